From an optimization exercise on the open Yosys and OpenROAD flow, aimed at small area and a short achievable clock period; shortcuts taken in it are not production practice.
At most, simulation tests tie the RTL to the original design; equivalence was not proved.
The runs stand in the order in which they began. Some may have run side by side, so a run need not build on the results above it, and the first need not be the original design.
The series may have gaps, and a smaller design here may also do less where the tests do not look.
For runs 5 to 7, 9 to 12, 16, 19 to 25, 27 to 29, 34 and 35, only the layout was checked, not whether the RTL still works.

$ cat flow/design.v
package mac_pkg;
  localparam int DATA_W = 8;
  localparam int ACC_W  = 32;
  typedef logic signed [DATA_W-1:0] operand_t;
  typedef logic signed [ACC_W-1:0]  acc_t;
  typedef operand_t operand_arr_t [2][2];
  typedef acc_t     acc_arr_t     [2][2];
endpackage
module mac_pe
#(
  parameter int DATA_W = mac_pkg::DATA_W,
  parameter int ACC_W  = mac_pkg::ACC_W
) (
  input  logic                     clk,
  input  logic                     rst_n,
  input  logic                     en,
  input  logic                     clear,
  input  logic signed [DATA_W-1:0] a,
  input  logic signed [DATA_W-1:0] b,
  output logic signed [ACC_W-1:0]  acc
);
  localparam int PROD_W = 2 * DATA_W;
  logic signed [PROD_W-1:0] prod_s;
  logic signed [ACC_W-1:0]  prod_ext_s;
  logic signed [ACC_W-1:0]  acc_next_s;
  logic signed [ACC_W-1:0]  acc_r;
  always_comb begin
    prod_s     = PROD_W'(a) * PROD_W'(b);
    prod_ext_s = ACC_W'(prod_s);
  end
  always_comb begin
    acc_next_s = acc_r;
    if (clear) begin
      acc_next_s = '0;
    end else if (en) begin
      acc_next_s = acc_r + prod_ext_s;
    end else begin
      acc_next_s = acc_r;
    end
  end
  always_ff @(posedge clk) begin
    if (!rst_n) begin
      acc_r <= '0;
    end else begin
      acc_r <= acc_next_s;
    end
  end
  assign acc = acc_r;
endmodule
module mac_array_2x2
#(
  parameter int DATA_W = mac_pkg::DATA_W,
  parameter int ACC_W  = mac_pkg::ACC_W
) (
  input  logic                  clk,
  input  logic                  rst_n,
  input  logic                  en,
  input  logic                  clear,
  input  logic [4*DATA_W-1:0]   a,
  input  logic [4*DATA_W-1:0]   b,
  output logic [4*ACC_W-1:0]    acc
);
  for (genvar gi = 0; gi < 2; gi++) begin : g_row
    for (genvar gj = 0; gj < 2; gj++) begin : g_col
      mac_pe #(
        .DATA_W (DATA_W),
        .ACC_W  (ACC_W)
      ) u_pe (
        .clk   (clk),
        .rst_n (rst_n),
        .en    (en),
        .clear (clear),
        .a     (a[(2*gi+gj)*DATA_W +: DATA_W]),
        .b     (b[(2*gi+gj)*DATA_W +: DATA_W]),
        .acc   (acc[(2*gi+gj)*ACC_W +: ACC_W])
      );
    end
  end
endmodule
$ cat flow/run.sh
#!/bin/bash
# synth_recipe.tcl (not shown) runs the flow's synth.tcl, then flattens the netlist and writes it again
# the make line also repeats each setting of config.mk as NAME=value (left out here)
make -C /OpenROAD-flow-scripts/flow DESIGN_CONFIG=/design/flow/config.mk WORK_HOME=/design/flow/orfs CLKGATE_MAP_FILE= SYNTH_SCRIPT=/design/flow/synth_recipe.tcl finish
$ cat flow/config.mk
export PLATFORM = sky130hd
export DESIGN_NAME = mac_array_2x2
export DESIGN_NICKNAME = mac_array_2x2
export VERILOG_FILES = /design/flow/design.v
export SDC_FILE = /design/flow/constraint.sdc
export NUM_CORES = 4
export LEC_CHECK = 0
export CAP_MARGIN = 20
export CORE_MARGIN = 2
export CORE_UTILIZATION = 40
export SLEW_MARGIN = 20
$ cat flow/constraint.sdc
create_clock -name core_clock -period 6.5 [get_ports {clk}]
set_input_delay 1.3000 -clock core_clock [delete_from_list [all_inputs] [get_ports {clk}]]
set_output_delay 1.3000 -clock core_clock [all_outputs]
set_load 0.01 [all_outputs]
==> results.tsv, run 1 <==
metric	value	unit
cts_buffers	17	
antenna_found_initial	0	
layout-drive-gt1-share	0.178	
ys_seq_area_frac	0.100	
grtUsageTotal	0.211	
cpMostUsedCell	fa_1	
vias	19900	
async_flop_share	0	
crit_type	input port to register	
layoutNonFillerInstCount	4019	
slowest_delay	0.58	ns
ctsHoldBuffers	0	
io_pins	196	
setup_viol	0	
hold_viol	0	
fmax	158	MHz
design.core.area	63200	um^2
grt_pass1_wl	112000	um
synth-edff-count	0	
maxSlewHeadroom	0.486	
crit_path_top_delay_cell	fa_1	
status	complete, no violations	
reg2reg_from	g_row[1].g_col[0].u_pe.acc_r[6]	
crit_buf_inv	3	
top_register	g_row.g_col.u_pe.acc_r	
initial_core_util	0.406	
cts_sinks	128	
numPortBuffers	195	
place_hpwl	55100	um
hold_slack	0.488	ns
rows	92	
first_pass_iters	5	
crit_family	adder cells	
syn_inst	2580	
post-route-util	0.522	
rr_worst_depth	20	
netlist-cell-type-count	78	
crit_path_max_fanout	8	
syn_to_final_growth	28.7	%
num_antenna_cells	0	
placed_cells	3980	
synthesis.nets	3472	
grt_pass1_vias	22300	
clk_pin_slew	0.06	ns
die_w	257	um
fin_crit_sh	0.975	
via_per_inst	4.94	
worstMarginPinSlew	0.772	ns
worstPathCellList	clkdlybuf4s15_1, and2_4, inv_1, fa_1, inv_1, fa_1, fa_1, fa_1, fa_1, ha_4, a21oi_2, nor2b_2, o311ai_4, a211oi_2, o21ai_2, a21oi_2, o21a_2, mux2_4, or4_1, o21ai_1	
cts_tree	built	
ys_seq_elements	128	
wl_per_cell	16.3	um
die_h	257	um
ys.flop_type	dfxtp_1	
hold_path_startpoint	g_row[1].g_col[0].u_pe.acc_r[31]	
syn_area_per_cell	9.94	um^2
skew	0.0118	ns
layout.nets	4056	
drtAntennaViolNets	0	
period_needed	6.34	ns
globalplace.congestion	0.911	
insertion_delay	0.49	ns
largest_reg_flops	128	
holdPathStages	2	
worstSetupStartpoint	b[16]	
cp.arrival	6.76	ns
yosysWarnings	1	
die_area	66100	um^2
cts_root_buffer	clkbuf_16	
h-tree-depth	4	
min_path_type	register to register	
largest_registers	g_row.g_col.u_pe.acc_r (128)	
placed_area	31700	um^2
start_kind	input port	
maxSlewViolCount	0	
crit_path_end_kind	register	
drtIter0Drc	793	
cp.required	6.92	ns
gr-total-overflow	0	
final_area	33000	um^2
postRouteWirelength	65500	um
cts.path.max_buffers	2	
syn_area	25600	um^2
drv_cap	0	
worstSetupPathDepth	20	
grt_max_degree	63	
drc_errors	0	
[cell usage in the layout, fill, tap and decap left out, types with 21 or more instances in the layout]
cell type	n
fa_1	540
inv_1	407
nand2_1	194
ha_4	27
dlymetal6s2s_1	39
a21oi_1	101
buf_4	398
a21o_1	42
nand3_1	21
mux2i_1	58
nor2_1	169
dfxtp_1	128
nor3_1	22
clkdlybuf4s50_1	149
ha_1	252
and2_1	126
o21ai_0	60
xor2_1	29
xnor2_1	83
[worst reg2reg max path: cells and delay by family (launching register included)]
kind	cells	cell delay, ns
AO/OA/AOI/OAI	7	1.23
multiplexers	1	0.30
buffers and inverters	4	0.25
flip-flops	1	0.35
AND/OR/NAND/NOR	2	0.55
adder cells (fa/ha/maj)	6	2.74
[timing repair]
item                       4_1_cts  5_1_grt
setup endpoints to repair       16       37
gates cloned                     0        1
setup buffers                    1        9
resized for setup               25      133
pin swaps                        3       52
[final timing paths]
path	endpoint	slack, ns
hold reg to reg	g_row[1].g_col[0].u_pe.acc_r[31]	0.49
hold / removal	g_row[1].g_col[0].u_pe.acc_r[31]	0.49
setup / recovery	g_row[1].g_col[0].u_pe.acc_r[31]	0.16
setup reg to reg	g_row[1].g_col[0].u_pe.acc_r[31]	1.03
[metal layers]
metal,global-route usage,share of wire
met2,0.366,0.50
met5,0,0
met1,0.268,0.44
met3,0.0354,0.036
met4,0.0673,0.027
[kinds of logic after synthesis]
family,after synthesis,synth area share
AO/OA/AOI/OAI,368,0.0929
buffers and inverters,463,0.0682
multiplexers,60,0.0237
flip-flops,128,0.100
AND/OR/NAND/NOR,625,0.115
adder cells (fa/ha/maj),824,0.562
XOR/XNOR,112,0.0383
[cell type report]
type / count / area [um^2]
timing repair buffer: 609 / 5340
multi-input combinational: 1990 / 21900
clock inverter: 8 / 70.1
tap: 846 / 1060
fill: 5649 / 30200
inverter: 418 / 1580
sequential: 128 / 2560
clock buffer: 20 / 437
[cells in the mapped netlist (10+ instances only)]
master	instances	area, um^2
nand3_1	24	120
o21ai_0	70	350
o21bai_1	20	150
nor2b_1	16	100
a21o_1	42	315
mux2i_1	58	581
dfxtp_1	128	2560
xor2_1	29	254
o21ai_1	10	50.1
xnor2_1	83	727
inv_1	414	1550
fa_1	544	10900
nor2_1	172	646
nand2_1	195	732
nand2b_1	17	106
and2_1	137	857
a21oi_1	113	566
ha_1	280	3500
nor3_1	24	120
clkbuf_1	36	135
o21a_1	10	75.1
o211ai_1	12	90.1
a211oi_1	24	180
[metrics by stage]
| step | setup TNS (ns) | setup WS, ns |
|---|---|---|
| after global placement | -17.84 | -0.635 |
| after global routing | -0.0161 | -0.0161 |
| after detailed placement | -21.20 | -0.693 |
| final | 0 | 0.161 |
| after floorplan | -0.0940 | -0.0940 |
| after CTS | 0 | 0.0171 |
Power of run 1 is not shown: the default activity estimate is doubtful for this run.
==> inputs of run 2 (changes only) <==
--- a/flow/design.v
+++ b/flow/design.v
@@ -20,31 +20,203 @@
   output logic signed [ACC_W-1:0]  acc
 );
-  localparam int PROD_W = 2 * DATA_W;
-  logic signed [PROD_W-1:0] prod_s;
-  logic signed [ACC_W-1:0]  prod_ext_s;
-  logic signed [ACC_W-1:0]  acc_next_s;
-  logic signed [ACC_W-1:0]  acc_r;
-  always_comb begin
-    prod_s     = PROD_W'(a) * PROD_W'(b);
-    prod_ext_s = ACC_W'(prod_s);
-  end
-  always_comb begin
-    acc_next_s = acc_r;
-    if (clear) begin
-      acc_next_s = '0;
-    end else if (en) begin
-      acc_next_s = acc_r + prod_ext_s;
+  logic [31:0] acc_r;
+  logic        inc_r, dec_r;
+  wire  [7:0]  ag = a & {8{en}};
+  wire pp1 = ag[0] & b[0];
+  wire pp2 = ag[0] & b[1];
+  wire pp3 = ag[0] & b[2];
+  wire pp4 = ag[0] & b[3];
+  wire pp5 = ag[0] & b[4];
+  wire pp6 = ag[0] & b[5];
+  wire pp7 = ag[0] & b[6];
+  wire pp8 = ~(ag[0] & b[7]);
+  wire pp9 = ag[1] & b[0];
+  wire pp10 = ag[1] & b[1];
+  wire pp11 = ag[1] & b[2];
+  wire pp12 = ag[1] & b[3];
+  wire pp13 = ag[1] & b[4];
+  wire pp14 = ag[1] & b[5];
+  wire pp15 = ag[1] & b[6];
+  wire pp16 = ~(ag[1] & b[7]);
+  wire pp17 = ag[2] & b[0];
+  wire pp18 = ag[2] & b[1];
+  wire pp19 = ag[2] & b[2];
+  wire pp20 = ag[2] & b[3];
+  wire pp21 = ag[2] & b[4];
+  wire pp22 = ag[2] & b[5];
+  wire pp23 = ag[2] & b[6];
+  wire pp24 = ~(ag[2] & b[7]);
+  wire pp25 = ag[3] & b[0];
+  wire pp26 = ag[3] & b[1];
+  wire pp27 = ag[3] & b[2];
+  wire pp28 = ag[3] & b[3];
+  wire pp29 = ag[3] & b[4];
+  wire pp30 = ag[3] & b[5];
+  wire pp31 = ag[3] & b[6];
+  wire pp32 = ~(ag[3] & b[7]);
+  wire pp33 = ag[4] & b[0];
+  wire pp34 = ag[4] & b[1];
+  wire pp35 = ag[4] & b[2];
+  wire pp36 = ag[4] & b[3];
+  wire pp37 = ag[4] & b[4];
+  wire pp38 = ag[4] & b[5];
+  wire pp39 = ag[4] & b[6];
+  wire pp40 = ~(ag[4] & b[7]);
+  wire pp41 = ag[5] & b[0];
+  wire pp42 = ag[5] & b[1];
+  wire pp43 = ag[5] & b[2];
+  wire pp44 = ag[5] & b[3];
+  wire pp45 = ag[5] & b[4];
+  wire pp46 = ag[5] & b[5];
+  wire pp47 = ag[5] & b[6];
+  wire pp48 = ~(ag[5] & b[7]);
+  wire pp49 = ag[6] & b[0];
+  wire pp50 = ag[6] & b[1];
+  wire pp51 = ag[6] & b[2];
+  wire pp52 = ag[6] & b[3];
+  wire pp53 = ag[6] & b[4];
+  wire pp54 = ag[6] & b[5];
+  wire pp55 = ag[6] & b[6];
+  wire pp56 = ~(ag[6] & b[7]);
+  wire pp57 = ~(ag[7] & b[0]);
+  wire pp58 = ~(ag[7] & b[1]);
+  wire pp59 = ~(ag[7] & b[2]);
+  wire pp60 = ~(ag[7] & b[3]);
+  wire pp61 = ~(ag[7] & b[4]);
+  wire pp62 = ~(ag[7] & b[5]);
+  wire pp63 = ~(ag[7] & b[6]);
+  wire pp64 = ag[7] & b[7];
+  wire s65 = pp41 ^ pp34;
+  wire c66 = pp41 & pp34;
+  wire s67 = pp49 ^ pp42 ^ pp35;
+  wire c68 = (pp49 & pp42) | (pp49 & pp35) | (pp42 & pp35);
+  wire s69 = pp28 ^ pp21;
+  wire c70 = pp28 & pp21;
+  wire s71 = pp57 ^ pp50 ^ pp43;
+  wire c72 = (pp57 & pp50) | (pp57 & pp43) | (pp50 & pp43);
+  wire s73 = pp36 ^ pp29 ^ pp22;
+  wire c74 = (pp36 & pp29) | (pp36 & pp22) | (pp29 & pp22);
+  wire s75 = pp15 ^ pp8;
+  wire c76 = pp15 & pp8;
+  wire s77 = ~(pp58 ^ pp51);
+  wire c78 = pp58 | pp51;
+  wire s79 = pp44 ^ pp37 ^ pp30;
+  wire c80 = (pp44 & pp37) | (pp44 & pp30) | (pp37 & pp30);
+  wire s81 = pp23 ^ pp16 ^ acc_r[8];
+  wire c82 = (pp23 & pp16) | (pp23 & acc_r[8]) | (pp16 & acc_r[8]);
+  wire s83 = pp59 ^ pp52 ^ pp45;
+  wire c84 = (pp59 & pp52) | (pp59 & pp45) | (pp52 & pp45);
+  wire s85 = pp38 ^ pp31 ^ pp24;
+  wire c86 = (pp38 & pp31) | (pp38 & pp24) | (pp31 & pp24);
+  wire s87 = pp60 ^ pp53 ^ pp46;
+  wire c88 = (pp60 & pp53) | (pp60 & pp46) | (pp53 & pp46);
+  wire s89 = pp25 ^ pp18;
+  wire c90 = pp25 & pp18;
+  wire s91 = pp33 ^ pp26 ^ pp19;
+  wire c92 = (pp33 & pp26) | (pp33 & pp19) | (pp26 & pp19);
+  wire s93 = pp12 ^ pp5;
+  wire c94 = pp12 & pp5;
+  wire s95 = s65 ^ pp27 ^ pp20;
+  wire c96 = (s65 & pp27) | (s65 & pp20) | (pp27 & pp20);
+  wire s97 = pp13 ^ pp6 ^ acc_r[5];
+  wire c98 = (pp13 & pp6) | (pp13 & acc_r[5]) | (pp6 & acc_r[5]);
+  wire s99 = c66 ^ s69 ^ s67;
+  wire c100 = (c66 & s69) | (c66 & s67) | (s69 & s67);
+  wire s101 = pp14 ^ pp7 ^ acc_r[6];
+  wire c102 = (pp14 & pp7) | (pp14 & acc_r[6]) | (pp7 & acc_r[6]);
+  wire s103 = c70 ^ c68 ^ s75;
+  wire c104 = (c70 & c68) | (c70 & s75) | (c68 & s75);
+  wire s105 = s73 ^ s71 ^ acc_r[7];
+  wire c106 = (s73 & s71) | (s73 & acc_r[7]) | (s71 & acc_r[7]);
+  wire s107 = c76 ^ c74 ^ c72;
+  wire c108 = (c76 & c74) | (c76 & c72) | (c74 & c72);
+  wire s109 = s81 ^ s79 ^ s77;
+  wire c110 = (s81 & s79) | (s81 & s77) | (s79 & s77);
+  wire s111 = c82 ^ c80 ^ c78;
+  wire c112 = (c82 & c80) | (c82 & c78) | (c80 & c78);
+  wire s113 = s85 ^ s83 ^ acc_r[9];
+  wire c114 = (s85 & s83) | (s85 & acc_r[9]) | (s83 & acc_r[9]);
+  wire s115 = c86 ^ c84 ^ s87;
+  wire c116 = (c86 & c84) | (c86 & s87) | (c84 & s87);
+  wire s117 = pp39 ^ pp32 ^ acc_r[10];
+  wire c118 = (pp39 & pp32) | (pp39 & acc_r[10]) | (pp32 & acc_r[10]);
+  wire s119 = c88 ^ pp61 ^ pp54;
+  wire c120 = (c88 & pp61) | (c88 & pp54) | (pp61 & pp54);
+  wire s121 = pp47 ^ pp40 ^ acc_r[11];
+  wire c122 = (pp47 & pp40) | (pp47 & acc_r[11]) | (pp40 & acc_r[11]);
+  wire s123 = pp62 ^ pp55 ^ pp48;
+  wire c124 = (pp62 & pp55) | (pp62 & pp48) | (pp55 & pp48);
+  wire s125 = pp17 ^ pp10;
+  wire c126 = pp17 & pp10;
+  wire s127 = s89 ^ pp11 ^ pp4;
+  wire c128 = (s89 & pp11) | (s89 & pp4) | (pp11 & pp4);
+  wire s129 = c90 ^ s93 ^ s91;
+  wire c130 = (c90 & s93) | (c90 & s91) | (s93 & s91);
+  wire s131 = c94 ^ c92 ^ s97;
+  wire c132 = (c94 & c92) | (c94 & s97) | (c92 & s97);
+  wire s133 = c98 ^ c96 ^ s101;
+  wire c134 = (c98 & c96) | (c98 & s101) | (c96 & s101);
+  wire s135 = c102 ^ c100 ^ s105;
+  wire c136 = (c102 & c100) | (c102 & s105) | (c100 & s105);
+  wire s137 = c106 ^ c104 ^ s109;
+  wire c138 = (c106 & c104) | (c106 & s109) | (c104 & s109);
+  wire s139 = c110 ^ c108 ^ s113;
+  wire c140 = (c110 & c108) | (c110 & s113) | (c108 & s113);
+  wire s141 = c114 ^ c112 ^ s117;
+  wire c142 = (c114 & c112) | (c114 & s117) | (c112 & s117);
+  wire s143 = c118 ^ c116 ^ s121;
+  wire c144 = (c118 & c116) | (c118 & s121) | (c116 & s121);
+  wire s145 = c122 ^ c120 ^ s123;
+  wire c146 = (c122 & c120) | (c122 & s123) | (c120 & s123);
+  wire s147 = c124 ^ pp63 ^ pp56;
+  wire c148 = (c124 & pp63) | (c124 & pp56) | (pp63 & pp56);
+  wire s149 = pp9 ^ pp2;
+  wire c150 = pp9 & pp2;
+  wire s151 = s125 ^ pp3 ^ acc_r[2];
+  wire c152 = (s125 & pp3) | (s125 & acc_r[2]) | (pp3 & acc_r[2]);
+  wire s153 = c126 ^ s127 ^ acc_r[3];
+  wire c154 = (c126 & s127) | (c126 & acc_r[3]) | (s127 & acc_r[3]);
+  wire s155 = c128 ^ s129 ^ acc_r[4];
+  wire c156 = (c128 & s129) | (c128 & acc_r[4]) | (s129 & acc_r[4]);
+  wire s157 = c130 ^ s131 ^ s95;
+  wire c158 = (c130 & s131) | (c130 & s95) | (s131 & s95);
+  wire s159 = c132 ^ s133 ^ s99;
+  wire c160 = (c132 & s133) | (c132 & s99) | (s133 & s99);
+  wire s161 = c134 ^ s135 ^ s103;
+  wire c162 = (c134 & s135) | (c134 & s103) | (s135 & s103);
+  wire s163 = c136 ^ s137 ^ s107;
+  wire c164 = (c136 & s137) | (c136 & s107) | (s137 & s107);
+  wire s165 = c138 ^ s139 ^ s111;
+  wire c166 = (c138 & s139) | (c138 & s111) | (s139 & s111);
+  wire s167 = c140 ^ s141 ^ s115;
+  wire c168 = (c140 & s141) | (c140 & s115) | (s141 & s115);
+  wire s169 = c142 ^ s143 ^ s119;
+  wire c170 = (c142 & s143) | (c142 & s119) | (s143 & s119);
+  wire s171 = c144 ^ s145 ^ acc_r[12];
+  wire c172 = (c144 & s145) | (c144 & acc_r[12]) | (s145 & acc_r[12]);
+  wire s173 = c146 ^ s147 ^ acc_r[13];
+  wire c174 = (c146 & s147) | (c146 & acc_r[13]) | (s147 & acc_r[13]);
+  wire s175 = c148 ^ pp64 ^ acc_r[14];
+  wire c176 = (c148 & pp64) | (c148 & acc_r[14]) | (pp64 & acc_r[14]);
+  wire s177 = ~acc_r[15];
+  wire [17:0] r0 = {1'b0, acc_r[15], s177, s175, s173, s171, s169, s167, s165, s163, s161, s159, s157, s155, s153, s151, acc_r[1], acc_r[0]};
+  wire [17:0] r1 = {1'b0, 1'b0, c176, c174, c172, c170, c168, c166, c164, c162, c160, c158, c156, c154, c152, c150, s149, pp1};
+  wire [17:0] lo = r0 + r1;
+  wire [15:0] hi_res = acc_r[31:16] + {{15{dec_r}}, inc_r | dec_r};
+  wire [31:0] sum = {hi_res, lo[15:0]};
+  wire inc_n = lo[17];
+  wire dec_n = ~lo[17] & ~lo[16];
+  always_ff @(posedge clk) begin
+    if (!rst_n || clear) begin
+      acc_r <= '0;
+      inc_r <= 1'b0;
+      dec_r <= 1'b0;
     end else begin
-      acc_next_s = acc_r;
+      acc_r <= sum;
+      inc_r <= inc_n;
+      dec_r <= dec_n;
     end
   end
-  always_ff @(posedge clk) begin
-    if (!rst_n) begin
-      acc_r <= '0;
-    end else begin
-      acc_r <= acc_next_s;
-    end
-  end
-  assign acc = acc_r;
+  assign acc = {hi_res, acc_r[15:0]};
 endmodule
 module mac_array_2x2
==> results.tsv, run 2 <==
metric	value	unit	change
status	complete, no violations		
ys_seq_elements	136		+6.3%
synth_most_common_cell	inv_1		
layout.nets	2412		-41%
crit_path_end_kind	register		
die_area	42800	um^2	-35%
place_hpwl	31700	um	-42%
cts_tree	built		
placed_area	18500	um^2	-42%
slowest_delay	0.54	ns	-0.04 ns
syn_area_per_cell	8.82	um^2	-11%
grt_pass1_vias	13200		-41%
final_area	19100	um^2	-42%
cts_root_buffer	clkbuf_16		
clk_pin_slew	0.07	ns	about the same
largest_registers	g_row.g_col.u_pe.acc_r (128), g_row.g_col.u_pe.dec_r (4), g_row.g_col.u_pe.inc_r (4)		
synth_fa_ha_area_frac	0.365		-0.197
final_common_cell	inv_1		
antenna_found_initial	0		unchanged
synthXorXnorAreaFrac	0.0522		+0.0139
cts_buffers	17		unchanged
cts_sinks	136		+6.3%
cts_resized	0		-100%
gr-total-overflow	0		unchanged
synthesis.nets	2294		-34%
largest_reg_flops	128		unchanged
ys_seq_area_frac	0.165		+0.0655
syn_inst	1866		-28%
ctsHoldBuffers	0		unchanged
io_pins	196		unchanged
layout-drive-gt1-share	0.0361		-0.142
die_w	207	um	-20%
h-tree-depth	4		unchanged
cp.arrival	6.02	ns	-0.74 ns
met1_usage	0.262		-0.00633
setup_viol	0		unchanged
min_path_type	register to register		
cpMostUsedCell	fa_1		
fin_crit_sh	0.871		-0.104
initial_core_util	0.404		-0.00169
postRouteWirelength	40000	um	-39%
crit_path_top_delay_cell	fa_1		
grt.met2_usage	0.315		-0.0506
grt_setup_unrepaired	no		
cts_setup_buffers	0		-1
crit_type	input port to register		
drv_cap	0		unchanged
vias	13000		-35%
start_kind	input port		
synthTopCellsByArea	fa_1 24%, dfxtp_1 17%, ha_1 12%		
period_needed	5.66	ns	-0.677 ns
numPortBuffers	195		unchanged
yosysWarnings	1		unchanged
worstPathCellList	buf_4, buf_4, nand3_1, fa_1, inv_1, fa_1, inv_1, fa_1, inv_1, fa_1, ha_1, and2_1, nand4_1, a31o_2, o21ai_0, nand2_1, and3_1		
grt.met3_usage	0.0367		+0.00137
insertion_delay	0.47	ns	-0.02 ns
rows	74		-20%
synth_comb_area_leader	adder cells		
syn_area	16500	um^2	-36%
crit_path_max_fanout	77		+69
first_pass_iters	5		unchanged
synth-edff-count	0		unchanged
synthTopCellsByCount	285 x inv_1, 200 x fa_1, 173 x and3_1		
grt-busiest-layer	met2		
maxSlewViolCount	0		unchanged
skew	0.0114	ns	-0.000363 ns
yosysTopAreaCell	fa_1		
worstMarginPinSlew	0.924	ns	+0.153 ns
grt_pass1_wl	66000	um	-41%
cp.required	6.86	ns	-0.06 ns
fmax	177	MHz	+12%
hold_viol	0		unchanged
globalplace.congestion	0.877		-3.7%
via_per_inst	5.12		+3.7%
die_h	207	um	-20%
layout_common_cells	285 x inv_1, 200 x fa_1, 194 x clkdlybuf4s50_1		
synth_compound_area_frac	0.122		+0.0288
ys.flop_type	dfxtp_1		
async_flop_share	0		unchanged
wl_per_cell	15.8	um	-3.0%
syn_to_final_growth	16.2	%	
cts.path.max_buffers	2		unchanged
drc_errors	0		unchanged
design.core.area	40700	um^2	-36%
drtAntennaViolNets	0		unchanged
grt_max_degree	78		+24%
grtUsageTotal	0.194		-0.0171
yosys-mux-area-fraction	0.00365		-0.0200
fin_tns_setup	0	ns	unchanged
maxSlewHeadroom	0.383		-0.103
drtIter0Drc	643		-19%
yosys.area_share.simple	0.188		+0.0721
synth_top_cell_area_share	0.243		-0.182
netlist-cell-type-count	65		-17%
top_register	g_row.g_col.u_pe.acc_r		
-- run 2: cell type report --
cell class / instances / area [um^2]
Tap cell: 532 / 666
Antenna cell: 1 / 2.50
Clock inverter: 14 / 149
Timing Repair Buffer: 208 / 2050
Multi-Input combinational cell: 1336 / 12000
Inverter: 285 / 1070
Clock buffer: 18 / 439
Fill cell: 3955 / 21600
Sequential cell: 136 / 2720
-- run 2: cell families (layout without fill, tap and decap cells) --
kind of cell / count (synthesis) / in the layout
simple gates: 578 / 578
buf+inv: 394 / 525
fa+ha+maj: 360 / 360
compound gates: 294 / 294
flops: 136 / 136
xor+xnor: 98 / 98
mux: 6 / 6
other cells: 0 / 1
-- run 2: path summary, 6_finish.rpt --
check	from	to	slack, ns	cells after the start
hold / removal	g_row[0].g_col[0].u_pe.acc_r[15]	g_row[0].g_col[0].u_pe.inc_r	0.53	2
setup reg to reg	g_row[0].g_col[1].u_pe.acc_r[8]	g_row[0].g_col[1].u_pe.dec_r	2.11	15
hold reg to reg	g_row[0].g_col[0].u_pe.acc_r[15]	g_row[0].g_col[0].u_pe.inc_r	0.53	2
setup / recovery	en	g_row[1].g_col[0].u_pe.dec_r	0.84	17
-- run 2: routing by layer --
metal	up-vias	routed length [um]
met5	-	0
met4	0	793
met3	47	1530
met2	235	18500
met1	6283	19200
li1	6390	-
-- run 2: worst max-delay path, delay by kind of cell --
family | cells | cell delay (ns)
adder cells (fa/ha/maj) | 5 | 2.34
buffers and inverters | 5 | 1.02
AND/OR/NAND/NOR | 5 | 0.75
AO/OA/AOI/OAI | 2 | 0.57
-- run 2: per-stage QoR --
step	util	hold slack (ns)	instances	worst slack [ns]
2_1_floorplan	-	0.489	1866	0.583
3_3_place_gp	0.455	0.528	2497	0.472
3_5_place_dp	0.455	0.535	2497	0.404
4_1_cts	0.469	0.543	2529	0.825
5_1_grt	0.469	0.586	2529	0.522
6_report	0.469	0.530	2530	0.838
Power of run 2 is not shown: the default activity estimate is doubtful for this run.
==> inputs of run 3 (changes only) <==
--- a/flow/config.mk
+++ b/flow/config.mk
@@ -9,3 +9,4 @@
 export CORE_MARGIN = 2
 export CORE_UTILIZATION = 40
+export SETUP_SLACK_MARGIN = 1.0
 export SLEW_MARGIN = 20
==> results.tsv, run 3 <==
metric	value	unit	change
layout-drive-gt1-share	0.0460		+0.00995
h-tree-depth	4		unchanged
crit_path_top_delay_cell	clkdlybuf4s50_1		
maxSlewHeadroom	0.446		+0.0628
ys.flop_type	dfxtp_1		
grt_pass1_wl	66600	um	+0.85%
final_common_cell	inv_1		
yosysWarnings	1		unchanged
place_hpwl	31500	um	-0.50%
numPortBuffers	195		unchanged
start_kind	input port		
rrSetupSlack	2.14	ns	+0.03 ns
crit_family	adder cells		
cts_buffers	17		unchanged
synthTopCellsByArea	fa_1 24%, dfxtp_1 17%, ha_1 12%		
period_needed	5.37	ns	-0.289 ns
io_pins	196		unchanged
fin_crit_sh	0.827		-0.0445
die_area	42800	um^2	unchanged
clk_pin_slew	0.06	ns	about the same
ys_seq_elements	136		unchanged
crit_type	input port to register		
postRouteWirelength	40300	um	+0.77%
synth-edff-count	0		unchanged
syn_to_final_growth	17.7	%	
hold_viol	0		unchanged
drc_errors	0		unchanged
final-seq-area	2730	um^2	about the same
multi_input_area	12100	um^2	+0.82%
insertion_delay	0.49	ns	+0.02 ns
cp.arrival	5.76	ns	-0.26 ns
crit_buf_inv	3		-2
rr_worst_depth	15		unchanged
async_flop_share	0		unchanged
reg2reg_from	g_row[0].g_col[1].u_pe.acc_r[8]		
holdPathStages	2		unchanged
largest_reg_flops	128		unchanged
skew	0.0138	ns	+0.00238 ns
cts.path.max_buffers	2		unchanged
worstMarginPinSlew	0.831	ns	-0.0929 ns
cp.required	6.89	ns	+0.03 ns
initial_core_util	0.404		unchanged
syn_inst	1866		unchanged
syn_area_per_cell	8.82	um^2	unchanged
synth_top_cell_area_share	0.243		unchanged
vias	13000		+0.46%
slowest_delay	0.55	ns	about the same
grt_pass1_vias	13200		+0.38%
min_path_type	register to register		
first_pass_iters	5		unchanged
crit_path_end_kind	register		
grt_max_degree	69		-12%
wl_per_cell	15.9	um	+0.69%
gr-total-overflow	0		unchanged
r2r_end	g_row[0].g_col[1].u_pe.dec_r		
status	complete, no violations		
synthTopCellsByCount	285 x inv_1, 200 x fa_1, 173 x and3_1		
syn_area	16500	um^2	unchanged
drtIter0Drc	692		+7.6%
fillers	3971		+0.40%
cts_root_buffer	clkbuf_16		
top_register	g_row.g_col.u_pe.acc_r		
layout.nets	2415		+0.12%
yosysTopAreaCell	fa_1		
drtAntennaViolNets	0		unchanged
synth_most_common_cell	inv_1		
crit_path_max_fanout	8		-90%
globalplace.congestion	0.859		-2.1%
die_w	207	um	unchanged
rows	74		unchanged
synthesis.nets	2294		unchanged
cts_tree	built		
cts_sinks	136		unchanged
setup_viol	0		unchanged
grtUsageTotal	0.198		+0.00452
cpMostUsedCell	fa_1		
grt_setup_unrepaired	yes		
layout_common_cells	285 x inv_1, 200 x fa_1, 173 x and3_1		
die_h	207	um	unchanged
worstHoldEndpoint	g_row[0].g_col[0].u_pe.inc_r		
fmax	186	MHz	+5.4%
num_antenna_cells	0		-1
drv_cap	0		unchanged
design.core.area	40700	um^2	unchanged
fin_tns_setup	0	ns	unchanged
via_per_inst	5.14		+0.38%
netlist-cell-type-count	65		unchanged
largest_registers	g_row.g_col.u_pe.acc_r (128), g_row.g_col.u_pe.dec_r (4), g_row.g_col.u_pe.inc_r (4)		
worstPathCellList	clkdlybuf4s50_1, and3_1, fa_1, fa_1, inv_1, fa_1, inv_1, fa_1, ha_1, a21oi_1, nor2_1, o41ai_2, o31ai_1, o21ai_1, xnor2_1, nor4b_2		
ys_seq_area_frac	0.165		unchanged
antenna_found_initial	0		unchanged
maxSlewViolCount	0		unchanged
hold_path_startpoint	g_row[0].g_col[0].u_pe.acc_r[15]		
## run 3: cell types whose count changed in the layout (fill, tap and decap cells not counted), moves of 4 or more
cell / before / now
clkdlybuf4s50_1: 194 / 145
dlymetal6s2s_1: 0 / 33
dlygate4sd2_1: 0 / 16
and2_1: 72 / 66
clkinv_2: 0 / 4
## run 3: routing by layer
| layer | share of wire | wire length, um | GRT usage | up-vias |
|---|---|---|---|---|
| li1 | - | - | - | 6394 |
| met1 | 0.47 | 18900 | 0.264 | 6369 |
| met2 | 0.47 | 19100 | 0.323 | 204 |
| met3 | 0.037 | 1490 | 0.0374 | 48 |
| met4 | 0.020 | 818 | 0.0689 | 0 |
| met5 | 0 | 0 | 0 | - |
## run 3: worst max-delay path by stage
stage,end,slack (ns),from,cells past startpoint
final,g_row[0].g_col[0].u_pe.dec_r,1.13,a[6],16
after global routing,g_row[0].g_col[0].u_pe.dec_r,0.93,a[7],17
after CTS,g_row[0].g_col[0].u_pe.dec_r,0.99,en,17
after detailed placement,g_row[0].g_col[0].u_pe.dec_r,0.28,en,17
after global placement,g_row[0].g_col[0].u_pe.dec_r,0.44,en,18
after floorplan,g_row[0].g_col[1].u_pe.dec_r,0.99,en,18
## run 3: timing repair
action,CTS,global route
endpoints found under the setup margin,13,27
hold buffers,0,0
setup buffers,0,5
gates resized for setup,21,57
pin swaps,1,5
## run 3: area by class of cell
type	instances	area share
clock buffer	18	0.0227
clock inverter	14	0.00989
inverter	285	0.0552
multi-input combinational	1336	0.626
sequential	136	0.141
tap	532	0.0344
timing repair buffer	211	0.111
## run 3: metrics by stage
step           std cells  hold slack [ns]   util  worst slack (ns)  cell area [um^2]
6_report            2532            0.534  0.475              1.13             19400
5_1_grt             2532            0.564  0.475             0.927             19400
4_1_cts             2527            0.541  0.471             0.991             19200
3_5_place_dp        2495            0.525  0.455             0.285             18500
3_3_place_gp        2495            0.524  0.455             0.439             18500
2_1_floorplan       1866            0.489      -             0.992             16500
## run 3: cell families after synthesis
group	Yosys count	synth area share
AND/OR/NAND/NOR	578	0.188
buffers and inverters	394	0.104
adder cells (fa/ha/maj)	360	0.365
AO/OA/AOI/OAI	294	0.122
flip-flops	136	0.165
XOR/XNOR	98	0.0522
multiplexers	6	0.00365
## run 3: worst min-delay path, cell delays in order, from the launching register on
cell     delay [ns]
dfxtp_1        0.36
nand2_1        0.08
a21oi_1        0.06
Power of run 3 is not shown: the default activity estimate is doubtful for this run.
==> inputs of run 4 (changes only) <==
--- a/flow/config.mk
+++ b/flow/config.mk
@@ -9,4 +9,4 @@
 export CORE_MARGIN = 2
 export CORE_UTILIZATION = 40
-export SETUP_SLACK_MARGIN = 1.0
+export SETUP_SLACK_MARGIN = 2.0
 export SLEW_MARGIN = 20
==> results.tsv, run 4 <==
metric	value	unit	change
status	complete, no violations		
numPortBuffers	195		unchanged
cts_buffers	17		unchanged
grt_pass1_vias	13800		+4.3%
wl_per_cell	16.9	um	+6.0%
die_w	207	um	unchanged
rows	74		unchanged
synth_most_common_cell	inv_1		
first_pass_iters	5		unchanged
syn_inst	1866		unchanged
fin_crit_sh	0.769		-0.0572
clk_pin_slew	0.07	ns	about the same
worstMarginPinSlew	0.913	ns	+0.0816 ns
timing.final.ws_setup	1.50	ns	+0.372 ns
synthTopCellsByCount	285 x inv_1, 200 x fa_1, 173 x and3_1		
insertion_delay	0.48	ns	about the same
grt_max_degree	50		-28%
rrSetupSlack	2.38	ns	+0.24 ns
gr-total-overflow	0		unchanged
setup_viol	0		unchanged
vias	13500		+3.7%
cts_sinks	136		unchanged
cp.arrival	5.39	ns	-0.37 ns
top_register	g_row.g_col.u_pe.acc_r		
layout.nets	2493		+3.2%
grt_pass1_wl	70700	um	+6.3%
cts_root_buffer	clkbuf_16		
io_pins	196		unchanged
hold_slack	0.562	ns	+0.0276 ns
yosysWarnings	1		unchanged
rr_worst_depth	16		+1
fin_tns_setup	0	ns	unchanged
synthTopCellsByArea	fa_1 24%, dfxtp_1 17%, ha_1 12%		
crit_type	input port to register		
min_path_type	register to register		
cp.required	6.88	ns	about the same
maxSlewViolCount	0		unchanged
design.core.area	40700	um^2	unchanged
antenna_found_initial	1		+1
reg2reg_from	g_row[1].g_col[1].u_pe.acc_r[8]		
netlist-cell-type-count	65		unchanged
yosysTopAreaCell	fa_1		
drc_errors	0		unchanged
skew	0.0124	ns	-0.00137 ns
syn_area	16500	um^2	unchanged
crit_path_max_fanout	11		+3
r2r_end	g_row[1].g_col[1].u_pe.acc_r[15]		
ys_seq_elements	136		unchanged
synth_top_cell_area_share	0.243		unchanged
layout_common_cells	271 x inv_1, 185 x fa_1, 156 x and3_1		
cts.path.max_buffers	2		unchanged
period_needed	5.00	ns	-0.372 ns
cpMostUsedCell	fa_1		
ys_seq_area_frac	0.165		unchanged
start_kind	input port		
largest_reg_flops	128		unchanged
die_area	42800	um^2	unchanged
syn_to_final_growth	28.6	%	
maxSlewHeadroom	0.391		-0.0544
synth-edff-count	0		unchanged
ctsHoldBuffers	0		unchanged
async_flop_share	0		unchanged
syn_area_per_cell	8.82	um^2	unchanged
synthesis.nets	2294		unchanged
place_hpwl	32400	um	+2.7%
worstSetupStartpoint	en		
die_h	207	um	unchanged
h-tree-depth	4		unchanged
layout-drive-gt1-share	0.183		+0.137
worstHoldEndpoint	g_row[1].g_col[0].u_pe.inc_r		
worstPathCellList	buf_16, buf_4, buf_16, and3_4, fa_1, fa_1, inv_1, fa_1, inv_1, fa_1, ha_4, a21o_1, a31oi_4, o21ai_4, a211o_1, a41oi_2, nor4b_2		
fmax	200	MHz	+7.4%
crit_path_end_kind	register		
grtUsageTotal	0.211		+0.0124
largest_registers	g_row.g_col.u_pe.acc_r (128), g_row.g_col.u_pe.dec_r (4), g_row.g_col.u_pe.inc_r (4)		
hold_viol	0		unchanged
via_per_inst	5.17		+0.54%
final_common_cell	inv_1		
slowest_delay	0.52	ns	-0.03 ns
initial_core_util	0.404		unchanged
holdPathStages	2		unchanged
crit_path_top_delay_cell	fa_1		
hold_path_startpoint	g_row[1].g_col[0].u_pe.acc_r[15]		
pre_cts_slack	0.501	ns	+0.216 ns
postRouteWirelength	44000	um	+9.3%
grt_setup_unrepaired	yes		
drv_cap	0		unchanged
drtAntennaViolNets	0		unchanged
cts_tree	built		
ys.flop_type	dfxtp_1		
drtIter0Drc	696		+0.58%
globalplace.congestion	0.880		+2.5%
==> run 4: worst max-delay path by stage <==
stage                                             endpoint  slack (ns)  cells past startpoint
after CTS                     g_row[1].g_col[1].u_pe.dec_r        1.53                     16
after detailed placement      g_row[0].g_col[1].u_pe.dec_r        0.50                     17
after global placement    g_row[0].g_col[1].u_pe.acc_r[14]        0.60                     18
after global routing          g_row[1].g_col[0].u_pe.dec_r        1.39                     19
after floorplan               g_row[1].g_col[1].u_pe.dec_r        1.13                     18
final                         g_row[0].g_col[1].u_pe.dec_r        1.50                     17
==> run 4: final cells by class <==
| cell class | count | area (um^2) |
|---|---|---|
| fillers | 3782 | 19600 |
| multi-input cells | 1336 | 13100 |
| repair buffers | 289 | 2970 |
| flip-flops and latches | 136 | 2730 |
| inverters | 285 | 1070 |
| well taps | 532 | 666 |
| clock buffers | 18 | 439 |
| clock inverters | 14 | 151 |
| diodes | 1 | 2.50 |
==> run 4: through the flow <==
step           cell area [um^2]   util  cells
6_report                  21200  0.520   2611
5_1_grt                   21200  0.520   2611
3_5_place_dp              18900  0.463   2493
2_1_floorplan             16900      -   1866
4_1_cts                   20700  0.507   2593
3_3_place_gp              18900  0.463   2493
==> run 4: logic make-up (layout without fill, tap and decap cells) <==
kind of cell,count (synthesis),in the layout,synth area share
buffers and inverters,394,606,0.104
adder cells (fa/ha/maj),360,360,0.365
flip-flops,136,136,0.165
other,0,1,0
multiplexers,6,6,0.00365
AND/OR/NAND/NOR,578,578,0.188
AO/OA/AOI/OAI,294,294,0.122
XOR/XNOR,98,98,0.0522
==> run 4: metal layers <==
metal  track usage  vias to the layer above  share of wire
met5             0                        -              0
met4        0.0605                        0          0.018
met3        0.0391                       57          0.042
met2         0.355                      294           0.49
met1         0.277                     6582           0.46
li1              -                     6561              -
==> run 4: repair_timing <==
| action | in CTS | in global routing |
|---|---|---|
| hold endpoints to repair | 0 | 0 |
| cloned | 10 | 1 |
| gates resized for setup | 337 | 127 |
| pin swaps | 89 | 95 |
| setup endpoints to repair | 88 | 68 |
| setup buffers | 58 | 16 |
==> run 4: critical path: cells and delay by family <==
family          cells  cell delay, ns
compound gates      5            0.95
buf+inv             5            0.51
simple gates        2            0.38
fa+ha+maj           5            2.23
Power of run 4 is not shown: the default activity estimate is doubtful for this run.
==> inputs of run 5 (changes only) <==
==> flow/design.v (replaced) <==
package mac_pkg;
  localparam int DATA_W = 8;
  localparam int ACC_W  = 32;
  typedef logic signed [DATA_W-1:0] operand_t;
  typedef logic signed [ACC_W-1:0]  acc_t;
  typedef operand_t operand_arr_t [2][2];
  typedef acc_t     acc_arr_t     [2][2];
endpackage
module mac_pe
#(
  parameter int DATA_W = mac_pkg::DATA_W,
  parameter int ACC_W  = mac_pkg::ACC_W
) (
  input  logic                     clk,
  input  logic                     rst_n,
  input  logic                     en,
  input  logic                     clear,
  input  logic signed [DATA_W-1:0] a,
  input  logic signed [DATA_W-1:0] b,
  output logic signed [ACC_W-1:0]  acc
);
  logic [31:0]     acc_r;
  logic [16:0] r0_r, r1_r;
  logic            pv_r;
  wire pp1 = (a[0] & b[0]);
  wire pp2 = (a[0] & b[1]);
  wire pp3 = (a[0] & b[2]);
  wire pp4 = (a[0] & b[3]);
  wire pp5 = (a[0] & b[4]);
  wire pp6 = (a[0] & b[5]);
  wire pp7 = (a[0] & b[6]);
  wire pp8 = ~(a[0] & b[7]);
  wire pp9 = (a[1] & b[0]);
  wire pp10 = (a[1] & b[1]);
  wire pp11 = (a[1] & b[2]);
  wire pp12 = (a[1] & b[3]);
  wire pp13 = (a[1] & b[4]);
  wire pp14 = (a[1] & b[5]);
  wire pp15 = (a[1] & b[6]);
  wire pp16 = ~(a[1] & b[7]);
  wire pp17 = (a[2] & b[0]);
  wire pp18 = (a[2] & b[1]);
  wire pp19 = (a[2] & b[2]);
  wire pp20 = (a[2] & b[3]);
  wire pp21 = (a[2] & b[4]);
  wire pp22 = (a[2] & b[5]);
  wire pp23 = (a[2] & b[6]);
  wire pp24 = ~(a[2] & b[7]);
  wire pp25 = (a[3] & b[0]);
  wire pp26 = (a[3] & b[1]);
  wire pp27 = (a[3] & b[2]);
  wire pp28 = (a[3] & b[3]);
  wire pp29 = (a[3] & b[4]);
  wire pp30 = (a[3] & b[5]);
  wire pp31 = (a[3] & b[6]);
  wire pp32 = ~(a[3] & b[7]);
  wire pp33 = (a[4] & b[0]);
  wire pp34 = (a[4] & b[1]);
  wire pp35 = (a[4] & b[2]);
  wire pp36 = (a[4] & b[3]);
  wire pp37 = (a[4] & b[4]);
  wire pp38 = (a[4] & b[5]);
  wire pp39 = (a[4] & b[6]);
  wire pp40 = ~(a[4] & b[7]);
  wire pp41 = (a[5] & b[0]);
  wire pp42 = (a[5] & b[1]);
  wire pp43 = (a[5] & b[2]);
  wire pp44 = (a[5] & b[3]);
  wire pp45 = (a[5] & b[4]);
  wire pp46 = (a[5] & b[5]);
  wire pp47 = (a[5] & b[6]);
  wire pp48 = ~(a[5] & b[7]);
  wire pp49 = (a[6] & b[0]);
  wire pp50 = (a[6] & b[1]);
  wire pp51 = (a[6] & b[2]);
  wire pp52 = (a[6] & b[3]);
  wire pp53 = (a[6] & b[4]);
  wire pp54 = (a[6] & b[5]);
  wire pp55 = (a[6] & b[6]);
  wire pp56 = ~(a[6] & b[7]);
  wire pp57 = ~(a[7] & b[0]);
  wire pp58 = ~(a[7] & b[1]);
  wire pp59 = ~(a[7] & b[2]);
  wire pp60 = ~(a[7] & b[3]);
  wire pp61 = ~(a[7] & b[4]);
  wire pp62 = ~(a[7] & b[5]);
  wire pp63 = ~(a[7] & b[6]);
  wire pp64 = (a[7] & b[7]);
  wire s65 = pp49 ^ pp42;
  wire c66 = pp49 & pp42;
  wire s67 = pp57 ^ pp50 ^ pp43;
  wire c68 = (pp57 & pp50) | (pp57 & pp43) | (pp50 & pp43);
  wire s69 = pp36 ^ pp29;
  wire c70 = pp36 & pp29;
  wire s71 = ~(pp58 ^ pp51);
  wire c72 = pp58 | pp51;
  wire s73 = pp44 ^ pp37 ^ pp30;
  wire c74 = (pp44 & pp37) | (pp44 & pp30) | (pp37 & pp30);
  wire s75 = pp59 ^ pp52 ^ pp45;
  wire c76 = (pp59 & pp52) | (pp59 & pp45) | (pp52 & pp45);
  wire s77 = pp33 ^ pp26;
  wire c78 = pp33 & pp26;
  wire s79 = pp41 ^ pp34 ^ pp27;
  wire c80 = (pp41 & pp34) | (pp41 & pp27) | (pp34 & pp27);
  wire s81 = pp20 ^ pp13;
  wire c82 = pp20 & pp13;
  wire s83 = s65 ^ pp35 ^ pp28;
  wire c84 = (s65 & pp35) | (s65 & pp28) | (pp35 & pp28);
  wire s85 = pp21 ^ pp14 ^ pp7;
  wire c86 = (pp21 & pp14) | (pp21 & pp7) | (pp14 & pp7);
  wire s87 = c66 ^ s69 ^ s67;
  wire c88 = (c66 & s69) | (c66 & s67) | (s69 & s67);
  wire s89 = pp22 ^ pp15 ^ pp8;
  wire c90 = (pp22 & pp15) | (pp22 & pp8) | (pp15 & pp8);
  wire s91 = c70 ^ c68 ^ s73;
  wire c92 = (c70 & c68) | (c70 & s73) | (c68 & s73);
  wire s93 = s71 ^ pp23 ^ pp16;
  wire c94 = (s71 & pp23) | (s71 & pp16) | (pp23 & pp16);
  wire s95 = c74 ^ c72 ^ s75;
  wire c96 = (c74 & c72) | (c74 & s75) | (c72 & s75);
  wire s97 = pp38 ^ pp31 ^ pp24;
  wire c98 = (pp38 & pp31) | (pp38 & pp24) | (pp31 & pp24);
  wire s99 = c76 ^ pp60 ^ pp53;
  wire c100 = (c76 & pp60) | (c76 & pp53) | (pp60 & pp53);
  wire s101 = pp46 ^ pp39 ^ pp32;
  wire c102 = (pp46 & pp39) | (pp46 & pp32) | (pp39 & pp32);
  wire s103 = pp61 ^ pp54 ^ pp47;
  wire c104 = (pp61 & pp54) | (pp61 & pp47) | (pp54 & pp47);
  wire s105 = pp25 ^ pp18;
  wire c106 = pp25 & pp18;
  wire s107 = s77 ^ pp19 ^ pp12;
  wire c108 = (s77 & pp19) | (s77 & pp12) | (pp19 & pp12);
  wire s109 = c78 ^ s81 ^ s79;
  wire c110 = (c78 & s81) | (c78 & s79) | (s81 & s79);
  wire s111 = c82 ^ c80 ^ s85;
  wire c112 = (c82 & c80) | (c82 & s85) | (c80 & s85);
  wire s113 = c86 ^ c84 ^ s89;
  wire c114 = (c86 & c84) | (c86 & s89) | (c84 & s89);
  wire s115 = c90 ^ c88 ^ s93;
  wire c116 = (c90 & c88) | (c90 & s93) | (c88 & s93);
  wire s117 = c94 ^ c92 ^ s97;
  wire c118 = (c94 & c92) | (c94 & s97) | (c92 & s97);
  wire s119 = c98 ^ c96 ^ s101;
  wire c120 = (c98 & c96) | (c98 & s101) | (c96 & s101);
  wire s121 = c102 ^ c100 ^ s103;
  wire c122 = (c102 & c100) | (c102 & s103) | (c100 & s103);
  wire s123 = c104 ^ pp62 ^ pp55;
  wire c124 = (c104 & pp62) | (c104 & pp55) | (pp62 & pp55);
  wire s125 = pp17 ^ pp10;
  wire c126 = pp17 & pp10;
  wire s127 = s105 ^ pp11 ^ pp4;
  wire c128 = (s105 & pp11) | (s105 & pp4) | (pp11 & pp4);
  wire s129 = c106 ^ s107 ^ pp5;
  wire c130 = (c106 & s107) | (c106 & pp5) | (s107 & pp5);
  wire s131 = c108 ^ s109 ^ pp6;
  wire c132 = (c108 & s109) | (c108 & pp6) | (s109 & pp6);
  wire s133 = c110 ^ s111 ^ s83;
  wire c134 = (c110 & s111) | (c110 & s83) | (s111 & s83);
  wire s135 = c112 ^ s113 ^ s87;
  wire c136 = (c112 & s113) | (c112 & s87) | (s113 & s87);
  wire s137 = c114 ^ s115 ^ s91;
  wire c138 = (c114 & s115) | (c114 & s91) | (s115 & s91);
  wire s139 = c116 ^ s117 ^ s95;
  wire c140 = (c116 & s117) | (c116 & s95) | (s117 & s95);
  wire s141 = c118 ^ s119 ^ s99;
  wire c142 = (c118 & s119) | (c118 & s99) | (s119 & s99);
  wire s143 = c120 ^ s121 ^ pp40;
  wire c144 = (c120 & s121) | (c120 & pp40) | (s121 & pp40);
  wire s145 = c122 ^ s123 ^ pp48;
  wire c146 = (c122 & s123) | (c122 & pp48) | (s123 & pp48);
  wire s147 = c124 ^ pp63 ^ pp56;
  wire c148 = (c124 & pp63) | (c124 & pp56) | (pp63 & pp56);
  wire s149 = r1_r[1] ^ r0_r[1];
  wire c150 = r1_r[1] & r0_r[1];
  wire s151 = r1_r[2] ^ r0_r[2] ^ acc_r[2];
  wire c152 = (r1_r[2] & r0_r[2]) | (r1_r[2] & acc_r[2]) | (r0_r[2] & acc_r[2]);
  wire s153 = r1_r[3] ^ r0_r[3] ^ acc_r[3];
  wire c154 = (r1_r[3] & r0_r[3]) | (r1_r[3] & acc_r[3]) | (r0_r[3] & acc_r[3]);
  wire s155 = r1_r[4] ^ r0_r[4] ^ acc_r[4];
  wire c156 = (r1_r[4] & r0_r[4]) | (r1_r[4] & acc_r[4]) | (r0_r[4] & acc_r[4]);
  wire s157 = r1_r[5] ^ r0_r[5] ^ acc_r[5];
  wire c158 = (r1_r[5] & r0_r[5]) | (r1_r[5] & acc_r[5]) | (r0_r[5] & acc_r[5]);
  wire s159 = r1_r[6] ^ r0_r[6] ^ acc_r[6];
  wire c160 = (r1_r[6] & r0_r[6]) | (r1_r[6] & acc_r[6]) | (r0_r[6] & acc_r[6]);
  wire s161 = r1_r[7] ^ r0_r[7] ^ acc_r[7];
  wire c162 = (r1_r[7] & r0_r[7]) | (r1_r[7] & acc_r[7]) | (r0_r[7] & acc_r[7]);
  wire s163 = r1_r[8] ^ r0_r[8] ^ acc_r[8];
  wire c164 = (r1_r[8] & r0_r[8]) | (r1_r[8] & acc_r[8]) | (r0_r[8] & acc_r[8]);
  wire s165 = r1_r[9] ^ r0_r[9] ^ acc_r[9];
  wire c166 = (r1_r[9] & r0_r[9]) | (r1_r[9] & acc_r[9]) | (r0_r[9] & acc_r[9]);
  wire s167 = r1_r[10] ^ r0_r[10] ^ acc_r[10];
  wire c168 = (r1_r[10] & r0_r[10]) | (r1_r[10] & acc_r[10]) | (r0_r[10] & acc_r[10]);
  wire s169 = r1_r[11] ^ r0_r[11] ^ acc_r[11];
  wire c170 = (r1_r[11] & r0_r[11]) | (r1_r[11] & acc_r[11]) | (r0_r[11] & acc_r[11]);
  wire s171 = r1_r[12] ^ r0_r[12] ^ acc_r[12];
  wire c172 = (r1_r[12] & r0_r[12]) | (r1_r[12] & acc_r[12]) | (r0_r[12] & acc_r[12]);
  wire s173 = r1_r[13] ^ r0_r[13] ^ acc_r[13];
  wire c174 = (r1_r[13] & r0_r[13]) | (r1_r[13] & acc_r[13]) | (r0_r[13] & acc_r[13]);
  wire s175 = r1_r[14] ^ r0_r[14] ^ acc_r[14];
  wire c176 = (r1_r[14] & r0_r[14]) | (r1_r[14] & acc_r[14]) | (r0_r[14] & acc_r[14]);
  wire s177 = pv_r ^ acc_r[15];
  wire c178 = pv_r & acc_r[15];
  wire s179 = pv_r ^ acc_r[16];
  wire c180 = pv_r & acc_r[16];
  wire s181 = pv_r ^ acc_r[17];
  wire c182 = pv_r & acc_r[17];
  wire s183 = pv_r ^ acc_r[18];
  wire c184 = pv_r & acc_r[18];
  wire s185 = pv_r ^ acc_r[19];
  wire c186 = pv_r & acc_r[19];
  wire s187 = pv_r ^ acc_r[20];
  wire c188 = pv_r & acc_r[20];
  wire s189 = pv_r ^ acc_r[21];
  wire c190 = pv_r & acc_r[21];
  wire s191 = pv_r ^ acc_r[22];
  wire c192 = pv_r & acc_r[22];
  wire s193 = pv_r ^ acc_r[23];
  wire c194 = pv_r & acc_r[23];
  wire s195 = pv_r ^ acc_r[24];
  wire c196 = pv_r & acc_r[24];
  wire s197 = pv_r ^ acc_r[25];
  wire c198 = pv_r & acc_r[25];
  wire s199 = pv_r ^ acc_r[26];
  wire c200 = pv_r & acc_r[26];
  wire s201 = pv_r ^ acc_r[27];
  wire c202 = pv_r & acc_r[27];
  wire s203 = pv_r ^ acc_r[28];
  wire c204 = pv_r & acc_r[28];
  wire s205 = pv_r ^ acc_r[29];
  wire c206 = pv_r & acc_r[29];
  wire s207 = pv_r ^ acc_r[30];
  wire c208 = pv_r & acc_r[30];
  wire s209 = pv_r ^ acc_r[31];
  wire c210 = pv_r & acc_r[31];
  wire g211 = acc_r[0] & r0_r[0];
  wire g212 = acc_r[1] & s149;
  wire g213 = s151 & c150;
  wire g214 = s153 & c152;
  wire g215 = s155 & c154;
  wire g216 = s157 & c156;
  wire g217 = s159 & c158;
  wire g218 = s161 & c160;
  wire g219 = s163 & c162;
  wire g220 = s165 & c164;
  wire g221 = s167 & c166;
  wire g222 = s169 & c168;
  wire g223 = s171 & c170;
  wire g224 = s173 & c172;
  wire g225 = s175 & c174;
  wire g226 = s177 & c176;
  wire g227 = s179 & c178;
  wire g228 = s181 & c180;
  wire g229 = s183 & c182;
  wire g230 = s185 & c184;
  wire g231 = s187 & c186;
  wire g232 = s189 & c188;
  wire g233 = s191 & c190;
  wire g234 = s193 & c192;
  wire g235 = s195 & c194;
  wire g236 = s197 & c196;
  wire g237 = s199 & c198;
  wire g238 = s201 & c200;
  wire g239 = s203 & c202;
  wire g240 = s205 & c204;
  wire g241 = s207 & c206;
  wire g242 = s209 & c208;
  wire p243 = acc_r[0] ^ r0_r[0];
  wire p244 = acc_r[1] ^ s149;
  wire p245 = s151 ^ c150;
  wire p246 = s153 ^ c152;
  wire p247 = s155 ^ c154;
  wire p248 = s157 ^ c156;
  wire p249 = s159 ^ c158;
  wire p250 = s161 ^ c160;
  wire p251 = s163 ^ c162;
  wire p252 = s165 ^ c164;
  wire p253 = s167 ^ c166;
  wire p254 = s169 ^ c168;
  wire p255 = s171 ^ c170;
  wire p256 = s173 ^ c172;
  wire p257 = s175 ^ c174;
  wire p258 = s177 ^ c176;
  wire p259 = s179 ^ c178;
  wire p260 = s181 ^ c180;
  wire p261 = s183 ^ c182;
  wire p262 = s185 ^ c184;
  wire p263 = s187 ^ c186;
  wire p264 = s189 ^ c188;
  wire p265 = s191 ^ c190;
  wire p266 = s193 ^ c192;
  wire p267 = s195 ^ c194;
  wire p268 = s197 ^ c196;
  wire p269 = s199 ^ c198;
  wire p270 = s201 ^ c200;
  wire p271 = s203 ^ c202;
  wire p272 = s205 ^ c204;
  wire p273 = s207 ^ c206;
  wire p274 = s209 ^ c208;
  wire G275 = g212 | (p244 & g211);
  wire P276 = p244 & p243;
  wire G277 = g214 | (p246 & g213);
  wire P278 = p246 & p245;
  wire G279 = g216 | (p248 & g215);
  wire P280 = p248 & p247;
  wire G281 = g218 | (p250 & g217);
  wire P282 = p250 & p249;
  wire G283 = g220 | (p252 & g219);
  wire P284 = p252 & p251;
  wire G285 = g222 | (p254 & g221);
  wire P286 = p254 & p253;
  wire G287 = g224 | (p256 & g223);
  wire P288 = p256 & p255;
  wire G289 = g226 | (p258 & g225);
  wire P290 = p258 & p257;
  wire G291 = g228 | (p260 & g227);
  wire P292 = p260 & p259;
  wire G293 = g230 | (p262 & g229);
  wire P294 = p262 & p261;
  wire G295 = g232 | (p264 & g231);
  wire P296 = p264 & p263;
  wire G297 = g234 | (p266 & g233);
  wire P298 = p266 & p265;
  wire G299 = g236 | (p268 & g235);
  wire P300 = p268 & p267;
  wire G301 = g238 | (p270 & g237);
  wire P302 = p270 & p269;
  wire G303 = g240 | (p272 & g239);
  wire P304 = p272 & p271;
  wire G305 = g242 | (p274 & g241);
  wire P306 = p274 & p273;
  wire G307 = g213 | (p245 & G275);
  wire P308 = p245 & P276;
  wire G309 = G277 | (P278 & G275);
  wire P310 = P278 & P276;
  wire G311 = g217 | (p249 & G279);
  wire P312 = p249 & P280;
  wire G313 = G281 | (P282 & G279);
  wire P314 = P282 & P280;
  wire G315 = g221 | (p253 & G283);
  wire P316 = p253 & P284;
  wire G317 = G285 | (P286 & G283);
  wire P318 = P286 & P284;
  wire G319 = g225 | (p257 & G287);
  wire P320 = p257 & P288;
  wire G321 = G289 | (P290 & G287);
  wire P322 = P290 & P288;
  wire G323 = g229 | (p261 & G291);
  wire P324 = p261 & P292;
  wire G325 = G293 | (P294 & G291);
  wire P326 = P294 & P292;
  wire G327 = g233 | (p265 & G295);
  wire P328 = p265 & P296;
  wire G329 = G297 | (P298 & G295);
  wire P330 = P298 & P296;
  wire G331 = g237 | (p269 & G299);
  wire P332 = p269 & P300;
  wire G333 = G301 | (P302 & G299);
  wire P334 = P302 & P300;
  wire G335 = g241 | (p273 & G303);
  wire P336 = p273 & P304;
  wire G337 = G305 | (P306 & G303);
  wire P338 = P306 & P304;
  wire G339 = g215 | (p247 & G309);
  wire P340 = p247 & P310;
  wire G341 = G279 | (P280 & G309);
  wire P342 = P280 & P310;
  wire G343 = G311 | (P312 & G309);
  wire P344 = P312 & P310;
  wire G345 = G313 | (P314 & G309);
  wire P346 = P314 & P310;
  wire G347 = g223 | (p255 & G317);
  wire P348 = p255 & P318;
  wire G349 = G287 | (P288 & G317);
  wire P350 = P288 & P318;
  wire G351 = G319 | (P320 & G317);
  wire P352 = P320 & P318;
  wire G353 = G321 | (P322 & G317);
  wire P354 = P322 & P318;
  wire G355 = g231 | (p263 & G325);
  wire P356 = p263 & P326;
  wire G357 = G295 | (P296 & G325);
  wire P358 = P296 & P326;
  wire G359 = G327 | (P328 & G325);
  wire P360 = P328 & P326;
  wire G361 = G329 | (P330 & G325);
  wire P362 = P330 & P326;
  wire G363 = g239 | (p271 & G333);
  wire P364 = p271 & P334;
  wire G365 = G303 | (P304 & G333);
  wire P366 = P304 & P334;
  wire G367 = G335 | (P336 & G333);
  wire P368 = P336 & P334;
  wire G369 = G337 | (P338 & G333);
  wire P370 = P338 & P334;
  wire G371 = g219 | (p251 & G345);
  wire P372 = p251 & P346;
  wire G373 = G283 | (P284 & G345);
  wire P374 = P284 & P346;
  wire G375 = G315 | (P316 & G345);
  wire P376 = P316 & P346;
  wire G377 = G317 | (P318 & G345);
  wire P378 = P318 & P346;
  wire G379 = G347 | (P348 & G345);
  wire P380 = P348 & P346;
  wire G381 = G349 | (P350 & G345);
  wire P382 = P350 & P346;
  wire G383 = G351 | (P352 & G345);
  wire P384 = P352 & P346;
  wire G385 = G353 | (P354 & G345);
  wire P386 = P354 & P346;
  wire G387 = g235 | (p267 & G361);
  wire P388 = p267 & P362;
  wire G389 = G299 | (P300 & G361);
  wire P390 = P300 & P362;
  wire G391 = G331 | (P332 & G361);
  wire P392 = P332 & P362;
  wire G393 = G333 | (P334 & G361);
  wire P394 = P334 & P362;
  wire G395 = G363 | (P364 & G361);
  wire P396 = P364 & P362;
  wire G397 = G365 | (P366 & G361);
  wire P398 = P366 & P362;
  wire G399 = G367 | (P368 & G361);
  wire P400 = P368 & P362;
  wire G401 = G369 | (P370 & G361);
  wire P402 = P370 & P362;
  wire G403 = g227 | (p259 & G385);
  wire P404 = p259 & P386;
  wire G405 = G291 | (P292 & G385);
  wire P406 = P292 & P386;
  wire G407 = G323 | (P324 & G385);
  wire P408 = P324 & P386;
  wire G409 = G325 | (P326 & G385);
  wire P410 = P326 & P386;
  wire G411 = G355 | (P356 & G385);
  wire P412 = P356 & P386;
  wire G413 = G357 | (P358 & G385);
  wire P414 = P358 & P386;
  wire G415 = G359 | (P360 & G385);
  wire P416 = P360 & P386;
  wire G417 = G361 | (P362 & G385);
  wire P418 = P362 & P386;
  wire G419 = G387 | (P388 & G385);
  wire P420 = P388 & P386;
  wire G421 = G389 | (P390 & G385);
  wire P422 = P390 & P386;
  wire G423 = G391 | (P392 & G385);
  wire P424 = P392 & P386;
  wire G425 = G393 | (P394 & G385);
  wire P426 = P394 & P386;
  wire G427 = G395 | (P396 & G385);
  wire P428 = P396 & P386;
  wire G429 = G397 | (P398 & G385);
  wire P430 = P398 & P386;
  wire G431 = G399 | (P400 & G385);
  wire P432 = P400 & P386;
  wire G433 = G401 | (P402 & G385);
  wire P434 = P402 & P386;
  wire sum435 = p244 ^ g211;
  wire sum436 = p245 ^ G275;
  wire sum437 = p246 ^ G307;
  wire sum438 = p247 ^ G309;
  wire sum439 = p248 ^ G339;
  wire sum440 = p249 ^ G341;
  wire sum441 = p250 ^ G343;
  wire sum442 = p251 ^ G345;
  wire sum443 = p252 ^ G371;
  wire sum444 = p253 ^ G373;
  wire sum445 = p254 ^ G375;
  wire sum446 = p255 ^ G377;
  wire sum447 = p256 ^ G379;
  wire sum448 = p257 ^ G381;
  wire sum449 = p258 ^ G383;
  wire sum450 = p259 ^ G385;
  wire sum451 = p260 ^ G403;
  wire sum452 = p261 ^ G405;
  wire sum453 = p262 ^ G407;
  wire sum454 = p263 ^ G409;
  wire sum455 = p264 ^ G411;
  wire sum456 = p265 ^ G413;
  wire sum457 = p266 ^ G415;
  wire sum458 = p267 ^ G417;
  wire sum459 = p268 ^ G419;
  wire sum460 = p269 ^ G421;
  wire sum461 = p270 ^ G423;
  wire sum462 = p271 ^ G425;
  wire sum463 = p272 ^ G427;
  wire sum464 = p273 ^ G429;
  wire sum465 = p274 ^ G431;
  wire [31:0] acc_v = {sum465, sum464, sum463, sum462, sum461, sum460, sum459, sum458, sum457, sum456, sum455, sum454, sum453, sum452, sum451, sum450, sum449, sum448, sum447, sum446, sum445, sum444, sum443, sum442, sum441, sum440, sum439, sum438, sum437, sum436, sum435, p243};
  always_ff @(posedge clk) begin
    if (!rst_n || clear) begin
      acc_r <= '0;
      r0_r  <= '0;
      r1_r  <= '0;
      pv_r  <= 1'b0;
    end else begin
      acc_r <= acc_v;
      r0_r  <= '0;
      r1_r  <= '0;
      pv_r  <= en;
      if (en) begin
      r0_r[0] <= pp1;
      r0_r[1] <= pp2;
      r1_r[1] <= pp9;
      r0_r[2] <= pp3;
      r1_r[2] <= s125;
      r0_r[3] <= s127;
      r1_r[3] <= c126;
      r0_r[4] <= s129;
      r1_r[4] <= c128;
      r0_r[5] <= s131;
      r1_r[5] <= c130;
      r0_r[6] <= s133;
      r1_r[6] <= c132;
      r0_r[7] <= s135;
      r1_r[7] <= c134;
      r0_r[8] <= s137;
      r1_r[8] <= c136;
      r0_r[9] <= s139;
      r1_r[9] <= c138;
      r0_r[10] <= s141;
      r1_r[10] <= c140;
      r0_r[11] <= s143;
      r1_r[11] <= c142;
      r0_r[12] <= s145;
      r1_r[12] <= c144;
      r0_r[13] <= s147;
      r1_r[13] <= c146;
      r0_r[14] <= pp64;
      r1_r[14] <= c148;
      end
    end
  end
  assign acc = acc_v;
endmodule
module mac_array_2x2
#(
  parameter int DATA_W = mac_pkg::DATA_W,
  parameter int ACC_W  = mac_pkg::ACC_W
) (
  input  logic                  clk,
  input  logic                  rst_n,
  input  logic                  en,
  input  logic                  clear,
  input  logic [4*DATA_W-1:0]   a,
  input  logic [4*DATA_W-1:0]   b,
  output logic [4*ACC_W-1:0]    acc
);
  for (genvar gi = 0; gi < 2; gi++) begin : g_row
    for (genvar gj = 0; gj < 2; gj++) begin : g_col
      mac_pe #(
        .DATA_W (DATA_W),
        .ACC_W  (ACC_W)
      ) u_pe (
        .clk   (clk),
        .rst_n (rst_n),
        .en    (en),
        .clear (clear),
        .a     (a[(2*gi+gj)*DATA_W +: DATA_W]),
        .b     (b[(2*gi+gj)*DATA_W +: DATA_W]),
        .acc   (acc[(2*gi+gj)*ACC_W +: ACC_W])
      );
    end
  end
endmodule
--- a/flow/config.mk
+++ b/flow/config.mk
@@ -9,4 +9,3 @@
 export CORE_MARGIN = 2
 export CORE_UTILIZATION = 40
-export SETUP_SLACK_MARGIN = 2.0
 export SLEW_MARGIN = 20
==> results.tsv, run 5 <==
metric	value	unit	change
h-tree-depth	1		-3
crit_path_end_kind	output port		
globalplace.congestion	0.805		-8.5%
grt_pass1_vias	13500		-2.4%
post-route-util	0.461		-0.0590
maxSlewViolCount	0		unchanged
hold_path_startpoint	g_row[1].g_col[0].u_pe.acc_r[0]		
rows	80		+8.1%
top_register	g_row.g_col.u_pe.acc_r		
drv_cap	0		unchanged
postRouteWirelength	40800	um	-7.3%
largest_reg_flops	128		unchanged
syn_to_final_growth	13.5	%	
via_per_inst	4.79		-7.3%
fin_tns_setup	0	ns	unchanged
final_common_cell	dfxtp_1		
synth-edff-count	0		unchanged
final-seq-area	4910	um^2	+80%
slowest_delay	0.74	ns	+0.22 ns
synthTopCellsByCount	245 x dfxtp_1, 235 x and2_1, 233 x inv_1		
r2r_end	g_row[0].g_col[0].u_pe.acc_r[27]		
first_pass_iters	4		-1
start_kind	register		
cts_setup_buffers	0		-100%
antenna_found_initial	0		-1
crit_end	acc[27]		
insertion_delay	0.57	ns	+0.09 ns
place_hpwl	32300	um	-0.20%
yosysWarnings	1		unchanged
cts_buffers	30		+13
cts.path.max_buffers	3		+1
io_pins	196		unchanged
numPortBuffers	195		unchanged
maxSlewHeadroom	0.452		+0.0606
ys.flop_type	dfxtp_1		
drtIter0Drc	461		-34%
cp.arrival	4.53	ns	-0.86 ns
syn_inst	1986		+6.4%
syn_area	19400	um^2	+18%
grt_setup_unrepaired	no		
synth_top_cell_area_share	0.253		+0.00935
fillers	4539		+20%
cts_root_buffer	clkbuf_16		
async_flop_share	0		unchanged
wl_per_cell	15.2	um	-9.8%
grt_max_degree	178		+260%
multi_input_area	12500	um^2	-4.7%
layout-drive-gt1-share	0.0382		-0.145
grtUsageTotal	0.166		-0.0452
die_w	224	um	+8.4%
ctsHoldBuffers	0		unchanged
setup_viol	0		unchanged
hold_viol	0		unchanged
reg2reg_from	g_row[0].g_col[0].u_pe.r1_r[3]		
layout.nets	2543		+2.0%
rr_worst_depth	12		-4
period_needed	5.83	ns	+0.833 ns
clk_pin_slew	0.06	ns	about the same
synthesis.nets	2482		+8.2%
worstSetupStartpoint	g_row[0].g_col[0].u_pe.r1_r[3]		
syn_area_per_cell	9.77	um^2	+11%
ys_seq_area_frac	0.253		+0.0872
status	complete, no violations		
synthTopCellsByArea	dfxtp_1 25%, fa_1 22%, ha_1 14%		
pre_cts_slack	1.22	ns	+0.722 ns
yosysTopAreaCell	dfxtp_1		
min_path_type	register to register		
crit_path_top_delay_cell	a211oi_1		
gr-total-overflow	0		unchanged
cp.required	5.20	ns	-1.68 ns
vias	12900		-4.7%
worstMarginPinSlew	0.817	ns	-0.0958 ns
ys_seq_elements	245		+80%
worstPathCellList	inv_1, fa_1, inv_1, ha_1, nand4_1, a211oi_1, o211ai_1, a211oi_1, or2_1, a41o_1, xor2_1, clkdlybuf4s50_1		
die_h	224	um	+8.4%
largest_registers	g_row.g_col.u_pe.acc_r (128), g_row.g_col.u_pe.r0_r (60), g_row.g_col.u_pe.r1_r (56)		
rrSetupSlack	2.87	ns	+0.49 ns
netlist-cell-type-count	57		-12%
initial_core_util	0.406		+0.00180
grt_pass1_wl	68100	um	-3.8%
drtAntennaViolNets	0		unchanged
die_area	50300	um^2	+18%
hold_slack	0.577	ns	+0.0148 ns
cts_tree	built		
fmax	171	MHz	-14%
skew	0.0119	ns	-0.000531 ns
crit_path_max_fanout	4		-7
cts_resized	0		-100%
cts_sinks	245		+80%
layout_common_cells	244 x dfxtp_1, 235 x and2_1, 233 x inv_1		
synth_most_common_cell	dfxtp_1		
num_antenna_cells	0		-1
drc_errors	0		unchanged
design.core.area	47800	um^2	+17%
timing.final.ws_setup	0.666	ns	-0.833 ns
crit_type	register to output port		
fin_crit_sh	0.898		+0.128
run 5: stage by stage:
| step | area [um^2] | instances |
|---|---|---|
| after floorplan | 19400 | 1986 |
| after global placement | 21100 | 2630 |
| after detailed placement | 21100 | 2630 |
| after CTS | 22000 | 2683 |
| after global routing | 22000 | 2683 |
| final | 22000 | 2683 |
run 5: routing by layer:
layer	track usage	vias to the layer above	wire [um]
met2	0.281	196	18900
met4	0.0376	0	701
met1	0.222	6218	19300
met3	0.0268	42	1920
li1	-	6400	-
met5	0	-	0
run 5: cell type report:
| cell class | instances | share of cell area |
|---|---|---|
| multi-input cells | 1335 | 0.568 |
| inverters | 233 | 0.0397 |
| well taps | 615 | 0.0349 |
| flip-flops and latches | 245 | 0.223 |
| clock buffers | 40 | 0.0390 |
| clock inverters | 13 | 0.00471 |
| repair buffers | 202 | 0.0913 |
run 5: cells by family (layout without fill, tap and decap cells):
group	after synthesis	in the layout	share of synthesized area
flops	245	245	0.253
simple gates	609	609	0.171
buf+inv	406	488	0.103
fa+ha+maj	428	428	0.358
mux	4	4	0.00206
xor+xnor	103	103	0.0465
compound gates	191	191	0.0670
run 5: worst min-delay path by stage:
stage	end	slack, ns	cells past startpoint
after CTS	g_row[1].g_col[0].u_pe.acc_r[0]	0.58	2
after global placement	g_row[1].g_col[0].u_pe.acc_r[0]	0.55	2
after detailed placement	g_row[1].g_col[1].u_pe.acc_r[0]	0.57	2
after global routing	g_row[1].g_col[0].u_pe.acc_r[0]	0.61	2
final	g_row[1].g_col[0].u_pe.acc_r[0]	0.58	2
after floorplan	g_row[0].g_col[0].u_pe.acc_r[0]	0.54	2
run 5: worst max-delay path, delay by kind of cell, from the launching register on:
family	cells	cell delay [ns]
fa+ha+maj	2	0.84
compound gates	4	1.55
buf+inv	3	0.65
xor+xnor	1	0.19
simple gates	2	0.43
flops	1	0.31
Power of run 5 is not shown: the default activity estimate is doubtful for this run.
==> inputs of run 6 (changes only) <==
--- a/flow/config.mk
+++ b/flow/config.mk
@@ -9,3 +9,4 @@
 export CORE_MARGIN = 2
 export CORE_UTILIZATION = 40
+export SETUP_SLACK_MARGIN = 1.5
 export SLEW_MARGIN = 20
==> results.tsv, run 6 <==
metric	value	unit	change
final_common_cell	dfxtp_1		
ys_seq_elements	245		unchanged
slowest_delay	0.54	ns	-0.20 ns
drtIter0Drc	571		+24%
die_h	224	um	unchanged
worstMarginPinSlew	0.865	ns	+0.0476 ns
grt_setup_unrepaired	yes		
vias	13300		+3.6%
ctsHoldBuffers	0		unchanged
final-seq-area	4910	um^2	+0.10%
drtAntennaViolNets	0		unchanged
synthTopCellsByArea	dfxtp_1 25%, fa_1 22%, ha_1 14%		
yosysWarnings	1		unchanged
cts_sinks	245		unchanged
crit_path_end_kind	output port		
wl_per_cell	15.8	um	+3.6%
h-tree-depth	1		unchanged
grt_pass1_vias	13900		+3.4%
cts_tree	built		
crit_path_max_fanout	4		unchanged
syn_inst	1986		unchanged
fmax	196	MHz	+15%
layout.nets	2618		+2.9%
async_flop_share	0		unchanged
gr-total-overflow	0		unchanged
design.core.area	47800	um^2	unchanged
ys.flop_type	dfxtp_1		
grt_max_degree	98		-45%
place_hpwl	31800	um	-1.6%
worstPathCellList	inv_2, fa_1, inv_2, ha_4, o211ai_1, o211ai_1, a21oi_2, buf_4, o211a_4, buf_6, o21ai_4, a41o_4, a31oi_4, xnor2_2, buf_2		
cts_buffers	30		unchanged
cp.required	5.20	ns	about the same
numPortBuffers	195		unchanged
fillers	4382		-3.5%
synth-edff-count	0		unchanged
die_area	50300	um^2	unchanged
crit_type	register to output port		
syn_to_final_growth	21.9	%	
setup_viol	0		unchanged
first_pass_iters	5		+1
antenna_found_initial	1		+1
netlist-cell-type-count	57		unchanged
fin_crit_sh	0.784		-0.114
cp.arrival	3.79	ns	-0.74 ns
largest_reg_flops	128		unchanged
syn_area_per_cell	9.77	um^2	unchanged
yosysTopAreaCell	dfxtp_1		
synthesis.nets	2482		unchanged
via_per_inst	4.83		+0.71%
start_kind	register		
maxSlewHeadroom	0.424		-0.0284
status	complete, no violations		
synth_top_cell_area_share	0.253		unchanged
io_pins	196		unchanged
multi_input_area	13600	um^2	+9.0%
maxSlewViolCount	0		unchanged
globalplace.congestion	0.836		+3.8%
crit_buf_inv	5		+2
skew	0.0210	ns	+0.00917 ns
period_needed	5.09	ns	-0.741 ns
synthTopCellsByCount	245 x dfxtp_1, 235 x and2_1, 233 x inv_1		
postRouteWirelength	43500	um	+6.6%
grt_pass1_wl	71000	um	+4.3%
min_path_type	register to register		
fin_tns_setup	0	ns	unchanged
cts_root_buffer	clkbuf_16		
synth_most_common_cell	dfxtp_1		
crit_path_top_delay_cell	fa_1		
ys_seq_area_frac	0.253		unchanged
grtUsageTotal	0.174		+0.00810
insertion_delay	0.58	ns	about the same
drv_cap	0		unchanged
layout-drive-gt1-share	0.163		+0.125
drc_errors	0		unchanged
top_register	g_row.g_col.u_pe.acc_r		
initial_core_util	0.406		unchanged
die_w	224	um	unchanged
rows	80		unchanged
layout_common_cells	240 x dfxtp_1, 234 x and2_1, 227 x inv_1		
largest_registers	g_row.g_col.u_pe.acc_r (128), g_row.g_col.u_pe.r0_r (60), g_row.g_col.u_pe.r1_r (56)		
clk_pin_slew	0.06	ns	about the same
syn_area	19400	um^2	unchanged
num_antenna_cells	0		unchanged
cts.path.max_buffers	3		unchanged
hold_viol	0		unchanged
crit_family	compound AO/OA/AOI/OAI gates		
[run 6: kinds of logic after synthesis]
kind of cell               count (synthesis)  synth area share
and+or+nand+nor                          609             0.171
adders and majority gates                428             0.358
buffers and inverters                    406             0.103
DFF                                      245             0.253
AOI/OAI and AO/OA                        191            0.0670
xor gates and xnor gates                 103            0.0465
muxes                                      4           0.00206
[run 6: through the flow]
step	setup slack, ns	std cells	hold WS, ns	util	instance area (um^2)
global route	1.24	2761	0.635	0.495	23700
CTS	1.26	2730	0.577	0.480	23000
global placement	1.31	2629	0.553	0.440	21100
finish	1.41	2761	0.580	0.495	23700
floorplan	1.69	1986	0.541	-	19400
detailed placement	1.26	2629	0.558	0.440	21100
[run 6: area by class of cell]
class,count,share of cell area
Clock buffer,38,0.0356
Sequential cell,245,0.208
Inverter,233,0.0369
Timing Repair Buffer,277,0.102
Multi-Input combinational cell,1335,0.576
Tap cell,615,0.0325
Clock inverter,18,0.00930
[run 6: path summary, 6_finish.rpt]
kind                                                       from                               end  slack [ns]  depth (start not counted)
worst min-delay path            g_row[0].g_col[0].u_pe.acc_r[0]   g_row[0].g_col[0].u_pe.acc_r[0]        0.58                          2
worst max-delay path             g_row[1].g_col[1].u_pe.r1_r[3]                          acc[126]        1.41                         15
worst max register to register   g_row[1].g_col[1].u_pe.r1_r[3]  g_row[1].g_col[1].u_pe.acc_r[21]        2.90                         20
worst min register to register  g_row[0].g_col[0].u_pe.acc_r[0]   g_row[0].g_col[0].u_pe.acc_r[0]        0.58                          2
[run 6: worst min-delay path, stage by stage, from the launching register on]
cell and delay, ns:
dfxtp_1 0.31, ha_1 0.13, and2_1 0.11
[run 6: repair_timing]
action / in CTS / in global routing
setup endpoints to repair: 90 / 76
gates resized for setup: 245 / 184
pin swaps: 70 / 93
setup buffers: 45 / 31
[run 6: metal layers]
| layer | vias to the layer above | global-route usage | routed length [um] |
|---|---|---|---|
| met5 | - | 0 | 0 |
| li1 | 6526 | - | - |
| met4 | 0 | 0.0417 | 861 |
| met2 | 207 | 0.300 | 20700 |
| met3 | 50 | 0.0246 | 1760 |
| met1 | 6541 | 0.231 | 20200 |
Power of run 6 is not shown: the default activity estimate is doubtful for this run.
## Run 7: large edit since run 6, in outline
flow/design.v: 566 -> 374 lines; modules unchanged: 1
  mac_pe: edited, 528 -> 336 lines, shown in part
==> module mac_pe as of run 7, first 58 of 336 lines <==
module mac_pe
#(
  parameter int DATA_W = mac_pkg::DATA_W,
  parameter int ACC_W  = mac_pkg::ACC_W
) (
  input  logic                     clk,
  input  logic                     rst_n,
  input  logic                     en,
  input  logic                     clear,
  input  logic signed [DATA_W-1:0] a,
  input  logic signed [DATA_W-1:0] b,
  output logic signed [ACC_W-1:0]  acc
);
  logic [15:0] h_r;
  logic [17:0] r0_r, r1_r;
  wire g1 = r0_r[0] & r1_r[0];
  wire g2 = r0_r[1] & r1_r[1];
  wire g3 = r0_r[2] & r1_r[2];
  wire g4 = r0_r[3] & r1_r[3];
  wire g5 = r0_r[4] & r1_r[4];
  wire g6 = r0_r[5] & r1_r[5];
  wire g7 = r0_r[6] & r1_r[6];
  wire g8 = r0_r[7] & r1_r[7];
  wire g9 = r0_r[8] & r1_r[8];
  wire g10 = r0_r[9] & r1_r[9];
  wire g11 = r0_r[10] & r1_r[10];
  wire g12 = r0_r[11] & r1_r[11];
  wire g13 = r0_r[12] & r1_r[12];
  wire g14 = r0_r[13] & r1_r[13];
  wire g15 = r0_r[14] & r1_r[14];
  wire g16 = r0_r[15] & r1_r[15];
  wire g17 = r0_r[16] & r1_r[16];
  wire g18 = r0_r[17] & r1_r[17];
  wire p19 = r0_r[0] ^ r1_r[0];
  wire p20 = r0_r[1] ^ r1_r[1];
  wire p21 = r0_r[2] ^ r1_r[2];
  wire p22 = r0_r[3] ^ r1_r[3];
  wire p23 = r0_r[4] ^ r1_r[4];
  wire p24 = r0_r[5] ^ r1_r[5];
  wire p25 = r0_r[6] ^ r1_r[6];
  wire p26 = r0_r[7] ^ r1_r[7];
  wire p27 = r0_r[8] ^ r1_r[8];
  wire p28 = r0_r[9] ^ r1_r[9];
  wire p29 = r0_r[10] ^ r1_r[10];
  wire p30 = r0_r[11] ^ r1_r[11];
  wire p31 = r0_r[12] ^ r1_r[12];
  wire p32 = r0_r[13] ^ r1_r[13];
  wire p33 = r0_r[14] ^ r1_r[14];
  wire p34 = r0_r[15] ^ r1_r[15];
  wire p35 = r0_r[16] ^ r1_r[16];
  wire p36 = r0_r[17] ^ r1_r[17];
  wire G37 = g2 | (p20 & g1);
  wire P38 = p20 & p19;
  wire G39 = g4 | (p22 & g3);
  wire P40 = p22 & p21;
  wire G41 = g6 | (p24 & g5);
  wire P42 = p24 & p23;
  wire G43 = g8 | (p26 & g7);
removed: flow/run.sh
==> flow/flow/run.sh (new file) <==
#!/bin/bash
# Layout: the standard flow (standard.sh), with the port buffers that
# global placement inserts made plain buf_2 cells instead of the delay buffers
# the resizer picks by default.  make's full output goes to standard.log; each
# ORFS step also keeps its own log under orfs/logs/.
set -euo pipefail
export BUFFER_PORTS_ARGS="-buffer_cell sky130_fd_sc_hd__buf_2"
bash standard.sh > standard.log 2>&1
==> flow/standard.sh (new file) <==
#!/bin/bash
# synth_recipe.tcl (not shown) runs the flow's synth.tcl, then flattens the netlist and writes it again
# the make line also repeats each setting of config.mk as NAME=value (left out here)
make -C /OpenROAD-flow-scripts/flow DESIGN_CONFIG=/design/flow/config.mk WORK_HOME=/design/flow/orfs CLKGATE_MAP_FILE= SYNTH_SCRIPT=/design/flow/synth_recipe.tcl "${@:-finish}"
==> results.tsv, run 7 <==
metric	value	unit	change
status	complete, no violations		
rrSetupSlack	1.94	ns	-0.96 ns
gr-total-overflow	0		unchanged
place_hpwl	32300	um	+1.6%
syn_area_per_cell	9.21	um^2	-5.8%
rows	76		-5.0%
yosysWarnings	1		unchanged
post-route-util	0.477		-0.0175
worstMarginPinSlew	0.873	ns	+0.00826 ns
cp.arrival	4.06	ns	+0.27 ns
first_pass_iters	5		unchanged
start_kind	register		
final_common_cell	inv_1		
fmax	187	MHz	-5.0%
clk_pin_slew	0.07	ns	about the same
skew	0.0128	ns	-0.00819 ns
cts_root_buffer	clkbuf_16		
reg2reg_from	g_row[0].g_col[0].u_pe.r1_r[0]		
cts_sinks	196		-20%
min_path_type	register to register		
die_h	213	um	-5.3%
fin_tns_setup	0	ns	unchanged
ys_seq_elements	196		-20%
die_w	213	um	-5.3%
cp.required	5.20	ns	about the same
drtAntennaViolNets	0		unchanged
largest_registers	g_row.g_col.u_pe.r0_r (68), g_row.g_col.u_pe.h_r (64), g_row.g_col.u_pe.r1_r (64)		
final_area	20500	um^2	-13%
grtUsageTotal	0.192		+0.0184
grt_pass1_vias	13200		-5.5%
grt_pass1_wl	68200	um	-3.9%
drc_errors	0		unchanged
globalplace.congestion	0.920		+10%
async_flop_share	0		unchanged
synthesis.nets	2268		-8.6%
vias	13500		+1.3%
grt_setup_unrepaired	yes		
synth_most_common_cell	inv_1		
ys_seq_area_frac	0.226		-0.0270
syn_area	17400	um^2	-10%
layout.nets	2426		-7.3%
top_register	g_row.g_col.u_pe.r0_r		
cts_buffers	17		-43%
period_needed	5.36	ns	+0.268 ns
ys.flop_type	dfxtp_1		
die_area	45200	um^2	-10%
synth-edff-count	0		unchanged
insertion_delay	0.50	ns	-0.08 ns
netlist-cell-type-count	66		+16%
cts.path.max_buffers	2		-1
largest_reg_flops	68		-47%
layout_common_cells	267 x inv_1, 204 x fa_1, 193 x buf_2		
io_pins	196		unchanged
setup_viol	0		unchanged
maxSlewHeadroom	0.413		-0.0109
synth_top_cell_area_share	0.239		-0.0132
syn_to_final_growth	18.0	%	
rr_worst_depth	16		-20%
r2r_end	g_row[0].g_col[0].u_pe.r0_r[11]		
syn_inst	1888		-4.9%
crit_end	acc[120]		
drtIter0Drc	778		+36%
h-tree-depth	4		+3
initial_core_util	0.405		-0.00109
crit_path_end_kind	output port		
drv_cap	0		unchanged
cts_tree	built		
fin_crit_sh	0.825		+0.0412
fillers	4047		-7.6%
via_per_inst	5.10		+5.7%
postRouteWirelength	42600	um	-2.0%
design.core.area	43000	um^2	-10%
numPortBuffers	195		unchanged
synthTopCellsByArea	fa_1 24%, dfxtp_1 23%, ha_1 7.5%		
crit_path_max_fanout	4		unchanged
placed_area	18400	um^2	-13%
yosysTopAreaCell	fa_1		
hold_viol	0		unchanged
placed_cells	2543		-3.3%
crit_type	register to output port		
grt_max_degree	70		-29%
layoutNonFillerInstCount	2646		-4.2%
synthTopCellsByCount	267 x inv_1, 208 x fa_1, 196 x dfxtp_1		
layout-drive-gt1-share	0.218		+0.0545
maxSlewViolCount	0		unchanged
antenna_found_initial	7		+6
wl_per_cell	16.1	um	+2.3%
worstSetupStartpoint	g_row[1].g_col[1].u_pe.r1_r[0]		
## run 7: changes by cell type after synthesis, sizes merged, moves of 15 or more
cell and change:
inv +34, nand3 +75, o21bai -17, and2 -44
and3 +48, a21oi -34, nand2 -64, or4 +15
clkbuf +17, buf -59, dfxtp -49, ha -112
## run 7: logic make-up after synthesis
logic type | after synthesis | synth area share
xor+xnor | 104 | 0.0528
simple gates | 693 | 0.228
buf+inv | 398 | 0.101
mux | 13 | 0.00777
compound gates | 172 | 0.0714
fa+ha+maj | 312 | 0.314
flops | 196 | 0.226
## run 7: worst max-delay path: stages (launching register included)
cell and delay, ns:
dfxtp_2 0.33, ha_4 0.15, fa_2 0.33, a21o_1 0.20, and3_4 0.19, o311ai_4 0.33, a21oi_2 0.10, a211o_1 0.35
ha_4 0.24, buf_6 0.11, or3b_4 0.39, or2_4 0.30, o31ai_4 0.21, xor2_2 0.18, buf_2 0.16
## run 7: how the worst min path moves through the flow
| stage | start | endpoint | slack, ns | depth (start not counted) |
|---|---|---|---|---|
| 6_report | g_row[1].g_col[1].u_pe.h_r[15] | g_row[1].g_col[1].u_pe.h_r[15] | 0.49 | 2 |
| 5_1_grt | g_row[0].g_col[1].u_pe.h_r[15] | g_row[0].g_col[1].u_pe.h_r[15] | 0.51 | 2 |
| 4_1_cts | g_row[1].g_col[1].u_pe.h_r[15] | g_row[1].g_col[1].u_pe.h_r[15] | 0.49 | 2 |
| 3_5_place_dp | g_row[1].g_col[1].u_pe.h_r[15] | g_row[1].g_col[1].u_pe.h_r[15] | 0.48 | 2 |
| 3_3_place_gp | g_row[1].g_col[1].u_pe.h_r[15] | g_row[1].g_col[1].u_pe.h_r[15] | 0.47 | 2 |
| 2_1_floorplan | g_row[0].g_col[1].u_pe.h_r[15] | g_row[0].g_col[1].u_pe.h_r[15] | 0.46 | 2 |
## run 7: what timing repair did
action | 4_1_cts | 5_1_grt
setup endpoints to repair | 61 | 56
resized for setup | 121 | 61
hold buffers | 0 | 0
pin swaps | 76 | 53
setup buffers | 47 | 21
## run 7: layout make-up
type | instances | area, um^2 | share of cell area
multi-input combinational | 1294 | 12600 | 0.612
sequential | 196 | 3930 | 0.192
timing repair buffer | 270 | 1640 | 0.0798
inverter | 267 | 1000 | 0.0489
tap | 585 | 732 | 0.0357
clock buffer | 19 | 443 | 0.0216
clock inverter | 13 | 204 | 0.00994
antenna | 2 | 5.00 | 0.000244
## run 7: layer usage
layer | vias to the layer above | part of all wire | GRT usage
li1 | 6457 | - | -
met1 | 6676 | 0.46 | 0.262
met2 | 305 | 0.46 | 0.303
met3 | 55 | 0.053 | 0.0443
met4 | 10 | 0.018 | 0.0588
met5 | - | 0.0017 | 0
## run 7: metrics by stage
stage	hold WS [ns]	setup slack [ns]
6_report	0.487	1.14
5_1_grt	0.510	0.980
4_1_cts	0.493	1.12
3_5_place_dp	0.480	0.738
3_3_place_gp	0.471	0.786
2_1_floorplan	0.456	1.58
Power of run 7 is not shown: the default activity estimate is doubtful for this run.
==> inputs of run 8 (changes only) <==
==> flow/design.v: back to that of run 2 <==
--- a/flow/config.mk
+++ b/flow/config.mk
@@ -9,4 +9,4 @@
 export CORE_MARGIN = 2
 export CORE_UTILIZATION = 40
-export SETUP_SLACK_MARGIN = 1.5
+export SETUP_SLACK_MARGIN = 1.0
 export SLEW_MARGIN = 20
==> results.tsv, run 8 <==
metric	value	unit	change
status	complete, no violations		
io_pins	196		unchanged
place_hpwl	31000	um	-4.2%
drtIter0Drc	750		-3.6%
synth_most_common_cell	inv_1		
holdPathStages	2		unchanged
crit_family	adder cells		
numPortBuffers	195		unchanged
rows	74		-2.6%
vias	13000		-3.7%
maxSlewViolCount	0		unchanged
clk_pin_slew	0.07	ns	about the same
min_path_type	register to register		
yosysWarnings	1		unchanged
die_w	207	um	-2.7%
final_common_cell	inv_1		
cts_buffers	17		unchanged
placed_cells	2492		-2.0%
crit_type	input port to register		
wl_per_cell	15.7	um	-2.8%
initial_core_util	0.404		-0.000703
cts_tree	built		
period_needed	5.30	ns	-0.0556 ns
fmax	189	MHz	+1.0%
layout_common_cells	285 x inv_1, 200 x fa_1, 194 x buf_2		
drtAntennaViolNets	0		unchanged
synth_fa_ha_area_frac	0.365		+0.0507
yosysTopAreaCell	fa_1		
via_per_inst	5.15		+0.90%
rrSetupSlack	2.15	ns	+0.21 ns
ys.flop_type	dfxtp_1		
insertion_delay	0.49	ns	about the same
hold_viol	0		unchanged
crit_buf_inv	3		+1
yosys-mux-area-fraction	0.00365		-0.00412
syn_to_final_growth	10.6	%	
cts.path.max_buffers	2		unchanged
largest_registers	g_row.g_col.u_pe.acc_r (128), g_row.g_col.u_pe.dec_r (4), g_row.g_col.u_pe.inc_r (4)		
design.core.area	40700	um^2	-5.2%
num_antenna_cells	0		-2
slowest_delay	0.52	ns	+0.13 ns
synth_comb_area_leader	adder cells		
top_register	g_row.g_col.u_pe.acc_r		
fin_tns_setup	0	ns	unchanged
async_flop_share	0		unchanged
hold_path_startpoint	g_row[0].g_col[0].u_pe.acc_r[15]		
die_area	42800	um^2	-5.3%
synthesis.nets	2294		+1.1%
grt_setup_unrepaired	no		
synth-edff-count	0		unchanged
h-tree-depth	4		unchanged
crit_path_top_delay_cell	fa_1		
synthTopCellsByCount	285 x inv_1, 200 x fa_1, 173 x and3_1		
ys_seq_elements	136		-31%
cp.required	6.88	ns	+1.68 ns
worstHoldEndpoint	g_row[0].g_col[0].u_pe.inc_r		
ctsHoldBuffers	0		unchanged
drv_cap	0		unchanged
drc_errors	0		unchanged
start_kind	input port		
worstMarginPinSlew	0.875	ns	+0.00221 ns
die_h	207	um	-2.7%
netlist-cell-type-count	65		-1.5%
postRouteWirelength	39500	um	-7.3%
layout-drive-gt1-share	0.133		-0.0846
cts_sinks	136		-31%
cp.arrival	5.68	ns	+1.62 ns
first_pass_iters	5		unchanged
syn_inst	1866		-1.2%
synth_compound_area_frac	0.122		+0.0503
crit_path_max_fanout	70		+66
worstSetupStartpoint	en		
grt_pass1_vias	13100		-0.67%
layout.nets	2408		-0.74%
yosys.area_share.simple	0.188		-0.0400
skew	0.0161	ns	+0.00321 ns
setup_viol	0		unchanged
syn_area_per_cell	8.82	um^2	-4.3%
r2r_end	g_row[0].g_col[1].u_pe.dec_r		
globalplace.congestion	0.904		-1.7%
maxSlewHeadroom	0.416		+0.00310
largest_reg_flops	128		+88%
cpMostUsedCell	fa_1		
cts_root_buffer	clkbuf_16		
crit_path_end_kind	register		
ys_seq_area_frac	0.165		-0.0602
gr-total-overflow	0		unchanged
synth_top_cell_area_share	0.243		+0.00388
layoutNonFillerInstCount	2525		-4.6%
grt_max_degree	70		unchanged
fin_crit_sh	0.816		-0.00855
rr_worst_depth	15		-1
worstPathCellList	buf_16, and2_1, nand2_1, fa_1, fa_1, inv_1, fa_1, fa_1, inv_1, ha_1, or4_1, o22ai_2, o31a_1, o2bb2ai_1, mux2i_1, a2111oi_2		
syn_area	16500	um^2	-5.4%
reg2reg_from	g_row[0].g_col[1].u_pe.acc_r[8]		
antenna_found_initial	0		-7
post-route-util	0.447		-0.0307
synthXorXnorAreaFrac	0.0522		-0.000646
grt_pass1_wl	64800	um	-5.0%
synthTopCellsByArea	fa_1 24%, dfxtp_1 17%, ha_1 12%		
grtUsageTotal	0.191		-0.000728
[run 8: how the worst max path moves through the flow]
stage	cells after the start	end	slack, ns
final	16	g_row[1].g_col[1].u_pe.dec_r	1.20
after floorplan	18	g_row[0].g_col[1].u_pe.dec_r	0.99
after global routing	17	g_row[0].g_col[1].u_pe.acc_r[14]	0.99
after global placement	18	g_row[0].g_col[1].u_pe.acc_r[14]	0.44
after detailed placement	17	g_row[0].g_col[1].u_pe.acc_r[14]	0.34
after CTS	17	g_row[0].g_col[1].u_pe.acc_r[14]	1.05
[run 8: through the flow]
| step | setup WS, ns | hold slack [ns] | instance area, um^2 |
|---|---|---|---|
| 2_1_floorplan | 0.992 | 0.489 | 16500 |
| 3_3_place_gp | 0.441 | 0.515 | 17600 |
| 3_5_place_dp | 0.344 | 0.537 | 17600 |
| 4_1_cts | 1.05 | 0.553 | 18100 |
| 5_1_grt | 0.990 | 0.584 | 18200 |
| 6_report | 1.20 | 0.537 | 18200 |
[run 8: per-layer routing]
| metal | track usage | share of wire |
|---|---|---|
| met3 | 0.0370 | 0.047 |
| met1 | 0.257 | 0.47 |
| met5 | 0 | 0 |
| met2 | 0.309 | 0.47 |
| met4 | 0.0653 | 0.019 |
[run 8: worst register-to-register path: stages (launching register included)]
cell and delay, ns:
dfxtp_1 0.37, inv_1 0.10, fa_1 0.53, inv_1 0.05, fa_1 0.47, inv_1 0.06
fa_1 0.52, inv_1 0.05, fa_1 0.45, ha_1 0.35, and2_1 0.20, a31oi_2 0.25
o21ai_2 0.12, a211o_1 0.33, a41oi_2 0.22, nor4b_2 0.20
[run 8: final cells by class]
| type | instances | area [um^2] |
|---|---|---|
| Fill cell | 4038 | 22500 |
| Clock buffer | 19 | 453 |
| Tap cell | 532 | 666 |
| Timing Repair Buffer | 204 | 1110 |
| Clock inverter | 13 | 120 |
| Sequential cell | 136 | 2720 |
| Inverter | 285 | 1070 |
| Multi-Input combinational cell | 1336 | 12100 |
[run 8: cells by family after synthesis]
family	after synthesis
AO/OA/AOI/OAI	294
XOR/XNOR	98
adder cells (fa/ha/maj)	360
buffers and inverters	394
flip-flops	136
multiplexers	6
AND/OR/NAND/NOR	578
[run 8: timing repair]
item,4_1_cts,5_1_grt
pin swaps,0,1
cloned,0,1
gates resized for setup,1,7
setup buffers,0,0
endpoints found under the setup margin,5,17
Power of run 8 is not shown: the default activity estimate is doubtful for this run.
## Run 9: large edit since run 8, in outline
flow/design.v: 251 -> 422 lines; modules unchanged: 1
  mac_pe: edited, 213 -> 384 lines, shown in part
==> module mac_pe as of run 9, first 58 of 384 lines <==
module mac_pe
#(
  parameter int DATA_W = mac_pkg::DATA_W,
  parameter int ACC_W  = mac_pkg::ACC_W
) (
  input  logic                     clk,
  input  logic                     rst_n,
  input  logic                     en,
  input  logic                     clear,
  input  logic signed [DATA_W-1:0] a,
  input  logic signed [DATA_W-1:0] b,
  output logic signed [ACC_W-1:0]  acc
);
  logic [15:0] h_r;
  logic [17:0] r0_r, r1_r;
  wire g1 = r0_r[0] & r1_r[0];
  wire g2 = r0_r[1] & r1_r[1];
  wire g3 = r0_r[2] & r1_r[2];
  wire g4 = r0_r[3] & r1_r[3];
  wire g5 = r0_r[4] & r1_r[4];
  wire g6 = r0_r[5] & r1_r[5];
  wire g7 = r0_r[6] & r1_r[6];
  wire g8 = r0_r[7] & r1_r[7];
  wire g9 = r0_r[8] & r1_r[8];
  wire g10 = r0_r[9] & r1_r[9];
  wire g11 = r0_r[10] & r1_r[10];
  wire g12 = r0_r[11] & r1_r[11];
  wire g13 = r0_r[12] & r1_r[12];
  wire g14 = r0_r[13] & r1_r[13];
  wire g15 = r0_r[14] & r1_r[14];
  wire g16 = r0_r[15] & r1_r[15];
  wire g17 = r0_r[16] & r1_r[16];
  wire g18 = r0_r[17] & r1_r[17];
  wire p19 = r0_r[0] ^ r1_r[0];
  wire p20 = r0_r[1] ^ r1_r[1];
  wire p21 = r0_r[2] ^ r1_r[2];
  wire p22 = r0_r[3] ^ r1_r[3];
  wire p23 = r0_r[4] ^ r1_r[4];
  wire p24 = r0_r[5] ^ r1_r[5];
  wire p25 = r0_r[6] ^ r1_r[6];
  wire p26 = r0_r[7] ^ r1_r[7];
  wire p27 = r0_r[8] ^ r1_r[8];
  wire p28 = r0_r[9] ^ r1_r[9];
  wire p29 = r0_r[10] ^ r1_r[10];
  wire p30 = r0_r[11] ^ r1_r[11];
  wire p31 = r0_r[12] ^ r1_r[12];
  wire p32 = r0_r[13] ^ r1_r[13];
  wire p33 = r0_r[14] ^ r1_r[14];
  wire p34 = r0_r[15] ^ r1_r[15];
  wire p35 = r0_r[16] ^ r1_r[16];
  wire p36 = r0_r[17] ^ r1_r[17];
  wire G37 = g2 | (p20 & g1);
  wire P38 = p20 & p19;
  wire G39 = g3 | (p21 & g2);
  wire P40 = p21 & p20;
  wire G41 = g4 | (p22 & g3);
  wire P42 = p22 & p21;
  wire G43 = g5 | (p23 & g4);
--- a/flow/config.mk
+++ b/flow/config.mk
@@ -9,4 +9,4 @@
 export CORE_MARGIN = 2
 export CORE_UTILIZATION = 40
-export SETUP_SLACK_MARGIN = 1.0
+export SETUP_SLACK_MARGIN = 1.5
 export SLEW_MARGIN = 20
==> results.tsv, run 9 <==
metric	value	unit	change
synthTopCellsByCount	269 x inv_1, 196 x dfxtp_1, 196 x fa_1		
syn_area	18000	um^2	+9.2%
async_flop_share	0		unchanged
initial_core_util	0.406		+0.00169
postRouteWirelength	43200	um	+9.4%
start_kind	register		
place_hpwl	34600	um	+12%
hold_path_startpoint	g_row[0].g_col[0].u_pe.h_r[15]		
setup_viol	0		unchanged
ys_seq_area_frac	0.218		+0.0528
maxSlewViolCount	0		unchanged
skew	0.0105	ns	-0.00552 ns
wl_per_cell	15.8	um	+0.70%
crit_path_max_fanout	13		-81%
layout.nets	2504		+4.0%
cts.path.max_buffers	2		unchanged
syn_inst	2042		+9.4%
synthesis.nets	2410		+5.1%
min_path_type	register to register		
drv_cap	0		unchanged
syn_to_final_growth	10.2	%	
r2r_end	g_row[0].g_col[0].u_pe.r0_r[11]		
antenna_found_initial	1		+1
crit_path_top_delay_cell	or4_1		
period_needed	4.87	ns	-0.437 ns
numPortBuffers	195		unchanged
maxSlewHeadroom	0.410		-0.00584
rows	77		+4.1%
syn_area_per_cell	8.80	um^2	-0.18%
h-tree-depth	4		unchanged
clk_pin_slew	0.08	ns	about the same
yosysTopAreaCell	dfxtp_1		
grt_pass1_vias	13900		+6.3%
synthTopCellsByArea	dfxtp_1 22%, fa_1 22%, ha_1 7.2%		
netlist-cell-type-count	70		+7.7%
status	complete, no violations		
synth_top_cell_area_share	0.218		-0.0250
die_w	216	um	+4.4%
slowest_delay	0.55	ns	+0.03 ns
via_per_inst	5.12		-0.65%
synth-edff-count	0		unchanged
layout-drive-gt1-share	0.128		-0.00500
ys_seq_elements	196		+44%
largest_registers	g_row.g_col.u_pe.r0_r (68), g_row.g_col.u_pe.h_r (64), g_row.g_col.u_pe.r1_r (64)		
worstMarginPinSlew	0.885	ns	+0.00996 ns
reg2reg_from	g_row[0].g_col[0].u_pe.r1_r[0]		
drc_errors	0		unchanged
cts_buffers	17		unchanged
die_h	216	um	+4.4%
grtUsageTotal	0.189		-0.00271
die_area	46700	um^2	+9.1%
globalplace.congestion	0.895		-0.97%
rrSetupSlack	2.07	ns	-0.08 ns
yosys-mux-area-fraction	0.0120		+0.00839
gr-total-overflow	0		unchanged
grt_pass1_wl	71300	um	+10%
cts_tree	built		
synth_most_common_cell	inv_1		
first_pass_iters	5		unchanged
largest_reg_flops	68		-47%
drtAntennaViolNets	0		unchanged
design.core.area	44300	um^2	+8.8%
grt_max_degree	104		+49%
top_register	g_row.g_col.u_pe.r0_r		
crit_path_end_kind	output port		
hold_viol	0		unchanged
ys.flop_type	dfxtp_1		
crit_type	register to output port		
drtIter0Drc	853		+14%
yosysWarnings	1		unchanged
insertion_delay	0.46	ns	-0.03 ns
vias	14000		+7.9%
cp.arrival	3.57	ns	-2.11 ns
cts_sinks	196		+44%
layout_common_cells	269 x inv_1, 196 x dfxtp_1, 195 x fa_1		
fmax	205	MHz	+9.0%
fillers	4372		+8.3%
cts_root_buffer	clkbuf_16		
final_common_cell	inv_1		
io_pins	196		unchanged
cp.required	5.20	ns	-1.68 ns
fin_crit_sh	0.749		-0.0673
worstHoldEndpoint	g_row[0].g_col[0].u_pe.h_r[15]		
yosys.area_share.simple	0.236		+0.0485
worstSetupStartpoint	g_row[0].g_col[1].u_pe.r1_r[9]		
synth_comb_area_leader	adder cells		
synthXorXnorAreaFrac	0.0540		+0.00185
grt_setup_unrepaired	yes		
synth_compound_area_frac	0.0900		-0.0317
holdPathStages	2		unchanged
rr_worst_depth	15		unchanged
worstPathCellList	ha_1, or4_1, a21oi_2, a31oi_2, a311o_1, a211oi_2, buf_4, and3_1, a21oi_1, xnor2_1, buf_2		
fin_tns_setup	0	ns	unchanged
synth_fa_ha_area_frac	0.291		-0.0743
[run 9: changes by cell type in the layout (fill, tap and decap cells not counted), moves of 17 or more]
| cell | previous run | this run |
|---|---|---|
| xnor2_1 | 51 | 75 |
| nor2_1 | 106 | 64 |
| and2_1 | 72 | 170 |
| nand2_1 | 69 | 109 |
| ha_1 | 158 | 104 |
| nand2b_1 | 16 | 33 |
| nand3_1 | 77 | 96 |
| o21a_1 | 30 | 11 |
| nor3_1 | 21 | 40 |
| dfxtp_1 | 136 | 196 |
| o21ai_0 | 51 | 33 |
| a211oi_1 | 26 | 8 |
[run 9: stage by stage]
step | cell area (um^2) | utilization | cells | setup WS [ns] | hold slack (ns)
after floorplan | 18000 | - | 2042 | 2.21 | 0.454
after global placement | 19000 | 0.429 | 2701 | 1.74 | 0.466
after detailed placement | 19000 | 0.429 | 2701 | 1.70 | 0.481
after CTS | 19600 | 0.443 | 2733 | 1.40 | 0.492
after global routing | 19800 | 0.447 | 2742 | 1.39 | 0.526
final | 19800 | 0.447 | 2742 | 1.63 | 0.491
[run 9: cells by family (layout without fill, tap and decap cells)]
family | after synthesis | count (layout)
AND/OR/NAND/NOR | 770 | 770
buffers and inverters | 407 | 514
adder cells (fa/ha/maj) | 300 | 300
AO/OA/AOI/OAI | 238 | 238
flip-flops | 196 | 196
XOR/XNOR | 110 | 110
multiplexers | 21 | 21
other | 0 | 1
[run 9: metal layers]
metal / GRT usage / share of wire / up-vias
li1: - / - / 6872
met1: 0.269 / 0.49 / 6772
met4: 0.0562 / 0.017 / 0
met2: 0.294 / 0.44 / 338
met3: 0.0302 / 0.045 / 44
met5: 0 / 0 / -
[run 9: worst max path at each step]
stage | end | slack [ns] | cells after the start
4_1_cts | acc[126] | 1.40 | 12
3_5_place_dp | g_row[1].g_col[1].u_pe.r0_r[7] | 1.70 | 10
5_1_grt | acc[127] | 1.39 | 10
3_3_place_gp | acc[95] | 1.74 | 12
2_1_floorplan | g_row[0].g_col[0].u_pe.r0_r[8] | 2.21 | 11
6_report | acc[55] | 1.63 | 11
[run 9: area by class of cell]
type | instances | area (um^2) | share of cell area
Sequential cell | 196 | 3920 | 0.198
Tap cell | 592 | 741 | 0.0374
Timing Repair Buffer | 213 | 1110 | 0.0562
Multi-Input combinational cell | 1439 | 12400 | 0.628
Inverter | 269 | 1010 | 0.0510
Clock inverter | 15 | 164 | 0.00827
Antenna cell | 1 | 2.50 | 0.000126
Clock buffer | 17 | 425 | 0.0215
[run 9: critical path: cells and delay by family (launching register included)]
| kind | cells | cell delay (ns) |
|---|---|---|
| AND/OR/NAND/NOR | 2 | 0.75 |
| AO/OA/AOI/OAI | 5 | 1.04 |
| XOR/XNOR | 1 | 0.33 |
| adder cells (fa/ha/maj) | 1 | 0.24 |
| buffers and inverters | 2 | 0.43 |
| flip-flops | 1 | 0.30 |
[run 9: what timing repair did]
action,4_1_cts,5_1_grt
resized for setup,8,20
endpoints found under the setup margin,24,31
hold buffers,0,0
pin swaps,0,6
setup buffers,0,8
Power of run 9 is not shown: the default activity estimate is doubtful for this run.
--- run 10: outline of the changes from run 9 ---
flow/design.v: 422 -> 398 lines; modules unchanged: 1
  mac_pe: edited, 384 -> 360 lines, shown in part
==> module mac_pe, changes in run 10, first 55 of 645 lines <==
@@ -30,344 +30,320 @@
   wire g15 = r0_r[14] & r1_r[14];
   wire g16 = r0_r[15] & r1_r[15];
-  wire g17 = r0_r[16] & r1_r[16];
-  wire g18 = r0_r[17] & r1_r[17];
-  wire p19 = r0_r[0] ^ r1_r[0];
-  wire p20 = r0_r[1] ^ r1_r[1];
-  wire p21 = r0_r[2] ^ r1_r[2];
-  wire p22 = r0_r[3] ^ r1_r[3];
-  wire p23 = r0_r[4] ^ r1_r[4];
-  wire p24 = r0_r[5] ^ r1_r[5];
-  wire p25 = r0_r[6] ^ r1_r[6];
-  wire p26 = r0_r[7] ^ r1_r[7];
-  wire p27 = r0_r[8] ^ r1_r[8];
-  wire p28 = r0_r[9] ^ r1_r[9];
-  wire p29 = r0_r[10] ^ r1_r[10];
-  wire p30 = r0_r[11] ^ r1_r[11];
-  wire p31 = r0_r[12] ^ r1_r[12];
-  wire p32 = r0_r[13] ^ r1_r[13];
-  wire p33 = r0_r[14] ^ r1_r[14];
-  wire p34 = r0_r[15] ^ r1_r[15];
-  wire p35 = r0_r[16] ^ r1_r[16];
-  wire p36 = r0_r[17] ^ r1_r[17];
-  wire G37 = g2 | (p20 & g1);
+  wire p17 = r0_r[0] ^ r1_r[0];
+  wire p18 = r0_r[1] ^ r1_r[1];
+  wire p19 = r0_r[2] ^ r1_r[2];
+  wire p20 = r0_r[3] ^ r1_r[3];
+  wire p21 = r0_r[4] ^ r1_r[4];
+  wire p22 = r0_r[5] ^ r1_r[5];
+  wire p23 = r0_r[6] ^ r1_r[6];
+  wire p24 = r0_r[7] ^ r1_r[7];
+  wire p25 = r0_r[8] ^ r1_r[8];
+  wire p26 = r0_r[9] ^ r1_r[9];
+  wire p27 = r0_r[10] ^ r1_r[10];
+  wire p28 = r0_r[11] ^ r1_r[11];
+  wire p29 = r0_r[12] ^ r1_r[12];
+  wire p30 = r0_r[13] ^ r1_r[13];
+  wire p31 = r0_r[14] ^ r1_r[14];
+  wire p32 = r0_r[15] ^ r1_r[15];
+  wire G33 = g2 | (p18 & g1);
+  wire P34 = p18 & p17;
+  wire G35 = g3 | (p19 & g2);
+  wire P36 = p19 & p18;
+  wire G37 = g4 | (p20 & g3);
   wire P38 = p20 & p19;
-  wire G39 = g3 | (p21 & g2);
+  wire G39 = g5 | (p21 & g4);
   wire P40 = p21 & p20;
-  wire G41 = g4 | (p22 & g3);
+  wire G41 = g6 | (p22 & g5);
   wire P42 = p22 & p21;
-  wire G43 = g5 | (p23 & g4);
+  wire G43 = g7 | (p23 & g6);
   wire P44 = p23 & p22;
--- a/flow/config.mk
+++ b/flow/config.mk
@@ -9,4 +9,4 @@
 export CORE_MARGIN = 2
 export CORE_UTILIZATION = 40
-export SETUP_SLACK_MARGIN = 1.5
+export SETUP_SLACK_MARGIN = 2.0
 export SLEW_MARGIN = 20
==> results.tsv, run 10 <==
metric	value	unit	change
grt.met3_usage	0.0362		+0.00605
largest_registers	g_row.g_col.u_pe.r0_r (68), g_row.g_col.u_pe.h_r (64), g_row.g_col.u_pe.r1_r (64)		
layout.nets	2528		+0.96%
synthTopCellsByArea	dfxtp_1 22%, fa_1 22%, ha_1 7.2%		
largest_reg_flops	68		unchanged
globalplace.congestion	0.890		-0.53%
crit_path_end_kind	output port		
ys_seq_elements	196		unchanged
synthTopCellsByCount	287 x inv_1, 196 x dfxtp_1, 196 x fa_1		
post-route-util	0.467		+0.0199
drc_errors	0		unchanged
ys.flop_type	dfxtp_1		
vias	14200		+0.98%
period_needed	4.48	ns	-0.391 ns
top_register	g_row.g_col.u_pe.r0_r		
rrSetupSlack	2.46	ns	+0.39 ns
die_h	216	um	about the same
synth_top_cell_area_share	0.218		about the same
skew	0.0128	ns	+0.00228 ns
synth-edff-count	0		unchanged
crit_buf_inv	4		+2
antenna_found_initial	4		+3
layout_common_cells	285 x inv_1, 194 x buf_2, 192 x fa_1		
via_per_inst	5.12		about the same
crit_path_max_fanout	6		-7
cts.path.max_buffers	2		unchanged
ctsHoldBuffers	0		unchanged
reg2reg_from	g_row[0].g_col[0].u_pe.r1_r[0]		
drtIter0Drc	940		+10%
start_kind	register		
grt_max_degree	129		+24%
grt_pass1_vias	14000		+0.99%
rr_worst_depth	16		+1
grt_pass1_wl	72600	um	+1.7%
crit_type	register to output port		
yosysTopAreaCell	dfxtp_1		
yosysWarnings	1		unchanged
setup_viol	0		unchanged
fin_tns_setup	0	ns	unchanged
grtUsageTotal	0.194		+0.00546
worstSetupStartpoint	g_row[1].g_col[1].u_pe.r0_r[0]		
syn_to_final_growth	15.0	%	
maxSlewViolCount	0		unchanged
grt_setup_unrepaired	yes		
crit_family	compound AO/OA/AOI/OAI gates		
gr-total-overflow	0		unchanged
clk_pin_slew	0.07	ns	about the same
r2r_end	g_row[0].g_col[0].u_pe.r0_r[10]		
worstPathCellList	ha_4, inv_2, fa_2, nand2b_4, a21oi_4, o21ai_4, o41ai_4, buf_4, buf_8, mux2i_2, xor2_1, buf_2		
worstSetupPathDepth	12		+1
hold_slack	0.483	ns	-0.00784 ns
final-seq-area	3930	um^2	+0.19%
io_pins	196		unchanged
place_hpwl	34100	um	-1.4%
maxSlewHeadroom	0.355		-0.0545
cts_root_buffer	clkbuf_16		
met1_usage	0.256		-0.0133
syn_area	18000	um^2	about the same
cts_buffers	17		unchanged
fmax	223	MHz	+8.7%
crit_path_top_delay_cell	o41ai_4		
syn_inst	2024		-0.88%
numPortBuffers	195		unchanged
insertion_delay	0.49	ns	+0.03 ns
die_area	46700	um^2	about the same
layout-drive-gt1-share	0.173		+0.0451
die_w	216	um	about the same
status	complete, no violations		
slowest_delay	0.40	ns	-0.15 ns
synth_most_common_cell	inv_1		
first_pass_iters	5		unchanged
wl_per_cell	16.3	um	+3.4%
drv_cap	0		unchanged
fillers	4262		-2.5%
grt-busiest-layer	met2		
postRouteWirelength	45200	um	+4.4%
rows	77		unchanged
initial_core_util	0.406		about the same
cp.required	5.20	ns	about the same
cts_sinks	196		unchanged
netlist-cell-type-count	63		-10%
syn_area_per_cell	8.89	um^2	+0.98%
cp.arrival	3.18	ns	-0.39 ns
crit_end	acc[124]		
min_path_type	register to register		
cts_tree	built		
h-tree-depth	4		unchanged
design.core.area	44300	um^2	unchanged
async_flop_share	0		unchanged
final_common_cell	inv_1		
multi_input_area	12800	um^2	+2.7%
worstMarginPinSlew	0.965	ns	+0.0797 ns
drtAntennaViolNets	0		unchanged
grt.met2_usage	0.318		+0.0237
hold_viol	0		unchanged
synthesis.nets	2392		-0.75%
ys_seq_area_frac	0.218		about the same
fin_crit_sh	0.689		-0.0602
==> run 10: worst register-to-register path: stages (launching register included) <==
cell and delay, ns:
dfxtp_1 0.30, ha_1 0.23, inv_1 0.08, fa_2 0.21
nand2b_4 0.15, a21oi_4 0.08, or3_1 0.37, a21oi_1 0.30
o21bai_1 0.10, a21oi_1 0.20, xnor2_1 0.17, fa_1 0.56
inv_1 0.05, fa_1 0.52, inv_1 0.05, fa_1 0.43
and2_1 0.14
==> run 10: logic make-up after synthesis <==
kind of cell    Yosys count  share of synthesized area
simple gates            750                      0.236
flops                   196                      0.218
compound gates          186                     0.0666
fa+ha+maj               302                      0.292
buf+inv                 425                      0.103
xor+xnor                110                     0.0535
mux                      55                     0.0308
==> run 10: cell type report <==
class,count,area share
antenna,4,0.000484
clock buffer,19,0.0214
clock inverter,13,0.00707
inverter,287,0.0521
multi-input combinational,1403,0.617
sequential,196,0.190
tap,592,0.0358
timing repair buffer,255,0.0761
==> run 10: timing repair <==
action,in CTS,in global routing
endpoints found under the setup margin,68,79
gates resized for setup,40,84
pin swaps,13,36
setup buffers,26,23
endpoints found under the hold margin,0,0
cloned,2,0
==> run 10: how the worst min path moves through the flow <==
stage                                         startpoint  depth (start not counted)                        endpoint
after floorplan           g_row[1].g_col[0].u_pe.h_r[15]                          2  g_row[1].g_col[0].u_pe.h_r[15]
after global placement    g_row[1].g_col[0].u_pe.h_r[15]                          2  g_row[1].g_col[0].u_pe.h_r[15]
after detailed placement  g_row[1].g_col[0].u_pe.h_r[15]                          2  g_row[1].g_col[0].u_pe.h_r[15]
after CTS                 g_row[1].g_col[0].u_pe.h_r[15]                          2  g_row[1].g_col[0].u_pe.h_r[15]
after global routing      g_row[1].g_col[1].u_pe.h_r[15]                          2  g_row[1].g_col[1].u_pe.h_r[15]
final                     g_row[1].g_col[0].u_pe.h_r[15]                          2  g_row[1].g_col[0].u_pe.h_r[15]
==> run 10: per-layer routing <==
layer | part of all wire | vias to the layer above
met5 | 0.00053 | -
met4 | 0.020 | 4
met3 | 0.049 | 54
met2 | 0.48 | 332
met1 | 0.45 | 6936
li1 | - | 6838
==> run 10: per-stage QoR <==
step / instances / setup WS, ns / cell area, um^2
4_1_cts: 2742 / 2.00 / 20100
3_3_place_gp: 2682 / 1.55 / 19000
2_1_floorplan: 2024 / 2.01 / 18000
6_report: 2769 / 2.02 / 20700
3_5_place_dp: 2682 / 1.48 / 19000
5_1_grt: 2767 / 1.83 / 20700
Power of run 10 is not shown: the default activity estimate is doubtful for this run.
==> inputs of run 11 (changes only) <==
--- a/flow/config.mk
+++ b/flow/config.mk
@@ -9,4 +9,4 @@
 export CORE_MARGIN = 2
 export CORE_UTILIZATION = 40
-export SETUP_SLACK_MARGIN = 2.0
+export SETUP_SLACK_MARGIN = 1.5
 export SLEW_MARGIN = 20
==> results.tsv, run 11 <==
metric	value	unit	change
status	complete, no violations		
ys_seq_area_frac	0.218		unchanged
fmax	210	MHz	-6.0%
layout.nets	2479		-1.9%
crit_buf_inv	3		-1
slowest_delay	0.40	ns	about the same
netlist-cell-type-count	63		unchanged
crit_path_top_delay_cell	o41ai_2		
cp.arrival	3.46	ns	+0.28 ns
synthesis.nets	2392		unchanged
wl_per_cell	16.0	um	-1.9%
setup_viol	0		unchanged
drc_errors	0		unchanged
crit_type	register to output port		
initial_core_util	0.406		unchanged
crit_path_end_kind	output port		
hold_viol	0		unchanged
numPortBuffers	195		unchanged
drtIter0Drc	773		-18%
timing.final.ws_setup	1.74	ns	-0.287 ns
die_h	216	um	unchanged
via_per_inst	5.08		-0.68%
cts_tree	built		
syn_area	18000	um^2	unchanged
pre_cts_slack	1.56	ns	+0.0722 ns
cts_root_buffer	clkbuf_16		
final_common_cell	inv_1		
gr-total-overflow	0		unchanged
first_pass_iters	7		+2
synthTopCellsByCount	287 x inv_1, 196 x dfxtp_1, 196 x fa_1		
syn_inst	2024		unchanged
grtUsageTotal	0.192		-0.00229
grt_pass1_vias	14000		-0.050%
final_area	19700	um^2	-4.7%
crit_path_max_fanout	18		+12
cts.path.max_buffers	2		unchanged
worstMarginPinSlew	0.885	ns	-0.0798 ns
yosysTopAreaCell	dfxtp_1		
largest_reg_flops	68		unchanged
io_pins	196		unchanged
period_needed	4.76	ns	+0.287 ns
synth_top_cell_area_share	0.218		unchanged
cts_sinks	196		unchanged
start_kind	register		
maxSlewViolCount	0		unchanged
layout-drive-gt1-share	0.121		-0.0516
largest_registers	g_row.g_col.u_pe.r0_r (68), g_row.g_col.u_pe.h_r (64), g_row.g_col.u_pe.r1_r (64)		
placed_area	19000	um^2	about the same
maxSlewHeadroom	0.410		+0.0545
globalplace.congestion	0.859		-3.5%
drv_cap	0		unchanged
ctsHoldBuffers	0		unchanged
vias	13800		-2.5%
drtAntennaViolNets	0		unchanged
grt_pass1_wl	71800	um	-1.0%
synthTopCellsByArea	dfxtp_1 22%, fa_1 22%, ha_1 7.2%		
die_area	46700	um^2	unchanged
fin_crit_sh	0.733		+0.0442
min_path_type	register to register		
syn_to_final_growth	9.62	%	
top_register	g_row.g_col.u_pe.r0_r		
grt_setup_unrepaired	no		
yosysWarnings	1		unchanged
reg2reg_from	g_row[0].g_col[0].u_pe.r1_r[0]		
worstPathCellList	ha_1, inv_1, fa_1, nand2b_1, a21oi_1, o21ai_1, o41ai_2, buf_6, nor4_1, a41oi_1, xnor2_1, buf_2		
hold_path_startpoint	g_row[1].g_col[0].u_pe.h_r[15]		
synth-edff-count	0		unchanged
syn_area_per_cell	8.89	um^2	unchanged
ys_seq_elements	196		unchanged
worstSetupStartpoint	g_row[1].g_col[1].u_pe.r1_r[0]		
place_hpwl	34200	um	+0.33%
layout_common_cells	287 x inv_1, 196 x fa_1, 196 x dfxtp_1		
rows	77		unchanged
insertion_delay	0.49	ns	about the same
crit_family	compound AO/OA/AOI/OAI gates		
h-tree-depth	4		unchanged
ys.flop_type	dfxtp_1		
fin_tns_setup	0	ns	unchanged
cp.required	5.20	ns	about the same
synth_most_common_cell	inv_1		
cts_buffers	17		unchanged
antenna_found_initial	3		-1
skew	0.0146	ns	+0.00180 ns
grt_max_degree	100		-22%
clk_pin_slew	0.07	ns	about the same
postRouteWirelength	43500	um	-3.7%
design.core.area	44300	um^2	unchanged
async_flop_share	0		unchanged
die_w	216	um	unchanged
run 11: cell counts after synthesis:
No cell type changed its count.
run 11: cells by family (layout without fill, tap and decap cells):
group	count (synthesis)	after routing	synth area share
other cells	0	3	0
mux	55	55	0.0308
compound gates	186	186	0.0666
buf+inv	425	525	0.103
simple gates	750	750	0.236
fa+ha+maj	302	302	0.292
xor+xnor	110	110	0.0535
flops	196	196	0.218
run 11: final timing paths:
check | end | slack (ns) | cells after the start
worst max-delay path | acc[127] | 1.74 | 12
worst min-delay path | g_row[1].g_col[0].u_pe.h_r[15] | 0.49 | 2
worst max register to register | g_row[0].g_col[0].u_pe.r0_r[10] | 2.48 | 16
worst min register to register | g_row[1].g_col[0].u_pe.h_r[15] | 0.49 | 2
run 11: area by class of cell:
type / count / area, um^2
Tap cell: 592 / 741
Clock buffer: 22 / 494
Sequential cell: 196 / 3920
Fill cell: 4494 / 24600
Antenna cell: 3 / 7.51
Clock inverter: 10 / 145
Inverter: 287 / 1080
Timing Repair Buffer: 206 / 1070
Multi-Input combinational cell: 1403 / 12300
run 11: metal layers:
| layer | up-vias | wire length, um | global-route usage |
|---|---|---|---|
| li1 | 6739 | - | - |
| met1 | 6712 | 19900 | 0.247 |
| met2 | 295 | 20500 | 0.316 |
| met3 | 67 | 1960 | 0.0373 |
| met4 | 0 | 1080 | 0.0776 |
| met5 | - | 0 | 0 |
run 11: through the flow:
step	cells	util	hold WS, ns
after detailed placement	2682	0.430	0.479
final	2719	0.445	0.490
after floorplan	2024	-	0.454
after global routing	2719	0.445	0.519
after global placement	2681	0.429	0.463
after CTS	2716	0.444	0.489
run 11: worst reg2reg max path, cell delays in order, from the launching register on:
cell	delay [ns]
dfxtp_1	0.30
ha_1	0.22
inv_1	0.08
fa_1	0.20
nand2b_1	0.16
a21oi_2	0.10
or3_1	0.36
a21oi_1	0.27
o21bai_1	0.10
a21oi_1	0.18
xnor2_1	0.16
fa_1	0.56
inv_1	0.06
fa_1	0.53
inv_1	0.05
fa_1	0.43
and2_1	0.14
run 11: repair_timing:
item | in CTS | in global routing
endpoints found under the setup margin | 10 | 15
setup buffers | 2 | 0
gates resized for setup | 1 | 6
pin swaps | 1 | 0
Power of run 11 is not shown: the default activity estimate is doubtful for this run.
--- run 12: outline of the changes from run 11 ---
flow/design.v: 398 -> 430 lines; modules unchanged: 1
  mac_pe: edited, 360 -> 392 lines, shown in part
==> module mac_pe as of run 12, first 56 of 392 lines <==
module mac_pe
#(
  parameter int DATA_W = mac_pkg::DATA_W,
  parameter int ACC_W  = mac_pkg::ACC_W
) (
  input  logic                     clk,
  input  logic                     rst_n,
  input  logic                     en,
  input  logic                     clear,
  input  logic signed [DATA_W-1:0] a,
  input  logic signed [DATA_W-1:0] b,
  output logic signed [ACC_W-1:0]  acc
);
  logic [15:0] h_r;
  logic [16:0] r0_r;
  logic [15:0] r1_r;
  wire g129 = r0_r[0] & r1_r[0];
  wire g130 = r0_r[1] & r1_r[1];
  wire g131 = r0_r[2] & r1_r[2];
  wire g132 = r0_r[3] & r1_r[3];
  wire g133 = r0_r[4] & r1_r[4];
  wire g134 = r0_r[5] & r1_r[5];
  wire g135 = r0_r[6] & r1_r[6];
  wire g136 = r0_r[7] & r1_r[7];
  wire g137 = r0_r[8] & r1_r[8];
  wire g138 = r0_r[9] & r1_r[9];
  wire g139 = r0_r[10] & r1_r[10];
  wire g140 = r0_r[11] & r1_r[11];
  wire g141 = r0_r[12] & r1_r[12];
  wire g142 = r0_r[13] & r1_r[13];
  wire g143 = r0_r[14] & r1_r[14];
  wire g144 = r0_r[15] & r1_r[15];
  wire p145 = r0_r[0] ^ r1_r[0];
  wire p146 = r0_r[1] ^ r1_r[1];
  wire p147 = r0_r[2] ^ r1_r[2];
  wire p148 = r0_r[3] ^ r1_r[3];
  wire p149 = r0_r[4] ^ r1_r[4];
  wire p150 = r0_r[5] ^ r1_r[5];
  wire p151 = r0_r[6] ^ r1_r[6];
  wire p152 = r0_r[7] ^ r1_r[7];
  wire p153 = r0_r[8] ^ r1_r[8];
  wire p154 = r0_r[9] ^ r1_r[9];
  wire p155 = r0_r[10] ^ r1_r[10];
  wire p156 = r0_r[11] ^ r1_r[11];
  wire p157 = r0_r[12] ^ r1_r[12];
  wire p158 = r0_r[13] ^ r1_r[13];
  wire p159 = r0_r[14] ^ r1_r[14];
  wire p160 = r0_r[15] ^ r1_r[15];
  wire G161 = g130 | (p146 & g129);
  wire P162 = p146 & p145;
  wire G163 = g131 | (p147 & g130);
  wire P164 = p147 & p146;
  wire G165 = g132 | (p148 & g131);
  wire P166 = p148 & p147;
  wire G167 = g133 | (p149 & g132);
  wire P168 = p149 & p148;
--- a/flow/config.mk
+++ b/flow/config.mk
@@ -9,4 +9,4 @@
 export CORE_MARGIN = 2
 export CORE_UTILIZATION = 40
-export SETUP_SLACK_MARGIN = 1.5
+export SETUP_SLACK_MARGIN = 2.0
 export SLEW_MARGIN = 20
==> results.tsv, run 12 <==
metric	value	unit	change
async_flop_share	0		unchanged
cp.required	5.20	ns	about the same
rows	75		-2.6%
ys.flop_type	dfxtp_1		
fillers	3947		-12%
die_h	209	um	-3.3%
first_pass_iters	5		-2
cts.path.max_buffers	2		unchanged
crit_type	register to output port		
ys_seq_area_frac	0.233		+0.0153
yosysWarnings	1		unchanged
die_area	43700	um^2	-6.4%
synthTopCellsByCount	206 x inv_1, 196 x dfxtp_1, 196 x fa_1		
rrSetupSlack	2.53	ns	+0.05 ns
start_kind	register		
pre_cts_slack	1.74	ns	+0.182 ns
cts_sinks	196		unchanged
drtAntennaViolNets	0		unchanged
cts_buffers	17		unchanged
final_common_cell	inv_1		
h-tree-depth	4		unchanged
wl_met1	19300	um	-2.9%
period_needed	4.67	ns	-0.0926 ns
grt_setup_unrepaired	yes		
hold_viol	0		unchanged
grt_pass1_wl	66600	um	-7.3%
crit_path_end_kind	output port		
drv_cap	0		unchanged
postRouteWirelength	40400	um	-7.2%
io_pins	196		unchanged
syn_area	16800	um^2	-6.6%
top_layer_used	met4		
synthesis.nets	2159		-9.7%
drc_errors	0		unchanged
skew	0.00698	ns	-0.00764 ns
num_antenna_cells	0		-3
largest_reg_flops	68		unchanged
cts_tree	built		
cp.arrival	3.37	ns	-0.09 ns
synth-edff-count	0		unchanged
clk_pin_slew	0.07	ns	about the same
fmax	214	MHz	+2.0%
yosysTopAreaCell	dfxtp_1		
crit_path_max_fanout	5		-13
grt_max_degree	129		+29%
final_area	19800	um^2	+0.35%
largest_registers	g_row.g_col.u_pe.r0_r (68), g_row.g_col.u_pe.h_r (64), g_row.g_col.u_pe.r1_r (64)		
grtUsageTotal	0.189		-0.00247
synthTopCellsByArea	dfxtp_1 23%, fa_1 23%, and3_1 7.2%		
syn_area_per_cell	9.34	um^2	+5.1%
numPortBuffers	195		unchanged
netlist-cell-type-count	62		-1.6%
vias	12800		-7.4%
ys_seq_elements	196		unchanged
synth_top_cell_area_share	0.233		+0.0153
wl_per_cell	16.0	um	+0.25%
fin_tns_setup	0	ns	unchanged
met2WireLength	19100	um	-6.9%
timing.final.ws_setup	1.83	ns	+0.0926 ns
maxSlewViolCount	0		unchanged
grt_pass1_vias	13000		-7.6%
fin_crit_sh	0.719		-0.0142
layout-drive-gt1-share	0.219		+0.0978
die_w	209	um	-3.3%
cts_root_buffer	clkbuf_16		
top_register	g_row.g_col.u_pe.r0_r		
syn_inst	1799		-11%
layout_common_cells	203 x inv_1, 194 x buf_2, 193 x and3_1		
insertion_delay	0.46	ns	-0.03 ns
via_per_inst	5.08		about the same
globalplace.congestion	0.857		-0.30%
initial_core_util	0.403		-0.00341
setup_viol	0		unchanged
min_path_type	register to register		
ctsHoldBuffers	0		unchanged
syn_to_final_growth	17.7	%	
wl_met3	1410	um	-28%
gr-total-overflow	0		unchanged
status	complete, no violations		
maxSlewHeadroom	0.407		-0.00289
synth_most_common_cell	inv_1		
design.core.area	41800	um^2	-5.8%
placed_area	17800	um^2	-6.4%
layout.nets	2330		-6.0%
drtIter0Drc	683		-12%
worstMarginPinSlew	0.888	ns	+0.00245 ns
place_hpwl	30100	um	-12%
antenna_found_initial	0		-3
run 12: changes by cell type in the layout (fill, tap and decap cells not counted), moves of 14 or more:
cell	before	now
inv_1	287	203
buf_4	10	63
ha_1	104	90
dfxtp_1	196	181
and3_1	172	193
nor3_1	36	10
nand2_1	97	35
or4_1	17	1
buf_6	2	16
o21ai_0	38	12
mux2i_1	52	21
nand4_1	21	6
run 12: worst paths after layout:
kind / endpoint / start / depth (start not counted)
worst min-delay path: g_row[1].g_col[0].u_pe.h_r[15] / g_row[1].g_col[0].u_pe.h_r[15] / 2
worst min register to register: g_row[1].g_col[0].u_pe.h_r[15] / g_row[1].g_col[0].u_pe.h_r[15] / 2
worst max-delay path: acc[26] / g_row[0].g_col[0].u_pe.r0_r[0] / 12
worst max register to register: g_row[0].g_col[1].u_pe.r0_r[10] / g_row[0].g_col[1].u_pe.r1_r[0] / 18
run 12: routing by layer:
| layer | GRT usage | up-vias |
|---|---|---|
| li1 | - | 6207 |
| met1 | 0.262 | 6311 |
| met2 | 0.308 | 237 |
| met3 | 0.0296 | 29 |
| met4 | 0.0507 | 0 |
| met5 | 0 | - |
run 12: timing repair:
item	4_1_cts	5_1_grt
endpoints found under the setup margin	63	64
gates cloned	2	1
setup buffers	44	29
resized for setup	82	93
pin swaps	50	50
run 12: cell families after synthesis:
family          count (synthesis)  share of synthesized area
compound gates                176                     0.0694
xor+xnor                      121                     0.0630
fa+ha+maj                     292                      0.305
buf+inv                       332                     0.0889
flops                         196                      0.233
mux                            22                     0.0131
simple gates                  660                      0.227
run 12: final cells by class:
type	count	area (um^2)	share of cell area
multi-input combinational	1274	12100	0.612
timing repair buffer	275	1660	0.0841
clock inverter	8	151	0.00765
sequential	196	3950	0.200
inverter	206	773	0.0391
clock buffer	20	457	0.0231
tap	539	674	0.0341
run 12: worst max-delay path: stages (launching register included):
cell and delay (ns):
dfxtp_2 0.34, ha_4 0.16, inv_2 0.05, fa_2 0.20
nor2b_2 0.05, o31a_1 0.27, o211a_1 0.26, a211o_1 0.29
a311o_2 0.44, or2_2 0.34, o22ai_2 0.16, xor2_1 0.20
buf_2 0.16
run 12: through the flow:
step           hold slack [ns]  std cells  utilization
6_report                 0.481       2518        0.474
3_5_place_dp             0.469       2414        0.427
2_1_floorplan            0.454       1799            -
5_1_grt                  0.504       2518        0.474
3_3_place_gp             0.461       2414        0.427
4_1_cts                  0.481       2488        0.458
Power of run 12 is not shown: the default activity estimate is doubtful for this run.
==> inputs of run 13 (changes only) <==
--- a/flow/design.v
+++ b/flow/design.v
@@ -169,40 +169,9 @@
   wire sum273 = p160 ^ G255;
   wire [15:0] lo_v = {sum273, sum272, sum271, sum270, sum269, sum268, sum267, sum266, sum265, sum264, sum263, sum262, sum261, sum260, sum259, p145};
-  wire [15:0] h_ones, h_zeros;
-  assign h_ones[0] = 1'b1;
-  assign h_zeros[0] = 1'b1;
-  assign h_ones[1] = h_ones[0] & h_r[0];
-  assign h_zeros[1] = h_zeros[0] & ~h_r[0];
-  assign h_ones[2] = h_ones[1] & h_r[1];
-  assign h_zeros[2] = h_zeros[1] & ~h_r[1];
-  assign h_ones[3] = h_ones[2] & h_r[2];
-  assign h_zeros[3] = h_zeros[2] & ~h_r[2];
-  assign h_ones[4] = h_ones[3] & h_r[3];
-  assign h_zeros[4] = h_zeros[3] & ~h_r[3];
-  assign h_ones[5] = h_ones[4] & h_r[4];
-  assign h_zeros[5] = h_zeros[4] & ~h_r[4];
-  assign h_ones[6] = h_ones[5] & h_r[5];
-  assign h_zeros[6] = h_zeros[5] & ~h_r[5];
-  assign h_ones[7] = h_ones[6] & h_r[6];
-  assign h_zeros[7] = h_zeros[6] & ~h_r[6];
-  assign h_ones[8] = h_ones[7] & h_r[7];
-  assign h_zeros[8] = h_zeros[7] & ~h_r[7];
-  assign h_ones[9] = h_ones[8] & h_r[8];
-  assign h_zeros[9] = h_zeros[8] & ~h_r[8];
-  assign h_ones[10] = h_ones[9] & h_r[9];
-  assign h_zeros[10] = h_zeros[9] & ~h_r[9];
-  assign h_ones[11] = h_ones[10] & h_r[10];
-  assign h_zeros[11] = h_zeros[10] & ~h_r[10];
-  assign h_ones[12] = h_ones[11] & h_r[11];
-  assign h_zeros[12] = h_zeros[11] & ~h_r[11];
-  assign h_ones[13] = h_ones[12] & h_r[12];
-  assign h_zeros[13] = h_zeros[12] & ~h_r[12];
-  assign h_ones[14] = h_ones[13] & h_r[13];
-  assign h_zeros[14] = h_zeros[13] & ~h_r[13];
-  assign h_ones[15] = h_ones[14] & h_r[14];
-  assign h_zeros[15] = h_zeros[14] & ~h_r[14];
-  wire [15:0] h_u = h_ones & {16{r0_r[16]}};
-  wire [15:0] h_d = h_zeros & {16{~r0_r[16]}};
-  wire [15:0] hi_v = h_r ^ (G257 ? h_u : h_d);
+  wire [15:0] h_m1 = h_r - 16'd1;
+  wire [15:0] h_p1 = h_r + 16'd1;
+  wire [15:0] hi_c0 = r0_r[16] ? h_r : h_m1;
+  wire [15:0] hi_c1 = r0_r[16] ? h_p1 : h_r;
+  wire [15:0] hi_v = G257 ? hi_c1 : hi_c0;
   wire [31:0] acc_v = {hi_v, lo_v};
   wire [7:0] ag = a & {8{en}};
==> results.tsv, run 13 <==
metric	value	unit	change
maxSlewHeadroom	0.386		-0.0207
largest_registers	g_row.g_col.u_pe.r0_r (68), g_row.g_col.u_pe.h_r (64), g_row.g_col.u_pe.r1_r (64)		
drtAntennaViolNets	0		unchanged
crit_type	register to output port		
layout.nets	2364		+1.5%
gr-total-overflow	0		unchanged
worstMarginPinSlew	0.920	ns	+0.0329 ns
rows	76		+1.3%
fin_tns_setup	0	ns	unchanged
slowest_delay	0.34	ns	-0.10 ns
setup_viol	0		unchanged
skew	0.0250	ns	+0.0181 ns
cts_root_buffer	clkbuf_16		
yosysWarnings	1		unchanged
worstSetupStartpoint	g_row[0].g_col[1].u_pe.r1_r[0]		
antenna_found_initial	12		+12
yosysTopAreaCell	dfxtp_1		
syn_area	17600	um^2	+4.4%
insertion_delay	0.50	ns	+0.04 ns
syn_to_final_growth	11.0	%	
initial_core_util	0.407		+0.00401
cts_sinks	196		unchanged
top_register	g_row.g_col.u_pe.r0_r		
crit_buf_inv	4		+2
synthTopCellsByArea	dfxtp_1 22%, fa_1 22%, ha_1 7.4%		
hold_path_startpoint	g_row[0].g_col[1].u_pe.h_r[14]		
die_h	213	um	+2.1%
ys_seq_elements	196		unchanged
numPortBuffers	195		unchanged
synth_most_common_cell	inv_1		
die_w	213	um	+2.1%
synthesis.nets	2257		+4.5%
min_path_type	register to register		
drc_errors	0		unchanged
place_hpwl	32600	um	+8.0%
synthTopCellsByCount	211 x inv_1, 202 x and3_1, 196 x dfxtp_1, 196 x fa_1, 189 x and2_1		
synth-edff-count	0		unchanged
reg2reg_from	g_row[1].g_col[0].u_pe.r1_r[1]		
grt_pass1_wl	68900	um	+3.5%
crit_path_end_kind	output port		
netlist-cell-type-count	64		+3.2%
fmax	230	MHz	+7.4%
grt_setup_unrepaired	yes		
h-tree-depth	4		unchanged
vias	13300		+3.9%
globalplace.congestion	0.895		+4.4%
start_kind	register		
largest_reg_flops	68		unchanged
syn_area_per_cell	9.29	um^2	-0.56%
crit_family	compound AO/OA/AOI/OAI gates		
maxSlewViolCount	0		unchanged
cpMostUsedCell	a211oi_4		
period_needed	4.35	ns	-0.322 ns
grtUsageTotal	0.194		+0.00456
final_common_cell	inv_1		
cts_buffers	17		unchanged
async_flop_share	0		unchanged
ys.flop_type	dfxtp_1		
postRouteWirelength	42100	um	+4.1%
cts.path.max_buffers	2		unchanged
io_pins	196		unchanged
grt_max_degree	112		-13%
layout-drive-gt1-share	0.149		-0.0705
design.core.area	43200	um^2	+3.4%
fin_crit_sh	0.669		-0.0496
synth_top_cell_area_share	0.224		-0.00987
hold_viol	0		unchanged
worstPathCellList	ha_4, inv_2, fa_2, nand2b_4, a211oi_4, o21ai_2, a211oi_4, buf_6, buf_16, mux2i_2, xnor2_1, buf_2		
ctsHoldBuffers	0		unchanged
grt_pass1_vias	13600		+5.0%
cp.required	5.20	ns	about the same
clk_pin_slew	0.07	ns	about the same
layout_common_cells	210 x inv_1, 202 x and3_1, 194 x fa_1, 194 x dfxtp_1, 194 x buf_2		
crit_path_top_delay_cell	dfxtp_2		
status	complete, no violations		
first_pass_iters	6		+1
crit_path_max_fanout	8		+3
ys_seq_area_frac	0.224		-0.00987
die_area	45600	um^2	+4.3%
cp.arrival	3.05	ns	-0.32 ns
syn_inst	1889		+5.0%
wl_per_cell	16.2	um	+0.92%
drtIter0Drc	713		+4.4%
cts_tree	built		
via_per_inst	5.11		+0.68%
drv_cap	0		unchanged
## run 13: path summary, 6_finish.rpt
kind                                          to  slack, ns  cells after the start
hold / removal    g_row[0].g_col[1].u_pe.h_r[14]       0.52                      2
setup reg to reg  g_row[1].g_col[0].u_pe.r0_r[9]       2.44                     12
hold reg to reg   g_row[0].g_col[1].u_pe.h_r[14]       0.52                      2
setup / recovery                         acc[61]       2.15                     12
## run 13: area by class of cell
| cell class | count | area (um^2) |
|---|---|---|
| clock inverters | 10 | 72.6 |
| fillers | 4302 | 23700 |
| diodes | 4 | 10.0 |
| repair buffers | 221 | 1240 |
| multi-input cells | 1349 | 12200 |
| clock buffers | 22 | 484 |
| well taps | 585 | 732 |
| inverters | 211 | 792 |
| flip-flops and latches | 196 | 3930 |
## run 13: routing by layer
layer | vias to the layer above | track usage | wire (um)
met1 | 6482 | 0.252 | 19100
li1 | 6409 | - | -
met5 | - | 0 | 108
met3 | 70 | 0.0475 | 2260
met2 | 303 | 0.313 | 19500
met4 | 16 | 0.0742 | 1040
## run 13: worst register-to-register path, cell delays in order, from the launching register on
cell and delay [ns]:
dfxtp_1 0.34, ha_1 0.30, a21o_1 0.18, a21oi_1 0.24, o21bai_1 0.13, a2111o_1 0.44, a31o_2 0.25, a21oi_1 0.17
xnor2_1 0.23, fa_1 0.51, fa_1 0.53, fa_1 0.49, and2_1 0.15
## run 13: cell families after synthesis
kind of cell,share of synthesized area
adders and majority gates,0.298
buffers and inverters,0.0897
and+or+nand+nor,0.235
DFF,0.224
xor gates and xnor gates,0.0589
muxes,0.0379
AOI/OAI and AO/OA,0.0577
## run 13: what timing repair did
item / 4_1_cts / 5_1_grt
pin swaps: 7 / 7
resized for setup: 20 / 20
cloned: 1 / 0
setup buffers: 13 / 5
setup endpoints to repair: 45 / 74
## run 13: through the flow
stage               instance area [um^2]  utilization  cells  hold WS, ns  setup slack [ns]
finish                             19500        0.451   2598        0.520              2.15
CTS                                19300        0.448   2589        0.522              2.01
global placement                   18500        0.430   2542        0.498              1.67
global route                       19500        0.451   2595        0.587              1.99
floorplan                          17600            -   1889        0.479              2.24
detailed placement                 18600        0.430   2543        0.512              1.59
Power of run 13 is not shown: the default activity estimate is doubtful for this run.
==> inputs of run 14 (changes only) <==
--- a/flow/config.mk
+++ b/flow/config.mk
@@ -9,4 +9,4 @@
 export CORE_MARGIN = 2
 export CORE_UTILIZATION = 40
-export SETUP_SLACK_MARGIN = 2.0
+export SETUP_SLACK_MARGIN = 2.5
 export SLEW_MARGIN = 20
==> results.tsv, run 14 <==
metric	value	unit	change
fin_crit_sh	0.661		-0.00769
skew	0.0139	ns	-0.0111 ns
crit_type	register to output port		
setup_viol	0		unchanged
synth_most_common_cell	inv_1		
cts.path.max_buffers	2		unchanged
fmax	233	MHz	+1.2%
place_hpwl	32500	um	-0.25%
start_kind	register		
largest_registers	g_row.g_col.u_pe.r0_r (68), g_row.g_col.u_pe.h_r (64), g_row.g_col.u_pe.r1_r (64)		
maxSlewHeadroom	0.334		-0.0520
syn_area	17600	um^2	unchanged
grt_pass1_vias	13800		+1.9%
worstMarginPinSlew	0.998	ns	+0.0779 ns
cts_root_buffer	clkbuf_16		
maxSlewViolCount	0		unchanged
gr-total-overflow	0		unchanged
antenna_found_initial	10		-2
layout_common_cells	210 x inv_1, 199 x and3_1, 192 x fa_1, 192 x buf_2, 189 x and2_1		
rr_worst_depth	13		+1
syn_inst	1889		unchanged
cpMostUsedCell	a211oi_4		
insertion_delay	0.49	ns	about the same
netlist-cell-type-count	64		unchanged
slowest_delay	0.35	ns	about the same
synthTopCellsByCount	211 x inv_1, 202 x and3_1, 196 x dfxtp_1, 196 x fa_1, 189 x and2_1		
yosysWarnings	1		unchanged
ctsHoldBuffers	0		unchanged
syn_to_final_growth	20.5	%	
ys_seq_elements	196		unchanged
layout.nets	2431		+2.8%
rows	76		unchanged
cts_sinks	196		unchanged
syn_area_per_cell	9.29	um^2	unchanged
min_path_type	register to register		
grt_pass1_wl	71600	um	+3.9%
ys_seq_area_frac	0.224		unchanged
drc_errors	0		unchanged
synthesis.nets	2257		unchanged
drtAntennaViolNets	0		unchanged
crit_path_end_kind	output port		
holdPathStages	2		unchanged
crit_path_top_delay_cell	dfxtp_2		
grtUsageTotal	0.201		+0.00704
first_pass_iters	5		-1
h-tree-depth	4		unchanged
die_w	213	um	unchanged
cts_tree	built		
ys.flop_type	dfxtp_1		
final_common_cell	inv_1		
numPortBuffers	195		unchanged
async_flop_share	0		unchanged
fin_tns_setup	0	ns	unchanged
postRouteWirelength	44700	um	+6.2%
synth_top_cell_area_share	0.224		unchanged
drtIter0Drc	635		-11%
wl_per_cell	16.7	um	+3.4%
crit_path_max_fanout	8		unchanged
via_per_inst	5.10		-0.13%
period_needed	4.30	ns	-0.0500 ns
worstPathCellList	ha_4, inv_2, fa_2, nand2b_4, a211oi_4, o21ai_2, a211oi_4, buf_6, buf_16, mux2i_2, xnor2_2, buf_2		
cp.required	5.20	ns	about the same
layout-drive-gt1-share	0.235		+0.0864
grt_max_degree	103		-8.0%
synth-edff-count	0		unchanged
largest_reg_flops	68		unchanged
status	complete, no violations		
cts_buffers	17		unchanged
die_area	45600	um^2	unchanged
synthTopCellsByArea	dfxtp_1 22%, fa_1 22%, ha_1 7.4%		
grt_setup_unrepaired	yes		
top_register	g_row.g_col.u_pe.r0_r		
initial_core_util	0.407		unchanged
cp.arrival	3.00	ns	-0.05 ns
clk_pin_slew	0.08	ns	about the same
drv_cap	0		unchanged
die_h	213	um	unchanged
globalplace.congestion	0.853		-4.7%
design.core.area	43200	um^2	unchanged
vias	13600		+2.5%
yosysTopAreaCell	dfxtp_1		
io_pins	196		unchanged
hold_viol	0		unchanged
## run 14: area by class of cell
class                   count  area (um^2)
fillers                  4075        22000
multi-input cells        1350        13200
flip-flops and latches    196         3950
repair buffers            287         1900
inverters                 211          792
well taps                 585          732
clock buffers              18          429
clock inverters            13          171
diodes                      7         17.5
## run 14: logic make-up (layout without fill, tap and decap cells)
kind of cell / after synthesis / in the layout / share of synthesized area
compound gates: 151 / 152 / 0.0577
xor+xnor: 118 / 118 / 0.0589
fa+ha+maj: 300 / 300 / 0.298
buf+inv: 344 / 529 / 0.0897
flops: 196 / 196 / 0.224
mux: 66 / 66 / 0.0379
other cells: 0 / 7 / 0
simple gates: 714 / 714 / 0.235
## run 14: metrics by stage
stage | area, um^2 | setup WS [ns] | util | hold slack [ns] | cells
global route | 21100 | 2.03 | 0.489 | 0.586 | 2661
CTS | 20300 | 2.07 | 0.470 | 0.529 | 2632
detailed placement | 18600 | 1.70 | 0.430 | 0.515 | 2543
global placement | 18600 | 1.79 | 0.430 | 0.498 | 2543
floorplan | 17600 | 2.45 | - | 0.479 | 1889
finish | 21100 | 2.20 | 0.490 | 0.521 | 2667
## run 14: timing repair
item	CTS	global route
endpoints found under the hold margin	0	0
setup buffers	55	27
gates resized for setup	130	98
gates cloned	3	1
pin swaps	81	54
endpoints found under the setup margin	108	97
## run 14: routing by layer
layer  wire (um)  part of all wire  vias up  GRT usage
li1            -                 -     6538          -
met1       20100              0.45     6690      0.263
met2       21400              0.48      312      0.333
met3        2380             0.053       65     0.0470
met4         716             0.016       10     0.0575
met5          68            0.0015        -          0
## run 14: worst max-delay path: cells and delay by family (launching register included)
kind / cells / cell delay, ns
XOR/XNOR: 1 / 0.16
adder cells (fa/ha/maj): 2 / 0.47
AO/OA/AOI/OAI: 3 / 0.62
flip-flops: 1 / 0.35
multiplexers: 1 / 0.26
AND/OR/NAND/NOR: 1 / 0.16
buffers and inverters: 4 / 0.48
## run 14: worst paths after layout
| path | startpoint | to | slack (ns) |
|---|---|---|---|
| worst max-delay path | g_row[0].g_col[1].u_pe.r0_r[0] | acc[58] | 2.20 |
| worst max register to register | g_row[1].g_col[0].u_pe.r1_r[1] | g_row[1].g_col[0].u_pe.r0_r[9] | 2.69 |
| worst min register to register | g_row[0].g_col[1].u_pe.h_r[14] | g_row[0].g_col[1].u_pe.h_r[14] | 0.52 |
| worst min-delay path | g_row[0].g_col[1].u_pe.h_r[14] | g_row[0].g_col[1].u_pe.h_r[14] | 0.52 |
Power of run 14 is not shown: the default activity estimate is doubtful for this run.
==> inputs of run 15 (changes only) <==
==> flow/flow/run.sh (replaced) <==
#!/bin/bash
# Layout: the standard flow (standard.sh), with the port buffers that
# global placement inserts made plain buf_2 cells instead of the delay buffers
# the resizer picks by default, and ORFS's power recovery after global route
# (it downsizes gates on paths that keep slack).  make's full output goes to
# standard.log; each ORFS step also keeps its own log under orfs/logs/.
set -euo pipefail
export BUFFER_PORTS_ARGS="-buffer_cell sky130_fd_sc_hd__buf_2"
export RECOVER_POWER=100
bash standard.sh > standard.log 2>&1
--- a/flow/config.mk
+++ b/flow/config.mk
@@ -9,4 +9,4 @@
 export CORE_MARGIN = 2
 export CORE_UTILIZATION = 40
-export SETUP_SLACK_MARGIN = 2.5
+export SETUP_SLACK_MARGIN = 2.0
 export SLEW_MARGIN = 20
==> results.tsv, run 15 <==
metric	value	unit	change
yosysTopAreaCell	dfxtp_1		
crit_type	register to output port		
skew	0.0251	ns	+0.0112 ns
globalplace.congestion	0.895		+4.9%
cts_sinks	196		unchanged
syn_inst	1889		unchanged
synthesis.nets	2257		unchanged
cp.arrival	3.85	ns	+0.85 ns
largest_reg_flops	68		unchanged
drv_cap	2		+2
layout-drive-gt1-share	0.0762		-0.159
cp.required	5.20	ns	about the same
fin_crit_sh	0.792		+0.131
min_path_type	register to register		
numPortBuffers	195		unchanged
initial_core_util	0.407		unchanged
wl_per_cell	16.2	um	-3.2%
start_kind	register		
layout_common_cells	210 x inv_1, 202 x and3_1, 195 x fa_1, 195 x dfxtp_1, 129 x clkbuf_1		
crit_path_max_fanout	17		+9
worstMarginPinSlew	1.81	ns	+0.815 ns
design.core.area	43200	um^2	unchanged
final_common_cell	inv_1		
place_hpwl	32600	um	+0.25%
insertion_delay	0.50	ns	about the same
hold_viol	0		unchanged
rrSetupSlack	2.37	ns	-0.32 ns
cts.path.max_buffers	2		unchanged
netlist-cell-type-count	64		unchanged
fin_tns_setup	0	ns	unchanged
gr-total-overflow	0		unchanged
first_pass_iters	5		unchanged
ys_seq_area_frac	0.224		unchanged
top_register	g_row.g_col.u_pe.r0_r		
synthTopCellsByCount	211 x inv_1, 202 x and3_1, 196 x dfxtp_1, 196 x fa_1, 189 x and2_1		
status	finished with violations		
die_w	213	um	unchanged
ys.flop_type	dfxtp_1		
die_h	213	um	unchanged
so_faults	capacitance limit, slew limit		
grt_pass1_vias	13600		-1.8%
postRouteWirelength	42100	um	-5.7%
drtAntennaViolNets	0		unchanged
synth-edff-count	0		unchanged
cts_root_buffer	clkbuf_16		
die_area	45600	um^2	unchanged
crit_path_end_kind	output port		
cts_buffers	17		unchanged
h-tree-depth	4		unchanged
synth_top_cell_area_share	0.224		unchanged
syn_to_final_growth	8.90	%	
via_per_inst	5.11		+0.12%
async_flop_share	0		unchanged
synthTopCellsByArea	dfxtp_1 22%, fa_1 22%, ha_1 7.4%		
grt_pass1_wl	68900	um	-3.7%
pre_cts_slack	1.59	ns	-0.105 ns
timing.final.ws_setup	1.35	ns	-0.850 ns
synth_most_common_cell	inv_1		
antenna_found_initial	11		+1
grt_setup_unrepaired	yes		
drtIter0Drc	656		+3.3%
maxSlewViolCount	123		+123
layout.nets	2364		-2.8%
vias	13300		-2.4%
syn_area	17600	um^2	unchanged
setup_viol	0		unchanged
maxSlewHeadroom	-0.209		-0.543
clk_pin_slew	0.07	ns	about the same
largest_registers	g_row.g_col.u_pe.r0_r (68), g_row.g_col.u_pe.h_r (64), g_row.g_col.u_pe.r1_r (64)		
cts_tree	built		
grtUsageTotal	0.194		-0.00704
grt_max_degree	112		+8.7%
ys_seq_elements	196		unchanged
yosysWarnings	1		unchanged
period_needed	5.15	ns	+0.850 ns
syn_area_per_cell	9.29	um^2	unchanged
fmax	194	MHz	-17%
io_pins	196		unchanged
drc_errors	0		unchanged
rows	76		unchanged
==> run 15: cell counts after synthesis <==
Identical to the previous run, type by type.
==> run 15: final cells by class <==
class                           instances  area (um^2)
Sequential cell                       196         3930
Antenna cell                            5         12.5
Fill cell                            4375        24100
Multi-Input combinational cell       1349        12100
Inverter                              211          792
Clock buffer                           22          484
Timing Repair Buffer                  221          995
Tap cell                              585          732
Clock inverter                         10         72.6
==> run 15: kinds of logic after synthesis <==
family	count (synthesis)	share of synthesized area
flops	196	0.224
mux	66	0.0379
simple gates	714	0.235
fa+ha+maj	300	0.298
buf+inv	344	0.0897
compound gates	151	0.0577
xor+xnor	118	0.0589
==> run 15: final timing paths <==
check	cells after the start	to	from
max	10	acc[17]	g_row[0].g_col[0].u_pe.r1_r[0]
min reg2reg	2	g_row[0].g_col[1].u_pe.h_r[14]	g_row[0].g_col[1].u_pe.h_r[14]
max reg2reg	14	g_row[0].g_col[0].u_pe.r0_r[10]	g_row[0].g_col[0].u_pe.r1_r[0]
min	2	g_row[0].g_col[1].u_pe.h_r[14]	g_row[0].g_col[1].u_pe.h_r[14]
==> run 15: metal layers <==
layer  part of all wire  GRT usage
met5             0.0022          0
met4              0.022     0.0742
met3              0.052     0.0475
met2               0.47      0.313
met1               0.46      0.252
==> run 15: worst max-delay path: stages (launching register included) <==
cell and delay [ns]:
dfxtp_1 0.31, ha_1 0.22, fa_1 0.40, a21o_1 0.18, a21oi_1 0.30, a31o_1 0.38, o21ai_2 0.12, clkbuf_1 0.54
xor2_1 0.35, a211o_1 0.40, clkbuf_1 0.14
==> run 15: through the flow <==
| stage | util | area [um^2] | instances | hold slack, ns |
|---|---|---|---|---|
| 2_1_floorplan | - | 17600 | 1889 | 0.479 |
| 3_3_place_gp | 0.430 | 18500 | 2542 | 0.498 |
| 3_5_place_dp | 0.430 | 18600 | 2543 | 0.512 |
| 4_1_cts | 0.448 | 19300 | 2589 | 0.522 |
| 5_1_grt | 0.443 | 19100 | 2595 | 0.587 |
| 6_report | 0.443 | 19100 | 2599 | 0.520 |
==> run 15: what timing repair did <==
item | CTS | global route
endpoints found under the setup margin | 45 | 74
cloned | 1 | 0
pin swaps | 7 | 7
hold buffers | 0 | 0
setup buffers | 13 | 5
gates resized for setup | 20 | 20
Power of run 15 is not shown: the default activity estimate is doubtful for this run.
==> inputs of run 16 (changes only) <==
--- a/flow/design.v
+++ b/flow/design.v
@@ -175,5 +175,8 @@
   wire [15:0] hi_v = G257 ? hi_c1 : hi_c0;
   wire [31:0] acc_v = {hi_v, lo_v};
-  wire [7:0] ag = a & {8{en}};
+  wire kill = ~rst_n | clear;
+  wire go = en & ~kill;
+  wire [7:0] ag = a & {8{go}};
+  wire [15:0] lo_g = lo_v & {16{~kill}};
   wire pp1 = (ag[0] & b[0]);
   wire pp2 = (ag[0] & b[1]);
@@ -257,5 +260,5 @@
   assign {c75, s75} = pp37 + pp44 + pp51;
   wire s76, c76;
-  assign {c76, s76} = pp58 + 1 + lo_v[8];
+  assign {c76, s76} = pp58 + 1 + lo_g[8];
   wire s77, c77;
   assign {c77, s77} = pp24 + pp31 + pp38;
@@ -273,13 +276,13 @@
   assign {c85, s85} = pp20 + pp27 + pp34;
   wire s86, c86;
-  assign {c86, s86} = pp41 + s65 + lo_v[5];
+  assign {c86, s86} = pp41 + s65 + lo_g[5];
   wire s87, c87;
   assign {c87, s87} = pp42 + pp49 + c66;
   wire s88, c88;
-  assign {c88, s88} = s68 + s67 + lo_v[6];
+  assign {c88, s88} = s68 + s67 + lo_g[6];
   wire s89, c89;
   assign {c89, s89} = c69 + s72 + c67;
   wire s90, c90;
-  assign {c90, s90} = s70 + s71 + lo_v[7];
+  assign {c90, s90} = s70 + s71 + lo_g[7];
   wire s91, c91;
   assign {c91, s91} = c73 + c70 + c71;
@@ -289,13 +292,13 @@
   assign {c93, s93} = c74 + c75 + s77;
   wire s94, c94;
-  assign {c94, s94} = s78 + lo_v[9] + c76;
+  assign {c94, s94} = s78 + lo_g[9] + c76;
   wire s95, c95;
   assign {c95, s95} = pp53 + pp60 + c77;
   wire s96, c96;
-  assign {c96, s96} = c78 + s79 + lo_v[10];
+  assign {c96, s96} = c78 + s79 + lo_g[10];
   wire s97, c97;
   assign {c97, s97} = pp40 + pp47 + pp54;
   wire s98, c98;
-  assign {c98, s98} = pp61 + c79 + lo_v[11];
+  assign {c98, s98} = pp61 + c79 + lo_g[11];
   wire s99, c99;
   assign {c99, s99} = pp48 + pp55 + pp62;
@@ -321,5 +324,5 @@
   assign {c110, s110} = s97 + c95 + c96;
   wire s111, c111;
-  assign {c111, s111} = c97 + s99 + lo_v[12];
+  assign {c111, s111} = c97 + s99 + lo_g[12];
   wire s112, c112;
   assign {c112, s112} = pp56 + pp63 + c99;
@@ -327,9 +330,9 @@
   wire c114 = pp2 & pp9;
   wire s115, c115;
-  assign {c115, s115} = pp17 + s100 + lo_v[2];
+  assign {c115, s115} = pp17 + s100 + lo_g[2];
   wire s116, c116;
-  assign {c116, s116} = c101 + lo_v[3] + s102;
+  assign {c116, s116} = c101 + lo_g[3] + s102;
   wire s117, c117;
-  assign {c117, s117} = c102 + lo_v[4] + s103;
+  assign {c117, s117} = c102 + lo_g[4] + s103;
   wire s118, c118;
   assign {c118, s118} = c103 + s104 + s86;
@@ -349,20 +352,14 @@
   assign {c125, s125} = c98 + s111 + c110;
   wire s126, c126;
-  assign {c126, s126} = lo_v[13] + s112 + c111;
+  assign {c126, s126} = lo_g[13] + s112 + c111;
   wire s127, c127;
-  assign {c127, s127} = pp64 + lo_v[14] + c112;
-  wire s128 = ~lo_v[15];
-  wire [16:0] r0_n = {lo_v[15], s128, s127, s126, s125, s124, s123, s122, s121, s120, s119, s118, s117, s116, s115, lo_v[1], pp1};
-  wire [15:0] r1_n = {c127, c126, c125, c124, c123, c122, c121, c120, c119, c118, c117, c116, c115, c114, s113, lo_v[0]};
+  assign {c127, s127} = pp64 + lo_g[14] + c112;
+  wire s128 = ~lo_g[15];
+  wire [16:0] r0_n = {lo_g[15], s128, s127, s126, s125, s124, s123, s122, s121, s120, s119, s118, s117, s116, s115, lo_g[1], pp1};
+  wire [15:0] r1_n = {c127, c126, c125, c124, c123, c122, c121, c120, c119, c118, c117, c116, c115, c114, s113, lo_g[0]};
   always_ff @(posedge clk) begin
-    if (!rst_n || clear) begin
-      h_r  <= '0;
-      r0_r <= 17'b10000000000000000;
-      r1_r <= '0;
-    end else begin
-      h_r  <= hi_v;
-      r0_r <= r0_n;
-      r1_r <= r1_n;
-    end
+    h_r  <= kill ? '0 : hi_v;
+    r0_r <= r0_n;
+    r1_r <= r1_n;
   end
   assign acc = acc_v;
==> flow/flow/run.sh (replaced) <==
#!/bin/bash
# Layout: the standard flow (standard.sh), with the port buffers that
# global placement inserts made plain buf_2 cells instead of the delay buffers
# the resizer picks by default.  make's full output goes to standard.log; each
# ORFS step also keeps its own log under orfs/logs/.
set -euo pipefail
export BUFFER_PORTS_ARGS="-buffer_cell sky130_fd_sc_hd__buf_2"
bash standard.sh > standard.log 2>&1
==> results.tsv, run 16 <==
metric	value	unit	change
grt_pass1_vias	13800		+1.4%
ys_seq_elements	196		unchanged
skew	0.0164	ns	-0.00870 ns
ctsHoldBuffers	0		unchanged
postRouteWirelength	44200	um	+4.9%
fmax	227	MHz	+17%
reg2reg_from	g_row[1].g_col[0].u_pe.r1_r[0]		
cts_sinks	196		unchanged
synth_top_cell_area_share	0.225		+0.00106
drc_errors	0		unchanged
syn_area_per_cell	9.19	um^2	-1.2%
synthTopCellsByArea	dfxtp_1 22%, fa_1 22%, ha_1 7.4%		
maxSlewHeadroom	0.424		+0.632
drtIter0Drc	748		+14%
setup_viol	0		unchanged
drv_cap	0		-2
h-tree-depth	4		unchanged
synthesis.nets	2270		+0.58%
clk_pin_slew	0.07	ns	about the same
synth_most_common_cell	inv_1		
syn_area	17500	um^2	-0.47%
numPortBuffers	195		unchanged
first_pass_iters	5		unchanged
grtUsageTotal	0.197		+0.00299
fin_tns_setup	0	ns	unchanged
start_kind	register		
cp.arrival	3.10	ns	-0.75 ns
cts_tree	built		
grt_max_degree	87		-22%
final_area	19600	um^2	+2.7%
period_needed	4.40	ns	-0.746 ns
cp.required	5.20	ns	about the same
vias	13800		+3.7%
globalplace.congestion	0.880		-1.7%
die_area	45400	um^2	-0.46%
gr-total-overflow	0		unchanged
die_w	213	um	-0.23%
holdPathStages	2		unchanged
drtAntennaViolNets	0		unchanged
yosysTopAreaCell	dfxtp_1		
design.core.area	43100	um^2	-0.22%
final_common_cell	inv_1		
yosysWarnings	1		unchanged
cts_buffers	17		unchanged
placed_area	18500	um^2	-0.42%
layout.nets	2389		+1.1%
hold_path_startpoint	g_row[0].g_col[1].u_pe.h_r[15]		
largest_reg_flops	68		unchanged
syn_to_final_growth	12.4	%	
layout_common_cells	200 x inv_1, 195 x buf_2, 194 x dfxtp_1		
worstHoldEndpoint	g_row[0].g_col[1].u_pe.h_r[15]		
place_hpwl	33600	um	+3.3%
rrSetupSlack	2.42	ns	+0.05 ns
fin_crit_sh	0.677		-0.115
maxSlewViolCount	0		-100%
crit_path_end_kind	output port		
synth-edff-count	0		unchanged
synthTopCellsByCount	201 x inv_1, 196 x dfxtp_1, 196 x fa_1		
syn_inst	1902		+0.69%
grt_setup_unrepaired	yes		
layout-drive-gt1-share	0.166		+0.0897
rr_worst_depth	14		unchanged
top_register	g_row.g_col.u_pe.r0_r		
ys.flop_type	dfxtp_1		
io_pins	196		unchanged
antenna_found_initial	10		-1
pre_cts_slack	1.50	ns	-0.0875 ns
die_h	213	um	-0.23%
hold_viol	0		unchanged
crit_type	register to output port		
r2r_end	g_row[1].g_col[0].u_pe.r0_r[9]		
min_path_type	register to register		
timing.final.ws_setup	2.10	ns	+0.746 ns
initial_core_util	0.406		-0.00102
wl_per_cell	16.9	um	+4.0%
cts.path.max_buffers	2		unchanged
insertion_delay	0.49	ns	about the same
worstMarginPinSlew	0.858	ns	-0.955 ns
rows	76		unchanged
status	complete, no violations		
via_per_inst	5.26		+2.9%
ys_seq_area_frac	0.225		+0.00106
largest_registers	g_row.g_col.u_pe.r0_r (68), g_row.g_col.u_pe.h_r (64), g_row.g_col.u_pe.r1_r (64)		
crit_path_max_fanout	9		-8
grt_pass1_wl	70700	um	+2.6%
async_flop_share	0		unchanged
netlist-cell-type-count	73		+14%
cts_root_buffer	clkbuf_16		
fillers	4193		-4.2%
-- run 16: cell count changes after synthesis, sizes merged, moves of 7 or more --
cell    change
xnor2       -9
nand3      +40
nor3       +10
inv        -10
or2         +7
nand2b     +18
o21a       +13
and3       -27
nand2      +41
and2      -102
mux2i       -8
o211ai      +8
-- run 16: how the worst max path moves through the flow --
stage	start	end	slack, ns	depth (start not counted)
after floorplan	rst_n	g_row[0].g_col[1].u_pe.r0_r[9]	1.98	11
after global placement	clear	g_row[1].g_col[0].u_pe.r0_r[9]	1.54	10
after detailed placement	clear	g_row[1].g_col[0].u_pe.r0_r[9]	1.50	10
after CTS	g_row[0].g_col[1].u_pe.r1_r[0]	acc[56]	1.94	11
after global routing	g_row[0].g_col[0].u_pe.r1_r[0]	acc[25]	1.97	10
final	g_row[1].g_col[1].u_pe.r1_r[0]	acc[114]	2.10	9
-- run 16: routing by layer --
| layer | track usage | wire length, um | vias to the layer above | part of all wire |
|---|---|---|---|---|
| li1 | - | - | 6600 | - |
| met1 | 0.262 | 20500 | 6773 | 0.46 |
| met2 | 0.317 | 20200 | 335 | 0.46 |
| met3 | 0.0479 | 2710 | 62 | 0.061 |
| met4 | 0.0584 | 735 | 12 | 0.017 |
| met5 | 0 | 76 | - | 0.0017 |
-- run 16: through the flow --
step           utilization  cells  hold slack [ns]
3_3_place_gp         0.429   2556            0.466
2_1_floorplan            -   1902            0.458
4_1_cts              0.448   2598            0.493
3_5_place_dp         0.429   2556            0.479
6_report             0.456   2621            0.489
5_1_grt              0.456   2620            0.529
-- run 16: logic make-up (layout without fill, tap and decap cells) --
kind of cell / Yosys count / in the layout / synth area share
multiplexers: 58 / 58 / 0.0335
AO/OA/AOI/OAI: 197 / 198 / 0.0786
XOR/XNOR: 111 / 111 / 0.0556
adder cells (fa/ha/maj): 300 / 300 / 0.299
other: 0 / 4 / 0
AND/OR/NAND/NOR: 706 / 709 / 0.221
buffers and inverters: 334 / 460 / 0.0871
flip-flops: 196 / 196 / 0.225
-- run 16: repair_timing --
| action | 4_1_cts | 5_1_grt |
|---|---|---|
| gates resized for setup | 31 | 45 |
| setup buffers | 11 | 16 |
| endpoints found under the setup margin | 64 | 84 |
| gates cloned | 1 | 3 |
| pin swaps | 8 | 20 |
-- run 16: final cells by class --
cell class	count	area, um^2	share of cell area
diodes	4	10.0	0.000510
clock buffers	19	443	0.0226
clock inverters	11	103	0.00522
inverters	201	754	0.0384
multi-input cells	1376	12400	0.632
flip-flops and latches	196	3930	0.200
well taps	585	732	0.0373
repair buffers	229	1260	0.0642
-- run 16: critical path, stage by stage, from the launching register on --
cell and delay, ns:
dfxtp_1 0.30, ha_1 0.23, fa_1 0.45, a211oi_2 0.26, o21ai_0 0.16, o21a_2 0.24
a21o_4 0.31, mux2i_1 0.21, xor2_1 0.27, buf_2 0.19
Power of run 16 is not shown: the default activity estimate is doubtful for this run.
==> inputs of run 17 (changes only) <==
==> flow/design.v: back to that of run 13 <==
--- a/flow/config.mk
+++ b/flow/config.mk
@@ -8,5 +8,5 @@
 export CAP_MARGIN = 20
 export CORE_MARGIN = 2
-export CORE_UTILIZATION = 40
+export CORE_UTILIZATION = 70
 export SETUP_SLACK_MARGIN = 2.0
 export SLEW_MARGIN = 20
==> results.tsv, run 17 <==
metric	value	unit	change
clk_pin_slew	0.07	ns	about the same
numPortBuffers	195		unchanged
drtIter0Drc	911		+22%
syn_area	17600	um^2	+0.47%
postRouteWirelength	39200	um	-11%
drv_cap	0		unchanged
cts_sinks	196		unchanged
hold_viol	0		unchanged
drc_errors	0		unchanged
fin_tns_setup	0	ns	unchanged
final_common_cell	inv_1		
synth_top_cell_area_share	0.224		-0.00106
cp.required	5.20	ns	about the same
start_kind	register		
ys.flop_type	dfxtp_1		
layout.nets	2356		-1.4%
synthesis.nets	2257		-0.57%
synthTopCellsByCount	211 x inv_1, 202 x and3_1, 196 x dfxtp_1, 196 x fa_1, 189 x and2_1		
grt_pass1_wl	65100	um	-8.0%
grtUsageTotal	0.306		+0.109
ctsHoldBuffers	0		unchanged
fin_crit_sh	0.679		+0.00120
min_path_type	register to register		
die_h	162	um	-24%
insertion_delay	0.44	ns	-0.05 ns
maxSlewViolCount	0		unchanged
layout_common_cells	211 x inv_1, 202 x and3_1, 196 x dfxtp_1		
syn_inst	1889		-0.68%
cp.arrival	3.11	ns	about the same
syn_area_per_cell	9.29	um^2	+1.2%
place_hpwl	29400	um	-13%
rows	57		-25%
grt_setup_unrepaired	no		
top_register	g_row.g_col.u_pe.r0_r		
async_flop_share	0		unchanged
layout-drive-gt1-share	0.140		-0.0259
worstMarginPinSlew	0.944	ns	+0.0857 ns
design.core.area	24500	um^2	-43%
syn_to_final_growth	8.18	%	
largest_registers	g_row.g_col.u_pe.r0_r (68), g_row.g_col.u_pe.h_r (64), g_row.g_col.u_pe.r1_r (64)		
first_pass_iters	5		unchanged
grt_pass1_vias	13500		-1.9%
cts_root_buffer	clkbuf_16		
gr-total-overflow	0		unchanged
wl_per_cell	16.8	um	about the same
final_area	19000	um^2	-3.3%
setup_viol	0		unchanged
maxSlewHeadroom	0.371		-0.0528
ys_seq_area_frac	0.224		-0.00106
globalplace.congestion	0.899		+2.2%
via_per_inst	5.81		+11%
crit_path_end_kind	output port		
initial_core_util	0.718		+0.312
antenna_found_initial	2		-8
cts.path.max_buffers	2		unchanged
period_needed	4.41	ns	+0.00782 ns
ys_seq_elements	196		unchanged
h-tree-depth	4		unchanged
synth_most_common_cell	inv_1		
yosysTopAreaCell	dfxtp_1		
die_w	162	um	-24%
netlist-cell-type-count	64		-12%
grt_max_degree	114		+31%
vias	13500		-1.9%
synth-edff-count	0		unchanged
synthTopCellsByArea	dfxtp_1 22%, fa_1 22%, ha_1 7.4%		
cts_buffers	17		unchanged
crit_type	register to output port		
drtAntennaViolNets	0		unchanged
status	complete, no violations		
yosysWarnings	1		unchanged
skew	0.0186	ns	+0.00219 ns
largest_reg_flops	68		unchanged
io_pins	196		unchanged
die_area	26400	um^2	-42%
placed_area	18200	um^2	-1.4%
cts_tree	built		
fmax	227	MHz	-0.18%
crit_path_max_fanout	5		-4
==> run 17: changes by cell type after synthesis, moves of 8 or more <==
cell	change
nand2_1	-42
o211ai_1	-8
xnor2_1	+9
nor3_1	-10
and2_1	+102
nand2b_1	-20
and3_1	+29
inv_1	+10
nand3_1	-40
o21ai_0	-8
o21a_1	-13
mux2i_1	+8
==> run 17: kinds of logic (layout without fill, tap and decap cells) <==
group,after synthesis,after routing,share of synthesized area
fa+ha+maj,300,300,0.298
xor+xnor,118,118,0.0589
mux,66,66,0.0379
flops,196,196,0.224
buf+inv,344,456,0.0897
other cells,0,1,0
compound gates,151,151,0.0577
simple gates,714,714,0.235
==> run 17: worst paths after layout <==
| check | from | endpoint | slack, ns | cells past startpoint |
|---|---|---|---|---|
| worst max-delay path | g_row[1].g_col[0].u_pe.r1_r[1] | acc[77] | 2.09 | 9 |
| worst min-delay path | g_row[0].g_col[1].u_pe.h_r[14] | g_row[0].g_col[1].u_pe.h_r[14] | 0.52 | 2 |
| worst max register to register | g_row[1].g_col[0].u_pe.r1_r[1] | g_row[1].g_col[0].u_pe.r0_r[9] | 2.34 | 12 |
| worst min register to register | g_row[0].g_col[1].u_pe.h_r[14] | g_row[0].g_col[1].u_pe.h_r[14] | 0.52 | 2 |
==> run 17: critical path, cell delays in order, from the launching register on <==
cell	delay, ns
dfxtp_1	0.34
ha_1	0.31
a21o_1	0.19
a21oi_1	0.26
o21bai_1	0.16
a21oi_1	0.30
o21ai_1	0.26
or4_1	0.46
nand4_1	0.21
buf_2	0.19
==> run 17: layout make-up <==
| class | instances | area [um^2] |
|---|---|---|
| multi-input combinational | 1349 | 12200 |
| fill | 1770 | 5470 |
| sequential | 196 | 3920 |
| timing repair buffer | 213 | 1140 |
| inverter | 211 | 792 |
| clock buffer | 19 | 453 |
| tap | 324 | 405 |
| clock inverter | 13 | 111 |
| antenna | 1 | 2.50 |
==> run 17: stage by stage <==
step,hold WS [ns],cells,utilization,worst slack [ns]
2_1_floorplan,0.479,1889,-,2.24
4_1_cts,0.525,2321,0.772,2.02
3_5_place_dp,0.515,2283,0.745,1.62
5_1_grt,0.548,2326,0.776,2.00
3_3_place_gp,0.500,2282,0.745,1.69
6_report,0.524,2326,0.776,2.09
==> run 17: per-layer routing <==
layer	wire length, um	share of wire	global-route usage	vias up
met5	13	0.00033	0	-
met4	1010	0.026	0.101	2
met3	2560	0.065	0.0507	74
met2	19000	0.49	0.514	469
met1	16600	0.42	0.406	6590
li1	-	-	-	6387
==> run 17: what timing repair did <==
| action | 4_1_cts | 5_1_grt |
|---|---|---|
| cloned | 0 | 1 |
| setup endpoints to repair | 36 | 49 |
| setup buffers | 6 | 3 |
| resized for setup | 5 | 17 |
| pin swaps | 3 | 6 |
Power of run 17 is not shown: the default activity estimate is doubtful for this run.
==> inputs of run 18 (changes only) <==
--- a/flow/config.mk
+++ b/flow/config.mk
@@ -8,5 +8,5 @@
 export CAP_MARGIN = 20
 export CORE_MARGIN = 2
-export CORE_UTILIZATION = 70
+export CORE_UTILIZATION = 55
 export SETUP_SLACK_MARGIN = 2.0
 export SLEW_MARGIN = 20
==> results.tsv, run 18 <==
metric	value	unit	change
cts_buffers	17		unchanged
cp.arrival	3.06	ns	-0.05 ns
synthTopCellsByArea	dfxtp_1 22%, fa_1 22%, ha_1 7.4%		
syn_to_final_growth	9.52	%	
h-tree-depth	4		unchanged
numPortBuffers	195		unchanged
layout-drive-gt1-share	0.143		+0.00257
synthesis.nets	2257		unchanged
cts_tree	built		
async_flop_share	0		unchanged
insertion_delay	0.46	ns	+0.02 ns
initial_core_util	0.558		-0.160
synth_top_cell_area_share	0.224		unchanged
final_common_cell	inv_1		
crit_path_end_kind	output port		
maxSlewViolCount	0		unchanged
gr-total-overflow	0		unchanged
cp.required	5.20	ns	about the same
ys_seq_elements	196		unchanged
cts.path.max_buffers	2		unchanged
syn_area_per_cell	9.29	um^2	unchanged
skew	0.0130	ns	-0.00566 ns
drc_errors	0		unchanged
ctsHoldBuffers	0		unchanged
drtAntennaViolNets	0		unchanged
io_pins	196		unchanged
fillers	2848		+61%
maxSlewHeadroom	0.437		+0.0657
antenna_found_initial	9		+7
drv_cap	0		unchanged
top_register	g_row.g_col.u_pe.r0_r		
status	complete, no violations		
postRouteWirelength	39400	um	+0.48%
cts_sinks	196		unchanged
synthTopCellsByCount	211 x inv_1, 202 x and3_1, 196 x dfxtp_1, 196 x fa_1, 189 x and2_1		
die_h	183	um	+12%
yosysWarnings	1		unchanged
crit_type	register to output port		
largest_reg_flops	68		unchanged
drtIter0Drc	552		-39%
layout.nets	2355		-0.042%
place_hpwl	30300	um	+3.0%
design.core.area	31500	um^2	+29%
fin_tns_setup	0	ns	unchanged
netlist-cell-type-count	64		unchanged
syn_area	17600	um^2	unchanged
wl_per_cell	16.4	um	-2.9%
fmax	229	MHz	+1.1%
setup_viol	0		unchanged
grtUsageTotal	0.247		-0.0589
first_pass_iters	4		-1
clk_pin_slew	0.08	ns	about the same
crit_path_max_fanout	8		+3
rows	65		+14%
min_path_type	register to register		
grt_max_degree	111		-2.6%
ys.flop_type	dfxtp_1		
via_per_inst	5.41		-6.9%
period_needed	4.36	ns	-0.0460 ns
layout_common_cells	210 x inv_1, 202 x and3_1, 194 x fa_1, 194 x dfxtp_1, 194 x buf_2		
vias	13000		-3.6%
yosysTopAreaCell	dfxtp_1		
grt_pass1_wl	66400	um	+2.0%
die_area	33400	um^2	+27%
start_kind	register		
hold_viol	0		unchanged
cts_root_buffer	clkbuf_16		
syn_inst	1889		unchanged
ys_seq_area_frac	0.224		unchanged
largest_registers	g_row.g_col.u_pe.r0_r (68), g_row.g_col.u_pe.h_r (64), g_row.g_col.u_pe.r1_r (64)		
die_w	183	um	+12%
grt_pass1_vias	13000		-3.6%
grt_setup_unrepaired	yes		
fin_crit_sh	0.671		-0.00708
worstMarginPinSlew	0.845	ns	-0.0985 ns
synth_most_common_cell	inv_1		
globalplace.congestion	0.839		-6.7%
synth-edff-count	0		unchanged
==> run 18: cell types whose count changed in the layout (fill, tap and decap cells not counted), moves of 3 or more <==
cell      change
inv_6         -5
diode_2       +4
inv_8         +3
buf_12        +3
clkinv_8      +6
==> run 18: final cells by class <==
type,count,area (um^2),share of cell area
diodes,5,12.5,0.000651
clock buffers,17,425,0.0221
clock inverters,15,195,0.0102
inverters,211,792,0.0412
multi-input cells,1349,12200,0.634
flip-flops and latches,196,3930,0.204
well taps,402,503,0.0262
repair buffers,212,1180,0.0616
==> run 18: per-layer routing <==
layer  share of wire  routed length (um)  global-route usage
met1            0.47               18600               0.342
met2            0.46               18100               0.392
met3           0.053                2100              0.0583
met4           0.015                 571              0.0610
met5         0.00081                  32                   0
==> run 18: worst paths after layout <==
check,startpoint,endpoint,slack (ns),cells past startpoint
worst min register to register,g_row[0].g_col[1].u_pe.h_r[14],g_row[0].g_col[1].u_pe.h_r[14],0.53,2
worst max register to register,g_row[1].g_col[0].u_pe.r1_r[1],g_row[1].g_col[0].u_pe.r0_r[9],2.45,12
worst max-delay path,g_row[0].g_col[1].u_pe.r0_r[0],acc[49],2.14,12
worst min-delay path,g_row[0].g_col[1].u_pe.h_r[14],g_row[0].g_col[1].u_pe.h_r[14],0.53,2
==> run 18: metrics by stage <==
| step | util | setup slack (ns) | instances | hold WS, ns | instance area (um^2) |
|---|---|---|---|---|---|
| 3_5_place_dp | 0.582 | 1.70 | 2358 | 0.524 | 18300 |
| 3_3_place_gp | 0.582 | 1.73 | 2358 | 0.504 | 18300 |
| 2_1_floorplan | - | 2.24 | 1889 | 0.479 | 17600 |
| 5_1_grt | 0.611 | 1.97 | 2405 | 0.576 | 19200 |
| 6_report | 0.611 | 2.14 | 2407 | 0.531 | 19200 |
| 4_1_cts | 0.607 | 2.00 | 2398 | 0.534 | 19100 |
==> run 18: logic make-up (layout without fill, tap and decap cells) <==
group                      after synthesis  in the layout  share of synthesized area
and+or+nand+nor                        714            714                      0.235
buffers and inverters                  344            455                     0.0897
adders and majority gates              300            300                      0.298
DFF                                    196            196                      0.224
AOI/OAI and AO/OA                      151            151                     0.0577
xor gates and xnor gates               118            118                     0.0589
muxes                                   66             66                     0.0379
other                                    0              5                          0
==> run 18: repair_timing <==
action,4_1_cts,5_1_grt
hold endpoints to repair,0,0
pin swaps,4,9
setup buffers,7,4
resized for setup,11,20
cloned,1,0
setup endpoints to repair,51,55
==> run 18: worst max-delay path, cell delays in order (launching register included) <==
cell and delay [ns]:
dfxtp_2 0.35, ha_4 0.14, inv_2 0.04, fa_2 0.36, nand2b_4 0.17, a211oi_4 0.28, o21ai_2 0.13, a211oi_4 0.24
buf_4 0.16, buf_12 0.12, mux2_2 0.33, mux2i_1 0.14, buf_2 0.15
Power of run 18 is not shown: the default activity estimate is doubtful for this run.
==> inputs of run 19 (changes only) <==
==> flow/design.v (replaced) <==
package mac_pkg;
  localparam int DATA_W = 8;
  localparam int ACC_W  = 32;
  typedef logic signed [DATA_W-1:0] operand_t;
  typedef logic signed [ACC_W-1:0]  acc_t;
  typedef operand_t operand_arr_t [2][2];
  typedef acc_t     acc_arr_t     [2][2];
endpackage
module mac_pe
#(
  parameter int DATA_W = mac_pkg::DATA_W,
  parameter int ACC_W  = mac_pkg::ACC_W
) (
  input  logic                     clk,
  input  logic                     rst_n,
  input  logic                     en,
  input  logic                     clear,
  input  logic signed [DATA_W-1:0] a,
  input  logic signed [DATA_W-1:0] b,
  output logic signed [ACC_W-1:0]  acc
);
  logic [15:0] h_r;
  logic [3:0] s_r;
  logic        cl_r;
  logic [12:0] r0_r;
  logic [11:0] r1_r;
  wire g151 = r0_r[0] & r1_r[0];
  wire g152 = r0_r[1] & r1_r[1];
  wire g153 = r0_r[2] & r1_r[2];
  wire g154 = r0_r[3] & r1_r[3];
  wire g155 = r0_r[4] & r1_r[4];
  wire g156 = r0_r[5] & r1_r[5];
  wire g157 = r0_r[6] & r1_r[6];
  wire g158 = r0_r[7] & r1_r[7];
  wire g159 = r0_r[8] & r1_r[8];
  wire g160 = r0_r[9] & r1_r[9];
  wire g161 = r0_r[10] & r1_r[10];
  wire g162 = r0_r[11] & r1_r[11];
  wire p163 = r0_r[0] ^ r1_r[0];
  wire p164 = r0_r[1] ^ r1_r[1];
  wire p165 = r0_r[2] ^ r1_r[2];
  wire p166 = r0_r[3] ^ r1_r[3];
  wire p167 = r0_r[4] ^ r1_r[4];
  wire p168 = r0_r[5] ^ r1_r[5];
  wire p169 = r0_r[6] ^ r1_r[6];
  wire p170 = r0_r[7] ^ r1_r[7];
  wire p171 = r0_r[8] ^ r1_r[8];
  wire p172 = r0_r[9] ^ r1_r[9];
  wire p173 = r0_r[10] ^ r1_r[10];
  wire p174 = r0_r[11] ^ r1_r[11];
  wire G175 = g151 | (p163 & cl_r);
  wire P176 = p163 & 1'b0;
  wire G177 = g152 | (p164 & g151);
  wire P178 = p164 & p163;
  wire G179 = g153 | (p165 & g152);
  wire P180 = p165 & p164;
  wire G181 = g154 | (p166 & g153);
  wire P182 = p166 & p165;
  wire G183 = g155 | (p167 & g154);
  wire P184 = p167 & p166;
  wire G185 = g156 | (p168 & g155);
  wire P186 = p168 & p167;
  wire G187 = g157 | (p169 & g156);
  wire P188 = p169 & p168;
  wire G189 = g158 | (p170 & g157);
  wire P190 = p170 & p169;
  wire G191 = g159 | (p171 & g158);
  wire P192 = p171 & p170;
  wire G193 = g160 | (p172 & g159);
  wire P194 = p172 & p171;
  wire G195 = g161 | (p173 & g160);
  wire P196 = p173 & p172;
  wire G197 = g162 | (p174 & g161);
  wire P198 = p174 & p173;
  wire G199 = G177 | (P178 & cl_r);
  wire P200 = P178 & 1'b0;
  wire G201 = G179 | (P180 & G175);
  wire P202 = P180 & P176;
  wire G203 = G181 | (P182 & G177);
  wire P204 = P182 & P178;
  wire G205 = G183 | (P184 & G179);
  wire P206 = P184 & P180;
  wire G207 = G185 | (P186 & G181);
  wire P208 = P186 & P182;
  wire G209 = G187 | (P188 & G183);
  wire P210 = P188 & P184;
  wire G211 = G189 | (P190 & G185);
  wire P212 = P190 & P186;
  wire G213 = G191 | (P192 & G187);
  wire P214 = P192 & P188;
  wire G215 = G193 | (P194 & G189);
  wire P216 = P194 & P190;
  wire G217 = G195 | (P196 & G191);
  wire P218 = P196 & P192;
  wire G219 = G197 | (P198 & G193);
  wire P220 = P198 & P194;
  wire G221 = G203 | (P204 & cl_r);
  wire P222 = P204 & 1'b0;
  wire G223 = G205 | (P206 & G175);
  wire P224 = P206 & P176;
  wire G225 = G207 | (P208 & G199);
  wire P226 = P208 & P200;
  wire G227 = G209 | (P210 & G201);
  wire P228 = P210 & P202;
  wire G229 = G211 | (P212 & G203);
  wire P230 = P212 & P204;
  wire G231 = G213 | (P214 & G205);
  wire P232 = P214 & P206;
  wire G233 = G215 | (P216 & G207);
  wire P234 = P216 & P208;
  wire G235 = G217 | (P218 & G209);
  wire P236 = P218 & P210;
  wire G237 = G219 | (P220 & G211);
  wire P238 = P220 & P212;
  wire G239 = G229 | (P230 & cl_r);
  wire P240 = P230 & 1'b0;
  wire G241 = G231 | (P232 & G175);
  wire P242 = P232 & P176;
  wire G243 = G233 | (P234 & G199);
  wire P244 = P234 & P200;
  wire G245 = G235 | (P236 & G201);
  wire P246 = P236 & P202;
  wire G247 = G237 | (P238 & G221);
  wire P248 = P238 & P222;
  wire sum249 = p163 ^ cl_r;
  wire sum250 = p164 ^ G175;
  wire sum251 = p165 ^ G199;
  wire sum252 = p166 ^ G201;
  wire sum253 = p167 ^ G221;
  wire sum254 = p168 ^ G223;
  wire sum255 = p169 ^ G225;
  wire sum256 = p170 ^ G227;
  wire sum257 = p171 ^ G239;
  wire sum258 = p172 ^ G241;
  wire sum259 = p173 ^ G243;
  wire sum260 = p174 ^ G245;
  wire [15:0] lo_v = {sum260, sum259, sum258, sum257, sum256, sum255, sum254, sum253, sum252, sum251, sum250, sum249, s_r[3], s_r[2], s_r[1], s_r[0]};
  wire [15:0] h_m1 = h_r - 16'd1;
  wire [15:0] h_p1 = h_r + 16'd1;
  wire [15:0] hi_c0 = r0_r[12] ? h_r : h_m1;
  wire [15:0] hi_c1 = r0_r[12] ? h_p1 : h_r;
  wire [15:0] hi_v = G247 ? hi_c1 : hi_c0;
  wire [31:0] acc_v = {hi_v, lo_v};
  wire [7:0] ag = a & {8{en}};
  wire pp1 = (ag[0] & b[0]);
  wire pp2 = (ag[0] & b[1]);
  wire pp3 = (ag[0] & b[2]);
  wire pp4 = (ag[0] & b[3]);
  wire pp5 = (ag[0] & b[4]);
  wire pp6 = (ag[0] & b[5]);
  wire pp7 = (ag[0] & b[6]);
  wire pp8 = ~(ag[0] & b[7]);
  wire pp9 = (ag[1] & b[0]);
  wire pp10 = (ag[1] & b[1]);
  wire pp11 = (ag[1] & b[2]);
  wire pp12 = (ag[1] & b[3]);
  wire pp13 = (ag[1] & b[4]);
  wire pp14 = (ag[1] & b[5]);
  wire pp15 = (ag[1] & b[6]);
  wire pp16 = ~(ag[1] & b[7]);
  wire pp17 = (ag[2] & b[0]);
  wire pp18 = (ag[2] & b[1]);
  wire pp19 = (ag[2] & b[2]);
  wire pp20 = (ag[2] & b[3]);
  wire pp21 = (ag[2] & b[4]);
  wire pp22 = (ag[2] & b[5]);
  wire pp23 = (ag[2] & b[6]);
  wire pp24 = ~(ag[2] & b[7]);
  wire pp25 = (ag[3] & b[0]);
  wire pp26 = (ag[3] & b[1]);
  wire pp27 = (ag[3] & b[2]);
  wire pp28 = (ag[3] & b[3]);
  wire pp29 = (ag[3] & b[4]);
  wire pp30 = (ag[3] & b[5]);
  wire pp31 = (ag[3] & b[6]);
  wire pp32 = ~(ag[3] & b[7]);
  wire pp33 = (ag[4] & b[0]);
  wire pp34 = (ag[4] & b[1]);
  wire pp35 = (ag[4] & b[2]);
  wire pp36 = (ag[4] & b[3]);
  wire pp37 = (ag[4] & b[4]);
  wire pp38 = (ag[4] & b[5]);
  wire pp39 = (ag[4] & b[6]);
  wire pp40 = ~(ag[4] & b[7]);
  wire pp41 = (ag[5] & b[0]);
  wire pp42 = (ag[5] & b[1]);
  wire pp43 = (ag[5] & b[2]);
  wire pp44 = (ag[5] & b[3]);
  wire pp45 = (ag[5] & b[4]);
  wire pp46 = (ag[5] & b[5]);
  wire pp47 = (ag[5] & b[6]);
  wire pp48 = ~(ag[5] & b[7]);
  wire pp49 = (ag[6] & b[0]);
  wire pp50 = (ag[6] & b[1]);
  wire pp51 = (ag[6] & b[2]);
  wire pp52 = (ag[6] & b[3]);
  wire pp53 = (ag[6] & b[4]);
  wire pp54 = (ag[6] & b[5]);
  wire pp55 = (ag[6] & b[6]);
  wire pp56 = ~(ag[6] & b[7]);
  wire pp57 = ~(ag[7] & b[0]);
  wire pp58 = ~(ag[7] & b[1]);
  wire pp59 = ~(ag[7] & b[2]);
  wire pp60 = ~(ag[7] & b[3]);
  wire pp61 = ~(ag[7] & b[4]);
  wire pp62 = ~(ag[7] & b[5]);
  wire pp63 = ~(ag[7] & b[6]);
  wire pp64 = (ag[7] & b[7]);
  wire s65 = pp6 ^ pp13;
  wire c66 = pp6 & pp13;
  wire s67, c67;
  assign {c67, s67} = pp7 + pp14 + pp21;
  wire s68 = pp28 ^ pp35;
  wire c69 = pp28 & pp35;
  wire s70, c70;
  assign {c70, s70} = pp8 + pp15 + pp22;
  wire s71, c71;
  assign {c71, s71} = pp29 + pp36 + pp43;
  wire s72 = pp50 ^ pp57;
  wire c73 = pp50 & pp57;
  wire s74 = ~(pp16 ^ pp23);
  wire c75 = pp16 | pp23;
  wire s76, c76;
  assign {c76, s76} = pp30 + pp37 + pp44;
  wire s77, c77;
  assign {c77, s77} = pp51 + pp58 + lo_v[8];
  wire s78, c78;
  assign {c78, s78} = pp24 + pp31 + pp38;
  wire s79, c79;
  assign {c79, s79} = pp45 + pp52 + pp59;
  wire s80, c80;
  assign {c80, s80} = pp32 + pp39 + pp46;
  wire s81 = pp4 ^ pp11;
  wire c82 = pp4 & pp11;
  wire s83, c83;
  assign {c83, s83} = pp5 + pp12 + pp19;
  wire s84 = pp26 ^ pp33;
  wire c85 = pp26 & pp33;
  wire s86, c86;
  assign {c86, s86} = pp20 + pp27 + pp34;
  wire s87, c87;
  assign {c87, s87} = pp41 + s65 + lo_v[5];
  wire s88, c88;
  assign {c88, s88} = pp42 + pp49 + c66;
  wire s89, c89;
  assign {c89, s89} = s68 + s67 + lo_v[6];
  wire s90, c90;
  assign {c90, s90} = c69 + s72 + c67;
  wire s91, c91;
  assign {c91, s91} = s70 + s71 + lo_v[7];
  wire s92, c92;
  assign {c92, s92} = c73 + c70 + c71;
  wire s93, c93;
  assign {c93, s93} = s74 + s76 + s77;
  wire s94, c94;
  assign {c94, s94} = c75 + c76 + s78;
  wire s95, c95;
  assign {c95, s95} = s79 + lo_v[9] + c77;
  wire s96, c96;
  assign {c96, s96} = pp53 + pp60 + c78;
  wire s97, c97;
  assign {c97, s97} = c79 + s80 + lo_v[10];
  wire s98, c98;
  assign {c98, s98} = pp40 + pp47 + pp54;
  wire s99, c99;
  assign {c99, s99} = pp61 + c80 + lo_v[11];
  wire s100, c100;
  assign {c100, s100} = pp48 + pp55 + pp62;
  wire s101 = pp3 ^ pp10;
  wire c102 = pp3 & pp10;
  wire s103, c103;
  assign {c103, s103} = pp18 + pp25 + s81;
  wire s104, c104;
  assign {c104, s104} = c82 + s84 + s83;
  wire s105, c105;
  assign {c105, s105} = c85 + c83 + s86;
  wire s106, c106;
  assign {c106, s106} = c86 + s88 + c87;
  wire s107, c107;
  assign {c107, s107} = c88 + s90 + c89;
  wire s108, c108;
  assign {c108, s108} = c90 + s92 + c91;
  wire s109, c109;
  assign {c109, s109} = c92 + s94 + s95;
  wire s110, c110;
  assign {c110, s110} = s96 + c94 + s97;
  wire s111, c111;
  assign {c111, s111} = s98 + c96 + c97;
  wire s112, c112;
  assign {c112, s112} = c98 + s100 + lo_v[12];
  wire s113, c113;
  assign {c113, s113} = pp56 + pp63 + c100;
  wire s114 = pp2 ^ pp9;
  wire c115 = pp2 & pp9;
  wire s116, c116;
  assign {c116, s116} = pp17 + s101 + lo_v[2];
  wire s117, c117;
  assign {c117, s117} = c102 + lo_v[3] + s103;
  wire s118, c118;
  assign {c118, s118} = c103 + lo_v[4] + s104;
  wire s119, c119;
  assign {c119, s119} = c104 + s105 + s87;
  wire s120, c120;
  assign {c120, s120} = c105 + s89 + s106;
  wire s121, c121;
  assign {c121, s121} = s91 + c106 + s107;
  wire s122, c122;
  assign {c122, s122} = c107 + s108 + s93;
  wire s123, c123;
  assign {c123, s123} = c108 + c93 + s109;
  wire s124, c124;
  assign {c124, s124} = c95 + s110 + c109;
  wire s125, c125;
  assign {c125, s125} = s99 + s111 + c110;
  wire s126, c126;
  assign {c126, s126} = c99 + s112 + c111;
  wire s127, c127;
  assign {c127, s127} = lo_v[13] + s113 + c112;
  wire s128, c128;
  assign {c128, s128} = pp64 + lo_v[14] + c113;
  wire s129 = ~lo_v[15];
  wire g130 = pp1 & lo_v[0];
  wire g131 = lo_v[1] & s114;
  wire g132 = s116 & c115;
  wire g133 = s117 & c116;
  wire p134 = pp1 ^ lo_v[0];
  wire p135 = lo_v[1] ^ s114;
  wire p136 = s116 ^ c115;
  wire p137 = s117 ^ c116;
  wire G138 = g131 | (p135 & g130);
  wire P139 = p135 & p134;
  wire G140 = g132 | (p136 & g131);
  wire P141 = p136 & p135;
  wire G142 = g133 | (p137 & g132);
  wire P143 = p137 & p136;
  wire G144 = G140 | (P141 & g130);
  wire P145 = P141 & p134;
  wire G146 = G142 | (P143 & G138);
  wire P147 = P143 & P139;
  wire sum148 = p135 ^ g130;
  wire sum149 = p136 ^ G138;
  wire sum150 = p137 ^ G144;
  wire [3:0] s_n = {sum150, sum149, sum148, p134};
  wire cl_n = G146;
  wire [12:0] r0_n = {lo_v[15], s129, s128, s127, s126, s125, s124, s123, s122, s121, s120, s119, s118};
  wire [11:0] r1_n = {c128, c127, c126, c125, c124, c123, c122, c121, c120, c119, c118, c117};
  always_ff @(posedge clk) begin
    if (!rst_n || clear) begin
      h_r  <= '0;
      s_r  <= '0;
      cl_r <= 1'b0;
      r0_r <= 13'b1000000000000;
      r1_r <= '0;
    end else begin
      h_r  <= hi_v;
      s_r  <= s_n;
      cl_r <= cl_n;
      r0_r <= r0_n;
      r1_r <= r1_n;
    end
  end
  assign acc = acc_v;
endmodule
module mac_array_2x2
#(
  parameter int DATA_W = mac_pkg::DATA_W,
  parameter int ACC_W  = mac_pkg::ACC_W
) (
  input  logic                  clk,
  input  logic                  rst_n,
  input  logic                  en,
  input  logic                  clear,
  input  logic [4*DATA_W-1:0]   a,
  input  logic [4*DATA_W-1:0]   b,
  output logic [4*ACC_W-1:0]    acc
);
  for (genvar gi = 0; gi < 2; gi++) begin : g_row
    for (genvar gj = 0; gj < 2; gj++) begin : g_col
      mac_pe #(
        .DATA_W (DATA_W),
        .ACC_W  (ACC_W)
      ) u_pe (
        .clk   (clk),
        .rst_n (rst_n),
        .en    (en),
        .clear (clear),
        .a     (a[(2*gi+gj)*DATA_W +: DATA_W]),
        .b     (b[(2*gi+gj)*DATA_W +: DATA_W]),
        .acc   (acc[(2*gi+gj)*ACC_W +: ACC_W])
      );
    end
  end
endmodule
--- a/flow/config.mk
+++ b/flow/config.mk
@@ -8,5 +8,5 @@
 export CAP_MARGIN = 20
 export CORE_MARGIN = 2
-export CORE_UTILIZATION = 55
+export CORE_UTILIZATION = 40
 export SETUP_SLACK_MARGIN = 2.0
 export SLEW_MARGIN = 20
==> results.tsv, run 19 <==
metric	value	unit	change
rr_worst_depth	12		unchanged
cts_tree	built		
crit_path_max_fanout	4		-4
grt_pass1_vias	13700		+5.1%
drtIter0Drc	517		-6.3%
globalplace.congestion	0.862		+2.7%
syn_inst	1852		-2.0%
r2r_end	g_row[0].g_col[0].u_pe.r0_r[5]		
synthTopCellsByCount	256 x inv_1, 200 x fa_1, 199 x and3_1		
syn_to_final_growth	12.8	%	
cp.arrival	3.12	ns	+0.06 ns
via_per_inst	5.12		-5.5%
vias	13000		-0.25%
insertion_delay	0.49	ns	+0.03 ns
min_path_type	register to register		
setup_viol	0		unchanged
rows	75		+15%
ys_seq_area_frac	0.218		-0.00596
design.core.area	41900	um^2	+33%
synthesis.nets	2224		-1.5%
io_pins	196		unchanged
cp.required	5.20	ns	about the same
grt_setup_unrepaired	yes		
cts_sinks	184		-6.1%
hold_path_startpoint	g_row[1].g_col[0].u_pe.h_r[15]		
worstHoldEndpoint	g_row[1].g_col[0].u_pe.h_r[15]		
drtAntennaViolNets	0		unchanged
top_register	g_row.g_col.u_pe.h_r		
layout_common_cells	254 x inv_1, 200 x fa_1, 199 x and3_1		
worstMarginPinSlew	0.781	ns	-0.0640 ns
holdPathStages	2		unchanged
grtUsageTotal	0.196		-0.0512
crit_type	register to output port		
ys.flop_type	dfxtp_1		
hold_slack	0.487	ns	-0.0439 ns
cts_root_buffer	clkbuf_16		
h-tree-depth	4		unchanged
pre_cts_slack	1.58	ns	-0.121 ns
start_kind	register		
rrSetupSlack	2.74	ns	+0.29 ns
cts_buffers	17		unchanged
largest_registers	g_row.g_col.u_pe.h_r (64), g_row.g_col.u_pe.r0_r (52), g_row.g_col.u_pe.r1_r (48)		
drv_cap	0		unchanged
period_needed	4.42	ns	+0.0521 ns
synthTopCellsByArea	fa_1 24%, dfxtp_1 22%, ha_1 7.7%		
die_h	210	um	+15%
maxSlewViolCount	0		unchanged
timing.final.ws_setup	2.08	ns	-0.0521 ns
crit_path_end_kind	output port		
fin_crit_sh	0.679		+0.00801
fin_tns_setup	0	ns	unchanged
gr-total-overflow	0		unchanged
ctsHoldBuffers	0		unchanged
synth-edff-count	0		unchanged
layoutNonFillerInstCount	2540		+5.5%
grt_max_degree	149		+34%
largest_reg_flops	64		-5.9%
synth_top_cell_area_share	0.236		+0.0130
fmax	226	MHz	-1.2%
netlist-cell-type-count	60		-6.3%
die_w	210	um	+15%
yosysWarnings	1		unchanged
drc_errors	0		unchanged
synth_most_common_cell	inv_1		
syn_area_per_cell	9.14	um^2	-1.6%
multi_input_area	11900	um^2	-2.3%
skew	0.0135	ns	+0.000524 ns
placed_cells	2484		+5.3%
hold_viol	0		unchanged
place_hpwl	30800	um	+1.9%
maxSlewHeadroom	0.479		+0.0427
layout-drive-gt1-share	0.157		+0.0142
reg2reg_from	g_row[0].g_col[0].u_pe.r1_r[0]		
die_area	44000	um^2	+32%
postRouteWirelength	40700	um	+3.3%
layout.nets	2357		+0.085%
async_flop_share	0		unchanged
syn_area	16900	um^2	-3.5%
final_common_cell	inv_1		
ys_seq_elements	184		-6.1%
wl_per_cell	16.0	um	-2.1%
clk_pin_slew	0.07	ns	about the same
grt_pass1_wl	68400	um	+2.9%
first_pass_iters	5		+1
yosysTopAreaCell	fa_1		
cts.path.max_buffers	2		unchanged
initial_core_util	0.405		-0.153
status	complete, no violations		
fillers	4116		+45%
final-seq-area	3690	um^2	-5.9%
antenna_found_initial	5		-4
numPortBuffers	195		unchanged
==> run 19: per-stage QoR <==
| step | area [um^2] | util |
|---|---|---|
| 6_report | 19100 | 0.456 |
| 5_1_grt | 19100 | 0.456 |
| 4_1_cts | 18800 | 0.449 |
| 3_5_place_dp | 18100 | 0.432 |
| 3_3_place_gp | 18100 | 0.432 |
| 2_1_floorplan | 16900 | - |
==> run 19: final cells by class <==
type                    instances  area share
multi-input cells            1301       0.624
flip-flops and latches        184       0.193
diodes                          3    0.000393
well taps                     539      0.0353
repair buffers                225      0.0656
clock inverters                10     0.00623
inverters                     256      0.0505
clock buffers                  22      0.0248
==> run 19: cell families after synthesis <==
family | count (synthesis) | synth area share
buffers and inverters | 367 | 0.0930
XOR/XNOR | 112 | 0.0579
AO/OA/AOI/OAI | 142 | 0.0525
multiplexers | 64 | 0.0380
AND/OR/NAND/NOR | 679 | 0.228
adder cells (fa/ha/maj) | 304 | 0.313
flip-flops | 184 | 0.218
==> run 19: layer usage <==
metal  GRT usage  up-vias  part of all wire
met5           0        -           0.00066
met4      0.0690        4             0.022
met3      0.0501       55             0.050
met2       0.325      251              0.48
met1       0.247     6414              0.45
li1            -     6273                 -
==> run 19: worst max-delay path by stage <==
stage                                         from                        endpoint
detailed placement                              en  g_row[0].g_col[1].u_pe.r0_r[6]
CTS                 g_row[1].g_col[0].u_pe.r1_r[8]                         acc[92]
global placement                                en  g_row[0].g_col[1].u_pe.r0_r[5]
floorplan                                       en  g_row[1].g_col[0].u_pe.r0_r[5]
finish               g_row[0].g_col[0].u_pe.h_r[1]                         acc[28]
global route         g_row[0].g_col[0].u_pe.h_r[1]                         acc[28]
==> run 19: what timing repair did <==
action                                  in CTS  in global routing
cloned                                       1                  0
endpoints found under the setup margin      29                 60
setup buffers                                7                 13
endpoints found under the hold margin        0                  0
gates resized for setup                     19                 40
pin swaps                                    3                 17
==> run 19: critical path: stages, from the launching register on <==
cell     delay (ns)
dfxtp_4        0.36
inv_4          0.06
ha_4           0.12
or4b_4         0.46
or3_4          0.41
or2_4          0.27
or4_1          0.39
mux2i_1        0.17
xor2_1         0.22
buf_2          0.17
Power of run 19 is not shown: the default activity estimate is doubtful for this run.
## Run 20: large edit since run 19, in outline
flow/design.v: 393 -> 469 lines; modules unchanged: 1
  mac_pe: edited, 355 -> 431 lines, shown in part
==> module mac_pe as of run 20, first 58 of 431 lines <==
module mac_pe
#(
  parameter int DATA_W = mac_pkg::DATA_W,
  parameter int ACC_W  = mac_pkg::ACC_W
) (
  input  logic                     clk,
  input  logic                     rst_n,
  input  logic                     en,
  input  logic                     clear,
  input  logic signed [DATA_W-1:0] a,
  input  logic signed [DATA_W-1:0] b,
  output logic signed [ACC_W-1:0]  acc
);
  logic [15:0] h_r;
  logic [3:0] s_r;
  logic        cl_r;
  logic [12:0] r0_r;
  logic [12:0] r1_r;
  wire g228 = r0_r[0] & r1_r[0];
  wire g229 = r0_r[1] & r1_r[1];
  wire g230 = r0_r[2] & r1_r[2];
  wire g231 = r0_r[3] & r1_r[3];
  wire g232 = r0_r[4] & r1_r[4];
  wire g233 = r0_r[5] & r1_r[5];
  wire g234 = r0_r[6] & r1_r[6];
  wire g235 = r0_r[7] & r1_r[7];
  wire g236 = r0_r[8] & r1_r[8];
  wire g237 = r0_r[9] & r1_r[9];
  wire g238 = r0_r[10] & r1_r[10];
  wire g239 = r0_r[11] & r1_r[11];
  wire p240 = r0_r[0] ^ r1_r[0];
  wire p241 = r0_r[1] ^ r1_r[1];
  wire p242 = r0_r[2] ^ r1_r[2];
  wire p243 = r0_r[3] ^ r1_r[3];
  wire p244 = r0_r[4] ^ r1_r[4];
  wire p245 = r0_r[5] ^ r1_r[5];
  wire p246 = r0_r[6] ^ r1_r[6];
  wire p247 = r0_r[7] ^ r1_r[7];
  wire p248 = r0_r[8] ^ r1_r[8];
  wire p249 = r0_r[9] ^ r1_r[9];
  wire p250 = r0_r[10] ^ r1_r[10];
  wire p251 = r0_r[11] ^ r1_r[11];
  wire G252 = g228 | (p240 & cl_r);
  wire P253 = p240 & 1'b0;
  wire G254 = g229 | (p241 & g228);
  wire P255 = p241 & p240;
  wire G256 = g230 | (p242 & g229);
  wire P257 = p242 & p241;
  wire G258 = g231 | (p243 & g230);
  wire P259 = p243 & p242;
  wire G260 = g232 | (p244 & g231);
  wire P261 = p244 & p243;
  wire G262 = g233 | (p245 & g232);
  wire P263 = p245 & p244;
  wire G264 = g234 | (p246 & g233);
  wire P265 = p246 & p245;
  wire G266 = g235 | (p247 & g234);
  wire P267 = p247 & p246;
==> results.tsv, run 20 <==
metric	value	unit	change
crit_path_end_kind	register		
cts_sinks	188		+2.2%
worstHoldEndpoint	g_row[1].g_col[0].u_pe.h_r[15]		
die_w	219	um	+4.5%
cp.required	6.91	ns	+1.71 ns
fin_tns_setup	0	ns	unchanged
cp.arrival	5.18	ns	+2.06 ns
grtUsageTotal	0.200		+0.00413
hold_path_startpoint	g_row[1].g_col[0].u_pe.h_r[15]		
syn_to_final_growth	18.6	%	
synth_most_common_cell	nand2_1		
fmax	210	MHz	-7.4%
layout-drive-gt1-share	0.203		+0.0462
hold_slack	0.485	ns	-0.00152 ns
grt_setup_unrepaired	yes		
cts_buffers	17		unchanged
synth-edff-count	0		unchanged
io_pins	196		unchanged
initial_core_util	0.406		+0.00173
synthesis.nets	2528		+14%
drtAntennaViolNets	0		unchanged
top_register	g_row.g_col.u_pe.h_r		
h-tree-depth	4		unchanged
async_flop_share	0		unchanged
yosysWarnings	1		unchanged
period_needed	4.77	ns	+0.355 ns
numPortBuffers	195		unchanged
die_h	219	um	+4.5%
synthTopCellsByArea	fa_1 22%, dfxtp_1 20%, ha_1 9.7%		
final_common_cell	nand2_1		
rrSetupSlack	1.73	ns	-1.01 ns
vias	15100		+16%
status	complete, no violations		
ys.flop_type	dfxtp_1		
syn_area	18500	um^2	+9.4%
globalplace.congestion	0.891		+3.4%
ys_seq_area_frac	0.203		-0.0143
wl_per_cell	16.1	um	+0.27%
crit_type	register to register		
rr_worst_depth	27		+15
reg2reg_from	g_row[1].g_col[0].u_pe.r1_r[0]		
layout_common_cells	226 x nand2_1, 210 x inv_1, 200 x fa_1		
clk_pin_slew	0.08	ns	about the same
via_per_inst	5.17		+1.0%
cts_tree	built		
min_path_type	register to register		
place_hpwl	35200	um	+14%
grt_max_degree	165		+11%
drv_cap	0		unchanged
grt_pass1_wl	76000	um	+11%
setup_viol	0		unchanged
largest_registers	g_row.g_col.u_pe.h_r (64), g_row.g_col.u_pe.r0_r (52), g_row.g_col.u_pe.r1_r (52)		
postRouteWirelength	46800	um	+15%
cts_root_buffer	clkbuf_16		
start_kind	register		
yosysTopAreaCell	fa_1		
r2r_end	g_row[1].g_col[0].u_pe.h_r[7]		
insertion_delay	0.49	ns	about the same
synth_top_cell_area_share	0.216		-0.0202
ys_seq_elements	188		+2.2%
fillers	4377		+6.3%
fin_crit_sh	0.734		+0.0546
syn_area_per_cell	8.75	um^2	-4.3%
hold_viol	0		unchanged
netlist-cell-type-count	78		+30%
holdPathStages	2		unchanged
synthTopCellsByCount	229 x nand2_1, 210 x inv_1, 200 x fa_1		
rows	78		+4.0%
syn_inst	2116		+14%
drc_errors	0		unchanged
largest_reg_flops	64		unchanged
cts.path.max_buffers	2		unchanged
antenna_found_initial	14		+9
gr-total-overflow	0		unchanged
first_pass_iters	6		+1
maxSlewHeadroom	0.315		-0.165
grt_pass1_vias	14900		+9.2%
design.core.area	45600	um^2	+8.9%
drtIter0Drc	730		+41%
worstMarginPinSlew	1.03	ns	+0.247 ns
skew	0.0113	ns	-0.00220 ns
maxSlewViolCount	0		unchanged
die_area	48000	um^2	+9.2%
ctsHoldBuffers	0		unchanged
layout.nets	2701		+15%
crit_path_max_fanout	4		unchanged
run 20: cell count changes after synthesis, moves of 21 or more:
cell / delta
inv_1: -46
nand2b_1: +30
ha_1: +40
nor2b_1: +25
mux2i_1: -21
nor3_1: +26
and2_1: +28
nor2_1: +32
nand2_1: +173
and3_1: -138
run 20: worst max path at each step:
stage	startpoint	end	slack (ns)	depth (start not counted)
2_1_floorplan	en	g_row[0].g_col[0].u_pe.r0_r[7]	2.18	10
3_3_place_gp	g_row[0].g_col[0].u_pe.r1_r[6]	acc[25]	1.83	10
3_5_place_dp	g_row[0].g_col[0].u_pe.r1_r[6]	acc[25]	1.75	10
4_1_cts	g_row[1].g_col[0].u_pe.r1_r[0]	acc[81]	1.67	10
5_1_grt	g_row[1].g_col[0].u_pe.r1_r[0]	g_row[1].g_col[0].u_pe.h_r[7]	1.57	27
6_report	g_row[1].g_col[0].u_pe.r1_r[0]	g_row[1].g_col[0].u_pe.h_r[7]	1.73	27
run 20: per-stage QoR:
| step | std cells | cell area [um^2] | worst slack, ns | util |
|---|---|---|---|---|
| finish | 2913 | 22000 | 1.73 | 0.482 |
| floorplan | 2116 | 18500 | 2.18 | - |
| CTS | 2876 | 21300 | 1.67 | 0.468 |
| global placement | 2797 | 19700 | 1.83 | 0.431 |
| detailed placement | 2797 | 19700 | 1.75 | 0.431 |
| global route | 2907 | 21900 | 1.57 | 0.481 |
run 20: area by class of cell:
type                            count  area [um^2]  share of cell area
Clock inverter                     15          179             0.00815
Tap cell                          600          751              0.0342
Clock buffer                       17          425              0.0194
Sequential cell                   188         3780               0.172
Timing Repair Buffer              272         1630              0.0744
Inverter                          210          788              0.0359
Antenna cell                       11         27.5             0.00125
Multi-Input combinational cell   1600        14400               0.654
run 20: critical path: stages (launching register included):
cell	delay, ns
dfxtp_2	0.34
ha_4	0.24
a211oi_4	0.22
nor3_2	0.07
or2_1	0.25
or4_4	0.50
a2111o_1	0.45
buf_4	0.16
buf_6	0.13
nor4_4	0.16
a21oi_2	0.08
buf_4	0.14
buf_4	0.12
buf_4	0.12
buf_4	0.12
buf_4	0.12
buf_4	0.12
buf_4	0.12
buf_4	0.12
buf_4	0.12
buf_4	0.12
buf_4	0.12
buf_4	0.12
buf_4	0.12
buf_4	0.12
buf_4	0.12
buf_4	0.12
mux2i_1	0.16
run 20: logic make-up after synthesis:
kind of cell,after synthesis,share of synthesized area
XOR/XNOR,107,0.0506
AND/OR/NAND/NOR,863,0.240
flip-flops,188,0.203
AO/OA/AOI/OAI,238,0.0900
adder cells (fa/ha/maj),344,0.314
buffers and inverters,330,0.0772
multiplexers,46,0.0252
run 20: per-layer routing:
metal / vias to the layer above / routed length (um) / GRT usage
li1: 7298 / - / -
met3: 52 / 2610 / 0.0460
met1: 7327 / 21600 / 0.263
met4: 8 / 758 / 0.0644
met2: 371 / 21700 / 0.324
met5: - / 54 / 0
run 20: repair_timing:
action | in CTS | in global routing
gates cloned | 1 | 1
pin swaps | 40 | 40
setup endpoints to repair | 64 | 61
setup buffers | 46 | 24
resized for setup | 127 | 76
Power of run 20 is not shown: the default activity estimate is doubtful for this run.
==> inputs of run 21 (changes only) <==
==> flow/design.v: back to that of run 19 <==
--- a/flow/config.mk
+++ b/flow/config.mk
@@ -9,4 +9,4 @@
 export CORE_MARGIN = 2
 export CORE_UTILIZATION = 40
-export SETUP_SLACK_MARGIN = 2.0
+export SETUP_SLACK_MARGIN = 2.2
 export SLEW_MARGIN = 20
==> results.tsv, run 21 <==
metric	value	unit	change
status	complete, no violations		
initial_core_util	0.405		-0.00173
syn_area	16900	um^2	-8.6%
drtIter0Drc	608		-17%
clk_pin_slew	0.07	ns	about the same
final-seq-area	3710	um^2	-1.9%
cts_buffers	17		unchanged
cp.arrival	3.07	ns	-2.11 ns
rrSetupSlack	2.74	ns	+1.01 ns
synthTopCellsByCount	256 x inv_1, 200 x fa_1, 199 x and3_1		
cp.required	5.20	ns	-1.71 ns
crit_end	acc[60]		
grt_pass1_wl	70100	um	-7.8%
grt_max_degree	100		-39%
postRouteWirelength	41500	um	-11%
layout_common_cells	254 x inv_1, 199 x and3_1, 199 x fa_1		
cts.path.max_buffers	2		unchanged
h-tree-depth	4		unchanged
setup_viol	0		unchanged
die_area	44000	um^2	-8.4%
via_per_inst	5.11		-1.1%
syn_inst	1852		-12%
worstMarginPinSlew	0.797	ns	-0.231 ns
fin_tns_setup	0	ns	unchanged
fin_crit_sh	0.672		-0.0623
multi_input_area	12200	um^2	-15%
cts_tree	built		
holdPathStages	2		unchanged
async_flop_share	0		unchanged
cts_sinks	184		-2.1%
ys_seq_area_frac	0.218		+0.0143
netlist-cell-type-count	60		-23%
hold_viol	0		unchanged
fmax	229	MHz	+9.3%
syn_to_final_growth	15.8	%	
synth_top_cell_area_share	0.236		+0.0202
r2r_end	g_row[0].g_col[0].u_pe.r0_r[5]		
rr_worst_depth	12		-56%
numPortBuffers	195		unchanged
grtUsageTotal	0.199		-0.000988
skew	0.0116	ns	+0.000297 ns
crit_path_end_kind	output port		
top_register	g_row.g_col.u_pe.h_r		
placed_area	18100	um^2	-8.0%
layoutNonFillerInstCount	2552		-12%
synth_most_common_cell	inv_1		
maxSlewViolCount	0		unchanged
final_common_cell	inv_1		
largest_registers	g_row.g_col.u_pe.h_r (64), g_row.g_col.u_pe.r0_r (52), g_row.g_col.u_pe.r1_r (48)		
die_w	210	um	-4.3%
antenna_found_initial	4		-10
drv_cap	0		unchanged
synthTopCellsByArea	fa_1 24%, dfxtp_1 22%, ha_1 7.7%		
ys.flop_type	dfxtp_1		
first_pass_iters	5		-1
maxSlewHeadroom	0.469		+0.154
wl_per_cell	16.3	um	+1.3%
largest_reg_flops	64		unchanged
start_kind	register		
synth-edff-count	0		unchanged
layout-drive-gt1-share	0.183		-0.0195
syn_area_per_cell	9.14	um^2	+4.5%
post-route-util	0.468		-0.0133
place_hpwl	31200	um	-11%
grt_setup_unrepaired	yes		
die_h	210	um	-4.3%
worstSetupStartpoint	g_row[0].g_col[1].u_pe.r0_r[0]		
ys_seq_elements	184		-2.1%
min_path_type	register to register		
layout.nets	2371		-12%
yosysTopAreaCell	fa_1		
cts_root_buffer	clkbuf_16		
globalplace.congestion	0.845		-5.2%
fillers	4009		-8.4%
design.core.area	41900	um^2	-8.2%
crit_type	register to output port		
final_area	19600	um^2	-11%
yosysWarnings	1		unchanged
rows	75		-3.8%
drtAntennaViolNets	0		unchanged
placed_cells	2484		-11%
gr-total-overflow	0		unchanged
synthesis.nets	2224		-12%
vias	13000		-13%
drc_errors	0		unchanged
period_needed	4.37	ns	-0.405 ns
crit_path_max_fanout	6		+2
grt_pass1_vias	13900		-7.1%
insertion_delay	0.47	ns	-0.02 ns
reg2reg_from	g_row[0].g_col[0].u_pe.r1_r[0]		
io_pins	196		unchanged
==> run 21: cell count changes after synthesis, moves of 28 or more <==
cell,before,now
nand2_1,229,56
and3_1,61,199
inv_1,210,256
ha_1,144,104
nor2_1,109,77
nand2b_1,55,25
and2_1,169,141
==> run 21: timing repair <==
item                       in CTS  in global routing
setup endpoints to repair      59                 56
pin swaps                      22                 34
hold buffers                    0                  0
gates resized for setup        67                 53
gates cloned                    1                  1
setup buffers                  20                 13
==> run 21: area by class of cell <==
| type | instances | share of cell area |
|---|---|---|
| inverter | 256 | 0.0492 |
| clock inverter | 12 | 0.00945 |
| timing repair buffer | 239 | 0.0719 |
| antenna | 1 | 0.000128 |
| sequential | 184 | 0.189 |
| tap | 539 | 0.0344 |
| clock buffer | 20 | 0.0228 |
| multi-input combinational | 1301 | 0.623 |
==> run 21: how the worst min path moves through the flow <==
stage | to | slack [ns] | startpoint
after global placement | g_row[1].g_col[0].u_pe.h_r[15] | 0.47 | g_row[1].g_col[0].u_pe.h_r[15]
after detailed placement | g_row[1].g_col[0].u_pe.h_r[15] | 0.49 | g_row[1].g_col[0].u_pe.h_r[15]
after global routing | g_row[1].g_col[0].u_pe.h_r[15] | 0.52 | g_row[1].g_col[0].u_pe.h_r[15]
after floorplan | g_row[1].g_col[0].u_pe.h_r[15] | 0.46 | g_row[1].g_col[0].u_pe.h_r[15]
after CTS | g_row[1].g_col[0].u_pe.h_r[15] | 0.50 | g_row[1].g_col[0].u_pe.h_r[15]
final | g_row[1].g_col[0].u_pe.h_r[15] | 0.50 | g_row[1].g_col[0].u_pe.h_r[15]
==> run 21: per-stage QoR <==
stage	hold slack [ns]	setup slack, ns
finish	0.495	2.13
global route	0.522	2.02
CTS	0.499	2.07
detailed placement	0.488	1.54
global placement	0.468	1.62
floorplan	0.458	2.23
==> run 21: cell families after synthesis <==
logic type	Yosys count	synth area share
and+or+nand+nor	679	0.228
buffers and inverters	367	0.0930
adders and majority gates	304	0.313
DFF	184	0.218
AOI/OAI and AO/OA	142	0.0525
xor gates and xnor gates	112	0.0579
muxes	64	0.0380
==> run 21: metal layers <==
layer	GRT usage	share of wire
met5	0	0.00077
met4	0.0531	0.013
met3	0.0416	0.054
met2	0.336	0.49
met1	0.259	0.44
==> run 21: worst max-delay path, cell delays in order (launching register included) <==
cell,delay (ns)
dfxtp_4,0.36
ha_4,0.26
a21oi_2,0.07
o211ai_1,0.32
or3b_4,0.48
a32oi_4,0.27
buf_6,0.20
mux2i_1,0.24
xor2_1,0.23
buf_2,0.17
Power of run 21 is not shown: the default activity estimate is doubtful for this run.
==> inputs of run 22 (changes only) <==
--- a/flow/config.mk
+++ b/flow/config.mk
@@ -9,4 +9,4 @@
 export CORE_MARGIN = 2
 export CORE_UTILIZATION = 40
-export SETUP_SLACK_MARGIN = 2.2
+export SETUP_SLACK_MARGIN = 1.8
 export SLEW_MARGIN = 20
==> results.tsv, run 22 <==
metric	value	unit	change
layout-drive-gt1-share	0.135		-0.0484
fin_crit_sh	0.687		+0.0151
syn_to_final_growth	11.3	%	
cts.path.max_buffers	2		unchanged
via_per_inst	5.11		about the same
crit_path_top_delay_cell	or4_1		
top_register	g_row.g_col.u_pe.h_r		
setup_viol	0		unchanged
h-tree-depth	4		unchanged
insertion_delay	0.49	ns	+0.02 ns
rr_worst_depth	12		unchanged
fin_tns_setup	0	ns	unchanged
vias	12900		-1.2%
ys.flop_type	dfxtp_1		
ctsHoldBuffers	0		unchanged
synth_most_common_cell	inv_1		
status	complete, no violations		
cts_sinks	184		unchanged
grtUsageTotal	0.193		-0.00600
crit_type	register to output port		
globalplace.congestion	0.852		+0.89%
die_h	210	um	unchanged
place_hpwl	30800	um	-1.5%
crit_path_end_kind	output port		
largest_reg_flops	64		unchanged
netlist-cell-type-count	60		unchanged
final_common_cell	inv_1		
drtAntennaViolNets	0		unchanged
syn_inst	1852		unchanged
yosysTopAreaCell	fa_1		
layout.nets	2338		-1.4%
maxSlewHeadroom	0.365		-0.104
async_flop_share	0		unchanged
syn_area_per_cell	9.14	um^2	unchanged
drc_errors	0		unchanged
hold_path_startpoint	g_row[1].g_col[0].u_pe.h_r[15]		
largest_registers	g_row.g_col.u_pe.h_r (64), g_row.g_col.u_pe.r0_r (52), g_row.g_col.u_pe.r1_r (48)		
holdPathStages	2		unchanged
maxSlewViolCount	0		unchanged
grt_setup_unrepaired	no		
design.core.area	41900	um^2	unchanged
grt_max_degree	125		+25%
worstPathCellList	inv_1, ha_1, or4b_1, or3_1, or2_4, or4_1, mux2i_1, xor2_1, buf_2		
skew	0.00950	ns	-0.00210 ns
clk_pin_slew	0.07	ns	about the same
hold_viol	0		unchanged
worstSetupStartpoint	g_row[0].g_col[0].u_pe.h_r[1]		
cts_buffers	17		unchanged
worstMarginPinSlew	0.953	ns	+0.156 ns
syn_area	16900	um^2	unchanged
drv_cap	0		unchanged
drtIter0Drc	596		-2.0%
die_w	210	um	unchanged
antenna_found_initial	6		+2
fmax	224	MHz	-2.2%
initial_core_util	0.405		unchanged
die_area	44000	um^2	unchanged
fillers	4087		+1.9%
synth_top_cell_area_share	0.236		unchanged
yosysWarnings	1		unchanged
slowest_delay	0.46	ns	-0.02 ns
start_kind	register		
cts_root_buffer	clkbuf_16		
crit_path_max_fanout	6		unchanged
gr-total-overflow	0		unchanged
wl_per_cell	15.7	um	-3.6%
postRouteWirelength	39500	um	-4.8%
synthTopCellsByCount	256 x inv_1, 200 x fa_1, 199 x and3_1		
first_pass_iters	5		unchanged
min_path_type	register to register		
cp.required	5.20	ns	about the same
synthTopCellsByArea	fa_1 24%, dfxtp_1 22%, ha_1 7.7%		
rows	75		unchanged
grt_pass1_vias	13500		-2.5%
ys_seq_area_frac	0.218		unchanged
reg2reg_from	g_row[0].g_col[0].u_pe.r1_r[0]		
synthesis.nets	2224		unchanged
cp.arrival	3.17	ns	+0.10 ns
layout_common_cells	256 x inv_1, 200 x fa_1, 199 x and3_1		
period_needed	4.47	ns	+0.0983 ns
io_pins	196		unchanged
cts_tree	built		
synth-edff-count	0		unchanged
ys_seq_elements	184		unchanged
grt_pass1_wl	67100	um	-4.2%
numPortBuffers	195		unchanged
==> run 22: changes by cell type in the layout (fill, tap and decap cells not counted), sizes merged <==
cell and change:
buf -31, bufinv +1, clkbuf -1, clkinv -2, clkinvlp +3, diode +1, inv -4
==> run 22: kinds of logic (layout without fill, tap and decap cells) <==
| group | after synthesis | count (layout) | synth area share |
|---|---|---|---|
| AO/OA/AOI/OAI | 142 | 142 | 0.0525 |
| buffers and inverters | 367 | 493 | 0.0930 |
| multiplexers | 64 | 64 | 0.0380 |
| flip-flops | 184 | 184 | 0.218 |
| XOR/XNOR | 112 | 112 | 0.0579 |
| AND/OR/NAND/NOR | 679 | 679 | 0.228 |
| adder cells (fa/ha/maj) | 304 | 304 | 0.313 |
| other | 0 | 2 | 0 |
==> run 22: worst max-delay path, delay by kind of cell, from the launching register on <==
family / cells / cell delay, ns
and+or+nand+nor: 4 / 1.51
DFF: 1 / 0.36
buffers and inverters: 2 / 0.24
xor gates and xnor gates: 1 / 0.22
adders and majority gates: 1 / 0.17
muxes: 1 / 0.17
==> run 22: area by class of cell <==
cell class	count	area [um^2]	area share
clock buffers	21	460	0.0244
multi-input cells	1301	11800	0.624
repair buffers	206	1100	0.0585
flip-flops and latches	184	3680	0.196
clock inverters	10	193	0.0102
diodes	2	5.00	0.000266
inverters	256	961	0.0510
well taps	539	674	0.0358
==> run 22: path summary, 6_finish.rpt <==
| check | endpoint | slack, ns |
|---|---|---|
| max | acc[28] | 2.03 |
| min | g_row[1].g_col[0].u_pe.h_r[15] | 0.49 |
| max reg2reg | g_row[0].g_col[0].u_pe.r0_r[5] | 2.68 |
| min reg2reg | g_row[1].g_col[0].u_pe.h_r[15] | 0.49 |
==> run 22: per-stage QoR <==
stage	hold slack [ns]	std cells	area [um^2]	worst slack (ns)	utilization
after floorplan	0.458	1852	16900	1.96	-
after global placement	0.467	2484	18100	1.60	0.432
after detailed placement	0.488	2484	18100	1.55	0.432
after CTS	0.499	2517	18800	1.74	0.449
after global routing	0.514	2517	18800	1.82	0.450
final	0.488	2519	18800	2.03	0.450
==> run 22: what timing repair did <==
action / 4_1_cts / 5_1_grt
setup buffers: 2 / 0
resized for setup: 2 / 12
pin swaps: 1 / 1
setup endpoints to repair: 19 / 22
==> run 22: per-layer routing <==
layer  wire, um  track usage  vias up  part of all wire
met5         47            0        -            0.0012
met4        753       0.0631        8             0.019
met3       2270       0.0500       49             0.057
met2      18800        0.324      264              0.48
met1      17700        0.242     6330              0.45
li1           -            -     6231                 -
Power of run 22 is not shown: the default activity estimate is doubtful for this run.
==> inputs of run 23 (changes only) <==
==> flow/flow/run.sh (replaced) <==
#!/bin/bash
# Layout: the standard flow (standard.sh), with the port buffers that
# global placement inserts made plain buf_1 cells (the resizer sizes them up
# where timing needs it) instead of the delay buffers the resizer picks by
# default.  make's full output goes to standard.log; each ORFS step also keeps
# its own log under orfs/logs/.
set -euo pipefail
export BUFFER_PORTS_ARGS="-buffer_cell sky130_fd_sc_hd__buf_1"
bash standard.sh > standard.log 2>&1
--- a/flow/config.mk
+++ b/flow/config.mk
@@ -9,4 +9,4 @@
 export CORE_MARGIN = 2
 export CORE_UTILIZATION = 40
-export SETUP_SLACK_MARGIN = 1.8
+export SETUP_SLACK_MARGIN = 2.0
 export SLEW_MARGIN = 20
==> results.tsv, run 23 <==
metric	value	unit	change
die_w	210	um	unchanged
worstSetupPathDepth	7		-2
io_pins	196		unchanged
grtUsageTotal	0.193		about the same
cts_tree	built		
setup_viol	0		unchanged
r2r_end	g_row[0].g_col[0].u_pe.r0_r[5]		
grt_max_degree	89		-29%
largest_reg_flops	64		unchanged
globalplace.congestion	0.891		+4.5%
syn_inst	1852		unchanged
hold_viol	0		unchanged
fmax	227	MHz	+1.2%
skew	0.0133	ns	+0.00379 ns
syn_to_final_growth	10.8	%	
synth_most_common_cell	inv_1		
initial_core_util	0.405		unchanged
cpMostUsedCell	or4_4		
cp.required	5.20	ns	about the same
largest_registers	g_row.g_col.u_pe.h_r (64), g_row.g_col.u_pe.r0_r (52), g_row.g_col.u_pe.r1_r (48)		
rrSetupSlack	2.78	ns	+0.10 ns
fin_tns_setup	0	ns	unchanged
rr_worst_depth	12		unchanged
synthTopCellsByArea	fa_1 24%, dfxtp_1 22%, ha_1 7.7%		
synthesis.nets	2224		unchanged
layout_common_cells	256 x inv_1, 200 x fa_1, 199 x and3_1		
final-seq-area	3690	um^2	+0.27%
via_per_inst	5.12		+0.17%
multi_input_area	11900	um^2	+0.80%
ys.flop_type	dfxtp_1		
syn_area_per_cell	9.14	um^2	unchanged
cts_buffers	17		unchanged
crit_type	register to output port		
antenna_found_initial	3		-3
drv_cap	0		unchanged
clk_pin_slew	0.07	ns	about the same
synth-edff-count	0		unchanged
crit_path_top_delay_cell	or4_4		
vias	13000		+0.64%
drc_errors	0		unchanged
crit_path_max_fanout	6		unchanged
crit_end	acc[127]		
grt_pass1_wl	67200	um	about the same
async_flop_share	0		unchanged
design.core.area	41900	um^2	unchanged
maxSlewHeadroom	0.472		+0.108
cts.path.max_buffers	2		unchanged
insertion_delay	0.49	ns	about the same
cts_root_buffer	clkbuf_16		
yosysTopAreaCell	fa_1		
rows	75		unchanged
cp.arrival	3.11	ns	-0.06 ns
netlist-cell-type-count	60		unchanged
ys_seq_area_frac	0.218		unchanged
first_pass_iters	4		-1
final_common_cell	inv_1		
synth_top_cell_area_share	0.236		unchanged
crit_family	simple AND/OR/NAND/NOR gates		
yosysWarnings	1		unchanged
drtAntennaViolNets	0		unchanged
drtIter0Drc	493		-17%
grt_pass1_vias	13500		+0.15%
layout-drive-gt1-share	0.0532		-0.0818
numPortBuffers	195		unchanged
period_needed	4.41	ns	-0.0538 ns
layout.nets	2351		+0.56%
h-tree-depth	4		unchanged
min_path_type	register to register		
slowest_delay	0.53	ns	+0.07 ns
crit_buf_inv	1		-1
crit_path_end_kind	output port		
die_h	210	um	unchanged
status	complete, no violations		
fillers	4114		+0.66%
num_antenna_cells	0		-2
worstPathCellList	or4_4, or2_4, or4_4, or3b_1, mux2i_2, xor2_1, buf_2		
postRouteWirelength	40400	um	+2.1%
worstSetupStartpoint	g_row[1].g_col[1].u_pe.r0_r[12]		
ys_seq_elements	184		unchanged
maxSlewViolCount	0		unchanged
grt_setup_unrepaired	yes		
cts_sinks	184		unchanged
top_register	g_row.g_col.u_pe.h_r		
wl_per_cell	15.9	um	+1.6%
start_kind	register		
synthTopCellsByCount	256 x inv_1, 200 x fa_1, 199 x and3_1		
worstMarginPinSlew	0.791	ns	-0.161 ns
die_area	44000	um^2	unchanged
syn_area	16900	um^2	unchanged
place_hpwl	30900	um	+0.36%
fin_crit_sh	0.679		-0.00828
reg2reg_from	g_row[0].g_col[0].u_pe.r1_r[0]		
gr-total-overflow	0		unchanged
## run 23: cell counts after synthesis
No cell type changed its count.
## run 23: cell type report
| cell class | instances | area share |
|---|---|---|
| flip-flops and latches | 184 | 0.197 |
| multi-input cells | 1301 | 0.632 |
| well taps | 539 | 0.0359 |
| clock inverters | 14 | 0.00913 |
| repair buffers | 219 | 0.0524 |
| clock buffers | 18 | 0.0229 |
| inverters | 256 | 0.0512 |
## run 23: how the worst min path moves through the flow
stage	startpoint	endpoint	slack, ns	cells after the start
after floorplan	g_row[1].g_col[0].u_pe.h_r[15]	g_row[1].g_col[0].u_pe.h_r[15]	0.46	2
after CTS	g_row[1].g_col[0].u_pe.h_r[15]	g_row[1].g_col[0].u_pe.h_r[15]	0.49	2
after global placement	g_row[1].g_col[0].u_pe.h_r[15]	g_row[1].g_col[0].u_pe.h_r[15]	0.47	2
final	g_row[1].g_col[0].u_pe.h_r[15]	g_row[1].g_col[0].u_pe.h_r[15]	0.49	2
after global routing	g_row[1].g_col[0].u_pe.h_r[15]	g_row[1].g_col[0].u_pe.h_r[15]	0.50	2
after detailed placement	g_row[1].g_col[0].u_pe.h_r[15]	g_row[1].g_col[0].u_pe.h_r[15]	0.48	2
## run 23: through the flow
| step | cell area, um^2 | hold slack [ns] | util | worst slack [ns] | cells |
|---|---|---|---|---|---|
| after floorplan | 16900 | 0.458 | - | 2.02 | 1852 |
| after global placement | 17800 | 0.469 | 0.426 | 1.66 | 2484 |
| after detailed placement | 17800 | 0.483 | 0.426 | 1.59 | 2484 |
| after CTS | 18600 | 0.494 | 0.444 | 2.00 | 2523 |
| after global routing | 18800 | 0.502 | 0.448 | 1.97 | 2531 |
| final | 18800 | 0.485 | 0.448 | 2.09 | 2531 |
## run 23: metal layers
metal / vias to the layer above / global-route usage / share of wire
li1: 6251 / - / -
met1: 6416 / 0.237 / 0.44
met2: 242 / 0.330 / 0.49
met3: 50 / 0.0498 / 0.056
met4: 6 / 0.0651 / 0.017
met5: - / 0 / 0.0010
## run 23: kinds of logic after synthesis
family / synth area share
buffers and inverters: 0.0930
AO/OA/AOI/OAI: 0.0525
flip-flops: 0.218
multiplexers: 0.0380
adder cells (fa/ha/maj): 0.313
XOR/XNOR: 0.0579
AND/OR/NAND/NOR: 0.228
## run 23: worst min-delay path: stages (launching register included)
cell	delay, ns
dfxtp_1	0.33
nand2_1	0.06
mux2i_1	0.05
## run 23: what timing repair did
| action | in CTS | in global routing |
|---|---|---|
| hold buffers | 0 | 0 |
| pin swaps | 6 | 10 |
| setup endpoints to repair | 33 | 55 |
| setup buffers | 7 | 7 |
| gates cloned | 0 | 0 |
| hold endpoints to repair | 0 | 0 |
| gates resized for setup | 21 | 25 |
Power of run 23 is not shown: the default activity estimate is doubtful for this run.
==> inputs of run 24 (changes only) <==
--- a/flow/design.v
+++ b/flow/design.v
@@ -210,11 +210,11 @@
   wire c66 = pp6 & pp13;
   wire s67, c67;
-  assign {c67, s67} = pp7 + pp14 + pp21;
+  mac_fa u_fa67 (.x(pp7), .y(pp14), .z(pp21), .s(s67), .c(c67));
   wire s68 = pp28 ^ pp35;
   wire c69 = pp28 & pp35;
   wire s70, c70;
-  assign {c70, s70} = pp8 + pp15 + pp22;
+  mac_fa u_fa70 (.x(pp8), .y(pp15), .z(pp22), .s(s70), .c(c70));
   wire s71, c71;
-  assign {c71, s71} = pp29 + pp36 + pp43;
+  mac_fa u_fa71 (.x(pp29), .y(pp36), .z(pp43), .s(s71), .c(c71));
   wire s72 = pp50 ^ pp57;
   wire c73 = pp50 & pp57;
@@ -222,101 +222,101 @@
   wire c75 = pp16 | pp23;
   wire s76, c76;
-  assign {c76, s76} = pp30 + pp37 + pp44;
+  mac_fa u_fa76 (.x(pp30), .y(pp37), .z(pp44), .s(s76), .c(c76));
   wire s77, c77;
-  assign {c77, s77} = pp51 + pp58 + lo_v[8];
+  mac_fa u_fa77 (.x(pp51), .y(pp58), .z(lo_v[8]), .s(s77), .c(c77));
   wire s78, c78;
-  assign {c78, s78} = pp24 + pp31 + pp38;
+  mac_fa u_fa78 (.x(pp24), .y(pp31), .z(pp38), .s(s78), .c(c78));
   wire s79, c79;
-  assign {c79, s79} = pp45 + pp52 + pp59;
+  mac_fa u_fa79 (.x(pp45), .y(pp52), .z(pp59), .s(s79), .c(c79));
   wire s80, c80;
-  assign {c80, s80} = pp32 + pp39 + pp46;
+  mac_fa u_fa80 (.x(pp32), .y(pp39), .z(pp46), .s(s80), .c(c80));
   wire s81 = pp4 ^ pp11;
   wire c82 = pp4 & pp11;
   wire s83, c83;
-  assign {c83, s83} = pp5 + pp12 + pp19;
+  mac_fa u_fa83 (.x(pp5), .y(pp12), .z(pp19), .s(s83), .c(c83));
   wire s84 = pp26 ^ pp33;
   wire c85 = pp26 & pp33;
   wire s86, c86;
-  assign {c86, s86} = pp20 + pp27 + pp34;
+  mac_fa u_fa86 (.x(pp20), .y(pp27), .z(pp34), .s(s86), .c(c86));
   wire s87, c87;
-  assign {c87, s87} = pp41 + s65 + lo_v[5];
+  mac_fa u_fa87 (.x(pp41), .y(s65), .z(lo_v[5]), .s(s87), .c(c87));
   wire s88, c88;
-  assign {c88, s88} = pp42 + pp49 + c66;
+  mac_fa u_fa88 (.x(pp42), .y(pp49), .z(c66), .s(s88), .c(c88));
   wire s89, c89;
-  assign {c89, s89} = s68 + s67 + lo_v[6];
+  mac_fa u_fa89 (.x(s68), .y(s67), .z(lo_v[6]), .s(s89), .c(c89));
   wire s90, c90;
-  assign {c90, s90} = c69 + s72 + c67;
+  mac_fa u_fa90 (.x(c69), .y(s72), .z(c67), .s(s90), .c(c90));
   wire s91, c91;
-  assign {c91, s91} = s70 + s71 + lo_v[7];
+  mac_fa u_fa91 (.x(s70), .y(s71), .z(lo_v[7]), .s(s91), .c(c91));
   wire s92, c92;
-  assign {c92, s92} = c73 + c70 + c71;
+  mac_fa u_fa92 (.x(c73), .y(c70), .z(c71), .s(s92), .c(c92));
   wire s93, c93;
-  assign {c93, s93} = s74 + s76 + s77;
+  mac_fa u_fa93 (.x(s74), .y(s76), .z(s77), .s(s93), .c(c93));
   wire s94, c94;
-  assign {c94, s94} = c75 + c76 + s78;
+  mac_fa u_fa94 (.x(c75), .y(c76), .z(s78), .s(s94), .c(c94));
   wire s95, c95;
-  assign {c95, s95} = s79 + lo_v[9] + c77;
+  mac_fa u_fa95 (.x(s79), .y(lo_v[9]), .z(c77), .s(s95), .c(c95));
   wire s96, c96;
-  assign {c96, s96} = pp53 + pp60 + c78;
+  mac_fa u_fa96 (.x(pp53), .y(pp60), .z(c78), .s(s96), .c(c96));
   wire s97, c97;
-  assign {c97, s97} = c79 + s80 + lo_v[10];
+  mac_fa u_fa97 (.x(c79), .y(s80), .z(lo_v[10]), .s(s97), .c(c97));
   wire s98, c98;
-  assign {c98, s98} = pp40 + pp47 + pp54;
+  mac_fa u_fa98 (.x(pp40), .y(pp47), .z(pp54), .s(s98), .c(c98));
   wire s99, c99;
-  assign {c99, s99} = pp61 + c80 + lo_v[11];
+  mac_fa u_fa99 (.x(pp61), .y(c80), .z(lo_v[11]), .s(s99), .c(c99));
   wire s100, c100;
-  assign {c100, s100} = pp48 + pp55 + pp62;
+  mac_fa u_fa100 (.x(pp48), .y(pp55), .z(pp62), .s(s100), .c(c100));
   wire s101 = pp3 ^ pp10;
   wire c102 = pp3 & pp10;
   wire s103, c103;
-  assign {c103, s103} = pp18 + pp25 + s81;
+  mac_fa u_fa103 (.x(pp18), .y(pp25), .z(s81), .s(s103), .c(c103));
   wire s104, c104;
-  assign {c104, s104} = c82 + s84 + s83;
+  mac_fa u_fa104 (.x(c82), .y(s84), .z(s83), .s(s104), .c(c104));
   wire s105, c105;
-  assign {c105, s105} = c85 + c83 + s86;
+  mac_fa u_fa105 (.x(c85), .y(c83), .z(s86), .s(s105), .c(c105));
   wire s106, c106;
-  assign {c106, s106} = c86 + s88 + c87;
+  mac_fa u_fa106 (.x(c86), .y(s88), .z(c87), .s(s106), .c(c106));
   wire s107, c107;
-  assign {c107, s107} = c88 + s90 + c89;
+  mac_fa u_fa107 (.x(c88), .y(s90), .z(c89), .s(s107), .c(c107));
   wire s108, c108;
-  assign {c108, s108} = c90 + s92 + c91;
+  mac_fa u_fa108 (.x(c90), .y(s92), .z(c91), .s(s108), .c(c108));
   wire s109, c109;
-  assign {c109, s109} = c92 + s94 + s95;
+  mac_fa u_fa109 (.x(c92), .y(s94), .z(s95), .s(s109), .c(c109));
   wire s110, c110;
-  assign {c110, s110} = s96 + c94 + s97;
+  mac_fa u_fa110 (.x(s96), .y(c94), .z(s97), .s(s110), .c(c110));
   wire s111, c111;
-  assign {c111, s111} = s98 + c96 + c97;
+  mac_fa u_fa111 (.x(s98), .y(c96), .z(c97), .s(s111), .c(c111));
   wire s112, c112;
-  assign {c112, s112} = c98 + s100 + lo_v[12];
+  mac_fa u_fa112 (.x(c98), .y(s100), .z(lo_v[12]), .s(s112), .c(c112));
   wire s113, c113;
-  assign {c113, s113} = pp56 + pp63 + c100;
+  mac_fa u_fa113 (.x(pp56), .y(pp63), .z(c100), .s(s113), .c(c113));
   wire s114 = pp2 ^ pp9;
   wire c115 = pp2 & pp9;
   wire s116, c116;
-  assign {c116, s116} = pp17 + s101 + lo_v[2];
+  mac_fa u_fa116 (.x(pp17), .y(s101), .z(lo_v[2]), .s(s116), .c(c116));
   wire s117, c117;
-  assign {c117, s117} = c102 + lo_v[3] + s103;
+  mac_fa u_fa117 (.x(c102), .y(lo_v[3]), .z(s103), .s(s117), .c(c117));
   wire s118, c118;
-  assign {c118, s118} = c103 + lo_v[4] + s104;
+  mac_fa u_fa118 (.x(c103), .y(lo_v[4]), .z(s104), .s(s118), .c(c118));
   wire s119, c119;
-  assign {c119, s119} = c104 + s105 + s87;
+  mac_fa u_fa119 (.x(c104), .y(s105), .z(s87), .s(s119), .c(c119));
   wire s120, c120;
-  assign {c120, s120} = c105 + s89 + s106;
+  mac_fa u_fa120 (.x(c105), .y(s89), .z(s106), .s(s120), .c(c120));
   wire s121, c121;
-  assign {c121, s121} = s91 + c106 + s107;
+  mac_fa u_fa121 (.x(s91), .y(c106), .z(s107), .s(s121), .c(c121));
   wire s122, c122;
-  assign {c122, s122} = c107 + s108 + s93;
+  mac_fa u_fa122 (.x(c107), .y(s108), .z(s93), .s(s122), .c(c122));
   wire s123, c123;
-  assign {c123, s123} = c108 + c93 + s109;
+  mac_fa u_fa123 (.x(c108), .y(c93), .z(s109), .s(s123), .c(c123));
   wire s124, c124;
-  assign {c124, s124} = c95 + s110 + c109;
+  mac_fa u_fa124 (.x(c95), .y(s110), .z(c109), .s(s124), .c(c124));
   wire s125, c125;
-  assign {c125, s125} = s99 + s111 + c110;
+  mac_fa u_fa125 (.x(s99), .y(s111), .z(c110), .s(s125), .c(c125));
   wire s126, c126;
-  assign {c126, s126} = c99 + s112 + c111;
+  mac_fa u_fa126 (.x(c99), .y(s112), .z(c111), .s(s126), .c(c126));
   wire s127, c127;
-  assign {c127, s127} = lo_v[13] + s113 + c112;
+  mac_fa u_fa127 (.x(lo_v[13]), .y(s113), .z(c112), .s(s127), .c(c127));
   wire s128, c128;
-  assign {c128, s128} = pp64 + lo_v[14] + c113;
+  mac_fa u_fa128 (.x(pp64), .y(lo_v[14]), .z(c113), .s(s128), .c(c128));
   wire s129 = ~lo_v[15];
   wire g130 = pp1 & lo_v[0];
@@ -362,4 +362,13 @@
   assign acc = acc_v;
 endmodule
+module mac_fa (
+  input  logic x,
+  input  logic y,
+  input  logic z,
+  output logic s,
+  output logic c
+);
+  assign {c, s} = x + y + z;
+endmodule
 module mac_array_2x2
 #(
==> flow/flow/run.sh (replaced) <==
#!/bin/bash
# Layout: the standard flow (standard.sh), with the port buffers that
# global placement inserts made plain buf_2 cells instead of the delay buffers
# the resizer picks by default.  make's full output goes to standard.log; each
# ORFS step also keeps its own log under orfs/logs/.
set -euo pipefail
export BUFFER_PORTS_ARGS="-buffer_cell sky130_fd_sc_hd__buf_2"
bash standard.sh > standard.log 2>&1
--- a/flow/config.mk
+++ b/flow/config.mk
@@ -11,2 +11,4 @@
 export SETUP_SLACK_MARGIN = 2.0
 export SLEW_MARGIN = 20
+export SYNTH_HIERARCHICAL = 1
+export SYNTH_MINIMUM_KEEP_SIZE = 0
==> results.tsv, run 24 <==
metric	value	unit	change
status	complete, no violations		
drc_errors	0		unchanged
netlist-cell-type-count	45		-25%
cpMostUsedCell	a21o_1		
cts_tree	built		
h-tree-depth	4		unchanged
fin_tns_setup	0	ns	unchanged
layout_common_cells	208 x and3_1, 200 x fa_1, 194 x buf_2		
die_area	45000	um^2	+2.4%
maxSlewHeadroom	0.404		-0.0683
fin_crit_sh	0.670		-0.00884
die_h	212	um	+1.2%
synth_most_common_cell	and3_1		
wl_per_cell	16.1	um	+0.71%
first_pass_iters	5		+1
synth_fa_ha_area_frac	0.306		-0.00753
setup_viol	0		unchanged
crit_type	register to output port		
syn_inst	1812		-2.2%
grt_max_degree	119		+34%
final_area	19300	um^2	+3.1%
hold_viol	0		unchanged
synth-edff-count	0		unchanged
syn_to_final_growth	11.5	%	
min_path_type	register to register		
synthesis.nets	2184		-1.8%
synthTopCellsByCount	208 x and3_1, 200 x fa_1, 184 x dfxtp_1		
fmax	230	MHz	+1.3%
cts_buffers	17		unchanged
die_w	212	um	+1.2%
syn_area_per_cell	9.57	um^2	+4.7%
io_pins	196		unchanged
syn_area	17300	um^2	+2.5%
drtIter0Drc	792		+61%
ys_seq_elements	184		unchanged
maxSlewViolCount	0		unchanged
grtUsageTotal	0.186		-0.00711
gr-total-overflow	0		unchanged
design.core.area	43000	um^2	+2.7%
yosys-mux-area-fraction	0.0415		+0.00356
cp.arrival	3.05	ns	-0.06 ns
synth_top_cell_area_share	0.231		-0.00568
clk_pin_slew	0.07	ns	about the same
initial_core_util	0.404		-0.000928
final_common_cell	and3_1		
async_flop_share	0		unchanged
period_needed	4.35	ns	-0.0575 ns
start_kind	register		
slowest_delay	0.49	ns	-0.04 ns
ys.flop_type	dfxtp_1		
postRouteWirelength	40400	um	about the same
synth_comb_area_leader	adder cells		
largest_registers	g_row.g_col.u_pe.h_r (64), g_row.g_col.u_pe.r0_r (52), g_row.g_col.u_pe.r1_r (48)		
yosysTopAreaCell	fa_1		
cp.required	5.20	ns	about the same
via_per_inst	5.28		+3.1%
cts.path.max_buffers	2		unchanged
crit_path_top_delay_cell	a221o_2		
placed_cells	2459		-1.0%
ctsHoldBuffers	0		unchanged
synth_compound_area_frac	0.0845		+0.0321
vias	13300		+2.3%
crit_path_max_fanout	7		+1
top_register	g_row.g_col.u_pe.h_r		
layoutNonFillerInstCount	2513		-0.71%
layout-drive-gt1-share	0.161		+0.108
worstPathCellList	ha_1, a21o_1, a21o_1, a221o_2, nor2_4, mux2i_1, xor2_1, buf_2		
numPortBuffers	195		unchanged
grt_pass1_wl	66600	um	-0.92%
drv_cap	0		unchanged
globalplace.congestion	0.867		-2.7%
layout.nets	2287		-2.7%
placed_area	18400	um^2	+3.1%
yosysWarnings	7		+6
place_hpwl	31400	um	+1.6%
synthTopCellsByArea	fa_1 23%, dfxtp_1 21%, and3_1 7.5%		
cts_sinks	184		unchanged
post-route-util	0.450		+0.00170
ys_seq_area_frac	0.212		-0.00523
insertion_delay	0.49	ns	about the same
antenna_found_initial	0		-3
largest_reg_flops	64		unchanged
crit_path_end_kind	output port		
skew	0.0119	ns	-0.00142 ns
num_antenna_cells	0		unchanged
grt_setup_unrepaired	yes		
worstMarginPinSlew	0.894	ns	+0.103 ns
yosys.area_share.simple	0.249		+0.0214
rrSetupSlack	2.82	ns	+0.04 ns
grt_pass1_vias	13000		-3.9%
synthXorXnorAreaFrac	0.0563		-0.00168
rows	76		+1.3%
drtAntennaViolNets	0		unchanged
cts_root_buffer	clkbuf_16		
-- run 24: cell count changes in the layout (fill, tap and decap cells not counted), moves of 33 or more --
cell / change
buf_2: +191
nor2_1: -33
nand2_1: +76
nand2b_1: +44
buf_1: -189
inv_1: -224
-- run 24: per-stage QoR --
stage | setup slack (ns) | hold slack (ns)
3_3_place_gp | 1.82 | 0.462
4_1_cts | 1.94 | 0.486
3_5_place_dp | 1.78 | 0.475
5_1_grt | 2.00 | 0.508
6_report | 2.15 | 0.482
2_1_floorplan | 2.44 | 0.454
-- run 24: critical path: cells and delay by family (launching register included) --
family,cells,cell delay [ns]
buffers and inverters,1,0.17
flip-flops,1,0.31
XOR/XNOR,1,0.24
multiplexers,1,0.34
AO/OA/AOI/OAI,3,0.91
adder cells (fa/ha/maj),1,0.36
AND/OR/NAND/NOR,1,0.25
-- run 24: kinds of logic (layout without fill, tap and decap cells) --
logic type	after synthesis	in the layout
AND/OR/NAND/NOR	760	760
adder cells (fa/ha/maj)	304	304
AO/OA/AOI/OAI	212	212
flip-flops	184	184
buffers and inverters	172	288
XOR/XNOR	108	108
multiplexers	72	72
-- run 24: timing repair --
item | in CTS | in global routing
setup buffers | 0 | 20
pin swaps | 0 | 8
endpoints found under the setup margin | 64 | 48
gates resized for setup | 12 | 9
-- run 24: routing by layer --
metal / share of wire / global-route usage / up-vias
met5: 0 / 0 / -
met4: 0.023 / 0.0678 / 0
met3: 0.037 / 0.0341 / 50
met2: 0.48 / 0.307 / 264
met1: 0.46 / 0.243 / 6489
li1: - / - / 6465
-- run 24: final cells by class --
cell class,instances,area [um^2]
Timing Repair Buffer,224,1230
Multi-Input combinational cell,1456,12900
Inverter,32,120
Clock buffer,17,425
Sequential cell,184,3680
Tap cell,585,732
Clock inverter,15,236
Fill cell,4190,23600
-- run 24: path summary, 6_finish.rpt --
check | from | to | depth (start not counted)
worst max-delay path | g_row[0].g_col[1].u_pe.r0_r[9] | acc[56] | 8
worst min-delay path | g_row[1].g_col[1].u_pe.h_r[15] | g_row[1].g_col[1].u_pe.h_r[15] | 2
worst max register to register | g_row[1].g_col[1].u_pe.r0_r[2] | g_row[1].g_col[1].u_pe.r0_r[6] | 11
worst min register to register | g_row[1].g_col[1].u_pe.h_r[15] | g_row[1].g_col[1].u_pe.h_r[15] | 2
Power of run 24 is not shown: the default activity estimate is doubtful for this run.
==> inputs of run 25 (changes only) <==
==> flow/design.v (replaced) <==
package mac_pkg;
  localparam int DATA_W = 8;
  localparam int ACC_W  = 32;
  typedef logic signed [DATA_W-1:0] operand_t;
  typedef logic signed [ACC_W-1:0]  acc_t;
  typedef operand_t operand_arr_t [2][2];
  typedef acc_t     acc_arr_t     [2][2];
endpackage
module mac_pe
#(
  parameter int DATA_W = mac_pkg::DATA_W,
  parameter int ACC_W  = mac_pkg::ACC_W
) (
  input  logic                     clk,
  input  logic                     rst_n,
  input  logic                     en,
  input  logic                     clear,
  input  logic signed [DATA_W-1:0] a,
  input  logic signed [DATA_W-1:0] b,
  output logic signed [ACC_W-1:0]  acc
);
  logic [15:0] h_r;
  logic [3:0] s_r;
  logic        cl_r;
  logic [12:0] r0_r;
  logic [11:0] r1_r;
  wire g87 = r0_r[0] & r1_r[0];
  wire g88 = r0_r[1] & r1_r[1];
  wire g89 = r0_r[2] & r1_r[2];
  wire g90 = r0_r[3] & r1_r[3];
  wire g91 = r0_r[4] & r1_r[4];
  wire g92 = r0_r[5] & r1_r[5];
  wire g93 = r0_r[6] & r1_r[6];
  wire g94 = r0_r[7] & r1_r[7];
  wire g95 = r0_r[8] & r1_r[8];
  wire g96 = r0_r[9] & r1_r[9];
  wire g97 = r0_r[10] & r1_r[10];
  wire g98 = r0_r[11] & r1_r[11];
  wire p99 = r0_r[0] ^ r1_r[0];
  wire p100 = r0_r[1] ^ r1_r[1];
  wire p101 = r0_r[2] ^ r1_r[2];
  wire p102 = r0_r[3] ^ r1_r[3];
  wire p103 = r0_r[4] ^ r1_r[4];
  wire p104 = r0_r[5] ^ r1_r[5];
  wire p105 = r0_r[6] ^ r1_r[6];
  wire p106 = r0_r[7] ^ r1_r[7];
  wire p107 = r0_r[8] ^ r1_r[8];
  wire p108 = r0_r[9] ^ r1_r[9];
  wire p109 = r0_r[10] ^ r1_r[10];
  wire p110 = r0_r[11] ^ r1_r[11];
  wire G111 = g87 | (p99 & cl_r);
  wire P112 = p99 & 1'b0;
  wire G113 = g88 | (p100 & g87);
  wire P114 = p100 & p99;
  wire G115 = g89 | (p101 & g88);
  wire P116 = p101 & p100;
  wire G117 = g90 | (p102 & g89);
  wire P118 = p102 & p101;
  wire G119 = g91 | (p103 & g90);
  wire P120 = p103 & p102;
  wire G121 = g92 | (p104 & g91);
  wire P122 = p104 & p103;
  wire G123 = g93 | (p105 & g92);
  wire P124 = p105 & p104;
  wire G125 = g94 | (p106 & g93);
  wire P126 = p106 & p105;
  wire G127 = g95 | (p107 & g94);
  wire P128 = p107 & p106;
  wire G129 = g96 | (p108 & g95);
  wire P130 = p108 & p107;
  wire G131 = g97 | (p109 & g96);
  wire P132 = p109 & p108;
  wire G133 = g98 | (p110 & g97);
  wire P134 = p110 & p109;
  wire G135 = G113 | (P114 & cl_r);
  wire P136 = P114 & 1'b0;
  wire G137 = G115 | (P116 & G111);
  wire P138 = P116 & P112;
  wire G139 = G117 | (P118 & G113);
  wire P140 = P118 & P114;
  wire G141 = G119 | (P120 & G115);
  wire P142 = P120 & P116;
  wire G143 = G121 | (P122 & G117);
  wire P144 = P122 & P118;
  wire G145 = G123 | (P124 & G119);
  wire P146 = P124 & P120;
  wire G147 = G125 | (P126 & G121);
  wire P148 = P126 & P122;
  wire G149 = G127 | (P128 & G123);
  wire P150 = P128 & P124;
  wire G151 = G129 | (P130 & G125);
  wire P152 = P130 & P126;
  wire G153 = G131 | (P132 & G127);
  wire P154 = P132 & P128;
  wire G155 = G133 | (P134 & G129);
  wire P156 = P134 & P130;
  wire G157 = G139 | (P140 & cl_r);
  wire P158 = P140 & 1'b0;
  wire G159 = G141 | (P142 & G111);
  wire P160 = P142 & P112;
  wire G161 = G143 | (P144 & G135);
  wire P162 = P144 & P136;
  wire G163 = G145 | (P146 & G137);
  wire P164 = P146 & P138;
  wire G165 = G147 | (P148 & G139);
  wire P166 = P148 & P140;
  wire G167 = G149 | (P150 & G141);
  wire P168 = P150 & P142;
  wire G169 = G151 | (P152 & G143);
  wire P170 = P152 & P144;
  wire G171 = G153 | (P154 & G145);
  wire P172 = P154 & P146;
  wire G173 = G155 | (P156 & G147);
  wire P174 = P156 & P148;
  wire G175 = G165 | (P166 & cl_r);
  wire P176 = P166 & 1'b0;
  wire G177 = G167 | (P168 & G111);
  wire P178 = P168 & P112;
  wire G179 = G169 | (P170 & G135);
  wire P180 = P170 & P136;
  wire G181 = G171 | (P172 & G137);
  wire P182 = P172 & P138;
  wire G183 = G173 | (P174 & G157);
  wire P184 = P174 & P158;
  wire sum185 = p99 ^ cl_r;
  wire sum186 = p100 ^ G111;
  wire sum187 = p101 ^ G135;
  wire sum188 = p102 ^ G137;
  wire sum189 = p103 ^ G157;
  wire sum190 = p104 ^ G159;
  wire sum191 = p105 ^ G161;
  wire sum192 = p106 ^ G163;
  wire sum193 = p107 ^ G175;
  wire sum194 = p108 ^ G177;
  wire sum195 = p109 ^ G179;
  wire sum196 = p110 ^ G181;
  wire [15:0] lo_v = {sum196, sum195, sum194, sum193, sum192, sum191, sum190, sum189, sum188, sum187, sum186, sum185, s_r[3], s_r[2], s_r[1], s_r[0]};
  wire [15:0] h_m1 = h_r - 16'd1;
  wire [15:0] h_p1 = h_r + 16'd1;
  wire [15:0] hi_c0 = r0_r[12] ? h_r : h_m1;
  wire [15:0] hi_c1 = r0_r[12] ? h_p1 : h_r;
  wire [15:0] hi_v = G183 ? hi_c1 : hi_c0;
  wire [31:0] acc_v = {hi_v, lo_v};
  wire [7:0] ag = a & {8{en}};
  wire [63:0] pp;
  mac_pp u_pp (.a(ag), .b(b), .pp(pp));
  wire s1 = pp[5] ^ pp[12];
  wire c2 = pp[5] & pp[12];
  wire s3, c3;
  mac_fa u_fa3 (.x(pp[6]), .y(pp[13]), .z(pp[20]), .s(s3), .c(c3));
  wire s4 = pp[27] ^ pp[34];
  wire c5 = pp[27] & pp[34];
  wire s6, c6;
  mac_fa u_fa6 (.x(pp[7]), .y(pp[14]), .z(pp[21]), .s(s6), .c(c6));
  wire s7, c7;
  mac_fa u_fa7 (.x(pp[28]), .y(pp[35]), .z(pp[42]), .s(s7), .c(c7));
  wire s8 = pp[49] ^ pp[56];
  wire c9 = pp[49] & pp[56];
  wire s10 = ~(pp[15] ^ pp[22]);
  wire c11 = pp[15] | pp[22];
  wire s12, c12;
  mac_fa u_fa12 (.x(pp[29]), .y(pp[36]), .z(pp[43]), .s(s12), .c(c12));
  wire s13, c13;
  mac_fa u_fa13 (.x(pp[50]), .y(pp[57]), .z(lo_v[8]), .s(s13), .c(c13));
  wire s14, c14;
  mac_fa u_fa14 (.x(pp[23]), .y(pp[30]), .z(pp[37]), .s(s14), .c(c14));
  wire s15, c15;
  mac_fa u_fa15 (.x(pp[44]), .y(pp[51]), .z(pp[58]), .s(s15), .c(c15));
  wire s16, c16;
  mac_fa u_fa16 (.x(pp[31]), .y(pp[38]), .z(pp[45]), .s(s16), .c(c16));
  wire s17 = pp[3] ^ pp[10];
  wire c18 = pp[3] & pp[10];
  wire s19, c19;
  mac_fa u_fa19 (.x(pp[4]), .y(pp[11]), .z(pp[18]), .s(s19), .c(c19));
  wire s20 = pp[25] ^ pp[32];
  wire c21 = pp[25] & pp[32];
  wire s22, c22;
  mac_fa u_fa22 (.x(pp[19]), .y(pp[26]), .z(pp[33]), .s(s22), .c(c22));
  wire s23, c23;
  mac_fa u_fa23 (.x(pp[40]), .y(s1), .z(lo_v[5]), .s(s23), .c(c23));
  wire s24, c24;
  mac_fa u_fa24 (.x(pp[41]), .y(pp[48]), .z(c2), .s(s24), .c(c24));
  wire s25, c25;
  mac_fa u_fa25 (.x(s4), .y(s3), .z(lo_v[6]), .s(s25), .c(c25));
  wire s26, c26;
  mac_fa u_fa26 (.x(c5), .y(s8), .z(c3), .s(s26), .c(c26));
  wire s27, c27;
  mac_fa u_fa27 (.x(s6), .y(s7), .z(lo_v[7]), .s(s27), .c(c27));
  wire s28, c28;
  mac_fa u_fa28 (.x(c9), .y(c6), .z(c7), .s(s28), .c(c28));
  wire s29, c29;
  mac_fa u_fa29 (.x(s10), .y(s12), .z(s13), .s(s29), .c(c29));
  wire s30, c30;
  mac_fa u_fa30 (.x(c11), .y(c12), .z(s14), .s(s30), .c(c30));
  wire s31, c31;
  mac_fa u_fa31 (.x(s15), .y(lo_v[9]), .z(c13), .s(s31), .c(c31));
  wire s32, c32;
  mac_fa u_fa32 (.x(pp[52]), .y(pp[59]), .z(c14), .s(s32), .c(c32));
  wire s33, c33;
  mac_fa u_fa33 (.x(c15), .y(s16), .z(lo_v[10]), .s(s33), .c(c33));
  wire s34, c34;
  mac_fa u_fa34 (.x(pp[39]), .y(pp[46]), .z(pp[53]), .s(s34), .c(c34));
  wire s35, c35;
  mac_fa u_fa35 (.x(pp[60]), .y(c16), .z(lo_v[11]), .s(s35), .c(c35));
  wire s36, c36;
  mac_fa u_fa36 (.x(pp[47]), .y(pp[54]), .z(pp[61]), .s(s36), .c(c36));
  wire s37 = pp[2] ^ pp[9];
  wire c38 = pp[2] & pp[9];
  wire s39, c39;
  mac_fa u_fa39 (.x(pp[17]), .y(pp[24]), .z(s17), .s(s39), .c(c39));
  wire s40, c40;
  mac_fa u_fa40 (.x(c18), .y(s20), .z(s19), .s(s40), .c(c40));
  wire s41, c41;
  mac_fa u_fa41 (.x(c21), .y(c19), .z(s22), .s(s41), .c(c41));
  wire s42, c42;
  mac_fa u_fa42 (.x(c22), .y(s24), .z(c23), .s(s42), .c(c42));
  wire s43, c43;
  mac_fa u_fa43 (.x(c24), .y(s26), .z(c25), .s(s43), .c(c43));
  wire s44, c44;
  mac_fa u_fa44 (.x(c26), .y(s28), .z(c27), .s(s44), .c(c44));
  wire s45, c45;
  mac_fa u_fa45 (.x(c28), .y(s30), .z(s31), .s(s45), .c(c45));
  wire s46, c46;
  mac_fa u_fa46 (.x(s32), .y(c30), .z(s33), .s(s46), .c(c46));
  wire s47, c47;
  mac_fa u_fa47 (.x(s34), .y(c32), .z(c33), .s(s47), .c(c47));
  wire s48, c48;
  mac_fa u_fa48 (.x(c34), .y(s36), .z(lo_v[12]), .s(s48), .c(c48));
  wire s49, c49;
  mac_fa u_fa49 (.x(pp[55]), .y(pp[62]), .z(c36), .s(s49), .c(c49));
  wire s50 = pp[1] ^ pp[8];
  wire c51 = pp[1] & pp[8];
  wire s52, c52;
  mac_fa u_fa52 (.x(pp[16]), .y(s37), .z(lo_v[2]), .s(s52), .c(c52));
  wire s53, c53;
  mac_fa u_fa53 (.x(c38), .y(lo_v[3]), .z(s39), .s(s53), .c(c53));
  wire s54, c54;
  mac_fa u_fa54 (.x(c39), .y(lo_v[4]), .z(s40), .s(s54), .c(c54));
  wire s55, c55;
  mac_fa u_fa55 (.x(c40), .y(s41), .z(s23), .s(s55), .c(c55));
  wire s56, c56;
  mac_fa u_fa56 (.x(c41), .y(s25), .z(s42), .s(s56), .c(c56));
  wire s57, c57;
  mac_fa u_fa57 (.x(s27), .y(c42), .z(s43), .s(s57), .c(c57));
  wire s58, c58;
  mac_fa u_fa58 (.x(c43), .y(s44), .z(s29), .s(s58), .c(c58));
  wire s59, c59;
  mac_fa u_fa59 (.x(c44), .y(c29), .z(s45), .s(s59), .c(c59));
  wire s60, c60;
  mac_fa u_fa60 (.x(c31), .y(s46), .z(c45), .s(s60), .c(c60));
  wire s61, c61;
  mac_fa u_fa61 (.x(s35), .y(s47), .z(c46), .s(s61), .c(c61));
  wire s62, c62;
  mac_fa u_fa62 (.x(c35), .y(s48), .z(c47), .s(s62), .c(c62));
  wire s63, c63;
  mac_fa u_fa63 (.x(lo_v[13]), .y(s49), .z(c48), .s(s63), .c(c63));
  wire s64, c64;
  mac_fa u_fa64 (.x(pp[63]), .y(lo_v[14]), .z(c49), .s(s64), .c(c64));
  wire s65 = ~lo_v[15];
  wire g66 = pp[0] & lo_v[0];
  wire g67 = lo_v[1] & s50;
  wire g68 = s52 & c51;
  wire g69 = s53 & c52;
  wire p70 = pp[0] ^ lo_v[0];
  wire p71 = lo_v[1] ^ s50;
  wire p72 = s52 ^ c51;
  wire p73 = s53 ^ c52;
  wire G74 = g67 | (p71 & g66);
  wire P75 = p71 & p70;
  wire G76 = g68 | (p72 & g67);
  wire P77 = p72 & p71;
  wire G78 = g69 | (p73 & g68);
  wire P79 = p73 & p72;
  wire G80 = G76 | (P77 & g66);
  wire P81 = P77 & p70;
  wire G82 = G78 | (P79 & G74);
  wire P83 = P79 & P75;
  wire sum84 = p71 ^ g66;
  wire sum85 = p72 ^ G74;
  wire sum86 = p73 ^ G80;
  wire [3:0] s_n = {sum86, sum85, sum84, p70};
  wire cl_n = G82;
  wire [12:0] r0_n = {lo_v[15], s65, s64, s63, s62, s61, s60, s59, s58, s57, s56, s55, s54};
  wire [11:0] r1_n = {c64, c63, c62, c61, c60, c59, c58, c57, c56, c55, c54, c53};
  always_ff @(posedge clk) begin
    if (!rst_n || clear) begin
      h_r  <= '0;
      s_r  <= '0;
      cl_r <= 1'b0;
      r0_r <= 13'b1000000000000;
      r1_r <= '0;
    end else begin
      h_r  <= hi_v;
      s_r  <= s_n;
      cl_r <= cl_n;
      r0_r <= r0_n;
      r1_r <= r1_n;
    end
  end
  assign acc = acc_v;
endmodule
module mac_fa (
  input  logic x,
  input  logic y,
  input  logic z,
  output logic s,
  output logic c
);
  assign {c, s} = x + y + z;
endmodule
module mac_pp (
  input  logic [7:0]  a,
  input  logic [7:0]  b,
  output logic [63:0] pp
);
  for (genvar i = 0; i < 8; i++) begin : g_i
    for (genvar j = 0; j < 8; j++) begin : g_j
      if ((i == 7) != (j == 7)) begin : g_inv
        assign pp[8*i+j] = ~(a[i] & b[j]);
      end else begin : g_pos
        assign pp[8*i+j] = a[i] & b[j];
      end
    end
  end
endmodule
module mac_array_2x2
#(
  parameter int DATA_W = mac_pkg::DATA_W,
  parameter int ACC_W  = mac_pkg::ACC_W
) (
  input  logic                  clk,
  input  logic                  rst_n,
  input  logic                  en,
  input  logic                  clear,
  input  logic [4*DATA_W-1:0]   a,
  input  logic [4*DATA_W-1:0]   b,
  output logic [4*ACC_W-1:0]    acc
);
  for (genvar gi = 0; gi < 2; gi++) begin : g_row
    for (genvar gj = 0; gj < 2; gj++) begin : g_col
      mac_pe #(
        .DATA_W (DATA_W),
        .ACC_W  (ACC_W)
      ) u_pe (
        .clk   (clk),
        .rst_n (rst_n),
        .en    (en),
        .clear (clear),
        .a     (a[(2*gi+gj)*DATA_W +: DATA_W]),
        .b     (b[(2*gi+gj)*DATA_W +: DATA_W]),
        .acc   (acc[(2*gi+gj)*ACC_W +: ACC_W])
      );
    end
  end
endmodule
==> flow/flow/run.sh (replaced) <==
#!/bin/bash
# Layout: the standard flow (standard.sh), with the port buffers that
# global placement inserts made plain buf_1 cells (the resizer sizes them up
# where timing needs it) instead of the delay buffers the resizer picks by
# default.  make's full output goes to standard.log; each ORFS step also keeps
# its own log under orfs/logs/.
set -euo pipefail
export BUFFER_PORTS_ARGS="-buffer_cell sky130_fd_sc_hd__buf_1"
bash standard.sh > standard.log 2>&1
==> results.tsv, run 25 <==
metric	value	unit	change
synth_most_common_cell	and2_1		
rows	76		unchanged
grt_setup_unrepaired	no		
yosysWarnings	7		unchanged
cts_sinks	184		unchanged
maxSlewViolCount	0		unchanged
multi_input_area	13100	um^2	+1.1%
min_path_type	register to register		
crit_family	simple AND/OR/NAND/NOR gates		
synthesis.nets	2196		+0.55%
grtUsageTotal	0.183		-0.00316
worstMarginPinSlew	0.984	ns	+0.0906 ns
synth-edff-count	0		unchanged
gr-total-overflow	0		unchanged
syn_area	17300	um^2	about the same
grt_pass1_vias	12800		-1.3%
period_needed	4.34	ns	-0.0167 ns
crit_path_max_fanout	9		+2
ys_seq_elements	184		unchanged
place_hpwl	32400	um	+3.2%
layout_common_cells	348 x and2_1, 200 x fa_1, 193 x buf_1		
drtIter0Drc	601		-24%
die_h	212	um	about the same
postRouteWirelength	40000	um	-0.93%
numPortBuffers	195		unchanged
antenna_found_initial	0		unchanged
fin_crit_sh	0.667		-0.00257
layout-drive-gt1-share	0.0540		-0.107
hold_viol	0		unchanged
cts_tree	built		
globalplace.congestion	0.839		-3.2%
first_pass_iters	5		unchanged
crit_path_end_kind	output port		
h-tree-depth	4		unchanged
wl_per_cell	15.7	um	-2.3%
skew	0.0101	ns	-0.00178 ns
cts.path.max_buffers	2		unchanged
clk_pin_slew	0.07	ns	about the same
synthTopCellsByArea	fa_1 23%, dfxtp_1 21%, and2_1 13%		
num_antenna_cells	0		unchanged
status	complete, no violations		
drtAntennaViolNets	0		unchanged
crit_buf_inv	1		unchanged
cts_root_buffer	clkbuf_16		
syn_to_final_growth	10.6	%	
hold_path_startpoint	g_row[0].g_col[1].u_pe.h_r[15]		
cp.arrival	3.04	ns	about the same
vias	12800		-3.3%
crit_path_top_delay_cell	or4_4		
maxSlewHeadroom	0.342		-0.0618
cp.required	5.20	ns	about the same
post-route-util	0.447		-0.00329
insertion_delay	0.48	ns	about the same
largest_reg_flops	64		unchanged
async_flop_share	0		unchanged
crit_type	register to output port		
layout.nets	2323		+1.6%
worstSetupStartpoint	g_row[1].g_col[0].u_pe.h_r[6]		
largest_registers	g_row.g_col.u_pe.h_r (64), g_row.g_col.u_pe.r0_r (52), g_row.g_col.u_pe.r1_r (48)		
syn_inst	1824		+0.66%
fmax	231	MHz	+0.38%
fillers	4206		+0.38%
cts_buffers	17		unchanged
syn_area_per_cell	9.50	um^2	-0.74%
via_per_inst	5.03		-4.7%
ctsHoldBuffers	0		unchanged
fin_tns_setup	0	ns	unchanged
grt_max_degree	53		-55%
die_area	45000	um^2	about the same
start_kind	register		
setup_viol	0		unchanged
netlist-cell-type-count	45		unchanged
top_register	g_row.g_col.u_pe.h_r		
design.core.area	42900	um^2	-0.22%
io_pins	196		unchanged
synth_top_cell_area_share	0.231		about the same
initial_core_util	0.404		+0.000545
worstPathCellList	or4_4, or3_4, or4_4, nor4b_4, nor3_1, nor2_2, buf_1		
ys_seq_area_frac	0.213		about the same
die_w	212	um	about the same
grt_pass1_wl	64800	um	-2.7%
reg2reg_from	g_row[0].g_col[0].u_pe.r0_r[2]		
drc_errors	0		unchanged
yosysTopAreaCell	fa_1		
ys.flop_type	dfxtp_1		
cpMostUsedCell	or4_4		
drv_cap	0		unchanged
final-seq-area	3680	um^2	unchanged
synthTopCellsByCount	348 x and2_1, 200 x fa_1, 184 x dfxtp_1		
final_common_cell	and2_1		
slowest_delay	0.56	ns	+0.07 ns
run 25: layer usage:
| metal | share of wire | wire length [um] | global-route usage |
|---|---|---|---|
| met5 | 0 | 0 | 0 |
| met4 | 0.016 | 621 | 0.0563 |
| met3 | 0.042 | 1680 | 0.0365 |
| met2 | 0.48 | 19300 | 0.308 |
| met1 | 0.46 | 18400 | 0.236 |
run 25: repair_timing:
item	CTS	global route
resized for setup	7	21
setup endpoints to repair	45	32
setup buffers	10	0
pin swaps	4	1
run 25: worst reg2reg max path: cells and delay by family (launching register included):
family,cells,cell delay [ns]
DFF,1,0.31
AOI/OAI and AO/OA,4,0.93
adders and majority gates,4,1.87
and+or+nand+nor,2,0.28
xor gates and xnor gates,1,0.27
run 25: worst paths after layout:
| path | endpoint | slack [ns] | depth (start not counted) |
|---|---|---|---|
| worst max-delay path | acc[94] | 2.16 | 7 |
| worst min-delay path | g_row[0].g_col[1].u_pe.h_r[15] | 0.49 | 2 |
| worst min register to register | g_row[0].g_col[1].u_pe.h_r[15] | 0.49 | 2 |
| worst max register to register | g_row[0].g_col[0].u_pe.r0_r[6] | 2.72 | 11 |
run 25: metrics by stage:
stage | worst slack [ns] | instance area, um^2 | hold slack [ns] | std cells
3_3_place_gp | 1.97 | 18300 | 0.466 | 2506
4_1_cts | 2.01 | 19100 | 0.489 | 2548
6_report | 2.16 | 19200 | 0.487 | 2549
2_1_floorplan | 2.62 | 17300 | 0.458 | 1824
5_1_grt | 2.03 | 19200 | 0.526 | 2549
3_5_place_dp | 1.87 | 18300 | 0.477 | 2506
run 25: cells by family (layout without fill, tap and decap cells):
group	count (synthesis)	after routing	synth area share
buffers and inverters	148	288	0.0436
adder cells (fa/ha/maj)	304	304	0.306
AO/OA/AOI/OAI	200	200	0.0751
XOR/XNOR	96	96	0.0485
multiplexers	80	80	0.0468
AND/OR/NAND/NOR	812	812	0.267
flip-flops	184	184	0.213
run 25: cell type report:
cell class | count | area share
inverter | 48 | 0.00940
tap | 585 | 0.0382
multi-input combinational | 1492 | 0.681
timing repair buffer | 208 | 0.0458
clock buffer | 19 | 0.0236
clock inverter | 13 | 0.00953
sequential | 184 | 0.192
run 25: per-module statistics from Yosys (local to each module, per instance), excerpt:
module	times used	cell area, um^2	flip-flops and latches
mac_fa	192	20.0	0
mac_pp	4	370	0
Power of run 25 is not shown: the default activity estimate is doubtful for this run.
==> inputs of run 26 (changes only) <==
--- a/flow/design.v
+++ b/flow/design.v
@@ -136,9 +136,6 @@
   wire sum196 = p110 ^ G181;
   wire [15:0] lo_v = {sum196, sum195, sum194, sum193, sum192, sum191, sum190, sum189, sum188, sum187, sum186, sum185, s_r[3], s_r[2], s_r[1], s_r[0]};
-  wire [15:0] h_m1 = h_r - 16'd1;
-  wire [15:0] h_p1 = h_r + 16'd1;
-  wire [15:0] hi_c0 = r0_r[12] ? h_r : h_m1;
-  wire [15:0] hi_c1 = r0_r[12] ? h_p1 : h_r;
-  wire [15:0] hi_v = G183 ? hi_c1 : hi_c0;
+  wire [15:0] hi_v;
+  mac_hi u_hi (.h(h_r), .q(r0_r[12]), .c(G183), .hi(hi_v));
   wire [31:0] acc_v = {hi_v, lo_v};
   wire [7:0] ag = a & {8{en}};
@@ -309,4 +306,16 @@
   assign {c, s} = x + y + z;
 endmodule
+module mac_hi (
+  input  logic [15:0] h,
+  input  logic        q,
+  input  logic        c,
+  output logic [15:0] hi
+);
+  wire [15:0] h_m1 = h - 16'd1;
+  wire [15:0] h_p1 = h + 16'd1;
+  wire [15:0] hi_c0 = q ? h : h_m1;
+  wire [15:0] hi_c1 = q ? h_p1 : h;
+  assign hi = c ? hi_c1 : hi_c0;
+endmodule
 module mac_pp (
   input  logic [7:0]  a,
==> results.tsv, run 26 <==
metric	value	unit	change
grtUsageTotal	0.180		-0.00273
cts_buffers	17		unchanged
post-route-util	0.459		+0.0119
rrSetupSlack	2.81	ns	+0.09 ns
grt_pass1_vias	11600		-9.5%
insertion_delay	0.50	ns	+0.02 ns
place_hpwl	29000	um	-10%
crit_path_end_kind	output port		
synth-edff-count	0		unchanged
skew	0.0117	ns	+0.00165 ns
largest_registers	g_row.g_col.u_pe.h_r (64), g_row.g_col.u_pe.r0_r (52), g_row.g_col.u_pe.r1_r (48)		
rows	74		-2.6%
first_pass_iters	5		unchanged
period_needed	4.39	ns	+0.0497 ns
grt.met3_usage	0.0432		+0.00672
cp.required	5.20	ns	about the same
yosysWarnings	7		unchanged
syn_area	16400	um^2	-5.7%
ys.flop_type	dfxtp_1		
postRouteWirelength	37000	um	-7.3%
via_per_inst	4.97		-1.3%
status	complete, no violations		
syn_area_per_cell	9.99	um^2	+5.2%
grt-busiest-layer	met2		
synthesis.nets	2008		-8.6%
reg2reg_from	g_row[1].g_col[0].u_pe.r0_r[0]		
final_common_cell	and2_1		
netlist-cell-type-count	49		+8.9%
die_h	206	um	-2.8%
worstHoldEndpoint	g_row[0].g_col[1].u_pe.s_r[0]		
crit_type	register to output port		
wl_per_cell	15.8	um	+0.75%
cp.arrival	3.09	ns	+0.05 ns
ys_seq_elements	184		unchanged
synthTopCellsByArea	fa_1 24%, dfxtp_1 23%, and2_1 15%		
fin_crit_sh	0.675		+0.00765
grt_pass1_wl	59300	um	-8.5%
yosysTopAreaCell	fa_1		
globalplace.congestion	0.858		+2.2%
fmax	228	MHz	-1.1%
drtIter0Drc	454		-24%
drtAntennaViolNets	0		unchanged
layout.nets	2171		-6.5%
grt_setup_unrepaired	yes		
async_flop_share	0		unchanged
vias	11600		-9.3%
layout-drive-gt1-share	0.128		+0.0741
gr-total-overflow	0		unchanged
die_w	206	um	-2.8%
setup_viol	0		unchanged
fin_tns_setup	0	ns	unchanged
hold_path_startpoint	g_row[0].g_col[1].u_pe.s_r[0]		
synth_most_common_cell	and2_1		
die_area	42500	um^2	-5.6%
holdPathStages	2		unchanged
top_register	g_row.g_col.u_pe.h_r		
r2r_end	g_row[1].g_col[0].u_pe.r0_r[5]		
rr_worst_depth	11		unchanged
syn_inst	1636		-10%
drv_cap	0		unchanged
layout_common_cells	396 x and2_1, 200 x fa_1, 172 x dfxtp_1, 172 x buf_1, 132 x nand2_1		
synth_top_cell_area_share	0.245		+0.0139
syn_to_final_growth	13.8	%	
drc_errors	0		unchanged
grt.met2_usage	0.297		-0.0111
io_pins	196		unchanged
min_path_type	register to register		
worstMarginPinSlew	0.752	ns	-0.232 ns
maxSlewHeadroom	0.496		+0.154
cts_tree	built		
design.core.area	40600	um^2	-5.4%
synthTopCellsByCount	396 x and2_1, 200 x fa_1, 184 x dfxtp_1		
grt_max_degree	44		-17%
hold_viol	0		unchanged
met1_usage	0.232		-0.00441
cts_root_buffer	clkbuf_16		
cts_sinks	184		unchanged
h-tree-depth	4		unchanged
start_kind	register		
largest_reg_flops	64		unchanged
antenna_found_initial	0		unchanged
initial_core_util	0.403		-0.000947
clk_pin_slew	0.07	ns	about the same
cts.path.max_buffers	2		unchanged
worstSetupStartpoint	g_row[0].g_col[0].u_pe.r1_r[1]		
ys_seq_area_frac	0.225		+0.0128
crit_path_max_fanout	4		-5
maxSlewViolCount	0		unchanged
numPortBuffers	195		unchanged
run 26: cell count changes after synthesis, moves of 16 or more:
cell      change
a21oi_1      -24
o21ai_1      +16
nand2_1      -28
nand2b_1     -56
and2_1       +48
xor2_1       +20
nand3_1      -28
inv_1        -20
clkbuf_1     -28
mux2i_1      -72
buf_6        +16
run 26: worst max path at each step:
stage                                           to  slack (ns)  cells past startpoint
CTS                                       acc[121]        2.01                     12
detailed placement  g_row[0].g_col[0].u_pe.r0_r[6]        1.82                      8
finish                                     acc[30]        2.11                     11
floorplan           g_row[0].g_col[0].u_pe.r0_r[6]        2.62                      7
global placement    g_row[0].g_col[1].u_pe.r0_r[6]        1.99                      8
global route                               acc[24]        1.94                     11
run 26: cells by family after synthesis:
logic type	Yosys count	synth area share
and+or+nand+nor	732	0.259
adders and majority gates	304	0.324
AOI/OAI and AO/OA	188	0.0857
DFF	184	0.225
buffers and inverters	120	0.0474
xor gates and xnor gates	104	0.0557
muxes	4	0.00275
run 26: layout make-up:
cell class	count	area (um^2)
Fill cell	3879	21900
Multi-Input combinational cell	1332	12400
Sequential cell	184	3710
Timing Repair Buffer	236	1120
Tap cell	532	666
Clock buffer	20	457
Clock inverter	11	195
Inverter	28	105
Antenna cell	1	2.50
run 26: Yosys stat by module (local to each module, per instance), excerpt:
module  flip-flops and latches  times used  cells
mac_hi                       0           4     81
mac_pp                       0           4     65
mac_fa                       0         192      1
run 26: repair_timing:
action | CTS | global route
setup buffers | 21 | 10
resized for setup | 61 | 76
hold buffers | 0 | 0
pin swaps | 33 | 36
cloned | 1 | 1
endpoints found under the setup margin | 49 | 47
run 26: routing by layer:
metal | vias up | wire [um]
met5 | - | 0
met4 | 0 | 753
met3 | 38 | 1600
met2 | 192 | 17700
met1 | 5696 | 17000
li1 | 5713 | -
run 26: stage by stage:
step	cells	worst slack, ns	hold slack [ns]	instance area [um^2]
after global placement	2279	1.99	0.562	17100
final	2344	2.11	0.584	18600
after floorplan	1636	2.62	0.616	16400
after detailed placement	2279	1.82	0.562	17100
after CTS	2332	2.01	0.580	18300
after global routing	2343	1.94	0.641	18600
run 26: critical path, cell delays in order, from the launching register on:
cell	delay [ns]
dfxtp_1	0.31
ha_2	0.36
o21ai_2	0.07
o211ai_1	0.31
a31oi_2	0.16
o21ai_2	0.18
buf_2	0.17
and4_1	0.27
nand4_1	0.18
o22ai_4	0.19
xor2_2	0.22
buf_2	0.17
Power of run 26 is not shown: the default activity estimate is doubtful for this run.
==> inputs of run 27 (changes only) <==
--- a/flow/design.v
+++ b/flow/design.v
@@ -136,6 +136,7 @@
   wire sum196 = p110 ^ G181;
   wire [15:0] lo_v = {sum196, sum195, sum194, sum193, sum192, sum191, sum190, sum189, sum188, sum187, sum186, sum185, s_r[3], s_r[2], s_r[1], s_r[0]};
-  wire [15:0] hi_v;
-  mac_hi u_hi (.h(h_r), .q(r0_r[12]), .c(G183), .hi(hi_v));
+  wire [15:0] hi_c0, hi_c1, hi_v;
+  mac_hipre u_hipre (.h(h_r), .q(r0_r[12]), .hi0(hi_c0), .hi1(hi_c1));
+  mac_hisel u_hisel (.hi0(hi_c0), .hi1(hi_c1), .c(G183), .hi(hi_v));
   wire [31:0] acc_v = {hi_v, lo_v};
   wire [7:0] ag = a & {8{en}};
@@ -306,15 +307,22 @@
   assign {c, s} = x + y + z;
 endmodule
-module mac_hi (
+module mac_hipre (
   input  logic [15:0] h,
   input  logic        q,
-  input  logic        c,
-  output logic [15:0] hi
+  output logic [15:0] hi0,
+  output logic [15:0] hi1
 );
   wire [15:0] h_m1 = h - 16'd1;
   wire [15:0] h_p1 = h + 16'd1;
-  wire [15:0] hi_c0 = q ? h : h_m1;
-  wire [15:0] hi_c1 = q ? h_p1 : h;
-  assign hi = c ? hi_c1 : hi_c0;
+  assign hi0 = q ? h : h_m1;
+  assign hi1 = q ? h_p1 : h;
+endmodule
+module mac_hisel (
+  input  logic [15:0] hi0,
+  input  logic [15:0] hi1,
+  input  logic        c,
+  output logic [15:0] hi
+);
+  assign hi = c ? hi1 : hi0;
 endmodule
 module mac_pp (
--- a/flow/config.mk
+++ b/flow/config.mk
@@ -9,5 +9,5 @@
 export CORE_MARGIN = 2
 export CORE_UTILIZATION = 40
-export SETUP_SLACK_MARGIN = 2.0
+export SETUP_SLACK_MARGIN = 2.2
 export SLEW_MARGIN = 20
 export SYNTH_HIERARCHICAL = 1
==> results.tsv, run 27 <==
metric	value	unit	change
crit_type	register to output port		
start_kind	register		
clk_pin_slew	0.07	ns	about the same
die_w	212	um	+3.0%
ys.flop_type	dfxtp_1		
postRouteWirelength	37800	um	+2.2%
largest_registers	g_row.g_col.u_pe.h_r (64), g_row.g_col.u_pe.r0_r (52), g_row.g_col.u_pe.r1_r (48)		
grtUsageTotal	0.177		-0.00298
grt_pass1_wl	62900	um	+6.0%
synth_fa_ha_area_frac	0.306		-0.0189
rows	76		+2.7%
status	complete, no violations		
globalplace.congestion	0.839		-2.1%
ctsHoldBuffers	0		unchanged
die_h	212	um	+3.0%
synthTopCellsByCount	396 x and2_1, 200 x fa_1, 184 x dfxtp_1		
top_register	g_row.g_col.u_pe.h_r		
cp.required	5.20	ns	about the same
grt_pass1_vias	12500		+7.5%
via_per_inst	4.86		-2.1%
grt_setup_unrepaired	no		
synth_compound_area_frac	0.0551		-0.0306
async_flop_share	0		unchanged
layout_common_cells	396 x and2_1, 200 x fa_1, 195 x buf_1		
hold_viol	0		unchanged
synthTopCellsByArea	fa_1 23%, dfxtp_1 21%, and2_1 14%		
synth-edff-count	0		unchanged
insertion_delay	0.50	ns	about the same
slowest_delay	0.41	ns	+0.05 ns
syn_area	17400	um^2	+6.2%
syn_inst	1740		+6.4%
largest_reg_flops	64		unchanged
synth_most_common_cell	and2_1		
h-tree-depth	4		unchanged
layout.nets	2240		+3.2%
drtAntennaViolNets	0		unchanged
crit_path_top_delay_cell	mux2_2		
yosysTopAreaCell	fa_1		
vias	12000		+2.9%
first_pass_iters	6		+1
maxSlewViolCount	0		unchanged
synthesis.nets	2112		+5.2%
crit_path_max_fanout	8		+4
syn_to_final_growth	9.15	%	
numPortBuffers	195		unchanged
gr-total-overflow	0		unchanged
drtIter0Drc	478		+5.3%
cts.path.max_buffers	2		unchanged
synth_comb_area_leader	adder cells		
cts_root_buffer	clkbuf_16		
crit_buf_inv	1		-1
cts_sinks	184		unchanged
worstMarginPinSlew	0.663	ns	-0.0886 ns
layout-drive-gt1-share	0.0920		-0.0361
io_pins	196		unchanged
yosys-mux-area-fraction	0.0525		+0.0497
crit_family	compound AO/OA/AOI/OAI gates		
yosys.area_share.simple	0.248		-0.0110
worstPathCellList	ha_1, o21ai_0, o211ai_1, a31oi_4, o21ai_4, mux2_2, buf_1		
design.core.area	43000	um^2	+6.0%
die_area	45100	um^2	+6.1%
drv_cap	0		unchanged
fillers	4218		+8.7%
ys_seq_elements	184		unchanged
setup_viol	0		unchanged
period_needed	4.15	ns	-0.240 ns
antenna_found_initial	0		unchanged
ys_seq_area_frac	0.212		-0.0131
wl_per_cell	15.4	um	-2.8%
fin_crit_sh	0.638		-0.0369
cp.arrival	2.85	ns	-0.24 ns
maxSlewHeadroom	0.554		+0.0572
syn_area_per_cell	9.98	um^2	-0.16%
cts_buffers	17		unchanged
synth_top_cell_area_share	0.231		-0.0143
initial_core_util	0.404		+0.000752
crit_path_end_kind	output port		
skew	0.0174	ns	+0.00564 ns
fmax	241	MHz	+5.8%
final_common_cell	and2_1		
drc_errors	0		unchanged
place_hpwl	30300	um	+4.4%
grt_max_degree	44		unchanged
num_antenna_cells	0		-1
min_path_type	register to register		
synthXorXnorAreaFrac	0.0804		+0.0247
cts_tree	built		
fin_tns_setup	0	ns	unchanged
yosysWarnings	7		unchanged
netlist-cell-type-count	47		-4.1%
-- run 27: cell types whose count changed after synthesis, sizes merged, moves of 12 or more --
cell and change:
nor3 -16, xnor2 +36, mux2 +60, nand3 -16, xor2 +16, o22ai -12, clkbuf +12, nor2 +40
o21ai -12, nand4 +12
-- run 27: worst register-to-register path, cell delays in order, from the launching register on --
cell and delay [ns]:
dfxtp_1 0.33, ha_1 0.31, a211oi_1 0.32, nor2_1 0.12
o21a_1 0.18, nor2_1 0.12, xnor2_1 0.18, fa_1 0.47
fa_1 0.50, fa_1 0.54, fa_1 0.41, and2_1 0.14
-- run 27: worst paths after layout --
path / start / end / slack [ns] / depth (start not counted)
hold / removal: g_row[0].g_col[0].u_pe.s_r[0] / g_row[0].g_col[0].u_pe.s_r[0] / 0.60 / 2
setup / recovery: g_row[1].g_col[0].u_pe.r0_r[1] / acc[82] / 2.35 / 7
hold reg to reg: g_row[0].g_col[0].u_pe.s_r[0] / g_row[0].g_col[0].u_pe.s_r[0] / 0.60 / 2
setup reg to reg: g_row[0].g_col[0].u_pe.r0_r[0] / g_row[0].g_col[0].u_pe.r0_r[5] / 2.78 / 11
-- run 27: metal layers --
layer  vias up  GRT usage  wire (um)
li1       5907          -          -
met1      5833      0.233      17900
met2       205      0.291      17900
met3        37     0.0384       1450
met4         0     0.0559        667
met5         -          0          0
-- run 27: stage by stage --
| step | area, um^2 | cells | hold WS (ns) | util | setup WS (ns) |
|---|---|---|---|---|---|
| detailed placement | 18200 | 2429 | 0.591 | 0.424 | 2.03 |
| global route | 18900 | 2465 | 0.645 | 0.441 | 2.24 |
| global placement | 18200 | 2429 | 0.570 | 0.424 | 2.13 |
| finish | 18900 | 2465 | 0.599 | 0.441 | 2.35 |
| floorplan | 17400 | 1740 | 0.620 | - | 2.62 |
| CTS | 18900 | 2463 | 0.611 | 0.439 | 2.21 |
-- run 27: layout make-up --
type / instances / area (um^2) / share of cell area
Multi-Input combinational cell: 1425 / 13000 / 0.685
Sequential cell: 184 / 3680 / 0.194
Timing Repair Buffer: 204 / 837 / 0.0442
Tap cell: 585 / 732 / 0.0386
Clock buffer: 23 / 488 / 0.0258
Inverter: 36 / 135 / 0.00713
Clock inverter: 8 / 88.8 / 0.00469
-- run 27: per-module statistics from Yosys, one instance, submodules excluded, a selection --
module     flip-flops and latches  cells  copies in the design  cell area, um^2
mac_fa                          0      1                   192             20.0
mac_pp                          0     65                     4              370
mac_hisel                       0     18                     4              249
mac_hipre                       0     89                     4              613
-- run 27: kinds of logic after synthesis --
logic type               after synthesis
multiplexers                          68
buffers and inverters                132
AND/OR/NAND/NOR                      756
flip-flops                           184
adder cells (fa/ha/maj)              304
XOR/XNOR                             156
AO/OA/AOI/OAI                        140
-- run 27: what timing repair did --
| item | 4_1_cts | 5_1_grt |
|---|---|---|
| cloned | 1 | 0 |
| endpoints found under the setup margin | 64 | 39 |
| pin swaps | 2 | 2 |
| setup buffers | 2 | 2 |
| resized for setup | 6 | 6 |
Power of run 27 is not shown: the default activity estimate is doubtful for this run.
==> inputs of run 28 (changes only) <==
--- a/flow/config.mk
+++ b/flow/config.mk
@@ -9,5 +9,5 @@
 export CORE_MARGIN = 2
 export CORE_UTILIZATION = 40
-export SETUP_SLACK_MARGIN = 2.2
+export SETUP_SLACK_MARGIN = 2.5
 export SLEW_MARGIN = 20
 export SYNTH_HIERARCHICAL = 1
==> results.tsv, run 28 <==
metric	value	unit	change
status	complete, no violations		
holdPathStages	2		unchanged
cpMostUsedCell	or4_4		
cp.required	5.20	ns	about the same
period_needed	4.09	ns	-0.0526 ns
layout.nets	2258		+0.80%
grt_pass1_wl	63500	um	+1.1%
async_flop_share	0		unchanged
maxSlewHeadroom	0.624		+0.0706
drv_cap	0		unchanged
yosysWarnings	7		unchanged
drc_errors	0		unchanged
largest_registers	g_row.g_col.u_pe.h_r (64), g_row.g_col.u_pe.r0_r (52), g_row.g_col.u_pe.r1_r (48)		
synthTopCellsByCount	396 x and2_1, 200 x fa_1, 184 x dfxtp_1		
r2r_end	g_row[0].g_col[0].u_pe.r0_r[5]		
ys.flop_type	dfxtp_1		
synth-edff-count	0		unchanged
die_w	212	um	unchanged
worstHoldEndpoint	g_row[0].g_col[0].u_pe.s_r[0]		
final_common_cell	and2_1		
netlist-cell-type-count	47		unchanged
vias	12100		+1.2%
crit_family	simple AND/OR/NAND/NOR gates		
cp.arrival	2.79	ns	-0.06 ns
hold_path_startpoint	g_row[0].g_col[0].u_pe.s_r[0]		
rr_worst_depth	11		unchanged
syn_area_per_cell	9.98	um^2	unchanged
crit_path_end_kind	output port		
crit_path_max_fanout	8		unchanged
die_h	212	um	unchanged
worstMarginPinSlew	0.564	ns	-0.0997 ns
postRouteWirelength	38500	um	+1.8%
worstPathCellList	or3_4, or4_4, or4_4, xnor2_2, mux2_4, buf_1		
hold_slack	0.599	ns	-0.0000470 ns
syn_inst	1740		unchanged
reg2reg_from	g_row[0].g_col[0].u_pe.r0_r[0]		
drtIter0Drc	470		-1.7%
grt_max_degree	44		unchanged
synthesis.nets	2112		unchanged
gr-total-overflow	0		unchanged
crit_path_top_delay_cell	or4_4		
synthTopCellsByArea	fa_1 23%, dfxtp_1 21%, and2_1 14%		
setup_viol	0		unchanged
antenna_found_initial	0		unchanged
num_antenna_cells	0		unchanged
grt_setup_unrepaired	yes		
first_pass_iters	6		unchanged
syn_area	17400	um^2	unchanged
hold_viol	0		unchanged
fmax	244	MHz	+1.3%
slowest_delay	0.51	ns	+0.10 ns
ys_seq_elements	184		unchanged
largest_reg_flops	64		unchanged
worstSetupStartpoint	g_row[1].g_col[0].u_pe.h_r[7]		
top_register	g_row.g_col.u_pe.h_r		
fin_tns_setup	0	ns	unchanged
grt_pass1_vias	12600		+1.0%
drtAntennaViolNets	0		unchanged
initial_core_util	0.404		unchanged
globalplace.congestion	0.839		unchanged
h-tree-depth	4		unchanged
maxSlewViolCount	0		unchanged
synth_top_cell_area_share	0.231		unchanged
ctsHoldBuffers	0		unchanged
start_kind	register		
rows	76		unchanged
grtUsageTotal	0.179		+0.00190
synth_most_common_cell	and2_1		
yosysTopAreaCell	fa_1		
via_per_inst	4.88		+0.45%
numPortBuffers	195		unchanged
ys_seq_area_frac	0.212		unchanged
min_path_type	register to register		
clk_pin_slew	0.07	ns	about the same
skew	0.0176	ns	+0.000168 ns
design.core.area	43000	um^2	unchanged
fin_crit_sh	0.630		-0.00809
crit_type	register to output port		
cts_root_buffer	clkbuf_16		
cts.path.max_buffers	2		unchanged
io_pins	196		unchanged
cts_sinks	184		unchanged
layout_common_cells	396 x and2_1, 200 x fa_1, 178 x buf_1		
syn_to_final_growth	12.9	%	
post-route-util	0.456		+0.0151
die_area	45100	um^2	unchanged
cts_tree	built		
crit_buf_inv	1		unchanged
layout-drive-gt1-share	0.138		+0.0460
rrSetupSlack	2.88	ns	+0.10 ns
wl_per_cell	15.5	um	+1.1%
insertion_delay	0.50	ns	about the same
place_hpwl	30300	um	unchanged
cts_buffers	17		unchanged
## run 28: cell counts after synthesis
No cell type changed its count.
## run 28: kinds of logic (layout without fill, tap and decap cells)
family / after synthesis / in the layout / share of synthesized area
buffers and inverters: 132 / 289 / 0.0467
DFF: 184 / 184 / 0.212
xor gates and xnor gates: 156 / 156 / 0.0804
AOI/OAI and AO/OA: 140 / 141 / 0.0551
muxes: 68 / 68 / 0.0525
and+or+nand+nor: 756 / 756 / 0.248
adders and majority gates: 304 / 304 / 0.306
## run 28: worst max path at each step
stage	end	slack, ns	cells after the start
floorplan	g_row[0].g_col[0].u_pe.r0_r[6]	2.62	7
global placement	g_row[1].g_col[0].u_pe.r0_r[5]	2.13	9
detailed placement	g_row[0].g_col[0].u_pe.r0_r[6]	2.03	9
CTS	acc[126]	2.36	6
global route	acc[30]	2.31	6
finish	acc[94]	2.41	6
## run 28: worst reg2reg max path, stage by stage (launching register included)
cell and delay, ns:
dfxtp_1 0.33, ha_1 0.32, a211oi_2 0.24, nor2_1 0.10
o21a_1 0.17, nor2_1 0.12, xnor2_1 0.17, fa_1 0.47
fa_1 0.50, fa_1 0.54, fa_1 0.41, and2_1 0.14
## run 28: area by class of cell
cell class / instances / area, um^2
Clock buffer: 23 / 488
Clock inverter: 8 / 88.8
Fill cell: 4156 / 23400
Inverter: 36 / 135
Multi-Input combinational cell: 1425 / 13300
Sequential cell: 184 / 3720
Tap cell: 585 / 732
Timing Repair Buffer: 222 / 1130
## run 28: metrics by stage
step | setup WS [ns] | instance area [um^2] | std cells
4_1_cts | 2.36 | 19200 | 2476
6_report | 2.41 | 19600 | 2483
2_1_floorplan | 2.62 | 17400 | 1740
3_3_place_gp | 2.13 | 18200 | 2429
5_1_grt | 2.31 | 19600 | 2483
3_5_place_dp | 2.03 | 18200 | 2429
## run 28: what timing repair did
| item | 4_1_cts | 5_1_grt |
|---|---|---|
| setup buffers | 14 | 6 |
| endpoints found under the setup margin | 65 | 78 |
| gates cloned | 2 | 1 |
| pin swaps | 14 | 14 |
| gates resized for setup | 55 | 87 |
## run 28: modules after synthesis (local to each module, per instance), excerpt
module | area, um^2 | cells
mac_fa | 20.0 | 1
mac_hisel | 249 | 18
mac_pp | 370 | 65
mac_hipre | 613 | 89
## run 28: per-layer routing
layer	part of all wire	track usage
met1	0.47	0.236
met2	0.48	0.293
met3	0.037	0.0386
met4	0.018	0.0571
met5	0	0
Power of run 28 is not shown: the default activity estimate is doubtful for this run.
==> inputs of run 29 (changes only) <==
--- a/flow/design.v
+++ b/flow/design.v
@@ -21,122 +21,100 @@
 );
   logic [15:0] h_r;
-  logic [3:0] s_r;
+  logic [5:0] s_r;
   logic        cl_r;
-  logic [12:0] r0_r;
-  logic [11:0] r1_r;
-  wire g87 = r0_r[0] & r1_r[0];
-  wire g88 = r0_r[1] & r1_r[1];
-  wire g89 = r0_r[2] & r1_r[2];
-  wire g90 = r0_r[3] & r1_r[3];
-  wire g91 = r0_r[4] & r1_r[4];
-  wire g92 = r0_r[5] & r1_r[5];
-  wire g93 = r0_r[6] & r1_r[6];
-  wire g94 = r0_r[7] & r1_r[7];
-  wire g95 = r0_r[8] & r1_r[8];
-  wire g96 = r0_r[9] & r1_r[9];
-  wire g97 = r0_r[10] & r1_r[10];
-  wire g98 = r0_r[11] & r1_r[11];
-  wire p99 = r0_r[0] ^ r1_r[0];
-  wire p100 = r0_r[1] ^ r1_r[1];
-  wire p101 = r0_r[2] ^ r1_r[2];
-  wire p102 = r0_r[3] ^ r1_r[3];
-  wire p103 = r0_r[4] ^ r1_r[4];
-  wire p104 = r0_r[5] ^ r1_r[5];
-  wire p105 = r0_r[6] ^ r1_r[6];
-  wire p106 = r0_r[7] ^ r1_r[7];
-  wire p107 = r0_r[8] ^ r1_r[8];
-  wire p108 = r0_r[9] ^ r1_r[9];
-  wire p109 = r0_r[10] ^ r1_r[10];
-  wire p110 = r0_r[11] ^ r1_r[11];
-  wire G111 = g87 | (p99 & cl_r);
-  wire P112 = p99 & 1'b0;
-  wire G113 = g88 | (p100 & g87);
-  wire P114 = p100 & p99;
-  wire G115 = g89 | (p101 & g88);
-  wire P116 = p101 & p100;
-  wire G117 = g90 | (p102 & g89);
-  wire P118 = p102 & p101;
-  wire G119 = g91 | (p103 & g90);
-  wire P120 = p103 & p102;
-  wire G121 = g92 | (p104 & g91);
-  wire P122 = p104 & p103;
-  wire G123 = g93 | (p105 & g92);
-  wire P124 = p105 & p104;
-  wire G125 = g94 | (p106 & g93);
-  wire P126 = p106 & p105;
-  wire G127 = g95 | (p107 & g94);
-  wire P128 = p107 & p106;
-  wire G129 = g96 | (p108 & g95);
-  wire P130 = p108 & p107;
-  wire G131 = g97 | (p109 & g96);
-  wire P132 = p109 & p108;
-  wire G133 = g98 | (p110 & g97);
-  wire P134 = p110 & p109;
-  wire G135 = G113 | (P114 & cl_r);
-  wire P136 = P114 & 1'b0;
-  wire G137 = G115 | (P116 & G111);
-  wire P138 = P116 & P112;
-  wire G139 = G117 | (P118 & G113);
-  wire P140 = P118 & P114;
-  wire G141 = G119 | (P120 & G115);
-  wire P142 = P120 & P116;
-  wire G143 = G121 | (P122 & G117);
-  wire P144 = P122 & P118;
-  wire G145 = G123 | (P124 & G119);
-  wire P146 = P124 & P120;
-  wire G147 = G125 | (P126 & G121);
-  wire P148 = P126 & P122;
-  wire G149 = G127 | (P128 & G123);
-  wire P150 = P128 & P124;
-  wire G151 = G129 | (P130 & G125);
-  wire P152 = P130 & P126;
-  wire G153 = G131 | (P132 & G127);
-  wire P154 = P132 & P128;
-  wire G155 = G133 | (P134 & G129);
-  wire P156 = P134 & P130;
-  wire G157 = G139 | (P140 & cl_r);
-  wire P158 = P140 & 1'b0;
-  wire G159 = G141 | (P142 & G111);
-  wire P160 = P142 & P112;
-  wire G161 = G143 | (P144 & G135);
-  wire P162 = P144 & P136;
-  wire G163 = G145 | (P146 & G137);
-  wire P164 = P146 & P138;
-  wire G165 = G147 | (P148 & G139);
-  wire P166 = P148 & P140;
-  wire G167 = G149 | (P150 & G141);
-  wire P168 = P150 & P142;
-  wire G169 = G151 | (P152 & G143);
-  wire P170 = P152 & P144;
-  wire G171 = G153 | (P154 & G145);
-  wire P172 = P154 & P146;
-  wire G173 = G155 | (P156 & G147);
-  wire P174 = P156 & P148;
-  wire G175 = G165 | (P166 & cl_r);
-  wire P176 = P166 & 1'b0;
-  wire G177 = G167 | (P168 & G111);
-  wire P178 = P168 & P112;
-  wire G179 = G169 | (P170 & G135);
-  wire P180 = P170 & P136;
-  wire G181 = G171 | (P172 & G137);
-  wire P182 = P172 & P138;
-  wire G183 = G173 | (P174 & G157);
-  wire P184 = P174 & P158;
-  wire sum185 = p99 ^ cl_r;
-  wire sum186 = p100 ^ G111;
-  wire sum187 = p101 ^ G135;
-  wire sum188 = p102 ^ G137;
-  wire sum189 = p103 ^ G157;
-  wire sum190 = p104 ^ G159;
-  wire sum191 = p105 ^ G161;
-  wire sum192 = p106 ^ G163;
-  wire sum193 = p107 ^ G175;
-  wire sum194 = p108 ^ G177;
-  wire sum195 = p109 ^ G179;
-  wire sum196 = p110 ^ G181;
-  wire [15:0] lo_v = {sum196, sum195, sum194, sum193, sum192, sum191, sum190, sum189, sum188, sum187, sum186, sum185, s_r[3], s_r[2], s_r[1], s_r[0]};
+  logic [10:0] r0_r;
+  logic [9:0] r1_r;
+  wire g105 = r0_r[0] & r1_r[0];
+  wire g106 = r0_r[1] & r1_r[1];
+  wire g107 = r0_r[2] & r1_r[2];
+  wire g108 = r0_r[3] & r1_r[3];
+  wire g109 = r0_r[4] & r1_r[4];
+  wire g110 = r0_r[5] & r1_r[5];
+  wire g111 = r0_r[6] & r1_r[6];
+  wire g112 = r0_r[7] & r1_r[7];
+  wire g113 = r0_r[8] & r1_r[8];
+  wire g114 = r0_r[9] & r1_r[9];
+  wire p115 = r0_r[0] ^ r1_r[0];
+  wire p116 = r0_r[1] ^ r1_r[1];
+  wire p117 = r0_r[2] ^ r1_r[2];
+  wire p118 = r0_r[3] ^ r1_r[3];
+  wire p119 = r0_r[4] ^ r1_r[4];
+  wire p120 = r0_r[5] ^ r1_r[5];
+  wire p121 = r0_r[6] ^ r1_r[6];
+  wire p122 = r0_r[7] ^ r1_r[7];
+  wire p123 = r0_r[8] ^ r1_r[8];
+  wire p124 = r0_r[9] ^ r1_r[9];
+  wire G125 = g105 | (p115 & cl_r);
+  wire P126 = p115 & 1'b0;
+  wire G127 = g106 | (p116 & g105);
+  wire P128 = p116 & p115;
+  wire G129 = g107 | (p117 & g106);
+  wire P130 = p117 & p116;
+  wire G131 = g108 | (p118 & g107);
+  wire P132 = p118 & p117;
+  wire G133 = g109 | (p119 & g108);
+  wire P134 = p119 & p118;
+  wire G135 = g110 | (p120 & g109);
+  wire P136 = p120 & p119;
+  wire G137 = g111 | (p121 & g110);
+  wire P138 = p121 & p120;
+  wire G139 = g112 | (p122 & g111);
+  wire P140 = p122 & p121;
+  wire G141 = g113 | (p123 & g112);
+  wire P142 = p123 & p122;
+  wire G143 = g114 | (p124 & g113);
+  wire P144 = p124 & p123;
+  wire G145 = G127 | (P128 & cl_r);
+  wire P146 = P128 & 1'b0;
+  wire G147 = G129 | (P130 & G125);
+  wire P148 = P130 & P126;
+  wire G149 = G131 | (P132 & G127);
+  wire P150 = P132 & P128;
+  wire G151 = G133 | (P134 & G129);
+  wire P152 = P134 & P130;
+  wire G153 = G135 | (P136 & G131);
+  wire P154 = P136 & P132;
+  wire G155 = G137 | (P138 & G133);
+  wire P156 = P138 & P134;
+  wire G157 = G139 | (P140 & G135);
+  wire P158 = P140 & P136;
+  wire G159 = G141 | (P142 & G137);
+  wire P160 = P142 & P138;
+  wire G161 = G143 | (P144 & G139);
+  wire P162 = P144 & P140;
+  wire G163 = G149 | (P150 & cl_r);
+  wire P164 = P150 & 1'b0;
+  wire G165 = G151 | (P152 & G125);
+  wire P166 = P152 & P126;
+  wire G167 = G153 | (P154 & G145);
+  wire P168 = P154 & P146;
+  wire G169 = G155 | (P156 & G147);
+  wire P170 = P156 & P148;
+  wire G171 = G157 | (P158 & G149);
+  wire P172 = P158 & P150;
+  wire G173 = G159 | (P160 & G151);
+  wire P174 = P160 & P152;
+  wire G175 = G161 | (P162 & G153);
+  wire P176 = P162 & P154;
+  wire G177 = G171 | (P172 & cl_r);
+  wire P178 = P172 & 1'b0;
+  wire G179 = G173 | (P174 & G125);
+  wire P180 = P174 & P126;
+  wire G181 = G175 | (P176 & G145);
+  wire P182 = P176 & P146;
+  wire sum183 = p115 ^ cl_r;
+  wire sum184 = p116 ^ G125;
+  wire sum185 = p117 ^ G145;
+  wire sum186 = p118 ^ G147;
+  wire sum187 = p119 ^ G163;
+  wire sum188 = p120 ^ G165;
+  wire sum189 = p121 ^ G167;
+  wire sum190 = p122 ^ G169;
+  wire sum191 = p123 ^ G177;
+  wire sum192 = p124 ^ G179;
+  wire [15:0] lo_v = {sum192, sum191, sum190, sum189, sum188, sum187, sum186, sum185, sum184, sum183, s_r[5], s_r[4], s_r[3], s_r[2], s_r[1], s_r[0]};
   wire [15:0] hi_c0, hi_c1, hi_v;
-  mac_hipre u_hipre (.h(h_r), .q(r0_r[12]), .hi0(hi_c0), .hi1(hi_c1));
-  mac_hisel u_hisel (.hi0(hi_c0), .hi1(hi_c1), .c(G183), .hi(hi_v));
+  mac_hipre u_hipre (.h(h_r), .q(r0_r[10]), .hi0(hi_c0), .hi1(hi_c1));
+  mac_hisel u_hisel (.hi0(hi_c0), .hi1(hi_c1), .c(G181), .hi(hi_v));
   wire [31:0] acc_v = {hi_v, lo_v};
   wire [7:0] ag = a & {8{en}};
@@ -260,25 +238,43 @@
   wire g68 = s52 & c51;
   wire g69 = s53 & c52;
-  wire p70 = pp[0] ^ lo_v[0];
-  wire p71 = lo_v[1] ^ s50;
-  wire p72 = s52 ^ c51;
-  wire p73 = s53 ^ c52;
-  wire G74 = g67 | (p71 & g66);
-  wire P75 = p71 & p70;
-  wire G76 = g68 | (p72 & g67);
-  wire P77 = p72 & p71;
-  wire G78 = g69 | (p73 & g68);
+  wire g70 = s54 & c53;
+  wire g71 = s55 & c54;
+  wire p72 = pp[0] ^ lo_v[0];
+  wire p73 = lo_v[1] ^ s50;
+  wire p74 = s52 ^ c51;
+  wire p75 = s53 ^ c52;
+  wire p76 = s54 ^ c53;
+  wire p77 = s55 ^ c54;
+  wire G78 = g67 | (p73 & g66);
   wire P79 = p73 & p72;
-  wire G80 = G76 | (P77 & g66);
-  wire P81 = P77 & p70;
-  wire G82 = G78 | (P79 & G74);
-  wire P83 = P79 & P75;
-  wire sum84 = p71 ^ g66;
-  wire sum85 = p72 ^ G74;
-  wire sum86 = p73 ^ G80;
-  wire [3:0] s_n = {sum86, sum85, sum84, p70};
-  wire cl_n = G82;
-  wire [12:0] r0_n = {lo_v[15], s65, s64, s63, s62, s61, s60, s59, s58, s57, s56, s55, s54};
-  wire [11:0] r1_n = {c64, c63, c62, c61, c60, c59, c58, c57, c56, c55, c54, c53};
+  wire G80 = g68 | (p74 & g67);
+  wire P81 = p74 & p73;
+  wire G82 = g69 | (p75 & g68);
+  wire P83 = p75 & p74;
+  wire G84 = g70 | (p76 & g69);
+  wire P85 = p76 & p75;
+  wire G86 = g71 | (p77 & g70);
+  wire P87 = p77 & p76;
+  wire G88 = G80 | (P81 & g66);
+  wire P89 = P81 & p72;
+  wire G90 = G82 | (P83 & G78);
+  wire P91 = P83 & P79;
+  wire G92 = G84 | (P85 & G80);
+  wire P93 = P85 & P81;
+  wire G94 = G86 | (P87 & G82);
+  wire P95 = P87 & P83;
+  wire G96 = G92 | (P93 & g66);
+  wire P97 = P93 & p72;
+  wire G98 = G94 | (P95 & G78);
+  wire P99 = P95 & P79;
+  wire sum100 = p73 ^ g66;
+  wire sum101 = p74 ^ G78;
+  wire sum102 = p75 ^ G88;
+  wire sum103 = p76 ^ G90;
+  wire sum104 = p77 ^ G96;
+  wire [5:0] s_n = {sum104, sum103, sum102, sum101, sum100, p72};
+  wire cl_n = G98;
+  wire [10:0] r0_n = {lo_v[15], s65, s64, s63, s62, s61, s60, s59, s58, s57, s56};
+  wire [9:0] r1_n = {c64, c63, c62, c61, c60, c59, c58, c57, c56, c55};
   always_ff @(posedge clk) begin
     if (!rst_n || clear) begin
@@ -286,5 +282,5 @@
       s_r  <= '0;
       cl_r <= 1'b0;
-      r0_r <= 13'b1000000000000;
+      r0_r <= 11'b10000000000;
       r1_r <= '0;
     end else begin
--- a/flow/config.mk
+++ b/flow/config.mk
@@ -9,5 +9,5 @@
 export CORE_MARGIN = 2
 export CORE_UTILIZATION = 40
-export SETUP_SLACK_MARGIN = 2.5
+export SETUP_SLACK_MARGIN = 2.3
 export SLEW_MARGIN = 20
 export SYNTH_HIERARCHICAL = 1
==> results.tsv, run 29 <==
metric	value	unit	change
crit_path_top_delay_cell	or4_4		
design.core.area	42200	um^2	-1.8%
numPortBuffers	195		unchanged
syn_to_final_growth	9.80	%	
cp.required	5.20	ns	about the same
die_area	44700	um^2	-0.90%
slowest_delay	0.51	ns	about the same
crit_type	register to output port		
fmax	244	MHz	about the same
die_h	211	um	-0.45%
met1_usage	0.251		+0.0157
ys_seq_area_frac	0.205		-0.00734
io_pins	196		unchanged
grt-busiest-layer	met2		
fin_tns_setup	0	ns	unchanged
cts_tree	built		
first_pass_iters	4		-2
cts_buffers	17		unchanged
timing.final.ws_setup	2.41	ns	-0.000200 ns
cts_sinks	176		-4.3%
via_per_inst	5.03		+3.1%
ys_seq_elements	176		-4.3%
grt_pass1_vias	12900		+2.3%
fin_crit_sh	0.630		about the same
clk_pin_slew	0.06	ns	about the same
globalplace.congestion	0.868		+3.4%
gr-total-overflow	0		unchanged
vias	12200		+0.82%
syn_area_per_cell	9.89	um^2	-0.92%
grt.met2_usage	0.313		+0.0191
synth_most_common_cell	and2_1		
grt_setup_unrepaired	yes		
syn_area	17200	um^2	-0.92%
ctsHoldBuffers	0		unchanged
rows	75		-1.3%
layout-drive-gt1-share	0.107		-0.0315
grt_pass1_wl	66700	um	+5.0%
worstPathCellList	or3_4, or4_4, or4_4, xnor2_2, mux2_4, buf_1		
synthesis.nets	2112		unchanged
period_needed	4.09	ns	+0.000200 ns
post-route-util	0.447		-0.00867
crit_path_end_kind	output port		
skew	0.0108	ns	-0.00678 ns
start_kind	register		
h-tree-depth	4		unchanged
insertion_delay	0.49	ns	about the same
antenna_found_initial	4		+4
ys.flop_type	dfxtp_1		
cts.path.max_buffers	2		unchanged
layout_common_cells	367 x and2_1, 200 x fa_1, 195 x buf_1		
yosysWarnings	7		unchanged
drc_errors	0		unchanged
cts_root_buffer	clkbuf_16		
maxSlewViolCount	0		unchanged
cpMostUsedCell	or4_4		
cp.arrival	2.79	ns	about the same
layout.nets	2247		-0.49%
async_flop_share	0		unchanged
crit_path_max_fanout	8		unchanged
grt.met3_usage	0.0417		+0.00313
yosysTopAreaCell	fa_1		
grt_max_degree	42		-4.5%
synth_top_cell_area_share	0.233		+0.00215
synth-edff-count	0		unchanged
status	complete, no violations		
postRouteWirelength	39900	um	+3.6%
initial_core_util	0.407		+0.00341
grtUsageTotal	0.191		+0.0124
drtIter0Drc	495		+5.3%
drtAntennaViolNets	0		unchanged
min_path_type	register to register		
place_hpwl	31500	um	+3.8%
largest_reg_flops	64		unchanged
worstMarginPinSlew	0.624	ns	+0.0607 ns
setup_viol	0		unchanged
synthTopCellsByArea	fa_1 23%, dfxtp_1 20%, and2_1 14%		
pre_cts_slack	1.78	ns	-0.249 ns
die_w	211	um	-0.45%
wl_per_cell	16.4	um	+5.9%
placed_cells	2387		-1.7%
hold_viol	0		unchanged
layoutNonFillerInstCount	2429		-2.2%
netlist-cell-type-count	52		+11%
maxSlewHeadroom	0.580		-0.0443
syn_inst	1740		unchanged
largest_registers	g_row.g_col.u_pe.h_r (64), g_row.g_col.u_pe.r0_r (44), g_row.g_col.u_pe.r1_r (40)		
synthTopCellsByCount	384 x and2_1, 200 x fa_1, 176 x dfxtp_1		
final_common_cell	and2_1		
top_register	g_row.g_col.u_pe.h_r		
drv_cap	0		unchanged
## run 29: cell types whose count changed in the layout (fill, tap and decap cells not counted), moves of 10 or more
cell and delta:
a21oi_1 +22, and2_1 -29, xor2_1 -11, a21oi_2 -10, and2_2 +16, o21ai_1 -23
ha_1 +10, inv_1 +32, nor2_1 -12, xnor2_1 +12, buf_1 +17, nand2_1 -13
buf_6 -13
## run 29: modules after synthesis (local to each module, per instance), excerpt
module     cell area (um^2)  times used
mac_hisel               249           4
mac_hipre               613           4
mac_fa                 20.0         192
mac_pp                  370           4
## run 29: stage by stage
step,area (um^2),hold slack [ns]
after global routing,18900,0.623
after floorplan,17200,0.620
after detailed placement,18000,0.560
after CTS,18800,0.581
final,18900,0.577
after global placement,18000,0.562
## run 29: final timing paths
check,from,end,slack [ns],depth (start not counted)
setup / recovery,g_row[1].g_col[0].u_pe.h_r[6],acc[94],2.41,6
hold / removal,g_row[1].g_col[0].u_pe.s_r[0],g_row[1].g_col[0].u_pe.s_r[0],0.58,2
setup reg to reg,g_row[1].g_col[0].u_pe.r0_r[0],g_row[1].g_col[0].u_pe.r0_r[3],3.14,9
hold reg to reg,g_row[1].g_col[0].u_pe.s_r[0],g_row[1].g_col[0].u_pe.s_r[0],0.58,2
## run 29: layout make-up
cell class / count / area (um^2)
Clock inverter: 12 / 158
Timing Repair Buffer: 208 / 892
Multi-Input combinational cell: 1404 / 12900
Inverter: 68 / 255
Tap cell: 539 / 674
Antenna cell: 3 / 7.51
Sequential cell: 176 / 3530
Clock buffer: 19 / 433
Fill cell: 4133 / 23300
## run 29: routing by layer
layer / wire length (um) / up-vias
li1: - / 5959
met1: 18600 / 6031
met2: 18900 / 200
met3: 1630 / 33
met4: 799 / 0
met5: 0 / -
## run 29: cell families after synthesis
group,synth area share
xor+xnor,0.0812
simple gates,0.246
compound gates,0.0550
mux,0.0530
flops,0.205
buf+inv,0.0518
fa+ha+maj,0.308
## run 29: timing repair
| item | in CTS | in global routing |
|---|---|---|
| setup buffers | 7 | 1 |
| resized for setup | 11 | 36 |
| hold endpoints to repair | 0 | 0 |
| setup endpoints to repair | 64 | 60 |
| pin swaps | 4 | 1 |
## run 29: critical path, delay by kind of cell, from the launching register on
| kind | cells | cell delay, ns |
|---|---|---|
| XOR/XNOR | 1 | 0.14 |
| buffers and inverters | 1 | 0.13 |
| flip-flops | 1 | 0.41 |
| multiplexers | 1 | 0.28 |
| AND/OR/NAND/NOR | 3 | 1.34 |
Power of run 29 is not shown: the default activity estimate is doubtful for this run.
==> inputs of run 30 (changes only) <==
--- a/flow/design.v
+++ b/flow/design.v
@@ -21,100 +21,78 @@
 );
   logic [15:0] h_r;
-  logic [5:0] s_r;
+  logic [7:0] s_r;
   logic        cl_r;
-  logic [10:0] r0_r;
-  logic [9:0] r1_r;
-  wire g105 = r0_r[0] & r1_r[0];
-  wire g106 = r0_r[1] & r1_r[1];
-  wire g107 = r0_r[2] & r1_r[2];
-  wire g108 = r0_r[3] & r1_r[3];
-  wire g109 = r0_r[4] & r1_r[4];
-  wire g110 = r0_r[5] & r1_r[5];
-  wire g111 = r0_r[6] & r1_r[6];
-  wire g112 = r0_r[7] & r1_r[7];
-  wire g113 = r0_r[8] & r1_r[8];
-  wire g114 = r0_r[9] & r1_r[9];
-  wire p115 = r0_r[0] ^ r1_r[0];
-  wire p116 = r0_r[1] ^ r1_r[1];
-  wire p117 = r0_r[2] ^ r1_r[2];
-  wire p118 = r0_r[3] ^ r1_r[3];
-  wire p119 = r0_r[4] ^ r1_r[4];
-  wire p120 = r0_r[5] ^ r1_r[5];
-  wire p121 = r0_r[6] ^ r1_r[6];
-  wire p122 = r0_r[7] ^ r1_r[7];
-  wire p123 = r0_r[8] ^ r1_r[8];
-  wire p124 = r0_r[9] ^ r1_r[9];
-  wire G125 = g105 | (p115 & cl_r);
-  wire P126 = p115 & 1'b0;
-  wire G127 = g106 | (p116 & g105);
-  wire P128 = p116 & p115;
-  wire G129 = g107 | (p117 & g106);
-  wire P130 = p117 & p116;
-  wire G131 = g108 | (p118 & g107);
-  wire P132 = p118 & p117;
-  wire G133 = g109 | (p119 & g108);
-  wire P134 = p119 & p118;
-  wire G135 = g110 | (p120 & g109);
-  wire P136 = p120 & p119;
-  wire G137 = g111 | (p121 & g110);
-  wire P138 = p121 & p120;
-  wire G139 = g112 | (p122 & g111);
-  wire P140 = p122 & p121;
-  wire G141 = g113 | (p123 & g112);
-  wire P142 = p123 & p122;
-  wire G143 = g114 | (p124 & g113);
-  wire P144 = p124 & p123;
-  wire G145 = G127 | (P128 & cl_r);
-  wire P146 = P128 & 1'b0;
-  wire G147 = G129 | (P130 & G125);
-  wire P148 = P130 & P126;
-  wire G149 = G131 | (P132 & G127);
-  wire P150 = P132 & P128;
-  wire G151 = G133 | (P134 & G129);
-  wire P152 = P134 & P130;
-  wire G153 = G135 | (P136 & G131);
-  wire P154 = P136 & P132;
-  wire G155 = G137 | (P138 & G133);
-  wire P156 = P138 & P134;
-  wire G157 = G139 | (P140 & G135);
-  wire P158 = P140 & P136;
-  wire G159 = G141 | (P142 & G137);
-  wire P160 = P142 & P138;
-  wire G161 = G143 | (P144 & G139);
-  wire P162 = P144 & P140;
-  wire G163 = G149 | (P150 & cl_r);
-  wire P164 = P150 & 1'b0;
-  wire G165 = G151 | (P152 & G125);
-  wire P166 = P152 & P126;
-  wire G167 = G153 | (P154 & G145);
-  wire P168 = P154 & P146;
-  wire G169 = G155 | (P156 & G147);
-  wire P170 = P156 & P148;
-  wire G171 = G157 | (P158 & G149);
-  wire P172 = P158 & P150;
-  wire G173 = G159 | (P160 & G151);
-  wire P174 = P160 & P152;
-  wire G175 = G161 | (P162 & G153);
-  wire P176 = P162 & P154;
-  wire G177 = G171 | (P172 & cl_r);
-  wire P178 = P172 & 1'b0;
-  wire G179 = G173 | (P174 & G125);
-  wire P180 = P174 & P126;
-  wire G181 = G175 | (P176 & G145);
-  wire P182 = P176 & P146;
-  wire sum183 = p115 ^ cl_r;
-  wire sum184 = p116 ^ G125;
-  wire sum185 = p117 ^ G145;
-  wire sum186 = p118 ^ G147;
-  wire sum187 = p119 ^ G163;
-  wire sum188 = p120 ^ G165;
-  wire sum189 = p121 ^ G167;
-  wire sum190 = p122 ^ G169;
-  wire sum191 = p123 ^ G177;
-  wire sum192 = p124 ^ G179;
-  wire [15:0] lo_v = {sum192, sum191, sum190, sum189, sum188, sum187, sum186, sum185, sum184, sum183, s_r[5], s_r[4], s_r[3], s_r[2], s_r[1], s_r[0]};
+  logic [8:0] r0_r;
+  logic [7:0] r1_r;
+  wire g123 = r0_r[0] & r1_r[0];
+  wire g124 = r0_r[1] & r1_r[1];
+  wire g125 = r0_r[2] & r1_r[2];
+  wire g126 = r0_r[3] & r1_r[3];
+  wire g127 = r0_r[4] & r1_r[4];
+  wire g128 = r0_r[5] & r1_r[5];
+  wire g129 = r0_r[6] & r1_r[6];
+  wire g130 = r0_r[7] & r1_r[7];
+  wire p131 = r0_r[0] ^ r1_r[0];
+  wire p132 = r0_r[1] ^ r1_r[1];
+  wire p133 = r0_r[2] ^ r1_r[2];
+  wire p134 = r0_r[3] ^ r1_r[3];
+  wire p135 = r0_r[4] ^ r1_r[4];
+  wire p136 = r0_r[5] ^ r1_r[5];
+  wire p137 = r0_r[6] ^ r1_r[6];
+  wire p138 = r0_r[7] ^ r1_r[7];
+  wire G139 = g123 | (p131 & cl_r);
+  wire P140 = p131 & 1'b0;
+  wire G141 = g124 | (p132 & g123);
+  wire P142 = p132 & p131;
+  wire G143 = g125 | (p133 & g124);
+  wire P144 = p133 & p132;
+  wire G145 = g126 | (p134 & g125);
+  wire P146 = p134 & p133;
+  wire G147 = g127 | (p135 & g126);
+  wire P148 = p135 & p134;
+  wire G149 = g128 | (p136 & g127);
+  wire P150 = p136 & p135;
+  wire G151 = g129 | (p137 & g128);
+  wire P152 = p137 & p136;
+  wire G153 = g130 | (p138 & g129);
+  wire P154 = p138 & p137;
+  wire G155 = G141 | (P142 & cl_r);
+  wire P156 = P142 & 1'b0;
+  wire G157 = G143 | (P144 & G139);
+  wire P158 = P144 & P140;
+  wire G159 = G145 | (P146 & G141);
+  wire P160 = P146 & P142;
+  wire G161 = G147 | (P148 & G143);
+  wire P162 = P148 & P144;
+  wire G163 = G149 | (P150 & G145);
+  wire P164 = P150 & P146;
+  wire G165 = G151 | (P152 & G147);
+  wire P166 = P152 & P148;
+  wire G167 = G153 | (P154 & G149);
+  wire P168 = P154 & P150;
+  wire G169 = G159 | (P160 & cl_r);
+  wire P170 = P160 & 1'b0;
+  wire G171 = G161 | (P162 & G139);
+  wire P172 = P162 & P140;
+  wire G173 = G163 | (P164 & G155);
+  wire P174 = P164 & P156;
+  wire G175 = G165 | (P166 & G157);
+  wire P176 = P166 & P158;
+  wire G177 = G167 | (P168 & G159);
+  wire P178 = P168 & P160;
+  wire G179 = G177 | (P178 & cl_r);
+  wire P180 = P178 & 1'b0;
+  wire sum181 = p131 ^ cl_r;
+  wire sum182 = p132 ^ G139;
+  wire sum183 = p133 ^ G155;
+  wire sum184 = p134 ^ G157;
+  wire sum185 = p135 ^ G169;
+  wire sum186 = p136 ^ G171;
+  wire sum187 = p137 ^ G173;
+  wire sum188 = p138 ^ G175;
+  wire [15:0] lo_v = {sum188, sum187, sum186, sum185, sum184, sum183, sum182, sum181, s_r[7], s_r[6], s_r[5], s_r[4], s_r[3], s_r[2], s_r[1], s_r[0]};
   wire [15:0] hi_c0, hi_c1, hi_v;
-  mac_hipre u_hipre (.h(h_r), .q(r0_r[10]), .hi0(hi_c0), .hi1(hi_c1));
-  mac_hisel u_hisel (.hi0(hi_c0), .hi1(hi_c1), .c(G181), .hi(hi_v));
+  mac_hipre u_hipre (.h(h_r), .q(r0_r[8]), .hi0(hi_c0), .hi1(hi_c1));
+  mac_hisel u_hisel (.hi0(hi_c0), .hi1(hi_c1), .c(G179), .hi(hi_v));
   wire [31:0] acc_v = {hi_v, lo_v};
   wire [7:0] ag = a & {8{en}};
@@ -240,41 +218,59 @@
   wire g70 = s54 & c53;
   wire g71 = s55 & c54;
-  wire p72 = pp[0] ^ lo_v[0];
-  wire p73 = lo_v[1] ^ s50;
-  wire p74 = s52 ^ c51;
-  wire p75 = s53 ^ c52;
-  wire p76 = s54 ^ c53;
-  wire p77 = s55 ^ c54;
-  wire G78 = g67 | (p73 & g66);
-  wire P79 = p73 & p72;
-  wire G80 = g68 | (p74 & g67);
-  wire P81 = p74 & p73;
-  wire G82 = g69 | (p75 & g68);
+  wire g72 = s56 & c55;
+  wire g73 = s57 & c56;
+  wire p74 = pp[0] ^ lo_v[0];
+  wire p75 = lo_v[1] ^ s50;
+  wire p76 = s52 ^ c51;
+  wire p77 = s53 ^ c52;
+  wire p78 = s54 ^ c53;
+  wire p79 = s55 ^ c54;
+  wire p80 = s56 ^ c55;
+  wire p81 = s57 ^ c56;
+  wire G82 = g67 | (p75 & g66);
   wire P83 = p75 & p74;
-  wire G84 = g70 | (p76 & g69);
+  wire G84 = g68 | (p76 & g67);
   wire P85 = p76 & p75;
-  wire G86 = g71 | (p77 & g70);
+  wire G86 = g69 | (p77 & g68);
   wire P87 = p77 & p76;
-  wire G88 = G80 | (P81 & g66);
-  wire P89 = P81 & p72;
-  wire G90 = G82 | (P83 & G78);
-  wire P91 = P83 & P79;
-  wire G92 = G84 | (P85 & G80);
-  wire P93 = P85 & P81;
-  wire G94 = G86 | (P87 & G82);
-  wire P95 = P87 & P83;
-  wire G96 = G92 | (P93 & g66);
-  wire P97 = P93 & p72;
-  wire G98 = G94 | (P95 & G78);
-  wire P99 = P95 & P79;
-  wire sum100 = p73 ^ g66;
-  wire sum101 = p74 ^ G78;
-  wire sum102 = p75 ^ G88;
-  wire sum103 = p76 ^ G90;
-  wire sum104 = p77 ^ G96;
-  wire [5:0] s_n = {sum104, sum103, sum102, sum101, sum100, p72};
-  wire cl_n = G98;
-  wire [10:0] r0_n = {lo_v[15], s65, s64, s63, s62, s61, s60, s59, s58, s57, s56};
-  wire [9:0] r1_n = {c64, c63, c62, c61, c60, c59, c58, c57, c56, c55};
+  wire G88 = g70 | (p78 & g69);
+  wire P89 = p78 & p77;
+  wire G90 = g71 | (p79 & g70);
+  wire P91 = p79 & p78;
+  wire G92 = g72 | (p80 & g71);
+  wire P93 = p80 & p79;
+  wire G94 = g73 | (p81 & g72);
+  wire P95 = p81 & p80;
+  wire G96 = G84 | (P85 & g66);
+  wire P97 = P85 & p74;
+  wire G98 = G86 | (P87 & G82);
+  wire P99 = P87 & P83;
+  wire G100 = G88 | (P89 & G84);
+  wire P101 = P89 & P85;
+  wire G102 = G90 | (P91 & G86);
+  wire P103 = P91 & P87;
+  wire G104 = G92 | (P93 & G88);
+  wire P105 = P93 & P89;
+  wire G106 = G94 | (P95 & G90);
+  wire P107 = P95 & P91;
+  wire G108 = G100 | (P101 & g66);
+  wire P109 = P101 & p74;
+  wire G110 = G102 | (P103 & G82);
+  wire P111 = P103 & P83;
+  wire G112 = G104 | (P105 & G96);
+  wire P113 = P105 & P97;
+  wire G114 = G106 | (P107 & G98);
+  wire P115 = P107 & P99;
+  wire sum116 = p75 ^ g66;
+  wire sum117 = p76 ^ G82;
+  wire sum118 = p77 ^ G96;
+  wire sum119 = p78 ^ G98;
+  wire sum120 = p79 ^ G108;
+  wire sum121 = p80 ^ G110;
+  wire sum122 = p81 ^ G112;
+  wire [7:0] s_n = {sum122, sum121, sum120, sum119, sum118, sum117, sum116, p74};
+  wire cl_n = G114;
+  wire [8:0] r0_n = {lo_v[15], s65, s64, s63, s62, s61, s60, s59, s58};
+  wire [7:0] r1_n = {c64, c63, c62, c61, c60, c59, c58, c57};
   always_ff @(posedge clk) begin
     if (!rst_n || clear) begin
@@ -282,5 +278,5 @@
       s_r  <= '0;
       cl_r <= 1'b0;
-      r0_r <= 11'b10000000000;
+      r0_r <= 9'b100000000;
       r1_r <= '0;
     end else begin
==> results.tsv, run 30 <==
metric	value	unit	change
cp.arrival	4.56	ns	+1.77 ns
design.core.area	41000	um^2	-2.9%
largest_registers	g_row.g_col.u_pe.h_r (64), g_row.g_col.u_pe.r0_r (36)		
holdPathStages	2		unchanged
cts_root_buffer	clkbuf_16		
wl_per_cell	16.6	um	+0.84%
worstSetupPathDepth	11		+5
rrSetupSlack	3.41	ns	+0.27 ns
cts_tree	built		
hold_viol	0		unchanged
setup_viol	0		unchanged
layout.nets	2182		-2.9%
r2r_end	g_row[0].g_col[0].u_pe.r0_r[2]		
place_hpwl	31000	um	-1.3%
hold_path_startpoint	g_row[1].g_col[0].u_pe.s_r[0]		
cp.required	6.92	ns	+1.72 ns
drv_cap	0		unchanged
vias	11800		-3.5%
layout-drive-gt1-share	0.113		+0.00661
period_needed	4.14	ns	+0.0469 ns
antenna_found_initial	4		unchanged
placed_cells	2320		-2.8%
worstMarginPinSlew	0.660	ns	+0.0352 ns
cts.path.max_buffers	2		unchanged
ys_seq_elements	168		-4.5%
hold_slack	0.584	ns	+0.00666 ns
largest_reg_flops	64		unchanged
crit_family	adder cells		
clk_pin_slew	0.07	ns	about the same
worstPathCellList	buf_8, and2_1, and2_1, fa_1, fa_1, fa_1, ha_1, a21oi_1, nor2b_1, a311oi_1, mux2i_1		
fin_crit_sh	0.637		+0.00722
crit_type	input port to register		
die_area	43400	um^2	-2.8%
grtUsageTotal	0.189		-0.00267
rr_worst_depth	8		-1
crit_buf_inv	1		unchanged
crit_path_end_kind	register		
io_pins	196		unchanged
insertion_delay	0.49	ns	about the same
h-tree-depth	4		unchanged
yosysTopAreaCell	fa_1		
gr-total-overflow	0		unchanged
grt_pass1_vias	12400		-3.9%
final_common_cell	and2_1		
die_h	208	um	-1.4%
grt_setup_unrepaired	yes		
ys.flop_type	dfxtp_1		
die_w	208	um	-1.4%
synthTopCellsByCount	360 x and2_1, 200 x fa_1, 168 x dfxtp_1		
grt_pass1_wl	64800	um	-2.8%
worstHoldEndpoint	g_row[1].g_col[0].u_pe.s_r[0]		
via_per_inst	5.00		-0.57%
top_register	g_row.g_col.u_pe.h_r		
ys_seq_area_frac	0.201		-0.00357
layout_common_cells	341 x and2_1, 193 x buf_1, 192 x fa_1		
synth_most_common_cell	and2_1		
crit_path_max_fanout	18		+10
maxSlewViolCount	0		unchanged
maxSlewHeadroom	0.556		-0.0237
numPortBuffers	195		unchanged
synthesis.nets	2040		-3.4%
postRouteWirelength	39100	um	-2.1%
drtAntennaViolNets	0		unchanged
syn_inst	1668		-4.1%
status	complete, no violations		
reg2reg_from	g_row[0].g_col[0].u_pe.r0_r[0]		
synth_top_cell_area_share	0.240		+0.00683
crit_path_top_delay_cell	fa_1		
netlist-cell-type-count	50		-3.8%
cts_sinks	168		-4.5%
cpMostUsedCell	fa_1		
async_flop_share	0		unchanged
layoutNonFillerInstCount	2358		-2.9%
grt_max_degree	36		-14%
rows	74		-1.3%
drc_errors	0		unchanged
globalplace.congestion	0.848		-2.3%
synthTopCellsByArea	fa_1 24%, dfxtp_1 20%, and2_1 13%		
drtIter0Drc	471		-4.8%
min_path_type	register to register		
slowest_delay	0.57	ns	+0.06 ns
syn_area	16700	um^2	-2.9%
syn_to_final_growth	10.8	%	
first_pass_iters	4		unchanged
initial_core_util	0.407		about the same
fmax	241	MHz	-1.1%
cts_buffers	17		unchanged
syn_area_per_cell	10.0	um^2	+1.3%
start_kind	input port		
fin_tns_setup	0	ns	unchanged
synth-edff-count	0		unchanged
skew	0.0115	ns	+0.000736 ns
yosysWarnings	7		unchanged
## run 30: cell types whose count changed after synthesis, moves of 12 or more
| cell | before | now |
|---|---|---|
| a21oi_1 | 48 | 16 |
| o21a_1 | 8 | 20 |
| and2_1 | 384 | 360 |
| xnor2_1 | 92 | 76 |
| nor2b_1 | 4 | 16 |
| inv_1 | 68 | 48 |
## run 30: cells by family after synthesis
family                     count (synthesis)  share of synthesized area
muxes                                     72                     0.0569
and+or+nand+nor                          724                      0.246
AOI/OAI and AO/OA                        124                     0.0545
buffers and inverters                    128                     0.0440
xor gates and xnor gates                 148                     0.0794
DFF                                      168                      0.201
adders and majority gates                304                      0.317
## run 30: cell type report
class                           count  area [um^2]
Antenna cell                        5         12.5
Clock buffer                       20          457
Clock inverter                     10          145
Fill cell                        3975        22500
Inverter                           48          180
Multi-Input combinational cell   1372        12800
Sequential cell                   168         3370
Tap cell                          532          666
Timing Repair Buffer              203          835
## run 30: how the worst max path moves through the flow
stage | start | endpoint | slack, ns
CTS | en | g_row[1].g_col[1].u_pe.s_r[7] | 2.30
detailed placement | en | g_row[1].g_col[1].u_pe.s_r[7] | 1.03
finish | en | g_row[0].g_col[0].u_pe.s_r[7] | 2.36
global placement | en | g_row[1].g_col[0].u_pe.s_r[7] | 1.16
global route | en | g_row[0].g_col[0].u_pe.s_r[7] | 2.18
floorplan | a[1] | g_row[0].g_col[0].u_pe.s_r[7] | 2.30
## run 30: modules after synthesis (local to each module, per instance), excerpt
module | area (um^2) | times used | cells | flip-flops and latches
mac_fa | 20.0 | 192 | 1 | 0
mac_pp | 370 | 4 | 65 | 0
mac_hipre | 613 | 4 | 89 | 0
mac_hisel | 249 | 4 | 18 | 0
## run 30: what timing repair did
action | 4_1_cts | 5_1_grt
setup endpoints to repair | 73 | 60
pin swaps | 2 | 11
gates resized for setup | 21 | 33
hold endpoints to repair | 0 | 0
cloned | 0 | 1
setup buffers | 1 | 1
hold buffers | 0 | 0
## run 30: worst reg2reg max path: stages (launching register included)
cell,delay (ns)
dfxtp_1,0.33
ha_1,0.29
a21o_1,0.17
a21oi_1,0.32
xnor2_1,0.25
fa_1,0.50
fa_1,0.51
fa_1,0.47
and2_1,0.16
## run 30: layer usage
metal	track usage	up-vias	routed length [um]
met1	0.252	5826	18500
li1	-	5761	-
met5	0	-	0
met2	0.308	178	18700
met4	0.0710	0	686
met3	0.0291	33	1150
## run 30: stage by stage
| stage | util | cell area, um^2 | setup slack, ns |
|---|---|---|---|
| after detailed placement | 0.432 | 17700 | 1.03 |
| after floorplan | - | 16800 | 2.30 |
| final | 0.451 | 18500 | 2.36 |
| after CTS | 0.448 | 18400 | 2.30 |
| after global routing | 0.451 | 18500 | 2.18 |
| after global placement | 0.432 | 17700 | 1.16 |
Power of run 30 is not shown: the default activity estimate is doubtful for this run.
==> inputs of run 31 (changes only) <==
--- a/flow/config.mk
+++ b/flow/config.mk
@@ -9,5 +9,5 @@
 export CORE_MARGIN = 2
 export CORE_UTILIZATION = 40
-export SETUP_SLACK_MARGIN = 2.3
+export SETUP_SLACK_MARGIN = 2.5
 export SLEW_MARGIN = 20
 export SYNTH_HIERARCHICAL = 1
==> results.tsv, run 31 <==
metric	value	unit	change
design.core.area	41000	um^2	unchanged
first_pass_iters	5		+1
worstMarginPinSlew	0.612	ns	-0.0471 ns
h-tree-depth	4		unchanged
die_w	208	um	unchanged
syn_area_per_cell	10.0	um^2	unchanged
reg2reg_from	g_row[0].g_col[0].u_pe.cl_r		
cp.arrival	4.46	ns	-0.10 ns
insertion_delay	0.48	ns	about the same
fmax	244	MHz	+1.0%
syn_to_final_growth	14.6	%	
vias	11900		+1.0%
worstPathCellList	buf_12, buf_12, and2_4, and2_4, fa_1, fa_1, fa_1, ha_4, o21a_1, o31a_1, o31a_1, o31a_1		
yosysTopAreaCell	fa_1		
synth_most_common_cell	and2_1		
cts_root_buffer	clkbuf_16		
grt_pass1_vias	12400		+0.19%
grt_max_degree	36		unchanged
min_path_type	register to register		
layout.nets	2202		+0.92%
r2r_end	g_row[0].g_col[0].u_pe.r0_r[1]		
numPortBuffers	195		unchanged
synthTopCellsByArea	fa_1 24%, dfxtp_1 20%, and2_1 13%		
layout-drive-gt1-share	0.162		+0.0491
fin_crit_sh	0.631		-0.00629
drv_cap	0		unchanged
skew	0.0174	ns	+0.00589 ns
drtIter0Drc	477		+1.3%
start_kind	input port		
crit_path_top_delay_cell	fa_1		
crit_path_max_fanout	8		-10
cp.required	6.86	ns	-0.06 ns
layoutNonFillerInstCount	2379		+0.89%
rrSetupSlack	3.40	ns	about the same
synthTopCellsByCount	360 x and2_1, 200 x fa_1, 168 x dfxtp_1		
drc_errors	0		unchanged
synth_top_cell_area_share	0.240		unchanged
io_pins	196		unchanged
cts_tree	built		
netlist-cell-type-count	50		unchanged
status	complete, no violations		
die_area	43400	um^2	unchanged
ys_seq_area_frac	0.201		unchanged
crit_path_end_kind	register		
holdPathStages	2		unchanged
async_flop_share	0		unchanged
hold_viol	0		unchanged
drtAntennaViolNets	0		unchanged
grt_pass1_wl	65500	um	+1.0%
gr-total-overflow	0		unchanged
initial_core_util	0.407		unchanged
yosysWarnings	7		unchanged
syn_inst	1668		unchanged
synthesis.nets	2040		unchanged
largest_reg_flops	64		unchanged
globalplace.congestion	0.853		+0.50%
wl_per_cell	17.0	um	+2.7%
ys_seq_elements	168		unchanged
ys.flop_type	dfxtp_1		
fin_tns_setup	0	ns	unchanged
maxSlewHeadroom	0.592		+0.0355
postRouteWirelength	40500	um	+3.6%
rr_worst_depth	6		-2
slowest_delay	0.56	ns	about the same
final_common_cell	and2_1		
rows	74		unchanged
maxSlewViolCount	0		unchanged
hold_path_startpoint	g_row[0].g_col[1].u_pe.s_r[0]		
die_h	208	um	unchanged
period_needed	4.10	ns	-0.0409 ns
place_hpwl	30700	um	-1.0%
placed_cells	2320		unchanged
top_register	g_row.g_col.u_pe.h_r		
worstSetupStartpoint	en		
grt_setup_unrepaired	yes		
layout_common_cells	311 x and2_1, 191 x buf_1, 188 x fa_1		
cts_sinks	168		unchanged
synth-edff-count	0		unchanged
setup_viol	0		unchanged
worstHoldEndpoint	g_row[0].g_col[1].u_pe.s_r[0]		
clk_pin_slew	0.07	ns	about the same
syn_area	16700	um^2	unchanged
cts_buffers	17		unchanged
via_per_inst	5.01		+0.15%
grtUsageTotal	0.190		+0.00166
largest_registers	g_row.g_col.u_pe.h_r (64), g_row.g_col.u_pe.r0_r (36)		
cts.path.max_buffers	2		unchanged
ctsHoldBuffers	0		unchanged
fillers	3898		-1.9%
crit_type	input port to register		
antenna_found_initial	6		+2
-- run 31: kinds of logic after synthesis --
| family | Yosys count | share of synthesized area |
|---|---|---|
| compound gates | 124 | 0.0545 |
| xor+xnor | 148 | 0.0794 |
| fa+ha+maj | 304 | 0.317 |
| buf+inv | 128 | 0.0440 |
| flops | 168 | 0.201 |
| mux | 72 | 0.0569 |
| simple gates | 724 | 0.246 |
-- run 31: worst max-delay path, delay by kind of cell --
| kind | cells | cell delay (ns) |
|---|---|---|
| fa+ha+maj | 4 | 1.75 |
| compound gates | 4 | 0.79 |
| simple gates | 2 | 0.34 |
| buf+inv | 2 | 0.27 |
-- run 31: routing by layer --
layer / vias to the layer above / GRT usage / wire [um]
li1: 5813 / - / -
met1: 5870 / 0.245 / 18600
met2: 191 / 0.310 / 19200
met3: 47 / 0.0444 / 1620
met4: 0 / 0.0734 / 966
met5: - / 0 / 0
-- run 31: final cells by class --
cell class | instances | area (um^2) | share of cell area
sequential | 168 | 3390 | 0.177
clock buffer | 22 | 484 | 0.0253
inverter | 48 | 180 | 0.00941
clock inverter | 10 | 164 | 0.00856
timing repair buffer | 221 | 1050 | 0.0551
tap | 532 | 666 | 0.0347
antenna | 4 | 10.0 | 0.000523
multi-input combinational | 1374 | 13200 | 0.690
-- run 31: worst max path at each step --
stage                                          to
floorplan             g_row[0].g_col[1].u_pe.cl_r
global placement    g_row[1].g_col[0].u_pe.s_r[7]
detailed placement    g_row[0].g_col[0].u_pe.cl_r
CTS                                       acc[94]
global route                              acc[30]
finish                g_row[1].g_col[0].u_pe.cl_r
-- run 31: per-stage QoR --
stage          instance area (um^2)  setup slack, ns   util  hold slack [ns]
6_report                      19200             2.40  0.467            0.586
5_1_grt                       19200             2.34  0.467            0.604
4_1_cts                       18800             2.38  0.459            0.590
3_5_place_dp                  17900             1.73  0.437            0.574
3_3_place_gp                  17900             1.76  0.437            0.564
2_1_floorplan                 17000             2.40      -            0.620
-- run 31: Yosys stat by module, one instance, submodules excluded, a selection --
module,cells inside,area [um^2],copies in the design,flops+latches
mac_hipre,89,613,4,0
mac_hisel,18,249,4,0
mac_fa,1,20.0,192,0
mac_pp,65,370,4,0
-- run 31: timing repair --
item / CTS / global route
gates cloned: 3 / 2
setup buffers: 7 / 11
endpoints found under the setup margin: 78 / 69
resized for setup: 51 / 45
pin swaps: 11 / 16
Power of run 31 is not shown: the default activity estimate is doubtful for this run.
==> inputs of run 32 (changes only) <==
--- a/flow/config.mk
+++ b/flow/config.mk
@@ -9,5 +9,6 @@
 export CORE_MARGIN = 2
 export CORE_UTILIZATION = 40
-export SETUP_SLACK_MARGIN = 2.5
+export CTS_BUF_LIST = sky130_fd_sc_hd__clkbuf_4 sky130_fd_sc_hd__clkbuf_8
+export SETUP_SLACK_MARGIN = 2.3
 export SLEW_MARGIN = 20
 export SYNTH_HIERARCHICAL = 1
==> results.tsv, run 32 <==
metric	value	unit	change
status	complete, no violations		
worstMarginPinSlew	0.647	ns	+0.0350 ns
final-seq-area	3390	um^2	+0.15%
hold_path_startpoint	g_row[1].g_col[0].u_pe.s_r[0]		
vias	11900		-0.42%
yosysTopAreaCell	fa_1		
crit_path_max_fanout	6		-2
ys_seq_elements	168		unchanged
grt_setup_unrepaired	yes		
largest_reg_flops	64		unchanged
setup_viol	0		unchanged
die_w	208	um	unchanged
maxSlewHeadroom	0.564		-0.0273
start_kind	register		
initial_core_util	0.407		unchanged
synth_top_cell_area_share	0.240		unchanged
cts_buffers	17		unchanged
numPortBuffers	195		unchanged
clk_pin_slew	0.10	ns	+0.03 ns
wl_per_cell	16.5	um	-3.0%
io_pins	196		unchanged
grtUsageTotal	0.188		-0.00196
netlist-cell-type-count	50		unchanged
synthTopCellsByArea	fa_1 24%, dfxtp_1 20%, and2_1 13%		
fin_crit_sh	0.640		+0.00884
first_pass_iters	5		unchanged
skew	0.0184	ns	+0.00103 ns
layout-drive-gt1-share	0.117		-0.0455
insertion_delay	0.55	ns	+0.07 ns
holdPathStages	2		unchanged
layout.nets	2185		-0.77%
fillers	3996		+2.5%
fmax	241	MHz	-1.4%
via_per_inst	5.03		+0.38%
synthesis.nets	2040		unchanged
period_needed	4.16	ns	+0.0575 ns
ys_seq_area_frac	0.201		unchanged
drtIter0Drc	517		+8.4%
drc_errors	0		unchanged
syn_area_per_cell	10.0	um^2	unchanged
ctsHoldBuffers	0		unchanged
min_path_type	register to register		
layout_common_cells	345 x and2_1, 193 x buf_1, 192 x fa_1		
largest_registers	g_row.g_col.u_pe.h_r (64), g_row.g_col.u_pe.r0_r (36)		
grt.met3_usage	0.0302		-0.0142
drv_cap	0		unchanged
synth_most_common_cell	and2_1		
ys.flop_type	dfxtp_1		
rows	74		unchanged
worstHoldEndpoint	g_row[1].g_col[0].u_pe.s_r[0]		
grt-busiest-layer	met2		
cts_root_buffer	clkbuf_8		
rr_worst_depth	8		+2
globalplace.congestion	0.848		-0.49%
gr-total-overflow	0		unchanged
worstSetupStartpoint	g_row[0].g_col[1].u_pe.h_r[8]		
grt_pass1_wl	64700	um	-1.1%
syn_inst	1668		unchanged
yosysWarnings	7		unchanged
synth-edff-count	0		unchanged
grt.met2_usage	0.309		-0.00161
maxSlewViolCount	0		unchanged
postRouteWirelength	38900	um	-3.7%
cts_sinks	168		unchanged
met1_usage	0.252		+0.00714
r2r_end	g_row[1].g_col[0].u_pe.r0_r[2]		
top_register	g_row.g_col.u_pe.h_r		
fin_tns_setup	0	ns	unchanged
crit_path_end_kind	output port		
h-tree-depth	4		unchanged
synthTopCellsByCount	360 x and2_1, 200 x fa_1, 168 x dfxtp_1		
crit_type	register to output port		
die_h	208	um	unchanged
cts.path.max_buffers	2		unchanged
syn_area	16700	um^2	unchanged
rrSetupSlack	3.42	ns	+0.02 ns
grt_pass1_vias	12400		-0.10%
cts_tree	built		
cp.arrival	2.86	ns	-1.60 ns
design.core.area	41000	um^2	unchanged
grt_max_degree	36		unchanged
reg2reg_from	g_row[1].g_col[0].u_pe.r0_r[0]		
place_hpwl	31000	um	+1.0%
multi_input_area	12800	um^2	-2.8%
hold_viol	0		unchanged
cp.required	5.20	ns	-1.66 ns
drtAntennaViolNets	0		unchanged
die_area	43400	um^2	unchanged
async_flop_share	0		unchanged
antenna_found_initial	4		-2
syn_to_final_growth	9.69	%	
final_common_cell	and2_1		
run 32: cell counts after synthesis:
Identical to the previous run, type by type.
run 32: layout make-up:
class                      instances  area share
antenna                            4    0.000546
clock buffer                      20      0.0147
clock inverter                    10     0.00792
inverter                          48     0.00983
multi-input combinational       1372       0.701
sequential                       168       0.185
tap                              532      0.0363
timing repair buffer             206      0.0451
run 32: logic make-up after synthesis:
group           Yosys count  share of synthesized area
compound gates          124                     0.0545
mux                      72                     0.0569
buf+inv                 128                     0.0440
simple gates            724                      0.246
xor+xnor                148                     0.0794
fa+ha+maj               304                      0.317
flops                   168                      0.201
run 32: worst max-delay path by stage:
stage	to	slack [ns]	cells past startpoint
2_1_floorplan	g_row[0].g_col[0].u_pe.s_r[7]	2.30	10
6_report	acc[62]	2.34	6
4_1_cts	g_row[1].g_col[1].u_pe.s_r[7]	2.24	12
3_5_place_dp	g_row[1].g_col[1].u_pe.s_r[7]	1.03	12
3_3_place_gp	g_row[1].g_col[0].u_pe.s_r[7]	1.16	12
5_1_grt	acc[62]	2.23	6
run 32: what timing repair did:
item | CTS | global route
endpoints found under the hold margin | 0 | 0
pin swaps | 0 | 2
endpoints found under the setup margin | 95 | 60
setup buffers | 3 | 3
gates resized for setup | 28 | 28
run 32: Yosys stat by module (local to each module, per instance), a selection:
module	cells	flops+latches	area (um^2)	copies in the design
mac_pp	65	0	370	4
mac_hipre	89	0	613	4
mac_hisel	18	0	249	4
mac_fa	1	0	20.0	192
run 32: per-stage QoR:
| stage | hold WS, ns | cells | util | setup slack, ns | area (um^2) |
|---|---|---|---|---|---|
| 6_report | 0.589 | 2360 | 0.447 | 2.34 | 18300 |
| 4_1_cts | 0.599 | 2353 | 0.445 | 2.24 | 18200 |
| 5_1_grt | 0.619 | 2360 | 0.447 | 2.23 | 18300 |
| 2_1_floorplan | 0.620 | 1668 | - | 2.30 | 16800 |
| 3_3_place_gp | 0.560 | 2320 | 0.432 | 1.16 | 17700 |
| 3_5_place_dp | 0.573 | 2320 | 0.432 | 1.03 | 17700 |
run 32: worst max-delay path, cell delays in order, from the launching register on:
cell	delay (ns)
dfxtp_2	0.37
or3_4	0.39
or4_4	0.46
or4_4	0.51
xnor2_2	0.14
mux2_4	0.29
buf_2	0.15
run 32: metal layers:
layer  vias to the layer above  part of all wire
met3                        31             0.028
met5                         -                 0
met1                      5909              0.48
li1                       5754                 -
met4                         0             0.016
met2                       177              0.48
Power of run 32 is not shown: the default activity estimate is doubtful for this run.
==> inputs of run 33 (changes only) <==
--- a/flow/design.v
+++ b/flow/design.v
@@ -93,6 +93,6 @@
   wire [15:0] lo_v = {sum188, sum187, sum186, sum185, sum184, sum183, sum182, sum181, s_r[7], s_r[6], s_r[5], s_r[4], s_r[3], s_r[2], s_r[1], s_r[0]};
   wire [15:0] hi_c0, hi_c1, hi_v;
-  mac_hipre u_hipre (.h(h_r), .q(r0_r[8]), .hi0(hi_c0), .hi1(hi_c1));
-  mac_hisel u_hisel (.hi0(hi_c0), .hi1(hi_c1), .c(G179), .hi(hi_v));
+  mac_hipre u_hipre (.h(h_r), .q(r0_r[8]), .hi0_n(hi_c0), .hi1_n(hi_c1));
+  mac_hisel u_hisel (.hi0_n(hi_c0), .hi1_n(hi_c1), .c(G179), .hi(hi_v));
   wire [31:0] acc_v = {hi_v, lo_v};
   wire [7:0] ag = a & {8{en}};
@@ -302,19 +302,19 @@
   input  logic [15:0] h,
   input  logic        q,
-  output logic [15:0] hi0,
-  output logic [15:0] hi1
+  output logic [15:0] hi0_n,
+  output logic [15:0] hi1_n
 );
   wire [15:0] h_m1 = h - 16'd1;
   wire [15:0] h_p1 = h + 16'd1;
-  assign hi0 = q ? h : h_m1;
-  assign hi1 = q ? h_p1 : h;
+  assign hi0_n = ~(q ? h : h_m1);
+  assign hi1_n = ~(q ? h_p1 : h);
 endmodule
 module mac_hisel (
-  input  logic [15:0] hi0,
-  input  logic [15:0] hi1,
+  input  logic [15:0] hi0_n,
+  input  logic [15:0] hi1_n,
   input  logic        c,
   output logic [15:0] hi
 );
-  assign hi = c ? hi1 : hi0;
+  assign hi = ~(c ? hi1_n : hi0_n);
 endmodule
 module mac_pp (
==> results.tsv, run 33 <==
metric	value	unit	change
status	complete, no violations		
worstMarginPinSlew	0.588	ns	-0.0591 ns
final_common_cell	and2_1		
yosysWarnings	7		unchanged
layout-drive-gt1-share	0.0692		-0.0475
fin_crit_sh	0.630		-0.00925
num_antenna_cells	0		-4
yosys-mux-area-fraction	0.0463		-0.0106
synth_most_common_cell	and2_1		
cp.arrival	4.59	ns	+1.73 ns
die_area	43000	um^2	-1.1%
skew	0.0146	ns	-0.00386 ns
die_h	207	um	-0.53%
first_pass_iters	4		-1
hold_viol	0		unchanged
largest_registers	g_row.g_col.u_pe.h_r (64), g_row.g_col.u_pe.r0_r (36)		
synth-edff-count	0		unchanged
maxSlewViolCount	0		unchanged
drc_errors	0		unchanged
globalplace.congestion	0.865		+1.9%
drtAntennaViolNets	0		unchanged
synth_fa_ha_area_frac	0.321		+0.00346
setup_viol	0		unchanged
rows	74		unchanged
fmax	244	MHz	+1.5%
synthTopCellsByCount	360 x and2_1, 200 x fa_1, 168 x dfxtp_1		
synthTopCellsByArea	fa_1 24%, dfxtp_1 20%, and2_1 14%		
clk_pin_slew	0.09	ns	about the same
ys_seq_elements	168		unchanged
placed_cells	2319		-0.043%
layout_common_cells	350 x and2_1, 193 x fa_1, 193 x buf_1		
syn_area	16500	um^2	-1.1%
antenna_found_initial	0		-4
die_w	207	um	-0.53%
yosys.area_share.simple	0.249		+0.00269
design.core.area	40800	um^2	-0.45%
postRouteWirelength	37600	um	-3.4%
synth_top_cell_area_share	0.242		+0.00261
crit_type	input port to register		
insertion_delay	0.57	ns	+0.02 ns
wl_per_cell	15.9	um	-3.7%
cts_buffers	17		unchanged
drv_cap	0		unchanged
place_hpwl	30000	um	-3.4%
cts_root_buffer	clkbuf_8		
grtUsageTotal	0.187		-0.00109
cts.path.max_buffers	2		unchanged
cp.required	6.99	ns	+1.79 ns
netlist-cell-type-count	44		-12%
synthXorXnorAreaFrac	0.0763		-0.00307
period_needed	4.10	ns	-0.0601 ns
grt_max_degree	36		unchanged
ys_seq_area_frac	0.203		+0.00219
syn_inst	1680		+0.72%
ys.flop_type	dfxtp_1		
yosysTopAreaCell	fa_1		
largest_reg_flops	64		unchanged
drtIter0Drc	460		-11%
initial_core_util	0.405		-0.00256
start_kind	input port		
h-tree-depth	4		unchanged
synthesis.nets	2052		+0.59%
synth_comb_area_leader	adder cells		
maxSlewHeadroom	0.608		+0.0434
crit_path_max_fanout	32		+26
numPortBuffers	195		unchanged
grt_setup_unrepaired	yes		
pre_cts_slack	1.43	ns	+0.396 ns
vias	11800		-0.61%
syn_area_per_cell	9.84	um^2	-1.8%
grt_pass1_vias	12500		+0.46%
fin_tns_setup	0	ns	unchanged
hold_slack	0.589	ns	-0.000283 ns
io_pins	196		unchanged
async_flop_share	0		unchanged
layoutNonFillerInstCount	2366		+0.25%
syn_to_final_growth	10.2	%	
cts_sinks	168		unchanged
top_register	g_row.g_col.u_pe.h_r		
layout.nets	2193		+0.37%
ctsHoldBuffers	0		unchanged
synth_compound_area_frac	0.0560		+0.00150
cts_tree	built		
crit_path_end_kind	register		
min_path_type	register to register		
gr-total-overflow	0		unchanged
via_per_inst	4.99		-0.87%
grt_pass1_wl	64500	um	-0.42%
timing.final.ws_setup	2.40	ns	+0.0601 ns
run 33: path summary, 6_finish.rpt:
path,from,slack (ns),end,cells past startpoint
setup / recovery,en,2.40,g_row[1].g_col[1].u_pe.s_r[7],11
hold reg to reg,g_row[1].g_col[0].u_pe.s_r[0],0.59,g_row[1].g_col[0].u_pe.s_r[0],2
setup reg to reg,g_row[0].g_col[1].u_pe.cl_r,3.43,g_row[0].g_col[1].u_pe.r0_r[1],6
hold / removal,g_row[1].g_col[0].u_pe.s_r[0],0.59,g_row[1].g_col[0].u_pe.s_r[0],2
run 33: cell type report:
class | instances | area [um^2]
Multi-Input combinational cell | 1372 | 12600
Clock inverter | 15 | 213
Tap cell | 532 | 666
Sequential cell | 168 | 3360
Clock buffer | 17 | 234
Fill cell | 3958 | 22600
Timing Repair Buffer | 214 | 933
Inverter | 48 | 180
run 33: worst max-delay path, stage by stage:
cell      delay (ns)
buf_6           0.23
and2_1          0.31
and2_1          0.19
fa_1            0.44
fa_1            0.48
fa_1            0.53
ha_4            0.22
nand3_1         0.08
o211ai_1        0.16
a311oi_1        0.39
mux2i_1         0.22
run 33: metrics by stage:
| step | utilization | instance area (um^2) |
|---|---|---|
| finish | 0.446 | 18200 |
| global route | 0.446 | 18200 |
| CTS | 0.440 | 18000 |
| detailed placement | 0.428 | 17500 |
| global placement | 0.428 | 17500 |
| floorplan | - | 16600 |
run 33: per-module statistics from Yosys (local to each module, per instance), a selection:
module / cells inside / flip-flops and latches / area, um^2
mac_fa: 1 / 0 / 20.0
mac_pp: 65 / 0 / 370
mac_hisel: 18 / 0 / 191
mac_hipre: 92 / 0 / 626
run 33: kinds of logic (layout without fill, tap and decap cells):
group / after synthesis / in the layout
fa+ha+maj: 304 / 304
buf+inv: 140 / 294
flops: 168 / 168
simple gates: 724 / 724
mux: 76 / 76
compound gates: 124 / 124
xor+xnor: 144 / 144
run 33: timing repair:
action	in CTS	in global routing
pin swaps	0	3
gates resized for setup	9	28
setup buffers	0	15
endpoints found under the setup margin	70	61
run 33: layer usage:
| layer | global-route usage | vias up | share of wire |
|---|---|---|---|
| met5 | 0 | - | 0 |
| met4 | 0.0621 | 0 | 0.016 |
| met3 | 0.0307 | 30 | 0.026 |
| met2 | 0.311 | 156 | 0.48 |
| met1 | 0.248 | 5819 | 0.47 |
| li1 | - | 5793 | - |
Power of run 33 is not shown: the default activity estimate is doubtful for this run.
==> inputs of run 34 (changes only) <==
--- a/flow/design.v
+++ b/flow/design.v
@@ -96,5 +96,8 @@
   mac_hisel u_hisel (.hi0_n(hi_c0), .hi1_n(hi_c1), .c(G179), .hi(hi_v));
   wire [31:0] acc_v = {hi_v, lo_v};
-  wire [7:0] ag = a & {8{en}};
+  wire kill = ~rst_n | clear;
+  wire go = en & ~kill;
+  wire [7:0] ag = a & {8{go}};
+  wire [15:0] lo_g = lo_v & {16{~kill}};
   wire [63:0] pp;
   mac_pp u_pp (.a(ag), .b(b), .pp(pp));
@@ -116,5 +119,5 @@
   mac_fa u_fa12 (.x(pp[29]), .y(pp[36]), .z(pp[43]), .s(s12), .c(c12));
   wire s13, c13;
-  mac_fa u_fa13 (.x(pp[50]), .y(pp[57]), .z(lo_v[8]), .s(s13), .c(c13));
+  mac_fa u_fa13 (.x(pp[50]), .y(pp[57]), .z(lo_g[8]), .s(s13), .c(c13));
   wire s14, c14;
   mac_fa u_fa14 (.x(pp[23]), .y(pp[30]), .z(pp[37]), .s(s14), .c(c14));
@@ -132,13 +135,13 @@
   mac_fa u_fa22 (.x(pp[19]), .y(pp[26]), .z(pp[33]), .s(s22), .c(c22));
   wire s23, c23;
-  mac_fa u_fa23 (.x(pp[40]), .y(s1), .z(lo_v[5]), .s(s23), .c(c23));
+  mac_fa u_fa23 (.x(pp[40]), .y(s1), .z(lo_g[5]), .s(s23), .c(c23));
   wire s24, c24;
   mac_fa u_fa24 (.x(pp[41]), .y(pp[48]), .z(c2), .s(s24), .c(c24));
   wire s25, c25;
-  mac_fa u_fa25 (.x(s4), .y(s3), .z(lo_v[6]), .s(s25), .c(c25));
+  mac_fa u_fa25 (.x(s4), .y(s3), .z(lo_g[6]), .s(s25), .c(c25));
   wire s26, c26;
   mac_fa u_fa26 (.x(c5), .y(s8), .z(c3), .s(s26), .c(c26));
   wire s27, c27;
-  mac_fa u_fa27 (.x(s6), .y(s7), .z(lo_v[7]), .s(s27), .c(c27));
+  mac_fa u_fa27 (.x(s6), .y(s7), .z(lo_g[7]), .s(s27), .c(c27));
   wire s28, c28;
   mac_fa u_fa28 (.x(c9), .y(c6), .z(c7), .s(s28), .c(c28));
@@ -148,13 +151,13 @@
   mac_fa u_fa30 (.x(c11), .y(c12), .z(s14), .s(s30), .c(c30));
   wire s31, c31;
-  mac_fa u_fa31 (.x(s15), .y(lo_v[9]), .z(c13), .s(s31), .c(c31));
+  mac_fa u_fa31 (.x(s15), .y(lo_g[9]), .z(c13), .s(s31), .c(c31));
   wire s32, c32;
   mac_fa u_fa32 (.x(pp[52]), .y(pp[59]), .z(c14), .s(s32), .c(c32));
   wire s33, c33;
-  mac_fa u_fa33 (.x(c15), .y(s16), .z(lo_v[10]), .s(s33), .c(c33));
+  mac_fa u_fa33 (.x(c15), .y(s16), .z(lo_g[10]), .s(s33), .c(c33));
   wire s34, c34;
   mac_fa u_fa34 (.x(pp[39]), .y(pp[46]), .z(pp[53]), .s(s34), .c(c34));
   wire s35, c35;
-  mac_fa u_fa35 (.x(pp[60]), .y(c16), .z(lo_v[11]), .s(s35), .c(c35));
+  mac_fa u_fa35 (.x(pp[60]), .y(c16), .z(lo_g[11]), .s(s35), .c(c35));
   wire s36, c36;
   mac_fa u_fa36 (.x(pp[47]), .y(pp[54]), .z(pp[61]), .s(s36), .c(c36));
@@ -180,5 +183,5 @@
   mac_fa u_fa47 (.x(s34), .y(c32), .z(c33), .s(s47), .c(c47));
   wire s48, c48;
-  mac_fa u_fa48 (.x(c34), .y(s36), .z(lo_v[12]), .s(s48), .c(c48));
+  mac_fa u_fa48 (.x(c34), .y(s36), .z(lo_g[12]), .s(s48), .c(c48));
   wire s49, c49;
   mac_fa u_fa49 (.x(pp[55]), .y(pp[62]), .z(c36), .s(s49), .c(c49));
@@ -186,9 +189,9 @@
   wire c51 = pp[1] & pp[8];
   wire s52, c52;
-  mac_fa u_fa52 (.x(pp[16]), .y(s37), .z(lo_v[2]), .s(s52), .c(c52));
+  mac_fa u_fa52 (.x(pp[16]), .y(s37), .z(lo_g[2]), .s(s52), .c(c52));
   wire s53, c53;
-  mac_fa u_fa53 (.x(c38), .y(lo_v[3]), .z(s39), .s(s53), .c(c53));
+  mac_fa u_fa53 (.x(c38), .y(lo_g[3]), .z(s39), .s(s53), .c(c53));
   wire s54, c54;
-  mac_fa u_fa54 (.x(c39), .y(lo_v[4]), .z(s40), .s(s54), .c(c54));
+  mac_fa u_fa54 (.x(c39), .y(lo_g[4]), .z(s40), .s(s54), .c(c54));
   wire s55, c55;
   mac_fa u_fa55 (.x(c40), .y(s41), .z(s23), .s(s55), .c(c55));
@@ -208,10 +211,10 @@
   mac_fa u_fa62 (.x(c35), .y(s48), .z(c47), .s(s62), .c(c62));
   wire s63, c63;
-  mac_fa u_fa63 (.x(lo_v[13]), .y(s49), .z(c48), .s(s63), .c(c63));
+  mac_fa u_fa63 (.x(lo_g[13]), .y(s49), .z(c48), .s(s63), .c(c63));
   wire s64, c64;
-  mac_fa u_fa64 (.x(pp[63]), .y(lo_v[14]), .z(c49), .s(s64), .c(c64));
-  wire s65 = ~lo_v[15];
-  wire g66 = pp[0] & lo_v[0];
-  wire g67 = lo_v[1] & s50;
+  mac_fa u_fa64 (.x(pp[63]), .y(lo_g[14]), .z(c49), .s(s64), .c(c64));
+  wire s65 = ~lo_g[15];
+  wire g66 = pp[0] & lo_g[0];
+  wire g67 = lo_g[1] & s50;
   wire g68 = s52 & c51;
   wire g69 = s53 & c52;
@@ -220,6 +223,6 @@
   wire g72 = s56 & c55;
   wire g73 = s57 & c56;
-  wire p74 = pp[0] ^ lo_v[0];
-  wire p75 = lo_v[1] ^ s50;
+  wire p74 = pp[0] ^ lo_g[0];
+  wire p75 = lo_g[1] ^ s50;
   wire p76 = s52 ^ c51;
   wire p77 = s53 ^ c52;
@@ -271,20 +274,12 @@
   wire [7:0] s_n = {sum122, sum121, sum120, sum119, sum118, sum117, sum116, p74};
   wire cl_n = G114;
-  wire [8:0] r0_n = {lo_v[15], s65, s64, s63, s62, s61, s60, s59, s58};
+  wire [8:0] r0_n = {lo_g[15], s65, s64, s63, s62, s61, s60, s59, s58};
   wire [7:0] r1_n = {c64, c63, c62, c61, c60, c59, c58, c57};
   always_ff @(posedge clk) begin
-    if (!rst_n || clear) begin
-      h_r  <= '0;
-      s_r  <= '0;
-      cl_r <= 1'b0;
-      r0_r <= 9'b100000000;
-      r1_r <= '0;
-    end else begin
-      h_r  <= hi_v;
-      s_r  <= s_n;
-      cl_r <= cl_n;
-      r0_r <= r0_n;
-      r1_r <= r1_n;
-    end
+    h_r  <= kill ? '0 : hi_v;
+    s_r  <= s_n;
+    cl_r <= cl_n;
+    r0_r <= r0_n;
+    r1_r <= r1_n;
   end
   assign acc = acc_v;
==> results.tsv, run 34 <==
metric	value	unit	change
layout_common_cells	311 x and2_1, 192 x fa_1, 190 x buf_1		
fmax	240	MHz	-1.7%
gr-total-overflow	0		unchanged
cp.required	6.95	ns	-0.04 ns
top_register	g_row.g_col.u_pe.h_r		
drc_errors	0		unchanged
cts_buffers	17		unchanged
yosys-mux-area-fraction	0.0552		+0.00891
worstMarginPinSlew	0.514	ns	-0.0745 ns
crit_path_max_fanout	9		-72%
synthXorXnorAreaFrac	0.0876		+0.0113
largest_registers	g_row.g_col.u_pe.h_r (64), g_row.g_col.u_pe.r0_r (36)		
start_kind	input port		
grtUsageTotal	0.184		-0.00351
antenna_found_initial	0		unchanged
hold_viol	0		unchanged
crit_type	input port to register		
layout-drive-gt1-share	0.0931		+0.0239
synth_compound_area_frac	0.0458		-0.0102
syn_area	16400	um^2	-0.79%
grt_setup_unrepaired	yes		
via_per_inst	4.95		-0.69%
syn_inst	1632		-2.9%
syn_to_final_growth	11.9	%	
place_hpwl	30100	um	+0.42%
cts_root_buffer	clkbuf_8		
numPortBuffers	195		unchanged
design.core.area	40600	um^2	-0.45%
layout.nets	2154		-1.8%
synthTopCellsByArea	fa_1 24%, dfxtp_1 21%, and2_1 12%		
synthesis.nets	2004		-2.3%
drv_cap	0		unchanged
cts_sinks	168		unchanged
globalplace.congestion	0.852		-1.5%
first_pass_iters	4		unchanged
async_flop_share	0		unchanged
yosysWarnings	7		unchanged
num_antenna_cells	0		unchanged
fin_tns_setup	0	ns	unchanged
syn_area_per_cell	10.0	um^2	+2.1%
drtIter0Drc	353		-23%
crit_path_end_kind	register		
initial_core_util	0.403		-0.00136
ys_seq_elements	168		unchanged
die_area	42600	um^2	-0.77%
synth_top_cell_area_share	0.244		+0.00192
yosys.area_share.simple	0.237		-0.0118
period_needed	4.17	ns	+0.0706 ns
cts.path.max_buffers	2		unchanged
grt_max_degree	36		unchanged
rows	74		unchanged
synth_comb_area_leader	adder cells		
insertion_delay	0.56	ns	about the same
placed_area	17600	um^2	+0.59%
die_h	206	um	-0.39%
ctsHoldBuffers	0		unchanged
maxSlewViolCount	0		unchanged
netlist-cell-type-count	40		-9.1%
maxSlewHeadroom	0.656		+0.0484
vias	11500		-2.4%
ys.flop_type	dfxtp_1		
setup_viol	0		unchanged
grt_pass1_wl	60700	um	-5.9%
synth_fa_ha_area_frac	0.323		+0.00255
h-tree-depth	4		unchanged
yosysTopAreaCell	fa_1		
synth-edff-count	0		unchanged
synthTopCellsByCount	320 x and2_1, 200 x fa_1, 168 x dfxtp_1		
fin_crit_sh	0.641		+0.0109
cp.arrival	4.62	ns	+0.03 ns
final_common_cell	and2_1		
largest_reg_flops	64		unchanged
drtAntennaViolNets	0		unchanged
min_path_type	register to register		
die_w	206	um	-0.39%
final_area	18400	um^2	+0.73%
skew	0.0130	ns	-0.00160 ns
ys_seq_area_frac	0.205		+0.00161
synth_most_common_cell	and2_1		
postRouteWirelength	38200	um	+1.5%
clk_pin_slew	0.09	ns	about the same
io_pins	196		unchanged
grt_pass1_vias	11700		-6.4%
cts_tree	built		
wl_per_cell	16.4	um	+3.3%
status	complete, no violations		
==> run 34: layout make-up <==
type / instances / area, um^2
tap: 532 / 666
sequential: 168 / 3360
multi-input combinational: 1337 / 12700
fill: 3884 / 22300
clock buffer: 24 / 318
clock inverter: 6 / 42.5
inverter: 36 / 135
timing repair buffer: 222 / 1090
==> run 34: kinds of logic (layout without fill, tap and decap cells) <==
| family | Yosys count | count (layout) |
|---|---|---|
| fa+ha+maj | 304 | 304 |
| compound gates | 104 | 104 |
| mux | 88 | 88 |
| simple gates | 676 | 677 |
| flops | 168 | 168 |
| xor+xnor | 164 | 164 |
| buf+inv | 128 | 288 |
==> run 34: final timing paths <==
path                                                     start                              to  slack, ns  cells past startpoint
worst min register to register   g_row[1].g_col[0].u_pe.s_r[0]   g_row[1].g_col[0].u_pe.s_r[0]       0.58                      2
worst max-delay path                                     clear   g_row[0].g_col[1].u_pe.s_r[7]       2.33                     14
worst max register to register  g_row[1].g_col[0].u_pe.r0_r[0]  g_row[1].g_col[0].u_pe.r0_r[2]       3.43                      8
worst min-delay path             g_row[1].g_col[0].u_pe.s_r[0]   g_row[1].g_col[0].u_pe.s_r[0]       0.58                      2
==> run 34: per-module statistics from Yosys (local to each module, per instance), a selection <==
module,copies in the design,flip-flops and latches,cell area [um^2],cells
mac_hipre,4,0,626,92
mac_pp,4,0,370,65
mac_hisel,4,0,191,18
mac_fa,192,0,20.0,1
==> run 34: metal layers <==
layer,vias to the layer above,global-route usage,routed length (um)
li1,5654,-,-
met1,5649,0.250,18500
met2,182,0.291,17600
met3,29,0.0418,1530
met4,0,0.0520,500
met5,-,0,0
==> run 34: repair_timing <==
action                                  4_1_cts  5_1_grt
gates resized for setup                       9       28
pin swaps                                     3        8
cloned                                        1        1
endpoints found under the setup margin       65       32
setup buffers                                10       10
==> run 34: metrics by stage <==
stage	setup slack [ns]	cells	utilization	hold WS (ns)
after floorplan	2.05	1632	-	0.614
after global placement	1.32	2273	0.432	0.561
after detailed placement	1.27	2273	0.433	0.563
after CTS	2.30	2314	0.446	0.585
after global routing	2.22	2325	0.452	0.633
final	2.33	2325	0.452	0.581
==> run 34: worst max-delay path, stage by stage <==
cell	delay, ns
buf_12	0.12
buf_12	0.12
nor2b_4	0.12
buf_12	0.14
and3_4	0.22
and2_4	0.15
fa_1	0.42
fa_1	0.51
fa_1	0.45
ha_4	0.28
and3_4	0.18
a221o_1	0.31
o211ai_1	0.19
xnor2_1	0.09
Power of run 34 is not shown: the default activity estimate is doubtful for this run.
==> inputs of run 35 (changes only) <==
==> flow/design.v (replaced) <==
package mac_pkg;
  localparam int DATA_W = 8;
  localparam int ACC_W  = 32;
  typedef logic signed [DATA_W-1:0] operand_t;
  typedef logic signed [ACC_W-1:0]  acc_t;
  typedef operand_t operand_arr_t [2][2];
  typedef acc_t     acc_arr_t     [2][2];
endpackage
module mac_pe
#(
  parameter int DATA_W = mac_pkg::DATA_W,
  parameter int ACC_W  = mac_pkg::ACC_W
) (
  input  logic                     clk,
  input  logic                     rst_n,
  input  logic                     en,
  input  logic                     clear,
  input  logic signed [DATA_W-1:0] a,
  input  logic signed [DATA_W-1:0] b,
  output logic signed [ACC_W-1:0]  acc
);
  logic [15:0] h_r;
  logic [5:0] s_r;
  logic        cl_r;
  logic [10:0] r0_r;
  logic [9:0] r1_r;
  wire g105 = r0_r[0] & r1_r[0];
  wire g106 = r0_r[1] & r1_r[1];
  wire g107 = r0_r[2] & r1_r[2];
  wire g108 = r0_r[3] & r1_r[3];
  wire g109 = r0_r[4] & r1_r[4];
  wire g110 = r0_r[5] & r1_r[5];
  wire g111 = r0_r[6] & r1_r[6];
  wire g112 = r0_r[7] & r1_r[7];
  wire g113 = r0_r[8] & r1_r[8];
  wire g114 = r0_r[9] & r1_r[9];
  wire p115 = r0_r[0] ^ r1_r[0];
  wire p116 = r0_r[1] ^ r1_r[1];
  wire p117 = r0_r[2] ^ r1_r[2];
  wire p118 = r0_r[3] ^ r1_r[3];
  wire p119 = r0_r[4] ^ r1_r[4];
  wire p120 = r0_r[5] ^ r1_r[5];
  wire p121 = r0_r[6] ^ r1_r[6];
  wire p122 = r0_r[7] ^ r1_r[7];
  wire p123 = r0_r[8] ^ r1_r[8];
  wire p124 = r0_r[9] ^ r1_r[9];
  wire G125 = g105 | (p115 & cl_r);
  wire P126 = p115 & 1'b0;
  wire G127 = g106 | (p116 & g105);
  wire P128 = p116 & p115;
  wire G129 = g107 | (p117 & g106);
  wire P130 = p117 & p116;
  wire G131 = g108 | (p118 & g107);
  wire P132 = p118 & p117;
  wire G133 = g109 | (p119 & g108);
  wire P134 = p119 & p118;
  wire G135 = g110 | (p120 & g109);
  wire P136 = p120 & p119;
  wire G137 = g111 | (p121 & g110);
  wire P138 = p121 & p120;
  wire G139 = g112 | (p122 & g111);
  wire P140 = p122 & p121;
  wire G141 = g113 | (p123 & g112);
  wire P142 = p123 & p122;
  wire G143 = g114 | (p124 & g113);
  wire P144 = p124 & p123;
  wire G145 = G127 | (P128 & cl_r);
  wire P146 = P128 & 1'b0;
  wire G147 = G129 | (P130 & G125);
  wire P148 = P130 & P126;
  wire G149 = G131 | (P132 & G127);
  wire P150 = P132 & P128;
  wire G151 = G133 | (P134 & G129);
  wire P152 = P134 & P130;
  wire G153 = G135 | (P136 & G131);
  wire P154 = P136 & P132;
  wire G155 = G137 | (P138 & G133);
  wire P156 = P138 & P134;
  wire G157 = G139 | (P140 & G135);
  wire P158 = P140 & P136;
  wire G159 = G141 | (P142 & G137);
  wire P160 = P142 & P138;
  wire G161 = G143 | (P144 & G139);
  wire P162 = P144 & P140;
  wire G163 = G149 | (P150 & cl_r);
  wire P164 = P150 & 1'b0;
  wire G165 = G151 | (P152 & G125);
  wire P166 = P152 & P126;
  wire G167 = G153 | (P154 & G145);
  wire P168 = P154 & P146;
  wire G169 = G155 | (P156 & G147);
  wire P170 = P156 & P148;
  wire G171 = G157 | (P158 & G149);
  wire P172 = P158 & P150;
  wire G173 = G159 | (P160 & G151);
  wire P174 = P160 & P152;
  wire G175 = G161 | (P162 & G153);
  wire P176 = P162 & P154;
  wire G177 = G171 | (P172 & cl_r);
  wire P178 = P172 & 1'b0;
  wire G179 = G173 | (P174 & G125);
  wire P180 = P174 & P126;
  wire G181 = G175 | (P176 & G145);
  wire P182 = P176 & P146;
  wire sum183 = p115 ^ cl_r;
  wire sum184 = p116 ^ G125;
  wire sum185 = p117 ^ G145;
  wire sum186 = p118 ^ G147;
  wire sum187 = p119 ^ G163;
  wire sum188 = p120 ^ G165;
  wire sum189 = p121 ^ G167;
  wire sum190 = p122 ^ G169;
  wire sum191 = p123 ^ G177;
  wire sum192 = p124 ^ G179;
  wire [15:0] lo_v = {sum192, sum191, sum190, sum189, sum188, sum187, sum186, sum185, sum184, sum183, s_r[5], s_r[4], s_r[3], s_r[2], s_r[1], s_r[0]};
  wire [15:0] hi_c0, hi_c1, hi_v;
  mac_hipre u_hipre (.h(h_r), .q(r0_r[10]), .hi0_n(hi_c0), .hi1_n(hi_c1));
  mac_hisel u_hisel (.hi0_n(hi_c0), .hi1_n(hi_c1), .c(G181), .hi(hi_v));
  wire [31:0] acc_v = {hi_v, lo_v};
  wire [7:0] ag = a & {8{en}};
  wire [63:0] pp;
  mac_pp u_pp (.a(ag), .b(b), .pp(pp));
  wire s1 = pp[5] ^ pp[12];
  wire c2 = pp[5] & pp[12];
  wire s3, c3;
  mac_fa u_fa3 (.x(pp[6]), .y(pp[13]), .z(pp[20]), .s(s3), .c(c3));
  wire s4 = pp[27] ^ pp[34];
  wire c5 = pp[27] & pp[34];
  wire s6, c6;
  mac_fa u_fa6 (.x(pp[7]), .y(pp[14]), .z(pp[21]), .s(s6), .c(c6));
  wire s7, c7;
  mac_fa u_fa7 (.x(pp[28]), .y(pp[35]), .z(pp[42]), .s(s7), .c(c7));
  wire s8 = pp[49] ^ pp[56];
  wire c9 = pp[49] & pp[56];
  wire s10 = ~(pp[15] ^ pp[22]);
  wire c11 = pp[15] | pp[22];
  wire s12, c12;
  mac_fa u_fa12 (.x(pp[29]), .y(pp[36]), .z(pp[43]), .s(s12), .c(c12));
  wire s13, c13;
  mac_fa u_fa13 (.x(pp[50]), .y(pp[57]), .z(lo_v[8]), .s(s13), .c(c13));
  wire s14, c14;
  mac_fa u_fa14 (.x(pp[23]), .y(pp[30]), .z(pp[37]), .s(s14), .c(c14));
  wire s15, c15;
  mac_fa u_fa15 (.x(pp[44]), .y(pp[51]), .z(pp[58]), .s(s15), .c(c15));
  wire s16, c16;
  mac_fa u_fa16 (.x(pp[31]), .y(pp[38]), .z(pp[45]), .s(s16), .c(c16));
  wire s17 = pp[3] ^ pp[10];
  wire c18 = pp[3] & pp[10];
  wire s19, c19;
  mac_fa u_fa19 (.x(pp[4]), .y(pp[11]), .z(pp[18]), .s(s19), .c(c19));
  wire s20 = pp[25] ^ pp[32];
  wire c21 = pp[25] & pp[32];
  wire s22, c22;
  mac_fa u_fa22 (.x(pp[19]), .y(pp[26]), .z(pp[33]), .s(s22), .c(c22));
  wire s23, c23;
  mac_fa u_fa23 (.x(pp[40]), .y(s1), .z(lo_v[5]), .s(s23), .c(c23));
  wire s24, c24;
  mac_fa u_fa24 (.x(pp[41]), .y(pp[48]), .z(c2), .s(s24), .c(c24));
  wire s25, c25;
  mac_fa u_fa25 (.x(s4), .y(s3), .z(lo_v[6]), .s(s25), .c(c25));
  wire s26, c26;
  mac_fa u_fa26 (.x(c5), .y(s8), .z(c3), .s(s26), .c(c26));
  wire s27, c27;
  mac_fa u_fa27 (.x(s6), .y(s7), .z(lo_v[7]), .s(s27), .c(c27));
  wire s28, c28;
  mac_fa u_fa28 (.x(c9), .y(c6), .z(c7), .s(s28), .c(c28));
  wire s29, c29;
  mac_fa u_fa29 (.x(s10), .y(s12), .z(s13), .s(s29), .c(c29));
  wire s30, c30;
  mac_fa u_fa30 (.x(c11), .y(c12), .z(s14), .s(s30), .c(c30));
  wire s31, c31;
  mac_fa u_fa31 (.x(s15), .y(lo_v[9]), .z(c13), .s(s31), .c(c31));
  wire s32, c32;
  mac_fa u_fa32 (.x(pp[52]), .y(pp[59]), .z(c14), .s(s32), .c(c32));
  wire s33, c33;
  mac_fa u_fa33 (.x(c15), .y(s16), .z(lo_v[10]), .s(s33), .c(c33));
  wire s34, c34;
  mac_fa u_fa34 (.x(pp[39]), .y(pp[46]), .z(pp[53]), .s(s34), .c(c34));
  wire s35, c35;
  mac_fa u_fa35 (.x(pp[60]), .y(c16), .z(lo_v[11]), .s(s35), .c(c35));
  wire s36, c36;
  mac_fa u_fa36 (.x(pp[47]), .y(pp[54]), .z(pp[61]), .s(s36), .c(c36));
  wire s37 = pp[2] ^ pp[9];
  wire c38 = pp[2] & pp[9];
  wire s39, c39;
  mac_fa u_fa39 (.x(pp[17]), .y(pp[24]), .z(s17), .s(s39), .c(c39));
  wire s40, c40;
  mac_fa u_fa40 (.x(c18), .y(s20), .z(s19), .s(s40), .c(c40));
  wire s41, c41;
  mac_fa u_fa41 (.x(c21), .y(c19), .z(s22), .s(s41), .c(c41));
  wire s42, c42;
  mac_fa u_fa42 (.x(c22), .y(s24), .z(c23), .s(s42), .c(c42));
  wire s43, c43;
  mac_fa u_fa43 (.x(c24), .y(s26), .z(c25), .s(s43), .c(c43));
  wire s44, c44;
  mac_fa u_fa44 (.x(c26), .y(s28), .z(c27), .s(s44), .c(c44));
  wire s45, c45;
  mac_fa u_fa45 (.x(c28), .y(s30), .z(s31), .s(s45), .c(c45));
  wire s46, c46;
  mac_fa u_fa46 (.x(s32), .y(c30), .z(s33), .s(s46), .c(c46));
  wire s47, c47;
  mac_fa u_fa47 (.x(s34), .y(c32), .z(c33), .s(s47), .c(c47));
  wire s48, c48;
  mac_fa u_fa48 (.x(c34), .y(s36), .z(lo_v[12]), .s(s48), .c(c48));
  wire s49, c49;
  mac_fa u_fa49 (.x(pp[55]), .y(pp[62]), .z(c36), .s(s49), .c(c49));
  wire s50 = pp[1] ^ pp[8];
  wire c51 = pp[1] & pp[8];
  wire s52, c52;
  mac_fa u_fa52 (.x(pp[16]), .y(s37), .z(lo_v[2]), .s(s52), .c(c52));
  wire s53, c53;
  mac_fa u_fa53 (.x(c38), .y(lo_v[3]), .z(s39), .s(s53), .c(c53));
  wire s54, c54;
  mac_fa u_fa54 (.x(c39), .y(lo_v[4]), .z(s40), .s(s54), .c(c54));
  wire s55, c55;
  mac_fa u_fa55 (.x(c40), .y(s41), .z(s23), .s(s55), .c(c55));
  wire s56, c56;
  mac_fa u_fa56 (.x(c41), .y(s25), .z(s42), .s(s56), .c(c56));
  wire s57, c57;
  mac_fa u_fa57 (.x(s27), .y(c42), .z(s43), .s(s57), .c(c57));
  wire s58, c58;
  mac_fa u_fa58 (.x(c43), .y(s44), .z(s29), .s(s58), .c(c58));
  wire s59, c59;
  mac_fa u_fa59 (.x(c44), .y(c29), .z(s45), .s(s59), .c(c59));
  wire s60, c60;
  mac_fa u_fa60 (.x(c31), .y(s46), .z(c45), .s(s60), .c(c60));
  wire s61, c61;
  mac_fa u_fa61 (.x(s35), .y(s47), .z(c46), .s(s61), .c(c61));
  wire s62, c62;
  mac_fa u_fa62 (.x(c35), .y(s48), .z(c47), .s(s62), .c(c62));
  wire s63, c63;
  mac_fa u_fa63 (.x(lo_v[13]), .y(s49), .z(c48), .s(s63), .c(c63));
  wire s64, c64;
  mac_fa u_fa64 (.x(pp[63]), .y(lo_v[14]), .z(c49), .s(s64), .c(c64));
  wire s65 = ~lo_v[15];
  wire g66 = pp[0] & lo_v[0];
  wire g67 = lo_v[1] & s50;
  wire g68 = s52 & c51;
  wire g69 = s53 & c52;
  wire g70 = s54 & c53;
  wire g71 = s55 & c54;
  wire p72 = pp[0] ^ lo_v[0];
  wire p73 = lo_v[1] ^ s50;
  wire p74 = s52 ^ c51;
  wire p75 = s53 ^ c52;
  wire p76 = s54 ^ c53;
  wire p77 = s55 ^ c54;
  wire G78 = g67 | (p73 & g66);
  wire P79 = p73 & p72;
  wire G80 = g68 | (p74 & g67);
  wire P81 = p74 & p73;
  wire G82 = g69 | (p75 & g68);
  wire P83 = p75 & p74;
  wire G84 = g70 | (p76 & g69);
  wire P85 = p76 & p75;
  wire G86 = g71 | (p77 & g70);
  wire P87 = p77 & p76;
  wire G88 = G80 | (P81 & g66);
  wire P89 = P81 & p72;
  wire G90 = G82 | (P83 & G78);
  wire P91 = P83 & P79;
  wire G92 = G84 | (P85 & G80);
  wire P93 = P85 & P81;
  wire G94 = G86 | (P87 & G82);
  wire P95 = P87 & P83;
  wire G96 = G92 | (P93 & g66);
  wire P97 = P93 & p72;
  wire G98 = G94 | (P95 & G78);
  wire P99 = P95 & P79;
  wire sum100 = p73 ^ g66;
  wire sum101 = p74 ^ G78;
  wire sum102 = p75 ^ G88;
  wire sum103 = p76 ^ G90;
  wire sum104 = p77 ^ G96;
  wire [5:0] s_n = {sum104, sum103, sum102, sum101, sum100, p72};
  wire cl_n = G98;
  wire [10:0] r0_n = {lo_v[15], s65, s64, s63, s62, s61, s60, s59, s58, s57, s56};
  wire [9:0] r1_n = {c64, c63, c62, c61, c60, c59, c58, c57, c56, c55};
  always_ff @(posedge clk) begin
    if (!rst_n || clear) begin
      h_r  <= '0;
      s_r  <= '0;
      cl_r <= 1'b0;
      r0_r <= 11'b10000000000;
      r1_r <= '0;
    end else begin
      h_r  <= hi_v;
      s_r  <= s_n;
      cl_r <= cl_n;
      r0_r <= r0_n;
      r1_r <= r1_n;
    end
  end
  assign acc = acc_v;
endmodule
module mac_fa (
  input  logic x,
  input  logic y,
  input  logic z,
  output logic s,
  output logic c
);
  assign {c, s} = x + y + z;
endmodule
module mac_hipre (
  input  logic [15:0] h,
  input  logic        q,
  output logic [15:0] hi0_n,
  output logic [15:0] hi1_n
);
  wire [15:0] h_m1 = h - 16'd1;
  wire [15:0] h_p1 = h + 16'd1;
  assign hi0_n = ~(q ? h : h_m1);
  assign hi1_n = ~(q ? h_p1 : h);
endmodule
module mac_hisel (
  input  logic [15:0] hi0_n,
  input  logic [15:0] hi1_n,
  input  logic        c,
  output logic [15:0] hi
);
  assign hi = ~(c ? hi1_n : hi0_n);
endmodule
module mac_pp (
  input  logic [7:0]  a,
  input  logic [7:0]  b,
  output logic [63:0] pp
);
  for (genvar i = 0; i < 8; i++) begin : g_i
    for (genvar j = 0; j < 8; j++) begin : g_j
      if ((i == 7) != (j == 7)) begin : g_inv
        assign pp[8*i+j] = ~(a[i] & b[j]);
      end else begin : g_pos
        assign pp[8*i+j] = a[i] & b[j];
      end
    end
  end
endmodule
module mac_array_2x2
#(
  parameter int DATA_W = mac_pkg::DATA_W,
  parameter int ACC_W  = mac_pkg::ACC_W
) (
  input  logic                  clk,
  input  logic                  rst_n,
  input  logic                  en,
  input  logic                  clear,
  input  logic [4*DATA_W-1:0]   a,
  input  logic [4*DATA_W-1:0]   b,
  output logic [4*ACC_W-1:0]    acc
);
  for (genvar gi = 0; gi < 2; gi++) begin : g_row
    for (genvar gj = 0; gj < 2; gj++) begin : g_col
      mac_pe #(
        .DATA_W (DATA_W),
        .ACC_W  (ACC_W)
      ) u_pe (
        .clk   (clk),
        .rst_n (rst_n),
        .en    (en),
        .clear (clear),
        .a     (a[(2*gi+gj)*DATA_W +: DATA_W]),
        .b     (b[(2*gi+gj)*DATA_W +: DATA_W]),
        .acc   (acc[(2*gi+gj)*ACC_W +: ACC_W])
      );
    end
  end
endmodule
==> results.tsv, run 35 <==
metric	value	unit	change
crit_type	register to output port		
multi_input_area	12700	um^2	about the same
hold_path_startpoint	g_row[1].g_col[0].u_pe.s_r[0]		
status	complete, no violations		
yosys.area_share.simple	0.248		+0.0110
setup_viol	0		unchanged
cts_sinks	176		+4.8%
ctsHoldBuffers	0		unchanged
cts_tree	built		
ys_seq_area_frac	0.207		+0.00193
cts.path.max_buffers	2		unchanged
synth_most_common_cell	and2_1		
rr_worst_depth	9		+1
fin_crit_sh	0.624		-0.0172
die_area	44200	um^2	+3.7%
syn_to_final_growth	8.39	%	
drtAntennaViolNets	0		unchanged
layoutNonFillerInstCount	2424		+4.3%
drtIter0Drc	583		+65%
vias	12300		+6.6%
worstMarginPinSlew	0.606	ns	+0.0925 ns
wl_per_cell	16.2	um	-1.5%
grt_max_degree	42		+17%
maxSlewViolCount	0		unchanged
cts_buffers	17		unchanged
synthXorXnorAreaFrac	0.0782		-0.00937
synthTopCellsByArea	fa_1 24%, dfxtp_1 21%, and2_1 14%		
design.core.area	41900	um^2	+3.2%
gr-total-overflow	0		unchanged
top_register	g_row.g_col.u_pe.h_r		
drv_cap	0		unchanged
io_pins	196		unchanged
holdPathStages	2		unchanged
die_h	210	um	+1.8%
yosysTopAreaCell	fa_1		
reg2reg_from	g_row[1].g_col[0].u_pe.r0_r[0]		
numPortBuffers	195		unchanged
fillers	4114		+5.9%
start_kind	register		
ys_seq_elements	176		+4.8%
largest_registers	g_row.g_col.u_pe.h_r (64), g_row.g_col.u_pe.r0_r (44), g_row.g_col.u_pe.r1_r (40)		
synth_fa_ha_area_frac	0.312		-0.0118
worstSetupStartpoint	g_row[0].g_col[0].u_pe.r0_r[0]		
syn_area	17000	um^2	+3.8%
crit_path_max_fanout	16		+7
cp.required	5.20	ns	-1.75 ns
async_flop_share	0		unchanged
cp.arrival	2.76	ns	-1.86 ns
skew	0.0172	ns	+0.00426 ns
die_w	210	um	+1.8%
final-seq-area	3530	um^2	+4.8%
placed_cells	2386		+5.0%
min_path_type	register to register		
fmax	246	MHz	+2.7%
maxSlewHeadroom	0.592		-0.0641
synth-edff-count	0		unchanged
num_antenna_cells	0		unchanged
antenna_found_initial	0		unchanged
synthTopCellsByCount	384 x and2_1, 200 x fa_1, 176 x dfxtp_1		
grtUsageTotal	0.188		+0.00429
layout_common_cells	384 x and2_1, 200 x fa_1, 193 x buf_1		
insertion_delay	0.57	ns	about the same
cts_root_buffer	clkbuf_8		
rows	75		+1.4%
postRouteWirelength	39200	um	+2.6%
worstHoldEndpoint	g_row[1].g_col[0].u_pe.s_r[0]		
period_needed	4.06	ns	-0.112 ns
grt_pass1_vias	12400		+6.6%
first_pass_iters	6		+2
globalplace.congestion	0.876		+2.9%
netlist-cell-type-count	46		+15%
syn_inst	1752		+7.4%
initial_core_util	0.406		+0.00229
syn_area_per_cell	9.72	um^2	-3.3%
place_hpwl	31400	um	+4.2%
crit_path_end_kind	output port		
via_per_inst	5.06		+2.2%
synthesis.nets	2124		+6.0%
fin_tns_setup	0	ns	unchanged
clk_pin_slew	0.10	ns	about the same
hold_slack	0.583	ns	+0.00188 ns
final_common_cell	and2_1		
synth_top_cell_area_share	0.235		-0.00890
grt_setup_unrepaired	yes		
rrSetupSlack	3.15	ns	-0.28 ns
largest_reg_flops	64		unchanged
grt_pass1_wl	65400	um	+7.7%
yosysWarnings	7		unchanged
hold_viol	0		unchanged
ys.flop_type	dfxtp_1		
layout.nets	2244		+4.2%
drc_errors	0		unchanged
yosys-mux-area-fraction	0.0426		-0.0126
layout-drive-gt1-share	0.0541		-0.0390
synth_compound_area_frac	0.0565		+0.0107
synth_comb_area_leader	adder cells		
h-tree-depth	4		unchanged
r2r_end	g_row[1].g_col[0].u_pe.r0_r[3]		
run 35: cell types whose count changed after synthesis, sizes merged, moves of 12 or more:
cell and delta:
a21oi +12, and2 +64, mux2i -12, nor2 +32, buf +12, and3 -36, inv +32
run 35: modules after synthesis (local to each module, per instance), excerpt:
module / cells / area (um^2)
mac_fa: 1 / 20.0
mac_hipre: 92 / 626
mac_hisel: 18 / 191
mac_pp: 65 / 370
run 35: metal layers:
layer / share of wire / global-route usage
met1: 0.46 / 0.254
met2: 0.47 / 0.296
met3: 0.052 / 0.0480
met4: 0.018 / 0.0594
met5: 0 / 0
run 35: timing repair:
action,in CTS,in global routing
setup buffers,5,1
pin swaps,6,4
setup endpoints to repair,65,61
gates resized for setup,14,20
cloned,0,0
hold endpoints to repair,0,0
run 35: cell type report:
type | count | share of cell area
clock buffer | 23 | 0.0158
multi-input combinational | 1404 | 0.690
inverter | 68 | 0.0138
tap | 539 | 0.0366
sequential | 176 | 0.191
timing repair buffer | 205 | 0.0467
clock inverter | 9 | 0.00583
run 35: cell families (layout without fill, tap and decap cells):
group / after synthesis / count (layout)
buffers and inverters: 172 / 305
AOI/OAI and AO/OA: 140 / 140
muxes: 72 / 72
xor gates and xnor gates: 152 / 152
adders and majority gates: 304 / 304
and+or+nand+nor: 736 / 736
DFF: 176 / 176
run 35: critical path, stage by stage (launching register included):
cell and delay, ns:
dfxtp_1 0.33, ha_1 0.32, a211oi_2 0.34, o21ai_1 0.18, a31oi_2 0.30, o21ai_4 0.08, buf_12 0.17, mux2i_1 0.27
buf_1 0.19
run 35: worst max path at each step:
stage,cells after the start,endpoint
after global placement,11,g_row[1].g_col[0].u_pe.s_r[5]
after detailed placement,11,g_row[0].g_col[1].u_pe.s_r[5]
after floorplan,10,g_row[0].g_col[0].u_pe.s_r[5]
after CTS,8,acc[50]
final,8,acc[26]
after global routing,6,acc[27]
run 35: per-stage QoR:
stage / worst slack, ns / instance area [um^2] / utilization
finish: 2.44 / 18400 / 0.440
global route: 2.22 / 18400 / 0.440
global placement: 1.80 / 17800 / 0.424
CTS: 2.30 / 18400 / 0.438
detailed placement: 1.64 / 17800 / 0.424
floorplan: 2.48 / 17000 / -
Power of run 35 is not shown: the default activity estimate is doubtful for this run.
==> inputs of run 36 (changes only) <==
==> flow/design.v: back to that of run 33 <==
--- a/flow/config.mk
+++ b/flow/config.mk
@@ -10,5 +10,5 @@
 export CORE_UTILIZATION = 40
 export CTS_BUF_LIST = sky130_fd_sc_hd__clkbuf_4 sky130_fd_sc_hd__clkbuf_8
-export SETUP_SLACK_MARGIN = 2.3
+export SETUP_SLACK_MARGIN = 2.4
 export SLEW_MARGIN = 20
 export SYNTH_HIERARCHICAL = 1
==> results.tsv, run 36 <==
metric	value	unit	change
syn_area	16500	um^2	-2.9%
postRouteWirelength	38200	um	-2.5%
slowest_delay	0.59	ns	+0.25 ns
layout-drive-gt1-share	0.0982		+0.0441
cts.path.max_buffers	2		unchanged
vias	11900		-3.2%
cp.arrival	4.54	ns	+1.78 ns
wl_met1	17900	um	-1.5%
via_per_inst	5.04		-0.35%
crit_path_max_fanout	32		+16
wl_per_cell	16.2	um	+0.39%
rows	74		-1.3%
fin_crit_sh	0.622		-0.00193
period_needed	4.04	ns	-0.0125 ns
die_area	43000	um^2	-2.8%
first_pass_iters	4		-2
final_common_cell	and2_1		
grt_pass1_wl	64300	um	-1.7%
syn_inst	1680		-4.1%
met2WireLength	18100	um	-0.90%
grt_setup_unrepaired	yes		
ys.flop_type	dfxtp_1		
fin_tns_setup	0	ns	unchanged
design.core.area	40800	um^2	-2.7%
antenna_found_initial	1		+1
io_pins	196		unchanged
start_kind	input port		
syn_area_per_cell	9.84	um^2	+1.3%
netlist-cell-type-count	44		-4.3%
maxSlewHeadroom	0.539		-0.0527
ys_seq_area_frac	0.203		-0.00355
die_h	207	um	-1.4%
numPortBuffers	195		unchanged
yosysTopAreaCell	fa_1		
cts_tree	built		
syn_to_final_growth	11.7	%	
synthTopCellsByArea	fa_1 24%, dfxtp_1 20%, and2_1 14%		
layout.nets	2183		-2.7%
drv_cap	0		unchanged
gr-total-overflow	0		unchanged
synthTopCellsByCount	360 x and2_1, 200 x fa_1, 168 x dfxtp_1		
layoutNonFillerInstCount	2354		-2.9%
fmax	247	MHz	+0.31%
yosysWarnings	7		unchanged
largest_reg_flops	64		unchanged
place_hpwl	30400	um	-3.1%
layout_common_cells	324 x and2_1, 188 x fa_1, 186 x buf_1		
async_flop_share	0		unchanged
drtAntennaViolNets	0		unchanged
top_layer_used	met5		
worstMarginPinSlew	0.691	ns	+0.0847 ns
initial_core_util	0.405		-0.000933
synthesis.nets	2052		-3.4%
synth_top_cell_area_share	0.242		+0.00698
wl_met3	1330	um	-35%
crit_path_end_kind	register		
placed_cells	2317		-2.9%
status	complete, no violations		
top_register	g_row.g_col.u_pe.h_r		
worstPathCellList	clkbuf_8, and2_2, and2_1, fa_1, fa_1, fa_1, ha_4, a21oi_1, nor2b_1, a311oi_1, mux2i_1		
grt_max_degree	36		-14%
clk_pin_slew	0.10	ns	about the same
cp.required	7.00	ns	+1.80 ns
grt_pass1_vias	12400		-0.0080%
crit_path_top_delay_cell	fa_1		
crit_buf_inv	1		-1
crit_type	input port to register		
drtIter0Drc	513		-12%
num_antenna_cells	0		unchanged
grtUsageTotal	0.187		-0.00126
hold_viol	0		unchanged
insertion_delay	0.56	ns	about the same
largest_registers	g_row.g_col.u_pe.h_r (64), g_row.g_col.u_pe.r0_r (36)		
maxSlewViolCount	0		unchanged
cts_sinks	168		-4.5%
skew	0.0172	ns	-0.00000600 ns
synth_most_common_cell	and2_1		
min_path_type	register to register		
ys_seq_elements	168		-4.5%
die_w	207	um	-1.4%
synth-edff-count	0		unchanged
h-tree-depth	4		unchanged
setup_viol	0		unchanged
cts_buffers	17		unchanged
crit_family	adder cells		
cts_root_buffer	clkbuf_8		
cpMostUsedCell	fa_1		
drc_errors	0		unchanged
globalplace.congestion	0.854		-2.6%
==> run 36: timing repair <==
item,4_1_cts,5_1_grt
gates resized for setup,27,45
hold buffers,0,0
pin swaps,2,1
setup endpoints to repair,85,63
setup buffers,4,3
gates cloned,0,0
==> run 36: final timing paths <==
check / cells after the start / startpoint / to / slack [ns]
max: 11 / en / g_row[0].g_col[0].u_pe.s_r[7] / 2.46
min reg2reg: 2 / g_row[1].g_col[1].u_pe.s_r[0] / g_row[1].g_col[1].u_pe.s_r[0] / 0.59
max reg2reg: 6 / g_row[0].g_col[0].u_pe.cl_r / g_row[0].g_col[0].u_pe.r0_r[1] / 3.46
min: 2 / g_row[1].g_col[1].u_pe.s_r[0] / g_row[1].g_col[1].u_pe.s_r[0] / 0.59
==> run 36: cells by family (layout without fill, tap and decap cells) <==
| kind of cell | Yosys count | count (layout) | synth area share |
|---|---|---|---|
| mux | 76 | 76 | 0.0463 |
| simple gates | 724 | 724 | 0.249 |
| compound gates | 124 | 124 | 0.0560 |
| xor+xnor | 144 | 144 | 0.0763 |
| flops | 168 | 168 | 0.203 |
| buf+inv | 140 | 282 | 0.0478 |
| fa+ha+maj | 304 | 304 | 0.321 |
==> run 36: tightest hold or removal path, delay by kind of cell (launching register included) <==
kind	cells	cell delay (ns)
adders and majority gates	1	0.12
DFF	1	0.33
and+or+nand+nor	1	0.10
==> run 36: cell type report <==
class	count	area, um^2
Clock inverter	7	141
Fill cell	3984	22400
Clock buffer	23	304
Tap cell	532	666
Inverter	48	180
Timing Repair Buffer	204	872
Multi-Input combinational cell	1372	12900
Sequential cell	168	3380
==> run 36: routing by layer <==
| metal | global-route usage | up-vias |
|---|---|---|
| met3 | 0.0368 | 42 |
| met5 | 0 | - |
| met4 | 0.0648 | 2 |
| met2 | 0.303 | 203 |
| met1 | 0.249 | 5855 |
| li1 | - | 5773 |
==> run 36: stage by stage <==
step	hold slack, ns	worst slack [ns]	utilization	cell area (um^2)
after CTS	0.594	2.41	0.448	18300
after floorplan	0.620	2.39	-	16800
after global placement	0.572	1.50	0.432	17600
after detailed placement	0.574	1.41	0.432	17700
final	0.588	2.46	0.452	18500
after global routing	0.620	2.34	0.452	18500
==> run 36: Yosys stat by module (local to each module, per instance), a selection <==
module / cell area (um^2) / cells inside
mac_pp: 370 / 65
mac_hipre: 626 / 92
mac_fa: 20.0 / 1
mac_hisel: 191 / 18
Power of run 36 is not shown: the default activity estimate is doubtful for this run.
==> inputs of run 37 (changes only) <==
--- a/flow/config.mk
+++ b/flow/config.mk
@@ -8,7 +8,7 @@
 export CAP_MARGIN = 20
 export CORE_MARGIN = 2
-export CORE_UTILIZATION = 40
+export CORE_UTILIZATION = 55
 export CTS_BUF_LIST = sky130_fd_sc_hd__clkbuf_4 sky130_fd_sc_hd__clkbuf_8
-export SETUP_SLACK_MARGIN = 2.4
+export SETUP_SLACK_MARGIN = 2.3
 export SLEW_MARGIN = 20
 export SYNTH_HIERARCHICAL = 1
==> results.tsv, run 37 <==
metric	value	unit	change
status	complete, no violations		
wl_per_cell	16.0	um	-1.6%
hold_path_startpoint	g_row[1].g_col[0].u_pe.s_r[0]		
final_area	17900	um^2	-3.1%
setup_viol	0		unchanged
synthTopCellsByCount	360 x and2_1, 200 x fa_1, 168 x dfxtp_1		
fin_crit_sh	0.638		+0.0162
drtIter0Drc	440		-14%
grt_setup_unrepaired	yes		
period_needed	4.15	ns	+0.106 ns
r2r_end	g_row[0].g_col[0].u_pe.r0_r[2]		
start_kind	input port		
fillers	2722		-32%
initial_core_util	0.558		+0.153
syn_inst	1680		unchanged
min_path_type	register to register		
synth-edff-count	0		unchanged
reg2reg_from	g_row[0].g_col[0].u_pe.r0_r[0]		
crit_type	input port to register		
cts.path.max_buffers	2		unchanged
worstSetupStartpoint	en		
h-tree-depth	4		unchanged
hold_viol	0		unchanged
layoutNonFillerInstCount	2209		-6.2%
layout.nets	2179		-0.18%
grtUsageTotal	0.237		+0.0507
yosysTopAreaCell	fa_1		
die_w	177	um	-14%
die_h	177	um	-14%
maxSlewViolCount	0		unchanged
insertion_delay	0.48	ns	-0.08 ns
place_hpwl	28500	um	-6.3%
drc_errors	0		unchanged
syn_area_per_cell	9.84	um^2	unchanged
layout-drive-gt1-share	0.0616		-0.0367
grt_max_degree	36		unchanged
via_per_inst	5.29		+4.8%
rrSetupSlack	3.41	ns	-0.05 ns
globalplace.congestion	0.879		+3.0%
crit_path_max_fanout	17		-47%
fin_tns_setup	0	ns	unchanged
holdPathStages	2		unchanged
synth_most_common_cell	and2_1		
crit_path_end_kind	register		
synthTopCellsByArea	fa_1 24%, dfxtp_1 20%, and2_1 14%		
synthesis.nets	2052		unchanged
async_flop_share	0		unchanged
cts_sinks	168		unchanged
rr_worst_depth	8		+2
maxSlewHeadroom	0.560		+0.0204
numPortBuffers	195		unchanged
top_register	g_row.g_col.u_pe.h_r		
cp.arrival	4.56	ns	+0.02 ns
worstMarginPinSlew	0.654	ns	-0.0366 ns
final_common_cell	and2_1		
worstHoldEndpoint	g_row[1].g_col[0].u_pe.s_r[0]		
netlist-cell-type-count	44		unchanged
ys.flop_type	dfxtp_1		
cp.required	6.91	ns	-0.09 ns
ys_seq_area_frac	0.203		unchanged
skew	0.00784	ns	-0.00938 ns
clk_pin_slew	0.09	ns	about the same
placed_cells	2177		-6.0%
num_antenna_cells	0		unchanged
gr-total-overflow	0		unchanged
cts_buffers	17		unchanged
largest_reg_flops	64		unchanged
largest_registers	g_row.g_col.u_pe.h_r (64), g_row.g_col.u_pe.r0_r (36)		
drv_cap	0		unchanged
fmax	241	MHz	-2.5%
die_area	31500	um^2	-27%
cts_root_buffer	clkbuf_8		
hold_slack	0.593	ns	+0.00557 ns
design.core.area	29600	um^2	-27%
synth_top_cell_area_share	0.242		unchanged
grt_pass1_wl	59500	um	-7.4%
drtAntennaViolNets	0		unchanged
first_pass_iters	5		+1
vias	11700		-1.6%
rows	63		-15%
layout_common_cells	345 x and2_1, 194 x buf_1, 193 x fa_1		
ctsHoldBuffers	0		unchanged
antenna_found_initial	1		unchanged
io_pins	196		unchanged
syn_to_final_growth	8.23	%	
cts_tree	built		
placed_area	17300	um^2	-2.0%
yosysWarnings	7		unchanged
syn_area	16500	um^2	unchanged
postRouteWirelength	35300	um	-7.6%
ys_seq_elements	168		unchanged
grt_pass1_vias	11900		-4.4%
==> run 37: cell counts after synthesis <==
No cell type changed its count.
==> run 37: cells by family after synthesis <==
group / Yosys count / synth area share
AOI/OAI and AO/OA: 124 / 0.0560
muxes: 76 / 0.0463
xor gates and xnor gates: 144 / 0.0763
and+or+nand+nor: 724 / 0.249
DFF: 168 / 0.203
adders and majority gates: 304 / 0.321
buffers and inverters: 140 / 0.0478
==> run 37: through the flow <==
stage	util	worst slack (ns)
2_1_floorplan	-	2.30
3_3_place_gp	0.584	1.24
3_5_place_dp	0.584	1.11
4_1_cts	0.600	2.31
5_1_grt	0.604	2.21
6_report	0.604	2.35
==> run 37: worst max-delay path by stage <==
stage,end,cells past startpoint,slack (ns)
4_1_cts,g_row[1].g_col[0].u_pe.s_r[7],12,2.31
5_1_grt,g_row[1].g_col[1].u_pe.s_r[7],12,2.21
3_5_place_dp,g_row[1].g_col[0].u_pe.s_r[7],12,1.11
2_1_floorplan,g_row[0].g_col[0].u_pe.s_r[7],10,2.30
6_report,g_row[0].g_col[0].u_pe.s_r[7],12,2.35
3_3_place_gp,g_row[1].g_col[1].u_pe.s_r[7],12,1.24
==> run 37: timing repair <==
action,in CTS,in global routing
cloned,0,0
setup buffers,0,1
gates resized for setup,21,18
endpoints found under the hold margin,0,0
pin swaps,3,6
endpoints found under the setup margin,46,67
==> run 37: worst max-delay path: stages <==
cell and delay (ns):
buf_6 0.15, and2_2 0.24, and2_1 0.19, fa_1 0.56
fa_1 0.46, fa_1 0.55, ha_4 0.23, nand3_1 0.09
o211ai_1 0.10, buf_4 0.16, a311oi_1 0.32, mux2i_1 0.21
==> run 37: Yosys stat by module, one instance, submodules excluded, excerpt <==
module     flip-flops and latches  times used
mac_fa                          0         192
mac_pp                          0           4
mac_hipre                       0           4
mac_hisel                       0           4
==> run 37: final cells by class <==
class / count / area (um^2) / area share
multi-input cells: 1372 / 12600 / 0.706
clock inverters: 9 / 141 / 0.00790
clock buffers: 22 / 297 / 0.0166
flip-flops and latches: 168 / 3360 / 0.188
well taps: 390 / 488 / 0.0273
repair buffers: 200 / 790 / 0.0441
inverters: 48 / 180 / 0.0101
==> run 37: routing by layer <==
layer  share of wire  track usage  routed length (um)  up-vias
met4           0.014       0.0543                 482        2
met2            0.47        0.388               16400      229
met5         0.00037            0                  13        -
li1                -            -                   -     5773
met3           0.054       0.0533                1890       28
met1            0.47        0.322               16500     5649
Power of run 37 is not shown: the default activity estimate is doubtful for this run.
==> inputs of run 38 (changes only) <==
--- a/flow/config.mk
+++ b/flow/config.mk
@@ -6,10 +6,10 @@
 export NUM_CORES = 4
 export LEC_CHECK = 0
-export CAP_MARGIN = 20
+export CAP_MARGIN = 5
 export CORE_MARGIN = 2
-export CORE_UTILIZATION = 55
+export CORE_UTILIZATION = 40
 export CTS_BUF_LIST = sky130_fd_sc_hd__clkbuf_4 sky130_fd_sc_hd__clkbuf_8
 export SETUP_SLACK_MARGIN = 2.3
-export SLEW_MARGIN = 20
+export SLEW_MARGIN = 5
 export SYNTH_HIERARCHICAL = 1
 export SYNTH_MINIMUM_KEEP_SIZE = 0
==> results.tsv, run 38 <==
metric	value	unit	change
maxSlewHeadroom	0.608		+0.0481
synth_top_cell_area_share	0.242		unchanged
fin_crit_sh	0.630		-0.00802
crit_type	input port to register		
rows	74		+17%
postRouteWirelength	37600	um	+6.6%
start_kind	input port		
layout_common_cells	350 x and2_1, 193 x fa_1, 193 x buf_1		
grt_pass1_vias	12500		+4.9%
grt_pass1_wl	64500	um	+8.3%
antenna_found_initial	0		-1
top_register	g_row.g_col.u_pe.h_r		
first_pass_iters	4		-1
cts.path.max_buffers	2		unchanged
rrSetupSlack	3.43	ns	+0.02 ns
cp.arrival	4.59	ns	+0.03 ns
syn_inst	1680		unchanged
r2r_end	g_row[0].g_col[1].u_pe.r0_r[1]		
num_antenna_cells	0		unchanged
drtAntennaViolNets	0		unchanged
layout-drive-gt1-share	0.0692		+0.00768
largest_reg_flops	64		unchanged
die_w	207	um	+17%
insertion_delay	0.57	ns	+0.09 ns
cts_tree	built		
worstMarginPinSlew	0.588	ns	-0.0661 ns
cts_buffers	17		unchanged
layout.nets	2193		+0.64%
yosysTopAreaCell	fa_1		
largest_registers	g_row.g_col.u_pe.h_r (64), g_row.g_col.u_pe.r0_r (36)		
initial_core_util	0.405		-0.153
netlist-cell-type-count	44		unchanged
maxSlewViolCount	0		unchanged
die_h	207	um	+17%
cts_sinks	168		unchanged
hold_path_startpoint	g_row[1].g_col[0].u_pe.s_r[0]		
drtIter0Drc	460		+4.5%
cp.required	6.99	ns	+0.08 ns
wl_per_cell	15.9	um	-0.50%
ys_seq_area_frac	0.203		unchanged
holdPathStages	2		unchanged
place_hpwl	30000	um	+5.3%
syn_area	16500	um^2	unchanged
clk_pin_slew	0.09	ns	about the same
ys_seq_elements	168		unchanged
grtUsageTotal	0.187		-0.0502
synthTopCellsByArea	fa_1 24%, dfxtp_1 20%, and2_1 14%		
worstHoldEndpoint	g_row[1].g_col[0].u_pe.s_r[0]		
crit_path_end_kind	register		
min_path_type	register to register		
crit_path_max_fanout	32		+15
synth-edff-count	0		unchanged
fmax	244	MHz	+1.3%
synthTopCellsByCount	360 x and2_1, 200 x fa_1, 168 x dfxtp_1		
ctsHoldBuffers	0		unchanged
ys.flop_type	dfxtp_1		
drv_cap	0		unchanged
synth_most_common_cell	and2_1		
design.core.area	40800	um^2	+38%
die_area	43000	um^2	+37%
vias	11800		+1.0%
gr-total-overflow	0		unchanged
skew	0.0146	ns	+0.00672 ns
rr_worst_depth	6		-2
hold_viol	0		unchanged
via_per_inst	4.99		-5.7%
synthesis.nets	2052		unchanged
h-tree-depth	4		unchanged
period_needed	4.10	ns	-0.0521 ns
final_common_cell	and2_1		
globalplace.congestion	0.865		-1.6%
yosysWarnings	7		unchanged
drc_errors	0		unchanged
grt_setup_unrepaired	yes		
async_flop_share	0		unchanged
fin_tns_setup	0	ns	unchanged
syn_to_final_growth	10.2	%	
syn_area_per_cell	9.84	um^2	unchanged
cts_root_buffer	clkbuf_8		
io_pins	196		unchanged
numPortBuffers	195		unchanged
reg2reg_from	g_row[0].g_col[1].u_pe.cl_r		
status	complete, no violations		
setup_viol	0		unchanged
grt_max_degree	36		unchanged
==> run 38: how the worst max path moves through the flow <==
stage | from | endpoint | slack, ns | depth (start not counted)
after detailed placement | en | g_row[1].g_col[0].u_pe.s_r[7] | 1.43 | 11
after CTS | g_row[0].g_col[1].u_pe.r0_r[0] | acc[61] | 2.31 | 7
final | en | g_row[1].g_col[1].u_pe.s_r[7] | 2.40 | 11
after floorplan | a[1] | g_row[0].g_col[0].u_pe.s_r[7] | 2.30 | 10
after global placement | en | g_row[1].g_col[0].u_pe.s_r[7] | 1.50 | 11
after global routing | en | g_row[1].g_col[1].u_pe.s_r[7] | 2.28 | 11
==> run 38: layout make-up <==
class / instances / area [um^2]
fillers: 3958 / 22600
well taps: 532 / 666
multi-input cells: 1372 / 12600
inverters: 48 / 180
clock inverters: 15 / 213
flip-flops and latches: 168 / 3360
clock buffers: 17 / 234
repair buffers: 214 / 933
==> run 38: worst max-delay path, cell delays in order <==
cell,delay [ns]
buf_6,0.23
and2_1,0.31
and2_1,0.19
fa_1,0.44
fa_1,0.48
fa_1,0.53
ha_4,0.22
nand3_1,0.08
o211ai_1,0.16
a311oi_1,0.39
mux2i_1,0.22
==> run 38: Yosys stat by module (local to each module, per instance), excerpt <==
module     area, um^2  times used  flip-flops and latches
mac_pp            370           4                       0
mac_hisel         191           4                       0
mac_hipre         626           4                       0
mac_fa           20.0         192                       0
==> run 38: repair_timing <==
item	in CTS	in global routing
setup buffers	0	15
resized for setup	9	28
pin swaps	0	3
endpoints found under the setup margin	70	61
hold endpoints to repair	0	0
==> run 38: layer usage <==
| metal | part of all wire | global-route usage | vias to the layer above |
|---|---|---|---|
| li1 | - | - | 5793 |
| met1 | 0.47 | 0.248 | 5819 |
| met2 | 0.48 | 0.311 | 156 |
| met3 | 0.026 | 0.0307 | 30 |
| met4 | 0.016 | 0.0621 | 0 |
| met5 | 0 | 0 | - |
==> run 38: kinds of logic after synthesis <==
logic type	synth area share
xor gates and xnor gates	0.0763
adders and majority gates	0.321
and+or+nand+nor	0.249
AOI/OAI and AO/OA	0.0560
muxes	0.0463
DFF	0.203
buffers and inverters	0.0478
==> run 38: per-stage QoR <==
step                std cells  instance area [um^2]  setup slack, ns   util  hold slack (ns)
CTS                      2351                 18000             2.31  0.440            0.602
floorplan                1680                 16600             2.30      -            0.620
detailed placement       2319                 17500             1.43  0.428            0.578
global route             2366                 18200             2.28  0.446            0.640
global placement         2319                 17500             1.50  0.428            0.564
finish                   2366                 18200             2.40  0.446            0.589
Power of run 38 is not shown: the default activity estimate is doubtful for this run.
==> inputs of run 39 (changes only) <==
--- a/flow/config.mk
+++ b/flow/config.mk
@@ -6,10 +6,11 @@
 export NUM_CORES = 4
 export LEC_CHECK = 0
-export CAP_MARGIN = 5
+export CAP_MARGIN = 20
 export CORE_MARGIN = 2
-export CORE_UTILIZATION = 40
+export CORE_UTILIZATION = 55
 export CTS_BUF_LIST = sky130_fd_sc_hd__clkbuf_4 sky130_fd_sc_hd__clkbuf_8
+export GPL_ROUTABILITY_DRIVEN = 0
 export SETUP_SLACK_MARGIN = 2.3
-export SLEW_MARGIN = 5
+export SLEW_MARGIN = 20
 export SYNTH_HIERARCHICAL = 1
 export SYNTH_MINIMUM_KEEP_SIZE = 0
==> results.tsv, run 39 <==
metric	value	unit	change
synthTopCellsByArea	fa_1 24%, dfxtp_1 20%, and2_1 14%		
drv_cap	0		unchanged
numPortBuffers	195		unchanged
via_per_inst	5.29		+6.0%
fin_tns_setup	0	ns	unchanged
cts_tree	built		
gr-total-overflow	0		unchanged
insertion_delay	0.48	ns	-0.09 ns
timing.final.ws_setup	2.35	ns	-0.0521 ns
skew	0.00784	ns	-0.00672 ns
fin_crit_sh	0.638		+0.00802
reg2reg_from	g_row[0].g_col[0].u_pe.r0_r[0]		
ys.flop_type	dfxtp_1		
rr_worst_depth	8		+2
rrSetupSlack	3.41	ns	-0.02 ns
drtAntennaViolNets	0		unchanged
drc_errors	0		unchanged
io_pins	196		unchanged
layout.nets	2179		-0.64%
crit_type	input port to register		
grtUsageTotal	0.237		+0.0502
grt.met3_usage	0.0533		+0.0226
placed_cells	2177		-6.1%
async_flop_share	0		unchanged
synth-edff-count	0		unchanged
maxSlewViolCount	0		unchanged
yosysTopAreaCell	fa_1		
drtIter0Drc	440		-4.3%
grt_pass1_vias	11900		-4.7%
fillers	2722		-31%
maxSlewHeadroom	0.560		-0.0481
top_register	g_row.g_col.u_pe.h_r		
cp.required	6.91	ns	-0.08 ns
syn_inst	1680		unchanged
start_kind	input port		
crit_path_max_fanout	17		-47%
place_hpwl	28500	um	-5.0%
crit_path_end_kind	register		
rows	63		-15%
grt_pass1_wl	59500	um	-7.7%
vias	11700		-0.99%
grt_max_degree	36		unchanged
wl_per_cell	16.0	um	+0.50%
die_area	31500	um^2	-27%
largest_reg_flops	64		unchanged
postRouteWirelength	35300	um	-6.2%
ys_seq_elements	168		unchanged
ys_seq_area_frac	0.203		unchanged
holdPathStages	2		unchanged
layout-drive-gt1-share	0.0616		-0.00768
cts_buffers	17		unchanged
pre_cts_slack	1.11	ns	-0.317 ns
fmax	241	MHz	-1.3%
hold_viol	0		unchanged
synth_top_cell_area_share	0.242		unchanged
netlist-cell-type-count	44		unchanged
first_pass_iters	5		+1
cp.arrival	4.56	ns	-0.03 ns
die_h	177	um	-14%
final_common_cell	and2_1		
syn_area_per_cell	9.84	um^2	unchanged
syn_area	16500	um^2	unchanged
largest_registers	g_row.g_col.u_pe.h_r (64), g_row.g_col.u_pe.r0_r (36)		
cts.path.max_buffers	2		unchanged
worstHoldEndpoint	g_row[1].g_col[0].u_pe.s_r[0]		
worstMarginPinSlew	0.654	ns	+0.0661 ns
r2r_end	g_row[0].g_col[0].u_pe.r0_r[2]		
met1_usage	0.322		+0.0740
min_path_type	register to register		
synth_most_common_cell	and2_1		
status	complete, no violations		
cts_sinks	168		unchanged
setup_viol	0		unchanged
grt.met2_usage	0.388		+0.0768
period_needed	4.15	ns	+0.0521 ns
yosysWarnings	7		unchanged
cts_root_buffer	clkbuf_8		
synthTopCellsByCount	360 x and2_1, 200 x fa_1, 168 x dfxtp_1		
synthesis.nets	2052		unchanged
grt_setup_unrepaired	yes		
die_w	177	um	-14%
syn_to_final_growth	8.23	%	
layout_common_cells	345 x and2_1, 194 x buf_1, 193 x fa_1		
layoutNonFillerInstCount	2209		-6.6%
num_antenna_cells	0		unchanged
grt-busiest-layer	met2		
h-tree-depth	4		unchanged
antenna_found_initial	1		+1
hold_path_startpoint	g_row[1].g_col[0].u_pe.s_r[0]		
initial_core_util	0.558		+0.153
clk_pin_slew	0.09	ns	about the same
design.core.area	29600	um^2	-27%
==> run 39: cell families after synthesis <==
| kind of cell | after synthesis | share of synthesized area |
|---|---|---|
| AOI/OAI and AO/OA | 124 | 0.0560 |
| xor gates and xnor gates | 144 | 0.0763 |
| adders and majority gates | 304 | 0.321 |
| buffers and inverters | 140 | 0.0478 |
| DFF | 168 | 0.203 |
| muxes | 76 | 0.0463 |
| and+or+nand+nor | 724 | 0.249 |
==> run 39: how the worst max path moves through the flow <==
stage | startpoint | to | slack, ns | depth (start not counted)
final | en | g_row[0].g_col[0].u_pe.s_r[7] | 2.35 | 12
after global routing | en | g_row[1].g_col[1].u_pe.s_r[7] | 2.21 | 12
after global placement | en | g_row[1].g_col[1].u_pe.s_r[7] | 1.24 | 12
after detailed placement | en | g_row[1].g_col[0].u_pe.s_r[7] | 1.11 | 12
after CTS | en | g_row[1].g_col[0].u_pe.s_r[7] | 2.31 | 12
after floorplan | a[1] | g_row[0].g_col[0].u_pe.s_r[7] | 2.30 | 10
==> run 39: modules after synthesis, one instance, submodules excluded, excerpt <==
module,times used,flops+latches,cells
mac_hipre,4,0,92
mac_pp,4,0,65
mac_hisel,4,0,18
mac_fa,192,0,1
==> run 39: cell type report <==
class | instances | area [um^2] | share of cell area
Multi-Input combinational cell | 1372 | 12600 | 0.706
Sequential cell | 168 | 3360 | 0.188
Timing Repair Buffer | 200 | 790 | 0.0441
Tap cell | 390 | 488 | 0.0273
Clock buffer | 22 | 297 | 0.0166
Inverter | 48 | 180 | 0.0101
Clock inverter | 9 | 141 | 0.00790
==> run 39: worst max-delay path, cell delays in order <==
cell and delay [ns]:
buf_6 0.15, and2_2 0.24, and2_1 0.19, fa_1 0.56
fa_1 0.46, fa_1 0.55, ha_4 0.23, nand3_1 0.09
o211ai_1 0.10, buf_4 0.16, a311oi_1 0.32, mux2i_1 0.21
==> run 39: metal layers <==
| layer | wire [um] | up-vias |
|---|---|---|
| li1 | - | 5773 |
| met1 | 16500 | 5649 |
| met2 | 16400 | 229 |
| met3 | 1890 | 28 |
| met4 | 482 | 2 |
| met5 | 13 | - |
==> run 39: metrics by stage <==
stage | cell area (um^2) | hold slack [ns] | utilization
2_1_floorplan | 16600 | 0.620 | -
6_report | 17900 | 0.593 | 0.604
3_3_place_gp | 17300 | 0.566 | 0.584
5_1_grt | 17900 | 0.638 | 0.604
3_5_place_dp | 17300 | 0.579 | 0.584
4_1_cts | 17800 | 0.603 | 0.600
==> run 39: what timing repair did <==
item / in CTS / in global routing
setup buffers: 0 / 1
hold buffers: 0 / 0
gates resized for setup: 21 / 18
setup endpoints to repair: 46 / 67
pin swaps: 3 / 6
Power of run 39 is not shown: the default activity estimate is doubtful for this run.
==> inputs of run 40 (changes only) <==
--- a/flow/config.mk
+++ b/flow/config.mk
@@ -10,5 +10,5 @@
 export CORE_UTILIZATION = 55
 export CTS_BUF_LIST = sky130_fd_sc_hd__clkbuf_4 sky130_fd_sc_hd__clkbuf_8
-export GPL_ROUTABILITY_DRIVEN = 0
+export PLACE_DENSITY = 0.8
 export SETUP_SLACK_MARGIN = 2.3
 export SLEW_MARGIN = 20
==> results.tsv, run 40 <==
metric	value	unit	change
antenna_found_initial	1		unchanged
status	complete, no violations		
cts_buffers	17		unchanged
layout.nets	2180		+0.046%
yosys.area_share.simple	0.249		unchanged
die_h	177	um	unchanged
skew	0.0164	ns	+0.00857 ns
maxSlewHeadroom	0.570		+0.0104
wl_per_cell	16.4	um	+2.6%
synthesis.nets	2052		unchanged
setup_viol	0		unchanged
cp.required	6.92	ns	about the same
cts_sinks	168		unchanged
grt_pass1_wl	60400	um	+1.5%
place_hpwl	28700	um	+0.77%
min_path_type	register to register		
syn_to_final_growth	8.21	%	about the same
crit_type	input port to register		
synth_top_cell_area_share	0.242		unchanged
synthTopCellsByArea	fa_1 24%, dfxtp_1 20%, and2_1 14%		
design.core.area	29600	um^2	unchanged
syn_inst	1680		unchanged
maxSlewViolCount	0		unchanged
worstSetupStartpoint	en		
layout_common_cells	344 x and2_1, 194 x buf_1, 193 x fa_1		
synth_comb_area_leader	adder cells		
crit_path_end_kind	register		
grt_max_degree	36		unchanged
layout-drive-gt1-share	0.0632		+0.00158
gr-total-overflow	0		unchanged
synth_fa_ha_area_frac	0.321		unchanged
grtUsageTotal	0.241		+0.00320
syn_area	16500	um^2	unchanged
largest_registers	g_row.g_col.u_pe.h_r (64), g_row.g_col.u_pe.r0_r (36)		
synthXorXnorAreaFrac	0.0763		unchanged
yosysTopAreaCell	fa_1		
reg2reg_from	g_row[1].g_col[0].u_pe.r0_r[0]		
async_flop_share	0		unchanged
num_antenna_cells	0		unchanged
postRouteWirelength	36200	um	+2.7%
fin_tns_setup	0	ns	unchanged
crit_path_max_fanout	17		unchanged
netlist-cell-type-count	44		unchanged
h-tree-depth	4		unchanged
grt_setup_unrepaired	yes		
cts_root_buffer	clkbuf_8		
io_pins	196		unchanged
fmax	239	MHz	-0.75%
period_needed	4.18	ns	+0.0315 ns
drtAntennaViolNets	0		unchanged
globalplace.congestion	0.894		
start_kind	input port		
cts.path.max_buffers	2		unchanged
drv_cap	0		unchanged
ys_seq_elements	168		unchanged
fin_crit_sh	0.643		+0.00484
top_register	g_row.g_col.u_pe.h_r		
first_pass_iters	5		unchanged
final_common_cell	and2_1		
initial_core_util	0.558		unchanged
ys_seq_area_frac	0.203		unchanged
vias	12100		+3.6%
numPortBuffers	195		unchanged
hold_path_startpoint	g_row[0].g_col[1].u_pe.s_r[0]		
synthTopCellsByCount	360 x and2_1, 200 x fa_1, 168 x dfxtp_1		
ctsHoldBuffers	0		unchanged
insertion_delay	0.49	ns	about the same
worstMarginPinSlew	0.643	ns	-0.0110 ns
drc_errors	0		unchanged
via_per_inst	5.47		+3.5%
syn_area_per_cell	9.84	um^2	unchanged
die_w	177	um	unchanged
yosys-mux-area-fraction	0.0463		unchanged
synth_compound_area_frac	0.0560		unchanged
drtIter0Drc	581		+32%
die_area	31500	um^2	unchanged
grt_pass1_vias	12800		+7.3%
synth_most_common_cell	and2_1		
cts_tree	built		
synth-edff-count	0		unchanged
clk_pin_slew	0.11	ns	+0.02 ns
cp.arrival	4.60	ns	+0.04 ns
largest_reg_flops	64		unchanged
rows	63		unchanged
ys.flop_type	dfxtp_1		
hold_viol	0		unchanged
yosysWarnings	7		unchanged
[run 40: cell counts after synthesis]
Identical to the previous run, type by type.
[run 40: logic make-up (layout without fill, tap and decap cells)]
| group | Yosys count | after routing |
|---|---|---|
| adder cells (fa/ha/maj) | 304 | 304 |
| buffers and inverters | 140 | 281 |
| AND/OR/NAND/NOR | 724 | 724 |
| flip-flops | 168 | 168 |
| XOR/XNOR | 144 | 144 |
| multiplexers | 76 | 76 |
| AO/OA/AOI/OAI | 124 | 124 |
[run 40: per-stage QoR]
step	hold WS (ns)	setup WS (ns)	cell area, um^2	util	instances
2_1_floorplan	0.620	2.30	16600	-	1680
3_3_place_gp	0.558	1.33	17300	0.584	2178
3_5_place_dp	0.574	1.17	17300	0.584	2178
4_1_cts	0.600	2.30	17800	0.599	2210
5_1_grt	0.619	2.24	17900	0.604	2211
6_report	0.594	2.32	17900	0.604	2211
[run 40: worst paths after layout]
| kind | endpoint | slack [ns] | cells past startpoint |
|---|---|---|---|
| max | g_row[1].g_col[1].u_pe.s_r[7] | 2.32 | 13 |
| min | g_row[0].g_col[1].u_pe.s_r[0] | 0.59 | 2 |
| max reg2reg | g_row[1].g_col[0].u_pe.r0_r[2] | 3.36 | 8 |
| min reg2reg | g_row[0].g_col[1].u_pe.s_r[0] | 0.59 | 2 |
[run 40: metal layers]
| metal | part of all wire | up-vias | wire [um] | GRT usage |
|---|---|---|---|---|
| met2 | 0.50 | 304 | 18100 | 0.421 |
| met1 | 0.43 | 5964 | 15700 | 0.303 |
| li1 | - | 5774 | - | - |
| met3 | 0.043 | 63 | 1570 | 0.0398 |
| met5 | 0 | - | 0 | 0 |
| met4 | 0.024 | 0 | 854 | 0.0803 |
[run 40: cell type report]
cell class                      count  area [um^2]
Clock buffer                       19          262
Clock inverter                     13          168
Fill cell                        2504        11800
Inverter                           48          180
Multi-Input combinational cell   1372        12600
Sequential cell                   168         3360
Tap cell                          390          488
Timing Repair Buffer              201          797
[run 40: per-module statistics from Yosys (local to each module, per instance), a selection]
module | cells | copies in the design | flip-flops and latches
mac_pp | 65 | 4 | 0
mac_fa | 1 | 192 | 0
mac_hipre | 92 | 4 | 0
mac_hisel | 18 | 4 | 0
[run 40: repair_timing]
action                                  in CTS  in global routing
setup buffers                                0                  1
hold endpoints to repair                     0                  0
resized for setup                           12                 27
endpoints found under the setup margin      37                 66
pin swaps                                    1                  5
[run 40: worst max-delay path, cell delays in order]
cell and delay, ns:
buf_6 0.14, buf_12 0.16, and2_4 0.16, and2_1 0.18
fa_1 0.56, fa_1 0.45, fa_1 0.56, ha_4 0.22
nand3_1 0.09, o211ai_1 0.10, buf_4 0.16, a311oi_2 0.30
mux2i_1 0.21
Power of run 40 is not shown: the default activity estimate is doubtful for this run.

## static timing again, ports no longer ideal
The results above use ideal ports. As a check the final layouts listed here were re-extracted and re-timed, cells and wires unchanged. Step 1 sets driving cells, clkbuf_16 on the clock port and buf_2 on the other inputs (assumed; they add their load-dependent delay and slew). Step 2 adds t to the input delays and takes it off the output delays; t is the mean of the earliest and latest rising clock arrival at the registers after step 1. Input paths then give back, and output paths get back, about the clock's delay inside the block. a / b / c = ideal / step 1 / step 2; a / b = the first two.
run	t, ns	setup WS [ns]	hold WS [ns]	worst setup path after step 2
run 1	0.540	0.161 / 0.191 / -0.349	0.488 / 0.488 / 0.488	input to register
run 2	0.512	0.838 / 0.829 / 0.356	0.530 / 0.530 / 0.530	input to register
run 3	0.530	1.127 / 1.157 / 0.626	0.534 / 0.534 / 0.534	input to register
run 4	0.523	1.499 / 1.332 / 0.809	0.562 / 0.562 / 0.562	input to register
run 5	0.617	0.666 / 0.614 / 1.230	0.577 / 0.577 / 0.577	register to output
run 6	0.619	1.407 / 1.355 / 1.975	0.580 / 0.580 / 0.580	register to output
run 7	0.545	1.140 / 1.089 / 1.621	0.487 / 0.487 / 0.487	input to register
run 8	0.529	1.195 / 1.161 / 0.632	0.537 / 0.537 / 0.537	input to register
run 9	0.512	1.632 / 1.574 / 1.634	0.491 / 0.491 / 0.491	input to register
run 10	0.541	2.023 / 1.970 / 1.705	0.483 / 0.483 / 0.483	input to register
run 11	0.536	1.736 / 1.683 / 1.520	0.490 / 0.490 / 0.490	input to register
run 12	0.508	1.829 / 1.777 / 1.853	0.481 / 0.481 / 0.481	input to register
run 13	0.546	2.151 / 2.095 / 1.771	0.520 / 0.520 / 0.520	input to register
run 14	0.536	2.201 / 2.150 / 2.121	0.521 / 0.521 / 0.521	input to register
run 15	0.546	1.351 / 1.295 / 0.835	0.520 / 0.520 / 0.520	input to register
run 16	0.529	2.097 / 2.048 / 1.715	0.489 / 0.489 / 0.489	input to register
run 17	0.487	2.089 / 2.036 / 1.788	0.524 / 0.524 / 0.524	input to register
run 18	0.510	2.135 / 2.081 / 1.822	0.531 / 0.531 / 0.531	input to register
run 19	0.536	2.083 / 2.029 / 1.776	0.487 / 0.487 / 0.487	input to register
run 20	0.544	1.728 / 1.685 / 1.728	0.485 / 0.485 / 0.485	register to register
run 21	0.518	2.133 / 2.078 / 1.823	0.495 / 0.495 / 0.495	input to register
run 22	0.540	2.035 / 1.978 / 1.531	0.488 / 0.488 / 0.488	input to register
run 23	0.540	2.089 / 2.036 / 1.851	0.485 / 0.485 / 0.485	input to register
run 24	0.532	2.146 / 2.096 / 1.764	0.482 / 0.482 / 0.482	input to register
run 25	0.536	2.163 / 2.108 / 1.941	0.487 / 0.487 / 0.487	input to register
run 26	0.552	2.113 / 2.059 / 1.890	0.584 / 0.584 / 0.584	input to register
run 27	0.542	2.353 / 2.301 / 2.066	0.599 / 0.599 / 0.599	input to register
run 28	0.544	2.406 / 2.353 / 2.144	0.599 / 0.599 / 0.599	input to register
run 29	0.538	2.406 / 2.350 / 1.909	0.577 / 0.577 / 0.577	input to register
run 30	0.532	2.359 / 2.331 / 1.840	0.584 / 0.584 / 0.584	input to register
run 31	0.530	2.400 / 2.386 / 1.875	0.586 / 0.586 / 0.586	input to register
run 32	0.597	2.342 / 2.291 / 1.784	0.589 / 0.589 / 0.589	input to register
run 33	0.613	2.402 / 2.411 / 1.805	0.589 / 0.589 / 0.589	input to register
run 34	0.599	2.332 / 2.288 / 1.688	0.581 / 0.581 / 0.581	input to register
run 35	0.611	2.443 / 2.392 / 1.867	0.583 / 0.583 / 0.583	input to register
run 36	0.598	2.456 / 2.477 / 1.879	0.588 / 0.588 / 0.588	input to register
run 37	0.526	2.350 / 2.365 / 1.839	0.593 / 0.593 / 0.593	input to register
run 38	0.613	2.402 / 2.411 / 1.805	0.589 / 0.589 / 0.589	input to register
run 39	0.526	2.350 / 2.365 / 1.839	0.593 / 0.593 / 0.593	input to register
run 40	0.534	2.319 / 2.334 / 1.801	0.594 / 0.594 / 0.594	input to register
With both steps, setup timing fails in run 1, where it was met with ideal ports. For run 4, which loses most, drivers alone change the setup slack by -0.167 ns; drivers and shift together by -0.690 ns.
